This design comes from an exercise in tuning for small area and a short achievable clock period on the open sky130 flow, not from production work.
At most, simulation tests tie the RTL to the original design; equivalence was not proved.
The runs stand in the order in which they began. Some may have run side by side, so a run need not build on the results above it, and the first need not be the original design.
The series may have gaps, and a smaller design here may also do less where the tests do not look.
For runs 2 to 9, 13, 16, 18, 20 and 21, only the layout was checked, not whether the RTL still works.
Power and IR drop assume default switching activity.

$ cat flow/config.mk
export PLATFORM = sky130hd
export DESIGN_NAME = mult_top
export DESIGN_NICKNAME = mult_top
export VERILOG_FILES = /design/flow/design.v
export SDC_FILE = /design/flow/constraint.sdc
export NUM_CORES = 4
export LEC_CHECK = 0
export CAP_MARGIN = 20
export CORE_MARGIN = 2
export CORE_UTILIZATION = 40
export PLACE_DENSITY = 0.6
export SLEW_MARGIN = 20
$ cat flow/constraint.sdc
create_clock -name core_clock -period 8.0 [get_ports {clk}]
set_input_delay 1.6000 -clock core_clock [delete_from_list [all_inputs] [get_ports {clk}]]
set_output_delay 1.6000 -clock core_clock [all_outputs]
set_load 0.01 [all_outputs]
$ cat flow/design.v
package mult_pkg;
    typedef logic [16-1:0]   operand_t;
    typedef logic [32-1:0] product_t;
    typedef logic [16-1:0] half_t;
    typedef union packed {
        product_t word;
        struct packed {
            half_t hi;
            half_t lo;
        } halves;
    } product_u;
endpackage
module compressor_4_2 (
    input  logic x0,
    input  logic x1,
    input  logic x2,
    input  logic x3,
    input  logic cin,
    output logic sum,
    output logic carry,
    output logic cout
);
    logic s1;
    assign s1   = x0 ^ x1 ^ x2;
    assign cout = (x0 & x1) | (x0 & x2) | (x1 & x2);
    assign sum   = s1 ^ x3 ^ cin;
    assign carry = (s1 & x3) | (s1 & cin) | (x3 & cin);
endmodule
module pp_reduce_tree (
    input  logic               clk,
    input  logic               reset,
    input  logic               in_valid,
    input  mult_pkg::operand_t a,
    input  mult_pkg::operand_t b,
    output mult_pkg::product_t sum_row,
    output mult_pkg::product_t carry_row,
    output logic               row_valid
);
    localparam int OP_W   = 16;
    localparam int PROD_W = 32;
    localparam int LEVELS = $clog2(OP_W) - 1;
    localparam int N_ROWS = 2 * OP_W - 2;
    localparam int LAST   = N_ROWS - 2;
    mult_pkg::product_t tree_rows [N_ROWS];
    for (genvar j = 0; j < OP_W; j++) begin : g_pp_row
        assign tree_rows[j] = mult_pkg::product_t'(a & {OP_W{b[j]}}) << j;
    end
    for (genvar lvl = 0; lvl < LEVELS; lvl++) begin : g_level
        localparam int SRC   = 2 * OP_W - ((2 * OP_W) >> lvl);
        localparam int DST   = 2 * OP_W - ((2 * OP_W) >> (lvl + 1));
        localparam int N_GRP = OP_W >> (lvl + 2);
        for (genvar grp = 0; grp < N_GRP; grp++) begin : g_group
            mult_pkg::product_t sum_v;
            mult_pkg::product_t carry_v;
            mult_pkg::product_t cout_v;
            mult_pkg::product_t cin_v;
            assign cin_v = {cout_v[PROD_W-2:0], 1'b0};
            for (genvar col = 0; col < PROD_W; col++) begin : g_col
                compressor_4_2 u_comp (
                    .x0    (tree_rows[SRC + 4*grp][col]),
                    .x1    (tree_rows[SRC + 4*grp + 1][col]),
                    .x2    (tree_rows[SRC + 4*grp + 2][col]),
                    .x3    (tree_rows[SRC + 4*grp + 3][col]),
                    .cin   (cin_v[col]),
                    .sum   (sum_v[col]),
                    .carry (carry_v[col]),
                    .cout  (cout_v[col])
                );
            end
            assign tree_rows[DST + 2*grp]     = sum_v;
            assign tree_rows[DST + 2*grp + 1] = {carry_v[PROD_W-2:0], 1'b0};
        end
    end
    always_ff @(posedge clk) begin
        if (reset) begin
            sum_row   <= '0;
            carry_row <= '0;
            row_valid <= 1'b0;
        end else begin
            row_valid <= in_valid;
            if (in_valid) begin
                sum_row   <= tree_rows[LAST];
                carry_row <= tree_rows[LAST + 1];
            end
        end
    end
endmodule
module cla_adder_16 (
    input  mult_pkg::half_t x,
    input  mult_pkg::half_t y,
    output mult_pkg::half_t sum,
    output logic            cout
);
    localparam int GW = 4;
    localparam int NG = 16 / 4;
    mult_pkg::half_t gen;
    mult_pkg::half_t prop;
    mult_pkg::half_t carry;
    logic [NG-1:0] grp_gen;
    logic [NG-1:1] grp_prop;
    logic [NG:0]   grp_carry;
    assign gen  = x & y;
    assign prop = x ^ y;
    always_comb begin
        logic run_p;
        for (int k = 0; k < NG; k++) begin
            grp_gen[k] = 1'b0;
            run_p      = 1'b1;
            for (int m = GW - 1; m >= 0; m--) begin
                grp_gen[k] = grp_gen[k] | (run_p & gen[k*GW + m]);
                run_p      = run_p & prop[k*GW + m];
            end
        end
    end
    for (genvar k = 1; k < NG; k++) begin : g_grp_prop
        assign grp_prop[k] = &prop[k*GW +: GW];
    end
    always_comb begin
        logic run_p;
        grp_carry[0] = 1'b0;
        for (int k = 1; k <= NG; k++) begin
            grp_carry[k] = 1'b0;
            run_p        = 1'b1;
            for (int m = k - 1; m >= 0; m--) begin
                grp_carry[k] = grp_carry[k] | (run_p & grp_gen[m]);
                if (m > 0) begin
                    run_p = run_p & grp_prop[m];
                end
            end
        end
    end
    always_comb begin
        logic run_p;
        logic acc;
        for (int k = 0; k < NG; k++) begin
            for (int j = 0; j < GW; j++) begin
                acc   = 1'b0;
                run_p = 1'b1;
                for (int m = j - 1; m >= 0; m--) begin
                    acc   = acc | (run_p & gen[k*GW + m]);
                    run_p = run_p & prop[k*GW + m];
                end
                carry[k*GW + j] = acc | (run_p & grp_carry[k]);
            end
        end
    end
    assign sum  = prop ^ carry;
    assign cout = grp_carry[NG];
endmodule
module final_adder (
    input  logic               clk,
    input  logic               reset,
    input  logic               row_valid,
    input  mult_pkg::product_t sum_row,
    input  mult_pkg::product_t carry_row,
    output logic               out_valid,
    output mult_pkg::product_u product
);
    localparam int HW = 16;
    mult_pkg::product_u sum_w;
    mult_pkg::product_u carry_w;
    mult_pkg::half_t    lo_sum;
    mult_pkg::half_t    hi_sum;
    logic     lo_cout;
    logic [HW-1:0] hi_c;
    assign sum_w.word   = sum_row;
    assign carry_w.word = carry_row;
    cla_adder_16 u_cla_adder_16 (
        .x    (sum_w.halves.lo),
        .y    (carry_w.halves.lo),
        .sum  (lo_sum),
        .cout (lo_cout)
    );
    assign hi_c[0] = lo_cout;
    for (genvar i = 0; i < HW; i++) begin : g_ripple
        assign hi_sum[i] = sum_w.halves.hi[i] ^ carry_w.halves.hi[i] ^ hi_c[i];
        if (i < HW - 1) begin : g_carry
            assign hi_c[i+1] = (sum_w.halves.hi[i] & carry_w.halves.hi[i])
                             | (sum_w.halves.hi[i] & hi_c[i])
                             | (carry_w.halves.hi[i] & hi_c[i]);
        end
    end
    always_ff @(posedge clk) begin
        if (reset) begin
            out_valid <= 1'b0;
            product   <= '0;
        end else begin
            out_valid <= row_valid;
            if (row_valid) begin
                product.halves.hi <= hi_sum;
                product.halves.lo <= lo_sum;
            end
        end
    end
endmodule
module mult_top (
    input  logic               clk,
    input  logic               reset,
    input  logic               in_valid,
    input  mult_pkg::operand_t a,
    input  mult_pkg::operand_t b,
    output logic               out_valid,
    output mult_pkg::product_u product
);
    mult_pkg::product_t sum_row;
    mult_pkg::product_t carry_row;
    logic     row_valid;
    pp_reduce_tree u_pp_reduce_tree (
        .clk       (clk),
        .reset     (reset),
        .in_valid  (in_valid),
        .a         (a),
        .b         (b),
        .sum_row   (sum_row),
        .carry_row (carry_row),
        .row_valid (row_valid)
    );
    final_adder u_final_adder (
        .clk       (clk),
        .reset     (reset),
        .row_valid (row_valid),
        .sum_row   (sum_row),
        .carry_row (carry_row),
        .out_valid (out_valid),
        .product   (product)
    );
endmodule
$ cat flow/run.sh
#!/bin/bash
# synth_recipe.tcl (not shown) runs the flow's synth.tcl, then flattens the netlist and writes it again
# the make line also repeats each setting of config.mk as NAME=value (left out here)
make -C /OpenROAD-flow-scripts/flow DESIGN_CONFIG=/design/flow/config.mk WORK_HOME=/design/flow/orfs CLKGATE_MAP_FILE= SYNTH_SCRIPT=/design/flow/synth_recipe.tcl finish
==> results of run 1 <==
-- state kept, by name, summed over array words and instances (netlist names) --
register / flops
u_pp_reduce_tree.sum_row: 32
u_final_adder.out_valid: 1
u_final_adder.product: 32
u_pp_reduce_tree.row_valid: 1
u_pp_reduce_tree.carry_row: 25
-- placed cells by master (no fill, tap or decap), types with 2 or more instances in the layout --
master             n
fa_1             214
clkbuf_16          9
a21oi_1            3
dfxtp_1           87
buf_4              5
nor3b_1            3
xnor2_1            5
ha_2               2
nor2_1            87
nand2_1            9
a211oi_1           3
clkinvlp_4         4
fa_2               2
nand2b_1           5
mux2i_1           82
o211ai_2           2
and2_1           250
dfxtp_2            4
o22ai_1            2
clkbuf_1           2
inv_1            160
o21bai_1           2
ha_1              48
ha_4               2
clkdlybuf4s50_1   65
-- stage by stage --
| stage | area (um^2) | std cells |
|---|---|---|
| 2_1_floorplan | 10700 | 1042 |
| 4_1_cts | 11900 | 1410 |
| 3_5_place_dp | 11600 | 1394 |
| 3_3_place_gp | 11600 | 1394 |
| 5_1_grt | 11900 | 1411 |
| 6_report | 11900 | 1411 |
-- per-layer routing --
| metal | wire length, um | vias to the layer above | GRT usage (%) |
|---|---|---|---|
| met5 | 0 | - | 0 |
| met4 | 434 | 0 | 3.86 |
| met3 | 633 | 22 | 2.41 |
| met2 | 12000 | 99 | 30.6 |
| met1 | 8890 | 3569 | 20.9 |
| li1 | - | 3175 | - |
-- worst max-delay path, cell delays in order, from the launching register on --
cell and delay, ns:
dfxtp_2 0.34, ha_4 0.25, a211oi_4 0.28, nor4_2 0.10, o31ai_1 0.21, nand2b_1 0.11
fa_1 0.38, fa_1 0.39, fa_2 0.34, fa_1 0.38, fa_1 0.39, fa_1 0.38
fa_1 0.39, fa_1 0.39, fa_1 0.38, fa_1 0.38, fa_1 0.39, fa_2 0.35
fa_1 0.39, fa_1 0.39, fa_1 0.39, xnor2_1 0.20, xnor2_1 0.14, mux2i_1 0.09
nor2_1 0.12
-- cells by family after synthesis --
family,synth area share [%]
multiplexers,7.67
adder cells (fa/ha/maj),46.5
XOR/XNOR,0.409
AND/OR/NAND/NOR,18.9
buffers and inverters,7.70
AO/OA/AOI/OAI,1.78
flip-flops,17.0
-- timing repair --
| action | CTS | global route |
|---|---|---|
| setup buffers | 0 | 1 |
| gates resized for setup | 0 | 10 |
| endpoints found under the setup margin | 0 | 1 |
-- power by group through the flow --
stage	clock (mW)	sequential [mW]	combinational (mW)
floorplan	0	0.622	1.22
CTS	0.401	0.623	1.81
finish	0.389	0.624	1.72
global route	0.421	0.638	2.02
global placement	0	0.630	1.76
detailed placement	0	0.633	1.80
-- cell type report --
cell class / count / area [um^2] / area share, %
Inverter: 160 / 601 / 5.05
Clock inverter: 5 / 38.8 / 0.326
Sequential cell: 91 / 1830 / 15.3
Tap cell: 335 / 419 / 3.52
Clock buffer: 11 / 233 / 1.96
Timing Repair Buffer: 71 / 693 / 5.82
Multi-Input combinational cell: 738 / 8090 / 68.0
-- how the worst max path moves through the flow --
stage | start | to | slack, ns
6_report | u_pp_reduce_tree.sum_row[8]$_SDFFE_PP0P_ | u_final_adder.product[31]$_SDFFE_PP0P_ | 0.40
5_1_grt | u_pp_reduce_tree.sum_row[8]$_SDFFE_PP0P_ | u_final_adder.product[31]$_SDFFE_PP0P_ | 0.01
4_1_cts | u_pp_reduce_tree.sum_row[8]$_SDFFE_PP0P_ | u_final_adder.product[31]$_SDFFE_PP0P_ | 0.17
3_5_place_dp | u_pp_reduce_tree.sum_row[8]$_SDFFE_PP0P_ | u_final_adder.product[31]$_SDFFE_PP0P_ | 0.19
3_3_place_gp | u_pp_reduce_tree.sum_row[8]$_SDFFE_PP0P_ | u_final_adder.product[31]$_SDFFE_PP0P_ | 0.27
2_1_floorplan | u_pp_reduce_tree.sum_row[8]$_SDFFE_PP0P_ | u_final_adder.product[31]$_SDFFE_PP0P_ | 0.44
==> summary.md, run 1 <==
| Metric | Value |
|---|---|
| Worst hold endpoint | `u_pp_reduce_tree.sum_row[0]$_SDFFE_PP0P_` |
| EDFF count, synth | `0` |
| Gp weighted congestion | `0.773` |
| Mapped Cells | `1042` |
| Pins Over Slew Limit | `0` |
| Library cells used by synthesis | `37` |
| Peak supply drop | `0.000147 V` |
| Setup TNS | `0 ns` |
| Crit path launch type | `register` |
| Final standard cell utilization of the core | `45.6%` |
| Hold crit path type | `reg -> reg` |
| YS warnings | `5` |
| Die W | `168 um` |
| Vias/cell | `4.87` |
| H-tree depth | `3` |
| Core area | `0.0261 mm^2` |
| Grt ovf | `0` |
| Via count | `6865` |
| Overall Power | `2.74 mW` |
| Clock Sinks | `91` |
| Final ANT Viol Nets | `0` |
| First-pass GRT wire length | `37.5 mm` |
| Max-capacitance violation count | `0` |
| Largest net degree at the start of global routing | `94` |
| Sequential share of power | `22.8%` |
| Largest area contributor in the netlist | `fa_1` |
| Nets@finish | `1374` |
| Overall routing resource usage | `16.7%` |
| Worst EP arrival | `7.87 ns` |
| Num ports | `68` |
| Top FF cell, synth | `dfxtp_1` |
| Final setup margin | `0.402 ns` |
| Dpl ws | `0.186 ns` |
| Worst slew margin relative to its limit | `31.7%` |
| Async S/R FF share, synth | `0%` |
| Fillers | `2549` |
| Antenna Cells | `0` |
| P&R area growth vs syn | `11.3%` |
| RR Startpoint | `u_pp_reduce_tree.sum_row[8]$_SDFFE_PP0P_` |
| Antenna violations before repair | `0` |
| Most common cell in the netlist | `and2_1` |
| Psw | `1.18 mW` |
| Synthesized area | `0.0107 mm^2` |
| Drt first-iter violations | `243` |
| Int Pwr | `1.55 mW` |
| Worst-path clk slew | `0.07 ns` |
| Total Wirelength | `22.0 mm` |
| Top cells by area, synth | `fa_1 40%, dfxtp_1 17%, and2_1 15%, mux2i_1 7.7%, ha_1 6.1%` |
| Power Density | `230 mW/mm^2` |
| Site Rows | `59` |
| RSZ-0062 raised after global routing | `false` |
| Worst Skew | `0.00976 ns` |
| Status | `finished clean` |
| Part of the power in combinational logic | `62.9%` |
| Hold Vio Cnt, Final | `0` |
| CTS tree | `done` |
| Syn Area/Cell | `10.3 um^2` |
| Die Y | `168 um` |
| Fraction of layout instances using a drive strength above 1 | `3.44%` |
| Kind of critical path | `reg -> reg` |
| Yosys top cell area share | `40.4%` |
| Synth top cells by count | `250 x and2_1, 216 x fa_1, 160 x inv_1, 91 x dfxtp_1, 87 x nor2_1` |
| Max Clock Freq | `0.132 GHz` |
| Vias in the first global route | `7432` |
| Final setup viols | `0` |
| Reg2reg path depth | `24` |
| CP max FO | `3` |
| Yosys reg bits | `91` |
| Port buffer count | `67` |
| Register area share after synthesis | `17.0%` |
| Drt pass-1 iters | `16` |
| Switching part of the total power | `43.2%` |
| LEAKAGE | `5.56 nW` |
| Crit. End Element | `register` |
| CTS Root Buffer Type | `clkbuf_16` |
| Clock latency (worst-skew pair) | `0.34 ns` |
| Worst hold slack | `0.468 ns` |
| CTS buffer count | `9` |
| Measured slew at the worst slew-check pin | `1.02 ns` |
| Clock share of power | `14.2%` |
| Final Cycle Share | `95.0%` |
| Tmin final | `7.60 ns` |
| Critical R2R Capture | `u_final_adder.product[31]$_SDFFE_PP0P_` |
| Worst Min Path Start | `u_pp_reduce_tree.sum_row[0]$_SDFFE_PP0P_` |
| Worst path required time | `8.27 ns` |
| Max clock buf depth | `2` |
| HPWL after DPL | `17.3 mm` |
| Drt wl/cell | `15.6 um` |
| DRC viols | `0` |
| CTS Hold Bufs | `0` |
| Hold Path Depth | `2` |
| Die footprint | `0.0281 mm^2` |
| Initial core utilization | `40.9%` |
| R2R setup slack | `0.40 ns` |
==> inputs of run 2 (changes only) <==
==> flow/design.v (replaced) <==
package mult_pkg;
    typedef logic [16-1:0]   operand_t;
    typedef logic [32-1:0] product_t;
    typedef logic [16-1:0] half_t;
    typedef union packed {
        product_t word;
        struct packed {
            half_t hi;
            half_t lo;
        } halves;
    } product_u;
endpackage
module mult_top (
    input  logic               clk,
    input  logic               reset,
    input  logic               in_valid,
    input  mult_pkg::operand_t a,
    input  mult_pkg::operand_t b,
    output logic               out_valid,
    output mult_pkg::product_u product
);
    logic [15:0] a_r, b_r;
    logic v1, v2;
    logic z1, z2;
    logic [31:0] sum_w;
    logic pp_0_0;
    logic pp_0_1;
    logic pp_0_2;
    logic pp_0_3;
    logic pp_0_4;
    logic pp_0_5;
    logic pp_0_6;
    logic pp_0_7;
    logic pp_0_8;
    logic pp_0_9;
    logic pp_0_10;
    logic pp_0_11;
    logic pp_0_12;
    logic pp_0_13;
    logic pp_0_14;
    logic pp_0_15;
    logic pp_1_0;
    logic pp_1_1;
    logic pp_1_2;
    logic pp_1_3;
    logic pp_1_4;
    logic pp_1_5;
    logic pp_1_6;
    logic pp_1_7;
    logic pp_1_8;
    logic pp_1_9;
    logic pp_1_10;
    logic pp_1_11;
    logic pp_1_12;
    logic pp_1_13;
    logic pp_1_14;
    logic pp_1_15;
    logic pp_2_0;
    logic pp_2_1;
    logic pp_2_2;
    logic pp_2_3;
    logic pp_2_4;
    logic pp_2_5;
    logic pp_2_6;
    logic pp_2_7;
    logic pp_2_8;
    logic pp_2_9;
    logic pp_2_10;
    logic pp_2_11;
    logic pp_2_12;
    logic pp_2_13;
    logic pp_2_14;
    logic pp_2_15;
    logic pp_3_0;
    logic pp_3_1;
    logic pp_3_2;
    logic pp_3_3;
    logic pp_3_4;
    logic pp_3_5;
    logic pp_3_6;
    logic pp_3_7;
    logic pp_3_8;
    logic pp_3_9;
    logic pp_3_10;
    logic pp_3_11;
    logic pp_3_12;
    logic pp_3_13;
    logic pp_3_14;
    logic pp_3_15;
    logic pp_4_0;
    logic pp_4_1;
    logic pp_4_2;
    logic pp_4_3;
    logic pp_4_4;
    logic pp_4_5;
    logic pp_4_6;
    logic pp_4_7;
    logic pp_4_8;
    logic pp_4_9;
    logic pp_4_10;
    logic pp_4_11;
    logic pp_4_12;
    logic pp_4_13;
    logic pp_4_14;
    logic pp_4_15;
    logic pp_5_0;
    logic pp_5_1;
    logic pp_5_2;
    logic pp_5_3;
    logic pp_5_4;
    logic pp_5_5;
    logic pp_5_6;
    logic pp_5_7;
    logic pp_5_8;
    logic pp_5_9;
    logic pp_5_10;
    logic pp_5_11;
    logic pp_5_12;
    logic pp_5_13;
    logic pp_5_14;
    logic pp_5_15;
    logic pp_6_0;
    logic pp_6_1;
    logic pp_6_2;
    logic pp_6_3;
    logic pp_6_4;
    logic pp_6_5;
    logic pp_6_6;
    logic pp_6_7;
    logic pp_6_8;
    logic pp_6_9;
    logic pp_6_10;
    logic pp_6_11;
    logic pp_6_12;
    logic pp_6_13;
    logic pp_6_14;
    logic pp_6_15;
    logic pp_7_0;
    logic pp_7_1;
    logic pp_7_2;
    logic pp_7_3;
    logic pp_7_4;
    logic pp_7_5;
    logic pp_7_6;
    logic pp_7_7;
    logic pp_7_8;
    logic pp_7_9;
    logic pp_7_10;
    logic pp_7_11;
    logic pp_7_12;
    logic pp_7_13;
    logic pp_7_14;
    logic pp_7_15;
    logic pp_8_0;
    logic pp_8_1;
    logic pp_8_2;
    logic pp_8_3;
    logic pp_8_4;
    logic pp_8_5;
    logic pp_8_6;
    logic pp_8_7;
    logic pp_8_8;
    logic pp_8_9;
    logic pp_8_10;
    logic pp_8_11;
    logic pp_8_12;
    logic pp_8_13;
    logic pp_8_14;
    logic pp_8_15;
    logic pp_9_0;
    logic pp_9_1;
    logic pp_9_2;
    logic pp_9_3;
    logic pp_9_4;
    logic pp_9_5;
    logic pp_9_6;
    logic pp_9_7;
    logic pp_9_8;
    logic pp_9_9;
    logic pp_9_10;
    logic pp_9_11;
    logic pp_9_12;
    logic pp_9_13;
    logic pp_9_14;
    logic pp_9_15;
    logic pp_10_0;
    logic pp_10_1;
    logic pp_10_2;
    logic pp_10_3;
    logic pp_10_4;
    logic pp_10_5;
    logic pp_10_6;
    logic pp_10_7;
    logic pp_10_8;
    logic pp_10_9;
    logic pp_10_10;
    logic pp_10_11;
    logic pp_10_12;
    logic pp_10_13;
    logic pp_10_14;
    logic pp_10_15;
    logic pp_11_0;
    logic pp_11_1;
    logic pp_11_2;
    logic pp_11_3;
    logic pp_11_4;
    logic pp_11_5;
    logic pp_11_6;
    logic pp_11_7;
    logic pp_11_8;
    logic pp_11_9;
    logic pp_11_10;
    logic pp_11_11;
    logic pp_11_12;
    logic pp_11_13;
    logic pp_11_14;
    logic pp_11_15;
    logic pp_12_0;
    logic pp_12_1;
    logic pp_12_2;
    logic pp_12_3;
    logic pp_12_4;
    logic pp_12_5;
    logic pp_12_6;
    logic pp_12_7;
    logic pp_12_8;
    logic pp_12_9;
    logic pp_12_10;
    logic pp_12_11;
    logic pp_12_12;
    logic pp_12_13;
    logic pp_12_14;
    logic pp_12_15;
    logic pp_13_0;
    logic pp_13_1;
    logic pp_13_2;
    logic pp_13_3;
    logic pp_13_4;
    logic pp_13_5;
    logic pp_13_6;
    logic pp_13_7;
    logic pp_13_8;
    logic pp_13_9;
    logic pp_13_10;
    logic pp_13_11;
    logic pp_13_12;
    logic pp_13_13;
    logic pp_13_14;
    logic pp_13_15;
    logic pp_14_0;
    logic pp_14_1;
    logic pp_14_2;
    logic pp_14_3;
    logic pp_14_4;
    logic pp_14_5;
    logic pp_14_6;
    logic pp_14_7;
    logic pp_14_8;
    logic pp_14_9;
    logic pp_14_10;
    logic pp_14_11;
    logic pp_14_12;
    logic pp_14_13;
    logic pp_14_14;
    logic pp_14_15;
    logic pp_15_0;
    logic pp_15_1;
    logic pp_15_2;
    logic pp_15_3;
    logic pp_15_4;
    logic pp_15_5;
    logic pp_15_6;
    logic pp_15_7;
    logic pp_15_8;
    logic pp_15_9;
    logic pp_15_10;
    logic pp_15_11;
    logic pp_15_12;
    logic pp_15_13;
    logic pp_15_14;
    logic pp_15_15;
    logic s1;
    logic c2;
    logic s3;
    logic c4;
    logic s5;
    logic c6;
    logic s7;
    logic c8;
    logic s9;
    logic c10;
    logic s11;
    logic c12;
    logic s13;
    logic c14;
    logic s15;
    logic c16;
    logic s17;
    logic c18;
    logic s19;
    logic c20;
    logic s21;
    logic c22;
    logic s23;
    logic c24;
    logic s25;
    logic c26;
    logic s27;
    logic c28;
    logic s29;
    logic c30;
    logic s31;
    logic c32;
    logic s33;
    logic c34;
    logic s35;
    logic c36;
    logic s37;
    logic c38;
    logic s39;
    logic c40;
    logic s41;
    logic c42;
    logic s43;
    logic c44;
    logic s45;
    logic c46;
    logic s47;
    logic c48;
    logic s49;
    logic c50;
    logic s51;
    logic c52;
    logic s53;
    logic c54;
    logic s55;
    logic c56;
    logic s57;
    logic c58;
    logic s59;
    logic c60;
    logic s61;
    logic c62;
    logic s63;
    logic c64;
    logic s65;
    logic c66;
    logic s67;
    logic c68;
    logic s69;
    logic c70;
    logic s71;
    logic c72;
    logic s73;
    logic c74;
    logic s75;
    logic c76;
    logic s77;
    logic c78;
    logic s79;
    logic c80;
    logic s81;
    logic c82;
    logic s83;
    logic c84;
    logic s85;
    logic c86;
    logic s87;
    logic c88;
    logic s89;
    logic c90;
    logic s91;
    logic c92;
    logic s93;
    logic c94;
    logic s95;
    logic c96;
    logic s97;
    logic c98;
    logic s99;
    logic c100;
    logic s101;
    logic c102;
    logic s103;
    logic c104;
    logic s105;
    logic c106;
    logic s107;
    logic c108;
    logic s109;
    logic c110;
    logic s111;
    logic c112;
    logic s113;
    logic c114;
    logic s115;
    logic c116;
    logic s117;
    logic c118;
    logic s119;
    logic c120;
    logic s121;
    logic c122;
    logic s123;
    logic c124;
    logic s125;
    logic c126;
    logic s127;
    logic c128;
    logic s129;
    logic c130;
    logic s131;
    logic c132;
    logic s133;
    logic c134;
    logic s135;
    logic c136;
    logic s137;
    logic c138;
    logic s139;
    logic c140;
    logic s141;
    logic c142;
    logic s143;
    logic c144;
    logic s145;
    logic c146;
    logic s147;
    logic c148;
    logic s149;
    logic c150;
    logic s151;
    logic c152;
    logic s153;
    logic c154;
    logic s155;
    logic c156;
    logic s157;
    logic c158;
    logic s159;
    logic c160;
    logic s161;
    logic c162;
    logic s163;
    logic c164;
    logic s165;
    logic c166;
    logic s167;
    logic c168;
    logic s169;
    logic c170;
    logic s171;
    logic c172;
    logic s173;
    logic c174;
    logic s175;
    logic c176;
    logic s177;
    logic c178;
    logic s179;
    logic c180;
    logic s181;
    logic c182;
    logic s183;
    logic c184;
    logic s185;
    logic c186;
    logic s187;
    logic c188;
    logic s189;
    logic c190;
    logic s191;
    logic c192;
    logic s193;
    logic c194;
    logic s195;
    logic c196;
    logic s197;
    logic c198;
    logic s199;
    logic c200;
    logic s201;
    logic c202;
    logic s203;
    logic c204;
    logic s205;
    logic c206;
    logic s207;
    logic c208;
    logic s209;
    logic c210;
    logic s211;
    logic c212;
    logic s213;
    logic c214;
    logic s215;
    logic c216;
    logic s217;
    logic c218;
    logic s219;
    logic c220;
    logic s221;
    logic c222;
    logic s223;
    logic c224;
    logic s225;
    logic c226;
    logic s227;
    logic c228;
    logic s229;
    logic c230;
    logic s231;
    logic c232;
    logic s233;
    logic c234;
    logic s235;
    logic c236;
    logic s237;
    logic c238;
    logic s239;
    logic c240;
    logic s241;
    logic c242;
    logic s243;
    logic c244;
    logic s245;
    logic c246;
    logic s247;
    logic c248;
    logic s249;
    logic c250;
    logic s251;
    logic c252;
    logic s253;
    logic c254;
    logic s255;
    logic c256;
    logic s257;
    logic c258;
    logic s259;
    logic c260;
    logic s261;
    logic c262;
    logic s263;
    logic c264;
    logic s265;
    logic c266;
    logic s267;
    logic c268;
    logic s269;
    logic c270;
    logic s271;
    logic c272;
    logic s273;
    logic c274;
    logic s275;
    logic c276;
    logic s277;
    logic c278;
    logic s279;
    logic c280;
    logic s281;
    logic c282;
    logic s283;
    logic c284;
    logic s285;
    logic c286;
    logic s287;
    logic c288;
    logic s289;
    logic c290;
    logic s291;
    logic c292;
    logic s293;
    logic c294;
    logic s295;
    logic c296;
    logic s297;
    logic c298;
    logic s299;
    logic c300;
    logic s301;
    logic c302;
    logic s303;
    logic c304;
    logic s305;
    logic c306;
    logic s307;
    logic c308;
    logic s309;
    logic c310;
    logic s311;
    logic c312;
    logic s313;
    logic c314;
    logic s315;
    logic c316;
    logic s317;
    logic c318;
    logic s319;
    logic c320;
    logic s321;
    logic c322;
    logic s323;
    logic c324;
    logic s325;
    logic c326;
    logic s327;
    logic c328;
    logic s329;
    logic c330;
    logic s331;
    logic c332;
    logic s333;
    logic c334;
    logic s335;
    logic c336;
    logic s337;
    logic c338;
    logic s339;
    logic c340;
    logic s341;
    logic c342;
    logic s343;
    logic c344;
    logic s345;
    logic c346;
    logic s347;
    logic c348;
    logic s349;
    logic c350;
    logic s351;
    logic c352;
    logic s353;
    logic c354;
    logic s355;
    logic c356;
    logic s357;
    logic c358;
    logic s359;
    logic c360;
    logic s361;
    logic c362;
    logic s363;
    logic c364;
    logic s365;
    logic c366;
    logic s367;
    logic c368;
    logic s369;
    logic c370;
    logic s371;
    logic c372;
    logic s373;
    logic c374;
    logic s375;
    logic c376;
    logic s377;
    logic c378;
    logic s379;
    logic c380;
    logic s381;
    logic c382;
    logic s383;
    logic c384;
    logic s385;
    logic c386;
    logic s387;
    logic c388;
    logic s389;
    logic c390;
    logic s391;
    logic c392;
    logic s393;
    logic c394;
    logic s395;
    logic c396;
    logic s397;
    logic c398;
    logic s399;
    logic c400;
    logic s401;
    logic c402;
    logic s403;
    logic c404;
    logic s405;
    logic c406;
    logic s407;
    logic c408;
    logic s409;
    logic c410;
    logic s411;
    logic c412;
    logic s413;
    logic c414;
    logic s415;
    logic c416;
    logic s417;
    logic c418;
    logic s419;
    logic c420;
    logic pp_0_0_q;
    logic pp_0_1_q;
    logic pp_1_0_q;
    logic pp_0_2_q;
    logic pp_1_1_q;
    logic pp_2_0_q;
    logic pp_2_1_q;
    logic pp_3_0_q;
    logic s313_q;
    logic c314_q;
    logic s221_q;
    logic s315_q;
    logic c316_q;
    logic s223_q;
    logic s317_q;
    logic c318_q;
    logic s229_q;
    logic s319_q;
    logic c320_q;
    logic s233_q;
    logic s321_q;
    logic s237_q;
    logic c322_q;
    logic s323_q;
    logic s241_q;
    logic c324_q;
    logic s325_q;
    logic c326_q;
    logic s245_q;
    logic s327_q;
    logic s249_q;
    logic c328_q;
    logic s329_q;
    logic s253_q;
    logic c330_q;
    logic s331_q;
    logic s257_q;
    logic c332_q;
    logic s333_q;
    logic s261_q;
    logic c334_q;
    logic s335_q;
    logic c336_q;
    logic s265_q;
    logic s337_q;
    logic s269_q;
    logic c338_q;
    logic s339_q;
    logic s273_q;
    logic c340_q;
    logic s341_q;
    logic s277_q;
    logic c342_q;
    logic s343_q;
    logic c278_q;
    logic c344_q;
    logic s345_q;
    logic c282_q;
    logic s347_q;
    logic c346_q;
    logic c286_q;
    logic s349_q;
    logic c348_q;
    logic s293_q;
    logic s351_q;
    logic c350_q;
    logic s297_q;
    logic c352_q;
    logic s353_q;
    logic c298_q;
    logic c354_q;
    logic s355_q;
    logic c302_q;
    logic s357_q;
    logic c356_q;
    logic c306_q;
    logic s359_q;
    logic c358_q;
    logic c310_q;
    logic s361_q;
    logic c360_q;
    logic c312_q;
    logic s363_q;
    logic c362_q;
    logic pp_14_15_q;
    logic pp_15_14_q;
    logic c364_q;
    logic pp_15_15_q;
    always_ff @(posedge clk) begin
        if (in_valid) begin
            a_r <= a;
            b_r <= b;
        end
    end
    always_ff @(posedge clk) begin
        if (reset) begin
            v1 <= 1'b0;
            v2 <= 1'b0;
            out_valid <= 1'b0;
            z1 <= 1'b1;
            z2 <= 1'b1;
        end else begin
            v1 <= in_valid;
            v2 <= v1;
            out_valid <= v2;
            z1 <= z1 & ~in_valid;
            z2 <= z1;
        end
    end
    assign pp_0_0 = a_r[0] & b_r[0];
    assign pp_0_1 = a_r[0] & b_r[1];
    assign pp_0_2 = a_r[0] & b_r[2];
    assign pp_0_3 = a_r[0] & b_r[3];
    assign pp_0_4 = a_r[0] & b_r[4];
    assign pp_0_5 = a_r[0] & b_r[5];
    assign pp_0_6 = a_r[0] & b_r[6];
    assign pp_0_7 = a_r[0] & b_r[7];
    assign pp_0_8 = a_r[0] & b_r[8];
    assign pp_0_9 = a_r[0] & b_r[9];
    assign pp_0_10 = a_r[0] & b_r[10];
    assign pp_0_11 = a_r[0] & b_r[11];
    assign pp_0_12 = a_r[0] & b_r[12];
    assign pp_0_13 = a_r[0] & b_r[13];
    assign pp_0_14 = a_r[0] & b_r[14];
    assign pp_0_15 = a_r[0] & b_r[15];
    assign pp_1_0 = a_r[1] & b_r[0];
    assign pp_1_1 = a_r[1] & b_r[1];
    assign pp_1_2 = a_r[1] & b_r[2];
    assign pp_1_3 = a_r[1] & b_r[3];
    assign pp_1_4 = a_r[1] & b_r[4];
    assign pp_1_5 = a_r[1] & b_r[5];
    assign pp_1_6 = a_r[1] & b_r[6];
    assign pp_1_7 = a_r[1] & b_r[7];
    assign pp_1_8 = a_r[1] & b_r[8];
    assign pp_1_9 = a_r[1] & b_r[9];
    assign pp_1_10 = a_r[1] & b_r[10];
    assign pp_1_11 = a_r[1] & b_r[11];
    assign pp_1_12 = a_r[1] & b_r[12];
    assign pp_1_13 = a_r[1] & b_r[13];
    assign pp_1_14 = a_r[1] & b_r[14];
    assign pp_1_15 = a_r[1] & b_r[15];
    assign pp_2_0 = a_r[2] & b_r[0];
    assign pp_2_1 = a_r[2] & b_r[1];
    assign pp_2_2 = a_r[2] & b_r[2];
    assign pp_2_3 = a_r[2] & b_r[3];
    assign pp_2_4 = a_r[2] & b_r[4];
    assign pp_2_5 = a_r[2] & b_r[5];
    assign pp_2_6 = a_r[2] & b_r[6];
    assign pp_2_7 = a_r[2] & b_r[7];
    assign pp_2_8 = a_r[2] & b_r[8];
    assign pp_2_9 = a_r[2] & b_r[9];
    assign pp_2_10 = a_r[2] & b_r[10];
    assign pp_2_11 = a_r[2] & b_r[11];
    assign pp_2_12 = a_r[2] & b_r[12];
    assign pp_2_13 = a_r[2] & b_r[13];
    assign pp_2_14 = a_r[2] & b_r[14];
    assign pp_2_15 = a_r[2] & b_r[15];
    assign pp_3_0 = a_r[3] & b_r[0];
    assign pp_3_1 = a_r[3] & b_r[1];
    assign pp_3_2 = a_r[3] & b_r[2];
    assign pp_3_3 = a_r[3] & b_r[3];
    assign pp_3_4 = a_r[3] & b_r[4];
    assign pp_3_5 = a_r[3] & b_r[5];
    assign pp_3_6 = a_r[3] & b_r[6];
    assign pp_3_7 = a_r[3] & b_r[7];
    assign pp_3_8 = a_r[3] & b_r[8];
    assign pp_3_9 = a_r[3] & b_r[9];
    assign pp_3_10 = a_r[3] & b_r[10];
    assign pp_3_11 = a_r[3] & b_r[11];
    assign pp_3_12 = a_r[3] & b_r[12];
    assign pp_3_13 = a_r[3] & b_r[13];
    assign pp_3_14 = a_r[3] & b_r[14];
    assign pp_3_15 = a_r[3] & b_r[15];
    assign pp_4_0 = a_r[4] & b_r[0];
    assign pp_4_1 = a_r[4] & b_r[1];
    assign pp_4_2 = a_r[4] & b_r[2];
    assign pp_4_3 = a_r[4] & b_r[3];
    assign pp_4_4 = a_r[4] & b_r[4];
    assign pp_4_5 = a_r[4] & b_r[5];
    assign pp_4_6 = a_r[4] & b_r[6];
    assign pp_4_7 = a_r[4] & b_r[7];
    assign pp_4_8 = a_r[4] & b_r[8];
    assign pp_4_9 = a_r[4] & b_r[9];
    assign pp_4_10 = a_r[4] & b_r[10];
    assign pp_4_11 = a_r[4] & b_r[11];
    assign pp_4_12 = a_r[4] & b_r[12];
    assign pp_4_13 = a_r[4] & b_r[13];
    assign pp_4_14 = a_r[4] & b_r[14];
    assign pp_4_15 = a_r[4] & b_r[15];
    assign pp_5_0 = a_r[5] & b_r[0];
    assign pp_5_1 = a_r[5] & b_r[1];
    assign pp_5_2 = a_r[5] & b_r[2];
    assign pp_5_3 = a_r[5] & b_r[3];
    assign pp_5_4 = a_r[5] & b_r[4];
    assign pp_5_5 = a_r[5] & b_r[5];
    assign pp_5_6 = a_r[5] & b_r[6];
    assign pp_5_7 = a_r[5] & b_r[7];
    assign pp_5_8 = a_r[5] & b_r[8];
    assign pp_5_9 = a_r[5] & b_r[9];
    assign pp_5_10 = a_r[5] & b_r[10];
    assign pp_5_11 = a_r[5] & b_r[11];
    assign pp_5_12 = a_r[5] & b_r[12];
    assign pp_5_13 = a_r[5] & b_r[13];
    assign pp_5_14 = a_r[5] & b_r[14];
    assign pp_5_15 = a_r[5] & b_r[15];
    assign pp_6_0 = a_r[6] & b_r[0];
    assign pp_6_1 = a_r[6] & b_r[1];
    assign pp_6_2 = a_r[6] & b_r[2];
    assign pp_6_3 = a_r[6] & b_r[3];
    assign pp_6_4 = a_r[6] & b_r[4];
    assign pp_6_5 = a_r[6] & b_r[5];
    assign pp_6_6 = a_r[6] & b_r[6];
    assign pp_6_7 = a_r[6] & b_r[7];
    assign pp_6_8 = a_r[6] & b_r[8];
    assign pp_6_9 = a_r[6] & b_r[9];
    assign pp_6_10 = a_r[6] & b_r[10];
    assign pp_6_11 = a_r[6] & b_r[11];
    assign pp_6_12 = a_r[6] & b_r[12];
    assign pp_6_13 = a_r[6] & b_r[13];
    assign pp_6_14 = a_r[6] & b_r[14];
    assign pp_6_15 = a_r[6] & b_r[15];
    assign pp_7_0 = a_r[7] & b_r[0];
    assign pp_7_1 = a_r[7] & b_r[1];
    assign pp_7_2 = a_r[7] & b_r[2];
    assign pp_7_3 = a_r[7] & b_r[3];
    assign pp_7_4 = a_r[7] & b_r[4];
    assign pp_7_5 = a_r[7] & b_r[5];
    assign pp_7_6 = a_r[7] & b_r[6];
    assign pp_7_7 = a_r[7] & b_r[7];
    assign pp_7_8 = a_r[7] & b_r[8];
    assign pp_7_9 = a_r[7] & b_r[9];
    assign pp_7_10 = a_r[7] & b_r[10];
    assign pp_7_11 = a_r[7] & b_r[11];
    assign pp_7_12 = a_r[7] & b_r[12];
    assign pp_7_13 = a_r[7] & b_r[13];
    assign pp_7_14 = a_r[7] & b_r[14];
    assign pp_7_15 = a_r[7] & b_r[15];
    assign pp_8_0 = a_r[8] & b_r[0];
    assign pp_8_1 = a_r[8] & b_r[1];
    assign pp_8_2 = a_r[8] & b_r[2];
    assign pp_8_3 = a_r[8] & b_r[3];
    assign pp_8_4 = a_r[8] & b_r[4];
    assign pp_8_5 = a_r[8] & b_r[5];
    assign pp_8_6 = a_r[8] & b_r[6];
    assign pp_8_7 = a_r[8] & b_r[7];
    assign pp_8_8 = a_r[8] & b_r[8];
    assign pp_8_9 = a_r[8] & b_r[9];
    assign pp_8_10 = a_r[8] & b_r[10];
    assign pp_8_11 = a_r[8] & b_r[11];
    assign pp_8_12 = a_r[8] & b_r[12];
    assign pp_8_13 = a_r[8] & b_r[13];
    assign pp_8_14 = a_r[8] & b_r[14];
    assign pp_8_15 = a_r[8] & b_r[15];
    assign pp_9_0 = a_r[9] & b_r[0];
    assign pp_9_1 = a_r[9] & b_r[1];
    assign pp_9_2 = a_r[9] & b_r[2];
    assign pp_9_3 = a_r[9] & b_r[3];
    assign pp_9_4 = a_r[9] & b_r[4];
    assign pp_9_5 = a_r[9] & b_r[5];
    assign pp_9_6 = a_r[9] & b_r[6];
    assign pp_9_7 = a_r[9] & b_r[7];
    assign pp_9_8 = a_r[9] & b_r[8];
    assign pp_9_9 = a_r[9] & b_r[9];
    assign pp_9_10 = a_r[9] & b_r[10];
    assign pp_9_11 = a_r[9] & b_r[11];
    assign pp_9_12 = a_r[9] & b_r[12];
    assign pp_9_13 = a_r[9] & b_r[13];
    assign pp_9_14 = a_r[9] & b_r[14];
    assign pp_9_15 = a_r[9] & b_r[15];
    assign pp_10_0 = a_r[10] & b_r[0];
    assign pp_10_1 = a_r[10] & b_r[1];
    assign pp_10_2 = a_r[10] & b_r[2];
    assign pp_10_3 = a_r[10] & b_r[3];
    assign pp_10_4 = a_r[10] & b_r[4];
    assign pp_10_5 = a_r[10] & b_r[5];
    assign pp_10_6 = a_r[10] & b_r[6];
    assign pp_10_7 = a_r[10] & b_r[7];
    assign pp_10_8 = a_r[10] & b_r[8];
    assign pp_10_9 = a_r[10] & b_r[9];
    assign pp_10_10 = a_r[10] & b_r[10];
    assign pp_10_11 = a_r[10] & b_r[11];
    assign pp_10_12 = a_r[10] & b_r[12];
    assign pp_10_13 = a_r[10] & b_r[13];
    assign pp_10_14 = a_r[10] & b_r[14];
    assign pp_10_15 = a_r[10] & b_r[15];
    assign pp_11_0 = a_r[11] & b_r[0];
    assign pp_11_1 = a_r[11] & b_r[1];
    assign pp_11_2 = a_r[11] & b_r[2];
    assign pp_11_3 = a_r[11] & b_r[3];
    assign pp_11_4 = a_r[11] & b_r[4];
    assign pp_11_5 = a_r[11] & b_r[5];
    assign pp_11_6 = a_r[11] & b_r[6];
    assign pp_11_7 = a_r[11] & b_r[7];
    assign pp_11_8 = a_r[11] & b_r[8];
    assign pp_11_9 = a_r[11] & b_r[9];
    assign pp_11_10 = a_r[11] & b_r[10];
    assign pp_11_11 = a_r[11] & b_r[11];
    assign pp_11_12 = a_r[11] & b_r[12];
    assign pp_11_13 = a_r[11] & b_r[13];
    assign pp_11_14 = a_r[11] & b_r[14];
    assign pp_11_15 = a_r[11] & b_r[15];
    assign pp_12_0 = a_r[12] & b_r[0];
    assign pp_12_1 = a_r[12] & b_r[1];
    assign pp_12_2 = a_r[12] & b_r[2];
    assign pp_12_3 = a_r[12] & b_r[3];
    assign pp_12_4 = a_r[12] & b_r[4];
    assign pp_12_5 = a_r[12] & b_r[5];
    assign pp_12_6 = a_r[12] & b_r[6];
    assign pp_12_7 = a_r[12] & b_r[7];
    assign pp_12_8 = a_r[12] & b_r[8];
    assign pp_12_9 = a_r[12] & b_r[9];
    assign pp_12_10 = a_r[12] & b_r[10];
    assign pp_12_11 = a_r[12] & b_r[11];
    assign pp_12_12 = a_r[12] & b_r[12];
    assign pp_12_13 = a_r[12] & b_r[13];
    assign pp_12_14 = a_r[12] & b_r[14];
    assign pp_12_15 = a_r[12] & b_r[15];
    assign pp_13_0 = a_r[13] & b_r[0];
    assign pp_13_1 = a_r[13] & b_r[1];
    assign pp_13_2 = a_r[13] & b_r[2];
    assign pp_13_3 = a_r[13] & b_r[3];
    assign pp_13_4 = a_r[13] & b_r[4];
    assign pp_13_5 = a_r[13] & b_r[5];
    assign pp_13_6 = a_r[13] & b_r[6];
    assign pp_13_7 = a_r[13] & b_r[7];
    assign pp_13_8 = a_r[13] & b_r[8];
    assign pp_13_9 = a_r[13] & b_r[9];
    assign pp_13_10 = a_r[13] & b_r[10];
    assign pp_13_11 = a_r[13] & b_r[11];
    assign pp_13_12 = a_r[13] & b_r[12];
    assign pp_13_13 = a_r[13] & b_r[13];
    assign pp_13_14 = a_r[13] & b_r[14];
    assign pp_13_15 = a_r[13] & b_r[15];
    assign pp_14_0 = a_r[14] & b_r[0];
    assign pp_14_1 = a_r[14] & b_r[1];
    assign pp_14_2 = a_r[14] & b_r[2];
    assign pp_14_3 = a_r[14] & b_r[3];
    assign pp_14_4 = a_r[14] & b_r[4];
    assign pp_14_5 = a_r[14] & b_r[5];
    assign pp_14_6 = a_r[14] & b_r[6];
    assign pp_14_7 = a_r[14] & b_r[7];
    assign pp_14_8 = a_r[14] & b_r[8];
    assign pp_14_9 = a_r[14] & b_r[9];
    assign pp_14_10 = a_r[14] & b_r[10];
    assign pp_14_11 = a_r[14] & b_r[11];
    assign pp_14_12 = a_r[14] & b_r[12];
    assign pp_14_13 = a_r[14] & b_r[13];
    assign pp_14_14 = a_r[14] & b_r[14];
    assign pp_14_15 = a_r[14] & b_r[15];
    assign pp_15_0 = a_r[15] & b_r[0];
    assign pp_15_1 = a_r[15] & b_r[1];
    assign pp_15_2 = a_r[15] & b_r[2];
    assign pp_15_3 = a_r[15] & b_r[3];
    assign pp_15_4 = a_r[15] & b_r[4];
    assign pp_15_5 = a_r[15] & b_r[5];
    assign pp_15_6 = a_r[15] & b_r[6];
    assign pp_15_7 = a_r[15] & b_r[7];
    assign pp_15_8 = a_r[15] & b_r[8];
    assign pp_15_9 = a_r[15] & b_r[9];
    assign pp_15_10 = a_r[15] & b_r[10];
    assign pp_15_11 = a_r[15] & b_r[11];
    assign pp_15_12 = a_r[15] & b_r[12];
    assign pp_15_13 = a_r[15] & b_r[13];
    assign pp_15_14 = a_r[15] & b_r[14];
    assign pp_15_15 = a_r[15] & b_r[15];
    assign s1 = pp_0_13 ^ pp_1_12;
    assign c2 = pp_0_13 & pp_1_12;
    assign s3 = pp_0_14 ^ pp_1_13 ^ pp_2_12;
    assign c4 = (pp_0_14 & pp_1_13) | (pp_0_14 & pp_2_12) | (pp_1_13 & pp_2_12);
    assign s5 = pp_3_11 ^ pp_4_10;
    assign c6 = pp_3_11 & pp_4_10;
    assign s7 = pp_0_15 ^ pp_1_14 ^ pp_2_13;
    assign c8 = (pp_0_15 & pp_1_14) | (pp_0_15 & pp_2_13) | (pp_1_14 & pp_2_13);
    assign s9 = pp_3_12 ^ pp_4_11 ^ pp_5_10;
    assign c10 = (pp_3_12 & pp_4_11) | (pp_3_12 & pp_5_10) | (pp_4_11 & pp_5_10);
    assign s11 = pp_6_9 ^ pp_7_8;
    assign c12 = pp_6_9 & pp_7_8;
    assign s13 = pp_1_15 ^ pp_2_14 ^ pp_3_13;
    assign c14 = (pp_1_15 & pp_2_14) | (pp_1_15 & pp_3_13) | (pp_2_14 & pp_3_13);
    assign s15 = pp_4_12 ^ pp_5_11 ^ pp_6_10;
    assign c16 = (pp_4_12 & pp_5_11) | (pp_4_12 & pp_6_10) | (pp_5_11 & pp_6_10);
    assign s17 = pp_7_9 ^ pp_8_8;
    assign c18 = pp_7_9 & pp_8_8;
    assign s19 = pp_2_15 ^ pp_3_14 ^ pp_4_13;
    assign c20 = (pp_2_15 & pp_3_14) | (pp_2_15 & pp_4_13) | (pp_3_14 & pp_4_13);
    assign s21 = pp_5_12 ^ pp_6_11 ^ pp_7_10;
    assign c22 = (pp_5_12 & pp_6_11) | (pp_5_12 & pp_7_10) | (pp_6_11 & pp_7_10);
    assign s23 = pp_3_15 ^ pp_4_14 ^ pp_5_13;
    assign c24 = (pp_3_15 & pp_4_14) | (pp_3_15 & pp_5_13) | (pp_4_14 & pp_5_13);
    assign s25 = pp_0_9 ^ pp_1_8;
    assign c26 = pp_0_9 & pp_1_8;
    assign s27 = pp_0_10 ^ pp_1_9 ^ pp_2_8;
    assign c28 = (pp_0_10 & pp_1_9) | (pp_0_10 & pp_2_8) | (pp_1_9 & pp_2_8);
    assign s29 = pp_3_7 ^ pp_4_6;
    assign c30 = pp_3_7 & pp_4_6;
    assign s31 = pp_0_11 ^ pp_1_10 ^ pp_2_9;
    assign c32 = (pp_0_11 & pp_1_10) | (pp_0_11 & pp_2_9) | (pp_1_10 & pp_2_9);
    assign s33 = pp_3_8 ^ pp_4_7 ^ pp_5_6;
    assign c34 = (pp_3_8 & pp_4_7) | (pp_3_8 & pp_5_6) | (pp_4_7 & pp_5_6);
    assign s35 = pp_6_5 ^ pp_7_4;
    assign c36 = pp_6_5 & pp_7_4;
    assign s37 = pp_0_12 ^ pp_1_11 ^ pp_2_10;
    assign c38 = (pp_0_12 & pp_1_11) | (pp_0_12 & pp_2_10) | (pp_1_11 & pp_2_10);
    assign s39 = pp_3_9 ^ pp_4_8 ^ pp_5_7;
    assign c40 = (pp_3_9 & pp_4_8) | (pp_3_9 & pp_5_7) | (pp_4_8 & pp_5_7);
    assign s41 = pp_6_6 ^ pp_7_5 ^ pp_8_4;
    assign c42 = (pp_6_6 & pp_7_5) | (pp_6_6 & pp_8_4) | (pp_7_5 & pp_8_4);
    assign s43 = pp_9_3 ^ pp_10_2;
    assign c44 = pp_9_3 & pp_10_2;
    assign s45 = pp_2_11 ^ pp_3_10 ^ pp_4_9;
    assign c46 = (pp_2_11 & pp_3_10) | (pp_2_11 & pp_4_9) | (pp_3_10 & pp_4_9);
    assign s47 = pp_5_8 ^ pp_6_7 ^ pp_7_6;
    assign c48 = (pp_5_8 & pp_6_7) | (pp_5_8 & pp_7_6) | (pp_6_7 & pp_7_6);
    assign s49 = pp_8_5 ^ pp_9_4 ^ pp_10_3;
    assign c50 = (pp_8_5 & pp_9_4) | (pp_8_5 & pp_10_3) | (pp_9_4 & pp_10_3);
    assign s51 = pp_11_2 ^ pp_12_1 ^ pp_13_0;
    assign c52 = (pp_11_2 & pp_12_1) | (pp_11_2 & pp_13_0) | (pp_12_1 & pp_13_0);
    assign s53 = pp_5_9 ^ pp_6_8 ^ pp_7_7;
    assign c54 = (pp_5_9 & pp_6_8) | (pp_5_9 & pp_7_7) | (pp_6_8 & pp_7_7);
    assign s55 = pp_8_6 ^ pp_9_5 ^ pp_10_4;
    assign c56 = (pp_8_6 & pp_9_5) | (pp_8_6 & pp_10_4) | (pp_9_5 & pp_10_4);
    assign s57 = pp_11_3 ^ pp_12_2 ^ pp_13_1;
    assign c58 = (pp_11_3 & pp_12_2) | (pp_11_3 & pp_13_1) | (pp_12_2 & pp_13_1);
    assign s59 = pp_14_0 ^ c2 ^ s5;
    assign c60 = (pp_14_0 & c2) | (pp_14_0 & s5) | (c2 & s5);
    assign s61 = pp_8_7 ^ pp_9_6 ^ pp_10_5;
    assign c62 = (pp_8_7 & pp_9_6) | (pp_8_7 & pp_10_5) | (pp_9_6 & pp_10_5);
    assign s63 = pp_11_4 ^ pp_12_3 ^ pp_13_2;
    assign c64 = (pp_11_4 & pp_12_3) | (pp_11_4 & pp_13_2) | (pp_12_3 & pp_13_2);
    assign s65 = pp_14_1 ^ pp_15_0 ^ c6;
    assign c66 = (pp_14_1 & pp_15_0) | (pp_14_1 & c6) | (pp_15_0 & c6);
    assign s67 = s11 ^ c4 ^ s7;
    assign c68 = (s11 & c4) | (s11 & s7) | (c4 & s7);
    assign s69 = pp_9_7 ^ pp_10_6 ^ pp_11_5;
    assign c70 = (pp_9_7 & pp_10_6) | (pp_9_7 & pp_11_5) | (pp_10_6 & pp_11_5);
    assign s71 = pp_12_4 ^ pp_13_3 ^ pp_14_2;
    assign c72 = (pp_12_4 & pp_13_3) | (pp_12_4 & pp_14_2) | (pp_13_3 & pp_14_2);
    assign s73 = pp_15_1 ^ c12 ^ s17;
    assign c74 = (pp_15_1 & c12) | (pp_15_1 & s17) | (c12 & s17);
    assign s75 = c8 ^ c10 ^ s13;
    assign c76 = (c8 & c10) | (c8 & s13) | (c10 & s13);
    assign s77 = pp_8_9 ^ pp_9_8 ^ pp_10_7;
    assign c78 = (pp_8_9 & pp_9_8) | (pp_8_9 & pp_10_7) | (pp_9_8 & pp_10_7);
    assign s79 = pp_11_6 ^ pp_12_5 ^ pp_13_4;
    assign c80 = (pp_11_6 & pp_12_5) | (pp_11_6 & pp_13_4) | (pp_12_5 & pp_13_4);
    assign s81 = pp_14_3 ^ pp_15_2 ^ c18;
    assign c82 = (pp_14_3 & pp_15_2) | (pp_14_3 & c18) | (pp_15_2 & c18);
    assign s83 = c14 ^ c16 ^ s19;
    assign c84 = (c14 & c16) | (c14 & s19) | (c16 & s19);
    assign s85 = pp_6_12 ^ pp_7_11 ^ pp_8_10;
    assign c86 = (pp_6_12 & pp_7_11) | (pp_6_12 & pp_8_10) | (pp_7_11 & pp_8_10);
    assign s87 = pp_9_9 ^ pp_10_8 ^ pp_11_7;
    assign c88 = (pp_9_9 & pp_10_8) | (pp_9_9 & pp_11_7) | (pp_10_8 & pp_11_7);
    assign s89 = pp_12_6 ^ pp_13_5 ^ pp_14_4;
    assign c90 = (pp_12_6 & pp_13_5) | (pp_12_6 & pp_14_4) | (pp_13_5 & pp_14_4);
    assign s91 = pp_15_3 ^ c20 ^ c22;
    assign c92 = (pp_15_3 & c20) | (pp_15_3 & c22) | (c20 & c22);
    assign s93 = pp_4_15 ^ pp_5_14 ^ pp_6_13;
    assign c94 = (pp_4_15 & pp_5_14) | (pp_4_15 & pp_6_13) | (pp_5_14 & pp_6_13);
    assign s95 = pp_7_12 ^ pp_8_11 ^ pp_9_10;
    assign c96 = (pp_7_12 & pp_8_11) | (pp_7_12 & pp_9_10) | (pp_8_11 & pp_9_10);
    assign s97 = pp_10_9 ^ pp_11_8 ^ pp_12_7;
    assign c98 = (pp_10_9 & pp_11_8) | (pp_10_9 & pp_12_7) | (pp_11_8 & pp_12_7);
    assign s99 = pp_13_6 ^ pp_14_5 ^ pp_15_4;
    assign c100 = (pp_13_6 & pp_14_5) | (pp_13_6 & pp_15_4) | (pp_14_5 & pp_15_4);
    assign s101 = pp_5_15 ^ pp_6_14 ^ pp_7_13;
    assign c102 = (pp_5_15 & pp_6_14) | (pp_5_15 & pp_7_13) | (pp_6_14 & pp_7_13);
    assign s103 = pp_8_12 ^ pp_9_11 ^ pp_10_10;
    assign c104 = (pp_8_12 & pp_9_11) | (pp_8_12 & pp_10_10) | (pp_9_11 & pp_10_10);
    assign s105 = pp_11_9 ^ pp_12_8 ^ pp_13_7;
    assign c106 = (pp_11_9 & pp_12_8) | (pp_11_9 & pp_13_7) | (pp_12_8 & pp_13_7);
    assign s107 = pp_6_15 ^ pp_7_14 ^ pp_8_13;
    assign c108 = (pp_6_15 & pp_7_14) | (pp_6_15 & pp_8_13) | (pp_7_14 & pp_8_13);
    assign s109 = pp_9_12 ^ pp_10_11 ^ pp_11_10;
    assign c110 = (pp_9_12 & pp_10_11) | (pp_9_12 & pp_11_10) | (pp_10_11 & pp_11_10);
    assign s111 = pp_7_15 ^ pp_8_14 ^ pp_9_13;
    assign c112 = (pp_7_15 & pp_8_14) | (pp_7_15 & pp_9_13) | (pp_8_14 & pp_9_13);
    assign s113 = pp_0_6 ^ pp_1_5;
    assign c114 = pp_0_6 & pp_1_5;
    assign s115 = pp_0_7 ^ pp_1_6 ^ pp_2_5;
    assign c116 = (pp_0_7 & pp_1_6) | (pp_0_7 & pp_2_5) | (pp_1_6 & pp_2_5);
    assign s117 = pp_3_4 ^ pp_4_3;
    assign c118 = pp_3_4 & pp_4_3;
    assign s119 = pp_0_8 ^ pp_1_7 ^ pp_2_6;
    assign c120 = (pp_0_8 & pp_1_7) | (pp_0_8 & pp_2_6) | (pp_1_7 & pp_2_6);
    assign s121 = pp_3_5 ^ pp_4_4 ^ pp_5_3;
    assign c122 = (pp_3_5 & pp_4_4) | (pp_3_5 & pp_5_3) | (pp_4_4 & pp_5_3);
    assign s123 = pp_6_2 ^ pp_7_1;
    assign c124 = pp_6_2 & pp_7_1;
    assign s125 = pp_2_7 ^ pp_3_6 ^ pp_4_5;
    assign c126 = (pp_2_7 & pp_3_6) | (pp_2_7 & pp_4_5) | (pp_3_6 & pp_4_5);
    assign s127 = pp_5_4 ^ pp_6_3 ^ pp_7_2;
    assign c128 = (pp_5_4 & pp_6_3) | (pp_5_4 & pp_7_2) | (pp_6_3 & pp_7_2);
    assign s129 = pp_8_1 ^ pp_9_0 ^ s25;
    assign c130 = (pp_8_1 & pp_9_0) | (pp_8_1 & s25) | (pp_9_0 & s25);
    assign s131 = pp_5_5 ^ pp_6_4 ^ pp_7_3;
    assign c132 = (pp_5_5 & pp_6_4) | (pp_5_5 & pp_7_3) | (pp_6_4 & pp_7_3);
    assign s133 = pp_8_2 ^ pp_9_1 ^ pp_10_0;
    assign c134 = (pp_8_2 & pp_9_1) | (pp_8_2 & pp_10_0) | (pp_9_1 & pp_10_0);
    assign s135 = c26 ^ s29 ^ s27;
    assign c136 = (c26 & s29) | (c26 & s27) | (s29 & s27);
    assign s137 = pp_8_3 ^ pp_9_2 ^ pp_10_1;
    assign c138 = (pp_8_3 & pp_9_2) | (pp_8_3 & pp_10_1) | (pp_9_2 & pp_10_1);
    assign s139 = pp_11_0 ^ c30 ^ s35;
    assign c140 = (pp_11_0 & c30) | (pp_11_0 & s35) | (c30 & s35);
    assign s141 = c28 ^ s31 ^ s33;
    assign c142 = (c28 & s31) | (c28 & s33) | (s31 & s33);
    assign s143 = pp_11_1 ^ pp_12_0 ^ c36;
    assign c144 = (pp_11_1 & pp_12_0) | (pp_11_1 & c36) | (pp_12_0 & c36);
    assign s145 = s43 ^ c32 ^ c34;
    assign c146 = (s43 & c32) | (s43 & c34) | (c32 & c34);
    assign s147 = s37 ^ s39 ^ s41;
    assign c148 = (s37 & s39) | (s37 & s41) | (s39 & s41);
    assign s149 = c44 ^ s1 ^ c38;
    assign c150 = (c44 & s1) | (c44 & c38) | (s1 & c38);
    assign s151 = c40 ^ c42 ^ s45;
    assign c152 = (c40 & c42) | (c40 & s45) | (c42 & s45);
    assign s153 = s47 ^ s49 ^ s51;
    assign c154 = (s47 & s49) | (s47 & s51) | (s49 & s51);
    assign s155 = c46 ^ c48 ^ c50;
    assign c156 = (c46 & c48) | (c46 & c50) | (c48 & c50);
    assign s157 = c52 ^ s3 ^ s53;
    assign c158 = (c52 & s3) | (c52 & s53) | (s3 & s53);
    assign s159 = s55 ^ s57 ^ s59;
    assign c160 = (s55 & s57) | (s55 & s59) | (s57 & s59);
    assign s161 = c54 ^ c56 ^ c58;
    assign c162 = (c54 & c56) | (c54 & c58) | (c56 & c58);
    assign s163 = s9 ^ s61 ^ s63;
    assign c164 = (s9 & s61) | (s9 & s63) | (s61 & s63);
    assign s165 = s65 ^ c60 ^ s67;
    assign c166 = (s65 & c60) | (s65 & s67) | (c60 & s67);
    assign s167 = c62 ^ c64 ^ s15;
    assign c168 = (c62 & c64) | (c62 & s15) | (c64 & s15);
    assign s169 = s69 ^ s71 ^ c66;
    assign c170 = (s69 & s71) | (s69 & c66) | (s71 & c66);
    assign s171 = s73 ^ c68 ^ s75;
    assign c172 = (s73 & c68) | (s73 & s75) | (c68 & s75);
    assign s173 = c70 ^ c72 ^ s21;
    assign c174 = (c70 & c72) | (c70 & s21) | (c72 & s21);
    assign s175 = s77 ^ s79 ^ s81;
    assign c176 = (s77 & s79) | (s77 & s81) | (s79 & s81);
    assign s177 = c74 ^ c76 ^ s83;
    assign c178 = (c74 & c76) | (c74 & s83) | (c76 & s83);
    assign s179 = c78 ^ c80 ^ s23;
    assign c180 = (c78 & c80) | (c78 & s23) | (c80 & s23);
    assign s181 = s85 ^ s87 ^ s89;
    assign c182 = (s85 & s87) | (s85 & s89) | (s87 & s89);
    assign s183 = c82 ^ s91 ^ c84;
    assign c184 = (c82 & s91) | (c82 & c84) | (s91 & c84);
    assign s185 = c24 ^ c86 ^ c88;
    assign c186 = (c24 & c86) | (c24 & c88) | (c86 & c88);
    assign s187 = c90 ^ s93 ^ s95;
    assign c188 = (c90 & s93) | (c90 & s95) | (s93 & s95);
    assign s189 = s97 ^ s99 ^ c92;
    assign c190 = (s97 & s99) | (s97 & c92) | (s99 & c92);
    assign s191 = pp_14_6 ^ pp_15_5 ^ c94;
    assign c192 = (pp_14_6 & pp_15_5) | (pp_14_6 & c94) | (pp_15_5 & c94);
    assign s193 = c96 ^ c98 ^ c100;
    assign c194 = (c96 & c98) | (c96 & c100) | (c98 & c100);
    assign s195 = s101 ^ s103 ^ s105;
    assign c196 = (s101 & s103) | (s101 & s105) | (s103 & s105);
    assign s197 = pp_12_9 ^ pp_13_8 ^ pp_14_7;
    assign c198 = (pp_12_9 & pp_13_8) | (pp_12_9 & pp_14_7) | (pp_13_8 & pp_14_7);
    assign s199 = pp_15_6 ^ c102 ^ c104;
    assign c200 = (pp_15_6 & c102) | (pp_15_6 & c104) | (c102 & c104);
    assign s201 = c106 ^ s107 ^ s109;
    assign c202 = (c106 & s107) | (c106 & s109) | (s107 & s109);
    assign s203 = pp_10_12 ^ pp_11_11 ^ pp_12_10;
    assign c204 = (pp_10_12 & pp_11_11) | (pp_10_12 & pp_12_10) | (pp_11_11 & pp_12_10);
    assign s205 = pp_13_9 ^ pp_14_8 ^ pp_15_7;
    assign c206 = (pp_13_9 & pp_14_8) | (pp_13_9 & pp_15_7) | (pp_14_8 & pp_15_7);
    assign s207 = c108 ^ c110 ^ s111;
    assign c208 = (c108 & c110) | (c108 & s111) | (c110 & s111);
    assign s209 = pp_8_15 ^ pp_9_14 ^ pp_10_13;
    assign c210 = (pp_8_15 & pp_9_14) | (pp_8_15 & pp_10_13) | (pp_9_14 & pp_10_13);
    assign s211 = pp_11_12 ^ pp_12_11 ^ pp_13_10;
    assign c212 = (pp_11_12 & pp_12_11) | (pp_11_12 & pp_13_10) | (pp_12_11 & pp_13_10);
    assign s213 = pp_14_9 ^ pp_15_8 ^ c112;
    assign c214 = (pp_14_9 & pp_15_8) | (pp_14_9 & c112) | (pp_15_8 & c112);
    assign s215 = pp_9_15 ^ pp_10_14 ^ pp_11_13;
    assign c216 = (pp_9_15 & pp_10_14) | (pp_9_15 & pp_11_13) | (pp_10_14 & pp_11_13);
    assign s217 = pp_12_12 ^ pp_13_11 ^ pp_14_10;
    assign c218 = (pp_12_12 & pp_13_11) | (pp_12_12 & pp_14_10) | (pp_13_11 & pp_14_10);
    assign s219 = pp_10_15 ^ pp_11_14 ^ pp_12_13;
    assign c220 = (pp_10_15 & pp_11_14) | (pp_10_15 & pp_12_13) | (pp_11_14 & pp_12_13);
    assign s221 = pp_0_4 ^ pp_1_3;
    assign c222 = pp_0_4 & pp_1_3;
    assign s223 = pp_0_5 ^ pp_1_4 ^ pp_2_3;
    assign c224 = (pp_0_5 & pp_1_4) | (pp_0_5 & pp_2_3) | (pp_1_4 & pp_2_3);
    assign s225 = pp_3_2 ^ pp_4_1;
    assign c226 = pp_3_2 & pp_4_1;
    assign s227 = pp_2_4 ^ pp_3_3 ^ pp_4_2;
    assign c228 = (pp_2_4 & pp_3_3) | (pp_2_4 & pp_4_2) | (pp_3_3 & pp_4_2);
    assign s229 = pp_5_1 ^ pp_6_0 ^ s113;
    assign c230 = (pp_5_1 & pp_6_0) | (pp_5_1 & s113) | (pp_6_0 & s113);
    assign s231 = pp_5_2 ^ pp_6_1 ^ pp_7_0;
    assign c232 = (pp_5_2 & pp_6_1) | (pp_5_2 & pp_7_0) | (pp_6_1 & pp_7_0);
    assign s233 = c114 ^ s117 ^ s115;
    assign c234 = (c114 & s117) | (c114 & s115) | (s117 & s115);
    assign s235 = pp_8_0 ^ c118 ^ s123;
    assign c236 = (pp_8_0 & c118) | (pp_8_0 & s123) | (c118 & s123);
    assign s237 = c116 ^ s119 ^ s121;
    assign c238 = (c116 & s119) | (c116 & s121) | (s119 & s121);
    assign s239 = c124 ^ c120 ^ c122;
    assign c240 = (c124 & c120) | (c124 & c122) | (c120 & c122);
    assign s241 = s125 ^ s127 ^ s129;
    assign c242 = (s125 & s127) | (s125 & s129) | (s127 & s129);
    assign s243 = c126 ^ c128 ^ s131;
    assign c244 = (c126 & c128) | (c126 & s131) | (c128 & s131);
    assign s245 = s133 ^ c130 ^ s135;
    assign c246 = (s133 & c130) | (s133 & s135) | (c130 & s135);
    assign s247 = c132 ^ c134 ^ s137;
    assign c248 = (c132 & c134) | (c132 & s137) | (c134 & s137);
    assign s249 = s139 ^ c136 ^ s141;
    assign c250 = (s139 & c136) | (s139 & s141) | (c136 & s141);
    assign s251 = c138 ^ s143 ^ c140;
    assign c252 = (c138 & s143) | (c138 & c140) | (s143 & c140);
    assign s253 = s145 ^ c142 ^ s147;
    assign c254 = (s145 & c142) | (s145 & s147) | (c142 & s147);
    assign s255 = c144 ^ c146 ^ s149;
    assign c256 = (c144 & c146) | (c144 & s149) | (c146 & s149);
    assign s257 = c148 ^ s151 ^ s153;
    assign c258 = (c148 & s151) | (c148 & s153) | (s151 & s153);
    assign s259 = c150 ^ s155 ^ c152;
    assign c260 = (c150 & s155) | (c150 & c152) | (s155 & c152);
    assign s261 = c154 ^ s157 ^ s159;
    assign c262 = (c154 & s157) | (c154 & s159) | (s157 & s159);
    assign s263 = c156 ^ s161 ^ c158;
    assign c264 = (c156 & s161) | (c156 & c158) | (s161 & c158);
    assign s265 = s163 ^ c160 ^ s165;
    assign c266 = (s163 & c160) | (s163 & s165) | (c160 & s165);
    assign s267 = c162 ^ c164 ^ s167;
    assign c268 = (c162 & c164) | (c162 & s167) | (c164 & s167);
    assign s269 = s169 ^ c166 ^ s171;
    assign c270 = (s169 & c166) | (s169 & s171) | (c166 & s171);
    assign s271 = c168 ^ s173 ^ c170;
    assign c272 = (c168 & s173) | (c168 & c170) | (s173 & c170);
    assign s273 = s175 ^ c172 ^ s177;
    assign c274 = (s175 & c172) | (s175 & s177) | (c172 & s177);
    assign s275 = c174 ^ s179 ^ s181;
    assign c276 = (c174 & s179) | (c174 & s181) | (s179 & s181);
    assign s277 = c176 ^ c178 ^ s183;
    assign c278 = (c176 & c178) | (c176 & s183) | (c178 & s183);
    assign s279 = s185 ^ c180 ^ c182;
    assign c280 = (s185 & c180) | (s185 & c182) | (c180 & c182);
    assign s281 = s187 ^ s189 ^ c184;
    assign c282 = (s187 & s189) | (s187 & c184) | (s189 & c184);
    assign s283 = c186 ^ s191 ^ s193;
    assign c284 = (c186 & s191) | (c186 & s193) | (s191 & s193);
    assign s285 = c188 ^ s195 ^ c190;
    assign c286 = (c188 & s195) | (c188 & c190) | (s195 & c190);
    assign s287 = s197 ^ c192 ^ c194;
    assign c288 = (s197 & c192) | (s197 & c194) | (c192 & c194);
    assign s289 = s199 ^ c196 ^ s201;
    assign c290 = (s199 & c196) | (s199 & s201) | (c196 & s201);
    assign s291 = c198 ^ s203 ^ s205;
    assign c292 = (c198 & s203) | (c198 & s205) | (s203 & s205);
    assign s293 = c200 ^ c202 ^ s207;
    assign c294 = (c200 & c202) | (c200 & s207) | (c202 & s207);
    assign s295 = c204 ^ c206 ^ s209;
    assign c296 = (c204 & c206) | (c204 & s209) | (c206 & s209);
    assign s297 = s211 ^ s213 ^ c208;
    assign c298 = (s211 & s213) | (s211 & c208) | (s213 & c208);
    assign s299 = pp_15_9 ^ c210 ^ c212;
    assign c300 = (pp_15_9 & c210) | (pp_15_9 & c212) | (c210 & c212);
    assign s301 = s215 ^ s217 ^ c214;
    assign c302 = (s215 & s217) | (s215 & c214) | (s217 & c214);
    assign s303 = pp_13_12 ^ pp_14_11 ^ pp_15_10;
    assign c304 = (pp_13_12 & pp_14_11) | (pp_13_12 & pp_15_10) | (pp_14_11 & pp_15_10);
    assign s305 = c216 ^ c218 ^ s219;
    assign c306 = (c216 & c218) | (c216 & s219) | (c218 & s219);
    assign s307 = pp_11_15 ^ pp_12_14 ^ pp_13_13;
    assign c308 = (pp_11_15 & pp_12_14) | (pp_11_15 & pp_13_13) | (pp_12_14 & pp_13_13);
    assign s309 = pp_14_12 ^ pp_15_11 ^ c220;
    assign c310 = (pp_14_12 & pp_15_11) | (pp_14_12 & c220) | (pp_15_11 & c220);
    assign s311 = pp_12_15 ^ pp_13_14 ^ pp_14_13;
    assign c312 = (pp_12_15 & pp_13_14) | (pp_12_15 & pp_14_13) | (pp_13_14 & pp_14_13);
    assign s313 = pp_0_3 ^ pp_1_2;
    assign c314 = pp_0_3 & pp_1_2;
    assign s315 = pp_2_2 ^ pp_3_1 ^ pp_4_0;
    assign c316 = (pp_2_2 & pp_3_1) | (pp_2_2 & pp_4_0) | (pp_3_1 & pp_4_0);
    assign s317 = pp_5_0 ^ c222 ^ s225;
    assign c318 = (pp_5_0 & c222) | (pp_5_0 & s225) | (c222 & s225);
    assign s319 = c226 ^ c224 ^ s227;
    assign c320 = (c226 & c224) | (c226 & s227) | (c224 & s227);
    assign s321 = c228 ^ s231 ^ c230;
    assign c322 = (c228 & s231) | (c228 & c230) | (s231 & c230);
    assign s323 = c232 ^ s235 ^ c234;
    assign c324 = (c232 & s235) | (c232 & c234) | (s235 & c234);
    assign s325 = c236 ^ s239 ^ c238;
    assign c326 = (c236 & s239) | (c236 & c238) | (s239 & c238);
    assign s327 = c240 ^ s243 ^ c242;
    assign c328 = (c240 & s243) | (c240 & c242) | (s243 & c242);
    assign s329 = c244 ^ s247 ^ c246;
    assign c330 = (c244 & s247) | (c244 & c246) | (s247 & c246);
    assign s331 = c248 ^ s251 ^ c250;
    assign c332 = (c248 & s251) | (c248 & c250) | (s251 & c250);
    assign s333 = c252 ^ s255 ^ c254;
    assign c334 = (c252 & s255) | (c252 & c254) | (s255 & c254);
    assign s335 = c256 ^ c258 ^ s259;
    assign c336 = (c256 & c258) | (c256 & s259) | (c258 & s259);
    assign s337 = c260 ^ s263 ^ c262;
    assign c338 = (c260 & s263) | (c260 & c262) | (s263 & c262);
    assign s339 = c264 ^ s267 ^ c266;
    assign c340 = (c264 & s267) | (c264 & c266) | (s267 & c266);
    assign s341 = c268 ^ s271 ^ c270;
    assign c342 = (c268 & s271) | (c268 & c270) | (s271 & c270);
    assign s343 = s275 ^ c272 ^ c274;
    assign c344 = (s275 & c272) | (s275 & c274) | (c272 & c274);
    assign s345 = c276 ^ s279 ^ s281;
    assign c346 = (c276 & s279) | (c276 & s281) | (s279 & s281);
    assign s347 = c280 ^ s283 ^ s285;
    assign c348 = (c280 & s283) | (c280 & s285) | (s283 & s285);
    assign s349 = c284 ^ s287 ^ s289;
    assign c350 = (c284 & s287) | (c284 & s289) | (s287 & s289);
    assign s351 = s291 ^ c288 ^ c290;
    assign c352 = (s291 & c288) | (s291 & c290) | (c288 & c290);
    assign s353 = c292 ^ s295 ^ c294;
    assign c354 = (c292 & s295) | (c292 & c294) | (s295 & c294);
    assign s355 = s299 ^ c296 ^ s301;
    assign c356 = (s299 & c296) | (s299 & s301) | (c296 & s301);
    assign s357 = s303 ^ c300 ^ s305;
    assign c358 = (s303 & c300) | (s303 & s305) | (c300 & s305);
    assign s359 = c304 ^ s307 ^ s309;
    assign c360 = (c304 & s307) | (c304 & s309) | (s307 & s309);
    assign s361 = pp_15_12 ^ c308 ^ s311;
    assign c362 = (pp_15_12 & c308) | (pp_15_12 & s311) | (c308 & s311);
    assign s363 = pp_13_15 ^ pp_14_14 ^ pp_15_13;
    assign c364 = (pp_13_15 & pp_14_14) | (pp_13_15 & pp_15_13) | (pp_14_14 & pp_15_13);
    assign s365 = pp_0_2_q ^ pp_1_1_q;
    assign c366 = pp_0_2_q & pp_1_1_q;
    assign s367 = pp_2_1_q ^ pp_3_0_q ^ s313_q;
    assign c368 = (pp_2_1_q & pp_3_0_q) | (pp_2_1_q & s313_q) | (pp_3_0_q & s313_q);
    assign s369 = c314_q ^ s221_q ^ s315_q;
    assign c370 = (c314_q & s221_q) | (c314_q & s315_q) | (s221_q & s315_q);
    assign s371 = c316_q ^ s223_q ^ s317_q;
    assign c372 = (c316_q & s223_q) | (c316_q & s317_q) | (s223_q & s317_q);
    assign s373 = c318_q ^ s229_q ^ s319_q;
    assign c374 = (c318_q & s229_q) | (c318_q & s319_q) | (s229_q & s319_q);
    assign s375 = c320_q ^ s233_q ^ s321_q;
    assign c376 = (c320_q & s233_q) | (c320_q & s321_q) | (s233_q & s321_q);
    assign s377 = s237_q ^ c322_q ^ s323_q;
    assign c378 = (s237_q & c322_q) | (s237_q & s323_q) | (c322_q & s323_q);
    assign s379 = s241_q ^ c324_q ^ s325_q;
    assign c380 = (s241_q & c324_q) | (s241_q & s325_q) | (c324_q & s325_q);
    assign s381 = c326_q ^ s245_q ^ s327_q;
    assign c382 = (c326_q & s245_q) | (c326_q & s327_q) | (s245_q & s327_q);
    assign s383 = s249_q ^ c328_q ^ s329_q;
    assign c384 = (s249_q & c328_q) | (s249_q & s329_q) | (c328_q & s329_q);
    assign s385 = s253_q ^ c330_q ^ s331_q;
    assign c386 = (s253_q & c330_q) | (s253_q & s331_q) | (c330_q & s331_q);
    assign s387 = s257_q ^ c332_q ^ s333_q;
    assign c388 = (s257_q & c332_q) | (s257_q & s333_q) | (c332_q & s333_q);
    assign s389 = s261_q ^ c334_q ^ s335_q;
    assign c390 = (s261_q & c334_q) | (s261_q & s335_q) | (c334_q & s335_q);
    assign s391 = c336_q ^ s265_q ^ s337_q;
    assign c392 = (c336_q & s265_q) | (c336_q & s337_q) | (s265_q & s337_q);
    assign s393 = s269_q ^ c338_q ^ s339_q;
    assign c394 = (s269_q & c338_q) | (s269_q & s339_q) | (c338_q & s339_q);
    assign s395 = s273_q ^ c340_q ^ s341_q;
    assign c396 = (s273_q & c340_q) | (s273_q & s341_q) | (c340_q & s341_q);
    assign s397 = s277_q ^ c342_q ^ s343_q;
    assign c398 = (s277_q & c342_q) | (s277_q & s343_q) | (c342_q & s343_q);
    assign s399 = c278_q ^ c344_q ^ s345_q;
    assign c400 = (c278_q & c344_q) | (c278_q & s345_q) | (c344_q & s345_q);
    assign s401 = c282_q ^ s347_q ^ c346_q;
    assign c402 = (c282_q & s347_q) | (c282_q & c346_q) | (s347_q & c346_q);
    assign s403 = c286_q ^ s349_q ^ c348_q;
    assign c404 = (c286_q & s349_q) | (c286_q & c348_q) | (s349_q & c348_q);
    assign s405 = s293_q ^ s351_q ^ c350_q;
    assign c406 = (s293_q & s351_q) | (s293_q & c350_q) | (s351_q & c350_q);
    assign s407 = s297_q ^ c352_q ^ s353_q;
    assign c408 = (s297_q & c352_q) | (s297_q & s353_q) | (c352_q & s353_q);
    assign s409 = c298_q ^ c354_q ^ s355_q;
    assign c410 = (c298_q & c354_q) | (c298_q & s355_q) | (c354_q & s355_q);
    assign s411 = c302_q ^ s357_q ^ c356_q;
    assign c412 = (c302_q & s357_q) | (c302_q & c356_q) | (s357_q & c356_q);
    assign s413 = c306_q ^ s359_q ^ c358_q;
    assign c414 = (c306_q & s359_q) | (c306_q & c358_q) | (s359_q & c358_q);
    assign s415 = c310_q ^ s361_q ^ c360_q;
    assign c416 = (c310_q & s361_q) | (c310_q & c360_q) | (s361_q & c360_q);
    assign s417 = c312_q ^ s363_q ^ c362_q;
    assign c418 = (c312_q & s363_q) | (c312_q & c362_q) | (s363_q & c362_q);
    assign s419 = pp_14_15_q ^ pp_15_14_q ^ c364_q;
    assign c420 = (pp_14_15_q & pp_15_14_q) | (pp_14_15_q & c364_q) | (pp_15_14_q & c364_q);
    assign sum_w = {1'b0, pp_15_15_q, c418, c416, c414, c412, c410, c408, c406, c404, c402, c400, c398, c396, c394, c392, c390, c388, c386, c384, c382, c380, c378, c376, c374, c372, c370, c368, c366, pp_2_0_q, pp_0_1_q, pp_0_0_q} + {1'b0, c420, s419, s417, s415, s413, s411, s409, s407, s405, s403, s401, s399, s397, s395, s393, s391, s389, s387, s385, s383, s381, s379, s377, s375, s373, s371, s369, s367, s365, pp_1_0_q, 1'b0};
    always_ff @(posedge clk) begin
        pp_0_0_q <= pp_0_0;
        pp_0_1_q <= pp_0_1;
        pp_1_0_q <= pp_1_0;
        pp_0_2_q <= pp_0_2;
        pp_1_1_q <= pp_1_1;
        pp_2_0_q <= pp_2_0;
        pp_2_1_q <= pp_2_1;
        pp_3_0_q <= pp_3_0;
        s313_q <= s313;
        c314_q <= c314;
        s221_q <= s221;
        s315_q <= s315;
        c316_q <= c316;
        s223_q <= s223;
        s317_q <= s317;
        c318_q <= c318;
        s229_q <= s229;
        s319_q <= s319;
        c320_q <= c320;
        s233_q <= s233;
        s321_q <= s321;
        s237_q <= s237;
        c322_q <= c322;
        s323_q <= s323;
        s241_q <= s241;
        c324_q <= c324;
        s325_q <= s325;
        c326_q <= c326;
        s245_q <= s245;
        s327_q <= s327;
        s249_q <= s249;
        c328_q <= c328;
        s329_q <= s329;
        s253_q <= s253;
        c330_q <= c330;
        s331_q <= s331;
        s257_q <= s257;
        c332_q <= c332;
        s333_q <= s333;
        s261_q <= s261;
        c334_q <= c334;
        s335_q <= s335;
        c336_q <= c336;
        s265_q <= s265;
        s337_q <= s337;
        s269_q <= s269;
        c338_q <= c338;
        s339_q <= s339;
        s273_q <= s273;
        c340_q <= c340;
        s341_q <= s341;
        s277_q <= s277;
        c342_q <= c342;
        s343_q <= s343;
        c278_q <= c278;
        c344_q <= c344;
        s345_q <= s345;
        c282_q <= c282;
        s347_q <= s347;
        c346_q <= c346;
        c286_q <= c286;
        s349_q <= s349;
        c348_q <= c348;
        s293_q <= s293;
        s351_q <= s351;
        c350_q <= c350;
        s297_q <= s297;
        c352_q <= c352;
        s353_q <= s353;
        c298_q <= c298;
        c354_q <= c354;
        s355_q <= s355;
        c302_q <= c302;
        s357_q <= s357;
        c356_q <= c356;
        c306_q <= c306;
        s359_q <= s359;
        c358_q <= c358;
        c310_q <= c310;
        s361_q <= s361;
        c360_q <= c360;
        c312_q <= c312;
        s363_q <= s363;
        c362_q <= c362;
        pp_14_15_q <= pp_14_15;
        pp_15_14_q <= pp_15_14;
        c364_q <= c364;
        pp_15_15_q <= pp_15_15;
    end
    always_ff @(posedge clk) begin
        if (reset || z2) product <= '0;
        else             product <= sum_w;
    end
endmodule
==> summary.md, run 2 <==
| Metric | Value |
|---|---|
| Worst Skew | `0.0168 ns (+0.00701 ns)` |
| Worst hold slack | `0.423 ns (-0.0456 ns)` |
| Library cells used by synthesis | `55 (+49%)` |
| EDFF count, synth | `32 (+32)` |
| Fillers | `2659 (+4.3%)` |
| Max-capacitance violation count | `0 (unchanged)` |
| Commonest non-fill, non-tap cells in the layout | `196 x fa_1, 181 x inv_1, 173 x and2_1` |
| H-tree depth | `4 (+1)` |
| Most common cell after layout, fill and taps aside | `fa_1` |
| CTS buffer count | `17 (+8)` |
| Clock Sinks | `157 (+73%)` |
| Post-CTS sizing | `0 (unchanged)` |
| Measured slew at the worst slew-check pin | `0.897 ns (-0.127 ns)` |
| First-pass GRT wire length | `41.5 mm (+11%)` |
| Initial core utilization | `40.4% (-0.52 points)` |
| Core area | `0.0286 mm^2 (+9.5%)` |
| Worst-path clk slew | `0.06 ns (about the same)` |
| Clock latency (worst-skew pair) | `0.43 ns (+0.09 ns)` |
| Register area share after synthesis | `29.9% (+13 points)` |
| RSZ-0062 raised after global routing | `false` |
| Int Pwr | `2.87 mW (+84%)` |
| Worst slew margin relative to its limit | `40.0% (+8.3 points)` |
| LEAKAGE | `5.81 nW (+4.5%)` |
| Fraction of layout instances using a drive strength above 1 | `4.18% (+0.74 points)` |
| Yosys reg bits | `157 (+73%)` |
| Setup repair bufs after CTS | `0 (unchanged)` |
| Vias/cell | `4.73 (-2.9%)` |
| Top FF cell, synth | `dfxtp_1` |
| RR Startpoint | `a_r[3]$_DFFE_PP_` |
| Crit path launch type | `register` |
| Hold crit path type | `reg -> reg` |
| Reg with most FFs | `product` |
| Pins Over Slew Limit | `0 (unchanged)` |
| CP startpoint | `a_r[3]$_DFFE_PP_` |
| Synthesized area | `0.0116 mm^2 (+8.2%)` |
| Switching part of the total power | `44.1% (+0.93 points)` |
| Total Wirelength | `25.5 mm (+16%)` |
| Vias in the first global route | `7722 (+3.9%)` |
| Site Rows | `62 (+5.1%)` |
| Worst setup endpoint | `s341_q$_DFF_P_` |
| Sequential share of power | `23.7% (+0.9 points)` |
| Critical R2R Capture | `s341_q$_DFF_P_` |
| Final ANT Viol Nets | `0 (unchanged)` |
| Overall Power | `5.13 mW (+87%)` |
| Max reg flops | `32` |
| Psw | `2.26 mW (+91%)` |
| Die W | `174 um (+3.9%)` |
| Worst EP arrival | `3.87 ns (-4.00 ns)` |
| Final Cycle Share | `44.6% (-50 points)` |
| Nets@finish | `1414 (+2.9%)` |
| Reg2reg path depth | `9 (-63%)` |
| Crit. End Element | `register` |
| Most common cell in the netlist | `fa_1` |
| Dpl ws | `4.35 ns (+4.17 ns)` |
| Drt pass-1 iters | `4 (-12)` |
| Final setup margin | `4.43 ns (+4.03 ns)` |
| Port buffer count | `67 (unchanged)` |
| CP max FO | `16 (+13)` |
| Die Y | `174 um (+3.9%)` |
| Drt wl/cell | `16.6 um (+6.8%)` |
| Synth top cells by count | `196 x fa_1, 181 x inv_1, 173 x and2_1, 125 x dfxtp_1, 104 x nand2_1` |
| YS warnings | `1 (-4)` |
| Peak supply drop | `0.000184 V (+24%)` |
| Biggest regs | `product: 32 flops, a_r: 16 flops, b_r: 16 flops` |
| CTS Root Buffer Type | `clkbuf_16` |
| Yosys top cell area share | `33.9% (-6.5 points)` |
| HPWL after DPL | `19.4 mm (+12%)` |
| Kind of critical path | `reg -> reg` |
| Num ports | `68 (unchanged)` |
| Syn Area/Cell | `10.5 um^2 (+2.7%)` |
| Antenna violations before repair | `1 (+1)` |
| DRC viols | `0 (unchanged)` |
| P&R area growth vs syn | `13.4%` |
| R2R setup slack | `4.43 ns (+4.03 ns)` |
| CTS tree | `done` |
| Hold Vio Cnt, Final | `0 (unchanged)` |
| Final setup viols | `0 (unchanged)` |
| Setup TNS | `0 ns (unchanged)` |
| Antenna Cells | `0 (unchanged)` |
| CTS Hold Bufs | `0 (unchanged)` |
| Tmin final | `3.57 ns (-4.03 ns)` |
| Worst path required time | `8.30 ns (+0.03 ns)` |
| Gp weighted congestion | `0.862 (+12%)` |
| Via count | `7239 (+5.4%)` |
| Clock share of power | `15.9% (+1.7 points)` |
| Max clock buf depth | `2 (unchanged)` |
| Power Density | `391 mW/mm^2 (+70%)` |
| Overall routing resource usage | `17.7% (+1.0 points)` |
| Status | `finished clean` |
| Largest area contributor in the netlist | `fa_1` |
| Mapped Cells | `1097 (+5.3%)` |
| Part of the power in combinational logic | `60.3% (-2.6 points)` |
| Top cells by area, synth | `fa_1 34%, dfxtp_1 22%, and2_1 9.4%, edfxtp_1 8.3%, inv_1 5.9%` |
| Max Clock Freq | `0.280 GHz (+110%)` |
| Die footprint | `0.0303 mm^2 (+8.0%)` |
| Grt ovf | `0 (unchanged)` |
| Drt first-iter violations | `329 (+35%)` |
| Largest net degree at the start of global routing | `34 (-64%)` |
| Async S/R FF share, synth | `0% (unchanged)` |
-- run 2: changes by cell type in the layout (fill, tap and decap cells not counted), sizes merged, moves of 14 or more --
cell	delta
nor2	-61
nand2	+95
nor3	+14
fa	-20
and2	-77
dfxtp	+34
inv	+22
o21ai	+16
mux2i	-81
edfxtp	+32
a21oi	+29
-- run 2: cell type report --
class	count	area (um^2)	share of cell area (%)
clock buffer	21	484	3.69
tap	384	480	3.66
multi-input combinational	714	7240	55.2
inverter	181	679	5.18
timing repair buffer	67	666	5.07
clock inverter	8	106	0.811
sequential	157	3460	26.4
-- run 2: worst min-delay path by stage --
stage / start / to / slack, ns / cells past startpoint
6_report: z1$_SDFF_PP1_ / z2$_SDFF_PP1_ / 0.42 / 1
5_1_grt: pp_0_0_q$_DFF_P_ / product[0]$_SDFF_PP0_ / 0.45 / 1
4_1_cts: z1$_SDFF_PP1_ / z2$_SDFF_PP1_ / 0.43 / 1
3_5_place_dp: z1$_SDFF_PP1_ / z2$_SDFF_PP1_ / 0.41 / 1
3_3_place_gp: z1$_SDFF_PP1_ / z2$_SDFF_PP1_ / 0.41 / 1
2_1_floorplan: z1$_SDFF_PP1_ / z2$_SDFF_PP1_ / 0.40 / 1
-- run 2: kinds of logic after synthesis --
| group | count (synthesis) | synth area share [%] |
|---|---|---|
| adders and majority gates | 241 | 38.8 |
| DFF | 157 | 29.9 |
| xor gates and xnor gates | 20 | 1.51 |
| and+or+nand+nor | 357 | 16.6 |
| AOI/OAI and AO/OA | 95 | 5.57 |
| muxes | 1 | 0.0865 |
| buffers and inverters | 226 | 7.45 |
-- run 2: per-stage QoR --
step	utilization (%)	std cells	cell area, um^2
3_5_place_dp	43.8	1503	12500
3_3_place_gp	43.8	1503	12500
2_1_floorplan	-	1097	11600
5_1_grt	45.8	1532	13100
4_1_cts	45.8	1532	13100
6_report	45.8	1532	13100
-- run 2: power by group through the flow --
stage / registers [mW] / clock network [mW] / logic (mW)
6_report: 1.22 / 0.818 / 3.09
2_1_floorplan: 1.19 / 0 / 2.33
3_5_place_dp: 1.24 / 0 / 3.08
5_1_grt: 1.25 / 0.867 / 3.50
4_1_cts: 1.22 / 0.837 / 3.10
3_3_place_gp: 1.23 / 0 / 3.05
-- run 2: worst max-delay path, cell delays in order, from the launching register on --
cell	delay, ns
edfxtp_1	0.75
nand2_1	0.17
fa_1	0.55
inv_1	0.05
fa_1	0.52
inv_1	0.05
fa_1	0.47
inv_1	0.05
fa_1	0.38
fa_1	0.44
-- run 2: routing by layer --
layer	global-route usage, %	part of all wire [%]
met5	0	0.039
met4	6.02	2.3
met3	4.51	5.9
met2	26.0	42
met1	25.6	50
==> run 3: too many edits to list; what changed since run 2 <==
flow/design.v: 1582 -> 1388 lines; modules unchanged: 0
  mult_top: edited, 1570 -> 1357 lines, shown in part
  mult_fa: new, 10 lines
  mult_ha: new, 9 lines
==> module mult_top as of run 3, first 55 of 1357 lines <==
module mult_top (
    input  logic               clk,
    input  logic               reset,
    input  logic               in_valid,
    input  mult_pkg::operand_t a,
    input  mult_pkg::operand_t b,
    output logic               out_valid,
    output mult_pkg::product_u product
);
    logic [15:0] a_r, b_r;
    logic [2:1] v;
    logic [2:1] z;
    logic [31:0] sum_w;
    logic pp_0_0;
    logic pp_0_1;
    logic pp_0_2;
    logic pp_0_3;
    logic pp_0_4;
    logic pp_0_5;
    logic pp_0_6;
    logic pp_0_7;
    logic pp_0_8;
    logic pp_0_9;
    logic pp_0_10;
    logic pp_0_11;
    logic pp_0_12;
    logic pp_0_13;
    logic pp_0_14;
    logic pp_0_15;
    logic pp_1_0;
    logic pp_1_1;
    logic pp_1_2;
    logic pp_1_3;
    logic pp_1_4;
    logic pp_1_5;
    logic pp_1_6;
    logic pp_1_7;
    logic pp_1_8;
    logic pp_1_9;
    logic pp_1_10;
    logic pp_1_11;
    logic pp_1_12;
    logic pp_1_13;
    logic pp_1_14;
    logic pp_1_15;
    logic pp_2_0;
    logic pp_2_1;
    logic pp_2_2;
    logic pp_2_3;
    logic pp_2_4;
    logic pp_2_5;
    logic pp_2_6;
    logic pp_2_7;
    logic pp_2_8;
    logic pp_2_9;
==> module mult_fa as of run 3 <==
module mult_fa (
    input  logic x,
    input  logic y,
    input  logic z,
    output logic s,
    output logic c
);
    assign s = x ^ y ^ z;
    assign c = (x & y) | (x & z) | (y & z);
endmodule
==> module mult_ha as of run 3 <==
module mult_ha (
    input  logic x,
    input  logic y,
    output logic s,
    output logic c
);
    assign s = x ^ y;
    assign c = x & y;
endmodule
--- a/flow/config.mk
+++ b/flow/config.mk
@@ -12 +12,2 @@
 export SLEW_MARGIN = 20
+export SYNTH_HIERARCHICAL = 1
==> summary.md, run 3 <==
| Metric | Value |
|---|---|
| Yosys top cell area share | `35.9% (+2.0 points)` |
| Die footprint | `0.0287 mm^2 (-5.4%)` |
| Multi-input logic area | `0.00729 mm^2 (+0.69%)` |
| HPWL after DPL | `18.8 mm (-3.2%)` |
| Final setup margin | `4.56 ns (+0.130 ns)` |
| Vias/cell | `4.98 (+5.4%)` |
| Worst slew margin relative to its limit | `53.7% (+14 points)` |
| CP max FO | `16 (unchanged)` |
| Via count | `6537 (-9.7%)` |
| R2R setup slack | `4.56 ns (+0.13 ns)` |
| Int Pwr | `2.78 mW (-3.1%)` |
| Total Wirelength | `24.9 mm (-2.1%)` |
| Setup repair bufs after CTS | `0 (unchanged)` |
| Overall routing resource usage | `18.6% (+0.88 points)` |
| Final Cycle Share | `43.0% (-1.6 points)` |
| Max Clock Freq | `0.291 GHz (+3.8%)` |
| Die W | `169 um (-2.7%)` |
| Top cells by area, synth | `fa_1 36%, dfxtp_1 23%, and2_1 15%, edfxtp_1 8.8%, ha_1 5.2%` |
| Yosys reg bits | `157 (unchanged)` |
| CTS Root Buffer Type | `clkbuf_16` |
| Final standard cell utilization of the core | `46.4% (+0.60 points)` |
| Synthesized area | `0.0109 mm^2 (-5.5%)` |
| First-pass GRT wire length | `40.2 mm (-3.2%)` |
| Nets@finish | `1235 (-13%)` |
| Drt first-iter violations | `387 (+18%)` |
| Post-CTS sizing | `0 (unchanged)` |
| Async S/R FF share, synth | `0% (unchanged)` |
| Final setup viols | `0 (unchanged)` |
| Biggest regs | `product: 32 flops, a_r: 16 flops, b_r: 16 flops` |
| Commonest non-fill, non-tap cells in the layout | `262 x and2_1, 196 x fa_1, 125 x dfxtp_1` |
| Peak supply drop | `0.000174 V (-5.4%)` |
| Worst-path clk slew | `0.07 ns (about the same)` |
| Dpl ws | `4.58 ns (+0.222 ns)` |
| Max clock buf depth | `2 (unchanged)` |
| Grt ovf | `0 (unchanged)` |
| Crit. End Element | `register` |
| Register area share after synthesis | `31.7% (+1.8 points)` |
| FF+latch area | `0.00346 mm^2 (unchanged)` |
| Most common cell in the netlist | `and2_1` |
| Antenna Cells | `0 (unchanged)` |
| Site Rows | `60 (-3.2%)` |
| P&R area growth vs syn | `14.2%` |
| Core area | `0.0269 mm^2 (-6.1%)` |
| Clock latency (worst-skew pair) | `0.43 ns (about the same)` |
| Antenna violations before repair | `0 (-1)` |
| Kind of critical path | `reg -> reg` |
| Fin cells | `1313 (-14%)` |
| Worst path required time | `8.30 ns (about the same)` |
| Clock Sinks | `157 (unchanged)` |
| Largest area contributor in the netlist | `fa_1` |
| Drt wl/cell | `19.0 um (+14%)` |
| Psw | `2.08 mW (-8.2%)` |
| Port buffer count | `67 (unchanged)` |
| Setup TNS | `0 ns (unchanged)` |
| Top FF cell, synth | `dfxtp_1` |
| Pins Over Slew Limit | `0 (unchanged)` |
| Most common cell after layout, fill and taps aside | `and2_1` |
| Switching part of the total power | `42.8% (-1.3 points)` |
| Crit path launch type | `register` |
| YS warnings | `7 (+6)` |
| Initial core utilization | `40.7% (+0.25 points)` |
| Max reg flops | `32 (unchanged)` |
| H-tree depth | `4 (unchanged)` |
| Status | `finished clean` |
| CTS buffer count | `17 (unchanged)` |
| Placed insts | `1281 (-15%)` |
| Sequential share of power | `25.0% (+1.3 points)` |
| Hold crit path type | `reg -> reg` |
| Measured slew at the worst slew-check pin | `0.694 ns (-0.203 ns)` |
| LEAKAGE | `5.21 nW (-10%)` |
| Overall Power | `4.85 mW (-5.3%)` |
| Num ports | `68 (unchanged)` |
| Gp weighted congestion | `0.899 (+4.3%)` |
| Tmin final | `3.44 ns (-0.130 ns)` |
| Library cells used by synthesis | `43 (-22%)` |
| Reg with most FFs | `product` |
| Final ANT Viol Nets | `0 (unchanged)` |
| Die Y | `169 um (-2.7%)` |
| Mapped Cells | `909 (-17%)` |
| Worst Skew | `0.0148 ns (-0.00195 ns)` |
| Max-capacitance violation count | `0 (unchanged)` |
| CTS tree | `done` |
| Fillers | `2451 (-7.8%)` |
| Synth top cells by count | `262 x and2_1, 196 x fa_1, 125 x dfxtp_1, 45 x ha_1, 37 x nor2_1` |
| RSZ-0062 raised after global routing | `false` |
| Worst EP arrival | `3.74 ns (-0.13 ns)` |
| EDFF count, synth | `32 (unchanged)` |
| Clock share of power | `16.8% (+0.9 points)` |
| Drt pass-1 iters | `4 (unchanged)` |
| Part of the power in combinational logic | `58.2% (-2.1 points)` |
| Fraction of layout instances using a drive strength above 1 | `3.91% (-0.27 points)` |
| Syn Area/Cell | `12.0 um^2 (+14%)` |
| Power Density | `389 mW/mm^2 (-0.50%)` |
| DRC viols | `0 (unchanged)` |
| Largest net degree at the start of global routing | `34 (unchanged)` |
| Hold Vio Cnt, Final | `0 (unchanged)` |
| Vias in the first global route | `7093 (-8.1%)` |
| CTS Hold Bufs | `0 (unchanged)` |
-- run 3: critical path, cell delays in order (launching register included) --
cell      delay (ns)
edfxtp_1        0.60
and2_1          0.28
fa_1            0.57
fa_1            0.45
fa_1            0.51
fa_1            0.43
fa_1            0.46
-- run 3: metal layers --
| metal | global-route usage, % | wire, um | share of wire, % | vias to the layer above |
|---|---|---|---|---|
| met5 | 0 | 0 | 0 | - |
| met4 | 4.01 | 232 | 0.93 | 0 |
| met3 | 4.99 | 1480 | 5.9 | 12 |
| met2 | 28.0 | 10900 | 44 | 167 |
| met1 | 27.1 | 12400 | 50 | 3322 |
| li1 | - | - | - | 3036 |
-- run 3: path summary, 6_finish.rpt --
| kind | from | end | depth (start not counted) |
|---|---|---|---|
| max reg2reg | a_r[2]$_DFFE_PP_ | m1_17_2$_DFF_P_ | 6 |
| min reg2reg | z[1]$_SDFF_PP1_ | z[2]$_SDFF_PP1_ | 1 |
| min | z[1]$_SDFF_PP1_ | z[2]$_SDFF_PP1_ | 1 |
| max | a_r[2]$_DFFE_PP_ | m1_17_2$_DFF_P_ | 6 |
-- run 3: cells by family (layout without fill, tap and decap cells) --
| family | after synthesis | count (layout) | share of synthesized area, % |
|---|---|---|---|
| xor gates and xnor gates | 22 | 22 | 1.76 |
| AOI/OAI and AO/OA | 86 | 86 | 4.87 |
| DFF | 157 | 157 | 31.7 |
| adders and majority gates | 241 | 241 | 41.1 |
| buffers and inverters | 45 | 108 | 1.57 |
| and+or+nand+nor | 358 | 358 | 19.0 |
-- run 3: final cells by class --
cell class                      instances  share of cell area, %
Multi-Input combinational cell        707                   58.4
Inverter                                8                  0.241
Clock buffer                           21                   3.69
Tap cell                              341                   3.42
Sequential cell                       157                   27.7
Timing Repair Buffer                   68                   5.43
Clock inverter                         11                   1.05
-- run 3: Yosys stat by module (local to each module, per instance) --
module | cells inside | area [um^2] | times used | flip-flops and latches
mult_fa | 1 | 20.0 | 195 | 0
mult_ha | 1 | 12.5 | 15 | 0
mult_top | 699 | 6840 | 1 | 157
-- run 3: power groups by stage --
| stage | Combinational, mW | Clock [mW] | Sequential, mW |
|---|---|---|---|
| 2_1_floorplan | 2.05 | 0 | 1.19 |
| 3_3_place_gp | 2.81 | 0 | 1.23 |
| 3_5_place_dp | 2.82 | 0 | 1.23 |
| 4_1_cts | 2.83 | 0.835 | 1.22 |
| 5_1_grt | 3.21 | 0.872 | 1.24 |
| 6_report | 2.82 | 0.816 | 1.21 |
-- run 3: through the flow --
| step | area (um^2) | hold WS [ns] |
|---|---|---|
| 5_1_grt | 12500 | 0.441 |
| 3_5_place_dp | 11900 | 0.419 |
| 4_1_cts | 12500 | 0.426 |
| 2_1_floorplan | 10900 | 0.401 |
| 6_report | 12500 | 0.416 |
| 3_3_place_gp | 11900 | 0.414 |
==> inputs of run 4 (changes only) <==
--- a/flow/config.mk
+++ b/flow/config.mk
@@ -11,2 +11,3 @@
 export PLACE_DENSITY = 0.6
+export SETUP_SLACK_MARGIN = 5
 export SLEW_MARGIN = 20
==> summary.md, run 4 <==
| Metric | Value |
|---|---|
| Worst slew margin relative to its limit | `60.1% (+6.4 points)` |
| Antenna Cells | `0 (unchanged)` |
| Gp weighted congestion | `0.871 (-3.2%)` |
| Most crowded layer after global routing | `met2` |
| Worst hold endpoint | `z[2]$_SDFF_PP1_` |
| Max Clock Freq | `0.320 GHz (+10%)` |
| Via count | `6940 (+6.2%)` |
| CTS Root Buffer Type | `clkbuf_16` |
| P&R area growth vs syn | `23.8%` |
| R2R setup slack | `4.87 ns (+0.31 ns)` |
| Antenna violations before repair | `0 (unchanged)` |
| Tmin final | `3.13 ns (-0.312 ns)` |
| Measured slew at the worst slew-check pin | `0.596 ns (-0.0984 ns)` |
| Hold Vio Cnt, Final | `0 (unchanged)` |
| CP startpoint | `b_r[13]$_DFFE_PP_` |
| Biggest regs | `product: 32 flops, a_r: 16 flops, b_r: 16 flops` |
| Psw | `2.23 mW (+7.5%)` |
| H-tree depth | `4 (unchanged)` |
| First-pass GRT wire length | `42.2 mm (+5.0%)` |
| RR Startpoint | `b_r[13]$_DFFE_PP_` |
| Status | `finished clean` |
| Met2 usage | `29.8% (+1.9 points)` |
| Int Pwr | `3.03 mW (+9.3%)` |
| Most frequent CP cell | `fa_2` |
| Fraction of layout instances using a drive strength above 1 | `18.2% (+14 points)` |
| Synthesized area | `0.0109 mm^2 (unchanged)` |
| GR Util met1 | `28.6% (+1.5 points)` |
| Part of the power in combinational logic | `61.6% (+3.4 points)` |
| Num ports | `68 (unchanged)` |
| Mapped Cells | `909 (unchanged)` |
| Synth top cells by count | `262 x and2_1, 196 x fa_1, 125 x dfxtp_1, 45 x ha_1, 37 x nor2_1` |
| Dpl ws | `4.74 ns (+0.161 ns)` |
| Worst path required time | `8.37 ns (+0.07 ns)` |
| HPWL after DPL | `18.8 mm (about the same)` |
| Library cells used by synthesis | `43 (unchanged)` |
| Critical R2R Capture | `m1_18_2$_DFF_P_` |
| Pins Over Slew Limit | `0 (unchanged)` |
| Slowest cell on crit path | `edfxtp_1` |
| Max clock buf depth | `2 (unchanged)` |
| Worst EP arrival | `3.50 ns (-0.24 ns)` |
| Top cells by area, synth | `fa_1 36%, dfxtp_1 23%, and2_1 15%, edfxtp_1 8.8%, ha_1 5.2%` |
| Hold crit path type | `reg -> reg` |
| Total Wirelength | `26.5 mm (+6.1%)` |
| Syn Area/Cell | `12.0 um^2 (unchanged)` |
| GRT met3 Usage | `4.36% (-0.63 points)` |
| Peak supply drop | `0.000193 V (+11%)` |
| YS warnings | `7 (unchanged)` |
| Crit path launch type | `register` |
| Register area share after synthesis | `31.7% (unchanged)` |
| EDFF count, synth | `32 (unchanged)` |
| Most common cell in the netlist | `and2_1` |
| Max-capacitance violation count | `0 (unchanged)` |
| Drt first-iter violations | `361 (-6.7%)` |
| Overall routing resource usage | `19.6% (+1.0 points)` |
| Vias in the first global route | `7460 (+5.2%)` |
| RSZ-0062 raised after global routing | `true` |
| Worst-path clk slew | `0.07 ns (about the same)` |
| Setup TNS | `0 ns (unchanged)` |
| DRC viols | `0 (unchanged)` |
| Area after DPL | `0.0119 mm^2 (+0.36%)` |
| CTS buffer count | `17 (unchanged)` |
| Die W | `169 um (unchanged)` |
| Crit-path cells | `and2_4 > fa_2 > fa_2 > fa_2 > fa_2 > fa_2` |
| Max reg flops | `32 (unchanged)` |
| Drt pass-1 iters | `4 (unchanged)` |
| Commonest non-fill, non-tap cells in the layout | `252 x and2_1, 157 x fa_1, 125 x dfxtp_1` |
| Post-route cell area | `0.0135 mm^2 (+8.4%)` |
| Core area | `0.0269 mm^2 (unchanged)` |
| Reg2reg path depth | `6 (unchanged)` |
| Die footprint | `0.0287 mm^2 (unchanged)` |
| Crit. End Element | `register` |
| Die Y | `169 um (unchanged)` |
| Worst Skew | `0.0141 ns (-0.000706 ns)` |
| Async S/R FF share, synth | `0% (unchanged)` |
| Switching part of the total power | `42.4% (-0.40 points)` |
| CP max FO | `7 (-9)` |
| Grt ovf | `0 (unchanged)` |
| Largest area contributor in the netlist | `fa_1` |
| Final setup margin | `4.87 ns (+0.312 ns)` |
| Sequential share of power | `22.2% (-2.8 points)` |
| Vias/cell | `4.94 (-0.79%)` |
| Clock share of power | `16.2% (-0.6 points)` |
| Most common cell after layout, fill and taps aside | `and2_1` |
| Worst Min Path Start | `z[1]$_SDFF_PP1_` |
| LEAKAGE | `5.65 nW (+8.6%)` |
| Overall Power | `5.27 mW (+8.5%)` |
| CP max stage delay | `0.54 ns (-0.06 ns)` |
| CTS Hold Bufs | `0 (unchanged)` |
| Top FF cell, synth | `dfxtp_1` |
| Nets@finish | `1327 (+7.4%)` |
| Clock Sinks | `157 (unchanged)` |
| Hold Path Depth | `1 (unchanged)` |
| Power Density | `389 mW/mm^2 (+0.14%)` |
| Final setup viols | `0 (unchanged)` |
| Final standard cell utilization of the core | `50.3% (+3.9 points)` |
| Reg with most FFs | `product` |
| CTS tree | `done` |
| Yosys reg bits | `157 (unchanged)` |
| Clock latency (worst-skew pair) | `0.43 ns (about the same)` |
| Yosys top cell area share | `35.9% (unchanged)` |
| Final ANT Viol Nets | `0 (unchanged)` |
| Largest net degree at the start of global routing | `34 (unchanged)` |
| Port buffer count | `67 (unchanged)` |
| Kind of critical path | `reg -> reg` |
| Drt wl/cell | `18.8 um (-0.85%)` |
| Final Cycle Share | `39.1% (-3.9 points)` |
| Initial core utilization | `40.7% (unchanged)` |
| Site Rows | `60 (unchanged)` |
==> run 4: metrics by stage <==
stage	hold WS [ns]	std cells
after detailed placement	0.418	1281
after CTS	0.426	1383
after global routing	0.447	1405
after global placement	0.413	1281
final	0.421	1405
after floorplan	0.401	909
==> run 4: power groups by stage <==
| stage | sequential [mW] | clock [mW] | combinational (mW) |
|---|---|---|---|
| floorplan | 1.19 | 0 | 2.06 |
| detailed placement | 1.24 | 0 | 2.84 |
| global placement | 1.23 | 0 | 2.81 |
| finish | 1.17 | 0.855 | 3.24 |
| global route | 1.20 | 0.903 | 3.63 |
| CTS | 1.18 | 0.874 | 2.99 |
==> run 4: layout make-up <==
| class | count | area [um^2] |
|---|---|---|
| fill | 2408 | 13300 |
| multi-input combinational | 707 | 7530 |
| sequential | 157 | 3460 |
| timing repair buffer | 160 | 1470 |
| clock buffer | 18 | 429 |
| tap | 341 | 427 |
| clock inverter | 14 | 180 |
| inverter | 8 | 30.0 |
==> run 4: kinds of logic (layout without fill, tap and decap cells) <==
group | Yosys count | after routing | share of synthesized area, %
adder cells (fa/ha/maj) | 241 | 241 | 41.1
XOR/XNOR | 22 | 22 | 1.76
AO/OA/AOI/OAI | 86 | 86 | 4.87
flip-flops | 157 | 157 | 31.7
AND/OR/NAND/NOR | 358 | 358 | 19.0
buffers and inverters | 45 | 200 | 1.57
==> run 4: metal layers <==
layer  vias to the layer above  wire length (um)
met5                         -                 0
met4                         0               299
met3                        22              1660
met2                       196             11800
met1                      3503             12700
li1                       3219                 -
==> run 4: worst max path at each step <==
stage	endpoint	slack (ns)	cells after the start
2_1_floorplan	m1_18_2$_DFF_P_	4.97	7
3_3_place_gp	m1_18_2$_DFF_P_	4.78	6
3_5_place_dp	m1_19_2$_DFF_P_	4.74	6
4_1_cts	m1_17_2$_DFF_P_	4.88	6
5_1_grt	m1_17_2$_DFF_P_	4.81	6
6_report	m1_18_2$_DFF_P_	4.87	6
==> run 4: repair_timing <==
action                                  CTS  global route
resized for setup                        12            54
pin swaps                                 9            39
endpoints found under the setup margin   28            35
setup buffers                            70            22
==> run 4: critical path, delay by kind of cell, from the launching register on <==
family / cells / cell delay [ns]
simple gates: 1 / 0.22
fa+ha+maj: 5 / 2.30
flops: 1 / 0.54
==> run 4: Yosys stat by module (local to each module, per instance) <==
module | flip-flops and latches | cells inside | area, um^2
mult_fa | 0 | 1 | 20.0
mult_top | 157 | 699 | 6840
mult_ha | 0 | 1 | 12.5
==> inputs of run 5 (changes only) <==
--- a/flow/design.v
+++ b/flow/design.v
@@ -807,267 +807,267 @@
     end
-    assign pp_0_0 = a_r[0] & b_r[0];
-    assign pp_0_1 = a_r[0] & b_r[1];
-    assign pp_0_2 = a_r[0] & b_r[2];
-    assign pp_0_3 = a_r[0] & b_r[3];
-    assign pp_0_4 = a_r[0] & b_r[4];
-    assign pp_0_5 = a_r[0] & b_r[5];
-    assign pp_0_6 = a_r[0] & b_r[6];
-    assign pp_0_7 = a_r[0] & b_r[7];
-    assign pp_0_8 = a_r[0] & b_r[8];
-    assign pp_0_9 = a_r[0] & b_r[9];
-    assign pp_0_10 = a_r[0] & b_r[10];
-    assign pp_0_11 = a_r[0] & b_r[11];
-    assign pp_0_12 = a_r[0] & b_r[12];
-    assign pp_0_13 = a_r[0] & b_r[13];
-    assign pp_0_14 = a_r[0] & b_r[14];
-    assign pp_0_15 = a_r[0] & b_r[15];
-    assign pp_1_0 = a_r[1] & b_r[0];
-    assign pp_1_1 = a_r[1] & b_r[1];
-    assign pp_1_2 = a_r[1] & b_r[2];
-    assign pp_1_3 = a_r[1] & b_r[3];
-    assign pp_1_4 = a_r[1] & b_r[4];
-    assign pp_1_5 = a_r[1] & b_r[5];
-    assign pp_1_6 = a_r[1] & b_r[6];
-    assign pp_1_7 = a_r[1] & b_r[7];
-    assign pp_1_8 = a_r[1] & b_r[8];
-    assign pp_1_9 = a_r[1] & b_r[9];
-    assign pp_1_10 = a_r[1] & b_r[10];
-    assign pp_1_11 = a_r[1] & b_r[11];
-    assign pp_1_12 = a_r[1] & b_r[12];
-    assign pp_1_13 = a_r[1] & b_r[13];
-    assign pp_1_14 = a_r[1] & b_r[14];
-    assign pp_1_15 = a_r[1] & b_r[15];
-    assign pp_2_0 = a_r[2] & b_r[0];
-    assign pp_2_1 = a_r[2] & b_r[1];
-    assign pp_2_2 = a_r[2] & b_r[2];
-    assign pp_2_3 = a_r[2] & b_r[3];
-    assign pp_2_4 = a_r[2] & b_r[4];
-    assign pp_2_5 = a_r[2] & b_r[5];
-    assign pp_2_6 = a_r[2] & b_r[6];
-    assign pp_2_7 = a_r[2] & b_r[7];
-    assign pp_2_8 = a_r[2] & b_r[8];
-    assign pp_2_9 = a_r[2] & b_r[9];
-    assign pp_2_10 = a_r[2] & b_r[10];
-    assign pp_2_11 = a_r[2] & b_r[11];
-    assign pp_2_12 = a_r[2] & b_r[12];
-    assign pp_2_13 = a_r[2] & b_r[13];
-    assign pp_2_14 = a_r[2] & b_r[14];
-    assign pp_2_15 = a_r[2] & b_r[15];
-    assign pp_3_0 = a_r[3] & b_r[0];
-    assign pp_3_1 = a_r[3] & b_r[1];
-    assign pp_3_2 = a_r[3] & b_r[2];
-    assign pp_3_3 = a_r[3] & b_r[3];
-    assign pp_3_4 = a_r[3] & b_r[4];
-    assign pp_3_5 = a_r[3] & b_r[5];
-    assign pp_3_6 = a_r[3] & b_r[6];
-    assign pp_3_7 = a_r[3] & b_r[7];
-    assign pp_3_8 = a_r[3] & b_r[8];
-    assign pp_3_9 = a_r[3] & b_r[9];
-    assign pp_3_10 = a_r[3] & b_r[10];
-    assign pp_3_11 = a_r[3] & b_r[11];
-    assign pp_3_12 = a_r[3] & b_r[12];
-    assign pp_3_13 = a_r[3] & b_r[13];
-    assign pp_3_14 = a_r[3] & b_r[14];
-    assign pp_3_15 = a_r[3] & b_r[15];
-    assign pp_4_0 = a_r[4] & b_r[0];
-    assign pp_4_1 = a_r[4] & b_r[1];
-    assign pp_4_2 = a_r[4] & b_r[2];
-    assign pp_4_3 = a_r[4] & b_r[3];
-    assign pp_4_4 = a_r[4] & b_r[4];
-    assign pp_4_5 = a_r[4] & b_r[5];
-    assign pp_4_6 = a_r[4] & b_r[6];
-    assign pp_4_7 = a_r[4] & b_r[7];
-    assign pp_4_8 = a_r[4] & b_r[8];
-    assign pp_4_9 = a_r[4] & b_r[9];
-    assign pp_4_10 = a_r[4] & b_r[10];
-    assign pp_4_11 = a_r[4] & b_r[11];
-    assign pp_4_12 = a_r[4] & b_r[12];
-    assign pp_4_13 = a_r[4] & b_r[13];
-    assign pp_4_14 = a_r[4] & b_r[14];
-    assign pp_4_15 = a_r[4] & b_r[15];
-    assign pp_5_0 = a_r[5] & b_r[0];
-    assign pp_5_1 = a_r[5] & b_r[1];
-    assign pp_5_2 = a_r[5] & b_r[2];
-    assign pp_5_3 = a_r[5] & b_r[3];
-    assign pp_5_4 = a_r[5] & b_r[4];
-    assign pp_5_5 = a_r[5] & b_r[5];
-    assign pp_5_6 = a_r[5] & b_r[6];
-    assign pp_5_7 = a_r[5] & b_r[7];
-    assign pp_5_8 = a_r[5] & b_r[8];
-    assign pp_5_9 = a_r[5] & b_r[9];
-    assign pp_5_10 = a_r[5] & b_r[10];
-    assign pp_5_11 = a_r[5] & b_r[11];
-    assign pp_5_12 = a_r[5] & b_r[12];
-    assign pp_5_13 = a_r[5] & b_r[13];
-    assign pp_5_14 = a_r[5] & b_r[14];
-    assign pp_5_15 = a_r[5] & b_r[15];
-    assign pp_6_0 = a_r[6] & b_r[0];
-    assign pp_6_1 = a_r[6] & b_r[1];
-    assign pp_6_2 = a_r[6] & b_r[2];
-    assign pp_6_3 = a_r[6] & b_r[3];
-    assign pp_6_4 = a_r[6] & b_r[4];
-    assign pp_6_5 = a_r[6] & b_r[5];
-    assign pp_6_6 = a_r[6] & b_r[6];
-    assign pp_6_7 = a_r[6] & b_r[7];
-    assign pp_6_8 = a_r[6] & b_r[8];
-    assign pp_6_9 = a_r[6] & b_r[9];
-    assign pp_6_10 = a_r[6] & b_r[10];
-    assign pp_6_11 = a_r[6] & b_r[11];
-    assign pp_6_12 = a_r[6] & b_r[12];
-    assign pp_6_13 = a_r[6] & b_r[13];
-    assign pp_6_14 = a_r[6] & b_r[14];
-    assign pp_6_15 = a_r[6] & b_r[15];
-    assign pp_7_0 = a_r[7] & b_r[0];
-    assign pp_7_1 = a_r[7] & b_r[1];
-    assign pp_7_2 = a_r[7] & b_r[2];
-    assign pp_7_3 = a_r[7] & b_r[3];
-    assign pp_7_4 = a_r[7] & b_r[4];
-    assign pp_7_5 = a_r[7] & b_r[5];
-    assign pp_7_6 = a_r[7] & b_r[6];
-    assign pp_7_7 = a_r[7] & b_r[7];
-    assign pp_7_8 = a_r[7] & b_r[8];
-    assign pp_7_9 = a_r[7] & b_r[9];
-    assign pp_7_10 = a_r[7] & b_r[10];
-    assign pp_7_11 = a_r[7] & b_r[11];
-    assign pp_7_12 = a_r[7] & b_r[12];
-    assign pp_7_13 = a_r[7] & b_r[13];
-    assign pp_7_14 = a_r[7] & b_r[14];
-    assign pp_7_15 = a_r[7] & b_r[15];
-    assign pp_8_0 = a_r[8] & b_r[0];
-    assign pp_8_1 = a_r[8] & b_r[1];
-    assign pp_8_2 = a_r[8] & b_r[2];
-    assign pp_8_3 = a_r[8] & b_r[3];
-    assign pp_8_4 = a_r[8] & b_r[4];
-    assign pp_8_5 = a_r[8] & b_r[5];
-    assign pp_8_6 = a_r[8] & b_r[6];
-    assign pp_8_7 = a_r[8] & b_r[7];
-    assign pp_8_8 = a_r[8] & b_r[8];
-    assign pp_8_9 = a_r[8] & b_r[9];
-    assign pp_8_10 = a_r[8] & b_r[10];
-    assign pp_8_11 = a_r[8] & b_r[11];
-    assign pp_8_12 = a_r[8] & b_r[12];
-    assign pp_8_13 = a_r[8] & b_r[13];
-    assign pp_8_14 = a_r[8] & b_r[14];
-    assign pp_8_15 = a_r[8] & b_r[15];
-    assign pp_9_0 = a_r[9] & b_r[0];
-    assign pp_9_1 = a_r[9] & b_r[1];
-    assign pp_9_2 = a_r[9] & b_r[2];
-    assign pp_9_3 = a_r[9] & b_r[3];
-    assign pp_9_4 = a_r[9] & b_r[4];
-    assign pp_9_5 = a_r[9] & b_r[5];
-    assign pp_9_6 = a_r[9] & b_r[6];
-    assign pp_9_7 = a_r[9] & b_r[7];
-    assign pp_9_8 = a_r[9] & b_r[8];
-    assign pp_9_9 = a_r[9] & b_r[9];
-    assign pp_9_10 = a_r[9] & b_r[10];
-    assign pp_9_11 = a_r[9] & b_r[11];
-    assign pp_9_12 = a_r[9] & b_r[12];
-    assign pp_9_13 = a_r[9] & b_r[13];
-    assign pp_9_14 = a_r[9] & b_r[14];
-    assign pp_9_15 = a_r[9] & b_r[15];
-    assign pp_10_0 = a_r[10] & b_r[0];
-    assign pp_10_1 = a_r[10] & b_r[1];
-    assign pp_10_2 = a_r[10] & b_r[2];
-    assign pp_10_3 = a_r[10] & b_r[3];
-    assign pp_10_4 = a_r[10] & b_r[4];
-    assign pp_10_5 = a_r[10] & b_r[5];
-    assign pp_10_6 = a_r[10] & b_r[6];
-    assign pp_10_7 = a_r[10] & b_r[7];
-    assign pp_10_8 = a_r[10] & b_r[8];
-    assign pp_10_9 = a_r[10] & b_r[9];
-    assign pp_10_10 = a_r[10] & b_r[10];
-    assign pp_10_11 = a_r[10] & b_r[11];
-    assign pp_10_12 = a_r[10] & b_r[12];
-    assign pp_10_13 = a_r[10] & b_r[13];
-    assign pp_10_14 = a_r[10] & b_r[14];
-    assign pp_10_15 = a_r[10] & b_r[15];
-    assign pp_11_0 = a_r[11] & b_r[0];
-    assign pp_11_1 = a_r[11] & b_r[1];
-    assign pp_11_2 = a_r[11] & b_r[2];
-    assign pp_11_3 = a_r[11] & b_r[3];
-    assign pp_11_4 = a_r[11] & b_r[4];
-    assign pp_11_5 = a_r[11] & b_r[5];
-    assign pp_11_6 = a_r[11] & b_r[6];
-    assign pp_11_7 = a_r[11] & b_r[7];
-    assign pp_11_8 = a_r[11] & b_r[8];
-    assign pp_11_9 = a_r[11] & b_r[9];
-    assign pp_11_10 = a_r[11] & b_r[10];
-    assign pp_11_11 = a_r[11] & b_r[11];
-    assign pp_11_12 = a_r[11] & b_r[12];
-    assign pp_11_13 = a_r[11] & b_r[13];
-    assign pp_11_14 = a_r[11] & b_r[14];
-    assign pp_11_15 = a_r[11] & b_r[15];
-    assign pp_12_0 = a_r[12] & b_r[0];
-    assign pp_12_1 = a_r[12] & b_r[1];
-    assign pp_12_2 = a_r[12] & b_r[2];
-    assign pp_12_3 = a_r[12] & b_r[3];
-    assign pp_12_4 = a_r[12] & b_r[4];
-    assign pp_12_5 = a_r[12] & b_r[5];
-    assign pp_12_6 = a_r[12] & b_r[6];
-    assign pp_12_7 = a_r[12] & b_r[7];
-    assign pp_12_8 = a_r[12] & b_r[8];
-    assign pp_12_9 = a_r[12] & b_r[9];
-    assign pp_12_10 = a_r[12] & b_r[10];
-    assign pp_12_11 = a_r[12] & b_r[11];
-    assign pp_12_12 = a_r[12] & b_r[12];
-    assign pp_12_13 = a_r[12] & b_r[13];
-    assign pp_12_14 = a_r[12] & b_r[14];
-    assign pp_12_15 = a_r[12] & b_r[15];
-    assign pp_13_0 = a_r[13] & b_r[0];
-    assign pp_13_1 = a_r[13] & b_r[1];
-    assign pp_13_2 = a_r[13] & b_r[2];
-    assign pp_13_3 = a_r[13] & b_r[3];
-    assign pp_13_4 = a_r[13] & b_r[4];
-    assign pp_13_5 = a_r[13] & b_r[5];
-    assign pp_13_6 = a_r[13] & b_r[6];
-    assign pp_13_7 = a_r[13] & b_r[7];
-    assign pp_13_8 = a_r[13] & b_r[8];
-    assign pp_13_9 = a_r[13] & b_r[9];
-    assign pp_13_10 = a_r[13] & b_r[10];
-    assign pp_13_11 = a_r[13] & b_r[11];
-    assign pp_13_12 = a_r[13] & b_r[12];
-    assign pp_13_13 = a_r[13] & b_r[13];
-    assign pp_13_14 = a_r[13] & b_r[14];
-    assign pp_13_15 = a_r[13] & b_r[15];
-    assign pp_14_0 = a_r[14] & b_r[0];
-    assign pp_14_1 = a_r[14] & b_r[1];
-    assign pp_14_2 = a_r[14] & b_r[2];
-    assign pp_14_3 = a_r[14] & b_r[3];
-    assign pp_14_4 = a_r[14] & b_r[4];
-    assign pp_14_5 = a_r[14] & b_r[5];
-    assign pp_14_6 = a_r[14] & b_r[6];
-    assign pp_14_7 = a_r[14] & b_r[7];
-    assign pp_14_8 = a_r[14] & b_r[8];
-    assign pp_14_9 = a_r[14] & b_r[9];
-    assign pp_14_10 = a_r[14] & b_r[10];
-    assign pp_14_11 = a_r[14] & b_r[11];
-    assign pp_14_12 = a_r[14] & b_r[12];
-    assign pp_14_13 = a_r[14] & b_r[13];
-    assign pp_14_14 = a_r[14] & b_r[14];
-    assign pp_14_15 = a_r[14] & b_r[15];
-    assign pp_15_0 = a_r[15] & b_r[0];
-    assign pp_15_1 = a_r[15] & b_r[1];
-    assign pp_15_2 = a_r[15] & b_r[2];
-    assign pp_15_3 = a_r[15] & b_r[3];
-    assign pp_15_4 = a_r[15] & b_r[4];
-    assign pp_15_5 = a_r[15] & b_r[5];
-    assign pp_15_6 = a_r[15] & b_r[6];
-    assign pp_15_7 = a_r[15] & b_r[7];
-    assign pp_15_8 = a_r[15] & b_r[8];
-    assign pp_15_9 = a_r[15] & b_r[9];
-    assign pp_15_10 = a_r[15] & b_r[10];
-    assign pp_15_11 = a_r[15] & b_r[11];
-    assign pp_15_12 = a_r[15] & b_r[12];
-    assign pp_15_13 = a_r[15] & b_r[13];
-    assign pp_15_14 = a_r[15] & b_r[14];
-    assign pp_15_15 = a_r[15] & b_r[15];
-    mult_ha u_s1 (.x(pp_0_13), .y(pp_1_12), .s(s1), .c(c2));
+    assign pp_0_0 = ~(a_r[0] & b_r[0]);
+    assign pp_0_1 = ~(a_r[0] & b_r[1]);
+    assign pp_0_2 = ~(a_r[0] & b_r[2]);
+    assign pp_0_3 = ~(a_r[0] & b_r[3]);
+    assign pp_0_4 = ~(a_r[0] & b_r[4]);
+    assign pp_0_5 = ~(a_r[0] & b_r[5]);
+    assign pp_0_6 = ~(a_r[0] & b_r[6]);
+    assign pp_0_7 = ~(a_r[0] & b_r[7]);
+    assign pp_0_8 = ~(a_r[0] & b_r[8]);
+    assign pp_0_9 = ~(a_r[0] & b_r[9]);
+    assign pp_0_10 = ~(a_r[0] & b_r[10]);
+    assign pp_0_11 = ~(a_r[0] & b_r[11]);
+    assign pp_0_12 = ~(a_r[0] & b_r[12]);
+    assign pp_0_13 = ~(a_r[0] & b_r[13]);
+    assign pp_0_14 = ~(a_r[0] & b_r[14]);
+    assign pp_0_15 = ~(a_r[0] & b_r[15]);
+    assign pp_1_0 = ~(a_r[1] & b_r[0]);
+    assign pp_1_1 = ~(a_r[1] & b_r[1]);
+    assign pp_1_2 = ~(a_r[1] & b_r[2]);
+    assign pp_1_3 = ~(a_r[1] & b_r[3]);
+    assign pp_1_4 = ~(a_r[1] & b_r[4]);
+    assign pp_1_5 = ~(a_r[1] & b_r[5]);
+    assign pp_1_6 = ~(a_r[1] & b_r[6]);
+    assign pp_1_7 = ~(a_r[1] & b_r[7]);
+    assign pp_1_8 = ~(a_r[1] & b_r[8]);
+    assign pp_1_9 = ~(a_r[1] & b_r[9]);
+    assign pp_1_10 = ~(a_r[1] & b_r[10]);
+    assign pp_1_11 = ~(a_r[1] & b_r[11]);
+    assign pp_1_12 = ~(a_r[1] & b_r[12]);
+    assign pp_1_13 = ~(a_r[1] & b_r[13]);
+    assign pp_1_14 = ~(a_r[1] & b_r[14]);
+    assign pp_1_15 = ~(a_r[1] & b_r[15]);
+    assign pp_2_0 = ~(a_r[2] & b_r[0]);
+    assign pp_2_1 = ~(a_r[2] & b_r[1]);
+    assign pp_2_2 = ~(a_r[2] & b_r[2]);
+    assign pp_2_3 = ~(a_r[2] & b_r[3]);
+    assign pp_2_4 = ~(a_r[2] & b_r[4]);
+    assign pp_2_5 = ~(a_r[2] & b_r[5]);
+    assign pp_2_6 = ~(a_r[2] & b_r[6]);
+    assign pp_2_7 = ~(a_r[2] & b_r[7]);
+    assign pp_2_8 = ~(a_r[2] & b_r[8]);
+    assign pp_2_9 = ~(a_r[2] & b_r[9]);
+    assign pp_2_10 = ~(a_r[2] & b_r[10]);
+    assign pp_2_11 = ~(a_r[2] & b_r[11]);
+    assign pp_2_12 = ~(a_r[2] & b_r[12]);
+    assign pp_2_13 = ~(a_r[2] & b_r[13]);
+    assign pp_2_14 = ~(a_r[2] & b_r[14]);
+    assign pp_2_15 = ~(a_r[2] & b_r[15]);
+    assign pp_3_0 = ~(a_r[3] & b_r[0]);
+    assign pp_3_1 = ~(a_r[3] & b_r[1]);
+    assign pp_3_2 = ~(a_r[3] & b_r[2]);
+    assign pp_3_3 = ~(a_r[3] & b_r[3]);
+    assign pp_3_4 = ~(a_r[3] & b_r[4]);
+    assign pp_3_5 = ~(a_r[3] & b_r[5]);
+    assign pp_3_6 = ~(a_r[3] & b_r[6]);
+    assign pp_3_7 = ~(a_r[3] & b_r[7]);
+    assign pp_3_8 = ~(a_r[3] & b_r[8]);
+    assign pp_3_9 = ~(a_r[3] & b_r[9]);
+    assign pp_3_10 = ~(a_r[3] & b_r[10]);
+    assign pp_3_11 = ~(a_r[3] & b_r[11]);
+    assign pp_3_12 = ~(a_r[3] & b_r[12]);
+    assign pp_3_13 = ~(a_r[3] & b_r[13]);
+    assign pp_3_14 = ~(a_r[3] & b_r[14]);
+    assign pp_3_15 = ~(a_r[3] & b_r[15]);
+    assign pp_4_0 = ~(a_r[4] & b_r[0]);
+    assign pp_4_1 = ~(a_r[4] & b_r[1]);
+    assign pp_4_2 = ~(a_r[4] & b_r[2]);
+    assign pp_4_3 = ~(a_r[4] & b_r[3]);
+    assign pp_4_4 = ~(a_r[4] & b_r[4]);
+    assign pp_4_5 = ~(a_r[4] & b_r[5]);
+    assign pp_4_6 = ~(a_r[4] & b_r[6]);
+    assign pp_4_7 = ~(a_r[4] & b_r[7]);
+    assign pp_4_8 = ~(a_r[4] & b_r[8]);
+    assign pp_4_9 = ~(a_r[4] & b_r[9]);
+    assign pp_4_10 = ~(a_r[4] & b_r[10]);
+    assign pp_4_11 = ~(a_r[4] & b_r[11]);
+    assign pp_4_12 = ~(a_r[4] & b_r[12]);
+    assign pp_4_13 = ~(a_r[4] & b_r[13]);
+    assign pp_4_14 = ~(a_r[4] & b_r[14]);
+    assign pp_4_15 = ~(a_r[4] & b_r[15]);
+    assign pp_5_0 = ~(a_r[5] & b_r[0]);
+    assign pp_5_1 = ~(a_r[5] & b_r[1]);
+    assign pp_5_2 = ~(a_r[5] & b_r[2]);
+    assign pp_5_3 = ~(a_r[5] & b_r[3]);
+    assign pp_5_4 = ~(a_r[5] & b_r[4]);
+    assign pp_5_5 = ~(a_r[5] & b_r[5]);
+    assign pp_5_6 = ~(a_r[5] & b_r[6]);
+    assign pp_5_7 = ~(a_r[5] & b_r[7]);
+    assign pp_5_8 = ~(a_r[5] & b_r[8]);
+    assign pp_5_9 = ~(a_r[5] & b_r[9]);
+    assign pp_5_10 = ~(a_r[5] & b_r[10]);
+    assign pp_5_11 = ~(a_r[5] & b_r[11]);
+    assign pp_5_12 = ~(a_r[5] & b_r[12]);
+    assign pp_5_13 = ~(a_r[5] & b_r[13]);
+    assign pp_5_14 = ~(a_r[5] & b_r[14]);
+    assign pp_5_15 = ~(a_r[5] & b_r[15]);
+    assign pp_6_0 = ~(a_r[6] & b_r[0]);
+    assign pp_6_1 = ~(a_r[6] & b_r[1]);
+    assign pp_6_2 = ~(a_r[6] & b_r[2]);
+    assign pp_6_3 = ~(a_r[6] & b_r[3]);
+    assign pp_6_4 = ~(a_r[6] & b_r[4]);
+    assign pp_6_5 = ~(a_r[6] & b_r[5]);
+    assign pp_6_6 = ~(a_r[6] & b_r[6]);
+    assign pp_6_7 = ~(a_r[6] & b_r[7]);
+    assign pp_6_8 = ~(a_r[6] & b_r[8]);
+    assign pp_6_9 = ~(a_r[6] & b_r[9]);
+    assign pp_6_10 = ~(a_r[6] & b_r[10]);
+    assign pp_6_11 = ~(a_r[6] & b_r[11]);
+    assign pp_6_12 = ~(a_r[6] & b_r[12]);
+    assign pp_6_13 = ~(a_r[6] & b_r[13]);
+    assign pp_6_14 = ~(a_r[6] & b_r[14]);
+    assign pp_6_15 = ~(a_r[6] & b_r[15]);
+    assign pp_7_0 = ~(a_r[7] & b_r[0]);
+    assign pp_7_1 = ~(a_r[7] & b_r[1]);
+    assign pp_7_2 = ~(a_r[7] & b_r[2]);
+    assign pp_7_3 = ~(a_r[7] & b_r[3]);
+    assign pp_7_4 = ~(a_r[7] & b_r[4]);
+    assign pp_7_5 = ~(a_r[7] & b_r[5]);
+    assign pp_7_6 = ~(a_r[7] & b_r[6]);
+    assign pp_7_7 = ~(a_r[7] & b_r[7]);
+    assign pp_7_8 = ~(a_r[7] & b_r[8]);
+    assign pp_7_9 = ~(a_r[7] & b_r[9]);
+    assign pp_7_10 = ~(a_r[7] & b_r[10]);
+    assign pp_7_11 = ~(a_r[7] & b_r[11]);
+    assign pp_7_12 = ~(a_r[7] & b_r[12]);
+    assign pp_7_13 = ~(a_r[7] & b_r[13]);
+    assign pp_7_14 = ~(a_r[7] & b_r[14]);
+    assign pp_7_15 = ~(a_r[7] & b_r[15]);
+    assign pp_8_0 = ~(a_r[8] & b_r[0]);
+    assign pp_8_1 = ~(a_r[8] & b_r[1]);
+    assign pp_8_2 = ~(a_r[8] & b_r[2]);
+    assign pp_8_3 = ~(a_r[8] & b_r[3]);
+    assign pp_8_4 = ~(a_r[8] & b_r[4]);
+    assign pp_8_5 = ~(a_r[8] & b_r[5]);
+    assign pp_8_6 = ~(a_r[8] & b_r[6]);
+    assign pp_8_7 = ~(a_r[8] & b_r[7]);
+    assign pp_8_8 = ~(a_r[8] & b_r[8]);
+    assign pp_8_9 = ~(a_r[8] & b_r[9]);
+    assign pp_8_10 = ~(a_r[8] & b_r[10]);
+    assign pp_8_11 = ~(a_r[8] & b_r[11]);
+    assign pp_8_12 = ~(a_r[8] & b_r[12]);
+    assign pp_8_13 = ~(a_r[8] & b_r[13]);
+    assign pp_8_14 = ~(a_r[8] & b_r[14]);
+    assign pp_8_15 = ~(a_r[8] & b_r[15]);
+    assign pp_9_0 = ~(a_r[9] & b_r[0]);
+    assign pp_9_1 = ~(a_r[9] & b_r[1]);
+    assign pp_9_2 = ~(a_r[9] & b_r[2]);
+    assign pp_9_3 = ~(a_r[9] & b_r[3]);
+    assign pp_9_4 = ~(a_r[9] & b_r[4]);
+    assign pp_9_5 = ~(a_r[9] & b_r[5]);
+    assign pp_9_6 = ~(a_r[9] & b_r[6]);
+    assign pp_9_7 = ~(a_r[9] & b_r[7]);
+    assign pp_9_8 = ~(a_r[9] & b_r[8]);
+    assign pp_9_9 = ~(a_r[9] & b_r[9]);
+    assign pp_9_10 = ~(a_r[9] & b_r[10]);
+    assign pp_9_11 = ~(a_r[9] & b_r[11]);
+    assign pp_9_12 = ~(a_r[9] & b_r[12]);
+    assign pp_9_13 = ~(a_r[9] & b_r[13]);
+    assign pp_9_14 = ~(a_r[9] & b_r[14]);
+    assign pp_9_15 = ~(a_r[9] & b_r[15]);
+    assign pp_10_0 = ~(a_r[10] & b_r[0]);
+    assign pp_10_1 = ~(a_r[10] & b_r[1]);
+    assign pp_10_2 = ~(a_r[10] & b_r[2]);
+    assign pp_10_3 = ~(a_r[10] & b_r[3]);
+    assign pp_10_4 = ~(a_r[10] & b_r[4]);
+    assign pp_10_5 = ~(a_r[10] & b_r[5]);
+    assign pp_10_6 = ~(a_r[10] & b_r[6]);
+    assign pp_10_7 = ~(a_r[10] & b_r[7]);
+    assign pp_10_8 = ~(a_r[10] & b_r[8]);
+    assign pp_10_9 = ~(a_r[10] & b_r[9]);
+    assign pp_10_10 = ~(a_r[10] & b_r[10]);
+    assign pp_10_11 = ~(a_r[10] & b_r[11]);
+    assign pp_10_12 = ~(a_r[10] & b_r[12]);
+    assign pp_10_13 = ~(a_r[10] & b_r[13]);
+    assign pp_10_14 = ~(a_r[10] & b_r[14]);
+    assign pp_10_15 = ~(a_r[10] & b_r[15]);
+    assign pp_11_0 = ~(a_r[11] & b_r[0]);
+    assign pp_11_1 = ~(a_r[11] & b_r[1]);
+    assign pp_11_2 = ~(a_r[11] & b_r[2]);
+    assign pp_11_3 = ~(a_r[11] & b_r[3]);
+    assign pp_11_4 = ~(a_r[11] & b_r[4]);
+    assign pp_11_5 = ~(a_r[11] & b_r[5]);
+    assign pp_11_6 = ~(a_r[11] & b_r[6]);
+    assign pp_11_7 = ~(a_r[11] & b_r[7]);
+    assign pp_11_8 = ~(a_r[11] & b_r[8]);
+    assign pp_11_9 = ~(a_r[11] & b_r[9]);
+    assign pp_11_10 = ~(a_r[11] & b_r[10]);
+    assign pp_11_11 = ~(a_r[11] & b_r[11]);
+    assign pp_11_12 = ~(a_r[11] & b_r[12]);
+    assign pp_11_13 = ~(a_r[11] & b_r[13]);
+    assign pp_11_14 = ~(a_r[11] & b_r[14]);
+    assign pp_11_15 = ~(a_r[11] & b_r[15]);
+    assign pp_12_0 = ~(a_r[12] & b_r[0]);
+    assign pp_12_1 = ~(a_r[12] & b_r[1]);
+    assign pp_12_2 = ~(a_r[12] & b_r[2]);
+    assign pp_12_3 = ~(a_r[12] & b_r[3]);
+    assign pp_12_4 = ~(a_r[12] & b_r[4]);
+    assign pp_12_5 = ~(a_r[12] & b_r[5]);
+    assign pp_12_6 = ~(a_r[12] & b_r[6]);
+    assign pp_12_7 = ~(a_r[12] & b_r[7]);
+    assign pp_12_8 = ~(a_r[12] & b_r[8]);
+    assign pp_12_9 = ~(a_r[12] & b_r[9]);
+    assign pp_12_10 = ~(a_r[12] & b_r[10]);
+    assign pp_12_11 = ~(a_r[12] & b_r[11]);
+    assign pp_12_12 = ~(a_r[12] & b_r[12]);
+    assign pp_12_13 = ~(a_r[12] & b_r[13]);
+    assign pp_12_14 = ~(a_r[12] & b_r[14]);
+    assign pp_12_15 = ~(a_r[12] & b_r[15]);
+    assign pp_13_0 = ~(a_r[13] & b_r[0]);
+    assign pp_13_1 = ~(a_r[13] & b_r[1]);
+    assign pp_13_2 = ~(a_r[13] & b_r[2]);
+    assign pp_13_3 = ~(a_r[13] & b_r[3]);
+    assign pp_13_4 = ~(a_r[13] & b_r[4]);
+    assign pp_13_5 = ~(a_r[13] & b_r[5]);
+    assign pp_13_6 = ~(a_r[13] & b_r[6]);
+    assign pp_13_7 = ~(a_r[13] & b_r[7]);
+    assign pp_13_8 = ~(a_r[13] & b_r[8]);
+    assign pp_13_9 = ~(a_r[13] & b_r[9]);
+    assign pp_13_10 = ~(a_r[13] & b_r[10]);
+    assign pp_13_11 = ~(a_r[13] & b_r[11]);
+    assign pp_13_12 = ~(a_r[13] & b_r[12]);
+    assign pp_13_13 = ~(a_r[13] & b_r[13]);
+    assign pp_13_14 = ~(a_r[13] & b_r[14]);
+    assign pp_13_15 = ~(a_r[13] & b_r[15]);
+    assign pp_14_0 = ~(a_r[14] & b_r[0]);
+    assign pp_14_1 = ~(a_r[14] & b_r[1]);
+    assign pp_14_2 = ~(a_r[14] & b_r[2]);
+    assign pp_14_3 = ~(a_r[14] & b_r[3]);
+    assign pp_14_4 = ~(a_r[14] & b_r[4]);
+    assign pp_14_5 = ~(a_r[14] & b_r[5]);
+    assign pp_14_6 = ~(a_r[14] & b_r[6]);
+    assign pp_14_7 = ~(a_r[14] & b_r[7]);
+    assign pp_14_8 = ~(a_r[14] & b_r[8]);
+    assign pp_14_9 = ~(a_r[14] & b_r[9]);
+    assign pp_14_10 = ~(a_r[14] & b_r[10]);
+    assign pp_14_11 = ~(a_r[14] & b_r[11]);
+    assign pp_14_12 = ~(a_r[14] & b_r[12]);
+    assign pp_14_13 = ~(a_r[14] & b_r[13]);
+    assign pp_14_14 = ~(a_r[14] & b_r[14]);
+    assign pp_14_15 = ~(a_r[14] & b_r[15]);
+    assign pp_15_0 = ~(a_r[15] & b_r[0]);
+    assign pp_15_1 = ~(a_r[15] & b_r[1]);
+    assign pp_15_2 = ~(a_r[15] & b_r[2]);
+    assign pp_15_3 = ~(a_r[15] & b_r[3]);
+    assign pp_15_4 = ~(a_r[15] & b_r[4]);
+    assign pp_15_5 = ~(a_r[15] & b_r[5]);
+    assign pp_15_6 = ~(a_r[15] & b_r[6]);
+    assign pp_15_7 = ~(a_r[15] & b_r[7]);
+    assign pp_15_8 = ~(a_r[15] & b_r[8]);
+    assign pp_15_9 = ~(a_r[15] & b_r[9]);
+    assign pp_15_10 = ~(a_r[15] & b_r[10]);
+    assign pp_15_11 = ~(a_r[15] & b_r[11]);
+    assign pp_15_12 = ~(a_r[15] & b_r[12]);
+    assign pp_15_13 = ~(a_r[15] & b_r[13]);
+    assign pp_15_14 = ~(a_r[15] & b_r[14]);
+    assign pp_15_15 = ~(a_r[15] & b_r[15]);
+    mult_hai u_s1 (.x(pp_0_13), .y(pp_1_12), .s(s1), .c(c2));
     mult_fa u_s3 (.x(pp_0_14), .y(pp_1_13), .z(pp_2_12), .s(s3), .c(c4));
-    mult_ha u_s5 (.x(pp_3_11), .y(pp_4_10), .s(s5), .c(c6));
+    mult_hai u_s5 (.x(pp_3_11), .y(pp_4_10), .s(s5), .c(c6));
     mult_fa u_s7 (.x(pp_0_15), .y(pp_1_14), .z(pp_2_13), .s(s7), .c(c8));
     mult_fa u_s9 (.x(pp_3_12), .y(pp_4_11), .z(pp_5_10), .s(s9), .c(c10));
-    mult_ha u_s11 (.x(pp_6_9), .y(pp_7_8), .s(s11), .c(c12));
+    mult_hai u_s11 (.x(pp_6_9), .y(pp_7_8), .s(s11), .c(c12));
     mult_fa u_s13 (.x(pp_1_15), .y(pp_2_14), .z(pp_3_13), .s(s13), .c(c14));
     mult_fa u_s15 (.x(pp_4_12), .y(pp_5_11), .z(pp_6_10), .s(s15), .c(c16));
-    mult_ha u_s17 (.x(pp_7_9), .y(pp_8_8), .s(s17), .c(c18));
+    mult_hai u_s17 (.x(pp_7_9), .y(pp_8_8), .s(s17), .c(c18));
     mult_fa u_s19 (.x(pp_2_15), .y(pp_3_14), .z(pp_4_13), .s(s19), .c(c20));
@@ -1075,8 +1075,8 @@
     mult_fa u_s23 (.x(pp_3_15), .y(pp_4_14), .z(pp_5_13), .s(s23), .c(c24));
-    mult_ha u_s25 (.x(pp_0_9), .y(pp_1_8), .s(s25), .c(c26));
+    mult_hai u_s25 (.x(pp_0_9), .y(pp_1_8), .s(s25), .c(c26));
     mult_fa u_s27 (.x(pp_0_10), .y(pp_1_9), .z(pp_2_8), .s(s27), .c(c28));
-    mult_ha u_s29 (.x(pp_3_7), .y(pp_4_6), .s(s29), .c(c30));
+    mult_hai u_s29 (.x(pp_3_7), .y(pp_4_6), .s(s29), .c(c30));
     mult_fa u_s31 (.x(pp_0_11), .y(pp_1_10), .z(pp_2_9), .s(s31), .c(c32));
     mult_fa u_s33 (.x(pp_3_8), .y(pp_4_7), .z(pp_5_6), .s(s33), .c(c34));
-    mult_ha u_s35 (.x(pp_6_5), .y(pp_7_4), .s(s35), .c(c36));
+    mult_hai u_s35 (.x(pp_6_5), .y(pp_7_4), .s(s35), .c(c36));
     mult_fa u_s37 (.x(pp_0_12), .y(pp_1_11), .z(pp_2_10), .s(s37), .c(c38));
@@ -1084,3 +1084,3 @@
     mult_fa u_s41 (.x(pp_6_6), .y(pp_7_5), .z(pp_8_4), .s(s41), .c(c42));
-    mult_ha u_s43 (.x(pp_9_3), .y(pp_10_2), .s(s43), .c(c44));
+    mult_hai u_s43 (.x(pp_9_3), .y(pp_10_2), .s(s43), .c(c44));
     mult_fa u_s45 (.x(pp_2_11), .y(pp_3_10), .z(pp_4_9), .s(s45), .c(c46));
@@ -1119,8 +1119,8 @@
     mult_fa u_s111 (.x(pp_7_15), .y(pp_8_14), .z(pp_9_13), .s(s111), .c(c112));
-    mult_ha u_s113 (.x(pp_0_6), .y(pp_1_5), .s(s113), .c(c114));
+    mult_hai u_s113 (.x(pp_0_6), .y(pp_1_5), .s(s113), .c(c114));
     mult_fa u_s115 (.x(pp_0_7), .y(pp_1_6), .z(pp_2_5), .s(s115), .c(c116));
-    mult_ha u_s117 (.x(pp_3_4), .y(pp_4_3), .s(s117), .c(c118));
+    mult_hai u_s117 (.x(pp_3_4), .y(pp_4_3), .s(s117), .c(c118));
     mult_fa u_s119 (.x(pp_0_8), .y(pp_1_7), .z(pp_2_6), .s(s119), .c(c120));
     mult_fa u_s121 (.x(pp_3_5), .y(pp_4_4), .z(pp_5_3), .s(s121), .c(c122));
-    mult_ha u_s123 (.x(pp_6_2), .y(pp_7_1), .s(s123), .c(c124));
+    mult_hai u_s123 (.x(pp_6_2), .y(pp_7_1), .s(s123), .c(c124));
     mult_fa u_s125 (.x(pp_2_7), .y(pp_3_6), .z(pp_4_5), .s(s125), .c(c126));
@@ -1173,5 +1173,5 @@
     mult_fa u_s219 (.x(pp_10_15), .y(pp_11_14), .z(pp_12_13), .s(s219), .c(c220));
-    mult_ha u_s221 (.x(pp_0_4), .y(pp_1_3), .s(s221), .c(c222));
+    mult_hai u_s221 (.x(pp_0_4), .y(pp_1_3), .s(s221), .c(c222));
     mult_fa u_s223 (.x(pp_0_5), .y(pp_1_4), .z(pp_2_3), .s(s223), .c(c224));
-    mult_ha u_s225 (.x(pp_3_2), .y(pp_4_1), .s(s225), .c(c226));
+    mult_hai u_s225 (.x(pp_3_2), .y(pp_4_1), .s(s225), .c(c226));
     mult_fa u_s227 (.x(pp_2_4), .y(pp_3_3), .z(pp_4_2), .s(s227), .c(c228));
@@ -1219,3 +1219,3 @@
     mult_fa u_s311 (.x(pp_12_15), .y(pp_13_14), .z(pp_14_13), .s(s311), .c(c312));
-    mult_ha u_s313 (.x(pp_0_3), .y(pp_1_2), .s(s313), .c(c314));
+    mult_hai u_s313 (.x(pp_0_3), .y(pp_1_2), .s(s313), .c(c314));
     mult_fa u_s315 (.x(pp_2_2), .y(pp_3_1), .z(pp_4_0), .s(s315), .c(c316));
@@ -1229,4 +1229,4 @@
     mult_fa u_s331 (.x(c248), .y(s251), .z(c250), .s(s331), .c(c332));
-    mult_fa u_s333 (.x(c252), .y(s255), .z(c254), .s(s333), .c(c334));
-    mult_fa u_s335 (.x(c256), .y(s259), .z(c258), .s(s335), .c(c336));
+    mult_fa u_s333 (.x(c252), .y(c254), .z(s255), .s(s333), .c(c334));
+    mult_fa u_s335 (.x(c256), .y(c258), .z(s259), .s(s335), .c(c336));
     mult_fa u_s337 (.x(c260), .y(s263), .z(c262), .s(s337), .c(c338));
@@ -1236,6 +1236,6 @@
     mult_fa u_s345 (.x(c276), .y(s279), .z(c278), .s(s345), .c(c346));
-    mult_fa u_s347 (.x(s283), .y(c280), .z(s285), .s(s347), .c(c348));
-    mult_fa u_s349 (.x(c284), .y(s287), .z(s289), .s(s349), .c(c350));
+    mult_fa u_s347 (.x(c280), .y(s283), .z(s285), .s(s347), .c(c348));
+    mult_fa u_s349 (.x(s287), .y(c284), .z(s289), .s(s349), .c(c350));
     mult_fa u_s351 (.x(s291), .y(c288), .z(c290), .s(s351), .c(c352));
-    mult_fa u_s353 (.x(s295), .y(c292), .z(s297), .s(s353), .c(c354));
+    mult_fa u_s353 (.x(s295), .y(c292), .z(c294), .s(s353), .c(c354));
     mult_fa u_s355 (.x(c296), .y(s299), .z(s301), .s(s355), .c(c356));
@@ -1245,3 +1245,3 @@
     mult_fa u_s363 (.x(pp_13_15), .y(pp_14_14), .z(pp_15_13), .s(s363), .c(c364));
-    mult_ha u_s365 (.x(m1_2_0), .y(m1_2_1), .s(s365), .c(c366));
+    mult_hai u_s365 (.x(m1_2_0), .y(m1_2_1), .s(s365), .c(c366));
     mult_fa u_s367 (.x(m1_3_0), .y(m1_3_1), .z(m1_3_2), .s(s367), .c(c368));
@@ -1273,3 +1273,3 @@
     mult_fa u_s419 (.x(m1_29_0), .y(m1_29_1), .z(m1_29_2), .s(s419), .c(c420));
-    assign sum_w = {1'b0, m1_30_0, c418, c416, c414, c412, c410, c408, c406, c404, c402, c400, c398, c396, c394, c392, c390, c388, c386, c384, c382, c380, c378, c376, c374, c372, c370, c368, c366, m1_2_2, m1_1_0, m1_0_0} + {1'b0, c420, s419, s417, s415, s413, s411, s409, s407, s405, s403, s401, s399, s397, s395, s393, s391, s389, s387, s385, s383, s381, s379, s377, s375, s373, s371, s369, s367, s365, m1_1_1, 1'b0};
+    assign sum_w = ~({1'b1, m1_30_0, c418, c416, c414, c412, c410, c408, c406, c404, c402, c400, c398, c396, c394, c392, c390, c388, c386, c384, c382, c380, c378, c376, c374, c372, c370, c368, c366, m1_2_2, m1_1_0, m1_0_0} + {1'b1, c420, s419, s417, s415, s413, s411, s409, s407, s405, s403, s401, s399, s397, s395, s393, s391, s389, s387, s385, s383, s381, s379, s377, s375, s373, s371, s369, s367, s365, m1_1_1, 1'b1} + 32'd1);
     always_ff @(posedge clk) begin
@@ -1341,3 +1341,3 @@
         m1_22_2 <= c350;
-        m1_23_0 <= c294;
+        m1_23_0 <= s297;
         m1_23_1 <= c352;
@@ -1379,2 +1379,11 @@
 endmodule
+module mult_hai (
+    input  logic x,
+    input  logic y,
+    output logic s,
+    output logic c
+);
+    assign s = ~(x ^ y);
+    assign c = x | y;
+endmodule
 module mult_ha (
==> summary.md, run 5 <==
| Metric | Value |
|---|---|
| Status | `finished clean` |
| Overall Power | `5.70 mW (+8.2%)` |
| Yosys top cell area share | `36.0% (+0.082 points)` |
| Via count | `7843 (+13%)` |
| CTS Root Buffer Type | `clkbuf_16` |
| Overall routing resource usage | `20.7% (+1.1 points)` |
| Kind of critical path | `reg -> reg` |
| CTS tree | `done` |
| Top FF cell, synth | `dfxtp_1` |
| RSZ-0062 raised after global routing | `true` |
| Most crowded layer after global routing | `met2` |
| Power Density | `424 mW/mm^2 (+9.0%)` |
| Clock latency (worst-skew pair) | `0.43 ns (about the same)` |
| Antenna violations before repair | `0 (unchanged)` |
| Drt first-iter violations | `510 (+41%)` |
| Largest area contributor in the netlist | `fa_1` |
| Library cells used by synthesis | `56 (+30%)` |
| CP max FO | `4 (-3)` |
| Crit path launch type | `register` |
| Num ports | `68 (unchanged)` |
| Pins Over Slew Limit | `0 (unchanged)` |
| YS warnings | `7 (unchanged)` |
| Max reg flops | `32 (unchanged)` |
| Vias in the first global route | `8261 (+11%)` |
| Worst slew margin relative to its limit | `63.1% (+3.0 points)` |
| Fraction of layout instances using a drive strength above 1 | `15.4% (-2.8 points)` |
| Clock Sinks | `157 (unchanged)` |
| DRC viols | `0 (unchanged)` |
| Commonest non-fill, non-tap cells in the layout | `280 x nand2_1, 178 x fa_1, 125 x dfxtp_1` |
| Die W | `169 um (-0.11%)` |
| Antenna Cells | `0 (unchanged)` |
| Met2 usage | `31.3% (+1.5 points)` |
| Largest family of logic cells by synthesized area | `adder cells` |
| Grt ovf | `0 (unchanged)` |
| CP startpoint | `a_r[0]$_DFFE_PP_` |
| Crit. End Element | `register` |
| Syn Area/Cell | `10.5 um^2 (-12%)` |
| Hold Vio Cnt, Final | `0 (unchanged)` |
| RR Startpoint | `a_r[0]$_DFFE_PP_` |
| Adder-cell share of the synthesized area | `41.2% (+0.094 points)` |
| Port buffer count | `67 (unchanged)` |
| P&R area growth vs syn | `23.2%` |
| Async S/R FF share, synth | `0% (unchanged)` |
| Nets@finish | `1430 (+7.8%)` |
| Worst EP arrival | `3.40 ns (-0.10 ns)` |
| CP max stage delay | `0.58 ns (+0.04 ns)` |
| Max Clock Freq | `0.323 GHz (+1.0%)` |
| Drt pass-1 iters | `5 (+1)` |
| HPWL after DPL | `19.0 mm (+0.91%)` |
| Most common cell after layout, fill and taps aside | `nand2_1` |
| Final Cycle Share | `38.7% (-0.39 points)` |
| First-pass GRT wire length | `45.0 mm (+6.7%)` |
| Most frequent CP cell | `fa_1` |
| CTS Hold Bufs | `0 (unchanged)` |
| Hold crit path type | `reg -> reg` |
| Setup TNS | `0 ns (unchanged)` |
| Mux contribution to synthesized area | `0.230% (+0.23 points)` |
| Worst Min Path Start | `m1_0_0$_DFF_P_` |
| Initial core utilization | `40.6% (-0.093 points)` |
| Measured slew at the worst slew-check pin | `0.552 ns (-0.0442 ns)` |
| Slowest cell on crit path | `fa_1` |
| Fillers | `2390 (-0.75%)` |
| GRT met3 Usage | `5.61% (+1.3 points)` |
| Worst path required time | `8.30 ns (-0.07 ns)` |
| Synthesized area | `0.0109 mm^2 (-0.23%)` |
| Yosys reg bits | `157 (unchanged)` |
| Register area share after synthesis | `31.8% (+0.073 points)` |
| Drt wl/cell | `18.5 um (-1.7%)` |
| Gp weighted congestion | `0.855 (-1.8%)` |
| Biggest regs | `product: 32 flops, a_r: 16 flops, b_r: 16 flops` |
| Crit-path cells | `nand2_1 > fa_1 > fa_2 > fa_1 > fa_2 > fa_1` |
| Final ANT Viol Nets | `0 (unchanged)` |
| CTS buffer count | `17 (unchanged)` |
| Core area | `0.0269 mm^2 (unchanged)` |
| Simple-Gate Fraction of Synth Area | `13.9% (-5.2 points)` |
| Most common cell in the netlist | `nand2_1` |
| WP buf/inv | `0 (unchanged)` |
| Max clock buf depth | `2 (unchanged)` |
| Vias/cell | `5.20 (+5.3%)` |
| Reg with most FFs | `product` |
| Top delay family on crit path | `adder cells` |
| Mapped Cells | `1034 (+14%)` |
| Post-synthesis xor/xnor area fraction | `1.53% (-0.24 points)` |
| Compound-gate portion of the synthesized area | `6.40% (+1.5 points)` |
| Synth top cells by count | `285 x nand2_1, 196 x fa_1, 125 x dfxtp_1, 66 x inv_1, 62 x clkbuf_1` |
| Die footprint | `0.0286 mm^2 (-0.22%)` |
| Total Wirelength | `27.9 mm (+5.5%)` |
| Site Rows | `60 (unchanged)` |
| GR Util met1 | `28.6% (-0.030 points)` |
| Die Y | `169 um (-0.11%)` |
| LEAKAGE | `5.33 nW (-5.8%)` |
| Tmin final | `3.10 ns (-0.0309 ns)` |
| EDFF count, synth | `32 (unchanged)` |
| Worst-path clk slew | `0.06 ns (about the same)` |
| H-tree depth | `4 (unchanged)` |
| Peak supply drop | `0.000222 V (+15%)` |
| Worst Skew | `0.0106 ns (-0.00348 ns)` |
| Max-capacitance violation count | `0 (unchanged)` |
| Largest net degree at the start of global routing | `34 (unchanged)` |
| Final setup viols | `0 (unchanged)` |
| Top cells by area, synth | `fa_1 36%, dfxtp_1 23%, nand2_1 9.8%, edfxtp_1 8.8%, ha_1 5.2%` |
## run 5: cell types whose count changed after synthesis, moves of 4 or more
| cell | change |
|---|---|
| nor3_1 | +4 |
| xor2_1 | -7 |
| buf_1 | +8 |
| and2_1 | -258 |
| nand2_1 | +261 |
| o21ai_0 | -7 |
| o21bai_1 | +4 |
| clkbuf_1 | +28 |
| xnor2_1 | +4 |
| a21oi_1 | +4 |
| inv_1 | +58 |
## run 5: per-layer routing
| layer | part of all wire [%] | up-vias |
|---|---|---|
| met2 | 44 | 372 |
| met5 | 0 | - |
| met3 | 8.5 | 59 |
| met1 | 45 | 3907 |
| met4 | 3.0 | 0 |
| li1 | - | 3505 |
## run 5: report_power, final
part / internal [mW] / switching, mW
clock: 0.431 / 0.337
sequential: 1.04 / 0.108
combinational: 1.63 / 2.16
## run 5: kinds of logic after synthesis
logic type | count (synthesis)
DFF | 157
buffers and inverters | 140
muxes | 2
xor gates and xnor gates | 19
adders and majority gates | 241
and+or+nand+nor | 373
AOI/OAI and AO/OA | 102
## run 5: per-module statistics from Yosys, one instance, submodules excluded
module,flip-flops and latches,cells
mult_fa,0,1
mult_hai,0,5
mult_top,157,764
## run 5: repair_timing
action,in CTS,in global routing
setup buffers,102,5
setup endpoints to repair,35,28
cloned,0,0
resized for setup,10,27
pin swaps,3,7
## run 5: per-stage QoR
stage	cells	hold WS [ns]	util (%)	cell area (um^2)	worst slack, ns
4_1_cts	1503	0.386	49.4	13300	4.90
3_5_place_dp	1369	0.375	43.7	11700	4.56
5_1_grt	1508	0.394	50.0	13400	4.83
2_1_floorplan	1034	0.368	-	11000	5.00
6_report	1508	0.384	50.0	13400	4.90
3_3_place_gp	1369	0.373	43.7	11700	4.62
## run 5: area by class of cell
cell class,count,area (um^2),share of cell area [%]
multi-input cells,737,7020,52.3
flip-flops and latches,157,3460,25.8
repair buffers,175,1720,12.8
clock buffers,20,437,3.25
well taps,341,427,3.18
inverters,66,248,1.84
clock inverters,12,111,0.829
## run 5: final timing paths
kind | end | slack (ns) | cells after the start
worst max-delay path | m1_17_2$_DFF_P_ | 4.90 | 6
worst min-delay path | product[0]$_SDFF_PP0_ | 0.38 | 1
worst max register to register | m1_17_2$_DFF_P_ | 4.90 | 6
worst min register to register | product[0]$_SDFF_PP0_ | 0.38 | 1
==> inputs of run 6 (changes only) <==
==> flow/flow/run.sh (new file) <==
#!/bin/bash
# Own layout flow: the standard layout (standard.sh, with its unchanged
# synthesis) plus a few extra ORFS make settings from flow/extra.txt, one
# VAR=value per line. Each step's full output goes to a log in this folder.
set -euo pipefail
EXTRA=()
while IFS= read -r l; do
  [[ -n "$l" && "$l" != \#* ]] && EXTRA+=("$l")
done < flow/extra.txt
# standard.sh passes its knobs on make's command line; ours go after them
sed 's#"${@:-finish}"#"${EXTRA[@]}" "${@:-finish}"#' standard.sh > own_standard.sh
( set -- synth; source ./own_standard.sh ) > synth.log 2>&1
( set -- finish; source ./own_standard.sh ) > layout.log 2>&1
test -f out/final.def
==> flow/flow/extra.txt (new file) <==
# port buffers: a plain buffer instead of the delay buffer buffer_ports picks
BUFFER_PORTS_ARGS=-buffer_cell sky130_fd_sc_hd__buf_2
==> flow/standard.sh (new file) <==
#!/bin/bash
# synth_recipe.tcl (not shown) runs the flow's synth.tcl, then flattens the netlist and writes it again
# the make line also repeats each setting of config.mk as NAME=value (left out here)
make -C /OpenROAD-flow-scripts/flow DESIGN_CONFIG=/design/flow/config.mk WORK_HOME=/design/flow/orfs CLKGATE_MAP_FILE= SYNTH_SCRIPT=/design/flow/synth_recipe.tcl "${@:-finish}"
removed: flow/run.sh
==> summary.md, run 6 <==
| Metric | Value |
|---|---|
| Peak supply drop | `0.000242 V (+9.0%)` |
| Vias in the first global route | `7782 (-5.8%)` |
| LEAKAGE | `5.34 nW (+0.23%)` |
| Max reg flops | `32 (unchanged)` |
| Largest net degree at the start of global routing | `34 (unchanged)` |
| Core area | `0.0269 mm^2 (unchanged)` |
| Nets@finish | `1421 (-0.63%)` |
| Max clock buf depth | `2 (unchanged)` |
| Kind of critical path | `reg -> reg` |
| RR Startpoint | `a_r[1]$_DFFE_PP_` |
| Syn Area/Cell | `10.5 um^2 (unchanged)` |
| Overall Power | `5.70 mW (about the same)` |
| Pins Over Slew Limit | `0 (unchanged)` |
| Hold crit path type | `reg -> reg` |
| H-tree depth | `4 (unchanged)` |
| Crit path launch type | `register` |
| YS warnings | `7 (unchanged)` |
| Most common cell in the netlist | `nand2_1` |
| Grt ovf | `0 (unchanged)` |
| Max-capacitance violation count | `0 (unchanged)` |
| Reg2reg path depth | `6 (unchanged)` |
| Synthesized area | `0.0109 mm^2 (unchanged)` |
| Die footprint | `0.0286 mm^2 (unchanged)` |
| Worst path required time | `8.30 ns (about the same)` |
| Drt pass-1 iters | `7 (+2)` |
| Setup TNS | `0 ns (unchanged)` |
| P&R area growth vs syn | `19.8%` |
| Overall routing resource usage | `20.0% (-0.70 points)` |
| Gp weighted congestion | `0.849 (-0.67%)` |
| Top FF cell, synth | `dfxtp_1` |
| Measured slew at the worst slew-check pin | `0.785 ns (+0.233 ns)` |
| HPWL after DPL | `19.5 mm (+2.7%)` |
| Commonest non-fill, non-tap cells in the layout | `275 x nand2_1, 175 x fa_1, 125 x dfxtp_1` |
| Final setup viols | `0 (unchanged)` |
| Max Clock Freq | `0.327 GHz (+1.4%)` |
| Clock Sinks | `157 (unchanged)` |
| Port buffer count | `67 (unchanged)` |
| Drt wl/cell | `18.6 um (+0.60%)` |
| CTS Hold Bufs | `0 (unchanged)` |
| Status | `finished clean` |
| Worst slew margin relative to its limit | `47.7% (-15 points)` |
| Worst EP arrival | `3.35 ns (-0.05 ns)` |
| CTS buffer count | `17 (unchanged)` |
| Via count | `7731 (-1.4%)` |
| Die Y | `169 um (unchanged)` |
| Yosys top cell area share | `36.0% (unchanged)` |
| Async S/R FF share, synth | `0% (unchanged)` |
| Tmin final | `3.06 ns (-0.0415 ns)` |
| Most common cell after layout, fill and taps aside | `nand2_1` |
| Simple-Gate Fraction of Synth Area | `13.9% (unchanged)` |
| Top cells by area, synth | `fa_1 36%, dfxtp_1 23%, nand2_1 9.8%, edfxtp_1 8.8%, ha_1 5.2%` |
| Initial core utilization | `40.6% (unchanged)` |
| Post-synthesis xor/xnor area fraction | `1.53% (unchanged)` |
| Worst-path clk slew | `0.07 ns (about the same)` |
| Site Rows | `60 (unchanged)` |
| Antenna Cells | `0 (unchanged)` |
| Hold Vio Cnt, Final | `0 (unchanged)` |
| Final Cycle Share | `38.2% (-0.52 points)` |
| R2R setup slack | `4.94 ns (+0.04 ns)` |
| Die W | `169 um (unchanged)` |
| Final ANT Viol Nets | `0 (unchanged)` |
| Register area share after synthesis | `31.8% (unchanged)` |
| Vias/cell | `5.16 (-0.84%)` |
| Hold Path Depth | `1 (unchanged)` |
| Yosys reg bits | `157 (unchanged)` |
| Worst Skew | `0.0167 ns (+0.00603 ns)` |
| Reg with most FFs | `product` |
| Largest family of logic cells by synthesized area | `adder cells` |
| Worst Min Path Start | `m1_0_0$_DFF_P_` |
| Library cells used by synthesis | `56 (unchanged)` |
| CTS tree | `done` |
| Crit. End Element | `register` |
| Mux contribution to synthesized area | `0.230% (unchanged)` |
| Largest area contributor in the netlist | `fa_1` |
| RSZ-0062 raised after global routing | `true` |
| Power Density | `436 mW/mm^2 (+2.8%)` |
| CTS Root Buffer Type | `clkbuf_16` |
| Worst hold endpoint | `product[0]$_SDFF_PP0_` |
| First-pass GRT wire length | `43.1 mm (-4.2%)` |
| CP max FO | `6 (+2)` |
| Critical R2R Capture | `m1_17_2$_DFF_P_` |
| DRC viols | `0 (unchanged)` |
| Drt first-iter violations | `523 (+2.5%)` |
| EDFF count, synth | `32 (unchanged)` |
| Biggest regs | `product: 32 flops, a_r: 16 flops, b_r: 16 flops` |
| Fraction of layout instances using a drive strength above 1 | `21.7% (+6.3 points)` |
| Num ports | `68 (unchanged)` |
| Antenna violations before repair | `0 (unchanged)` |
| Total Wirelength | `27.9 mm (unchanged)` |
| Worst hold slack | `0.385 ns (+0.00120 ns)` |
| Synth top cells by count | `285 x nand2_1, 196 x fa_1, 125 x dfxtp_1, 66 x inv_1, 62 x clkbuf_1` |
| Compound-gate portion of the synthesized area | `6.40% (unchanged)` |
| Adder-cell share of the synthesized area | `41.2% (unchanged)` |
| Clock latency (worst-skew pair) | `0.43 ns (about the same)` |
| Mapped Cells | `1034 (unchanged)` |
run 6: cell counts after synthesis:
Identical to the previous run, type by type.
run 6: layout make-up:
class | instances | area (um^2)
clock buffers | 18 | 439
clock inverters | 14 | 110
inverters | 66 | 248
repair buffers | 166 | 1350
multi-input cells | 737 | 7030
flip-flops and latches | 157 | 3460
fillers | 2434 | 13800
well taps | 341 | 427
run 6: worst max path at each step:
stage / cells past startpoint / to / slack, ns / startpoint
after floorplan: 8 / m1_18_2$_DFF_P_ / 5.00 / b_r[13]$_DFFE_PP_
after global placement: 6 / m1_19_2$_DFF_P_ / 4.65 / a_r[6]$_DFFE_PP_
after detailed placement: 6 / m1_20_1$_DFF_P_ / 4.55 / a_r[6]$_DFFE_PP_
after CTS: 9 / m1_15_2$_DFF_P_ / 4.97 / b_r[10]$_DFFE_PP_
after global routing: 6 / m1_17_2$_DFF_P_ / 4.88 / a_r[1]$_DFFE_PP_
final: 6 / m1_17_2$_DFF_P_ / 4.94 / a_r[1]$_DFFE_PP_
run 6: logic make-up after synthesis:
kind of cell             Yosys count
XOR/XNOR                          19
AND/OR/NAND/NOR                  373
buffers and inverters            140
multiplexers                       2
AO/OA/AOI/OAI                    102
flip-flops                       157
adder cells (fa/ha/maj)          241
run 6: layer usage:
| layer | routed length [um] | vias up | share of wire, % | GRT usage, % |
|---|---|---|---|---|
| li1 | - | 3483 | - | - |
| met1 | 12900 | 3904 | 46 | 29.2 |
| met2 | 12600 | 310 | 45 | 30.7 |
| met3 | 1890 | 34 | 6.8 | 4.02 |
| met4 | 461 | 0 | 1.7 | 5.43 |
| met5 | 0 | - | 0 | 0 |
run 6: what timing repair did:
action	in CTS	in global routing
pin swaps	9	18
setup buffers	90	9
resized for setup	11	33
setup endpoints to repair	35	26
hold endpoints to repair	0	0
run 6: worst max-delay path: stages (launching register included):
cell and delay [ns]:
edfxtp_1 0.52, nand2_1 0.14, fa_2 0.59, fa_1 0.43
fa_2 0.44, fa_2 0.35, fa_1 0.44
run 6: per-module statistics from Yosys, one instance, submodules excluded:
module / times used / cells / flip-flops and latches / area (um^2)
mult_fa: 195 / 1 / 0 / 20.0
mult_hai: 15 / 5 / 0 / 27.5
mult_top: 1 / 764 / 157 / 6590
run 6: stage by stage:
stage	setup WS [ns]	instances	instance area, um^2	utilization, %
global placement	4.65	1368	11400	42.4
floorplan	5.00	1034	11000	-
finish	4.94	1499	13100	48.6
CTS	4.97	1490	12900	47.9
detailed placement	4.55	1368	11400	42.4
global route	4.88	1499	13100	48.6
run 6: where the power goes:
part	switching [mW]	internal, mW	total, mW
registers	0.111	1.04	1.15
clock network	0.346	0.411	0.757
logic	2.19	1.60	3.79
==> inputs of run 7 (changes only) <==
--- a/flow/config.mk
+++ b/flow/config.mk
@@ -7,2 +7,3 @@
 export LEC_CHECK = 0
+export ABC_AREA = 1
 export CAP_MARGIN = 20
==> summary.md, run 7 <==
| Metric | Value |
|---|---|
| Antenna Cells | `0 (unchanged)` |
| Most frequent CP cell | `fa_2` |
| Fin cells | `1771 (+18%)` |
| RSZ-0062 raised after global routing | `true` |
| Top FF cell, synth | `dfxtp_1` |
| Setup TNS | `0 ns (unchanged)` |
| Synthesized area | `0.0114 mm^2 (+4.2%)` |
| R2R setup slack | `4.94 ns (about the same)` |
| Largest area contributor in the netlist | `fa_1` |
| Max-capacitance violation count | `0 (unchanged)` |
| Reg with most FFs | `product` |
| Multi-input logic area | `0.00708 mm^2 (+0.64%)` |
| Critical R2R Capture | `m1_18_2$_DFF_P_` |
| CTS Root Buffer Type | `clkbuf_16` |
| Max reg flops | `32 (unchanged)` |
| Top cells by area, synth | `fa_1 35%, dfxtp_1 22%, nand2_1 15%, edfxtp_1 8.5%, inv_1 5.5%` |
| Hold crit path type | `reg -> reg` |
| First-pass GRT wire length | `47.1 mm (+9.4%)` |
| Grt ovf | `0 (unchanged)` |
| Synth top cells by count | `448 x nand2_1, 196 x fa_1, 167 x inv_1, 125 x dfxtp_1, 67 x nor2_1` |
| Worst path required time | `8.32 ns (+0.02 ns)` |
| Core area | `0.0279 mm^2 (+3.7%)` |
| Max clock buf depth | `2 (unchanged)` |
| CTS Hold Bufs | `0 (unchanged)` |
| Max Clock Freq | `0.326 GHz (-0.25%)` |
| Clock Sinks | `157 (unchanged)` |
| Worst-path clk slew | `0.07 ns (about the same)` |
| Biggest regs | `product: 32 flops, a_r: 16 flops, b_r: 16 flops` |
| Drt wl/cell | `17.1 um (-8.2%)` |
| Fillers | `2617 (+7.5%)` |
| EDFF count, synth | `32 (unchanged)` |
| Final ANT Viol Nets | `0 (unchanged)` |
| Async S/R FF share, synth | `0% (unchanged)` |
| Largest net degree at the start of global routing | `35 (+2.9%)` |
| Num ports | `68 (unchanged)` |
| Yosys reg bits | `157 (unchanged)` |
| WP buf/inv | `1 (+1)` |
| Most common cell in the netlist | `nand2_1` |
| CP max stage delay | `0.52 ns (-0.07 ns)` |
| Library cells used by synthesis | `25 (-55%)` |
| Hold Vio Cnt, Final | `0 (unchanged)` |
| LEAKAGE | `6.18 nW (+16%)` |
| Initial core utilization | `40.8% (+0.20 points)` |
| Worst slew margin relative to its limit | `47.0% (-0.67 points)` |
| DRC viols | `0 (unchanged)` |
| Power Density | `423 mW/mm^2 (-3.0%)` |
| Mapped Cells | `1253 (+21%)` |
| Commonest non-fill, non-tap cells in the layout | `440 x nand2_1, 178 x fa_1, 167 x inv_1` |
| Site Rows | `61 (+1.7%)` |
| Final Cycle Share | `38.3% (+0.097 points)` |
| Nets@finish | `1656 (+17%)` |
| FF+latch area | `0.00346 mm^2 (unchanged)` |
| Register area share after synthesis | `30.5% (-1.3 points)` |
| Crit. End Element | `register` |
| Clock latency (worst-skew pair) | `0.45 ns (+0.02 ns)` |
| RR Startpoint | `b_r[15]$_DFFE_PP_` |
| Gp weighted congestion | `0.899 (+5.9%)` |
| Hold Path Depth | `1 (unchanged)` |
| Total Wirelength | `30.2 mm (+8.4%)` |
| Slowest cell on crit path | `edfxtp_1` |
| CTS buffer count | `17 (unchanged)` |
| Status | `finished clean` |
| Overall routing resource usage | `21.6% (+1.6 points)` |
| Kind of critical path | `reg -> reg` |
| Peak supply drop | `0.000194 V (-20%)` |
| Drt pass-1 iters | `5 (-2)` |
| Final setup margin | `4.94 ns (-0.00777 ns)` |
| Die footprint | `0.0298 mm^2 (+4.1%)` |
| Antenna violations before repair | `0 (unchanged)` |
| Measured slew at the worst slew-check pin | `0.795 ns (+0.0101 ns)` |
| Die Y | `172 um (+2.0%)` |
| Via count | `8532 (+10%)` |
| CTS tree | `done` |
| Fraction of layout instances using a drive strength above 1 | `17.1% (-4.6 points)` |
| Worst Min Path Start | `m1_0_0$_DFF_P_` |
| YS warnings | `7 (unchanged)` |
| CP max FO | `5 (-1)` |
| Port buffer count | `67 (unchanged)` |
| H-tree depth | `4 (unchanged)` |
| Drt first-iter violations | `682 (+30%)` |
| Crit path launch type | `register` |
| Tmin final | `3.06 ns (+0.00777 ns)` |
| Pins Over Slew Limit | `0 (unchanged)` |
| Vias in the first global route | `8670 (+11%)` |
| Worst EP arrival | `3.39 ns (+0.04 ns)` |
| Crit-path cells | `buf_6 > nand2_4 > fa_2 > fa_1 > fa_2 > fa_2 > fa_1` |
| Die W | `172 um (+2.0%)` |
| Worst Skew | `0.0133 ns (-0.00340 ns)` |
| Reg2reg path depth | `7 (+1)` |
| Yosys top cell area share | `34.6% (-1.4 points)` |
| Vias/cell | `4.82 (-6.6%)` |
| Most common cell after layout, fill and taps aside | `nand2_1` |
| Worst hold endpoint | `product[0]$_SDFF_PP0_` |
| Top delay family on crit path | `adder cells` |
| Placed insts | `1633 (+19%)` |
| P&R area growth vs syn | `19.7%` |
| Dpl ws | `4.59 ns (+0.0460 ns)` |
| Syn Area/Cell | `9.06 um^2 (-14%)` |
| HPWL after DPL | `21.3 mm (+9.2%)` |
| Final setup viols | `0 (unchanged)` |
[run 7: worst max path at each step]
stage                                 start              end  slack, ns  depth (start not counted)
after floorplan           b_r[13]$_DFFE_PP_  m1_18_2$_DFF_P_       5.00                          8
after global placement     a_r[7]$_DFFE_PP_  m1_20_1$_DFF_P_       4.70                          6
after detailed placement  b_r[13]$_DFFE_PP_  m1_16_2$_DFF_P_       4.59                          6
after CTS                  a_r[1]$_DFFE_PP_  m1_17_2$_DFF_P_       4.94                          6
after global routing      b_r[15]$_DFFE_PP_  m1_18_2$_DFF_P_       4.86                          7
final                     b_r[15]$_DFFE_PP_  m1_18_2$_DFF_P_       4.94                          7
[run 7: kinds of logic after synthesis]
group,share of synthesized area [%]
AO/OA/AOI/OAI,2.90
AND/OR/NAND/NOR,19.3
adder cells (fa/ha/maj),39.5
buffers and inverters,7.80
flip-flops,30.5
[run 7: Yosys stat by module (local to each module, per instance)]
module	flip-flops and latches	cell area [um^2]
mult_fa	0	20.0
mult_hai	0	27.5
mult_top	157	7040
[run 7: metrics by stage]
| stage | area, um^2 | power, mW | hold WS (ns) | utilization, % |
|---|---|---|---|---|
| 3_3_place_gp | 11900 | 4.73 | 0.373 | 42.9 |
| 6_report | 13600 | 5.74 | 0.388 | 48.8 |
| 2_1_floorplan | 11500 | 3.79 | 0.368 | - |
| 5_1_grt | 13600 | 6.37 | 0.415 | 48.8 |
| 3_5_place_dp | 11900 | 4.77 | 0.383 | 42.9 |
| 4_1_cts | 13500 | 5.73 | 0.394 | 48.3 |
[run 7: area by class of cell]
type / count / area share [%]
clock buffers: 17 / 3.13
clock inverters: 15 / 1.37
inverters: 167 / 4.61
multi-input cells: 863 / 52.1
flip-flops and latches: 157 / 25.5
well taps: 378 / 3.48
repair buffers: 174 / 9.83
[run 7: metal layers]
layer	track usage, %	routed length [um]
met1	30.1	13800
met2	33.4	13300
met3	5.15	2340
met4	6.76	810
met5	0	0
[run 7: worst register-to-register path, delay by kind of cell (launching register included)]
kind | cells | cell delay (ns)
buf+inv | 1 | 0.19
simple gates | 1 | 0.05
flops | 1 | 0.52
fa+ha+maj | 5 | 2.19
[run 7: repair_timing]
action,in CTS,in global routing
endpoints found under the hold margin,0,0
gates resized for setup,7,15
setup buffers,97,9
pin swaps,4,13
setup endpoints to repair,33,19
[run 7: power breakdown]
group	switching, mW	leakage, nW	internal [mW]	total (mW)
logic	2.35	4.52	1.38	3.73
clock network	0.410	0.303	0.453	0.863
registers	0.110	1.35	1.04	1.15
==> inputs of run 8 (changes only) <==
--- a/flow/design.v
+++ b/flow/design.v
@@ -22,4 +22,4 @@
     logic [15:0] a_r, b_r;
-    logic [2:1] v;
-    logic [2:1] z;
+    logic [3:1] v;
+    logic [3:1] z;
     logic [31:0] sum_w;
@@ -710,2 +710,3 @@
     logic m1_3_2;
+    logic m1_3_3;
     logic m1_4_0;
@@ -713,2 +714,3 @@
     logic m1_4_2;
+    logic m1_4_3;
     logic m1_5_0;
@@ -716,2 +718,3 @@
     logic m1_5_2;
+    logic m1_5_3;
     logic m1_6_0;
@@ -719,2 +722,3 @@
     logic m1_6_2;
+    logic m1_6_3;
     logic m1_7_0;
@@ -722,2 +726,3 @@
     logic m1_7_2;
+    logic m1_7_3;
     logic m1_8_0;
@@ -725,2 +730,3 @@
     logic m1_8_2;
+    logic m1_8_3;
     logic m1_9_0;
@@ -728,2 +734,3 @@
     logic m1_9_2;
+    logic m1_9_3;
     logic m1_10_0;
@@ -731,2 +738,3 @@
     logic m1_10_2;
+    logic m1_10_3;
     logic m1_11_0;
@@ -734,2 +742,3 @@
     logic m1_11_2;
+    logic m1_11_3;
     logic m1_12_0;
@@ -737,2 +746,3 @@
     logic m1_12_2;
+    logic m1_12_3;
     logic m1_13_0;
@@ -740,2 +750,3 @@
     logic m1_13_2;
+    logic m1_13_3;
     logic m1_14_0;
@@ -743,2 +754,3 @@
     logic m1_14_2;
+    logic m1_14_3;
     logic m1_15_0;
@@ -746,2 +758,3 @@
     logic m1_15_2;
+    logic m1_15_3;
     logic m1_16_0;
@@ -749,2 +762,3 @@
     logic m1_16_2;
+    logic m1_16_3;
     logic m1_17_0;
@@ -752,2 +766,3 @@
     logic m1_17_2;
+    logic m1_17_3;
     logic m1_18_0;
@@ -755,2 +770,3 @@
     logic m1_18_2;
+    logic m1_18_3;
     logic m1_19_0;
@@ -758,2 +774,3 @@
     logic m1_19_2;
+    logic m1_19_3;
     logic m1_20_0;
@@ -761,2 +778,3 @@
     logic m1_20_2;
+    logic m1_20_3;
     logic m1_21_0;
@@ -764,2 +782,3 @@
     logic m1_21_2;
+    logic m1_21_3;
     logic m1_22_0;
@@ -767,2 +786,3 @@
     logic m1_22_2;
+    logic m1_22_3;
     logic m1_23_0;
@@ -770,2 +790,3 @@
     logic m1_23_2;
+    logic m1_23_3;
     logic m1_24_0;
@@ -773,2 +794,3 @@
     logic m1_24_2;
+    logic m1_24_3;
     logic m1_25_0;
@@ -776,2 +798,3 @@
     logic m1_25_2;
+    logic m1_25_3;
     logic m1_26_0;
@@ -779,2 +802,3 @@
     logic m1_26_2;
+    logic m1_26_3;
     logic m1_27_0;
@@ -782,2 +806,3 @@
     logic m1_27_2;
+    logic m1_27_3;
     logic m1_28_0;
@@ -785,6 +810,67 @@
     logic m1_28_2;
+    logic m1_28_3;
     logic m1_29_0;
     logic m1_29_1;
-    logic m1_29_2;
     logic m1_30_0;
+    logic m2_0_0;
+    logic m2_1_0;
+    logic m2_1_1;
+    logic m2_2_0;
+    logic m2_2_1;
+    logic m2_3_0;
+    logic m2_3_1;
+    logic m2_4_0;
+    logic m2_4_1;
+    logic m2_5_0;
+    logic m2_5_1;
+    logic m2_6_0;
+    logic m2_6_1;
+    logic m2_7_0;
+    logic m2_7_1;
+    logic m2_8_0;
+    logic m2_8_1;
+    logic m2_9_0;
+    logic m2_9_1;
+    logic m2_10_0;
+    logic m2_10_1;
+    logic m2_11_0;
+    logic m2_11_1;
+    logic m2_12_0;
+    logic m2_12_1;
+    logic m2_13_0;
+    logic m2_13_1;
+    logic m2_14_0;
+    logic m2_14_1;
+    logic m2_15_0;
+    logic m2_15_1;
+    logic m2_16_0;
+    logic m2_16_1;
+    logic m2_17_0;
+    logic m2_17_1;
+    logic m2_18_0;
+    logic m2_18_1;
+    logic m2_19_0;
+    logic m2_19_1;
+    logic m2_20_0;
+    logic m2_20_1;
+    logic m2_21_0;
+    logic m2_21_1;
+    logic m2_22_0;
+    logic m2_22_1;
+    logic m2_23_0;
+    logic m2_23_1;
+    logic m2_24_0;
+    logic m2_24_1;
+    logic m2_25_0;
+    logic m2_25_1;
+    logic m2_26_0;
+    logic m2_26_1;
+    logic m2_27_0;
+    logic m2_27_1;
+    logic m2_28_0;
+    logic m2_28_1;
+    logic m2_29_0;
+    logic m2_29_1;
+    logic m2_30_0;
+    logic m2_30_1;
     always_ff @(posedge clk) begin
@@ -801,6 +887,6 @@
         end else begin
-            v         <= {v[1:1], in_valid};
+            v         <= {v[2:1], in_valid};
             z[1]      <= z[1] & ~in_valid;
-            z[2:2] <= z[1:1];
-            out_valid <= v[2];
+            z[3:2] <= z[2:1];
+            out_valid <= v[3];
         end
@@ -1219,57 +1305,57 @@
     mult_fa u_s311 (.x(pp_12_15), .y(pp_13_14), .z(pp_14_13), .s(s311), .c(c312));
-    mult_hai u_s313 (.x(pp_0_3), .y(pp_1_2), .s(s313), .c(c314));
-    mult_fa u_s315 (.x(pp_2_2), .y(pp_3_1), .z(pp_4_0), .s(s315), .c(c316));
-    mult_fa u_s317 (.x(pp_5_0), .y(c222), .z(s225), .s(s317), .c(c318));
-    mult_fa u_s319 (.x(c226), .y(c224), .z(s227), .s(s319), .c(c320));
-    mult_fa u_s321 (.x(c228), .y(s231), .z(c230), .s(s321), .c(c322));
-    mult_fa u_s323 (.x(c232), .y(s235), .z(c234), .s(s323), .c(c324));
-    mult_fa u_s325 (.x(c236), .y(s239), .z(c238), .s(s325), .c(c326));
-    mult_fa u_s327 (.x(c240), .y(s243), .z(c242), .s(s327), .c(c328));
-    mult_fa u_s329 (.x(c244), .y(s247), .z(c246), .s(s329), .c(c330));
-    mult_fa u_s331 (.x(c248), .y(s251), .z(c250), .s(s331), .c(c332));
-    mult_fa u_s333 (.x(c252), .y(c254), .z(s255), .s(s333), .c(c334));
-    mult_fa u_s335 (.x(c256), .y(c258), .z(s259), .s(s335), .c(c336));
-    mult_fa u_s337 (.x(c260), .y(s263), .z(c262), .s(s337), .c(c338));
-    mult_fa u_s339 (.x(c264), .y(s267), .z(c266), .s(s339), .c(c340));
-    mult_fa u_s341 (.x(c268), .y(s271), .z(c270), .s(s341), .c(c342));
-    mult_fa u_s343 (.x(c272), .y(s275), .z(c274), .s(s343), .c(c344));
-    mult_fa u_s345 (.x(c276), .y(s279), .z(c278), .s(s345), .c(c346));
-    mult_fa u_s347 (.x(c280), .y(s283), .z(s285), .s(s347), .c(c348));
-    mult_fa u_s349 (.x(s287), .y(c284), .z(s289), .s(s349), .c(c350));
-    mult_fa u_s351 (.x(s291), .y(c288), .z(c290), .s(s351), .c(c352));
-    mult_fa u_s353 (.x(s295), .y(c292), .z(c294), .s(s353), .c(c354));
-    mult_fa u_s355 (.x(c296), .y(s299), .z(s301), .s(s355), .c(c356));
-    mult_fa u_s357 (.x(s303), .y(c300), .z(s305), .s(s357), .c(c358));
-    mult_fa u_s359 (.x(c304), .y(s307), .z(s309), .s(s359), .c(c360));
-    mult_fa u_s361 (.x(pp_15_12), .y(c308), .z(s311), .s(s361), .c(c362));
-    mult_fa u_s363 (.x(pp_13_15), .y(pp_14_14), .z(pp_15_13), .s(s363), .c(c364));
+    mult_hai u_s313 (.x(m1_3_0), .y(m1_3_1), .s(s313), .c(c314));
+    mult_fa u_s315 (.x(m1_4_0), .y(m1_4_1), .z(m1_4_2), .s(s315), .c(c316));
+    mult_fa u_s317 (.x(m1_5_0), .y(m1_5_1), .z(m1_5_2), .s(s317), .c(c318));
+    mult_fa u_s319 (.x(m1_6_0), .y(m1_6_1), .z(m1_6_2), .s(s319), .c(c320));
+    mult_fa u_s321 (.x(m1_7_0), .y(m1_7_1), .z(m1_7_2), .s(s321), .c(c322));
+    mult_fa u_s323 (.x(m1_8_0), .y(m1_8_1), .z(m1_8_2), .s(s323), .c(c324));
+    mult_fa u_s325 (.x(m1_9_0), .y(m1_9_1), .z(m1_9_2), .s(s325), .c(c326));
+    mult_fa u_s327 (.x(m1_10_0), .y(m1_10_1), .z(m1_10_2), .s(s327), .c(c328));
+    mult_fa u_s329 (.x(m1_11_0), .y(m1_11_1), .z(m1_11_2), .s(s329), .c(c330));
+    mult_fa u_s331 (.x(m1_12_0), .y(m1_12_1), .z(m1_12_2), .s(s331), .c(c332));
+    mult_fa u_s333 (.x(m1_13_0), .y(m1_13_1), .z(m1_13_2), .s(s333), .c(c334));
+    mult_fa u_s335 (.x(m1_14_0), .y(m1_14_1), .z(m1_14_2), .s(s335), .c(c336));
+    mult_fa u_s337 (.x(m1_15_0), .y(m1_15_1), .z(m1_15_2), .s(s337), .c(c338));
+    mult_fa u_s339 (.x(m1_16_0), .y(m1_16_1), .z(m1_16_2), .s(s339), .c(c340));
+    mult_fa u_s341 (.x(m1_17_0), .y(m1_17_1), .z(m1_17_2), .s(s341), .c(c342));
+    mult_fa u_s343 (.x(m1_18_0), .y(m1_18_1), .z(m1_18_2), .s(s343), .c(c344));
+    mult_fa u_s345 (.x(m1_19_0), .y(m1_19_1), .z(m1_19_2), .s(s345), .c(c346));
+    mult_fa u_s347 (.x(m1_20_0), .y(m1_20_1), .z(m1_20_2), .s(s347), .c(c348));
+    mult_fa u_s349 (.x(m1_21_0), .y(m1_21_1), .z(m1_21_2), .s(s349), .c(c350));
+    mult_fa u_s351 (.x(m1_22_0), .y(m1_22_1), .z(m1_22_2), .s(s351), .c(c352));
+    mult_fa u_s353 (.x(m1_23_0), .y(m1_23_1), .z(m1_23_2), .s(s353), .c(c354));
+    mult_fa u_s355 (.x(m1_24_0), .y(m1_24_1), .z(m1_24_2), .s(s355), .c(c356));
+    mult_fa u_s357 (.x(m1_25_0), .y(m1_25_1), .z(m1_25_2), .s(s357), .c(c358));
+    mult_fa u_s359 (.x(m1_26_0), .y(m1_26_1), .z(m1_26_2), .s(s359), .c(c360));
+    mult_fa u_s361 (.x(m1_27_0), .y(m1_27_1), .z(m1_27_2), .s(s361), .c(c362));
+    mult_fa u_s363 (.x(m1_28_0), .y(m1_28_1), .z(m1_28_2), .s(s363), .c(c364));
     mult_hai u_s365 (.x(m1_2_0), .y(m1_2_1), .s(s365), .c(c366));
-    mult_fa u_s367 (.x(m1_3_0), .y(m1_3_1), .z(m1_3_2), .s(s367), .c(c368));
-    mult_fa u_s369 (.x(m1_4_0), .y(m1_4_1), .z(m1_4_2), .s(s369), .c(c370));
-    mult_fa u_s371 (.x(m1_5_0), .y(m1_5_1), .z(m1_5_2), .s(s371), .c(c372));
-    mult_fa u_s373 (.x(m1_6_0), .y(m1_6_1), .z(m1_6_2), .s(s373), .c(c374));
-    mult_fa u_s375 (.x(m1_7_0), .y(m1_7_1), .z(m1_7_2), .s(s375), .c(c376));
-    mult_fa u_s377 (.x(m1_8_0), .y(m1_8_1), .z(m1_8_2), .s(s377), .c(c378));
-    mult_fa u_s379 (.x(m1_9_0), .y(m1_9_1), .z(m1_9_2), .s(s379), .c(c380));
-    mult_fa u_s381 (.x(m1_10_0), .y(m1_10_1), .z(m1_10_2), .s(s381), .c(c382));
-    mult_fa u_s383 (.x(m1_11_0), .y(m1_11_1), .z(m1_11_2), .s(s383), .c(c384));
-    mult_fa u_s385 (.x(m1_12_0), .y(m1_12_1), .z(m1_12_2), .s(s385), .c(c386));
-    mult_fa u_s387 (.x(m1_13_0), .y(m1_13_1), .z(m1_13_2), .s(s387), .c(c388));
-    mult_fa u_s389 (.x(m1_14_0), .y(m1_14_1), .z(m1_14_2), .s(s389), .c(c390));
-    mult_fa u_s391 (.x(m1_15_0), .y(m1_15_1), .z(m1_15_2), .s(s391), .c(c392));
-    mult_fa u_s393 (.x(m1_16_0), .y(m1_16_1), .z(m1_16_2), .s(s393), .c(c394));
-    mult_fa u_s395 (.x(m1_17_0), .y(m1_17_1), .z(m1_17_2), .s(s395), .c(c396));
-    mult_fa u_s397 (.x(m1_18_0), .y(m1_18_1), .z(m1_18_2), .s(s397), .c(c398));
-    mult_fa u_s399 (.x(m1_19_0), .y(m1_19_1), .z(m1_19_2), .s(s399), .c(c400));
-    mult_fa u_s401 (.x(m1_20_0), .y(m1_20_1), .z(m1_20_2), .s(s401), .c(c402));
-    mult_fa u_s403 (.x(m1_21_0), .y(m1_21_1), .z(m1_21_2), .s(s403), .c(c404));
-    mult_fa u_s405 (.x(m1_22_0), .y(m1_22_1), .z(m1_22_2), .s(s405), .c(c406));
-    mult_fa u_s407 (.x(m1_23_0), .y(m1_23_1), .z(m1_23_2), .s(s407), .c(c408));
-    mult_fa u_s409 (.x(m1_24_0), .y(m1_24_1), .z(m1_24_2), .s(s409), .c(c410));
-    mult_fa u_s411 (.x(m1_25_0), .y(m1_25_1), .z(m1_25_2), .s(s411), .c(c412));
-    mult_fa u_s413 (.x(m1_26_0), .y(m1_26_1), .z(m1_26_2), .s(s413), .c(c414));
-    mult_fa u_s415 (.x(m1_27_0), .y(m1_27_1), .z(m1_27_2), .s(s415), .c(c416));
-    mult_fa u_s417 (.x(m1_28_0), .y(m1_28_1), .z(m1_28_2), .s(s417), .c(c418));
-    mult_fa u_s419 (.x(m1_29_0), .y(m1_29_1), .z(m1_29_2), .s(s419), .c(c420));
-    assign sum_w = ~({1'b1, m1_30_0, c418, c416, c414, c412, c410, c408, c406, c404, c402, c400, c398, c396, c394, c392, c390, c388, c386, c384, c382, c380, c378, c376, c374, c372, c370, c368, c366, m1_2_2, m1_1_0, m1_0_0} + {1'b1, c420, s419, s417, s415, s413, s411, s409, s407, s405, s403, s401, s399, s397, s395, s393, s391, s389, s387, s385, s383, s381, s379, s377, s375, s373, s371, s369, s367, s365, m1_1_1, 1'b1} + 32'd1);
+    mult_fa u_s367 (.x(m1_3_2), .y(m1_3_3), .z(s313), .s(s367), .c(c368));
+    mult_fa u_s369 (.x(m1_4_3), .y(c314), .z(s315), .s(s369), .c(c370));
+    mult_fa u_s371 (.x(m1_5_3), .y(c316), .z(s317), .s(s371), .c(c372));
+    mult_fa u_s373 (.x(m1_6_3), .y(c318), .z(s319), .s(s373), .c(c374));
+    mult_fa u_s375 (.x(m1_7_3), .y(c320), .z(s321), .s(s375), .c(c376));
+    mult_fa u_s377 (.x(m1_8_3), .y(c322), .z(s323), .s(s377), .c(c378));
+    mult_fa u_s379 (.x(m1_9_3), .y(c324), .z(s325), .s(s379), .c(c380));
+    mult_fa u_s381 (.x(m1_10_3), .y(c326), .z(s327), .s(s381), .c(c382));
+    mult_fa u_s383 (.x(m1_11_3), .y(c328), .z(s329), .s(s383), .c(c384));
+    mult_fa u_s385 (.x(m1_12_3), .y(c330), .z(s331), .s(s385), .c(c386));
+    mult_fa u_s387 (.x(m1_13_3), .y(c332), .z(s333), .s(s387), .c(c388));
+    mult_fa u_s389 (.x(m1_14_3), .y(c334), .z(s335), .s(s389), .c(c390));
+    mult_fa u_s391 (.x(m1_15_3), .y(c336), .z(s337), .s(s391), .c(c392));
+    mult_fa u_s393 (.x(m1_16_3), .y(c338), .z(s339), .s(s393), .c(c394));
+    mult_fa u_s395 (.x(m1_17_3), .y(c340), .z(s341), .s(s395), .c(c396));
+    mult_fa u_s397 (.x(m1_18_3), .y(c342), .z(s343), .s(s397), .c(c398));
+    mult_fa u_s399 (.x(m1_19_3), .y(c344), .z(s345), .s(s399), .c(c400));
+    mult_fa u_s401 (.x(m1_20_3), .y(c346), .z(s347), .s(s401), .c(c402));
+    mult_fa u_s403 (.x(m1_21_3), .y(c348), .z(s349), .s(s403), .c(c404));
+    mult_fa u_s405 (.x(m1_22_3), .y(c350), .z(s351), .s(s405), .c(c406));
+    mult_fa u_s407 (.x(m1_23_3), .y(c352), .z(s353), .s(s407), .c(c408));
+    mult_fa u_s409 (.x(m1_24_3), .y(c354), .z(s355), .s(s409), .c(c410));
+    mult_fa u_s411 (.x(m1_25_3), .y(c356), .z(s357), .s(s411), .c(c412));
+    mult_fa u_s413 (.x(m1_26_3), .y(c358), .z(s359), .s(s413), .c(c414));
+    mult_fa u_s415 (.x(m1_27_3), .y(c360), .z(s361), .s(s415), .c(c416));
+    mult_fa u_s417 (.x(m1_28_3), .y(c362), .z(s363), .s(s417), .c(c418));
+    mult_fa u_s419 (.x(m1_29_0), .y(m1_29_1), .z(c364), .s(s419), .c(c420));
+    assign sum_w = ~({1'b1, m2_30_0, m2_29_0, m2_28_0, m2_27_0, m2_26_0, m2_25_0, m2_24_0, m2_23_0, m2_22_0, m2_21_0, m2_20_0, m2_19_0, m2_18_0, m2_17_0, m2_16_0, m2_15_0, m2_14_0, m2_13_0, m2_12_0, m2_11_0, m2_10_0, m2_9_0, m2_8_0, m2_7_0, m2_6_0, m2_5_0, m2_4_0, m2_3_0, m2_2_0, m2_1_0, m2_0_0} + {1'b1, m2_30_1, m2_29_1, m2_28_1, m2_27_1, m2_26_1, m2_25_1, m2_24_1, m2_23_1, m2_22_1, m2_21_1, m2_20_1, m2_19_1, m2_18_1, m2_17_1, m2_16_1, m2_15_1, m2_14_1, m2_13_1, m2_12_1, m2_11_1, m2_10_1, m2_9_1, m2_8_1, m2_7_1, m2_6_1, m2_5_1, m2_4_1, m2_3_1, m2_2_1, m2_1_1, 1'b1} + 32'd1);
     always_ff @(posedge clk) begin
@@ -1281,83 +1367,108 @@
         m1_2_2 <= pp_2_0;
-        m1_3_0 <= pp_2_1;
-        m1_3_1 <= pp_3_0;
-        m1_3_2 <= s313;
-        m1_4_0 <= c314;
-        m1_4_1 <= s221;
-        m1_4_2 <= s315;
-        m1_5_0 <= c316;
-        m1_5_1 <= s223;
-        m1_5_2 <= s317;
-        m1_6_0 <= c318;
-        m1_6_1 <= s229;
-        m1_6_2 <= s319;
-        m1_7_0 <= c320;
-        m1_7_1 <= s233;
-        m1_7_2 <= s321;
-        m1_8_0 <= c322;
-        m1_8_1 <= s237;
-        m1_8_2 <= s323;
-        m1_9_0 <= s241;
-        m1_9_1 <= c324;
-        m1_9_2 <= s325;
-        m1_10_0 <= s245;
-        m1_10_1 <= c326;
-        m1_10_2 <= s327;
-        m1_11_0 <= c328;
-        m1_11_1 <= s249;
-        m1_11_2 <= s329;
-        m1_12_0 <= s253;
-        m1_12_1 <= c330;
-        m1_12_2 <= s331;
-        m1_13_0 <= s257;
-        m1_13_1 <= c332;
-        m1_13_2 <= s333;
-        m1_14_0 <= s261;
-        m1_14_1 <= c334;
-        m1_14_2 <= s335;
-        m1_15_0 <= s265;
-        m1_15_1 <= c336;
-        m1_15_2 <= s337;
-        m1_16_0 <= s269;
-        m1_16_1 <= c338;
-        m1_16_2 <= s339;
-        m1_17_0 <= s273;
-        m1_17_1 <= c340;
-        m1_17_2 <= s341;
-        m1_18_0 <= s277;
-        m1_18_1 <= c342;
-        m1_18_2 <= s343;
-        m1_19_0 <= s281;
-        m1_19_1 <= c344;
-        m1_19_2 <= s345;
-        m1_20_0 <= c282;
-        m1_20_1 <= s347;
-        m1_20_2 <= c346;
-        m1_21_0 <= c286;
-        m1_21_1 <= s349;
-        m1_21_2 <= c348;
-        m1_22_0 <= s293;
-        m1_22_1 <= s351;
-        m1_22_2 <= c350;
-        m1_23_0 <= s297;
-        m1_23_1 <= c352;
-        m1_23_2 <= s353;
-        m1_24_0 <= c298;
-        m1_24_1 <= s355;
-        m1_24_2 <= c354;
-        m1_25_0 <= c302;
-        m1_25_1 <= s357;
-        m1_25_2 <= c356;
-        m1_26_0 <= c306;
-        m1_26_1 <= s359;
-        m1_26_2 <= c358;
-        m1_27_0 <= c310;
-        m1_27_1 <= s361;
-        m1_27_2 <= c360;
-        m1_28_0 <= c312;
-        m1_28_1 <= s363;
-        m1_28_2 <= c362;
+        m1_3_0 <= pp_0_3;
+        m1_3_1 <= pp_1_2;
+        m1_3_2 <= pp_2_1;
+        m1_3_3 <= pp_3_0;
+        m1_4_0 <= pp_2_2;
+        m1_4_1 <= pp_3_1;
+        m1_4_2 <= pp_4_0;
+        m1_4_3 <= s221;
+        m1_5_0 <= pp_5_0;
+        m1_5_1 <= c222;
+        m1_5_2 <= s225;
+        m1_5_3 <= s223;
+        m1_6_0 <= c226;
+        m1_6_1 <= c224;
+        m1_6_2 <= s227;
+        m1_6_3 <= s229;
+        m1_7_0 <= c228;
+        m1_7_1 <= s231;
+        m1_7_2 <= c230;
+        m1_7_3 <= s233;
+        m1_8_0 <= c232;
+        m1_8_1 <= s235;
+        m1_8_2 <= c234;
+        m1_8_3 <= s237;
+        m1_9_0 <= c236;
+        m1_9_1 <= s239;
+        m1_9_2 <= c238;
+        m1_9_3 <= s241;
+        m1_10_0 <= c240;
+        m1_10_1 <= s243;
+        m1_10_2 <= c242;
+        m1_10_3 <= s245;
+        m1_11_0 <= c244;
+        m1_11_1 <= s247;
+        m1_11_2 <= c246;
+        m1_11_3 <= s249;
+        m1_12_0 <= c248;
+        m1_12_1 <= s251;
+        m1_12_2 <= c250;
+        m1_12_3 <= s253;
+        m1_13_0 <= c252;
+        m1_13_1 <= c254;
+        m1_13_2 <= s255;
+        m1_13_3 <= s257;
+        m1_14_0 <= c256;
+        m1_14_1 <= c258;
+        m1_14_2 <= s259;
+        m1_14_3 <= s261;
+        m1_15_0 <= c260;
+        m1_15_1 <= s263;
+        m1_15_2 <= c262;
+        m1_15_3 <= s265;
+        m1_16_0 <= c264;
+        m1_16_1 <= s267;
+        m1_16_2 <= c266;
+        m1_16_3 <= s269;
+        m1_17_0 <= c268;
+        m1_17_1 <= s271;
+        m1_17_2 <= c270;
+        m1_17_3 <= s273;
+        m1_18_0 <= c272;
+        m1_18_1 <= s275;
+        m1_18_2 <= c274;
+        m1_18_3 <= s277;
+        m1_19_0 <= c276;
+        m1_19_1 <= s279;
+        m1_19_2 <= c278;
+        m1_19_3 <= s281;
+        m1_20_0 <= c280;
+        m1_20_1 <= s283;
+        m1_20_2 <= s285;
+        m1_20_3 <= c282;
+        m1_21_0 <= s287;
+        m1_21_1 <= c284;
+        m1_21_2 <= s289;
+        m1_21_3 <= c286;
+        m1_22_0 <= s291;
+        m1_22_1 <= c288;
+        m1_22_2 <= c290;
+        m1_22_3 <= s293;
+        m1_23_0 <= s295;
+        m1_23_1 <= c292;
+        m1_23_2 <= c294;
+        m1_23_3 <= s297;
+        m1_24_0 <= c296;
+        m1_24_1 <= s299;
+        m1_24_2 <= s301;
+        m1_24_3 <= c298;
+        m1_25_0 <= s303;
+        m1_25_1 <= c300;
+        m1_25_2 <= s305;
+        m1_25_3 <= c302;
+        m1_26_0 <= c304;
+        m1_26_1 <= s307;
+        m1_26_2 <= s309;
+        m1_26_3 <= c306;
+        m1_27_0 <= pp_15_12;
+        m1_27_1 <= c308;
+        m1_27_2 <= s311;
+        m1_27_3 <= c310;
+        m1_28_0 <= pp_13_15;
+        m1_28_1 <= pp_14_14;
+        m1_28_2 <= pp_15_13;
+        m1_28_3 <= c312;
         m1_29_0 <= pp_14_15;
         m1_29_1 <= pp_15_14;
-        m1_29_2 <= c364;
         m1_30_0 <= pp_15_15;
@@ -1365,3 +1476,66 @@
     always_ff @(posedge clk) begin
-        if (reset || z[2]) product <= '0;
+        m2_0_0 <= m1_0_0;
+        m2_1_0 <= m1_1_0;
+        m2_1_1 <= m1_1_1;
+        m2_2_0 <= m1_2_2;
+        m2_2_1 <= s365;
+        m2_3_0 <= c366;
+        m2_3_1 <= s367;
+        m2_4_0 <= c368;
+        m2_4_1 <= s369;
+        m2_5_0 <= c370;
+        m2_5_1 <= s371;
+        m2_6_0 <= c372;
+        m2_6_1 <= s373;
+        m2_7_0 <= c374;
+        m2_7_1 <= s375;
+        m2_8_0 <= c376;
+        m2_8_1 <= s377;
+        m2_9_0 <= c378;
+        m2_9_1 <= s379;
+        m2_10_0 <= c380;
+        m2_10_1 <= s381;
+        m2_11_0 <= c382;
+        m2_11_1 <= s383;
+        m2_12_0 <= c384;
+        m2_12_1 <= s385;
+        m2_13_0 <= c386;
+        m2_13_1 <= s387;
+        m2_14_0 <= c388;
+        m2_14_1 <= s389;
+        m2_15_0 <= c390;
+        m2_15_1 <= s391;
+        m2_16_0 <= c392;
+        m2_16_1 <= s393;
+        m2_17_0 <= c394;
+        m2_17_1 <= s395;
+        m2_18_0 <= c396;
+        m2_18_1 <= s397;
+        m2_19_0 <= c398;
+        m2_19_1 <= s399;
+        m2_20_0 <= c400;
+        m2_20_1 <= s401;
+        m2_21_0 <= c402;
+        m2_21_1 <= s403;
+        m2_22_0 <= c404;
+        m2_22_1 <= s405;
+        m2_23_0 <= c406;
+        m2_23_1 <= s407;
+        m2_24_0 <= c408;
+        m2_24_1 <= s409;
+        m2_25_0 <= c410;
+        m2_25_1 <= s411;
+        m2_26_0 <= c412;
+        m2_26_1 <= s413;
+        m2_27_0 <= c414;
+        m2_27_1 <= s415;
+        m2_28_0 <= c416;
+        m2_28_1 <= s417;
+        m2_29_0 <= s419;
+        m2_29_1 <= c418;
+        m2_30_0 <= m1_30_0;
+        m2_30_1 <= c420;
+    end
+    always_ff @(posedge clk) begin
+        if (reset || z[3]) product <= '0;
         else                  product <= sum_w;
--- a/flow/flow/extra.txt
+++ b/flow/flow/extra.txt
@@ -2 +2,2 @@
 BUFFER_PORTS_ARGS=-buffer_cell sky130_fd_sc_hd__buf_2
+SETUP_SLACK_MARGIN=5.5
--- a/flow/config.mk
+++ b/flow/config.mk
@@ -7,3 +7,2 @@
 export LEC_CHECK = 0
-export ABC_AREA = 1
 export CAP_MARGIN = 20
@@ -12,3 +11,2 @@
 export PLACE_DENSITY = 0.6
-export SETUP_SLACK_MARGIN = 5
 export SLEW_MARGIN = 20
==> summary.md, run 8 <==
| Metric | Value |
|---|---|
| Status | `finished clean` |
| Worst setup endpoint | `m1_18_3$_DFF_P_` |
| DRC viols | `0 (unchanged)` |
| Synthesized area | `0.0127 mm^2 (+12%)` |
| Initial core utilization | `40.4% (-0.33 points)` |
| Area after DPL | `0.0133 mm^2 (+11%)` |
| First-pass GRT wire length | `49.0 mm (+4.0%)` |
| Grt ovf | `0 (unchanged)` |
| Drt wl/cell | `18.4 um (+7.7%)` |
| Power Density | `355 mW/mm^2 (-16%)` |
| HPWL after DPL | `21.0 mm (-1.5%)` |
| Largest area contributor in the netlist | `dfxtp_1` |
| Int Pwr | `3.44 mW (+20%)` |
| Most common cell in the netlist | `nand2_1` |
| Critical R2R Capture | `m1_18_3$_DFF_P_` |
| Peak supply drop | `0.000171 V (-12%)` |
| Fraction of layout instances using a drive strength above 1 | `23.2% (+6.1 points)` |
| Syn Area/Cell | `11.2 um^2 (+23%)` |
| Mapped Cells | `1139 (-9.1%)` |
| Reg with most FFs | `product` |
| RR Startpoint | `b_r[11]$_DFFE_PP_` |
| Max Clock Freq | `0.362 GHz (+11%)` |
| CTS buffer count | `27 (+10)` |
| Switching part of the total power | `37.9% (-12 points)` |
| CTS tree | `done` |
| Worst Skew | `0.0192 ns (+0.00595 ns)` |
| Pins Over Slew Limit | `0 (unchanged)` |
| Drt first-iter violations | `600 (-12%)` |
| Yosys top cell area share | `33.5% (-1.0 points)` |
| Crit. End Element | `register` |
| R2R setup slack | `5.23 ns (+0.30 ns)` |
| Final setup viols | `0 (unchanged)` |
| Die W | `182 um (+5.7%)` |
| P&R area growth vs syn | `22.5%` |
| LEAKAGE | `6.34 nW (+2.6%)` |
| Post-route cell area | `0.0156 mm^2 (+15%)` |
| Vias/cell | `5.00 (+3.8%)` |
| Final standard cell utilization of the core | `49.5% (+0.77 points)` |
| Sequential share of power | `32.0% (+12 points)` |
| CP max FO | `5 (unchanged)` |
| Total Wirelength | `31.0 mm (+2.4%)` |
| Max reg flops | `32 (unchanged)` |
| Yosys reg bits | `245 (+56%)` |
| Synth top cells by count | `291 x nand2_1, 213 x dfxtp_1, 196 x fa_1, 67 x clkbuf_1, 66 x inv_1` |
| CTS Root Buffer Type | `clkbuf_16` |
| Drt pass-1 iters | `5 (unchanged)` |
| Kind of critical path | `reg -> reg` |
| Clock Sinks | `245 (+56%)` |
| Die Y | `182 um (+5.7%)` |
| CP startpoint | `b_r[11]$_DFFE_PP_` |
| Biggest regs | `product: 32 flops, a_r: 16 flops, b_r: 16 flops` |
| Worst slew margin relative to its limit | `41.6% (-5.4 points)` |
| Clock share of power | `22.5% (+7.5 points)` |
| Antenna Cells | `0 (unchanged)` |
| Crit path launch type | `register` |
| Measured slew at the worst slew-check pin | `0.876 ns (+0.0808 ns)` |
| Site Rows | `65 (+6.6%)` |
| Top cells by area, synth | `dfxtp_1 34%, fa_1 31%, nand2_1 8.6%, edfxtp_1 7.6%, ha_1 4.4%` |
| Library cells used by synthesis | `52 (+110%)` |
| Fillers | `2760 (+5.5%)` |
| Nets@finish | `1538 (-7.1%)` |
| Worst EP arrival | `3.19 ns (-0.20 ns)` |
| Hold Vio Cnt, Final | `0 (unchanged)` |
| Gp weighted congestion | `0.853 (-5.1%)` |
| Overall routing resource usage | `19.0% (-2.6 points)` |
| Setup TNS | `0 ns (unchanged)` |
| Antenna violations before repair | `1 (+1)` |
| Psw | `2.10 mW (-27%)` |
| Part of the power in combinational logic | `45.5% (-20 points)` |
| Most common cell after layout, fill and taps aside | `nand2_1` |
| Vias in the first global route | `9008 (+3.9%)` |
| Max-capacitance violation count | `0 (unchanged)` |
| Max clock buf depth | `3 (+1)` |
| Commonest non-fill, non-tap cells in the layout | `273 x nand2_1, 196 x dfxtp_1, 173 x fa_1` |
| EDFF count, synth | `32 (unchanged)` |
| Final Cycle Share | `34.6% (-3.7 points)` |
| Top FF cell, synth | `dfxtp_1` |
| H-tree depth | `1 (-3)` |
| Worst path required time | `8.42 ns (+0.10 ns)` |
| Via count | `8427 (-1.2%)` |
| Async S/R FF share, synth | `0% (unchanged)` |
| Clock latency (worst-skew pair) | `0.54 ns (+0.09 ns)` |
| YS warnings | `7 (unchanged)` |
| Reg2reg path depth | `7 (unchanged)` |
| Largest net degree at the start of global routing | `34 (-2.9%)` |
| RSZ-0062 raised after global routing | `true` |
| Tmin final | `2.77 ns (-0.298 ns)` |
| Die footprint | `0.0333 mm^2 (+12%)` |
| Hold crit path type | `reg -> reg` |
| Port buffer count | `67 (unchanged)` |
| Core area | `0.0315 mm^2 (+13%)` |
| Num ports | `68 (unchanged)` |
| Register area share after synthesis | `41.1% (+11 points)` |
| Worst-path clk slew | `0.06 ns (about the same)` |
| Final ANT Viol Nets | `0 (unchanged)` |
==> run 8: cell families after synthesis <==
family / Yosys count / synth area share (%)
adders and majority gates: 241 / 35.3
muxes: 6 / 0.472
and+or+nand+nor: 386 / 12.5
DFF: 245 / 41.1
buffers and inverters: 140 / 4.14
AOI/OAI and AO/OA: 105 / 5.50
xor gates and xnor gates: 16 / 1.10
==> run 8: Yosys stat by module, one instance, submodules excluded <==
| module | cells | times used |
|---|---|---|
| mult_top | 869 | 1 |
| mult_hai | 5 | 15 |
| mult_fa | 1 | 195 |
==> run 8: per-layer routing <==
layer | track usage, % | vias up | wire, um
met3 | 3.41 | 75 | 2100
met4 | 6.45 | 0 | 978
met2 | 30.5 | 364 | 14000
li1 | - | 3841 | -
met5 | 0 | - | 0
met1 | 26.1 | 4147 | 13900
==> run 8: repair_timing <==
action | in CTS | in global routing
hold buffers | 0 | 0
pin swaps | 16 | 38
setup buffers | 82 | 19
gates resized for setup | 22 | 96
setup endpoints to repair | 87 | 70
==> run 8: how the worst min path moves through the flow <==
stage	from	end	cells after the start
global placement	m1_1_0$_DFF_P_	m2_1_0$_DFF_P_	0
detailed placement	m1_30_0$_DFF_P_	m2_30_0$_DFF_P_	0
finish	m1_30_0$_DFF_P_	m2_30_0$_DFF_P_	0
global route	m1_1_1$_DFF_P_	m2_1_1$_DFF_P_	0
floorplan	m1_0_0$_DFF_P_	m2_0_0$_DFF_P_	0
CTS	m1_30_0$_DFF_P_	m2_30_0$_DFF_P_	0
==> run 8: power groups by stage <==
stage | registers (mW) | logic, mW | clock network, mW
after floorplan | 1.75 | 1.67 | 0
after global placement | 1.85 | 2.23 | 0
after detailed placement | 1.86 | 2.26 | 0
after CTS | 1.77 | 2.43 | 1.28
after global routing | 1.80 | 2.83 | 1.33
final | 1.77 | 2.52 | 1.25
==> run 8: layout make-up <==
type | instances | area (um^2) | share of cell area (%)
Clock buffer | 36 | 771 | 4.94
Clock inverter | 14 | 146 | 0.939
Inverter | 66 | 250 | 1.60
Multi-Input combinational cell | 754 | 7170 | 46.0
Sequential cell | 245 | 5250 | 33.6
Tap cell | 402 | 503 | 3.23
Timing Repair Buffer | 168 | 1510 | 9.66
==> run 8: worst max-delay path, stage by stage, from the launching register on <==
cell and delay, ns:
edfxtp_1 0.57, buf_6 0.15, buf_6 0.10, nand2_2 0.05, fa_2 0.35, fa_2 0.47
fa_2 0.58, fa_1 0.40
==> run 8: stage by stage <==
step | instances | hold WS (ns) | worst slack [ns] | power, mW
after floorplan | 1139 | 0.310 | 5.37 | 3.42
after global placement | 1534 | 0.313 | 4.91 | 4.08
after detailed placement | 1534 | 0.313 | 4.87 | 4.12
after CTS | 1666 | 0.327 | 5.33 | 5.48
after global routing | 1685 | 0.334 | 5.23 | 5.96
final | 1685 | 0.327 | 5.23 | 5.54
==> inputs of run 9 (changes only) <==
--- a/flow/design.v
+++ b/flow/design.v
@@ -22,4 +22,3 @@
     logic [15:0] a_r, b_r;
-    logic [3:1] v;
-    logic [3:1] z;
+    logic [2:1] v;
     logic [31:0] sum_w;
@@ -710,3 +709,2 @@
     logic m1_3_2;
-    logic m1_3_3;
     logic m1_4_0;
@@ -714,3 +712,2 @@
     logic m1_4_2;
-    logic m1_4_3;
     logic m1_5_0;
@@ -718,3 +715,2 @@
     logic m1_5_2;
-    logic m1_5_3;
     logic m1_6_0;
@@ -722,3 +718,2 @@
     logic m1_6_2;
-    logic m1_6_3;
     logic m1_7_0;
@@ -726,3 +721,2 @@
     logic m1_7_2;
-    logic m1_7_3;
     logic m1_8_0;
@@ -730,3 +724,2 @@
     logic m1_8_2;
-    logic m1_8_3;
     logic m1_9_0;
@@ -734,3 +727,2 @@
     logic m1_9_2;
-    logic m1_9_3;
     logic m1_10_0;
@@ -738,3 +730,2 @@
     logic m1_10_2;
-    logic m1_10_3;
     logic m1_11_0;
@@ -742,3 +733,2 @@
     logic m1_11_2;
-    logic m1_11_3;
     logic m1_12_0;
@@ -746,3 +736,2 @@
     logic m1_12_2;
-    logic m1_12_3;
     logic m1_13_0;
@@ -750,3 +739,2 @@
     logic m1_13_2;
-    logic m1_13_3;
     logic m1_14_0;
@@ -754,3 +742,2 @@
     logic m1_14_2;
-    logic m1_14_3;
     logic m1_15_0;
@@ -758,3 +745,2 @@
     logic m1_15_2;
-    logic m1_15_3;
     logic m1_16_0;
@@ -762,3 +748,2 @@
     logic m1_16_2;
-    logic m1_16_3;
     logic m1_17_0;
@@ -766,3 +751,2 @@
     logic m1_17_2;
-    logic m1_17_3;
     logic m1_18_0;
@@ -770,3 +754,2 @@
     logic m1_18_2;
-    logic m1_18_3;
     logic m1_19_0;
@@ -774,3 +757,2 @@
     logic m1_19_2;
-    logic m1_19_3;
     logic m1_20_0;
@@ -778,3 +760,2 @@
     logic m1_20_2;
-    logic m1_20_3;
     logic m1_21_0;
@@ -782,3 +763,2 @@
     logic m1_21_2;
-    logic m1_21_3;
     logic m1_22_0;
@@ -786,3 +766,2 @@
     logic m1_22_2;
-    logic m1_22_3;
     logic m1_23_0;
@@ -790,3 +769,2 @@
     logic m1_23_2;
-    logic m1_23_3;
     logic m1_24_0;
@@ -794,3 +772,2 @@
     logic m1_24_2;
-    logic m1_24_3;
     logic m1_25_0;
@@ -798,3 +775,2 @@
     logic m1_25_2;
-    logic m1_25_3;
     logic m1_26_0;
@@ -802,3 +778,2 @@
     logic m1_26_2;
-    logic m1_26_3;
     logic m1_27_0;
@@ -806,3 +781,2 @@
     logic m1_27_2;
-    logic m1_27_3;
     logic m1_28_0;
@@ -810,72 +784,9 @@
     logic m1_28_2;
-    logic m1_28_3;
     logic m1_29_0;
     logic m1_29_1;
+    logic m1_29_2;
     logic m1_30_0;
-    logic m2_0_0;
-    logic m2_1_0;
-    logic m2_1_1;
-    logic m2_2_0;
-    logic m2_2_1;
-    logic m2_3_0;
-    logic m2_3_1;
-    logic m2_4_0;
-    logic m2_4_1;
-    logic m2_5_0;
-    logic m2_5_1;
-    logic m2_6_0;
-    logic m2_6_1;
-    logic m2_7_0;
-    logic m2_7_1;
-    logic m2_8_0;
-    logic m2_8_1;
-    logic m2_9_0;
-    logic m2_9_1;
-    logic m2_10_0;
-    logic m2_10_1;
-    logic m2_11_0;
-    logic m2_11_1;
-    logic m2_12_0;
-    logic m2_12_1;
-    logic m2_13_0;
-    logic m2_13_1;
-    logic m2_14_0;
-    logic m2_14_1;
-    logic m2_15_0;
-    logic m2_15_1;
-    logic m2_16_0;
-    logic m2_16_1;
-    logic m2_17_0;
-    logic m2_17_1;
-    logic m2_18_0;
-    logic m2_18_1;
-    logic m2_19_0;
-    logic m2_19_1;
-    logic m2_20_0;
-    logic m2_20_1;
-    logic m2_21_0;
-    logic m2_21_1;
-    logic m2_22_0;
-    logic m2_22_1;
-    logic m2_23_0;
-    logic m2_23_1;
-    logic m2_24_0;
-    logic m2_24_1;
-    logic m2_25_0;
-    logic m2_25_1;
-    logic m2_26_0;
-    logic m2_26_1;
-    logic m2_27_0;
-    logic m2_27_1;
-    logic m2_28_0;
-    logic m2_28_1;
-    logic m2_29_0;
-    logic m2_29_1;
-    logic m2_30_0;
-    logic m2_30_1;
     always_ff @(posedge clk) begin
-        if (in_valid) begin
-            a_r <= a;
-            b_r <= b;
-        end
+        a_r <= a;
+        b_r <= b;
     end
@@ -884,9 +795,6 @@
             v         <= '0;
-            z         <= '1;
             out_valid <= 1'b0;
         end else begin
-            v         <= {v[2:1], in_valid};
-            z[1]      <= z[1] & ~in_valid;
-            z[3:2] <= z[2:1];
-            out_valid <= v[3];
+            v         <= {v[1:1], in_valid};
+            out_valid <= v[2];
         end
@@ -1305,57 +1213,57 @@
     mult_fa u_s311 (.x(pp_12_15), .y(pp_13_14), .z(pp_14_13), .s(s311), .c(c312));
-    mult_hai u_s313 (.x(m1_3_0), .y(m1_3_1), .s(s313), .c(c314));
-    mult_fa u_s315 (.x(m1_4_0), .y(m1_4_1), .z(m1_4_2), .s(s315), .c(c316));
-    mult_fa u_s317 (.x(m1_5_0), .y(m1_5_1), .z(m1_5_2), .s(s317), .c(c318));
-    mult_fa u_s319 (.x(m1_6_0), .y(m1_6_1), .z(m1_6_2), .s(s319), .c(c320));
-    mult_fa u_s321 (.x(m1_7_0), .y(m1_7_1), .z(m1_7_2), .s(s321), .c(c322));
-    mult_fa u_s323 (.x(m1_8_0), .y(m1_8_1), .z(m1_8_2), .s(s323), .c(c324));
-    mult_fa u_s325 (.x(m1_9_0), .y(m1_9_1), .z(m1_9_2), .s(s325), .c(c326));
-    mult_fa u_s327 (.x(m1_10_0), .y(m1_10_1), .z(m1_10_2), .s(s327), .c(c328));
-    mult_fa u_s329 (.x(m1_11_0), .y(m1_11_1), .z(m1_11_2), .s(s329), .c(c330));
-    mult_fa u_s331 (.x(m1_12_0), .y(m1_12_1), .z(m1_12_2), .s(s331), .c(c332));
-    mult_fa u_s333 (.x(m1_13_0), .y(m1_13_1), .z(m1_13_2), .s(s333), .c(c334));
-    mult_fa u_s335 (.x(m1_14_0), .y(m1_14_1), .z(m1_14_2), .s(s335), .c(c336));
-    mult_fa u_s337 (.x(m1_15_0), .y(m1_15_1), .z(m1_15_2), .s(s337), .c(c338));
-    mult_fa u_s339 (.x(m1_16_0), .y(m1_16_1), .z(m1_16_2), .s(s339), .c(c340));
-    mult_fa u_s341 (.x(m1_17_0), .y(m1_17_1), .z(m1_17_2), .s(s341), .c(c342));
-    mult_fa u_s343 (.x(m1_18_0), .y(m1_18_1), .z(m1_18_2), .s(s343), .c(c344));
-    mult_fa u_s345 (.x(m1_19_0), .y(m1_19_1), .z(m1_19_2), .s(s345), .c(c346));
-    mult_fa u_s347 (.x(m1_20_0), .y(m1_20_1), .z(m1_20_2), .s(s347), .c(c348));
-    mult_fa u_s349 (.x(m1_21_0), .y(m1_21_1), .z(m1_21_2), .s(s349), .c(c350));
-    mult_fa u_s351 (.x(m1_22_0), .y(m1_22_1), .z(m1_22_2), .s(s351), .c(c352));
-    mult_fa u_s353 (.x(m1_23_0), .y(m1_23_1), .z(m1_23_2), .s(s353), .c(c354));
-    mult_fa u_s355 (.x(m1_24_0), .y(m1_24_1), .z(m1_24_2), .s(s355), .c(c356));
-    mult_fa u_s357 (.x(m1_25_0), .y(m1_25_1), .z(m1_25_2), .s(s357), .c(c358));
-    mult_fa u_s359 (.x(m1_26_0), .y(m1_26_1), .z(m1_26_2), .s(s359), .c(c360));
-    mult_fa u_s361 (.x(m1_27_0), .y(m1_27_1), .z(m1_27_2), .s(s361), .c(c362));
-    mult_fa u_s363 (.x(m1_28_0), .y(m1_28_1), .z(m1_28_2), .s(s363), .c(c364));
+    mult_hai u_s313 (.x(pp_0_3), .y(pp_1_2), .s(s313), .c(c314));
+    mult_fa u_s315 (.x(pp_2_2), .y(pp_3_1), .z(pp_4_0), .s(s315), .c(c316));
+    mult_fa u_s317 (.x(pp_5_0), .y(c222), .z(s225), .s(s317), .c(c318));
+    mult_fa u_s319 (.x(c226), .y(c224), .z(s227), .s(s319), .c(c320));
+    mult_fa u_s321 (.x(c228), .y(s231), .z(c230), .s(s321), .c(c322));
+    mult_fa u_s323 (.x(c232), .y(s235), .z(c234), .s(s323), .c(c324));
+    mult_fa u_s325 (.x(c236), .y(s239), .z(c238), .s(s325), .c(c326));
+    mult_fa u_s327 (.x(c240), .y(s243), .z(c242), .s(s327), .c(c328));
+    mult_fa u_s329 (.x(c244), .y(s247), .z(c246), .s(s329), .c(c330));
+    mult_fa u_s331 (.x(c248), .y(s251), .z(c250), .s(s331), .c(c332));
+    mult_fa u_s333 (.x(c252), .y(c254), .z(s255), .s(s333), .c(c334));
+    mult_fa u_s335 (.x(c256), .y(c258), .z(s259), .s(s335), .c(c336));
+    mult_fa u_s337 (.x(c260), .y(s263), .z(c262), .s(s337), .c(c338));
+    mult_fa u_s339 (.x(c264), .y(s267), .z(c266), .s(s339), .c(c340));
+    mult_fa u_s341 (.x(c268), .y(s271), .z(c270), .s(s341), .c(c342));
+    mult_fa u_s343 (.x(c272), .y(s275), .z(c274), .s(s343), .c(c344));
+    mult_fa u_s345 (.x(c276), .y(s279), .z(c278), .s(s345), .c(c346));
+    mult_fa u_s347 (.x(c280), .y(s283), .z(s285), .s(s347), .c(c348));
+    mult_fa u_s349 (.x(s287), .y(c284), .z(s289), .s(s349), .c(c350));
+    mult_fa u_s351 (.x(s291), .y(c288), .z(c290), .s(s351), .c(c352));
+    mult_fa u_s353 (.x(s295), .y(c292), .z(c294), .s(s353), .c(c354));
+    mult_fa u_s355 (.x(c296), .y(s299), .z(s301), .s(s355), .c(c356));
+    mult_fa u_s357 (.x(s303), .y(c300), .z(s305), .s(s357), .c(c358));
+    mult_fa u_s359 (.x(c304), .y(s307), .z(s309), .s(s359), .c(c360));
+    mult_fa u_s361 (.x(pp_15_12), .y(c308), .z(s311), .s(s361), .c(c362));
+    mult_fa u_s363 (.x(pp_13_15), .y(pp_14_14), .z(pp_15_13), .s(s363), .c(c364));
     mult_hai u_s365 (.x(m1_2_0), .y(m1_2_1), .s(s365), .c(c366));
-    mult_fa u_s367 (.x(m1_3_2), .y(m1_3_3), .z(s313), .s(s367), .c(c368));
-    mult_fa u_s369 (.x(m1_4_3), .y(c314), .z(s315), .s(s369), .c(c370));
-    mult_fa u_s371 (.x(m1_5_3), .y(c316), .z(s317), .s(s371), .c(c372));
-    mult_fa u_s373 (.x(m1_6_3), .y(c318), .z(s319), .s(s373), .c(c374));
-    mult_fa u_s375 (.x(m1_7_3), .y(c320), .z(s321), .s(s375), .c(c376));
-    mult_fa u_s377 (.x(m1_8_3), .y(c322), .z(s323), .s(s377), .c(c378));
-    mult_fa u_s379 (.x(m1_9_3), .y(c324), .z(s325), .s(s379), .c(c380));
-    mult_fa u_s381 (.x(m1_10_3), .y(c326), .z(s327), .s(s381), .c(c382));
-    mult_fa u_s383 (.x(m1_11_3), .y(c328), .z(s329), .s(s383), .c(c384));
-    mult_fa u_s385 (.x(m1_12_3), .y(c330), .z(s331), .s(s385), .c(c386));
-    mult_fa u_s387 (.x(m1_13_3), .y(c332), .z(s333), .s(s387), .c(c388));
-    mult_fa u_s389 (.x(m1_14_3), .y(c334), .z(s335), .s(s389), .c(c390));
-    mult_fa u_s391 (.x(m1_15_3), .y(c336), .z(s337), .s(s391), .c(c392));
-    mult_fa u_s393 (.x(m1_16_3), .y(c338), .z(s339), .s(s393), .c(c394));
-    mult_fa u_s395 (.x(m1_17_3), .y(c340), .z(s341), .s(s395), .c(c396));
-    mult_fa u_s397 (.x(m1_18_3), .y(c342), .z(s343), .s(s397), .c(c398));
-    mult_fa u_s399 (.x(m1_19_3), .y(c344), .z(s345), .s(s399), .c(c400));
-    mult_fa u_s401 (.x(m1_20_3), .y(c346), .z(s347), .s(s401), .c(c402));
-    mult_fa u_s403 (.x(m1_21_3), .y(c348), .z(s349), .s(s403), .c(c404));
-    mult_fa u_s405 (.x(m1_22_3), .y(c350), .z(s351), .s(s405), .c(c406));
-    mult_fa u_s407 (.x(m1_23_3), .y(c352), .z(s353), .s(s407), .c(c408));
-    mult_fa u_s409 (.x(m1_24_3), .y(c354), .z(s355), .s(s409), .c(c410));
-    mult_fa u_s411 (.x(m1_25_3), .y(c356), .z(s357), .s(s411), .c(c412));
-    mult_fa u_s413 (.x(m1_26_3), .y(c358), .z(s359), .s(s413), .c(c414));
-    mult_fa u_s415 (.x(m1_27_3), .y(c360), .z(s361), .s(s415), .c(c416));
-    mult_fa u_s417 (.x(m1_28_3), .y(c362), .z(s363), .s(s417), .c(c418));
-    mult_fa u_s419 (.x(m1_29_0), .y(m1_29_1), .z(c364), .s(s419), .c(c420));
-    assign sum_w = ~({1'b1, m2_30_0, m2_29_0, m2_28_0, m2_27_0, m2_26_0, m2_25_0, m2_24_0, m2_23_0, m2_22_0, m2_21_0, m2_20_0, m2_19_0, m2_18_0, m2_17_0, m2_16_0, m2_15_0, m2_14_0, m2_13_0, m2_12_0, m2_11_0, m2_10_0, m2_9_0, m2_8_0, m2_7_0, m2_6_0, m2_5_0, m2_4_0, m2_3_0, m2_2_0, m2_1_0, m2_0_0} + {1'b1, m2_30_1, m2_29_1, m2_28_1, m2_27_1, m2_26_1, m2_25_1, m2_24_1, m2_23_1, m2_22_1, m2_21_1, m2_20_1, m2_19_1, m2_18_1, m2_17_1, m2_16_1, m2_15_1, m2_14_1, m2_13_1, m2_12_1, m2_11_1, m2_10_1, m2_9_1, m2_8_1, m2_7_1, m2_6_1, m2_5_1, m2_4_1, m2_3_1, m2_2_1, m2_1_1, 1'b1} + 32'd1);
+    mult_fa u_s367 (.x(m1_3_0), .y(m1_3_1), .z(m1_3_2), .s(s367), .c(c368));
+    mult_fa u_s369 (.x(m1_4_0), .y(m1_4_1), .z(m1_4_2), .s(s369), .c(c370));
+    mult_fa u_s371 (.x(m1_5_0), .y(m1_5_1), .z(m1_5_2), .s(s371), .c(c372));
+    mult_fa u_s373 (.x(m1_6_0), .y(m1_6_1), .z(m1_6_2), .s(s373), .c(c374));
+    mult_fa u_s375 (.x(m1_7_0), .y(m1_7_1), .z(m1_7_2), .s(s375), .c(c376));
+    mult_fa u_s377 (.x(m1_8_0), .y(m1_8_1), .z(m1_8_2), .s(s377), .c(c378));
+    mult_fa u_s379 (.x(m1_9_0), .y(m1_9_1), .z(m1_9_2), .s(s379), .c(c380));
+    mult_fa u_s381 (.x(m1_10_0), .y(m1_10_1), .z(m1_10_2), .s(s381), .c(c382));
+    mult_fa u_s383 (.x(m1_11_0), .y(m1_11_1), .z(m1_11_2), .s(s383), .c(c384));
+    mult_fa u_s385 (.x(m1_12_0), .y(m1_12_1), .z(m1_12_2), .s(s385), .c(c386));
+    mult_fa u_s387 (.x(m1_13_0), .y(m1_13_1), .z(m1_13_2), .s(s387), .c(c388));
+    mult_fa u_s389 (.x(m1_14_0), .y(m1_14_1), .z(m1_14_2), .s(s389), .c(c390));
+    mult_fa u_s391 (.x(m1_15_0), .y(m1_15_1), .z(m1_15_2), .s(s391), .c(c392));
+    mult_fa u_s393 (.x(m1_16_0), .y(m1_16_1), .z(m1_16_2), .s(s393), .c(c394));
+    mult_fa u_s395 (.x(m1_17_0), .y(m1_17_1), .z(m1_17_2), .s(s395), .c(c396));
+    mult_fa u_s397 (.x(m1_18_0), .y(m1_18_1), .z(m1_18_2), .s(s397), .c(c398));
+    mult_fa u_s399 (.x(m1_19_0), .y(m1_19_1), .z(m1_19_2), .s(s399), .c(c400));
+    mult_fa u_s401 (.x(m1_20_0), .y(m1_20_1), .z(m1_20_2), .s(s401), .c(c402));
+    mult_fa u_s403 (.x(m1_21_0), .y(m1_21_1), .z(m1_21_2), .s(s403), .c(c404));
+    mult_fa u_s405 (.x(m1_22_0), .y(m1_22_1), .z(m1_22_2), .s(s405), .c(c406));
+    mult_fa u_s407 (.x(m1_23_0), .y(m1_23_1), .z(m1_23_2), .s(s407), .c(c408));
+    mult_fa u_s409 (.x(m1_24_0), .y(m1_24_1), .z(m1_24_2), .s(s409), .c(c410));
+    mult_fa u_s411 (.x(m1_25_0), .y(m1_25_1), .z(m1_25_2), .s(s411), .c(c412));
+    mult_fa u_s413 (.x(m1_26_0), .y(m1_26_1), .z(m1_26_2), .s(s413), .c(c414));
+    mult_fa u_s415 (.x(m1_27_0), .y(m1_27_1), .z(m1_27_2), .s(s415), .c(c416));
+    mult_fa u_s417 (.x(m1_28_0), .y(m1_28_1), .z(m1_28_2), .s(s417), .c(c418));
+    mult_fa u_s419 (.x(m1_29_0), .y(m1_29_1), .z(m1_29_2), .s(s419), .c(c420));
+    assign sum_w = ~({1'b1, m1_30_0, c418, c416, c414, c412, c410, c408, c406, c404, c402, c400, c398, c396, c394, c392, c390, c388, c386, c384, c382, c380, c378, c376, c374, c372, c370, c368, c366, m1_2_2, m1_1_0, m1_0_0} + {1'b1, c420, s419, s417, s415, s413, s411, s409, s407, s405, s403, s401, s399, s397, s395, s393, s391, s389, s387, s385, s383, s381, s379, s377, s375, s373, s371, s369, s367, s365, m1_1_1, 1'b1} + 32'd1);
     always_ff @(posedge clk) begin
@@ -1367,108 +1275,83 @@
         m1_2_2 <= pp_2_0;
-        m1_3_0 <= pp_0_3;
-        m1_3_1 <= pp_1_2;
-        m1_3_2 <= pp_2_1;
-        m1_3_3 <= pp_3_0;
-        m1_4_0 <= pp_2_2;
-        m1_4_1 <= pp_3_1;
-        m1_4_2 <= pp_4_0;
-        m1_4_3 <= s221;
-        m1_5_0 <= pp_5_0;
-        m1_5_1 <= c222;
-        m1_5_2 <= s225;
-        m1_5_3 <= s223;
-        m1_6_0 <= c226;
-        m1_6_1 <= c224;
-        m1_6_2 <= s227;
-        m1_6_3 <= s229;
-        m1_7_0 <= c228;
-        m1_7_1 <= s231;
-        m1_7_2 <= c230;
-        m1_7_3 <= s233;
-        m1_8_0 <= c232;
-        m1_8_1 <= s235;
-        m1_8_2 <= c234;
-        m1_8_3 <= s237;
-        m1_9_0 <= c236;
-        m1_9_1 <= s239;
-        m1_9_2 <= c238;
-        m1_9_3 <= s241;
-        m1_10_0 <= c240;
-        m1_10_1 <= s243;
-        m1_10_2 <= c242;
-        m1_10_3 <= s245;
-        m1_11_0 <= c244;
-        m1_11_1 <= s247;
-        m1_11_2 <= c246;
-        m1_11_3 <= s249;
-        m1_12_0 <= c248;
-        m1_12_1 <= s251;
-        m1_12_2 <= c250;
-        m1_12_3 <= s253;
-        m1_13_0 <= c252;
-        m1_13_1 <= c254;
-        m1_13_2 <= s255;
-        m1_13_3 <= s257;
-        m1_14_0 <= c256;
-        m1_14_1 <= c258;
-        m1_14_2 <= s259;
-        m1_14_3 <= s261;
-        m1_15_0 <= c260;
-        m1_15_1 <= s263;
-        m1_15_2 <= c262;
-        m1_15_3 <= s265;
-        m1_16_0 <= c264;
-        m1_16_1 <= s267;
-        m1_16_2 <= c266;
-        m1_16_3 <= s269;
-        m1_17_0 <= c268;
-        m1_17_1 <= s271;
-        m1_17_2 <= c270;
-        m1_17_3 <= s273;
-        m1_18_0 <= c272;
-        m1_18_1 <= s275;
-        m1_18_2 <= c274;
-        m1_18_3 <= s277;
-        m1_19_0 <= c276;
-        m1_19_1 <= s279;
-        m1_19_2 <= c278;
-        m1_19_3 <= s281;
-        m1_20_0 <= c280;
-        m1_20_1 <= s283;
-        m1_20_2 <= s285;
-        m1_20_3 <= c282;
-        m1_21_0 <= s287;
-        m1_21_1 <= c284;
-        m1_21_2 <= s289;
-        m1_21_3 <= c286;
-        m1_22_0 <= s291;
-        m1_22_1 <= c288;
-        m1_22_2 <= c290;
-        m1_22_3 <= s293;
-        m1_23_0 <= s295;
-        m1_23_1 <= c292;
-        m1_23_2 <= c294;
-        m1_23_3 <= s297;
-        m1_24_0 <= c296;
-        m1_24_1 <= s299;
-        m1_24_2 <= s301;
-        m1_24_3 <= c298;
-        m1_25_0 <= s303;
-        m1_25_1 <= c300;
-        m1_25_2 <= s305;
-        m1_25_3 <= c302;
-        m1_26_0 <= c304;
-        m1_26_1 <= s307;
-        m1_26_2 <= s309;
-        m1_26_3 <= c306;
-        m1_27_0 <= pp_15_12;
-        m1_27_1 <= c308;
-        m1_27_2 <= s311;
-        m1_27_3 <= c310;
-        m1_28_0 <= pp_13_15;
-        m1_28_1 <= pp_14_14;
-        m1_28_2 <= pp_15_13;
-        m1_28_3 <= c312;
+        m1_3_0 <= pp_2_1;
+        m1_3_1 <= pp_3_0;
+        m1_3_2 <= s313;
+        m1_4_0 <= c314;
+        m1_4_1 <= s221;
+        m1_4_2 <= s315;
+        m1_5_0 <= c316;
+        m1_5_1 <= s223;
+        m1_5_2 <= s317;
+        m1_6_0 <= c318;
+        m1_6_1 <= s229;
+        m1_6_2 <= s319;
+        m1_7_0 <= c320;
+        m1_7_1 <= s233;
+        m1_7_2 <= s321;
+        m1_8_0 <= c322;
+        m1_8_1 <= s237;
+        m1_8_2 <= s323;
+        m1_9_0 <= s241;
+        m1_9_1 <= c324;
+        m1_9_2 <= s325;
+        m1_10_0 <= s245;
+        m1_10_1 <= c326;
+        m1_10_2 <= s327;
+        m1_11_0 <= c328;
+        m1_11_1 <= s249;
+        m1_11_2 <= s329;
+        m1_12_0 <= s253;
+        m1_12_1 <= c330;
+        m1_12_2 <= s331;
+        m1_13_0 <= s257;
+        m1_13_1 <= c332;
+        m1_13_2 <= s333;
+        m1_14_0 <= s261;
+        m1_14_1 <= c334;
+        m1_14_2 <= s335;
+        m1_15_0 <= s265;
+        m1_15_1 <= c336;
+        m1_15_2 <= s337;
+        m1_16_0 <= s269;
+        m1_16_1 <= c338;
+        m1_16_2 <= s339;
+        m1_17_0 <= s273;
+        m1_17_1 <= c340;
+        m1_17_2 <= s341;
+        m1_18_0 <= s277;
+        m1_18_1 <= c342;
+        m1_18_2 <= s343;
+        m1_19_0 <= s281;
+        m1_19_1 <= c344;
+        m1_19_2 <= s345;
+        m1_20_0 <= c282;
+        m1_20_1 <= s347;
+        m1_20_2 <= c346;
+        m1_21_0 <= c286;
+        m1_21_1 <= s349;
+        m1_21_2 <= c348;
+        m1_22_0 <= s293;
+        m1_22_1 <= s351;
+        m1_22_2 <= c350;
+        m1_23_0 <= s297;
+        m1_23_1 <= c352;
+        m1_23_2 <= s353;
+        m1_24_0 <= c298;
+        m1_24_1 <= s355;
+        m1_24_2 <= c354;
+        m1_25_0 <= c302;
+        m1_25_1 <= s357;
+        m1_25_2 <= c356;
+        m1_26_0 <= c306;
+        m1_26_1 <= s359;
+        m1_26_2 <= c358;
+        m1_27_0 <= c310;
+        m1_27_1 <= s361;
+        m1_27_2 <= c360;
+        m1_28_0 <= c312;
+        m1_28_1 <= s363;
+        m1_28_2 <= c362;
         m1_29_0 <= pp_14_15;
         m1_29_1 <= pp_15_14;
+        m1_29_2 <= c364;
         m1_30_0 <= pp_15_15;
@@ -1476,67 +1359,4 @@
     always_ff @(posedge clk) begin
-        m2_0_0 <= m1_0_0;
-        m2_1_0 <= m1_1_0;
-        m2_1_1 <= m1_1_1;
-        m2_2_0 <= m1_2_2;
-        m2_2_1 <= s365;
-        m2_3_0 <= c366;
-        m2_3_1 <= s367;
-        m2_4_0 <= c368;
-        m2_4_1 <= s369;
-        m2_5_0 <= c370;
-        m2_5_1 <= s371;
-        m2_6_0 <= c372;
-        m2_6_1 <= s373;
-        m2_7_0 <= c374;
-        m2_7_1 <= s375;
-        m2_8_0 <= c376;
-        m2_8_1 <= s377;
-        m2_9_0 <= c378;
-        m2_9_1 <= s379;
-        m2_10_0 <= c380;
-        m2_10_1 <= s381;
-        m2_11_0 <= c382;
-        m2_11_1 <= s383;
-        m2_12_0 <= c384;
-        m2_12_1 <= s385;
-        m2_13_0 <= c386;
-        m2_13_1 <= s387;
-        m2_14_0 <= c388;
-        m2_14_1 <= s389;
-        m2_15_0 <= c390;
-        m2_15_1 <= s391;
-        m2_16_0 <= c392;
-        m2_16_1 <= s393;
-        m2_17_0 <= c394;
-        m2_17_1 <= s395;
-        m2_18_0 <= c396;
-        m2_18_1 <= s397;
-        m2_19_0 <= c398;
-        m2_19_1 <= s399;
-        m2_20_0 <= c400;
-        m2_20_1 <= s401;
-        m2_21_0 <= c402;
-        m2_21_1 <= s403;
-        m2_22_0 <= c404;
-        m2_22_1 <= s405;
-        m2_23_0 <= c406;
-        m2_23_1 <= s407;
-        m2_24_0 <= c408;
-        m2_24_1 <= s409;
-        m2_25_0 <= c410;
-        m2_25_1 <= s411;
-        m2_26_0 <= c412;
-        m2_26_1 <= s413;
-        m2_27_0 <= c414;
-        m2_27_1 <= s415;
-        m2_28_0 <= c416;
-        m2_28_1 <= s417;
-        m2_29_0 <= s419;
-        m2_29_1 <= c418;
-        m2_30_0 <= m1_30_0;
-        m2_30_1 <= c420;
-    end
-    always_ff @(posedge clk) begin
-        if (reset || z[3]) product <= '0;
-        else                  product <= sum_w;
+        if (reset)         product <= '0;
+        else if (v[2]) product <= sum_w;
     end
==> flow/flow/extra.txt (replaced) <==
# port buffers: a plain buffer instead of the delay buffer buffer_ports picks
BUFFER_PORTS_ARGS=-buffer_cell sky130_fd_sc_hd__buf_2
--- a/flow/config.mk
+++ b/flow/config.mk
@@ -11,2 +11,3 @@
 export PLACE_DENSITY = 0.6
+export SETUP_SLACK_MARGIN = 5
 export SLEW_MARGIN = 20
==> summary.md, run 9 <==
| Metric | Value |
|---|---|
| Status | `finished clean` |
| Max Clock Freq | `0.336 GHz (-7.0%)` |
| Die W | `169 um (-7.4%)` |
| Largest area contributor in the netlist | `fa_1` |
| Library cells used by synthesis | `63 (+21%)` |
| Pins Over Slew Limit | `0 (unchanged)` |
| Max clock buf depth | `2 (-1)` |
| Most crowded layer after global routing | `met1` |
| Yosys reg bits | `155 (-37%)` |
| Vias/cell | `5.15 (+2.9%)` |
| Final setup viols | `0 (unchanged)` |
| Tmin final | `2.97 ns (+0.207 ns)` |
| Final ANT Viol Nets | `0 (unchanged)` |
| DRC viols | `0 (unchanged)` |
| Peak supply drop | `0.000244 V (+43%)` |
| Max reg flops | `32 (unchanged)` |
| R2R setup slack | `5.03 ns (-0.21 ns)` |
| Mapped Cells | `1071 (-6.0%)` |
| CTS Root Buffer Type | `clkbuf_16` |
| Crit. End Element | `register` |
| RSZ-0062 raised after global routing | `true` |
| Die footprint | `0.0285 mm^2 (-14%)` |
| GRT met3 Usage | `4.49% (+1.1 points)` |
| Fin cells | `1465 (-13%)` |
| Setup TNS | `0 ns (unchanged)` |
| Reg with most FFs | `product` |
| Gp weighted congestion | `0.902 (+5.7%)` |
| Initial core utilization | `40.5% (+0.094 points)` |
| Die Y | `169 um (-7.4%)` |
| Worst Min Path Start | `m1_0_0$_DFF_P_` |
| Core area | `0.0268 mm^2 (-15%)` |
| Clock Sinks | `155 (-37%)` |
| Final standard cell utilization of the core | `46.2% (-3.3 points)` |
| Reg2reg path depth | `8 (+1)` |
| Worst path required time | `8.32 ns (-0.10 ns)` |
| Nets@finish | `1387 (-9.8%)` |
| Post-route cell area | `0.0124 mm^2 (-21%)` |
| Grt ovf | `0 (unchanged)` |
| Synth top cells by count | `281 x nand2_1, 196 x fa_1, 155 x dfxtp_1, 76 x clkbuf_1, 65 x inv_1` |
| Max-capacitance violation count | `0 (unchanged)` |
| Most common cell in the netlist | `nand2_1` |
| RR Startpoint | `b_r[8]$_DFF_P_` |
| First-pass GRT wire length | `42.2 mm (-14%)` |
| Worst hold slack | `0.416 ns (+0.0890 ns)` |
| Largest net degree at the start of global routing | `61 (+79%)` |
| Measured slew at the worst slew-check pin | `0.665 ns (-0.210 ns)` |
| Num ports | `68 (unchanged)` |
| Placed insts | `1398 (-8.9%)` |
| Fillers | `2493 (-9.7%)` |
| Worst-path clk slew | `0.07 ns (about the same)` |
| GR Util met1 | `28.9% (+2.9 points)` |
| Hold Vio Cnt, Final | `0 (unchanged)` |
| CTS Hold Bufs | `0 (unchanged)` |
| Drt pass-1 iters | `5 (unchanged)` |
| Biggest regs | `product: 32 flops, a_r: 16 flops, b_r: 16 flops` |
| Yosys top cell area share | `36.1% (+2.6 points)` |
| Top FF cell, synth | `dfxtp_1` |
| Syn Area/Cell | `10.1 um^2 (-9.2%)` |
| Hold crit path type | `reg -> reg` |
| Worst Skew | `0.0128 ns (-0.00641 ns)` |
| CTS tree | `done` |
| Antenna violations before repair | `0 (-1)` |
| Clock latency (worst-skew pair) | `0.44 ns (-0.10 ns)` |
| CP max FO | `16 (+11)` |
| Antenna Cells | `0 (unchanged)` |
| Drt wl/cell | `18.3 um (-0.63%)` |
| Register area share after synthesis | `28.6% (-12 points)` |
| Critical R2R Capture | `m1_18_2$_DFF_P_` |
| Top cells by area, synth | `fa_1 36%, dfxtp_1 29%, nand2_1 9.7%, ha_1 5.2%, clkbuf_1 2.6%` |
| Total Wirelength | `26.8 mm (-14%)` |
| Async S/R FF share, synth | `0% (unchanged)` |
| Via count | `7539 (-11%)` |
| Crit path launch type | `register` |
| Fraction of layout instances using a drive strength above 1 | `19.2% (-4.0 points)` |
| Worst EP arrival | `3.29 ns (+0.10 ns)` |
| H-tree depth | `4 (+3)` |
| Vias in the first global route | `7749 (-14%)` |
| Overall routing resource usage | `19.3% (+0.35 points)` |
| Worst slew margin relative to its limit | `55.6% (+14 points)` |
| Site Rows | `60 (-7.7%)` |
| Hold Path Depth | `1 (+1)` |
| Kind of critical path | `reg -> reg` |
| Power Density | `417 mW/mm^2 (+17%)` |
| Area after DPL | `0.0113 mm^2 (-15%)` |
| CTS buffer count | `17 (-37%)` |
| Drt first-iter violations | `618 (+3.0%)` |
| YS warnings | `7 (unchanged)` |
| LEAKAGE | `4.94 nW (-22%)` |
| Port buffer count | `67 (unchanged)` |
| HPWL after DPL | `19.7 mm (-6.2%)` |
| Commonest non-fill, non-tap cells in the layout | `281 x nand2_1, 186 x fa_1, 121 x dfxtp_1` |
| Worst hold endpoint | `product[0]$_SDFFE_PP0P_` |
| Synthesized area | `0.0109 mm^2 (-15%)` |
| Met2 usage | `28.1% (-2.4 points)` |
| P&R area growth vs syn | `14.1%` |
| Final Cycle Share | `37.2% (+2.6 points)` |
| Most common cell after layout, fill and taps aside | `nand2_1` |
| EDFF count, synth | `0 (-100%)` |
run 9: cell types whose count changed after synthesis, moves of 4 or more:
cell and delta:
edfxtp_1 -32, or3_1 -5, dfxtp_1 -58, a21oi_1 -11, o21a_1 +8, clkbuf_1 +9
nor2_1 +4, nand2_1 -10, buf_1 -4, a311oi_1 +6, a211oi_1 +20
run 9: modules after synthesis, one instance, submodules excluded:
module    times used  cell area (um^2)  flops+latches  cells
mult_fa          195              20.0              0      1
mult_top           1              6550            155    801
mult_hai          15              27.5              0      5
run 9: routing by layer:
layer,share of wire [%],routed length [um],vias to the layer above
li1,-,-,3477
met1,49,13100,3760
met2,43,11500,274
met3,6.8,1810,28
met4,1.3,335,0
met5,0,0,-
run 9: timing repair:
item | 4_1_cts | 5_1_grt
pin swaps | 0 | 5
endpoints found under the hold margin | 0 | 0
endpoints found under the setup margin | 32 | 18
setup buffers | 0 | 35
gates resized for setup | 46 | 16
run 9: worst max path at each step:
stage                    startpoint  cells after the start               to
floorplan           b_r[15]$_DFF_P_                      8  m1_16_2$_DFF_P_
global placement     a_r[6]$_DFF_P_                      6  m1_19_2$_DFF_P_
detailed placement   a_r[6]$_DFF_P_                      6  m1_20_1$_DFF_P_
CTS                  a_r[6]$_DFF_P_                      6  m1_20_1$_DFF_P_
global route         b_r[9]$_DFF_P_                      8  m1_16_2$_DFF_P_
finish               b_r[8]$_DFF_P_                      8  m1_18_2$_DFF_P_
run 9: cell type report:
| cell class | instances | area (um^2) | share of cell area [%] |
|---|---|---|---|
| Clock buffer | 17 | 425 | 3.43 |
| Multi-Input combinational cell | 769 | 7290 | 58.8 |
| Inverter | 65 | 244 | 1.97 |
| Tap cell | 341 | 427 | 3.44 |
| Sequential cell | 155 | 3180 | 25.7 |
| Timing Repair Buffer | 103 | 616 | 4.97 |
| Clock inverter | 15 | 210 | 1.70 |
run 9: power breakdown:
group	total (mW)	internal [mW]	switching, mW
Combinational	3.22	1.40	1.83
Sequential	1.08	0.952	0.132
Clock	0.853	0.458	0.395
run 9: critical path, stage by stage, from the launching register on:
cell     delay (ns)
dfxtp_2        0.57
nand2_1        0.10
inv_1          0.07
ha_1           0.15
inv_1          0.06
fa_1           0.47
fa_1           0.45
fa_1           0.50
fa_1           0.47
run 9: stage by stage:
step	total power [mW]	worst slack, ns
final	5.16	5.03
after global routing	5.59	4.94
after CTS	5.06	4.95
after detailed placement	4.16	4.61
after global placement	4.13	4.71
after floorplan	3.42	5.00
run 9: kinds of logic after synthesis:
kind of cell,count (synthesis),synth area share [%]
AO/OA/AOI/OAI,133,8.99
XOR/XNOR,17,1.37
adder cells (fa/ha/maj),241,41.3
buffers and inverters,147,5.13
flip-flops,155,28.6
multiplexers,4,0.369
AND/OR/NAND/NOR,374,14.3
==> inputs of run 10 (changes only) <==
--- a/flow/design.v
+++ b/flow/design.v
@@ -700,20 +700,2 @@
     logic c420;
-    logic m1_0_0;
-    logic m1_1_0;
-    logic m1_1_1;
-    logic m1_2_0;
-    logic m1_2_1;
-    logic m1_2_2;
-    logic m1_3_0;
-    logic m1_3_1;
-    logic m1_3_2;
-    logic m1_4_0;
-    logic m1_4_1;
-    logic m1_4_2;
-    logic m1_5_0;
-    logic m1_5_1;
-    logic m1_5_2;
-    logic m1_6_0;
-    logic m1_6_1;
-    logic m1_6_2;
     logic m1_7_0;
@@ -721,2 +703,3 @@
     logic m1_7_2;
+    logic m1_7_3;
     logic m1_8_0;
@@ -788,2 +771,3 @@
     logic m1_30_0;
+    logic [7:0] lo_w, lo_q;
     always_ff @(posedge clk) begin
@@ -1239,7 +1223,8 @@
     mult_fa u_s363 (.x(pp_13_15), .y(pp_14_14), .z(pp_15_13), .s(s363), .c(c364));
-    mult_hai u_s365 (.x(m1_2_0), .y(m1_2_1), .s(s365), .c(c366));
-    mult_fa u_s367 (.x(m1_3_0), .y(m1_3_1), .z(m1_3_2), .s(s367), .c(c368));
-    mult_fa u_s369 (.x(m1_4_0), .y(m1_4_1), .z(m1_4_2), .s(s369), .c(c370));
-    mult_fa u_s371 (.x(m1_5_0), .y(m1_5_1), .z(m1_5_2), .s(s371), .c(c372));
-    mult_fa u_s373 (.x(m1_6_0), .y(m1_6_1), .z(m1_6_2), .s(s373), .c(c374));
+    mult_hai u_s365 (.x(pp_0_2), .y(pp_1_1), .s(s365), .c(c366));
+    mult_fa u_s367 (.x(pp_2_1), .y(pp_3_0), .z(s313), .s(s367), .c(c368));
+    mult_fa u_s369 (.x(c314), .y(s221), .z(s315), .s(s369), .c(c370));
+    mult_fa u_s371 (.x(c316), .y(s223), .z(s317), .s(s371), .c(c372));
+    mult_fa u_s373 (.x(c318), .y(s229), .z(s319), .s(s373), .c(c374));
+    assign lo_w = {1'b0, {c372, c370, c368, c366, pp_2_0, pp_0_1, pp_0_0}} + {1'b0, {s373, s371, s369, s367, s365, pp_1_0, 1'b1}} + 1'b1;
     mult_fa u_s375 (.x(m1_7_0), .y(m1_7_1), .z(m1_7_2), .s(s375), .c(c376));
@@ -1267,22 +1252,6 @@
     mult_fa u_s419 (.x(m1_29_0), .y(m1_29_1), .z(m1_29_2), .s(s419), .c(c420));
-    assign sum_w = ~({1'b1, m1_30_0, c418, c416, c414, c412, c410, c408, c406, c404, c402, c400, c398, c396, c394, c392, c390, c388, c386, c384, c382, c380, c378, c376, c374, c372, c370, c368, c366, m1_2_2, m1_1_0, m1_0_0} + {1'b1, c420, s419, s417, s415, s413, s411, s409, s407, s405, s403, s401, s399, s397, s395, s393, s391, s389, s387, s385, s383, s381, s379, s377, s375, s373, s371, s369, s367, s365, m1_1_1, 1'b1} + 32'd1);
+    assign sum_w[6:0] = ~lo_q[6:0];
+    assign sum_w[31:7] = ~({1'b1, m1_30_0, c418, c416, c414, c412, c410, c408, c406, c404, c402, c400, c398, c396, c394, c392, c390, c388, c386, c384, c382, c380, c378, c376, m1_7_3} + {1'b1, c420, s419, s417, s415, s413, s411, s409, s407, s405, s403, s401, s399, s397, s395, s393, s391, s389, s387, s385, s383, s381, s379, s377, s375} + {24'd0, lo_q[7]});
     always_ff @(posedge clk) begin
-        m1_0_0 <= pp_0_0;
-        m1_1_0 <= pp_0_1;
-        m1_1_1 <= pp_1_0;
-        m1_2_0 <= pp_0_2;
-        m1_2_1 <= pp_1_1;
-        m1_2_2 <= pp_2_0;
-        m1_3_0 <= pp_2_1;
-        m1_3_1 <= pp_3_0;
-        m1_3_2 <= s313;
-        m1_4_0 <= c314;
-        m1_4_1 <= s221;
-        m1_4_2 <= s315;
-        m1_5_0 <= c316;
-        m1_5_1 <= s223;
-        m1_5_2 <= s317;
-        m1_6_0 <= c318;
-        m1_6_1 <= s229;
-        m1_6_2 <= s319;
+        lo_q <= lo_w;
         m1_7_0 <= c320;
@@ -1290,2 +1259,3 @@
         m1_7_2 <= s321;
+        m1_7_3 <= c374;
         m1_8_0 <= c322;
==> summary.md, run 10 <==
| Metric | Value |
|---|---|
| HPWL after DPL | `19.4 mm (-1.0%)` |
| Fraction of layout instances using a drive strength above 1 | `18.4% (-0.80 points)` |
| Core area | `0.0258 mm^2 (-3.6%)` |
| Critical R2R Capture | `product[25]$_SDFFE_PP0P_` |
| Biggest regs | `product: 32 flops, a_r: 16 flops, b_r: 16 flops` |
| Worst Skew | `0.0128 ns (+0.0000316 ns)` |
| Status | `finished clean` |
| Port buffer count | `67 (unchanged)` |
| Max-capacitance violation count | `0 (unchanged)` |
| Met2 wire length | `11.7 mm (+2.2%)` |
| Mapped Cells | `1028 (-4.0%)` |
| FF+latch area | `0.00303 mm^2 (-4.7%)` |
| Largest net degree at the start of global routing | `54 (-11%)` |
| Clock Sinks | `146 (-5.8%)` |
| Die Y | `165 um (-2.0%)` |
| Final setup viols | `0 (unchanged)` |
| LEAKAGE | `4.83 nW (-2.3%)` |
| H-tree depth | `4 (unchanged)` |
| Tmin final | `2.97 ns (-0.00500 ns)` |
| Hold Path Depth | `1 (unchanged)` |
| Hold Vio Cnt, Final | `0 (unchanged)` |
| Async S/R FF share, synth | `0% (unchanged)` |
| Reg2reg path depth | `9 (+1)` |
| Crit path launch type | `register` |
| Peak supply drop | `0.000282 V (+16%)` |
| Power Density | `404 mW/mm^2 (-3.0%)` |
| Worst Min Path Start | `lo_q[0]$_DFF_P_` |
| R2R setup slack | `5.03 ns (about the same)` |
| Worst hold endpoint | `product[0]$_SDFFE_PP0P_` |
| DRC viols | `0 (unchanged)` |
| Drt first-iter violations | `593 (-4.0%)` |
| Num ports | `68 (unchanged)` |
| Register area share after synthesis | `28.0% (-0.53 points)` |
| Hold crit path type | `reg -> reg` |
| Fillers | `2452 (-1.6%)` |
| Max Clock Freq | `0.337 GHz (+0.17%)` |
| CP max FO | `4 (-12)` |
| Commonest non-fill, non-tap cells in the layout | `278 x nand2_1, 185 x fa_1, 112 x dfxtp_1` |
| Final standard cell utilization of the core | `46.5% (+0.22 points)` |
| CTS buffer count | `17 (unchanged)` |
| Final ANT Viol Nets | `0 (unchanged)` |
| Total Wirelength | `26.5 mm (-1.2%)` |
| Site Rows | `59 (-1.7%)` |
| YS warnings | `7 (unchanged)` |
| RR Startpoint | `m1_7_0$_DFF_P_` |
| Crit-path cells | `fa_1 > fa_2 > fa_2 > a21o_1 > a221oi_4 > a21oi_2 > a21boi_2 > a2111oi_2 > nor4_1` |
| Final Cycle Share | `37.1% (-0.062 points)` |
| Worst path required time | `8.34 ns (+0.02 ns)` |
| RSZ-0062 raised after global routing | `true` |
| Max reg flops | `32 (unchanged)` |
| Multi-input logic area | `0.00703 mm^2 (-3.6%)` |
| Area after DPL | `0.0109 mm^2 (-3.8%)` |
| First-pass GRT wire length | `42.3 mm (+0.21%)` |
| Most frequent CP cell | `fa_2` |
| Top cells by area, synth | `fa_1 38%, dfxtp_1 28%, nand2_1 10%, ha_1 5.3%, inv_1 2.7%` |
| Wire length on met1 | `12.0 mm (-8.3%)` |
| Vias/cell | `5.12 (-0.60%)` |
| Crit. End Element | `register` |
| Top sig layer | `met4` |
| Setup TNS | `0 ns (unchanged)` |
| Worst-path clk slew | `0.07 ns (about the same)` |
| Largest area contributor in the netlist | `fa_1` |
| Grt ovf | `0 (unchanged)` |
| Post-route cell area | `0.0120 mm^2 (-3.1%)` |
| Most common cell after layout, fill and taps aside | `nand2_1` |
| Worst slew margin relative to its limit | `36.9% (-19 points)` |
| Gp weighted congestion | `0.865 (-4.1%)` |
| Kind of critical path | `reg -> reg` |
| Most common cell in the netlist | `nand2_1` |
| Reg with most FFs | `product` |
| Syn Area/Cell | `10.1 um^2 (about the same)` |
| Max clock buf depth | `2 (unchanged)` |
| Antenna violations before repair | `0 (unchanged)` |
| Die W | `165 um (-2.0%)` |
| Pins Over Slew Limit | `0 (unchanged)` |
| Nets@finish | `1351 (-2.6%)` |
| Slowest cell on crit path | `fa_1` |
| Vias in the first global route | `7635 (-1.5%)` |
| Worst EP arrival | `3.31 ns (+0.02 ns)` |
| Yosys top cell area share | `38.0% (+1.9 points)` |
| CP max stage delay | `0.50 ns (-0.07 ns)` |
| Initial core utilization | `40.3% (-0.18 points)` |
| P&R area growth vs syn | `15.1%` |
| Measured slew at the worst slew-check pin | `0.946 ns (+0.281 ns)` |
| CTS Root Buffer Type | `clkbuf_16` |
| Synthesized area | `0.0104 mm^2 (-4.0%)` |
| Overall routing resource usage | `20.7% (+1.3 points)` |
| CTS tree | `done` |
| Library cells used by synthesis | `53 (-16%)` |
| Clock latency (worst-skew pair) | `0.43 ns (about the same)` |
| Synth top cells by count | `282 x nand2_1, 198 x fa_1, 146 x dfxtp_1, 74 x inv_1, 67 x clkbuf_1` |
| Routed wl met3 | `2.09 mm (+16%)` |
| Drt pass-1 iters | `5 (unchanged)` |
| Yosys reg bits | `146 (-5.8%)` |
| Die footprint | `0.0274 mm^2 (-3.9%)` |
| Antenna Cells | `0 (unchanged)` |
| Via count | `7269 (-3.6%)` |
| EDFF count, synth | `0 (unchanged)` |
| Drt wl/cell | `18.6 um (+1.9%)` |
| Top FF cell, synth | `dfxtp_1` |
## run 10: cell count changes in the layout (fill, tap and decap cells not counted), moves of 6 or more
| cell | before | now |
|---|---|---|
| dfxtp_2 | 20 | 8 |
| dfxtp_1 | 121 | 112 |
| o21a_1 | 12 | 5 |
| inv_1 | 65 | 74 |
| o21ai_0 | 23 | 17 |
| dfxtp_4 | 14 | 26 |
## run 10: how the worst max path moves through the flow
stage | startpoint | to | slack [ns] | cells past startpoint
2_1_floorplan | b_r[13]$_DFF_P_ | m1_18_2$_DFF_P_ | 4.98 | 8
3_3_place_gp | b_r[15]$_DFF_P_ | m1_18_2$_DFF_P_ | 4.64 | 6
3_5_place_dp | b_r[15]$_DFF_P_ | m1_18_2$_DFF_P_ | 4.57 | 6
4_1_cts | a_r[5]$_DFF_P_ | m1_18_2$_DFF_P_ | 4.97 | 6
5_1_grt | m1_7_0$_DFF_P_ | product[23]$_SDFFE_PP0P_ | 4.89 | 9
6_report | m1_7_0$_DFF_P_ | product[25]$_SDFFE_PP0P_ | 5.03 | 9
## run 10: cell type report
class	count	share of cell area [%]
Tap cell	335	3.49
Multi-Input combinational cell	734	58.5
Inverter	74	2.31
Clock buffer	18	3.58
Timing Repair Buffer	101	5.32
Clock inverter	13	1.52
Sequential cell	146	25.2
## run 10: power by group
group	internal, mW	switching [mW]
Sequential	0.914	0.134
Combinational	1.22	1.73
Clock	0.521	0.334
Total	2.65	2.20
## run 10: Yosys stat by module (local to each module, per instance)
module	flip-flops and latches	copies in the design	cells inside
mult_fa	0	195	1
mult_top	146	1	758
mult_hai	0	15	5
## run 10: cells by family after synthesis
kind of cell,after synthesis,synth area share (%)
simple gates,360,13.9
fa+ha+maj,242,43.3
buf+inv,148,5.44
flops,146,28.0
compound gates,113,7.75
xor+xnor,18,1.51
mux,1,0.0960
## run 10: worst max-delay path: cells and delay by family (launching register included)
kind | cells | cell delay [ns]
adder cells (fa/ha/maj) | 3 | 1.29
AO/OA/AOI/OAI | 5 | 1.04
flip-flops | 1 | 0.32
AND/OR/NAND/NOR | 1 | 0.22
## run 10: routing by layer
layer	vias up	track usage [%]
li1	3321	-
met1	3618	29.6
met2	284	31.7
met3	46	4.47
met4	0	5.88
met5	-	0
## run 10: what timing repair did
action	4_1_cts	5_1_grt
setup buffers	15	19
endpoints found under the setup margin	43	29
hold buffers	0	0
resized for setup	50	33
pin swaps	4	25
hold endpoints to repair	0	0
## run 10: per-stage QoR
stage	hold slack, ns	power, mW	worst slack (ns)	std cells
2_1_floorplan	0.393	3.14	4.98	1028
3_3_place_gp	0.397	3.82	4.64	1356
3_5_place_dp	0.398	3.85	4.57	1356
4_1_cts	0.407	4.78	4.97	1402
5_1_grt	0.419	5.27	4.89	1421
6_report	0.406	4.85	5.03	1421
==> inputs of run 11 (changes only) <==
--- a/flow/flow/extra.txt
+++ b/flow/flow/extra.txt
@@ -2 +2,2 @@
 BUFFER_PORTS_ARGS=-buffer_cell sky130_fd_sc_hd__buf_2
+SETUP_SLACK_MARGIN=5.3
--- a/flow/config.mk
+++ b/flow/config.mk
@@ -11,3 +11,2 @@
 export PLACE_DENSITY = 0.6
-export SETUP_SLACK_MARGIN = 5
 export SLEW_MARGIN = 20
==> summary.md, run 11 <==
| Metric | Value |
|---|---|
| Antenna Cells | `0 (unchanged)` |
| Site Rows | `59 (unchanged)` |
| Reg with most FFs | `product` |
| Hold Path Depth | `1 (unchanged)` |
| Yosys reg bits | `146 (unchanged)` |
| P&R area growth vs syn | `26.0%` |
| Crit-path cells | `fa_2 > fa_2 > fa_2 > a21o_1 > a221oi_4 > a21oi_2 > a21boi_2 > buf_4 > xnor2_2 > a211oi_2` |
| Reg2reg path depth | `10 (+1)` |
| Die Y | `165 um (unchanged)` |
| Async S/R FF share, synth | `0% (unchanged)` |
| Gp weighted congestion | `0.833 (-3.7%)` |
| Yosys top cell area share | `38.0% (unchanged)` |
| Hold Vio Cnt, Final | `0 (unchanged)` |
| Biggest regs | `product: 32 flops, a_r: 16 flops, b_r: 16 flops` |
| Die footprint | `0.0274 mm^2 (unchanged)` |
| Final setup viols | `0 (unchanged)` |
| Fraction of layout instances using a drive strength above 1 | `31.3% (+13 points)` |
| Fillers | `2295 (-6.4%)` |
| Hold crit path type | `reg -> reg` |
| Drt pass-1 iters | `5 (unchanged)` |
| Initial core utilization | `40.3% (unchanged)` |
| Mapped Cells | `1028 (unchanged)` |
| Most frequent CP cell | `fa_2` |
| Via count | `7762 (+6.8%)` |
| Worst Skew | `0.0140 ns (+0.00116 ns)` |
| RSZ-0062 raised after global routing | `true` |
| CTS buffer count | `17 (unchanged)` |
| Drt wl/cell | `19.3 um (+3.8%)` |
| Worst-path clk slew | `0.07 ns (about the same)` |
| Critical R2R Capture | `product[21]$_SDFFE_PP0P_` |
| Crit. End Element | `register` |
| Peak supply drop | `0.000271 V (-4.0%)` |
| Max clock buf depth | `2 (unchanged)` |
| CTS Root Buffer Type | `clkbuf_16` |
| Overall routing resource usage | `21.7% (+1.1 points)` |
| Clock Sinks | `146 (unchanged)` |
| Syn Area/Cell | `10.1 um^2 (unchanged)` |
| Measured slew at the worst slew-check pin | `0.964 ns (+0.0179 ns)` |
| R2R setup slack | `5.03 ns (about the same)` |
| Num ports | `68 (unchanged)` |
| Largest area contributor in the netlist | `fa_1` |
| Register area share after synthesis | `28.0% (unchanged)` |
| Drt first-iter violations | `609 (+2.7%)` |
| Largest net degree at the start of global routing | `54 (unchanged)` |
| Port buffer count | `67 (unchanged)` |
| Status | `finished clean` |
| Max Clock Freq | `0.336 GHz (-0.15%)` |
| Synth top cells by count | `282 x nand2_1, 198 x fa_1, 146 x dfxtp_1, 74 x inv_1, 67 x clkbuf_1` |
| YS warnings | `7 (unchanged)` |
| Synthesized area | `0.0104 mm^2 (unchanged)` |
| Final Cycle Share | `37.2% (+0.057 points)` |
| First-pass GRT wire length | `44.2 mm (+4.5%)` |
| Pins Over Slew Limit | `0 (unchanged)` |
| Worst hold endpoint | `product[0]$_SDFFE_PP0P_` |
| Tmin final | `2.97 ns (+0.00452 ns)` |
| Worst Min Path Start | `lo_q[0]$_DFF_P_` |
| Commonest non-fill, non-tap cells in the layout | `258 x nand2_1, 144 x fa_1, 111 x dfxtp_1` |
| Max reg flops | `32 (unchanged)` |
| Nets@finish | `1419 (+5.0%)` |
| Setup TNS | `0 ns (unchanged)` |
| Grt ovf | `0 (unchanged)` |
| Most common cell after layout, fill and taps aside | `nand2_1` |
| Final standard cell utilization of the core | `50.8% (+4.4 points)` |
| HPWL after DPL | `19.2 mm (-1.1%)` |
| DRC viols | `0 (unchanged)` |
| LEAKAGE | `5.29 nW (+9.6%)` |
| Vias in the first global route | `8141 (+6.6%)` |
| Kind of critical path | `reg -> reg` |
| Die W | `165 um (unchanged)` |
| CTS tree | `done` |
| H-tree depth | `4 (unchanged)` |
| Slowest cell on crit path | `fa_2` |
| CP max FO | `4 (unchanged)` |
| Crit path launch type | `register` |
| Final ANT Viol Nets | `0 (unchanged)` |
| Worst EP arrival | `3.33 ns (+0.02 ns)` |
| Vias/cell | `5.21 (+1.8%)` |
| Worst slew margin relative to its limit | `35.7% (-1.2 points)` |
| Most common cell in the netlist | `nand2_1` |
| Power Density | `413 mW/mm^2 (+2.2%)` |
| Clock latency (worst-skew pair) | `0.44 ns (about the same)` |
| Worst path required time | `8.36 ns (+0.02 ns)` |
| RR Startpoint | `m1_7_2$_DFF_P_` |
| Antenna violations before repair | `0 (unchanged)` |
| Core area | `0.0258 mm^2 (unchanged)` |
| Max-capacitance violation count | `0 (unchanged)` |
| Top FF cell, synth | `dfxtp_1` |
| Library cells used by synthesis | `53 (unchanged)` |
| CP max stage delay | `0.50 ns (about the same)` |
| Total Wirelength | `28.8 mm (+8.9%)` |
| EDFF count, synth | `0 (unchanged)` |
| Top cells by area, synth | `fa_1 38%, dfxtp_1 28%, nand2_1 10%, ha_1 5.3%, inv_1 2.7%` |
==> run 11: timing repair <==
item	in CTS	in global routing
setup endpoints to repair	62	44
pin swaps	41	65
hold buffers	0	0
setup buffers	77	25
resized for setup	139	86
==> run 11: worst max-delay path by stage <==
stage	from	slack (ns)	depth (start not counted)	end
after floorplan	b_r[12]$_DFF_P_	5.12	8	m1_18_2$_DFF_P_
after global placement	b_r[12]$_DFF_P_	4.71	6	m1_16_2$_DFF_P_
after detailed placement	b_r[12]$_DFF_P_	4.64	6	m1_16_2$_DFF_P_
after CTS	m1_7_1$_DFF_P_	5.03	9	product[25]$_SDFFE_PP0P_
after global routing	m1_7_2$_DFF_P_	4.84	9	product[25]$_SDFFE_PP0P_
final	m1_7_2$_DFF_P_	5.03	10	product[21]$_SDFFE_PP0P_
==> run 11: metrics by stage <==
step / instance area [um^2] / hold slack, ns / power, mW / cells / setup slack (ns)
after CTS: 12600 / 0.408 / 5.05 / 1465 / 5.03
after detailed placement: 11000 / 0.399 / 3.87 / 1356 / 4.64
after global routing: 13100 / 0.420 / 5.85 / 1490 / 4.84
final: 13100 / 0.408 / 5.43 / 1490 / 5.03
after global placement: 11000 / 0.398 / 3.84 / 1356 / 4.71
after floorplan: 10800 / 0.393 / 3.16 / 1028 / 5.12
==> run 11: power breakdown <==
part / switching (mW) / internal, mW / total (mW)
Sequential: 0.130 / 0.914 / 1.04
Combinational: 1.95 / 1.61 / 3.56
Clock: 0.376 / 0.450 / 0.826
==> run 11: logic make-up after synthesis <==
kind of cell | after synthesis | synth area share [%]
and+or+nand+nor | 360 | 13.9
AOI/OAI and AO/OA | 113 | 7.75
xor gates and xnor gates | 18 | 1.51
DFF | 146 | 28.0
muxes | 1 | 0.0960
adders and majority gates | 242 | 43.3
buffers and inverters | 148 | 5.44
==> run 11: layout make-up <==
type	count	area (um^2)	share of cell area, %
clock inverters	15	188	1.43
multi-input cells	734	7480	56.9
inverters	74	280	2.13
well taps	335	419	3.19
flip-flops and latches	146	3040	23.2
repair buffers	169	1300	9.90
clock buffers	17	425	3.24
==> run 11: routing by layer <==
metal  wire length (um)  vias to the layer above  global-route usage [%]
li1                   -                     3449                       -
met1              12400                     3893                    29.3
met2              13200                      362                    34.3
met3               2440                       58                    6.17
met4                736                        0                    6.31
met5                  0                        -                       0
==> run 11: worst max-delay path: cells and delay by family (launching register included) <==
kind | cells | cell delay [ns]
xor+xnor | 1 | 0.06
flops | 1 | 0.33
fa+ha+maj | 3 | 1.27
compound gates | 5 | 1.08
buf+inv | 1 | 0.15
==> run 11: modules after synthesis, one instance, submodules excluded <==
module | flip-flops and latches | cells inside | times used | area (um^2)
mult_hai | 0 | 5 | 15 | 27.5
mult_fa | 0 | 1 | 195 | 20.0
mult_top | 146 | 758 | 1 | 6110
==> inputs of run 12 (changes only) <==
--- a/flow/design.v
+++ b/flow/design.v
@@ -700,2 +700,32 @@
     logic c420;
+    logic s421;
+    logic c422;
+    logic s423;
+    logic c424;
+    logic s425;
+    logic c426;
+    logic s427;
+    logic c428;
+    logic s429;
+    logic c430;
+    logic s431;
+    logic c432;
+    logic s433;
+    logic c434;
+    logic s435;
+    logic c436;
+    logic s437;
+    logic c438;
+    logic s439;
+    logic c440;
+    logic s441;
+    logic c442;
+    logic s443;
+    logic c444;
+    logic s445;
+    logic c446;
+    logic s447;
+    logic c448;
+    logic s449;
+    logic c450;
     logic m1_7_0;
@@ -772,2 +802,4 @@
     logic [7:0] lo_w, lo_q;
+    logic [8:0] lo_t;
+    logic [25:0] hi_w;
     always_ff @(posedge clk) begin
@@ -1041,287 +1073,289 @@
     assign pp_15_15 = ~(a_r[15] & b_r[15]);
-    mult_hai u_s1 (.x(pp_0_13), .y(pp_1_12), .s(s1), .c(c2));
-    mult_fa u_s3 (.x(pp_0_14), .y(pp_1_13), .z(pp_2_12), .s(s3), .c(c4));
-    mult_hai u_s5 (.x(pp_3_11), .y(pp_4_10), .s(s5), .c(c6));
-    mult_fa u_s7 (.x(pp_0_15), .y(pp_1_14), .z(pp_2_13), .s(s7), .c(c8));
-    mult_fa u_s9 (.x(pp_3_12), .y(pp_4_11), .z(pp_5_10), .s(s9), .c(c10));
-    mult_hai u_s11 (.x(pp_6_9), .y(pp_7_8), .s(s11), .c(c12));
-    mult_fa u_s13 (.x(pp_1_15), .y(pp_2_14), .z(pp_3_13), .s(s13), .c(c14));
-    mult_fa u_s15 (.x(pp_4_12), .y(pp_5_11), .z(pp_6_10), .s(s15), .c(c16));
-    mult_hai u_s17 (.x(pp_7_9), .y(pp_8_8), .s(s17), .c(c18));
-    mult_fa u_s19 (.x(pp_2_15), .y(pp_3_14), .z(pp_4_13), .s(s19), .c(c20));
-    mult_fa u_s21 (.x(pp_5_12), .y(pp_6_11), .z(pp_7_10), .s(s21), .c(c22));
-    mult_fa u_s23 (.x(pp_3_15), .y(pp_4_14), .z(pp_5_13), .s(s23), .c(c24));
-    mult_hai u_s25 (.x(pp_0_9), .y(pp_1_8), .s(s25), .c(c26));
-    mult_fa u_s27 (.x(pp_0_10), .y(pp_1_9), .z(pp_2_8), .s(s27), .c(c28));
-    mult_hai u_s29 (.x(pp_3_7), .y(pp_4_6), .s(s29), .c(c30));
-    mult_fa u_s31 (.x(pp_0_11), .y(pp_1_10), .z(pp_2_9), .s(s31), .c(c32));
-    mult_fa u_s33 (.x(pp_3_8), .y(pp_4_7), .z(pp_5_6), .s(s33), .c(c34));
-    mult_hai u_s35 (.x(pp_6_5), .y(pp_7_4), .s(s35), .c(c36));
-    mult_fa u_s37 (.x(pp_0_12), .y(pp_1_11), .z(pp_2_10), .s(s37), .c(c38));
-    mult_fa u_s39 (.x(pp_3_9), .y(pp_4_8), .z(pp_5_7), .s(s39), .c(c40));
-    mult_fa u_s41 (.x(pp_6_6), .y(pp_7_5), .z(pp_8_4), .s(s41), .c(c42));
-    mult_hai u_s43 (.x(pp_9_3), .y(pp_10_2), .s(s43), .c(c44));
-    mult_fa u_s45 (.x(pp_2_11), .y(pp_3_10), .z(pp_4_9), .s(s45), .c(c46));
-    mult_fa u_s47 (.x(pp_5_8), .y(pp_6_7), .z(pp_7_6), .s(s47), .c(c48));
-    mult_fa u_s49 (.x(pp_8_5), .y(pp_9_4), .z(pp_10_3), .s(s49), .c(c50));
-    mult_fa u_s51 (.x(pp_11_2), .y(pp_12_1), .z(pp_13_0), .s(s51), .c(c52));
-    mult_fa u_s53 (.x(pp_5_9), .y(pp_6_8), .z(pp_7_7), .s(s53), .c(c54));
-    mult_fa u_s55 (.x(pp_8_6), .y(pp_9_5), .z(pp_10_4), .s(s55), .c(c56));
-    mult_fa u_s57 (.x(pp_11_3), .y(pp_12_2), .z(pp_13_1), .s(s57), .c(c58));
-    mult_fa u_s59 (.x(pp_14_0), .y(c2), .z(s5), .s(s59), .c(c60));
-    mult_fa u_s61 (.x(pp_8_7), .y(pp_9_6), .z(pp_10_5), .s(s61), .c(c62));
-    mult_fa u_s63 (.x(pp_11_4), .y(pp_12_3), .z(pp_13_2), .s(s63), .c(c64));
-    mult_fa u_s65 (.x(pp_14_1), .y(pp_15_0), .z(c6), .s(s65), .c(c66));
-    mult_fa u_s67 (.x(s11), .y(c4), .z(s7), .s(s67), .c(c68));
-    mult_fa u_s69 (.x(pp_9_7), .y(pp_10_6), .z(pp_11_5), .s(s69), .c(c70));
-    mult_fa u_s71 (.x(pp_12_4), .y(pp_13_3), .z(pp_14_2), .s(s71), .c(c72));
-    mult_fa u_s73 (.x(pp_15_1), .y(c12), .z(s17), .s(s73), .c(c74));
-    mult_fa u_s75 (.x(c8), .y(c10), .z(s13), .s(s75), .c(c76));
-    mult_fa u_s77 (.x(pp_8_9), .y(pp_9_8), .z(pp_10_7), .s(s77), .c(c78));
-    mult_fa u_s79 (.x(pp_11_6), .y(pp_12_5), .z(pp_13_4), .s(s79), .c(c80));
-    mult_fa u_s81 (.x(pp_14_3), .y(pp_15_2), .z(c18), .s(s81), .c(c82));
-    mult_fa u_s83 (.x(c14), .y(c16), .z(s19), .s(s83), .c(c84));
-    mult_fa u_s85 (.x(pp_6_12), .y(pp_7_11), .z(pp_8_10), .s(s85), .c(c86));
-    mult_fa u_s87 (.x(pp_9_9), .y(pp_10_8), .z(pp_11_7), .s(s87), .c(c88));
-    mult_fa u_s89 (.x(pp_12_6), .y(pp_13_5), .z(pp_14_4), .s(s89), .c(c90));
-    mult_fa u_s91 (.x(pp_15_3), .y(c20), .z(c22), .s(s91), .c(c92));
-    mult_fa u_s93 (.x(pp_4_15), .y(pp_5_14), .z(pp_6_13), .s(s93), .c(c94));
-    mult_fa u_s95 (.x(pp_7_12), .y(pp_8_11), .z(pp_9_10), .s(s95), .c(c96));
-    mult_fa u_s97 (.x(pp_10_9), .y(pp_11_8), .z(pp_12_7), .s(s97), .c(c98));
-    mult_fa u_s99 (.x(pp_13_6), .y(pp_14_5), .z(pp_15_4), .s(s99), .c(c100));
-    mult_fa u_s101 (.x(pp_5_15), .y(pp_6_14), .z(pp_7_13), .s(s101), .c(c102));
-    mult_fa u_s103 (.x(pp_8_12), .y(pp_9_11), .z(pp_10_10), .s(s103), .c(c104));
-    mult_fa u_s105 (.x(pp_11_9), .y(pp_12_8), .z(pp_13_7), .s(s105), .c(c106));
-    mult_fa u_s107 (.x(pp_6_15), .y(pp_7_14), .z(pp_8_13), .s(s107), .c(c108));
-    mult_fa u_s109 (.x(pp_9_12), .y(pp_10_11), .z(pp_11_10), .s(s109), .c(c110));
-    mult_fa u_s111 (.x(pp_7_15), .y(pp_8_14), .z(pp_9_13), .s(s111), .c(c112));
-    mult_hai u_s113 (.x(pp_0_6), .y(pp_1_5), .s(s113), .c(c114));
-    mult_fa u_s115 (.x(pp_0_7), .y(pp_1_6), .z(pp_2_5), .s(s115), .c(c116));
-    mult_hai u_s117 (.x(pp_3_4), .y(pp_4_3), .s(s117), .c(c118));
-    mult_fa u_s119 (.x(pp_0_8), .y(pp_1_7), .z(pp_2_6), .s(s119), .c(c120));
-    mult_fa u_s121 (.x(pp_3_5), .y(pp_4_4), .z(pp_5_3), .s(s121), .c(c122));
-    mult_hai u_s123 (.x(pp_6_2), .y(pp_7_1), .s(s123), .c(c124));
-    mult_fa u_s125 (.x(pp_2_7), .y(pp_3_6), .z(pp_4_5), .s(s125), .c(c126));
-    mult_fa u_s127 (.x(pp_5_4), .y(pp_6_3), .z(pp_7_2), .s(s127), .c(c128));
-    mult_fa u_s129 (.x(pp_8_1), .y(pp_9_0), .z(s25), .s(s129), .c(c130));
-    mult_fa u_s131 (.x(pp_5_5), .y(pp_6_4), .z(pp_7_3), .s(s131), .c(c132));
-    mult_fa u_s133 (.x(pp_8_2), .y(pp_9_1), .z(pp_10_0), .s(s133), .c(c134));
-    mult_fa u_s135 (.x(c26), .y(s29), .z(s27), .s(s135), .c(c136));
-    mult_fa u_s137 (.x(pp_8_3), .y(pp_9_2), .z(pp_10_1), .s(s137), .c(c138));
-    mult_fa u_s139 (.x(pp_11_0), .y(c30), .z(s35), .s(s139), .c(c140));
-    mult_fa u_s141 (.x(c28), .y(s31), .z(s33), .s(s141), .c(c142));
-    mult_fa u_s143 (.x(pp_11_1), .y(pp_12_0), .z(c36), .s(s143), .c(c144));
-    mult_fa u_s145 (.x(s43), .y(c32), .z(c34), .s(s145), .c(c146));
-    mult_fa u_s147 (.x(s37), .y(s39), .z(s41), .s(s147), .c(c148));
-    mult_fa u_s149 (.x(c44), .y(s1), .z(c38), .s(s149), .c(c150));
-    mult_fa u_s151 (.x(c40), .y(c42), .z(s45), .s(s151), .c(c152));
-    mult_fa u_s153 (.x(s47), .y(s49), .z(s51), .s(s153), .c(c154));
-    mult_fa u_s155 (.x(c46), .y(c48), .z(c50), .s(s155), .c(c156));
-    mult_fa u_s157 (.x(c52), .y(s3), .z(s53), .s(s157), .c(c158));
-    mult_fa u_s159 (.x(s55), .y(s57), .z(s59), .s(s159), .c(c160));
-    mult_fa u_s161 (.x(c54), .y(c56), .z(c58), .s(s161), .c(c162));
-    mult_fa u_s163 (.x(s9), .y(s61), .z(s63), .s(s163), .c(c164));
-    mult_fa u_s165 (.x(s65), .y(c60), .z(s67), .s(s165), .c(c166));
-    mult_fa u_s167 (.x(c62), .y(c64), .z(s15), .s(s167), .c(c168));
-    mult_fa u_s169 (.x(s69), .y(s71), .z(c66), .s(s169), .c(c170));
-    mult_fa u_s171 (.x(s73), .y(c68), .z(s75), .s(s171), .c(c172));
-    mult_fa u_s173 (.x(c70), .y(c72), .z(s21), .s(s173), .c(c174));
-    mult_fa u_s175 (.x(s77), .y(s79), .z(s81), .s(s175), .c(c176));
-    mult_fa u_s177 (.x(c74), .y(c76), .z(s83), .s(s177), .c(c178));
-    mult_fa u_s179 (.x(c78), .y(c80), .z(s23), .s(s179), .c(c180));
-    mult_fa u_s181 (.x(s85), .y(s87), .z(s89), .s(s181), .c(c182));
-    mult_fa u_s183 (.x(c82), .y(c84), .z(s91), .s(s183), .c(c184));
-    mult_fa u_s185 (.x(c24), .y(c86), .z(c88), .s(s185), .c(c186));
-    mult_fa u_s187 (.x(c90), .y(s93), .z(s95), .s(s187), .c(c188));
-    mult_fa u_s189 (.x(s97), .y(s99), .z(c92), .s(s189), .c(c190));
-    mult_fa u_s191 (.x(pp_14_6), .y(pp_15_5), .z(c94), .s(s191), .c(c192));
-    mult_fa u_s193 (.x(c96), .y(c98), .z(c100), .s(s193), .c(c194));
-    mult_fa u_s195 (.x(s101), .y(s103), .z(s105), .s(s195), .c(c196));
-    mult_fa u_s197 (.x(pp_12_9), .y(pp_13_8), .z(pp_14_7), .s(s197), .c(c198));
-    mult_fa u_s199 (.x(pp_15_6), .y(c102), .z(c104), .s(s199), .c(c200));
-    mult_fa u_s201 (.x(c106), .y(s107), .z(s109), .s(s201), .c(c202));
-    mult_fa u_s203 (.x(pp_10_12), .y(pp_11_11), .z(pp_12_10), .s(s203), .c(c204));
-    mult_fa u_s205 (.x(pp_13_9), .y(pp_14_8), .z(pp_15_7), .s(s205), .c(c206));
-    mult_fa u_s207 (.x(c108), .y(c110), .z(s111), .s(s207), .c(c208));
-    mult_fa u_s209 (.x(pp_8_15), .y(pp_9_14), .z(pp_10_13), .s(s209), .c(c210));
-    mult_fa u_s211 (.x(pp_11_12), .y(pp_12_11), .z(pp_13_10), .s(s211), .c(c212));
-    mult_fa u_s213 (.x(pp_14_9), .y(pp_15_8), .z(c112), .s(s213), .c(c214));
-    mult_fa u_s215 (.x(pp_9_15), .y(pp_10_14), .z(pp_11_13), .s(s215), .c(c216));
-    mult_fa u_s217 (.x(pp_12_12), .y(pp_13_11), .z(pp_14_10), .s(s217), .c(c218));
-    mult_fa u_s219 (.x(pp_10_15), .y(pp_11_14), .z(pp_12_13), .s(s219), .c(c220));
-    mult_hai u_s221 (.x(pp_0_4), .y(pp_1_3), .s(s221), .c(c222));
-    mult_fa u_s223 (.x(pp_0_5), .y(pp_1_4), .z(pp_2_3), .s(s223), .c(c224));
-    mult_hai u_s225 (.x(pp_3_2), .y(pp_4_1), .s(s225), .c(c226));
-    mult_fa u_s227 (.x(pp_2_4), .y(pp_3_3), .z(pp_4_2), .s(s227), .c(c228));
-    mult_fa u_s229 (.x(pp_5_1), .y(pp_6_0), .z(s113), .s(s229), .c(c230));
-    mult_fa u_s231 (.x(pp_5_2), .y(pp_6_1), .z(pp_7_0), .s(s231), .c(c232));
-    mult_fa u_s233 (.x(c114), .y(s117), .z(s115), .s(s233), .c(c234));
-    mult_fa u_s235 (.x(pp_8_0), .y(c118), .z(s123), .s(s235), .c(c236));
-    mult_fa u_s237 (.x(c116), .y(s119), .z(s121), .s(s237), .c(c238));
-    mult_fa u_s239 (.x(c124), .y(c120), .z(c122), .s(s239), .c(c240));
-    mult_fa u_s241 (.x(s125), .y(s127), .z(s129), .s(s241), .c(c242));
-    mult_fa u_s243 (.x(c126), .y(c128), .z(s131), .s(s243), .c(c244));
-    mult_fa u_s245 (.x(s133), .y(c130), .z(s135), .s(s245), .c(c246));
-    mult_fa u_s247 (.x(c132), .y(c134), .z(s137), .s(s247), .c(c248));
-    mult_fa u_s249 (.x(s139), .y(c136), .z(s141), .s(s249), .c(c250));
-    mult_fa u_s251 (.x(c138), .y(s143), .z(c140), .s(s251), .c(c252));
-    mult_fa u_s253 (.x(s145), .y(c142), .z(s147), .s(s253), .c(c254));
-    mult_fa u_s255 (.x(c144), .y(s149), .z(c146), .s(s255), .c(c256));
-    mult_fa u_s257 (.x(s151), .y(c148), .z(s153), .s(s257), .c(c258));
-    mult_fa u_s259 (.x(c150), .y(c152), .z(s155), .s(s259), .c(c260));
-    mult_fa u_s261 (.x(c154), .y(s157), .z(s159), .s(s261), .c(c262));
-    mult_fa u_s263 (.x(c156), .y(s161), .z(c158), .s(s263), .c(c264));
-    mult_fa u_s265 (.x(s163), .y(c160), .z(s165), .s(s265), .c(c266));
-    mult_fa u_s267 (.x(c162), .y(s167), .z(c164), .s(s267), .c(c268));
-    mult_fa u_s269 (.x(s169), .y(c166), .z(s171), .s(s269), .c(c270));
-    mult_fa u_s271 (.x(c168), .y(s173), .z(c170), .s(s271), .c(c272));
-    mult_fa u_s273 (.x(s175), .y(c172), .z(s177), .s(s273), .c(c274));
-    mult_fa u_s275 (.x(c174), .y(s179), .z(c176), .s(s275), .c(c276));
-    mult_fa u_s277 (.x(s181), .y(c178), .z(s183), .s(s277), .c(c278));
-    mult_fa u_s279 (.x(c180), .y(s185), .z(c182), .s(s279), .c(c280));
-    mult_fa u_s281 (.x(s187), .y(s189), .z(c184), .s(s281), .c(c282));
-    mult_fa u_s283 (.x(s191), .y(c186), .z(s193), .s(s283), .c(c284));
-    mult_fa u_s285 (.x(c188), .y(s195), .z(c190), .s(s285), .c(c286));
-    mult_fa u_s287 (.x(s197), .y(c192), .z(c194), .s(s287), .c(c288));
-    mult_fa u_s289 (.x(s199), .y(c196), .z(s201), .s(s289), .c(c290));
-    mult_fa u_s291 (.x(c198), .y(s203), .z(s205), .s(s291), .c(c292));
-    mult_fa u_s293 (.x(c200), .y(s207), .z(c202), .s(s293), .c(c294));
-    mult_fa u_s295 (.x(c204), .y(c206), .z(s209), .s(s295), .c(c296));
-    mult_fa u_s297 (.x(s211), .y(s213), .z(c208), .s(s297), .c(c298));
-    mult_fa u_s299 (.x(pp_15_9), .y(c210), .z(c212), .s(s299), .c(c300));
-    mult_fa u_s301 (.x(s215), .y(s217), .z(c214), .s(s301), .c(c302));
-    mult_fa u_s303 (.x(pp_13_12), .y(pp_14_11), .z(pp_15_10), .s(s303), .c(c304));
-    mult_fa u_s305 (.x(c216), .y(c218), .z(s219), .s(s305), .c(c306));
-    mult_fa u_s307 (.x(pp_11_15), .y(pp_12_14), .z(pp_13_13), .s(s307), .c(c308));
-    mult_fa u_s309 (.x(pp_14_12), .y(pp_15_11), .z(c220), .s(s309), .c(c310));
-    mult_fa u_s311 (.x(pp_12_15), .y(pp_13_14), .z(pp_14_13), .s(s311), .c(c312));
-    mult_hai u_s313 (.x(pp_0_3), .y(pp_1_2), .s(s313), .c(c314));
-    mult_fa u_s315 (.x(pp_2_2), .y(pp_3_1), .z(pp_4_0), .s(s315), .c(c316));
-    mult_fa u_s317 (.x(pp_5_0), .y(c222), .z(s225), .s(s317), .c(c318));
-    mult_fa u_s319 (.x(c226), .y(c224), .z(s227), .s(s319), .c(c320));
-    mult_fa u_s321 (.x(c228), .y(s231), .z(c230), .s(s321), .c(c322));
-    mult_fa u_s323 (.x(c232), .y(s235), .z(c234), .s(s323), .c(c324));
-    mult_fa u_s325 (.x(c236), .y(s239), .z(c238), .s(s325), .c(c326));
-    mult_fa u_s327 (.x(c240), .y(s243), .z(c242), .s(s327), .c(c328));
-    mult_fa u_s329 (.x(c244), .y(s247), .z(c246), .s(s329), .c(c330));
-    mult_fa u_s331 (.x(c248), .y(s251), .z(c250), .s(s331), .c(c332));
-    mult_fa u_s333 (.x(c252), .y(c254), .z(s255), .s(s333), .c(c334));
-    mult_fa u_s335 (.x(c256), .y(c258), .z(s259), .s(s335), .c(c336));
-    mult_fa u_s337 (.x(c260), .y(s263), .z(c262), .s(s337), .c(c338));
-    mult_fa u_s339 (.x(c264), .y(s267), .z(c266), .s(s339), .c(c340));
-    mult_fa u_s341 (.x(c268), .y(s271), .z(c270), .s(s341), .c(c342));
-    mult_fa u_s343 (.x(c272), .y(s275), .z(c274), .s(s343), .c(c344));
-    mult_fa u_s345 (.x(c276), .y(s279), .z(c278), .s(s345), .c(c346));
-    mult_fa u_s347 (.x(c280), .y(s283), .z(s285), .s(s347), .c(c348));
-    mult_fa u_s349 (.x(s287), .y(c284), .z(s289), .s(s349), .c(c350));
-    mult_fa u_s351 (.x(s291), .y(c288), .z(c290), .s(s351), .c(c352));
-    mult_fa u_s353 (.x(s295), .y(c292), .z(c294), .s(s353), .c(c354));
-    mult_fa u_s355 (.x(c296), .y(s299), .z(s301), .s(s355), .c(c356));
-    mult_fa u_s357 (.x(s303), .y(c300), .z(s305), .s(s357), .c(c358));
-    mult_fa u_s359 (.x(c304), .y(s307), .z(s309), .s(s359), .c(c360));
-    mult_fa u_s361 (.x(pp_15_12), .y(c308), .z(s311), .s(s361), .c(c362));
-    mult_fa u_s363 (.x(pp_13_15), .y(pp_14_14), .z(pp_15_13), .s(s363), .c(c364));
-    mult_hai u_s365 (.x(pp_0_2), .y(pp_1_1), .s(s365), .c(c366));
-    mult_fa u_s367 (.x(pp_2_1), .y(pp_3_0), .z(s313), .s(s367), .c(c368));
-    mult_fa u_s369 (.x(c314), .y(s221), .z(s315), .s(s369), .c(c370));
-    mult_fa u_s371 (.x(c316), .y(s223), .z(s317), .s(s371), .c(c372));
-    mult_fa u_s373 (.x(c318), .y(s229), .z(s319), .s(s373), .c(c374));
-    assign lo_w = {1'b0, {c372, c370, c368, c366, pp_2_0, pp_0_1, pp_0_0}} + {1'b0, {s373, s371, s369, s367, s365, pp_1_0, 1'b1}} + 1'b1;
-    mult_fa u_s375 (.x(m1_7_0), .y(m1_7_1), .z(m1_7_2), .s(s375), .c(c376));
-    mult_fa u_s377 (.x(m1_8_0), .y(m1_8_1), .z(m1_8_2), .s(s377), .c(c378));
-    mult_fa u_s379 (.x(m1_9_0), .y(m1_9_1), .z(m1_9_2), .s(s379), .c(c380));
-    mult_fa u_s381 (.x(m1_10_0), .y(m1_10_1), .z(m1_10_2), .s(s381), .c(c382));
-    mult_fa u_s383 (.x(m1_11_0), .y(m1_11_1), .z(m1_11_2), .s(s383), .c(c384));
-    mult_fa u_s385 (.x(m1_12_0), .y(m1_12_1), .z(m1_12_2), .s(s385), .c(c386));
-    mult_fa u_s387 (.x(m1_13_0), .y(m1_13_1), .z(m1_13_2), .s(s387), .c(c388));
-    mult_fa u_s389 (.x(m1_14_0), .y(m1_14_1), .z(m1_14_2), .s(s389), .c(c390));
-    mult_fa u_s391 (.x(m1_15_0), .y(m1_15_1), .z(m1_15_2), .s(s391), .c(c392));
-    mult_fa u_s393 (.x(m1_16_0), .y(m1_16_1), .z(m1_16_2), .s(s393), .c(c394));
-    mult_fa u_s395 (.x(m1_17_0), .y(m1_17_1), .z(m1_17_2), .s(s395), .c(c396));
-    mult_fa u_s397 (.x(m1_18_0), .y(m1_18_1), .z(m1_18_2), .s(s397), .c(c398));
-    mult_fa u_s399 (.x(m1_19_0), .y(m1_19_1), .z(m1_19_2), .s(s399), .c(c400));
-    mult_fa u_s401 (.x(m1_20_0), .y(m1_20_1), .z(m1_20_2), .s(s401), .c(c402));
-    mult_fa u_s403 (.x(m1_21_0), .y(m1_21_1), .z(m1_21_2), .s(s403), .c(c404));
-    mult_fa u_s405 (.x(m1_22_0), .y(m1_22_1), .z(m1_22_2), .s(s405), .c(c406));
-    mult_fa u_s407 (.x(m1_23_0), .y(m1_23_1), .z(m1_23_2), .s(s407), .c(c408));
-    mult_fa u_s409 (.x(m1_24_0), .y(m1_24_1), .z(m1_24_2), .s(s409), .c(c410));
-    mult_fa u_s411 (.x(m1_25_0), .y(m1_25_1), .z(m1_25_2), .s(s411), .c(c412));
-    mult_fa u_s413 (.x(m1_26_0), .y(m1_26_1), .z(m1_26_2), .s(s413), .c(c414));
-    mult_fa u_s415 (.x(m1_27_0), .y(m1_27_1), .z(m1_27_2), .s(s415), .c(c416));
-    mult_fa u_s417 (.x(m1_28_0), .y(m1_28_1), .z(m1_28_2), .s(s417), .c(c418));
-    mult_fa u_s419 (.x(m1_29_0), .y(m1_29_1), .z(m1_29_2), .s(s419), .c(c420));
+    mult_fa u_s3 (.x(pp_0_13), .y(pp_1_12), .z(1'b1), .s(s3), .c(c4));
+    mult_fa u_s5 (.x(pp_0_14), .y(pp_1_13), .z(pp_2_12), .s(s5), .c(c6));
+    mult_fa u_s9 (.x(pp_3_11), .y(pp_4_10), .z(1'b1), .s(s9), .c(c10));
+    mult_fa u_s11 (.x(pp_0_15), .y(pp_1_14), .z(pp_2_13), .s(s11), .c(c12));
+    mult_fa u_s13 (.x(pp_3_12), .y(pp_4_11), .z(pp_5_10), .s(s13), .c(c14));
+    mult_fa u_s17 (.x(pp_6_9), .y(pp_7_8), .z(1'b1), .s(s17), .c(c18));
+    mult_fa u_s19 (.x(pp_1_15), .y(pp_2_14), .z(pp_3_13), .s(s19), .c(c20));
+    mult_fa u_s21 (.x(pp_4_12), .y(pp_5_11), .z(pp_6_10), .s(s21), .c(c22));
+    mult_fa u_s25 (.x(pp_7_9), .y(pp_8_8), .z(1'b1), .s(s25), .c(c26));
+    mult_fa u_s27 (.x(pp_2_15), .y(pp_3_14), .z(pp_4_13), .s(s27), .c(c28));
+    mult_fa u_s29 (.x(pp_5_12), .y(pp_6_11), .z(pp_7_10), .s(s29), .c(c30));
+    mult_fa u_s31 (.x(pp_3_15), .y(pp_4_14), .z(pp_5_13), .s(s31), .c(c32));
+    mult_fa u_s35 (.x(pp_0_9), .y(pp_1_8), .z(1'b1), .s(s35), .c(c36));
+    mult_fa u_s37 (.x(pp_0_10), .y(pp_1_9), .z(pp_2_8), .s(s37), .c(c38));
+    mult_fa u_s41 (.x(pp_3_7), .y(pp_4_6), .z(1'b1), .s(s41), .c(c42));
+    mult_fa u_s43 (.x(pp_0_11), .y(pp_1_10), .z(pp_2_9), .s(s43), .c(c44));
+    mult_fa u_s45 (.x(pp_3_8), .y(pp_4_7), .z(pp_5_6), .s(s45), .c(c46));
+    mult_fa u_s49 (.x(pp_6_5), .y(pp_7_4), .z(1'b1), .s(s49), .c(c50));
+    mult_fa u_s51 (.x(pp_0_12), .y(pp_1_11), .z(pp_2_10), .s(s51), .c(c52));
+    mult_fa u_s53 (.x(pp_3_9), .y(pp_4_8), .z(pp_5_7), .s(s53), .c(c54));
+    mult_fa u_s55 (.x(pp_6_6), .y(pp_7_5), .z(pp_8_4), .s(s55), .c(c56));
+    mult_fa u_s59 (.x(pp_9_3), .y(pp_10_2), .z(1'b1), .s(s59), .c(c60));
+    mult_fa u_s61 (.x(pp_2_11), .y(pp_3_10), .z(pp_4_9), .s(s61), .c(c62));
+    mult_fa u_s63 (.x(pp_5_8), .y(pp_6_7), .z(pp_7_6), .s(s63), .c(c64));
+    mult_fa u_s65 (.x(pp_8_5), .y(pp_9_4), .z(pp_10_3), .s(s65), .c(c66));
+    mult_fa u_s67 (.x(pp_11_2), .y(pp_12_1), .z(pp_13_0), .s(s67), .c(c68));
+    mult_fa u_s69 (.x(pp_5_9), .y(pp_6_8), .z(pp_7_7), .s(s69), .c(c70));
+    mult_fa u_s71 (.x(pp_8_6), .y(pp_9_5), .z(pp_10_4), .s(s71), .c(c72));
+    mult_fa u_s73 (.x(pp_11_3), .y(pp_12_2), .z(pp_13_1), .s(s73), .c(c74));
+    mult_fa u_s75 (.x(pp_14_0), .y(c4), .z(s5), .s(s75), .c(c76));
+    mult_fa u_s77 (.x(pp_8_7), .y(pp_9_6), .z(pp_10_5), .s(s77), .c(c78));
+    mult_fa u_s79 (.x(pp_11_4), .y(pp_12_3), .z(pp_13_2), .s(s79), .c(c80));
+    mult_fa u_s81 (.x(pp_14_1), .y(pp_15_0), .z(c6), .s(s81), .c(c82));
+    mult_fa u_s83 (.x(c10), .y(s11), .z(s13), .s(s83), .c(c84));
+    mult_fa u_s85 (.x(pp_9_7), .y(pp_10_6), .z(pp_11_5), .s(s85), .c(c86));
+    mult_fa u_s87 (.x(pp_12_4), .y(pp_13_3), .z(pp_14_2), .s(s87), .c(c88));
+    mult_fa u_s89 (.x(pp_15_1), .y(c12), .z(c14), .s(s89), .c(c90));
+    mult_fa u_s91 (.x(c18), .y(s19), .z(s21), .s(s91), .c(c92));
+    mult_fa u_s93 (.x(pp_8_9), .y(pp_9_8), .z(pp_10_7), .s(s93), .c(c94));
+    mult_fa u_s95 (.x(pp_11_6), .y(pp_12_5), .z(pp_13_4), .s(s95), .c(c96));
+    mult_fa u_s97 (.x(pp_14_3), .y(pp_15_2), .z(c20), .s(s97), .c(c98));
+    mult_fa u_s99 (.x(c22), .y(c26), .z(s27), .s(s99), .c(c100));
+    mult_fa u_s101 (.x(pp_6_12), .y(pp_7_11), .z(pp_8_10), .s(s101), .c(c102));
+    mult_fa u_s103 (.x(pp_9_9), .y(pp_10_8), .z(pp_11_7), .s(s103), .c(c104));
+    mult_fa u_s105 (.x(pp_12_6), .y(pp_13_5), .z(pp_14_4), .s(s105), .c(c106));
+    mult_fa u_s107 (.x(pp_15_3), .y(c28), .z(c30), .s(s107), .c(c108));
+    mult_fa u_s109 (.x(pp_4_15), .y(pp_5_14), .z(pp_6_13), .s(s109), .c(c110));
+    mult_fa u_s111 (.x(pp_7_12), .y(pp_8_11), .z(pp_9_10), .s(s111), .c(c112));
+    mult_fa u_s113 (.x(pp_10_9), .y(pp_11_8), .z(pp_12_7), .s(s113), .c(c114));
+    mult_fa u_s115 (.x(pp_13_6), .y(pp_14_5), .z(pp_15_4), .s(s115), .c(c116));
+    mult_fa u_s117 (.x(pp_5_15), .y(pp_6_14), .z(pp_7_13), .s(s117), .c(c118));
+    mult_fa u_s119 (.x(pp_8_12), .y(pp_9_11), .z(pp_10_10), .s(s119), .c(c120));
+    mult_fa u_s121 (.x(pp_11_9), .y(pp_12_8), .z(pp_13_7), .s(s121), .c(c122));
+    mult_fa u_s123 (.x(pp_6_15), .y(pp_7_14), .z(pp_8_13), .s(s123), .c(c124));
+    mult_fa u_s125 (.x(pp_9_12), .y(pp_10_11), .z(pp_11_10), .s(s125), .c(c126));
+    mult_fa u_s127 (.x(pp_7_15), .y(pp_8_14), .z(pp_9_13), .s(s127), .c(c128));
+    mult_fa u_s131 (.x(pp_0_6), .y(pp_1_5), .z(1'b1), .s(s131), .c(c132));
+    mult_fa u_s133 (.x(pp_0_7), .y(pp_1_6), .z(pp_2_5), .s(s133), .c(c134));
+    mult_fa u_s137 (.x(pp_3_4), .y(pp_4_3), .z(1'b1), .s(s137), .c(c138));
+    mult_fa u_s139 (.x(pp_0_8), .y(pp_1_7), .z(pp_2_6), .s(s139), .c(c140));
+    mult_fa u_s141 (.x(pp_3_5), .y(pp_4_4), .z(pp_5_3), .s(s141), .c(c142));
+    mult_fa u_s145 (.x(pp_6_2), .y(pp_7_1), .z(1'b1), .s(s145), .c(c146));
+    mult_fa u_s147 (.x(pp_2_7), .y(pp_3_6), .z(pp_4_5), .s(s147), .c(c148));
+    mult_fa u_s149 (.x(pp_5_4), .y(pp_6_3), .z(pp_7_2), .s(s149), .c(c150));
+    mult_fa u_s151 (.x(pp_8_1), .y(pp_9_0), .z(s35), .s(s151), .c(c152));
+    mult_fa u_s153 (.x(pp_5_5), .y(pp_6_4), .z(pp_7_3), .s(s153), .c(c154));
+    mult_fa u_s155 (.x(pp_8_2), .y(pp_9_1), .z(pp_10_0), .s(s155), .c(c156));
+    mult_fa u_s157 (.x(c36), .y(s37), .z(s41), .s(s157), .c(c158));
+    mult_fa u_s159 (.x(pp_8_3), .y(pp_9_2), .z(pp_10_1), .s(s159), .c(c160));
+    mult_fa u_s161 (.x(pp_11_0), .y(c38), .z(c42), .s(s161), .c(c162));
+    mult_fa u_s163 (.x(s43), .y(s45), .z(s49), .s(s163), .c(c164));
+    mult_fa u_s165 (.x(pp_11_1), .y(pp_12_0), .z(c44), .s(s165), .c(c166));
+    mult_fa u_s167 (.x(c46), .y(c50), .z(s51), .s(s167), .c(c168));
+    mult_fa u_s169 (.x(s53), .y(s55), .z(s59), .s(s169), .c(c170));
+    mult_fa u_s171 (.x(c52), .y(c54), .z(c56), .s(s171), .c(c172));
+    mult_fa u_s173 (.x(c60), .y(s3), .z(s61), .s(s173), .c(c174));
+    mult_fa u_s175 (.x(s63), .y(s65), .z(s67), .s(s175), .c(c176));
+    mult_fa u_s177 (.x(c62), .y(c64), .z(c66), .s(s177), .c(c178));
+    mult_fa u_s179 (.x(c68), .y(s9), .z(s69), .s(s179), .c(c180));
+    mult_fa u_s181 (.x(s71), .y(s73), .z(s75), .s(s181), .c(c182));
+    mult_fa u_s183 (.x(c70), .y(c72), .z(c74), .s(s183), .c(c184));
+    mult_fa u_s185 (.x(s17), .y(s77), .z(s79), .s(s185), .c(c186));
+    mult_fa u_s187 (.x(s81), .y(c76), .z(s83), .s(s187), .c(c188));
+    mult_fa u_s189 (.x(c78), .y(c80), .z(s25), .s(s189), .c(c190));
+    mult_fa u_s191 (.x(s85), .y(s87), .z(c82), .s(s191), .c(c192));
+    mult_fa u_s193 (.x(s89), .y(c84), .z(s91), .s(s193), .c(c194));
+    mult_fa u_s195 (.x(c86), .y(c88), .z(s29), .s(s195), .c(c196));
+    mult_fa u_s197 (.x(s93), .y(s95), .z(s97), .s(s197), .c(c198));
+    mult_fa u_s199 (.x(c90), .y(s99), .z(c92), .s(s199), .c(c200));
+    mult_fa u_s201 (.x(c94), .y(c96), .z(s31), .s(s201), .c(c202));
+    mult_fa u_s203 (.x(s101), .y(s103), .z(s105), .s(s203), .c(c204));
+    mult_fa u_s205 (.x(c98), .y(c100), .z(s107), .s(s205), .c(c206));
+    mult_fa u_s207 (.x(c32), .y(c102), .z(c104), .s(s207), .c(c208));
+    mult_fa u_s209 (.x(c106), .y(s109), .z(s111), .s(s209), .c(c210));
+    mult_fa u_s211 (.x(s113), .y(s115), .z(c108), .s(s211), .c(c212));
+    mult_fa u_s213 (.x(pp_14_6), .y(pp_15_5), .z(c110), .s(s213), .c(c214));
+    mult_fa u_s215 (.x(c112), .y(c114), .z(c116), .s(s215), .c(c216));
+    mult_fa u_s217 (.x(s117), .y(s119), .z(s121), .s(s217), .c(c218));
+    mult_fa u_s219 (.x(pp_12_9), .y(pp_13_8), .z(pp_14_7), .s(s219), .c(c220));
+    mult_fa u_s221 (.x(pp_15_6), .y(c118), .z(c120), .s(s221), .c(c222));
+    mult_fa u_s223 (.x(c122), .y(s123), .z(s125), .s(s223), .c(c224));
+    mult_fa u_s225 (.x(pp_10_12), .y(pp_11_11), .z(pp_12_10), .s(s225), .c(c226));
+    mult_fa u_s227 (.x(pp_13_9), .y(pp_14_8), .z(pp_15_7), .s(s227), .c(c228));
+    mult_fa u_s229 (.x(c124), .y(c126), .z(s127), .s(s229), .c(c230));
+    mult_fa u_s231 (.x(pp_8_15), .y(pp_9_14), .z(pp_10_13), .s(s231), .c(c232));
+    mult_fa u_s233 (.x(pp_11_12), .y(pp_12_11), .z(pp_13_10), .s(s233), .c(c234));
+    mult_fa u_s235 (.x(pp_14_9), .y(pp_15_8), .z(c128), .s(s235), .c(c236));
+    mult_fa u_s237 (.x(pp_9_15), .y(pp_10_14), .z(pp_11_13), .s(s237), .c(c238));
+    mult_fa u_s239 (.x(pp_12_12), .y(pp_13_11), .z(pp_14_10), .s(s239), .c(c240));
+    mult_fa u_s241 (.x(pp_10_15), .y(pp_11_14), .z(pp_12_13), .s(s241), .c(c242));
+    mult_fa u_s245 (.x(pp_0_4), .y(pp_1_3), .z(1'b1), .s(s245), .c(c246));
+    mult_fa u_s247 (.x(pp_0_5), .y(pp_1_4), .z(pp_2_3), .s(s247), .c(c248));
+    mult_fa u_s251 (.x(pp_3_2), .y(pp_4_1), .z(1'b1), .s(s251), .c(c252));
+    mult_fa u_s253 (.x(pp_2_4), .y(pp_3_3), .z(pp_4_2), .s(s253), .c(c254));
+    mult_fa u_s255 (.x(pp_5_1), .y(pp_6_0), .z(s131), .s(s255), .c(c256));
+    mult_fa u_s257 (.x(pp_5_2), .y(pp_6_1), .z(pp_7_0), .s(s257), .c(c258));
+    mult_fa u_s259 (.x(c132), .y(s133), .z(s137), .s(s259), .c(c260));
+    mult_fa u_s261 (.x(pp_8_0), .y(c134), .z(c138), .s(s261), .c(c262));
+    mult_fa u_s263 (.x(s139), .y(s141), .z(s145), .s(s263), .c(c264));
+    mult_fa u_s265 (.x(c140), .y(c142), .z(c146), .s(s265), .c(c266));
+    mult_fa u_s267 (.x(s147), .y(s149), .z(s151), .s(s267), .c(c268));
+    mult_fa u_s269 (.x(c148), .y(c150), .z(s153), .s(s269), .c(c270));
+    mult_fa u_s271 (.x(s155), .y(c152), .z(s157), .s(s271), .c(c272));
+    mult_fa u_s273 (.x(c154), .y(c156), .z(s159), .s(s273), .c(c274));
+    mult_fa u_s275 (.x(s161), .y(c158), .z(s163), .s(s275), .c(c276));
+    mult_fa u_s277 (.x(c160), .y(s165), .z(c162), .s(s277), .c(c278));
+    mult_fa u_s279 (.x(s167), .y(c164), .z(s169), .s(s279), .c(c280));
+    mult_fa u_s281 (.x(c166), .y(c168), .z(s171), .s(s281), .c(c282));
+    mult_fa u_s283 (.x(c170), .y(s173), .z(s175), .s(s283), .c(c284));
+    mult_fa u_s285 (.x(c172), .y(s177), .z(c174), .s(s285), .c(c286));
+    mult_fa u_s287 (.x(c176), .y(s179), .z(s181), .s(s287), .c(c288));
+    mult_fa u_s289 (.x(c178), .y(s183), .z(c180), .s(s289), .c(c290));
+    mult_fa u_s291 (.x(s185), .y(c182), .z(s187), .s(s291), .c(c292));
+    mult_fa u_s293 (.x(c184), .y(s189), .z(c186), .s(s293), .c(c294));
+    mult_fa u_s295 (.x(s191), .y(c188), .z(s193), .s(s295), .c(c296));
+    mult_fa u_s297 (.x(c190), .y(s195), .z(c192), .s(s297), .c(c298));
+    mult_fa u_s299 (.x(s197), .y(c194), .z(s199), .s(s299), .c(c300));
+    mult_fa u_s301 (.x(c196), .y(s201), .z(s203), .s(s301), .c(c302));
+    mult_fa u_s303 (.x(c198), .y(c200), .z(s205), .s(s303), .c(c304));
+    mult_fa u_s305 (.x(c202), .y(s207), .z(c204), .s(s305), .c(c306));
+    mult_fa u_s307 (.x(s209), .y(s211), .z(c206), .s(s307), .c(c308));
+    mult_fa u_s309 (.x(s213), .y(c208), .z(s215), .s(s309), .c(c310));
+    mult_fa u_s311 (.x(c210), .y(s217), .z(c212), .s(s311), .c(c312));
+    mult_fa u_s313 (.x(s219), .y(c214), .z(c216), .s(s313), .c(c314));
+    mult_fa u_s315 (.x(s221), .y(c218), .z(s223), .s(s315), .c(c316));
+    mult_fa u_s317 (.x(c220), .y(s225), .z(s227), .s(s317), .c(c318));
+    mult_fa u_s319 (.x(c222), .y(s229), .z(c224), .s(s319), .c(c320));
+    mult_fa u_s321 (.x(c226), .y(c228), .z(s231), .s(s321), .c(c322));
+    mult_fa u_s323 (.x(s233), .y(s235), .z(c230), .s(s323), .c(c324));
+    mult_fa u_s325 (.x(pp_15_9), .y(c232), .z(c234), .s(s325), .c(c326));
+    mult_fa u_s327 (.x(s237), .y(s239), .z(c236), .s(s327), .c(c328));
+    mult_fa u_s329 (.x(pp_13_12), .y(pp_14_11), .z(pp_15_10), .s(s329), .c(c330));
+    mult_fa u_s331 (.x(c238), .y(c240), .z(s241), .s(s331), .c(c332));
+    mult_fa u_s333 (.x(pp_11_15), .y(pp_12_14), .z(pp_13_13), .s(s333), .c(c334));
+    mult_fa u_s335 (.x(pp_14_12), .y(pp_15_11), .z(c242), .s(s335), .c(c336));
+    mult_fa u_s337 (.x(pp_12_15), .y(pp_13_14), .z(pp_14_13), .s(s337), .c(c338));
+    mult_fa u_s341 (.x(pp_0_3), .y(pp_1_2), .z(1'b1), .s(s341), .c(c342));
+    mult_fa u_s343 (.x(pp_2_2), .y(pp_3_1), .z(pp_4_0), .s(s343), .c(c344));
+    mult_fa u_s345 (.x(pp_5_0), .y(c246), .z(s247), .s(s345), .c(c346));
+    mult_fa u_s347 (.x(c248), .y(c252), .z(s253), .s(s347), .c(c348));
+    mult_fa u_s349 (.x(c254), .y(s257), .z(c256), .s(s349), .c(c350));
+    mult_fa u_s351 (.x(c258), .y(s261), .z(c260), .s(s351), .c(c352));
+    mult_fa u_s353 (.x(c262), .y(s265), .z(c264), .s(s353), .c(c354));
+    mult_fa u_s355 (.x(c266), .y(s269), .z(c268), .s(s355), .c(c356));
+    mult_fa u_s357 (.x(c270), .y(s273), .z(c272), .s(s357), .c(c358));
+    mult_fa u_s359 (.x(c274), .y(c276), .z(s277), .s(s359), .c(c360));
+    mult_fa u_s361 (.x(c278), .y(c280), .z(s281), .s(s361), .c(c362));
+    mult_fa u_s363 (.x(c282), .y(s285), .z(c284), .s(s363), .c(c364));
+    mult_fa u_s365 (.x(c286), .y(s289), .z(c288), .s(s365), .c(c366));
+    mult_fa u_s367 (.x(c290), .y(s293), .z(c292), .s(s367), .c(c368));
+    mult_fa u_s369 (.x(c294), .y(s297), .z(c296), .s(s369), .c(c370));
+    mult_fa u_s371 (.x(s301), .y(c298), .z(c300), .s(s371), .c(c372));
+    mult_fa u_s373 (.x(c302), .y(s305), .z(c304), .s(s373), .c(c374));
+    mult_fa u_s375 (.x(c306), .y(s309), .z(s311), .s(s375), .c(c376));
+    mult_fa u_s377 (.x(s313), .y(c310), .z(s315), .s(s377), .c(c378));
+    mult_fa u_s379 (.x(s317), .y(c314), .z(c316), .s(s379), .c(c380));
+    mult_fa u_s381 (.x(s321), .y(c318), .z(c320), .s(s381), .c(c382));
+    mult_fa u_s383 (.x(c322), .y(s325), .z(s327), .s(s383), .c(c384));
+    mult_fa u_s385 (.x(s329), .y(c326), .z(s331), .s(s385), .c(c386));
+    mult_fa u_s387 (.x(c330), .y(s333), .z(s335), .s(s387), .c(c388));
+    mult_fa u_s389 (.x(pp_15_12), .y(c334), .z(s337), .s(s389), .c(c390));
+    mult_fa u_s391 (.x(pp_13_15), .y(pp_14_14), .z(pp_15_13), .s(s391), .c(c392));
+    mult_fa u_s395 (.x(pp_0_2), .y(pp_1_1), .z(1'b1), .s(s395), .c(c396));
+    mult_fa u_s397 (.x(pp_2_1), .y(pp_3_0), .z(s341), .s(s397), .c(c398));
+    mult_fa u_s399 (.x(c342), .y(s245), .z(s343), .s(s399), .c(c400));
+    mult_fa u_s401 (.x(c344), .y(s251), .z(s345), .s(s401), .c(c402));
+    mult_fa u_s403 (.x(c346), .y(s255), .z(s347), .s(s403), .c(c404));
+    assign lo_t = {1'b0, c402, c400, c398, c396, pp_2_0, pp_0_1, pp_0_0, 1'b1} + {1'b0, s403, s401, s399, s397, s395, pp_1_0, 1'b1, 1'b1};
+    assign lo_w = lo_t[8:1];
+    mult_fa u_s405 (.x(m1_7_0), .y(m1_7_1), .z(m1_7_2), .s(s405), .c(c406));
+    mult_fa u_s407 (.x(m1_8_0), .y(m1_8_1), .z(m1_8_2), .s(s407), .c(c408));
+    mult_fa u_s409 (.x(m1_9_0), .y(m1_9_1), .z(m1_9_2), .s(s409), .c(c410));
+    mult_fa u_s411 (.x(m1_10_0), .y(m1_10_1), .z(m1_10_2), .s(s411), .c(c412));
+    mult_fa u_s413 (.x(m1_11_0), .y(m1_11_1), .z(m1_11_2), .s(s413), .c(c414));
+    mult_fa u_s415 (.x(m1_12_0), .y(m1_12_1), .z(m1_12_2), .s(s415), .c(c416));
+    mult_fa u_s417 (.x(m1_13_0), .y(m1_13_1), .z(m1_13_2), .s(s417), .c(c418));
+    mult_fa u_s419 (.x(m1_14_0), .y(m1_14_1), .z(m1_14_2), .s(s419), .c(c420));
+    mult_fa u_s421 (.x(m1_15_0), .y(m1_15_1), .z(m1_15_2), .s(s421), .c(c422));
+    mult_fa u_s423 (.x(m1_16_0), .y(m1_16_1), .z(m1_16_2), .s(s423), .c(c424));
+    mult_fa u_s425 (.x(m1_17_0), .y(m1_17_1), .z(m1_17_2), .s(s425), .c(c426));
+    mult_fa u_s427 (.x(m1_18_0), .y(m1_18_1), .z(m1_18_2), .s(s427), .c(c428));
+    mult_fa u_s429 (.x(m1_19_0), .y(m1_19_1), .z(m1_19_2), .s(s429), .c(c430));
+    mult_fa u_s431 (.x(m1_20_0), .y(m1_20_1), .z(m1_20_2), .s(s431), .c(c432));
+    mult_fa u_s433 (.x(m1_21_0), .y(m1_21_1), .z(m1_21_2), .s(s433), .c(c434));
+    mult_fa u_s435 (.x(m1_22_0), .y(m1_22_1), .z(m1_22_2), .s(s435), .c(c436));
+    mult_fa u_s437 (.x(m1_23_0), .y(m1_23_1), .z(m1_23_2), .s(s437), .c(c438));
+    mult_fa u_s439 (.x(m1_24_0), .y(m1_24_1), .z(m1_24_2), .s(s439), .c(c440));
+    mult_fa u_s441 (.x(m1_25_0), .y(m1_25_1), .z(m1_25_2), .s(s441), .c(c442));
+    mult_fa u_s443 (.x(m1_26_0), .y(m1_26_1), .z(m1_26_2), .s(s443), .c(c444));
+    mult_fa u_s445 (.x(m1_27_0), .y(m1_27_1), .z(m1_27_2), .s(s445), .c(c446));
+    mult_fa u_s447 (.x(m1_28_0), .y(m1_28_1), .z(m1_28_2), .s(s447), .c(c448));
+    mult_fa u_s449 (.x(m1_29_0), .y(m1_29_1), .z(m1_29_2), .s(s449), .c(c450));
+    assign hi_w = {1'b1, m1_30_0, c448, c446, c444, c442, c440, c438, c436, c434, c432, c430, c428, c426, c424, c422, c420, c418, c416, c414, c412, c410, c408, c406, m1_7_3, lo_q[7]} + {1'b1, c450, s449, s447, s445, s443, s441, s439, s437, s435, s433, s431, s429, s427, s425, s423, s421, s419, s417, s415, s413, s411, s409, s407, s405, lo_q[7]};
     assign sum_w[6:0] = ~lo_q[6:0];
-    assign sum_w[31:7] = ~({1'b1, m1_30_0, c418, c416, c414, c412, c410, c408, c406, c404, c402, c400, c398, c396, c394, c392, c390, c388, c386, c384, c382, c380, c378, c376, m1_7_3} + {1'b1, c420, s419, s417, s415, s413, s411, s409, s407, s405, s403, s401, s399, s397, s395, s393, s391, s389, s387, s385, s383, s381, s379, s377, s375} + {24'd0, lo_q[7]});
+    assign sum_w[31:7] = ~hi_w[25:1];
     always_ff @(posedge clk) begin
         lo_q <= lo_w;
-        m1_7_0 <= c320;
-        m1_7_1 <= s233;
-        m1_7_2 <= s321;
-        m1_7_3 <= c374;
-        m1_8_0 <= c322;
-        m1_8_1 <= s237;
-        m1_8_2 <= s323;
-        m1_9_0 <= s241;
-        m1_9_1 <= c324;
-        m1_9_2 <= s325;
-        m1_10_0 <= s245;
-        m1_10_1 <= c326;
-        m1_10_2 <= s327;
-        m1_11_0 <= c328;
-        m1_11_1 <= s249;
-        m1_11_2 <= s329;
-        m1_12_0 <= s253;
-        m1_12_1 <= c330;
-        m1_12_2 <= s331;
-        m1_13_0 <= s257;
-        m1_13_1 <= c332;
-        m1_13_2 <= s333;
-        m1_14_0 <= s261;
-        m1_14_1 <= c334;
-        m1_14_2 <= s335;
-        m1_15_0 <= s265;
-        m1_15_1 <= c336;
-        m1_15_2 <= s337;
-        m1_16_0 <= s269;
-        m1_16_1 <= c338;
-        m1_16_2 <= s339;
-        m1_17_0 <= s273;
-        m1_17_1 <= c340;
-        m1_17_2 <= s341;
-        m1_18_0 <= s277;
-        m1_18_1 <= c342;
-        m1_18_2 <= s343;
-        m1_19_0 <= s281;
-        m1_19_1 <= c344;
-        m1_19_2 <= s345;
-        m1_20_0 <= c282;
-        m1_20_1 <= s347;
-        m1_20_2 <= c346;
-        m1_21_0 <= c286;
-        m1_21_1 <= s349;
-        m1_21_2 <= c348;
-        m1_22_0 <= s293;
-        m1_22_1 <= s351;
-        m1_22_2 <= c350;
-        m1_23_0 <= s297;
-        m1_23_1 <= c352;
-        m1_23_2 <= s353;
-        m1_24_0 <= c298;
-        m1_24_1 <= s355;
-        m1_24_2 <= c354;
-        m1_25_0 <= c302;
-        m1_25_1 <= s357;
-        m1_25_2 <= c356;
-        m1_26_0 <= c306;
-        m1_26_1 <= s359;
-        m1_26_2 <= c358;
-        m1_27_0 <= c310;
-        m1_27_1 <= s361;
-        m1_27_2 <= c360;
-        m1_28_0 <= c312;
-        m1_28_1 <= s363;
-        m1_28_2 <= c362;
+        m1_7_0 <= c348;
+        m1_7_1 <= s259;
+        m1_7_2 <= s349;
+        m1_7_3 <= c404;
+        m1_8_0 <= s263;
+        m1_8_1 <= c350;
+        m1_8_2 <= s351;
+        m1_9_0 <= s267;
+        m1_9_1 <= c352;
+        m1_9_2 <= s353;
+        m1_10_0 <= c354;
+        m1_10_1 <= s271;
+        m1_10_2 <= s355;
+        m1_11_0 <= s275;
+        m1_11_1 <= c356;
+        m1_11_2 <= s357;
+        m1_12_0 <= s279;
+        m1_12_1 <= c358;
+        m1_12_2 <= s359;
+        m1_13_0 <= s283;
+        m1_13_1 <= c360;
+        m1_13_2 <= s361;
+        m1_14_0 <= s287;
+        m1_14_1 <= c362;
+        m1_14_2 <= s363;
+        m1_15_0 <= s291;
+        m1_15_1 <= c364;
+        m1_15_2 <= s365;
+        m1_16_0 <= s295;
+        m1_16_1 <= c366;
+        m1_16_2 <= s367;
+        m1_17_0 <= s299;
+        m1_17_1 <= c368;
+        m1_17_2 <= s369;
+        m1_18_0 <= s303;
+        m1_18_1 <= c370;
+        m1_18_2 <= s371;
+        m1_19_0 <= s307;
+        m1_19_1 <= c372;
+        m1_19_2 <= s373;
+        m1_20_0 <= c308;
+        m1_20_1 <= s375;
+        m1_20_2 <= c374;
+        m1_21_0 <= c312;
+        m1_21_1 <= s377;
+        m1_21_2 <= c376;
+        m1_22_0 <= s319;
+        m1_22_1 <= s379;
+        m1_22_2 <= c378;
+        m1_23_0 <= s323;
+        m1_23_1 <= c380;
+        m1_23_2 <= s381;
+        m1_24_0 <= c324;
+        m1_24_1 <= s383;
+        m1_24_2 <= c382;
+        m1_25_0 <= c328;
+        m1_25_1 <= s385;
+        m1_25_2 <= c384;
+        m1_26_0 <= c332;
+        m1_26_1 <= s387;
+        m1_26_2 <= c386;
+        m1_27_0 <= c336;
+        m1_27_1 <= s389;
+        m1_27_2 <= c388;
+        m1_28_0 <= c338;
+        m1_28_1 <= s391;
+        m1_28_2 <= c390;
         m1_29_0 <= pp_14_15;
         m1_29_1 <= pp_15_14;
-        m1_29_2 <= c364;
+        m1_29_2 <= c392;
         m1_30_0 <= pp_15_15;
==> flow/flow/extra.txt (replaced) <==
# port buffers: a plain buffer instead of the delay buffer buffer_ports picks
BUFFER_PORTS_ARGS=-buffer_cell sky130_fd_sc_hd__buf_2
--- a/flow/config.mk
+++ b/flow/config.mk
@@ -11,2 +11,3 @@
 export PLACE_DENSITY = 0.6
+export SETUP_SLACK_MARGIN = 5
 export SLEW_MARGIN = 20
==> summary.md, run 12 <==
| Metric | Value |
|---|---|
| Worst EP arrival | `3.28 ns (-0.05 ns)` |
| EDFF count, synth | `0 (unchanged)` |
| Nets@finish | `1315 (-7.3%)` |
| Post-route cell area | `0.0120 mm^2 (-8.3%)` |
| WP buf/inv | `0 (-1)` |
| Critical R2R Capture | `m1_17_2$_DFF_P_` |
| Via count | `7032 (-9.4%)` |
| Multi-input logic area | `0.00726 mm^2 (-2.9%)` |
| LEAKAGE | `4.61 nW (-13%)` |
| Gp weighted congestion | `0.883 (+6.0%)` |
| Port buffer count | `67 (unchanged)` |
| Reg2reg path depth | `6 (-4)` |
| Most common cell in the netlist | `nand2_1` |
| Async S/R FF share, synth | `0% (unchanged)` |
| Synth top cells by count | `278 x nand2_1, 212 x fa_1, 146 x dfxtp_1, 74 x clkbuf_1, 38 x nor2_1` |
| Worst Skew | `0.0123 ns (-0.00166 ns)` |
| H-tree depth | `4 (unchanged)` |
| Max reg flops | `32 (unchanged)` |
| Site Rows | `58 (-1.7%)` |
| Clock Sinks | `146 (unchanged)` |
| RSZ-0062 raised after global routing | `true` |
| Worst hold endpoint | `product[1]$_SDFFE_PP0P_` |
| Die footprint | `0.0271 mm^2 (-1.1%)` |
| Top cells by area, synth | `fa_1 41%, dfxtp_1 28%, nand2_1 10%, ha_1 3.6%, clkbuf_1 2.7%` |
| Reg with most FFs | `product` |
| CP max FO | `7 (+3)` |
| Max clock buf depth | `2 (unchanged)` |
| Worst-path clk slew | `0.07 ns (about the same)` |
| Peak supply drop | `0.000218 V (-20%)` |
| RR Startpoint | `b_r[10]$_DFF_P_` |
| Final Cycle Share | `37.2% (+0.081 points)` |
| Max Clock Freq | `0.336 GHz (-0.22%)` |
| Final ANT Viol Nets | `0 (unchanged)` |
| Die W | `165 um (-0.54%)` |
| Initial core utilization | `40.8% (+0.48 points)` |
| Syn Area/Cell | `10.7 um^2 (+5.5%)` |
| R2R setup slack | `5.02 ns (about the same)` |
| CTS buffer count | `17 (unchanged)` |
| First-pass GRT wire length | `42.0 mm (-4.9%)` |
| Crit. End Element | `register` |
| CTS tree | `done` |
| Drt wl/cell | `18.7 um (-3.3%)` |
| Worst Min Path Start | `lo_q[1]$_DFF_P_` |
| Top delay family on crit path | `adder cells` |
| Hold Vio Cnt, Final | `0 (unchanged)` |
| HPWL after DPL | `18.6 mm (-3.4%)` |
| Library cells used by synthesis | `54 (+1.9%)` |
| Worst slew margin relative to its limit | `33.5% (-2.2 points)` |
| CTS Root Buffer Type | `clkbuf_16` |
| Total Wirelength | `25.8 mm (-10%)` |
| Pins Over Slew Limit | `0 (unchanged)` |
| Yosys reg bits | `146 (unchanged)` |
| Status | `finished clean` |
| Hold Path Depth | `1 (unchanged)` |
| Power Density | `411 mW/mm^2 (-0.55%)` |
| Max-capacitance violation count | `0 (unchanged)` |
| Synthesized area | `0.0103 mm^2 (-1.1%)` |
| DRC viols | `0 (unchanged)` |
| Mapped Cells | `964 (-6.2%)` |
| Vias/cell | `5.09 (-2.3%)` |
| Worst path required time | `8.30 ns (-0.06 ns)` |
| Die Y | `165 um (-0.54%)` |
| YS warnings | `7 (unchanged)` |
| Num ports | `68 (unchanged)` |
| Drt pass-1 iters | `7 (+2)` |
| Most frequent CP cell | `fa_1` |
| Register area share after synthesis | `28.3% (+0.31 points)` |
| Grt ovf | `0 (unchanged)` |
| Core area | `0.0253 mm^2 (-2.3%)` |
| Hold crit path type | `reg -> reg` |
| Drt first-iter violations | `519 (-15%)` |
| FF+latch area | `0.00303 mm^2 (-0.41%)` |
| Vias in the first global route | `7676 (-5.7%)` |
| Top FF cell, synth | `dfxtp_1` |
| Yosys top cell area share | `41.2% (+3.1 points)` |
| Antenna Cells | `0 (unchanged)` |
| CTS Hold Bufs | `0 (unchanged)` |
| Antenna violations before repair | `0 (unchanged)` |
| Clock latency (worst-skew pair) | `0.43 ns (about the same)` |
| Fillers | `2331 (+1.6%)` |
| CP max stage delay | `0.60 ns (+0.10 ns)` |
| Commonest non-fill, non-tap cells in the layout | `273 x nand2_1, 197 x fa_1, 113 x dfxtp_1` |
| Slowest cell on crit path | `fa_1` |
| Biggest regs | `product: 32 flops, a_r: 16 flops, b_r: 16 flops` |
| Measured slew at the worst slew-check pin | `0.997 ns (+0.0334 ns)` |
| Crit-path cells | `nand2_2 > fa_1 > fa_1 > fa_2 > fa_2 > fa_1` |
| Largest area contributor in the netlist | `fa_1` |
| P&R area growth vs syn | `16.8%` |
| Fraction of layout instances using a drive strength above 1 | `21.3% (-9.9 points)` |
| Area after DPL | `0.0108 mm^2 (-1.3%)` |
| Tmin final | `2.98 ns (+0.00647 ns)` |
| Most common cell after layout, fill and taps aside | `nand2_1` |
| Largest net degree at the start of global routing | `58 (+7.4%)` |
| Final setup viols | `0 (unchanged)` |
| Overall routing resource usage | `20.6% (-1.1 points)` |
| Kind of critical path | `reg -> reg` |
| Crit path launch type | `register` |
| Setup TNS | `0 ns (unchanged)` |
run 12: changes by cell type after synthesis, moves of 3 or more:
| cell | change |
|---|---|
| a21oi_1 | -4 |
| clkbuf_1 | +7 |
| ha_1 | -14 |
| o31ai_1 | +3 |
| nand2_1 | -4 |
| buf_1 | -3 |
| o211ai_1 | -4 |
| inv_1 | -60 |
| fa_1 | +14 |
run 12: modules after synthesis, one instance, submodules excluded:
module | cell area [um^2] | flops+latches | copies in the design
mult_top | 6110 | 146 | 1
mult_fa | 20.0 | 0 | 210
run 12: cells by family after synthesis:
kind of cell / share of synthesized area, %
AND/OR/NAND/NOR: 13.9
adder cells (fa/ha/maj): 44.8
AO/OA/AOI/OAI: 7.74
buffers and inverters: 3.20
flip-flops: 28.3
other: 0.0364
XOR/XNOR: 1.70
multiplexers: 0.291
run 12: power by group:
group / internal (mW) / switching [mW] / leakage [nW]
clock network: 0.438 / 0.347 / 0.265
logic: 1.34 / 1.76 / 3.12
registers: 0.925 / 0.140 / 1.23
total: 2.70 / 2.24 / 4.61
run 12: how the worst max path moves through the flow:
| stage | slack (ns) | start | end | cells after the start |
|---|---|---|---|---|
| 2_1_floorplan | 4.98 | a_r[8]$_DFF_P_ | m1_18_2$_DFF_P_ | 8 |
| 3_3_place_gp | 4.60 | b_r[13]$_DFF_P_ | m1_15_2$_DFF_P_ | 6 |
| 3_5_place_dp | 4.54 | b_r[13]$_DFF_P_ | m1_15_2$_DFF_P_ | 6 |
| 4_1_cts | 4.96 | a_r[0]$_DFF_P_ | m1_15_2$_DFF_P_ | 6 |
| 5_1_grt | 4.94 | m1_7_0$_DFF_P_ | product[30]$_SDFFE_PP0P_ | 10 |
| 6_report | 5.02 | b_r[10]$_DFF_P_ | m1_17_2$_DFF_P_ | 6 |
run 12: layout make-up:
cell class	count	share of cell area (%)
flip-flops and latches	146	25.2
clock buffers	18	3.56
clock inverters	14	1.18
inverters	14	0.436
repair buffers	115	5.96
well taps	330	3.43
multi-input cells	744	60.3
run 12: routing by layer:
layer,vias up,global-route usage [%],share of wire (%)
met3,29,5.65,7.9
met5,-,0,0
met1,3536,29.4,46
li1,3202,-,-
met4,0,5.77,1.6
met2,265,31.1,45
run 12: what timing repair did:
action,in CTS,in global routing
gates resized for setup,54,42
setup buffers,31,17
gates cloned,0,0
endpoints found under the setup margin,42,25
pin swaps,4,26
run 12: metrics by stage:
step	util, %	total power, mW	instances	setup slack [ns]	hold slack (ns)
3_5_place_dp	43.0	3.97	1301	4.54	0.404
6_report	47.7	4.95	1381	5.02	0.408
5_1_grt	47.7	5.41	1381	4.94	0.421
2_1_floorplan	-	3.22	978	4.98	0.393
3_3_place_gp	43.0	3.93	1301	4.60	0.397
4_1_cts	46.6	4.83	1364	4.96	0.414
==> inputs of run 13 (changes only) <==
--- a/flow/design.v
+++ b/flow/design.v
@@ -730,9 +730,2 @@
     logic c450;
-    logic m1_7_0;
-    logic m1_7_1;
-    logic m1_7_2;
-    logic m1_7_3;
-    logic m1_8_0;
-    logic m1_8_1;
-    logic m1_8_2;
     logic m1_9_0;
@@ -740,2 +733,3 @@
     logic m1_9_2;
+    logic m1_9_3;
     logic m1_10_0;
@@ -801,5 +795,5 @@
     logic m1_30_0;
-    logic [7:0] lo_w, lo_q;
-    logic [8:0] lo_t;
-    logic [25:0] hi_w;
+    logic [9:0] lo_w, lo_q;
+    logic [10:0] lo_t;
+    logic [23:0] hi_w;
     always_ff @(posedge clk) begin
@@ -1260,6 +1254,6 @@
     mult_fa u_s403 (.x(c346), .y(s255), .z(s347), .s(s403), .c(c404));
-    assign lo_t = {1'b0, c402, c400, c398, c396, pp_2_0, pp_0_1, pp_0_0, 1'b1} + {1'b0, s403, s401, s399, s397, s395, pp_1_0, 1'b1, 1'b1};
-    assign lo_w = lo_t[8:1];
-    mult_fa u_s405 (.x(m1_7_0), .y(m1_7_1), .z(m1_7_2), .s(s405), .c(c406));
-    mult_fa u_s407 (.x(m1_8_0), .y(m1_8_1), .z(m1_8_2), .s(s407), .c(c408));
+    mult_fa u_s405 (.x(c348), .y(s259), .z(s349), .s(s405), .c(c406));
+    mult_fa u_s407 (.x(s263), .y(c350), .z(s351), .s(s407), .c(c408));
+    assign lo_t = {1'b0, c406, c404, c402, c400, c398, c396, pp_2_0, pp_0_1, pp_0_0, 1'b1} + {1'b0, s407, s405, s403, s401, s399, s397, s395, pp_1_0, 1'b1, 1'b1};
+    assign lo_w = lo_t[10:1];
     mult_fa u_s409 (.x(m1_9_0), .y(m1_9_1), .z(m1_9_2), .s(s409), .c(c410));
@@ -1285,14 +1279,7 @@
     mult_fa u_s449 (.x(m1_29_0), .y(m1_29_1), .z(m1_29_2), .s(s449), .c(c450));
-    assign hi_w = {1'b1, m1_30_0, c448, c446, c444, c442, c440, c438, c436, c434, c432, c430, c428, c426, c424, c422, c420, c418, c416, c414, c412, c410, c408, c406, m1_7_3, lo_q[7]} + {1'b1, c450, s449, s447, s445, s443, s441, s439, s437, s435, s433, s431, s429, s427, s425, s423, s421, s419, s417, s415, s413, s411, s409, s407, s405, lo_q[7]};
-    assign sum_w[6:0] = ~lo_q[6:0];
-    assign sum_w[31:7] = ~hi_w[25:1];
+    assign hi_w = {1'b1, m1_30_0, c448, c446, c444, c442, c440, c438, c436, c434, c432, c430, c428, c426, c424, c422, c420, c418, c416, c414, c412, c410, m1_9_3, lo_q[9]} + {1'b1, c450, s449, s447, s445, s443, s441, s439, s437, s435, s433, s431, s429, s427, s425, s423, s421, s419, s417, s415, s413, s411, s409, lo_q[9]};
+    assign sum_w[8:0] = ~lo_q[8:0];
+    assign sum_w[31:9] = ~hi_w[23:1];
     always_ff @(posedge clk) begin
         lo_q <= lo_w;
-        m1_7_0 <= c348;
-        m1_7_1 <= s259;
-        m1_7_2 <= s349;
-        m1_7_3 <= c404;
-        m1_8_0 <= s263;
-        m1_8_1 <= c350;
-        m1_8_2 <= s351;
         m1_9_0 <= s267;
@@ -1300,2 +1287,3 @@
         m1_9_2 <= s353;
+        m1_9_3 <= c408;
         m1_10_0 <= c354;
==> summary.md, run 13 <==
| Metric | Value |
|---|---|
| Measured slew at the worst slew-check pin | `0.680 ns (-0.317 ns)` |
| CTS Root Buffer Type | `clkbuf_16` |
| Synth top cells by count | `282 x nand2_1, 212 x fa_1, 142 x dfxtp_1, 64 x clkbuf_1, 31 x nor2_1` |
| H-tree depth | `4 (unchanged)` |
| EDFF count, synth | `0 (unchanged)` |
| Async S/R FF share, synth | `0% (unchanged)` |
| Biggest regs | `product: 32 flops, a_r: 16 flops, b_r: 16 flops` |
| Commonest non-fill, non-tap cells in the layout | `279 x nand2_1, 182 x fa_1, 112 x dfxtp_1` |
| Vias/cell | `5.07 (-0.47%)` |
| DRC viols | `0 (unchanged)` |
| Yosys reg bits | `142 (-2.7%)` |
| Placed insts | `1292 (-0.69%)` |
| Post-synthesis xor/xnor area fraction | `1.81% (+0.11 points)` |
| CP max FO | `6 (-1)` |
| HPWL after DPL | `17.4 mm (-6.3%)` |
| Max Clock Freq | `0.319 GHz (-4.9%)` |
| Register area share after synthesis | `28.0% (-0.32 points)` |
| Reg with most FFs | `product` |
| Status | `finished clean` |
| Clock Sinks | `142 (-2.7%)` |
| Fraction of layout instances using a drive strength above 1 | `23.7% (+2.3 points)` |
| Max clock buf depth | `2 (unchanged)` |
| Max reg flops | `32 (unchanged)` |
| Max-capacitance violation count | `0 (unchanged)` |
| Most common cell after layout, fill and taps aside | `nand2_1` |
| Final Cycle Share | `39.1% (+1.9 points)` |
| Nets@finish | `1329 (+1.1%)` |
| Drt first-iter violations | `551 (+6.2%)` |
| Adder-cell share of the synthesized area | `45.5% (+0.74 points)` |
| Setup TNS | `0 ns (unchanged)` |
| Initial core utilization | `40.5% (-0.31 points)` |
| Reg2reg path depth | `8 (+2)` |
| Drt wl/cell | `17.9 um (-4.4%)` |
| Hold Path Depth | `1 (unchanged)` |
| Top cells by area, synth | `fa_1 42%, dfxtp_1 28%, nand2_1 10%, ha_1 3.7%, clkbuf_1 2.4%` |
| Grt ovf | `0 (unchanged)` |
| Via count | `7070 (+0.54%)` |
| Vias in the first global route | `7551 (-1.6%)` |
| Simple-Gate Fraction of Synth Area | `14.0% (+0.12 points)` |
| Most common cell in the netlist | `nand2_1` |
| Mux contribution to synthesized area | `0.296% (+0.0048 points)` |
| Pins Over Slew Limit | `0 (unchanged)` |
| Drt pass-1 iters | `5 (-2)` |
| Peak supply drop | `0.000199 V (-8.5%)` |
| Compound-gate portion of the synthesized area | `7.17% (-0.58 points)` |
| Power Density | `377 mW/mm^2 (-8.2%)` |
| CTS Hold Bufs | `0 (unchanged)` |
| Synthesized area | `0.0101 mm^2 (-1.6%)` |
| Top FF cell, synth | `dfxtp_1` |
| Fin cells | `1395 (+1.0%)` |
| Mapped Cells | `952 (-1.2%)` |
| CTS buffer count | `17 (unchanged)` |
| P&R area growth vs syn | `19.6%` |
| Overall Power | `4.57 mW (-7.6%)` |
| Yosys top cell area share | `41.8% (+0.68 points)` |
| Hold crit path type | `reg -> reg` |
| Worst path required time | `8.29 ns (about the same)` |
| Worst EP arrival | `3.42 ns (+0.14 ns)` |
| CTS tree | `done` |
| Fillers | `2271 (-2.6%)` |
| Syn Area/Cell | `10.7 um^2 (-0.39%)` |
| Worst-path clk slew | `0.07 ns (about the same)` |
| Tmin final | `3.13 ns (+0.152 ns)` |
| Dpl ws | `4.38 ns (-0.158 ns)` |
| Library cells used by synthesis | `48 (-11%)` |
| Die Y | `163 um (-0.80%)` |
| LEAKAGE | `4.67 nW (+1.2%)` |
| Core area | `0.0250 mm^2 (-0.86%)` |
| YS warnings | `7 (unchanged)` |
| Die footprint | `0.0266 mm^2 (-1.6%)` |
| Worst slew margin relative to its limit | `54.5% (+21 points)` |
| Overall routing resource usage | `20.1% (-0.55 points)` |
| Final setup viols | `0 (unchanged)` |
| Hold Vio Cnt, Final | `0 (unchanged)` |
| Final ANT Viol Nets | `0 (unchanged)` |
| Largest family of logic cells by synthesized area | `adder cells` |
| Gp weighted congestion | `0.860 (-2.6%)` |
| Num ports | `68 (unchanged)` |
| Antenna violations before repair | `1 (+1)` |
| Crit path launch type | `register` |
| Final setup margin | `4.87 ns (-0.152 ns)` |
| Final standard cell utilization of the core | `48.4% (+0.74 points)` |
| Kind of critical path | `reg -> reg` |
| RSZ-0062 raised after global routing | `true` |
| Port buffer count | `67 (unchanged)` |
| Largest area contributor in the netlist | `fa_1` |
| FF+latch area | `0.00294 mm^2 (-3.1%)` |
| Antenna Cells | `0 (unchanged)` |
| Clock latency (worst-skew pair) | `0.42 ns (about the same)` |
| Worst Skew | `0.0127 ns (+0.000337 ns)` |
| Total Wirelength | `24.9 mm (-3.4%)` |
| Die W | `163 um (-0.80%)` |
| First-pass GRT wire length | `40.7 mm (-3.2%)` |
| Largest net degree at the start of global routing | `48 (-17%)` |
| Crit. End Element | `register` |
| Multi-input logic area | `0.00719 mm^2 (-0.97%)` |
| Site Rows | `58 (unchanged)` |
-- run 13: kinds of logic (layout without fill, tap and decap cells) --
group / count (synthesis) / after routing
AND/OR/NAND/NOR: 351 / 351
adder cells (fa/ha/maj): 242 / 242
flip-flops: 142 / 142
AO/OA/AOI/OAI: 108 / 108
buffers and inverters: 84 / 183
XOR/XNOR: 21 / 21
multiplexers: 3 / 3
other: 1 / 15
-- run 13: worst max-delay path: stages (launching register included) --
cell     delay (ns)
dfxtp_4        0.41
buf_4          0.18
buf_4          0.15
nand2_1        0.07
fa_1           0.38
fa_2           0.56
fa_2           0.45
fa_2           0.36
fa_1           0.44
-- run 13: final cells by class --
type / count / share of cell area [%]
Multi-Input combinational cell: 740 / 59.3
Tap cell: 330 / 3.40
Timing Repair Buffer: 141 / 7.66
Clock inverter: 15 / 1.62
Clock buffer: 17 / 3.51
Sequential cell: 142 / 24.2
Inverter: 10 / 0.309
-- run 13: path summary, 6_finish.rpt --
path,from,to,slack [ns]
min reg2reg,lo_q[3]$_DFF_P_,product[3]$_SDFFE_PP0P_,0.41
max,a_r[3]$_DFF_P_,m1_16_2$_DFF_P_,4.87
max reg2reg,a_r[3]$_DFF_P_,m1_16_2$_DFF_P_,4.87
min,lo_q[3]$_DFF_P_,product[3]$_SDFFE_PP0P_,0.41
-- run 13: power by group --
part,switching (mW),internal [mW],total (mW)
sequential,0.124,0.908,1.03
combinational,1.53,1.16,2.69
clock,0.347,0.502,0.849
total,2.00,2.58,4.57
-- run 13: through the flow --
stage / hold WS (ns) / instance area [um^2]
after floorplan: 0.393 / 10500
after global placement: 0.398 / 10700
after detailed placement: 0.402 / 10700
after CTS: 0.408 / 12000
after global routing: 0.415 / 12100
final: 0.407 / 12100
-- run 13: per-layer routing --
metal / share of wire, % / routed length [um] / track usage, % / vias to the layer above
met4: 2.0 / 506 / 6.76 / 2
met2: 44 / 10900 / 30.1 / 286
li1: - / - / - / 3231
met5: 0.032 / 8 / 0 / -
met1: 46 / 11500 / 28.4 / 3510
met3: 7.9 / 1980 / 5.05 / 41
-- run 13: modules after synthesis, one instance, submodules excluded --
module    times used  flops+latches  cells
mult_top           1            142    742
mult_fa          210              0      1
-- run 13: what timing repair did --
item | in CTS | in global routing
gates resized for setup | 69 | 27
pin swaps | 14 | 13
endpoints found under the setup margin | 39 | 23
setup buffers | 61 | 10
==> inputs of run 14 (changes only) <==
==> flow/design.v: back to that of run 12 <==
--- a/flow/flow/extra.txt
+++ b/flow/flow/extra.txt
@@ -2 +2,2 @@
 BUFFER_PORTS_ARGS=-buffer_cell sky130_fd_sc_hd__buf_2
+SETUP_SLACK_MARGIN=5.3
--- a/flow/config.mk
+++ b/flow/config.mk
@@ -11,3 +11,2 @@
 export PLACE_DENSITY = 0.6
-export SETUP_SLACK_MARGIN = 5
 export SLEW_MARGIN = 20
==> summary.md, run 14 <==
| Metric | Value |
|---|---|
| Measured slew at the worst slew-check pin | `1.04 ns (+0.364 ns)` |
| Compound-gate portion of the synthesized area | `7.74% (+0.58 points)` |
| Top cells by area, synth | `fa_1 41%, dfxtp_1 28%, nand2_1 10%, ha_1 3.6%, clkbuf_1 2.7%` |
| Crit-path cells | `nand2_2 > fa_1 > fa_1 > fa_2 > fa_2 > fa_1` |
| Register area share after synthesis | `28.3% (+0.32 points)` |
| Worst Skew | `0.0142 ns (+0.00154 ns)` |
| Hold crit path type | `reg -> reg` |
| Tmin final | `2.95 ns (-0.184 ns)` |
| Yosys top cell area share | `41.2% (-0.68 points)` |
| Drt first-iter violations | `607 (+10%)` |
| Simple-Gate Fraction of Synth Area | `13.9% (-0.12 points)` |
| Hold Vio Cnt, Final | `0 (unchanged)` |
| Drt pass-1 iters | `5 (unchanged)` |
| Core area | `0.0253 mm^2 (+0.87%)` |
| Vias in the first global route | `8117 (+7.5%)` |
| Largest family of logic cells by synthesized area | `adder cells` |
| Worst slew margin relative to its limit | `30.4% (-24 points)` |
| Top FF cell, synth | `dfxtp_1` |
| Overall routing resource usage | `21.6% (+1.5 points)` |
| CTS tree | `done` |
| Max clock buf depth | `2 (unchanged)` |
| CP max FO | `5 (-1)` |
| Status | `finished clean` |
| Biggest regs | `product: 32 flops, a_r: 16 flops, b_r: 16 flops` |
| Via count | `7462 (+5.5%)` |
| Die W | `165 um (+0.80%)` |
| HPWL after DPL | `18.7 mm (+7.3%)` |
| Crit path launch type | `register` |
| Final setup viols | `0 (unchanged)` |
| Site Rows | `58 (unchanged)` |
| Port buffer count | `67 (unchanged)` |
| Final Cycle Share | `36.8% (-2.3 points)` |
| Top delay family on crit path | `adder cells` |
| Antenna Cells | `0 (unchanged)` |
| Clock Sinks | `146 (+2.8%)` |
| Die footprint | `0.0271 mm^2 (+1.6%)` |
| Kind of critical path | `reg -> reg` |
| Syn Area/Cell | `10.7 um^2 (+0.39%)` |
| RSZ-0062 raised after global routing | `true` |
| Post-route cell area | `0.0131 mm^2 (+7.8%)` |
| First-pass GRT wire length | `44.0 mm (+8.2%)` |
| Synthesized area | `0.0103 mm^2 (+1.7%)` |
| YS warnings | `7 (unchanged)` |
| CP max stage delay | `0.59 ns (+0.03 ns)` |
| Die Y | `165 um (+0.80%)` |
| Largest area contributor in the netlist | `fa_1` |
| Worst EP arrival | `3.25 ns (-0.17 ns)` |
| Gp weighted congestion | `0.823 (-4.4%)` |
| Mapped Cells | `964 (+1.3%)` |
| WP buf/inv | `0 (-2)` |
| Clock latency (worst-skew pair) | `0.43 ns (about the same)` |
| Peak supply drop | `0.000303 V (+52%)` |
| Setup TNS | `0 ns (unchanged)` |
| Nets@finish | `1359 (+2.3%)` |
| Drt wl/cell | `19.6 um (+9.9%)` |
| Adder-cell share of the synthesized area | `44.8% (-0.74 points)` |
| Worst-path clk slew | `0.07 ns (about the same)` |
| Synth top cells by count | `278 x nand2_1, 212 x fa_1, 146 x dfxtp_1, 74 x clkbuf_1, 38 x nor2_1` |
| Most frequent CP cell | `fa_1` |
| Commonest non-fill, non-tap cells in the layout | `263 x nand2_1, 160 x fa_1, 108 x dfxtp_1` |
| Crit. End Element | `register` |
| Initial core utilization | `40.8% (+0.31 points)` |
| Total Wirelength | `28.0 mm (+12%)` |
| Worst path required time | `8.31 ns (+0.02 ns)` |
| CTS Hold Bufs | `0 (unchanged)` |
| Most common cell in the netlist | `nand2_1` |
| Final ANT Viol Nets | `0 (unchanged)` |
| Antenna violations before repair | `0 (-1)` |
| Vias/cell | `5.24 (+3.3%)` |
| LEAKAGE | `4.93 nW (+5.7%)` |
| Power Density | `457 mW/mm^2 (+21%)` |
| Pins Over Slew Limit | `0 (unchanged)` |
| CTS Root Buffer Type | `clkbuf_16` |
| Max Clock Freq | `0.339 GHz (+6.3%)` |
| CTS buffer count | `17 (unchanged)` |
| Most common cell after layout, fill and taps aside | `nand2_1` |
| Async S/R FF share, synth | `0% (unchanged)` |
| H-tree depth | `4 (unchanged)` |
| Yosys reg bits | `146 (+2.8%)` |
| Slowest cell on crit path | `fa_1` |
| Mux contribution to synthesized area | `0.291% (-0.0048 points)` |
| Area after DPL | `0.0109 mm^2 (+1.6%)` |
| DRC viols | `0 (unchanged)` |
| Fraction of layout instances using a drive strength above 1 | `33.0% (+9.3 points)` |
| Grt ovf | `0 (unchanged)` |
| Post-synthesis xor/xnor area fraction | `1.70% (-0.11 points)` |
| Library cells used by synthesis | `54 (+13%)` |
| P&R area growth vs syn | `26.8%` |
| EDFF count, synth | `0 (unchanged)` |
| Max-capacitance violation count | `0 (unchanged)` |
| Num ports | `68 (unchanged)` |
| Largest net degree at the start of global routing | `58 (+21%)` |
| Max reg flops | `32 (unchanged)` |
| Reg with most FFs | `product` |
-- run 14: path summary, 6_finish.rpt --
path / endpoint / slack, ns / depth (start not counted) / start
worst max-delay path: m1_16_2$_DFF_P_ / 5.05 / 6 / a_r[4]$_DFF_P_
worst min-delay path: product[6]$_SDFFE_PP0P_ / 0.41 / 1 / lo_q[6]$_DFF_P_
worst min register to register: product[6]$_SDFFE_PP0P_ / 0.41 / 1 / lo_q[6]$_DFF_P_
worst max register to register: m1_16_2$_DFF_P_ / 5.05 / 6 / a_r[4]$_DFF_P_
-- run 14: report_power, final --
part	switching [mW]	internal (mW)
clock	0.363	0.442
combinational	2.15	1.95
sequential	0.143	0.927
-- run 14: cells by family after synthesis --
group	count (synthesis)
adder cells (fa/ha/maj)	242
AND/OR/NAND/NOR	355
other	1
AO/OA/AOI/OAI	109
buffers and inverters	88
flip-flops	146
multiplexers	3
XOR/XNOR	20
-- run 14: layout make-up --
type | instances | area (um^2)
timing repair buffer | 159 | 1190
clock buffer | 17 | 425
inverter | 14 | 52.6
tap | 330 | 413
multi-input combinational | 744 | 7770
sequential | 146 | 3050
fill | 2184 | 12200
clock inverter | 15 | 168
-- run 14: Yosys stat by module, one instance, submodules excluded --
module / times used / cell area [um^2] / cells inside / flip-flops and latches
mult_top: 1 / 6110 / 754 / 146
mult_fa: 210 / 20.0 / 1 / 0
-- run 14: metal layers --
metal | vias to the layer above | track usage (%) | share of wire (%)
met1 | 3833 | 28.6 | 44
met3 | 42 | 6.00 | 7.1
met4 | 0 | 6.96 | 2.0
li1 | 3300 | - | -
met2 | 287 | 34.5 | 47
met5 | - | 0 | 0
-- run 14: metrics by stage --
stage / cells / util, % / power (mW) / hold slack (ns) / worst slack, ns
finish: 1425 / 51.8 / 5.97 / 0.406 / 5.05
global route: 1425 / 51.8 / 6.42 / 0.429 / 4.99
CTS: 1387 / 48.8 / 5.43 / 0.408 / 5.07
detailed placement: 1301 / 43.2 / 4.00 / 0.402 / 4.50
global placement: 1301 / 43.2 / 3.94 / 0.400 / 4.60
floorplan: 978 / - / 3.26 / 0.393 / 5.04
-- run 14: timing repair --
item | CTS | global route
resized for setup | 126 | 104
setup buffers | 54 | 36
pin swaps | 51 | 56
hold endpoints to repair | 0 | 0
setup endpoints to repair | 60 | 46
gates cloned | 0 | 2
==> inputs of run 15 (changes only) <==
==> flow/flow/extra.txt (replaced) <==
# port buffers: a plain buffer instead of the delay buffer buffer_ports picks
BUFFER_PORTS_ARGS=-buffer_cell sky130_fd_sc_hd__buf_2
--- a/flow/config.mk
+++ b/flow/config.mk
@@ -9,4 +9,5 @@
 export CORE_MARGIN = 2
-export CORE_UTILIZATION = 40
-export PLACE_DENSITY = 0.6
+export CORE_UTILIZATION = 60
+export PLACE_DENSITY = 0.75
+export SETUP_SLACK_MARGIN = 5
 export SLEW_MARGIN = 20
==> summary.md, run 15 <==
| Metric | Value |
|---|---|
| Pins Over Slew Limit | `0 (unchanged)` |
| Peak supply drop | `0.000293 V (-3.3%)` |
| First-pass GRT wire length | `39.8 mm (-9.6%)` |
| Kind of critical path | `reg -> reg` |
| YS warnings | `7 (unchanged)` |
| Worst EP arrival | `3.36 ns (+0.11 ns)` |
| Via count | `7291 (-2.3%)` |
| Setup TNS | `0 ns (unchanged)` |
| Drt pass-1 iters | `5 (unchanged)` |
| Num ports | `68 (unchanged)` |
| Measured slew at the worst slew-check pin | `0.995 ns (-0.0495 ns)` |
| EDFF count, synth | `0 (unchanged)` |
| Core area | `0.0167 mm^2 (-34%)` |
| CTS buffer count | `17 (unchanged)` |
| Fraction of layout instances using a drive strength above 1 | `21.1% (-12 points)` |
| Status | `finished clean` |
| Worst slew margin relative to its limit | `33.7% (+3.3 points)` |
| Hold crit path type | `reg -> reg` |
| Total Wirelength | `25.0 mm (-10%)` |
| Top FF cell, synth | `dfxtp_1` |
| Antenna violations before repair | `0 (unchanged)` |
| Crit path launch type | `register` |
| HPWL after DPL | `17.4 mm (-6.9%)` |
| Nets@finish | `1307 (-3.8%)` |
| Library cells used by synthesis | `54 (unchanged)` |
| Final standard cell utilization of the core | `71.2% (+19 points)` |
| Crit-path cells | `buf_12 > nand2_4 > fa_1 > fa_1 > fa_1 > fa_2 > fa_1` |
| Largest area contributor in the netlist | `fa_1` |
| CTS Hold Bufs | `0 (unchanged)` |
| Max Clock Freq | `0.328 GHz (-3.3%)` |
| Final setup viols | `0 (unchanged)` |
| Worst Skew | `0.00845 ns (-0.00574 ns)` |
| Max reg flops | `32 (unchanged)` |
| CP max FO | `5 (unchanged)` |
| Synth top cells by count | `278 x nand2_1, 212 x fa_1, 146 x dfxtp_1, 74 x clkbuf_1, 38 x nor2_1` |
| Die W | `135 um (-18%)` |
| Worst-path clk slew | `0.07 ns (about the same)` |
| Tmin final | `3.05 ns (+0.101 ns)` |
| Final ANT Viol Nets | `0 (unchanged)` |
| Slowest cell on crit path | `fa_1` |
| P&R area growth vs syn | `15.3%` |
| Most common cell in the netlist | `nand2_1` |
| Overall routing resource usage | `29.2% (+7.6 points)` |
| Final Cycle Share | `38.1% (+1.3 points)` |
| Overall Power | `5.03 mW (-16%)` |
| Top cells by area, synth | `fa_1 41%, dfxtp_1 28%, nand2_1 10%, ha_1 3.6%, clkbuf_1 2.7%` |
| Async S/R FF share, synth | `0% (unchanged)` |
| Reg with most FFs | `product` |
| Clock Sinks | `146 (unchanged)` |
| Initial core utilization | `61.7% (+21 points)` |
| Mapped Cells | `964 (unchanged)` |
| Die Y | `135 um (-18%)` |
| CTS Root Buffer Type | `clkbuf_16` |
| Hold Vio Cnt, Final | `0 (unchanged)` |
| Crit. End Element | `register` |
| Die footprint | `0.0182 mm^2 (-33%)` |
| RSZ-0062 raised after global routing | `true` |
| Drt wl/cell | `19.8 um (+0.99%)` |
| Yosys reg bits | `146 (unchanged)` |
| Gp weighted congestion | `0.892 (+8.5%)` |
| Antenna Cells | `0 (unchanged)` |
| Max-capacitance violation count | `0 (unchanged)` |
| Yosys top cell area share | `41.2% (unchanged)` |
| Biggest regs | `product: 32 flops, a_r: 16 flops, b_r: 16 flops` |
| Syn Area/Cell | `10.7 um^2 (unchanged)` |
| Most common cell after layout, fill and taps aside | `nand2_1` |
| Largest net degree at the start of global routing | `58 (unchanged)` |
| Power Density | `423 mW/mm^2 (-7.3%)` |
| Vias/cell | `5.77 (+10%)` |
| Most frequent CP cell | `fa_1` |
| Port buffer count | `67 (unchanged)` |
| Synthesized area | `0.0103 mm^2 (unchanged)` |
| Site Rows | `47 (-19%)` |
| DRC viols | `0 (unchanged)` |
| Clock latency (worst-skew pair) | `0.44 ns (about the same)` |
| Grt ovf | `0 (unchanged)` |
| Max clock buf depth | `2 (unchanged)` |
| Worst path required time | `8.31 ns (about the same)` |
| Register area share after synthesis | `28.3% (unchanged)` |
| Vias in the first global route | `7525 (-7.3%)` |
| CP max stage delay | `0.58 ns (about the same)` |
| Drt first-iter violations | `692 (+14%)` |
| Commonest non-fill, non-tap cells in the layout | `273 x nand2_1, 199 x fa_1, 112 x dfxtp_1` |
| CTS tree | `done` |
| H-tree depth | `4 (unchanged)` |
| LEAKAGE | `4.60 nW (-6.7%)` |
## run 15: cell counts after synthesis
No cell type changed its count.
## run 15: critical path, delay by kind of cell (launching register included)
kind | cells | cell delay, ns
flops | 1 | 0.41
simple gates | 1 | 0.04
fa+ha+maj | 5 | 2.35
buf+inv | 1 | 0.12
## run 15: kinds of logic (layout without fill, tap and decap cells)
kind of cell	count (synthesis)	after routing	share of synthesized area, %
simple gates	355	355	13.9
xor+xnor	20	20	1.70
other cells	1	15	0.0364
fa+ha+maj	242	242	44.8
flops	146	146	28.3
compound gates	109	109	7.74
buf+inv	88	153	3.20
mux	3	3	0.291
## run 15: path summary, 6_finish.rpt
kind | startpoint | end | cells past startpoint | slack [ns]
setup / recovery | a_r[4]$_DFF_P_ | m1_17_2$_DFF_P_ | 7 | 4.95
hold / removal | lo_q[2]$_DFF_P_ | product[2]$_SDFFE_PP0P_ | 1 | 0.41
setup reg to reg | a_r[4]$_DFF_P_ | m1_17_2$_DFF_P_ | 7 | 4.95
hold reg to reg | lo_q[2]$_DFF_P_ | product[2]$_SDFFE_PP0P_ | 1 | 0.41
## run 15: layout make-up
class,count,area [um^2]
Clock buffer,17,425
Tap cell,220,275
Multi-Input combinational cell,744,7290
Clock inverter,15,165
Timing Repair Buffer,107,656
Sequential cell,146,3020
Fill cell,1172,4810
Inverter,14,52.6
## run 15: metrics by stage
stage,setup WS (ns),hold WS (ns),cells,instance area (um^2)
6_report,4.95,0.411,1263,11900
5_1_grt,4.90,0.421,1263,11900
4_1_cts,4.96,0.412,1250,11600
3_5_place_dp,4.53,0.402,1191,10700
3_3_place_gp,4.64,0.401,1191,10700
2_1_floorplan,4.98,0.393,978,10500
## run 15: modules after synthesis, one instance, submodules excluded
module,flip-flops and latches,cells inside
mult_fa,0,1
mult_top,146,754
## run 15: metal layers
metal | up-vias | routed length [um] | GRT usage, % | share of wire [%]
met5 | - | 0 | 0 | 0
met4 | 0 | 720 | 9.72 | 2.9
met3 | 74 | 2560 | 6.87 | 10
met2 | 451 | 11400 | 46.1 | 46
met1 | 3570 | 10300 | 40.3 | 41
li1 | 3196 | - | - | -
## run 15: what timing repair did
action                     in CTS  in global routing
pin swaps                       2                 29
setup endpoints to repair      40                 20
setup buffers                  27                 13
resized for setup              51                 43
## run 15: power by group
| part | internal [mW] | total [mW] | switching (mW) |
|---|---|---|---|
| logic | 1.36 | 3.17 | 1.81 |
| clock network | 0.444 | 0.795 | 0.351 |
| registers | 0.927 | 1.07 | 0.142 |
| total | 2.73 | 5.03 | 2.30 |
==> inputs of run 16 (changes only) <==
--- a/flow/design.v
+++ b/flow/design.v
@@ -22,3 +22,3 @@
     logic [15:0] a_r, b_r;
-    logic [2:1] v;
+    logic [3:1] v;
     logic [31:0] sum_w;
@@ -730,2 +730,24 @@
     logic c450;
+    logic m1_0_0;
+    logic m1_1_0;
+    logic m1_1_1;
+    logic m1_2_0;
+    logic m1_2_1;
+    logic m1_2_2;
+    logic m1_3_0;
+    logic m1_3_1;
+    logic m1_3_2;
+    logic m1_3_3;
+    logic m1_4_0;
+    logic m1_4_1;
+    logic m1_4_2;
+    logic m1_4_3;
+    logic m1_5_0;
+    logic m1_5_1;
+    logic m1_5_2;
+    logic m1_5_3;
+    logic m1_6_0;
+    logic m1_6_1;
+    logic m1_6_2;
+    logic m1_6_3;
     logic m1_7_0;
@@ -737,2 +759,3 @@
     logic m1_8_2;
+    logic m1_8_3;
     logic m1_9_0;
@@ -740,2 +763,3 @@
     logic m1_9_2;
+    logic m1_9_3;
     logic m1_10_0;
@@ -743,2 +767,3 @@
     logic m1_10_2;
+    logic m1_10_3;
     logic m1_11_0;
@@ -746,2 +771,3 @@
     logic m1_11_2;
+    logic m1_11_3;
     logic m1_12_0;
@@ -749,2 +775,3 @@
     logic m1_12_2;
+    logic m1_12_3;
     logic m1_13_0;
@@ -752,2 +779,3 @@
     logic m1_13_2;
+    logic m1_13_3;
     logic m1_14_0;
@@ -755,2 +783,3 @@
     logic m1_14_2;
+    logic m1_14_3;
     logic m1_15_0;
@@ -758,2 +787,3 @@
     logic m1_15_2;
+    logic m1_15_3;
     logic m1_16_0;
@@ -761,2 +791,3 @@
     logic m1_16_2;
+    logic m1_16_3;
     logic m1_17_0;
@@ -764,2 +795,3 @@
     logic m1_17_2;
+    logic m1_17_3;
     logic m1_18_0;
@@ -767,2 +799,3 @@
     logic m1_18_2;
+    logic m1_18_3;
     logic m1_19_0;
@@ -770,2 +803,3 @@
     logic m1_19_2;
+    logic m1_19_3;
     logic m1_20_0;
@@ -773,2 +807,3 @@
     logic m1_20_2;
+    logic m1_20_3;
     logic m1_21_0;
@@ -776,2 +811,3 @@
     logic m1_21_2;
+    logic m1_21_3;
     logic m1_22_0;
@@ -779,2 +815,3 @@
     logic m1_22_2;
+    logic m1_22_3;
     logic m1_23_0;
@@ -782,2 +819,3 @@
     logic m1_23_2;
+    logic m1_23_3;
     logic m1_24_0;
@@ -785,2 +823,3 @@
     logic m1_24_2;
+    logic m1_24_3;
     logic m1_25_0;
@@ -788,2 +827,3 @@
     logic m1_25_2;
+    logic m1_25_3;
     logic m1_26_0;
@@ -791,2 +831,3 @@
     logic m1_26_2;
+    logic m1_26_3;
     logic m1_27_0;
@@ -794,2 +835,3 @@
     logic m1_27_2;
+    logic m1_27_3;
     logic m1_28_0;
@@ -797,9 +839,39 @@
     logic m1_28_2;
+    logic m1_28_3;
     logic m1_29_0;
     logic m1_29_1;
-    logic m1_29_2;
     logic m1_30_0;
-    logic [7:0] lo_w, lo_q;
-    logic [8:0] lo_t;
-    logic [25:0] hi_w;
+    logic m2_16_0;
+    logic m2_16_1;
+    logic m2_17_0;
+    logic m2_17_1;
+    logic m2_18_0;
+    logic m2_18_1;
+    logic m2_19_0;
+    logic m2_19_1;
+    logic m2_20_0;
+    logic m2_20_1;
+    logic m2_21_0;
+    logic m2_21_1;
+    logic m2_22_0;
+    logic m2_22_1;
+    logic m2_23_0;
+    logic m2_23_1;
+    logic m2_24_0;
+    logic m2_24_1;
+    logic m2_25_0;
+    logic m2_25_1;
+    logic m2_26_0;
+    logic m2_26_1;
+    logic m2_27_0;
+    logic m2_27_1;
+    logic m2_28_0;
+    logic m2_28_1;
+    logic m2_29_0;
+    logic m2_29_1;
+    logic m2_30_0;
+    logic m2_30_1;
+    logic [17:0] md_t;
+    logic [16:0] md_w, md_q;
+    logic [16:0] hi_w;
     always_ff @(posedge clk) begin
@@ -813,4 +885,4 @@
         end else begin
-            v         <= {v[1:1], in_valid};
-            out_valid <= v[2];
+            v         <= {v[2:1], in_valid};
+            out_valid <= v[3];
         end
@@ -1229,133 +1301,174 @@
     mult_fa u_s337 (.x(pp_12_15), .y(pp_13_14), .z(pp_14_13), .s(s337), .c(c338));
-    mult_fa u_s341 (.x(pp_0_3), .y(pp_1_2), .z(1'b1), .s(s341), .c(c342));
-    mult_fa u_s343 (.x(pp_2_2), .y(pp_3_1), .z(pp_4_0), .s(s343), .c(c344));
-    mult_fa u_s345 (.x(pp_5_0), .y(c246), .z(s247), .s(s345), .c(c346));
-    mult_fa u_s347 (.x(c248), .y(c252), .z(s253), .s(s347), .c(c348));
-    mult_fa u_s349 (.x(c254), .y(s257), .z(c256), .s(s349), .c(c350));
-    mult_fa u_s351 (.x(c258), .y(s261), .z(c260), .s(s351), .c(c352));
-    mult_fa u_s353 (.x(c262), .y(s265), .z(c264), .s(s353), .c(c354));
-    mult_fa u_s355 (.x(c266), .y(s269), .z(c268), .s(s355), .c(c356));
-    mult_fa u_s357 (.x(c270), .y(s273), .z(c272), .s(s357), .c(c358));
-    mult_fa u_s359 (.x(c274), .y(c276), .z(s277), .s(s359), .c(c360));
-    mult_fa u_s361 (.x(c278), .y(c280), .z(s281), .s(s361), .c(c362));
-    mult_fa u_s363 (.x(c282), .y(s285), .z(c284), .s(s363), .c(c364));
-    mult_fa u_s365 (.x(c286), .y(s289), .z(c288), .s(s365), .c(c366));
-    mult_fa u_s367 (.x(c290), .y(s293), .z(c292), .s(s367), .c(c368));
-    mult_fa u_s369 (.x(c294), .y(s297), .z(c296), .s(s369), .c(c370));
-    mult_fa u_s371 (.x(s301), .y(c298), .z(c300), .s(s371), .c(c372));
-    mult_fa u_s373 (.x(c302), .y(s305), .z(c304), .s(s373), .c(c374));
-    mult_fa u_s375 (.x(c306), .y(s309), .z(s311), .s(s375), .c(c376));
-    mult_fa u_s377 (.x(s313), .y(c310), .z(s315), .s(s377), .c(c378));
-    mult_fa u_s379 (.x(s317), .y(c314), .z(c316), .s(s379), .c(c380));
-    mult_fa u_s381 (.x(s321), .y(c318), .z(c320), .s(s381), .c(c382));
-    mult_fa u_s383 (.x(c322), .y(s325), .z(s327), .s(s383), .c(c384));
-    mult_fa u_s385 (.x(s329), .y(c326), .z(s331), .s(s385), .c(c386));
-    mult_fa u_s387 (.x(c330), .y(s333), .z(s335), .s(s387), .c(c388));
-    mult_fa u_s389 (.x(pp_15_12), .y(c334), .z(s337), .s(s389), .c(c390));
-    mult_fa u_s391 (.x(pp_13_15), .y(pp_14_14), .z(pp_15_13), .s(s391), .c(c392));
-    mult_fa u_s395 (.x(pp_0_2), .y(pp_1_1), .z(1'b1), .s(s395), .c(c396));
-    mult_fa u_s397 (.x(pp_2_1), .y(pp_3_0), .z(s341), .s(s397), .c(c398));
-    mult_fa u_s399 (.x(c342), .y(s245), .z(s343), .s(s399), .c(c400));
-    mult_fa u_s401 (.x(c344), .y(s251), .z(s345), .s(s401), .c(c402));
-    mult_fa u_s403 (.x(c346), .y(s255), .z(s347), .s(s403), .c(c404));
-    assign lo_t = {1'b0, c402, c400, c398, c396, pp_2_0, pp_0_1, pp_0_0, 1'b1} + {1'b0, s403, s401, s399, s397, s395, pp_1_0, 1'b1, 1'b1};
-    assign lo_w = lo_t[8:1];
-    mult_fa u_s405 (.x(m1_7_0), .y(m1_7_1), .z(m1_7_2), .s(s405), .c(c406));
-    mult_fa u_s407 (.x(m1_8_0), .y(m1_8_1), .z(m1_8_2), .s(s407), .c(c408));
-    mult_fa u_s409 (.x(m1_9_0), .y(m1_9_1), .z(m1_9_2), .s(s409), .c(c410));
-    mult_fa u_s411 (.x(m1_10_0), .y(m1_10_1), .z(m1_10_2), .s(s411), .c(c412));
-    mult_fa u_s413 (.x(m1_11_0), .y(m1_11_1), .z(m1_11_2), .s(s413), .c(c414));
-    mult_fa u_s415 (.x(m1_12_0), .y(m1_12_1), .z(m1_12_2), .s(s415), .c(c416));
-    mult_fa u_s417 (.x(m1_13_0), .y(m1_13_1), .z(m1_13_2), .s(s417), .c(c418));
-    mult_fa u_s419 (.x(m1_14_0), .y(m1_14_1), .z(m1_14_2), .s(s419), .c(c420));
-    mult_fa u_s421 (.x(m1_15_0), .y(m1_15_1), .z(m1_15_2), .s(s421), .c(c422));
-    mult_fa u_s423 (.x(m1_16_0), .y(m1_16_1), .z(m1_16_2), .s(s423), .c(c424));
-    mult_fa u_s425 (.x(m1_17_0), .y(m1_17_1), .z(m1_17_2), .s(s425), .c(c426));
-    mult_fa u_s427 (.x(m1_18_0), .y(m1_18_1), .z(m1_18_2), .s(s427), .c(c428));
-    mult_fa u_s429 (.x(m1_19_0), .y(m1_19_1), .z(m1_19_2), .s(s429), .c(c430));
-    mult_fa u_s431 (.x(m1_20_0), .y(m1_20_1), .z(m1_20_2), .s(s431), .c(c432));
-    mult_fa u_s433 (.x(m1_21_0), .y(m1_21_1), .z(m1_21_2), .s(s433), .c(c434));
-    mult_fa u_s435 (.x(m1_22_0), .y(m1_22_1), .z(m1_22_2), .s(s435), .c(c436));
-    mult_fa u_s437 (.x(m1_23_0), .y(m1_23_1), .z(m1_23_2), .s(s437), .c(c438));
-    mult_fa u_s439 (.x(m1_24_0), .y(m1_24_1), .z(m1_24_2), .s(s439), .c(c440));
-    mult_fa u_s441 (.x(m1_25_0), .y(m1_25_1), .z(m1_25_2), .s(s441), .c(c442));
-    mult_fa u_s443 (.x(m1_26_0), .y(m1_26_1), .z(m1_26_2), .s(s443), .c(c444));
-    mult_fa u_s445 (.x(m1_27_0), .y(m1_27_1), .z(m1_27_2), .s(s445), .c(c446));
-    mult_fa u_s447 (.x(m1_28_0), .y(m1_28_1), .z(m1_28_2), .s(s447), .c(c448));
-    mult_fa u_s449 (.x(m1_29_0), .y(m1_29_1), .z(m1_29_2), .s(s449), .c(c450));
-    assign hi_w = {1'b1, m1_30_0, c448, c446, c444, c442, c440, c438, c436, c434, c432, c430, c428, c426, c424, c422, c420, c418, c416, c414, c412, c410, c408, c406, m1_7_3, lo_q[7]} + {1'b1, c450, s449, s447, s445, s443, s441, s439, s437, s435, s433, s431, s429, s427, s425, s423, s421, s419, s417, s415, s413, s411, s409, s407, s405, lo_q[7]};
-    assign sum_w[6:0] = ~lo_q[6:0];
-    assign sum_w[31:7] = ~hi_w[25:1];
+    mult_fa u_s341 (.x(m1_3_0), .y(m1_3_1), .z(1'b1), .s(s341), .c(c342));
+    mult_fa u_s343 (.x(m1_4_0), .y(m1_4_1), .z(m1_4_2), .s(s343), .c(c344));
+    mult_fa u_s345 (.x(m1_5_0), .y(m1_5_1), .z(m1_5_2), .s(s345), .c(c346));
+    mult_fa u_s347 (.x(m1_6_0), .y(m1_6_1), .z(m1_6_2), .s(s347), .c(c348));
+    mult_fa u_s349 (.x(m1_7_0), .y(m1_7_1), .z(m1_7_2), .s(s349), .c(c350));
+    mult_fa u_s351 (.x(m1_8_0), .y(m1_8_1), .z(m1_8_2), .s(s351), .c(c352));
+    mult_fa u_s353 (.x(m1_9_0), .y(m1_9_1), .z(m1_9_2), .s(s353), .c(c354));
+    mult_fa u_s355 (.x(m1_10_0), .y(m1_10_1), .z(m1_10_2), .s(s355), .c(c356));
+    mult_fa u_s357 (.x(m1_11_0), .y(m1_11_1), .z(m1_11_2), .s(s357), .c(c358));
+    mult_fa u_s359 (.x(m1_12_0), .y(m1_12_1), .z(m1_12_2), .s(s359), .c(c360));
+    mult_fa u_s361 (.x(m1_13_0), .y(m1_13_1), .z(m1_13_2), .s(s361), .c(c362));
+    mult_fa u_s363 (.x(m1_14_0), .y(m1_14_1), .z(m1_14_2), .s(s363), .c(c364));
+    mult_fa u_s365 (.x(m1_15_0), .y(m1_15_1), .z(m1_15_2), .s(s365), .c(c366));
+    mult_fa u_s367 (.x(m1_16_0), .y(m1_16_1), .z(m1_16_2), .s(s367), .c(c368));
+    mult_fa u_s369 (.x(m1_17_0), .y(m1_17_1), .z(m1_17_2), .s(s369), .c(c370));
+    mult_fa u_s371 (.x(m1_18_0), .y(m1_18_1), .z(m1_18_2), .s(s371), .c(c372));
+    mult_fa u_s373 (.x(m1_19_0), .y(m1_19_1), .z(m1_19_2), .s(s373), .c(c374));
+    mult_fa u_s375 (.x(m1_20_0), .y(m1_20_1), .z(m1_20_2), .s(s375), .c(c376));
+    mult_fa u_s377 (.x(m1_21_0), .y(m1_21_1), .z(m1_21_2), .s(s377), .c(c378));
+    mult_fa u_s379 (.x(m1_22_0), .y(m1_22_1), .z(m1_22_2), .s(s379), .c(c380));
+    mult_fa u_s381 (.x(m1_23_0), .y(m1_23_1), .z(m1_23_2), .s(s381), .c(c382));
+    mult_fa u_s383 (.x(m1_24_0), .y(m1_24_1), .z(m1_24_2), .s(s383), .c(c384));
+    mult_fa u_s385 (.x(m1_25_0), .y(m1_25_1), .z(m1_25_2), .s(s385), .c(c386));
+    mult_fa u_s387 (.x(m1_26_0), .y(m1_26_1), .z(m1_26_2), .s(s387), .c(c388));
+    mult_fa u_s389 (.x(m1_27_0), .y(m1_27_1), .z(m1_27_2), .s(s389), .c(c390));
+    mult_fa u_s391 (.x(m1_28_0), .y(m1_28_1), .z(m1_28_2), .s(s391), .c(c392));
+    mult_fa u_s395 (.x(m1_2_0), .y(m1_2_1), .z(1'b1), .s(s395), .c(c396));
+    mult_fa u_s397 (.x(m1_3_2), .y(m1_3_3), .z(s341), .s(s397), .c(c398));
+    mult_fa u_s399 (.x(m1_4_3), .y(c342), .z(s343), .s(s399), .c(c400));
+    mult_fa u_s401 (.x(m1_5_3), .y(c344), .z(s345), .s(s401), .c(c402));
+    mult_fa u_s403 (.x(m1_6_3), .y(c346), .z(s347), .s(s403), .c(c404));
+    mult_fa u_s405 (.x(m1_7_3), .y(c348), .z(s349), .s(s405), .c(c406));
+    mult_fa u_s407 (.x(m1_8_3), .y(c350), .z(s351), .s(s407), .c(c408));
+    mult_fa u_s409 (.x(m1_9_3), .y(c352), .z(s353), .s(s409), .c(c410));
+    mult_fa u_s411 (.x(m1_10_3), .y(c354), .z(s355), .s(s411), .c(c412));
+    mult_fa u_s413 (.x(m1_11_3), .y(c356), .z(s357), .s(s413), .c(c414));
+    mult_fa u_s415 (.x(m1_12_3), .y(c358), .z(s359), .s(s415), .c(c416));
+    mult_fa u_s417 (.x(m1_13_3), .y(c360), .z(s361), .s(s417), .c(c418));
+    mult_fa u_s419 (.x(m1_14_3), .y(c362), .z(s363), .s(s419), .c(c420));
+    mult_fa u_s421 (.x(m1_15_3), .y(c364), .z(s365), .s(s421), .c(c422));
+    mult_fa u_s423 (.x(m1_16_3), .y(c366), .z(s367), .s(s423), .c(c424));
+    mult_fa u_s425 (.x(m1_17_3), .y(c368), .z(s369), .s(s425), .c(c426));
+    mult_fa u_s427 (.x(m1_18_3), .y(c370), .z(s371), .s(s427), .c(c428));
+    mult_fa u_s429 (.x(m1_19_3), .y(c372), .z(s373), .s(s429), .c(c430));
+    mult_fa u_s431 (.x(m1_20_3), .y(c374), .z(s375), .s(s431), .c(c432));
+    mult_fa u_s433 (.x(m1_21_3), .y(c376), .z(s377), .s(s433), .c(c434));
+    mult_fa u_s435 (.x(m1_22_3), .y(c378), .z(s379), .s(s435), .c(c436));
+    mult_fa u_s437 (.x(m1_23_3), .y(c380), .z(s381), .s(s437), .c(c438));
+    mult_fa u_s439 (.x(m1_24_3), .y(c382), .z(s383), .s(s439), .c(c440));
+    mult_fa u_s441 (.x(m1_25_3), .y(c384), .z(s385), .s(s441), .c(c442));
+    mult_fa u_s443 (.x(m1_26_3), .y(c386), .z(s387), .s(s443), .c(c444));
+    mult_fa u_s445 (.x(m1_27_3), .y(c388), .z(s389), .s(s445), .c(c446));
+    mult_fa u_s447 (.x(m1_28_3), .y(c390), .z(s391), .s(s447), .c(c448));
+    mult_fa u_s449 (.x(m1_29_0), .y(m1_29_1), .z(c392), .s(s449), .c(c450));
+    assign md_t = {1'b0, c420, c418, c416, c414, c412, c410, c408, c406, c404, c402, c400, c398, c396, m1_2_2, m1_1_0, m1_0_0, 1'b1} + {1'b0, s421, s419, s417, s415, s413, s411, s409, s407, s405, s403, s401, s399, s397, s395, m1_1_1, 1'b1, 1'b1};
+    assign md_w = md_t[17:1];
+    assign hi_w = {1'b1, m2_30_0, m2_29_0, m2_28_0, m2_27_0, m2_26_0, m2_25_0, m2_24_0, m2_23_0, m2_22_0, m2_21_0, m2_20_0, m2_19_0, m2_18_0, m2_17_0, m2_16_0, md_q[16]} + {1'b1, m2_30_1, m2_29_1, m2_28_1, m2_27_1, m2_26_1, m2_25_1, m2_24_1, m2_23_1, m2_22_1, m2_21_1, m2_20_1, m2_19_1, m2_18_1, m2_17_1, m2_16_1, md_q[16]};
+    assign sum_w[15:0] = ~md_q[15:0];
+    assign sum_w[31:16] = ~hi_w[16:1];
     always_ff @(posedge clk) begin
-        lo_q <= lo_w;
-        m1_7_0 <= c348;
-        m1_7_1 <= s259;
-        m1_7_2 <= s349;
-        m1_7_3 <= c404;
-        m1_8_0 <= s263;
-        m1_8_1 <= c350;
-        m1_8_2 <= s351;
-        m1_9_0 <= s267;
-        m1_9_1 <= c352;
-        m1_9_2 <= s353;
-        m1_10_0 <= c354;
-        m1_10_1 <= s271;
-        m1_10_2 <= s355;
-        m1_11_0 <= s275;
-        m1_11_1 <= c356;
-        m1_11_2 <= s357;
-        m1_12_0 <= s279;
-        m1_12_1 <= c358;
-        m1_12_2 <= s359;
-        m1_13_0 <= s283;
-        m1_13_1 <= c360;
-        m1_13_2 <= s361;
-        m1_14_0 <= s287;
-        m1_14_1 <= c362;
-        m1_14_2 <= s363;
-        m1_15_0 <= s291;
-        m1_15_1 <= c364;
-        m1_15_2 <= s365;
-        m1_16_0 <= s295;
-        m1_16_1 <= c366;
-        m1_16_2 <= s367;
-        m1_17_0 <= s299;
-        m1_17_1 <= c368;
-        m1_17_2 <= s369;
-        m1_18_0 <= s303;
-        m1_18_1 <= c370;
-        m1_18_2 <= s371;
-        m1_19_0 <= s307;
-        m1_19_1 <= c372;
-        m1_19_2 <= s373;
-        m1_20_0 <= c308;
-        m1_20_1 <= s375;
-        m1_20_2 <= c374;
-        m1_21_0 <= c312;
-        m1_21_1 <= s377;
-        m1_21_2 <= c376;
-        m1_22_0 <= s319;
-        m1_22_1 <= s379;
-        m1_22_2 <= c378;
-        m1_23_0 <= s323;
-        m1_23_1 <= c380;
-        m1_23_2 <= s381;
-        m1_24_0 <= c324;
-        m1_24_1 <= s383;
-        m1_24_2 <= c382;
-        m1_25_0 <= c328;
-        m1_25_1 <= s385;
-        m1_25_2 <= c384;
-        m1_26_0 <= c332;
-        m1_26_1 <= s387;
-        m1_26_2 <= c386;
-        m1_27_0 <= c336;
-        m1_27_1 <= s389;
-        m1_27_2 <= c388;
-        m1_28_0 <= c338;
-        m1_28_1 <= s391;
-        m1_28_2 <= c390;
+        m1_0_0 <= pp_0_0;
+        m1_1_0 <= pp_0_1;
+        m1_1_1 <= pp_1_0;
+        m1_2_0 <= pp_0_2;
+        m1_2_1 <= pp_1_1;
+        m1_2_2 <= pp_2_0;
+        m1_3_0 <= pp_0_3;
+        m1_3_1 <= pp_1_2;
+        m1_3_2 <= pp_2_1;
+        m1_3_3 <= pp_3_0;
+        m1_4_0 <= pp_2_2;
+        m1_4_1 <= pp_3_1;
+        m1_4_2 <= pp_4_0;
+        m1_4_3 <= s245;
+        m1_5_0 <= pp_5_0;
+        m1_5_1 <= c246;
+        m1_5_2 <= s247;
+        m1_5_3 <= s251;
+        m1_6_0 <= c248;
+        m1_6_1 <= c252;
+        m1_6_2 <= s253;
+        m1_6_3 <= s255;
+        m1_7_0 <= c254;
+        m1_7_1 <= s257;
+        m1_7_2 <= c256;
+        m1_7_3 <= s259;
+        m1_8_0 <= c258;
+        m1_8_1 <= s261;
+        m1_8_2 <= c260;
+        m1_8_3 <= s263;
+        m1_9_0 <= c262;
+        m1_9_1 <= s265;
+        m1_9_2 <= c264;
+        m1_9_3 <= s267;
+        m1_10_0 <= c266;
+        m1_10_1 <= s269;
+        m1_10_2 <= c268;
+        m1_10_3 <= s271;
+        m1_11_0 <= c270;
+        m1_11_1 <= s273;
+        m1_11_2 <= c272;
+        m1_11_3 <= s275;
+        m1_12_0 <= c274;
+        m1_12_1 <= c276;
+        m1_12_2 <= s277;
+        m1_12_3 <= s279;
+        m1_13_0 <= c278;
+        m1_13_1 <= c280;
+        m1_13_2 <= s281;
+        m1_13_3 <= s283;
+        m1_14_0 <= c282;
+        m1_14_1 <= s285;
+        m1_14_2 <= c284;
+        m1_14_3 <= s287;
+        m1_15_0 <= c286;
+        m1_15_1 <= s289;
+        m1_15_2 <= c288;
+        m1_15_3 <= s291;
+        m1_16_0 <= c290;
+        m1_16_1 <= s293;
+        m1_16_2 <= c292;
+        m1_16_3 <= s295;
+        m1_17_0 <= c294;
+        m1_17_1 <= s297;
+        m1_17_2 <= c296;
+        m1_17_3 <= s299;
+        m1_18_0 <= s301;
+        m1_18_1 <= c298;
+        m1_18_2 <= c300;
+        m1_18_3 <= s303;
+        m1_19_0 <= c302;
+        m1_19_1 <= s305;
+        m1_19_2 <= c304;
+        m1_19_3 <= s307;
+        m1_20_0 <= c306;
+        m1_20_1 <= s309;
+        m1_20_2 <= s311;
+        m1_20_3 <= c308;
+        m1_21_0 <= s313;
+        m1_21_1 <= c310;
+        m1_21_2 <= s315;
+        m1_21_3 <= c312;
+        m1_22_0 <= s317;
+        m1_22_1 <= c314;
+        m1_22_2 <= c316;
+        m1_22_3 <= s319;
+        m1_23_0 <= s321;
+        m1_23_1 <= c318;
+        m1_23_2 <= c320;
+        m1_23_3 <= s323;
+        m1_24_0 <= c322;
+        m1_24_1 <= s325;
+        m1_24_2 <= s327;
+        m1_24_3 <= c324;
+        m1_25_0 <= s329;
+        m1_25_1 <= c326;
+        m1_25_2 <= s331;
+        m1_25_3 <= c328;
+        m1_26_0 <= c330;
+        m1_26_1 <= s333;
+        m1_26_2 <= s335;
+        m1_26_3 <= c332;
+        m1_27_0 <= pp_15_12;
+        m1_27_1 <= c334;
+        m1_27_2 <= s337;
+        m1_27_3 <= c336;
+        m1_28_0 <= pp_13_15;
+        m1_28_1 <= pp_14_14;
+        m1_28_2 <= pp_15_13;
+        m1_28_3 <= c338;
         m1_29_0 <= pp_14_15;
         m1_29_1 <= pp_15_14;
-        m1_29_2 <= c392;
         m1_30_0 <= pp_15_15;
@@ -1363,4 +1476,37 @@
     always_ff @(posedge clk) begin
+        md_q <= md_w;
+        m2_16_0 <= c422;
+        m2_16_1 <= s423;
+        m2_17_0 <= c424;
+        m2_17_1 <= s425;
+        m2_18_0 <= c426;
+        m2_18_1 <= s427;
+        m2_19_0 <= c428;
+        m2_19_1 <= s429;
+        m2_20_0 <= c430;
+        m2_20_1 <= s431;
+        m2_21_0 <= c432;
+        m2_21_1 <= s433;
+        m2_22_0 <= c434;
+        m2_22_1 <= s435;
+        m2_23_0 <= c436;
+        m2_23_1 <= s437;
+        m2_24_0 <= c438;
+        m2_24_1 <= s439;
+        m2_25_0 <= c440;
+        m2_25_1 <= s441;
+        m2_26_0 <= c442;
+        m2_26_1 <= s443;
+        m2_27_0 <= c444;
+        m2_27_1 <= s445;
+        m2_28_0 <= c446;
+        m2_28_1 <= s447;
+        m2_29_0 <= s449;
+        m2_29_1 <= c448;
+        m2_30_0 <= m1_30_0;
+        m2_30_1 <= c450;
+    end
+    always_ff @(posedge clk) begin
         if (reset)         product <= '0;
-        else if (v[2]) product <= sum_w;
+        else if (v[3]) product <= sum_w;
     end
--- a/flow/flow/extra.txt
+++ b/flow/flow/extra.txt
@@ -2 +2,2 @@
 BUFFER_PORTS_ARGS=-buffer_cell sky130_fd_sc_hd__buf_2
+SETUP_SLACK_MARGIN=5.45
--- a/flow/config.mk
+++ b/flow/config.mk
@@ -9,5 +9,4 @@
 export CORE_MARGIN = 2
-export CORE_UTILIZATION = 60
-export PLACE_DENSITY = 0.75
-export SETUP_SLACK_MARGIN = 5
+export CORE_UTILIZATION = 40
+export PLACE_DENSITY = 0.6
 export SLEW_MARGIN = 20
==> summary.md, run 16 <==
| Metric | Value |
|---|---|
| Status | `finished clean` |
| Antenna violations before repair | `0 (unchanged)` |
| Synthesized area | `0.0120 mm^2 (+17%)` |
| Hold Vio Cnt, Final | `0 (unchanged)` |
| Worst-path clk slew | `0.06 ns (about the same)` |
| Yosys reg bits | `228 (+56%)` |
| Max Clock Freq | `0.377 GHz (+15%)` |
| Final setup viols | `0 (unchanged)` |
| Synth top cells by count | `278 x nand2_1, 228 x dfxtp_1, 212 x fa_1, 72 x clkbuf_1, 48 x nor2_1` |
| Setup TNS | `0 ns (unchanged)` |
| CTS tree | `done` |
| Site Rows | `63 (+34%)` |
| Max clock buf depth | `3 (+1)` |
| RSZ-0062 raised after global routing | `true` |
| Syn Area/Cell | `11.2 um^2 (+5.0%)` |
| Clock share of power | `21.3% (+5.5 points)` |
| CP max FO | `6 (+1)` |
| Drt wl/cell | `17.9 um (-9.6%)` |
| Die W | `178 um (+31%)` |
| Worst Skew | `0.0175 ns (+0.00901 ns)` |
| Final Cycle Share | `33.2% (-4.9 points)` |
| Int Pwr | `3.45 mW (+27%)` |
| Reg with most FFs | `product` |
| Die footprint | `0.0315 mm^2 (+73%)` |
| Pins Over Slew Limit | `0 (unchanged)` |
| Met2 wire length | `12.6 mm (+10%)` |
| Tmin final | `2.65 ns (-0.394 ns)` |
| Measured slew at the worst slew-check pin | `0.623 ns (-0.372 ns)` |
| Num ports | `68 (unchanged)` |
| Library cells used by synthesis | `55 (+1.9%)` |
| Hold crit path type | `reg -> reg` |
| Clock Sinks | `228 (+56%)` |
| First-pass GRT wire length | `45.3 mm (+14%)` |
| Max reg flops | `32 (unchanged)` |
| Worst EP arrival | `3.05 ns (-0.31 ns)` |
| Sequential share of power | `29.0% (+7.8 points)` |
| Top FF cell, synth | `dfxtp_1` |
| Most common cell in the netlist | `nand2_1` |
| DRC viols | `0 (unchanged)` |
| Grt ovf | `0 (unchanged)` |
| Core area | `0.0296 mm^2 (+77%)` |
| Overall routing resource usage | `18.4% (-11 points)` |
| Total Wirelength | `27.9 mm (+11%)` |
| CP startpoint | `m1_8_0$_DFF_P_` |
| Largest net degree at the start of global routing | `67 (+16%)` |
| Reg2reg path depth | `8 (+1)` |
| Nets@finish | `1429 (+9.3%)` |
| Max-capacitance violation count | `0 (unchanged)` |
| Fraction of layout instances using a drive strength above 1 | `24.9% (+3.8 points)` |
| Routed wl met3 | `2.06 mm (-20%)` |
| Kind of critical path | `reg -> reg` |
| Wire length on met1 | `12.6 mm (+22%)` |
| CTS buffer count | `25 (+8)` |
| EDFF count, synth | `0 (unchanged)` |
| Psw | `2.06 mW (-10%)` |
| Port buffer count | `67 (unchanged)` |
| R2R setup slack | `5.35 ns (+0.39 ns)` |
| Antenna Cells | `0 (unchanged)` |
| Initial core utilization | `40.6% (-21 points)` |
| CTS Hold Bufs | `0 (unchanged)` |
| Switching part of the total power | `37.4% (-8.4 points)` |
| Async S/R FF share, synth | `0% (unchanged)` |
| Worst slew margin relative to its limit | `58.0% (+24 points)` |
| Crit path launch type | `register` |
| Overall Power | `5.52 mW (+9.6%)` |
| Gp weighted congestion | `0.823 (-7.8%)` |
| Critical R2R Capture | `md_q[15]$_DFF_P_` |
| Via count | `7800 (+7.0%)` |
| Biggest regs | `product: 32 flops, md_q: 17 flops` |
| Top cells by area, synth | `dfxtp_1 38%, fa_1 35%, nand2_1 8.7%, ha_1 3.1%, clkbuf_1 2.2%` |
| Most common cell after layout, fill and taps aside | `nand2_1` |
| Die Y | `178 um (+31%)` |
| Vias/cell | `5.01 (-13%)` |
| Final ANT Viol Nets | `0 (unchanged)` |
| Fillers | `2674 (+130%)` |
| RR Startpoint | `m1_8_0$_DFF_P_` |
| Drt first-iter violations | `443 (-36%)` |
| H-tree depth | `1 (-3)` |
| Clock latency (worst-skew pair) | `0.53 ns (+0.09 ns)` |
| Mapped Cells | `1072 (+11%)` |
| HPWL after DPL | `19.9 mm (+14%)` |
| Worst path required time | `8.39 ns (+0.08 ns)` |
| Peak supply drop | `0.000250 V (-15%)` |
| Crit. End Element | `register` |
| Drt pass-1 iters | `5 (unchanged)` |
| CTS Root Buffer Type | `clkbuf_16` |
| P&R area growth vs syn | `20.5%` |
| Largest area contributor in the netlist | `dfxtp_1` |
| Yosys top cell area share | `37.9% (-3.3 points)` |
| Worst setup endpoint | `md_q[15]$_DFF_P_` |
| YS warnings | `7 (unchanged)` |
| Top sig layer | `met4` |
| Register area share after synthesis | `37.9% (+9.6 points)` |
| Power Density | `380 mW/mm^2 (-10%)` |
| Vias in the first global route | `8502 (+13%)` |
| Part of the power in combinational logic | `49.7% (-13 points)` |
| Commonest non-fill, non-tap cells in the layout | `270 x nand2_1, 191 x fa_1, 160 x dfxtp_1` |
| LEAKAGE | `5.53 nW (+20%)` |
run 16: changes by cell type in the layout (fill, tap and decap cells not counted), moves of 7 or more:
cell,delta
inv_8,-7
fa_2,+8
dfxtp_1,+48
buf_6,+32
dfxtp_2,+37
a21oi_1,+10
fa_1,-8
ha_4,+7
clkbuf_16,+8
buf_4,+10
nor2_1,+11
buf_2,-33
run 16: power groups by stage:
stage	sequential, mW	combinational [mW]	clock (mW)
floorplan	1.56	1.85	0
global placement	1.63	2.38	0
detailed placement	1.64	2.42	0
CTS	1.60	2.69	1.21
global route	1.63	3.05	1.26
finish	1.60	2.74	1.17
run 16: layout make-up:
class	count	area [um^2]	share of cell area (%)
inverters	12	45.0	0.310
repair buffers	117	933	6.43
multi-input cells	768	7510	51.7
flip-flops and latches	228	4700	32.4
clock inverters	11	163	1.12
well taps	390	488	3.36
clock buffers	31	678	4.67
run 16: per-module statistics from Yosys, one instance, submodules excluded:
| module | flip-flops and latches | cell area [um^2] | cells |
|---|---|---|---|
| mult_fa | 0 | 20.0 | 1 |
| mult_top | 228 | 7840 | 862 |
run 16: cells by family (layout without fill, tap and decap cells):
| logic type | Yosys count | count (layout) | share of synthesized area, % |
|---|---|---|---|
| AOI/OAI and AO/OA | 122 | 122 | 7.08 |
| xor gates and xnor gates | 15 | 15 | 1.09 |
| adders and majority gates | 242 | 242 | 38.4 |
| buffers and inverters | 90 | 171 | 2.82 |
| DFF | 228 | 228 | 37.9 |
| muxes | 3 | 3 | 0.249 |
| other | 1 | 15 | 0.0311 |
| and+or+nand+nor | 371 | 371 | 12.5 |
run 16: how the worst min path moves through the flow:
stage               startpoint         endpoint  slack (ns)  cells past startpoint
2_1_floorplan  m1_30_0$_DFF_P_  m2_30_0$_DFF_P_        0.31                      0
3_3_place_gp   m1_30_0$_DFF_P_  m2_30_0$_DFF_P_        0.31                      0
3_5_place_dp   m1_30_0$_DFF_P_  m2_30_0$_DFF_P_        0.32                      0
4_1_cts        m1_30_0$_DFF_P_  m2_30_0$_DFF_P_        0.33                      0
5_1_grt        m1_30_0$_DFF_P_  m2_30_0$_DFF_P_        0.33                      0
6_report       m1_30_0$_DFF_P_  m2_30_0$_DFF_P_        0.32                      0
run 16: worst max-delay path: stages, from the launching register on:
cell and delay [ns]:
dfxtp_2 0.32, fa_2 0.57, fa_1 0.46, ha_4 0.28, and2_4 0.17, and4_4 0.19
a31o_2 0.21, a221oi_2 0.22, nand2_1 0.12
run 16: routing by layer:
metal	GRT usage, %	up-vias
met5	0	-
met4	4.78	0
met3	4.35	46
met2	29.0	278
met1	25.6	3908
li1	-	3568
run 16: timing repair:
action                                  4_1_cts  5_1_grt
resized for setup                           144       30
pin swaps                                    18       15
endpoints found under the setup margin       89       56
setup buffers                                35       14
run 16: through the flow:
step	instance area [um^2]	hold WS (ns)	instances	util (%)	setup slack, ns
floorplan	12300	0.310	1086	-	5.41
global placement	12700	0.313	1466	43.0	5.01
detailed placement	12700	0.317	1466	43.0	4.93
CTS	14300	0.328	1543	48.3	5.37
global route	14500	0.331	1557	49.0	5.28
finish	14500	0.325	1557	49.0	5.35
==> inputs of run 17 (changes only) <==
==> flow/design.v: back to that of run 12 <==
==> flow/flow/extra.txt (replaced) <==
# port buffers: a plain buffer instead of the delay buffer buffer_ports picks
BUFFER_PORTS_ARGS=-buffer_cell sky130_fd_sc_hd__buf_2
--- a/flow/config.mk
+++ b/flow/config.mk
@@ -11,2 +11,3 @@
 export PLACE_DENSITY = 0.6
+export SETUP_SLACK_MARGIN = 4.85
 export SLEW_MARGIN = 20
==> summary.md, run 17 <==
| Metric | Value |
|---|---|
| Status | `finished clean` |
| Mapped Cells | `964 (-10%)` |
| Int Pwr | `2.57 mW (-25%)` |
| Fillers | `2323 (-13%)` |
| Part of the power in combinational logic | `61.3% (+12 points)` |
| Top cells by area, synth | `fa_1 41%, dfxtp_1 28%, nand2_1 10%, ha_1 3.6%, clkbuf_1 2.7%` |
| Antenna violations before repair | `1 (+1)` |
| Largest area contributor in the netlist | `fa_1` |
| HPWL after DPL | `18.7 mm (-6.3%)` |
| Power Density | `406 mW/mm^2 (+6.8%)` |
| Psw | `2.21 mW (+7.0%)` |
| Switching part of the total power | `46.2% (+8.8 points)` |
| Worst hold slack | `0.406 ns (+0.0815 ns)` |
| Pins Over Slew Limit | `0 (unchanged)` |
| Hold Vio Cnt, Final | `0 (unchanged)` |
| Kind of critical path | `reg -> reg` |
| Slowest cell on crit path | `fa_1` |
| Worst slew margin relative to its limit | `33.1% (-25 points)` |
| Site Rows | `58 (-7.9%)` |
| Drt first-iter violations | `569 (+28%)` |
| Biggest regs | `product: 32 flops, a_r: 16 flops, b_r: 16 flops` |
| CTS Hold Bufs | `0 (unchanged)` |
| Measured slew at the worst slew-check pin | `1.00 ns (+0.381 ns)` |
| Antenna Cells | `0 (unchanged)` |
| Setup TNS | `0 ns (unchanged)` |
| Worst path required time | `8.31 ns (-0.08 ns)` |
| Core area | `0.0253 mm^2 (-15%)` |
| Crit-path cells | `nand2_1 > fa_1 > fa_1 > fa_1 > fa_1 > fa_1` |
| Final Cycle Share | `38.2% (+5.0 points)` |
| P&R area growth vs syn | `14.3%` |
| WP buf/inv | `0 (unchanged)` |
| Die Y | `165 um (-7.3%)` |
| Worst-path clk slew | `0.07 ns (about the same)` |
| Port buffer count | `67 (unchanged)` |
| Most common cell in the netlist | `nand2_1` |
| YS warnings | `7 (unchanged)` |
| Top delay family on crit path | `adder cells` |
| Crit path launch type | `register` |
| CP max FO | `9 (+3)` |
| Reg with most FFs | `product` |
| Worst Skew | `0.00975 ns (-0.00771 ns)` |
| Crit. End Element | `register` |
| Top FF cell, synth | `dfxtp_1` |
| RSZ-0062 raised after global routing | `true` |
| Async S/R FF share, synth | `0% (unchanged)` |
| Synthesized area | `0.0103 mm^2 (-14%)` |
| Grt ovf | `0 (unchanged)` |
| Commonest non-fill, non-tap cells in the layout | `278 x nand2_1, 209 x fa_1, 115 x dfxtp_1` |
| Sequential share of power | `22.4% (-6.6 points)` |
| Clock Sinks | `146 (-36%)` |
| Total Wirelength | `25.4 mm (-8.8%)` |
| Register area share after synthesis | `28.3% (-9.6 points)` |
| H-tree depth | `4 (+3)` |
| Overall routing resource usage | `19.8% (+1.4 points)` |
| Via count | `7084 (-9.2%)` |
| CTS Root Buffer Type | `clkbuf_16` |
| Clock share of power | `16.3% (-5.0 points)` |
| Most frequent CP cell | `fa_1` |
| Die footprint | `0.0271 mm^2 (-14%)` |
| Multi-input logic area | `0.00713 mm^2 (-5.0%)` |
| Num ports | `68 (unchanged)` |
| Max-capacitance violation count | `0 (unchanged)` |
| Peak supply drop | `0.000205 V (-18%)` |
| Yosys reg bits | `146 (-36%)` |
| Vias in the first global route | `7255 (-15%)` |
| Largest net degree at the start of global routing | `58 (-13%)` |
| Final ANT Viol Nets | `0 (unchanged)` |
| Final setup viols | `0 (unchanged)` |
| Clock latency (worst-skew pair) | `0.43 ns (-0.10 ns)` |
| FF+latch area | `0.00300 mm^2 (-36%)` |
| Synth top cells by count | `278 x nand2_1, 212 x fa_1, 146 x dfxtp_1, 74 x clkbuf_1, 38 x nor2_1` |
| Drt pass-1 iters | `4 (-1)` |
| CP max stage delay | `0.57 ns (about the same)` |
| Drt wl/cell | `18.6 um (+3.8%)` |
| DRC viols | `0 (unchanged)` |
| Yosys top cell area share | `41.2% (+3.3 points)` |
| CTS buffer count | `17 (-32%)` |
| Fraction of layout instances using a drive strength above 1 | `17.4% (-7.4 points)` |
| Most common cell after layout, fill and taps aside | `nand2_1` |
| Hold crit path type | `reg -> reg` |
| Worst EP arrival | `3.36 ns (+0.31 ns)` |
| Library cells used by synthesis | `54 (-1.8%)` |
| Vias/cell | `5.18 (+3.4%)` |
| Max clock buf depth | `2 (-1)` |
| First-pass GRT wire length | `40.1 mm (-11%)` |
| EDFF count, synth | `0 (unchanged)` |
| Gp weighted congestion | `0.867 (+5.3%)` |
| CTS tree | `done` |
| LEAKAGE | `4.55 nW (-18%)` |
| Max Clock Freq | `0.327 GHz (-13%)` |
| Max reg flops | `32 (unchanged)` |
| Tmin final | `3.05 ns (+0.402 ns)` |
| Syn Area/Cell | `10.7 um^2 (-4.8%)` |
| Nets@finish | `1302 (-8.9%)` |
| Initial core utilization | `40.8% (+0.19 points)` |
| Die W | `165 um (-7.3%)` |
run 17: cell count changes after synthesis, moves of 3 or more:
cell | before | now
a21oi_1 | 27 | 19
a211oi_1 | 24 | 21
o21ai_0 | 17 | 20
xnor2_1 | 9 | 12
o21a_1 | 9 | 4
nor2_1 | 48 | 38
dfxtp_1 | 228 | 146
nor2b_1 | 9 | 6
or2_2 | 3 | 0
buf_1 | 5 | 0
o21bai_1 | 5 | 2
run 17: cells by family (layout without fill, tap and decap cells):
family / count (synthesis) / count (layout) / synth area share (%)
AO/OA/AOI/OAI: 109 / 109 / 7.74
XOR/XNOR: 20 / 20 / 1.70
adder cells (fa/ha/maj): 242 / 242 / 44.8
buffers and inverters: 88 / 148 / 3.20
flip-flops: 146 / 146 / 28.3
multiplexers: 3 / 3 / 0.291
other: 1 / 15 / 0.0364
AND/OR/NAND/NOR: 355 / 355 / 13.9
run 17: power by group through the flow:
stage | combinational (mW) | clock (mW) | sequential, mW
after floorplan | 2.18 | 0 | 1.04
final | 2.93 | 0.778 | 1.07
after global routing | 3.28 | 0.822 | 1.09
after detailed placement | 2.86 | 0 | 1.10
after CTS | 2.88 | 0.795 | 1.08
after global placement | 2.82 | 0 | 1.10
run 17: area by class of cell:
type / instances / area share [%]
multi-input cells: 744 / 60.5
flip-flops and latches: 146 / 25.5
repair buffers: 102 / 5.27
clock buffers: 17 / 3.61
well taps: 330 / 3.50
clock inverters: 15 / 1.19
inverters: 14 / 0.446
run 17: final timing paths:
check	to	from	cells after the start	slack [ns]
worst max-delay path	m1_15_2$_DFF_P_	b_r[13]$_DFF_P_	6	4.95
worst min-delay path	product[0]$_SDFFE_PP0P_	lo_q[0]$_DFF_P_	1	0.41
worst max register to register	m1_15_2$_DFF_P_	b_r[13]$_DFF_P_	6	4.95
worst min register to register	product[0]$_SDFFE_PP0P_	lo_q[0]$_DFF_P_	1	0.41
run 17: through the flow:
stage               setup slack (ns)  utilization (%)  cells  area [um^2]  power (mW)
finish                          4.95             46.7   1368        11800        4.78
global route                    4.85             46.7   1368        11800        5.20
CTS                             4.84             45.5   1336        11500        4.76
detailed placement              4.48             42.9   1301        10800        3.96
global placement                4.53             42.9   1301        10800        3.92
floorplan                       4.86                -    978        10400        3.21
run 17: metal layers:
layer | up-vias | wire, um | track usage, %
met5 | - | 0 | 0
met4 | 0 | 343 | 4.94
met3 | 21 | 2030 | 4.17
met2 | 296 | 11100 | 29.9
met1 | 3580 | 11900 | 29.1
li1 | 3187 | - | -
run 17: modules after synthesis, one instance, submodules excluded:
module | cells inside | flops+latches | times used | area, um^2
mult_top | 754 | 146 | 1 | 6110
mult_fa | 1 | 0 | 210 | 20.0
run 17: timing repair:
item | 4_1_cts | 5_1_grt
setup buffers | 3 | 32
pin swaps | 0 | 2
gates resized for setup | 42 | 11
endpoints found under the setup margin | 22 | 27
--- run 18: outline of the changes from run 17 ---
flow/design.v: 1395 -> 1404 lines; modules unchanged: 3
  mult_top: edited, 1355 -> 1340 lines, shown in part
  mult_bsel: new, 10 lines
  mult_xnor: new, 7 lines
  mult_or: new, 7 lines
==> module mult_top as of run 18, first 39 of 1340 lines <==
module mult_top (
    input  logic               clk,
    input  logic               reset,
    input  logic               in_valid,
    input  mult_pkg::operand_t a,
    input  mult_pkg::operand_t b,
    output logic               out_valid,
    output mult_pkg::product_u product
);
    logic [15:0] a_r, b_r;
    logic [2:1] v;
    logic [31:0] sum_w;
    logic pp_0_0;
    logic pp_0_1;
    logic pp_0_2;
    logic pp_0_3;
    logic pp_0_4;
    logic pp_0_5;
    logic pp_0_6;
    logic pp_0_7;
    logic pp_0_8;
    logic pp_0_9;
    logic pp_0_10;
    logic pp_0_11;
    logic pp_0_12;
    logic pp_0_13;
    logic pp_0_14;
    logic pp_0_15;
    logic pp_1_0;
    logic pp_1_1;
    logic pp_1_2;
    logic pp_1_3;
    logic pp_1_4;
    logic pp_1_5;
    logic pp_1_6;
    logic pp_1_7;
    logic pp_1_8;
    logic pp_1_9;
    logic pp_1_10;
==> module mult_bsel as of run 18 <==
module mult_bsel (
    input  logic one,
    input  logic two,
    input  logic neg,
    input  logic a1,
    input  logic a0,
    output logic p
);
    assign p = ((one & a1) | (two & a0)) ^ neg;
endmodule
==> module mult_xnor as of run 18 <==
module mult_xnor (
    input  logic x,
    input  logic y,
    output logic s
);
    assign s = ~(x ^ y);
endmodule
==> module mult_or as of run 18 <==
module mult_or (
    input  logic x,
    input  logic y,
    output logic c
);
    assign c = x | y;
endmodule
--- a/flow/config.mk
+++ b/flow/config.mk
@@ -10,4 +10,5 @@
 export CORE_UTILIZATION = 40
+export CTS_BUF_LIST = sky130_fd_sc_hd__clkbuf_4 sky130_fd_sc_hd__clkbuf_8
 export PLACE_DENSITY = 0.6
-export SETUP_SLACK_MARGIN = 4.85
+export SETUP_SLACK_MARGIN = 5
 export SLEW_MARGIN = 20
==> summary.md, run 18 <==
| Metric | Value |
|---|---|
| Status | `finished clean` |
| Kind of critical path | `reg -> reg` |
| Max-capacitance violation count | `0 (unchanged)` |
| Final Cycle Share | `37.4% (-0.74 points)` |
| Grt ovf | `0 (unchanged)` |
| Setup TNS | `0 ns (unchanged)` |
| Measured slew at the worst slew-check pin | `0.788 ns (-0.215 ns)` |
| Antenna Cells | `0 (unchanged)` |
| Top FF cell, synth | `dfxtp_1` |
| Clock latency (worst-skew pair) | `0.45 ns (+0.02 ns)` |
| CTS Hold Bufs | `0 (unchanged)` |
| Worst path required time | `8.33 ns (+0.02 ns)` |
| RR Startpoint | `m1_9_1$_DFF_P_` |
| Clock share of power | `14.5% (-1.8 points)` |
| Library cells used by synthesis | `49 (-9.3%)` |
| Async S/R FF share, synth | `0% (unchanged)` |
| Worst EP arrival | `3.33 ns (-0.03 ns)` |
| Register area share after synthesis | `28.3% (-0.031 points)` |
| Final ANT Viol Nets | `0 (unchanged)` |
| Drt pass-1 iters | `5 (+1)` |
| Biggest regs | `product: 32 flops, a_r: 16 flops, b_r: 16 flops` |
| Clock Sinks | `146 (unchanged)` |
| Hold Vio Cnt, Final | `0 (unchanged)` |
| Final setup viols | `0 (unchanged)` |
| Area after DPL | `0.0108 mm^2 (-0.45%)` |
| CTS buffer count | `17 (unchanged)` |
| Worst Skew | `0.0184 ns (+0.00861 ns)` |
| Num ports | `68 (unchanged)` |
| LEAKAGE | `4.41 nW (-3.0%)` |
| Power Density | `387 mW/mm^2 (-4.7%)` |
| WP buf/inv | `0 (unchanged)` |
| Reg with most FFs | `product` |
| Worst-path clk slew | `0.10 ns (+0.03 ns)` |
| HPWL after DPL | `18.8 mm (+0.73%)` |
| RSZ-0062 raised after global routing | `true` |
| P&R area growth vs syn | `14.2%` |
| Pins Over Slew Limit | `0 (unchanged)` |
| Via count | `7217 (+1.9%)` |
| Vias/cell | `5.18 (+0.12%)` |
| CTS Root Buffer Type | `clkbuf_8` |
| Most common cell in the netlist | `nand2_1` |
| EDFF count, synth | `0 (unchanged)` |
| CP max FO | `4 (-5)` |
| YS warnings | `7 (unchanged)` |
| Synthesized area | `0.0103 mm^2 (+0.11%)` |
| Total Wirelength | `25.9 mm (+1.7%)` |
| First-pass GRT wire length | `42.0 mm (+4.7%)` |
| Yosys top cell area share | `38.2% (-3.0 points)` |
| Max clock buf depth | `2 (unchanged)` |
| Worst Min Path Start | `lo_q[6]$_DFF_P_` |
| Max Clock Freq | `0.334 GHz (+2.0%)` |
| Hold crit path type | `reg -> reg` |
| Commonest non-fill, non-tap cells in the layout | `282 x nand2_1, 183 x fa_1, 112 x dfxtp_1` |
| Overall Power | `4.56 mW (-4.7%)` |
| Sequential share of power | `23.0% (+0.6 points)` |
| Largest net degree at the start of global routing | `61 (+5.2%)` |
| Peak supply drop | `0.000183 V (-10%)` |
| Worst slew margin relative to its limit | `47.4% (+14 points)` |
| Slowest cell on crit path | `or4_4` |
| Part of the power in combinational logic | `62.6% (+1.3 points)` |
| Die W | `165 um (about the same)` |
| Initial core utilization | `40.9% (+0.045 points)` |
| Port buffer count | `67 (unchanged)` |
| Top delay family on crit path | `compound AO/OA/AOI/OAI gates` |
| Tmin final | `3.00 ns (-0.0590 ns)` |
| Top cells by area, synth | `fa_1 38%, dfxtp_1 28%, nand2_1 10%, ha_1 3.6%, clkbuf_1 2.7%` |
| Switching part of the total power | `45.6% (-0.56 points)` |
| CTS tree | `done` |
| Int Pwr | `2.48 mW (-3.7%)` |
| Post-route cell area | `0.0118 mm^2 (about the same)` |
| Core area | `0.0253 mm^2 (unchanged)` |
| Overall routing resource usage | `20.5% (+0.71 points)` |
| Syn Area/Cell | `10.3 um^2 (-3.6%)` |
| Synth top cells by count | `284 x nand2_1, 197 x fa_1, 146 x dfxtp_1, 75 x clkbuf_1, 46 x nor2_1` |
| Drt first-iter violations | `425 (-25%)` |
| Max reg flops | `32 (unchanged)` |
| Die footprint | `0.0271 mm^2 (+0.10%)` |
| Nets@finish | `1312 (+0.77%)` |
| Vias in the first global route | `7725 (+6.5%)` |
| Most common cell after layout, fill and taps aside | `nand2_1` |
| Crit-path cells | `fa_1 > ha_4 > o211ai_2 > o21a_1 > or4_4 > a211o_4 > a2111oi_4 > o21ai_1` |
| Psw | `2.08 mW (-5.8%)` |
| Drt wl/cell | `18.6 um (about the same)` |
| DRC viols | `0 (unchanged)` |
| Die Y | `165 um (about the same)` |
| Antenna violations before repair | `0 (-1)` |
| Crit. End Element | `register` |
| Gp weighted congestion | `0.853 (-1.6%)` |
| H-tree depth | `4 (unchanged)` |
| Site Rows | `58 (unchanged)` |
| CP startpoint | `m1_9_1$_DFF_P_` |
| CP max stage delay | `0.56 ns (about the same)` |
| Fraction of layout instances using a drive strength above 1 | `19.6% (+2.1 points)` |
| Largest area contributor in the netlist | `fa_1` |
| Crit path launch type | `register` |
| Mapped Cells | `1001 (+3.8%)` |
| Yosys reg bits | `146 (unchanged)` |
[run 18: cell types whose count changed after synthesis, sizes merged, moves of 3 or more]
cell,delta
mux2i,+4
or2,+16
nand2,+6
o21ai,-3
xnor2,+15
o31ai,-3
buf,+3
a21o,+3
o211ai,+4
nor2,+8
a2111oi,+3
fa,-15
[run 18: path summary, 6_finish.rpt]
kind	endpoint	slack [ns]	depth (start not counted)
worst max-delay path	product[31]$_SDFFE_PP0P_	5.00	8
worst min register to register	product[6]$_SDFFE_PP0P_	0.41	1
worst max register to register	product[31]$_SDFFE_PP0P_	5.00	8
worst min-delay path	product[6]$_SDFFE_PP0P_	0.41	1
[run 18: power by group through the flow]
stage	registers (mW)	clock network, mW	logic [mW]
after global routing	1.07	0.709	3.23
final	1.05	0.659	2.85
after floorplan	1.02	0	1.96
after global placement	1.07	0	2.53
after detailed placement	1.08	0	2.57
after CTS	1.05	0.681	2.69
[run 18: area by class of cell]
| type | count | area (um^2) |
|---|---|---|
| Tap cell | 330 | 413 |
| Clock buffer | 17 | 234 |
| Clock inverter | 14 | 203 |
| Multi-Input combinational cell | 764 | 7220 |
| Sequential cell | 146 | 3030 |
| Fill cell | 2361 | 13500 |
| Timing Repair Buffer | 108 | 641 |
| Inverter | 13 | 48.8 |
[run 18: stage by stage]
stage | worst slack [ns] | hold WS, ns | instances | util [%]
after global routing | 4.90 | 0.437 | 1392 | 46.7
after detailed placement | 4.52 | 0.406 | 1320 | 42.7
after global placement | 4.63 | 0.400 | 1320 | 42.7
after CTS | 4.93 | 0.414 | 1371 | 45.7
after floorplan | 4.99 | 0.393 | 1001 | -
final | 5.00 | 0.414 | 1392 | 46.7
[run 18: kinds of logic (layout without fill, tap and decap cells)]
group	count (synthesis)	in the layout	synth area share, %
AND/OR/NAND/NOR	379	379	15.0
adder cells (fa/ha/maj)	227	227	41.8
flip-flops	146	146	28.3
AO/OA/AOI/OAI	118	118	8.03
buffers and inverters	91	152	3.31
XOR/XNOR	33	33	2.80
multiplexers	7	7	0.679
[run 18: Yosys stat by module, one instance, submodules excluded]
| module | cells inside | flops+latches | cell area (um^2) | times used |
|---|---|---|---|---|
| mult_top | 776 | 146 | 6190 | 1 |
| mult_or | 1 | 0 | 6.26 | 15 |
| mult_fa | 1 | 0 | 20.0 | 195 |
| mult_xnor | 1 | 0 | 8.76 | 15 |
[run 18: timing repair]
action                     in CTS  in global routing
resized for setup              56                 29
setup buffers                  20                 21
pin swaps                       3                 22
setup endpoints to repair      38                 26
[run 18: layer usage]
metal	global-route usage, %	wire length [um]
met4	6.25	403
met2	30.8	11600
met3	5.83	2030
met1	28.8	11800
met5	0	0
==> inputs of run 19 (changes only) <==
==> flow/design.v: back to that of run 12 <==
==> summary.md, run 19 <==
| Metric | Value |
|---|---|
| Core area | `0.0253 mm^2 (unchanged)` |
| Most frequent CP cell | `fa_1` |
| Worst hold endpoint | `product[2]$_SDFFE_PP0P_` |
| Fraction of layout instances using a drive strength above 1 | `21.3% (+1.7 points)` |
| Top FF cell, synth | `dfxtp_1` |
| Antenna violations before repair | `0 (unchanged)` |
| Final ANT Viol Nets | `0 (unchanged)` |
| Drt first-iter violations | `568 (+34%)` |
| YS warnings | `7 (unchanged)` |
| First-pass GRT wire length | `41.8 mm (-0.66%)` |
| Commonest non-fill, non-tap cells in the layout | `275 x nand2_1, 197 x fa_1, 112 x dfxtp_1` |
| Vias/cell | `5.09 (-1.9%)` |
| Clock Sinks | `146 (unchanged)` |
| Library cells used by synthesis | `54 (+10%)` |
| EDFF count, synth | `0 (unchanged)` |
| Multi-input logic area | `0.00725 mm^2 (+0.35%)` |
| Met2 wire length | `11.2 mm (-3.8%)` |
| Top delay family on crit path | `adder cells` |
| Clock latency (worst-skew pair) | `0.47 ns (+0.02 ns)` |
| Crit. path cell count | `6 (-2)` |
| Placed insts | `1301 (-1.4%)` |
| CTS Root Buffer Type | `clkbuf_8` |
| Kind of critical path | `reg -> reg` |
| Crit path launch type | `register` |
| Reg2reg path depth | `6 (-2)` |
| Worst path required time | `8.34 ns (about the same)` |
| P&R area growth vs syn | `14.8%` |
| CTS Hold Bufs | `0 (unchanged)` |
| Gp weighted congestion | `0.883 (+3.6%)` |
| Top sig layer | `met4` |
| Antenna Cells | `0 (unchanged)` |
| RSZ-0062 raised after global routing | `true` |
| Max Clock Freq | `0.336 GHz (+0.57%)` |
| Die footprint | `0.0271 mm^2 (-0.10%)` |
| FF+latch area | `0.00303 mm^2 (+0.25%)` |
| Die Y | `165 um (about the same)` |
| Nets@finish | `1315 (+0.23%)` |
| Grt ovf | `0 (unchanged)` |
| Vias in the first global route | `7596 (-1.7%)` |
| Max reg flops | `32 (unchanged)` |
| Slowest cell on crit path | `fa_1` |
| Hold Vio Cnt, Final | `0 (unchanged)` |
| RR Startpoint | `b_r[14]$_DFF_P_` |
| CP max stage delay | `0.58 ns (+0.02 ns)` |
| Worst slew margin relative to its limit | `34.1% (-13 points)` |
| Via count | `7027 (-2.6%)` |
| CP max FO | `6 (+2)` |
| Final setup viols | `0 (unchanged)` |
| Register area share after synthesis | `28.3% (+0.031 points)` |
| Worst hold slack | `0.412 ns (-0.00137 ns)` |
| HPWL after DPL | `18.6 mm (-1.2%)` |
| Yosys top cell area share | `41.2% (+3.0 points)` |
| Initial core utilization | `40.8% (-0.045 points)` |
| Overall routing resource usage | `20.5% (+0.040 points)` |
| Async S/R FF share, synth | `0% (unchanged)` |
| Crit-path cells | `nand2_2 > fa_1 > fa_1 > fa_1 > fa_2 > fa_1` |
| Yosys reg bits | `146 (unchanged)` |
| Biggest regs | `product: 32 flops, a_r: 16 flops, b_r: 16 flops` |
| Total Wirelength | `25.6 mm (-1.0%)` |
| Max clock buf depth | `2 (unchanged)` |
| Mapped Cells | `964 (-3.7%)` |
| CTS buffer count | `17 (unchanged)` |
| Pins Over Slew Limit | `0 (unchanged)` |
| Most common cell after layout, fill and taps aside | `nand2_1` |
| Site Rows | `58 (unchanged)` |
| Synthesized area | `0.0103 mm^2 (-0.11%)` |
| H-tree depth | `4 (unchanged)` |
| Wire length on met1 | `11.7 mm (-0.64%)` |
| Largest area contributor in the netlist | `fa_1` |
| Num ports | `68 (unchanged)` |
| Worst Min Path Start | `lo_q[2]$_DFF_P_` |
| Drt wl/cell | `18.5 um (-0.24%)` |
| Fin cells | `1381 (-0.79%)` |
| Setup TNS | `0 ns (unchanged)` |
| Measured slew at the worst slew-check pin | `0.989 ns (+0.200 ns)` |
| Status | `finished clean` |
| Drt pass-1 iters | `5 (unchanged)` |
| Peak supply drop | `0.000199 V (+8.4%)` |
| Fillers | `2367 (+0.25%)` |
| Port buffer count | `67 (unchanged)` |
| Critical R2R Capture | `m1_17_2$_DFF_P_` |
| CTS tree | `done` |
| Worst-path clk slew | `0.10 ns (about the same)` |
| Tmin final | `2.98 ns (-0.0168 ns)` |
| Top cells by area, synth | `fa_1 41%, dfxtp_1 28%, nand2_1 10%, ha_1 3.6%, clkbuf_1 2.7%` |
| Crit. End Element | `register` |
| Final Cycle Share | `37.2% (-0.21 points)` |
| Worst Skew | `0.0181 ns (-0.000308 ns)` |
| Power Density | `403 mW/mm^2 (+4.3%)` |
| Hold crit path type | `reg -> reg` |
| DRC viols | `0 (unchanged)` |
| LEAKAGE | `4.51 nW (+2.3%)` |
| Synth top cells by count | `278 x nand2_1, 212 x fa_1, 146 x dfxtp_1, 74 x clkbuf_1, 38 x nor2_1` |
| Routed wl met3 | `2.14 mm (+5.4%)` |
| Worst EP arrival | `3.32 ns (about the same)` |
| Syn Area/Cell | `10.7 um^2 (+3.7%)` |
| WP buf/inv | `0 (unchanged)` |
| Reg with most FFs | `product` |
| R2R setup slack | `5.02 ns (+0.02 ns)` |
| Hold Path Depth | `1 (unchanged)` |
| Most common cell in the netlist | `nand2_1` |
| Die W | `165 um (about the same)` |
| Max-capacitance violation count | `0 (unchanged)` |
| Largest net degree at the start of global routing | `58 (-4.9%)` |
==> run 19: changes by cell type after synthesis, sizes merged, moves of 4 or more <==
cell,previous run,this run
fa,197,212
mux2i,7,3
nand2,284,278
nor2,46,38
o211ai,7,3
or2,16,0
xnor2,27,12
==> run 19: Yosys stat by module (local to each module, per instance) <==
module | copies in the design | area, um^2
mult_fa | 210 | 20.0
mult_top | 1 | 6110
==> run 19: worst reg2reg max path, cell delays in order (launching register included) <==
cell and delay [ns]:
dfxtp_4 0.42, nand2_2 0.07, fa_1 0.58, fa_1 0.46
fa_1 0.51, fa_2 0.38, fa_1 0.44
==> run 19: kinds of logic (layout without fill, tap and decap cells) <==
logic type	Yosys count	count (layout)	synth area share, %
fa+ha+maj	242	242	44.8
buf+inv	88	161	3.20
compound gates	109	109	7.74
xor+xnor	20	20	1.70
simple gates	355	355	13.9
mux	3	3	0.291
other cells	1	15	0.0364
flops	146	146	28.3
==> run 19: how the worst max path moves through the flow <==
stage | from | to | slack (ns)
2_1_floorplan | a_r[8]$_DFF_P_ | m1_18_2$_DFF_P_ | 4.98
3_3_place_gp | b_r[13]$_DFF_P_ | m1_15_2$_DFF_P_ | 4.60
3_5_place_dp | b_r[13]$_DFF_P_ | m1_15_2$_DFF_P_ | 4.54
4_1_cts | b_r[13]$_DFF_P_ | m1_15_2$_DFF_P_ | 4.98
5_1_grt | b_r[15]$_DFF_P_ | m1_18_2$_DFF_P_ | 4.96
6_report | b_r[14]$_DFF_P_ | m1_17_2$_DFF_P_ | 5.02
==> run 19: per-layer routing <==
layer | vias up | global-route usage (%)
li1 | 3200 | -
met1 | 3508 | 29.3
met2 | 279 | 30.4
met3 | 40 | 5.75
met4 | 0 | 6.36
met5 | - | 0
==> run 19: final cells by class <==
cell class                 count  share of cell area (%)
multi-input combinational    744                    61.2
tap                          330                    3.49
sequential                   146                    25.6
timing repair buffer         115                    5.94
inverter                      14                   0.444
clock inverter                14                    1.21
clock buffer                  18                    2.04
==> run 19: timing repair <==
action	CTS	global route
pin swaps	5	24
setup buffers	32	16
gates resized for setup	55	36
endpoints found under the setup margin	42	22
==> run 19: where the power goes <==
group	switching, mW	leakage (nW)	internal [mW]
registers	0.140	1.23	0.924
logic	1.76	3.10	1.37
clock network	0.321	0.181	0.258
==> run 19: stage by stage <==
step	worst slack (ns)	total power, mW	area (um^2)	util (%)
after floorplan	4.98	3.22	10500	-
after global placement	4.60	3.93	10800	43.0
after detailed placement	4.54	3.97	10800	43.0
after CTS	4.98	4.63	11600	45.9
after global routing	4.96	5.24	11800	46.8
final	5.02	4.77	11800	46.8
--- run 20: outline of the changes from run 19 ---
flow/design.v: 1395 -> 1392 lines; modules unchanged: 3
  mult_top: edited, 1355 -> 1328 lines, shown in part
  mult_bsel: new, 10 lines
  mult_xnor: new, 7 lines
  mult_or: new, 7 lines
==> module mult_top, changes in run 20, first 56 of 635 lines <==
@@ -688,39 +688,2 @@
     logic c420;
-    logic s421;
-    logic c422;
-    logic s423;
-    logic c424;
-    logic s425;
-    logic c426;
-    logic s427;
-    logic c428;
-    logic s429;
-    logic c430;
-    logic s431;
-    logic c432;
-    logic s433;
-    logic c434;
-    logic s435;
-    logic c436;
-    logic s437;
-    logic c438;
-    logic s439;
-    logic c440;
-    logic s441;
-    logic c442;
-    logic s443;
-    logic c444;
-    logic s445;
-    logic c446;
-    logic s447;
-    logic c448;
-    logic s449;
-    logic c450;
-    logic m1_7_0;
-    logic m1_7_1;
-    logic m1_7_2;
-    logic m1_7_3;
-    logic m1_8_0;
-    logic m1_8_1;
-    logic m1_8_2;
     logic m1_9_0;
@@ -728,2 +691,3 @@
     logic m1_9_2;
+    logic m1_9_3;
     logic m1_10_0;
@@ -789,5 +753,5 @@
     logic m1_30_0;
-    logic [7:0] lo_w, lo_q;
-    logic [8:0] lo_t;
-    logic [25:0] hi_w;
+    logic [9:0] lo_w, lo_q;
+    logic [10:0] lo_t;
+    logic [23:0] hi_w;
     always_ff @(posedge clk) begin
@@ -1061,289 +1025,298 @@
     assign pp_15_15 = ~(a_r[15] & b_r[15]);
-    mult_fa u_s3 (.x(pp_0_13), .y(pp_1_12), .z(1'b1), .s(s3), .c(c4));
==> module mult_bsel as of run 20 <==
module mult_bsel (
    input  logic one,
    input  logic two,
    input  logic neg,
    input  logic a1,
    input  logic a0,
    output logic p
);
    assign p = ((one & a1) | (two & a0)) ^ neg;
endmodule
==> module mult_xnor as of run 20 <==
module mult_xnor (
    input  logic x,
    input  logic y,
    output logic s
);
    assign s = ~(x ^ y);
endmodule
==> module mult_or as of run 20 <==
module mult_or (
    input  logic x,
    input  logic y,
    output logic c
);
    assign c = x | y;
endmodule
==> summary.md, run 20 <==
| Metric | Value |
|---|---|
| CTS Hold Bufs | `0 (unchanged)` |
| Worst Skew | `0.0204 ns (+0.00234 ns)` |
| Yosys reg bits | `142 (-2.7%)` |
| Core area | `0.0250 mm^2 (-1.1%)` |
| Clock Sinks | `142 (-2.7%)` |
| Syn Area/Cell | `10.4 um^2 (-2.6%)` |
| Worst slew margin relative to its limit | `52.6% (+18 points)` |
| Overall routing resource usage | `20.0% (-0.47 points)` |
| Crit. End Element | `register` |
| Site Rows | `58 (unchanged)` |
| Overall Power | `4.14 mW (-13%)` |
| Top cells by area, synth | `fa_1 39%, dfxtp_1 28%, nand2_1 11%, ha_1 3.7%, clkbuf_1 2.6%` |
| Fin cells | `1391 (+0.72%)` |
| Num ports | `68 (unchanged)` |
| Grt ovf | `0 (unchanged)` |
| Mapped Cells | `966 (+0.21%)` |
| Power Density | `352 mW/mm^2 (-13%)` |
| RSZ-0062 raised after global routing | `true` |
| Clock latency (worst-skew pair) | `0.46 ns (about the same)` |
| Setup TNS | `0 ns (unchanged)` |
| Die Y | `163 um (-1.2%)` |
| Slowest cell on crit path | `fa_1` |
| H-tree depth | `4 (unchanged)` |
| Final Cycle Share | `37.9% (+0.66 points)` |
| Top FF cell, synth | `dfxtp_1` |
| WP buf/inv | `1 (+1)` |
| Max Clock Freq | `0.330 GHz (-1.7%)` |
| Nets@finish | `1310 (-0.38%)` |
| CP max FO | `5 (-1)` |
| Worst-path clk slew | `0.10 ns (about the same)` |
| Max-capacitance violation count | `0 (unchanged)` |
| CP max stage delay | `0.56 ns (-0.02 ns)` |
| Most common cell after layout, fill and taps aside | `nand2_1` |
| Max clock buf depth | `2 (unchanged)` |
| Dpl ws | `4.47 ns (-0.0715 ns)` |
| Largest net degree at the start of global routing | `48 (-17%)` |
| Hold Vio Cnt, Final | `0 (unchanged)` |
| Drt pass-1 iters | `5 (unchanged)` |
| Commonest non-fill, non-tap cells in the layout | `270 x nand2_1, 182 x fa_1, 110 x dfxtp_1` |
| YS warnings | `7 (unchanged)` |
| CTS tree | `done` |
| Peak supply drop | `0.000183 V (-7.6%)` |
| Vias/cell | `5.18 (+1.8%)` |
| Drt wl/cell | `18.2 um (-1.6%)` |
| Crit-path cells | `buf_12 > nand2_2 > fa_1 > fa_2 > fa_1 > fa_1 > ha_4 > a21oi_1 > o21ai_0` |
| Drt first-iter violations | `500 (-12%)` |
| P&R area growth vs syn | `16.9%` |
| Final setup margin | `4.97 ns (-0.0525 ns)` |
| Measured slew at the worst slew-check pin | `0.709 ns (-0.280 ns)` |
| LEAKAGE | `4.44 nW (-1.4%)` |
| Die W | `163 um (-1.2%)` |
| Final ANT Viol Nets | `0 (unchanged)` |
| Placed insts | `1290 (-0.85%)` |
| CTS Root Buffer Type | `clkbuf_8` |
| Port buffer count | `67 (unchanged)` |
| Worst EP arrival | `3.38 ns (+0.06 ns)` |
| Most common cell in the netlist | `nand2_1` |
| Register area share after synthesis | `28.2% (-0.10 points)` |
| EDFF count, synth | `0 (unchanged)` |
| Largest area contributor in the netlist | `fa_1` |
| Gp weighted congestion | `0.861 (-2.6%)` |
| Crit path launch type | `register` |
| First-pass GRT wire length | `40.6 mm (-2.8%)` |
| Vias in the first global route | `7476 (-1.6%)` |
| Antenna Cells | `0 (unchanged)` |
| Final setup viols | `0 (unchanged)` |
| Worst path required time | `8.35 ns (about the same)` |
| Worst hold slack | `0.401 ns (-0.0114 ns)` |
| Tmin final | `3.03 ns (+0.0525 ns)` |
| Biggest regs | `product: 32 flops, a_r: 16 flops, b_r: 16 flops` |
| Yosys top cell area share | `39.2% (-2.0 points)` |
| Max reg flops | `32 (unchanged)` |
| Synth top cells by count | `282 x nand2_1, 197 x fa_1, 142 x dfxtp_1, 70 x clkbuf_1, 31 x nor2_1` |
| Fraction of layout instances using a drive strength above 1 | `22.7% (+1.4 points)` |
| CTS buffer count | `17 (unchanged)` |
| Hold crit path type | `reg -> reg` |
| Via count | `7206 (+2.5%)` |
| Most frequent CP cell | `fa_1` |
| Antenna violations before repair | `0 (unchanged)` |
| Status | `finished clean` |
| Total Wirelength | `25.4 mm (-0.94%)` |
| Initial core utilization | `40.3% (-0.51 points)` |
| HPWL after DPL | `18.1 mm (-2.7%)` |
| Synthesized area | `0.0101 mm^2 (-2.4%)` |
| Async S/R FF share, synth | `0% (unchanged)` |
| Reg with most FFs | `product` |
| Pins Over Slew Limit | `0 (unchanged)` |
| Top delay family on crit path | `adder cells` |
| Die footprint | `0.0264 mm^2 (-2.3%)` |
| Library cells used by synthesis | `48 (-11%)` |
| DRC viols | `0 (unchanged)` |
| Kind of critical path | `reg -> reg` |
==> run 20: stage by stage <==
step | instance area, um^2 | util, %
after floorplan | 10400 | -
after global placement | 10600 | 42.4
after detailed placement | 10600 | 42.4
after CTS | 11400 | 45.5
after global routing | 11800 | 47.1
final | 11800 | 47.1
==> run 20: cell type report <==
cell class	count	area, um^2
repair buffers	137	940
flip-flops and latches	142	2950
multi-input cells	740	7060
clock inverters	15	129
inverters	10	37.5
well taps	330	413
clock buffers	17	234
fillers	2327	13200
==> run 20: metal layers <==
layer | GRT usage (%) | vias up | wire length [um]
li1 | - | 3238 | -
met1 | 27.9 | 3606 | 11500
met2 | 30.5 | 316 | 11200
met3 | 6.21 | 46 | 2110
met4 | 5.51 | 0 | 552
met5 | 0 | - | 0
==> run 20: path summary, 6_finish.rpt <==
path                    from                      end  slack [ns]  cells past startpoint
max           a_r[2]$_DFF_P_          lo_q[9]$_DFF_P_        4.97                      9
min          lo_q[7]$_DFF_P_  product[7]$_SDFFE_PP0P_        0.40                      1
max reg2reg   a_r[2]$_DFF_P_          lo_q[9]$_DFF_P_        4.97                      9
min reg2reg  lo_q[7]$_DFF_P_  product[7]$_SDFFE_PP0P_        0.40                      1
==> run 20: per-module statistics from Yosys (local to each module, per instance) <==
module / cell area, um^2 / flip-flops and latches
mult_top: 5930 / 142
mult_fa: 20.0 / 0
mult_xnor: 8.76 / 0
mult_or: 6.26 / 0
==> run 20: logic make-up (layout without fill, tap and decap cells) <==
kind of cell    after synthesis  after routing  share of synthesized area, %
buf+inv                      84            179                          3.15
fa+ha+maj                   227            227                          42.9
compound gates              108            108                          7.22
simple gates                366            366                          15.0
xor+xnor                     36             36                          3.13
flops                       142            142                          28.2
mux                           3              3                         0.298
==> run 20: power by group <==
part / internal [mW] / switching [mW]
sequential: 0.898 / 0.120
clock: 0.224 / 0.320
combinational: 1.10 / 1.48
total: 2.22 / 1.92
==> run 20: what timing repair did <==
item | CTS | global route
endpoints found under the setup margin | 36 | 15
gates resized for setup | 59 | 35
gates cloned | 0 | 0
pin swaps | 9 | 26
setup buffers | 36 | 33
==> inputs of run 21 (changes only) <==
--- a/flow/design.v
+++ b/flow/design.v
@@ -700,2 +700,6 @@
     logic c420;
+    logic m1_8_0;
+    logic m1_8_1;
+    logic m1_8_2;
+    logic m1_8_3;
     logic m1_9_0;
@@ -703,3 +707,2 @@
     logic m1_9_2;
-    logic m1_9_3;
     logic m1_10_0;
@@ -753,17 +756,11 @@
     logic m1_26_0;
-    logic m1_26_1;
-    logic m1_26_2;
     logic m1_27_0;
-    logic m1_27_1;
-    logic m1_27_2;
     logic m1_28_0;
-    logic m1_28_1;
-    logic m1_28_2;
     logic m1_29_0;
-    logic m1_29_1;
-    logic m1_29_2;
     logic m1_30_0;
-    logic [9:0] lo_w, lo_q;
-    logic [10:0] lo_t;
-    logic [23:0] hi_w;
+    logic m1_31_0;
+    logic [8:0] lo_w, lo_q;
+    logic [9:0] lo_t;
+    logic [6:0] hb_t;
+    logic [24:0] hi_w;
     always_ff @(posedge clk) begin
@@ -1240,31 +1237,36 @@
     mult_fa u_s375 (.x(c320), .y(s233), .z(s321), .s(s375), .c(c376));
-    mult_fa u_s377 (.x(c322), .y(s237), .z(s323), .s(s377), .c(c378));
-    assign lo_t = {1'b0, c376, c374, c372, c370, c368, c366, pp_2_0, pp_0_1, pp_0_0, 1'b1} + {1'b0, s377, s375, s373, s371, s369, s367, s365, pp_1_0, 1'b1, 1'b1};
-    assign lo_w = lo_t[10:1];
-    mult_fa u_s379 (.x(m1_9_0), .y(m1_9_1), .z(m1_9_2), .s(s379), .c(c380));
-    mult_fa u_s381 (.x(m1_10_0), .y(m1_10_1), .z(m1_10_2), .s(s381), .c(c382));
-    mult_fa u_s383 (.x(m1_11_0), .y(m1_11_1), .z(m1_11_2), .s(s383), .c(c384));
-    mult_fa u_s385 (.x(m1_12_0), .y(m1_12_1), .z(m1_12_2), .s(s385), .c(c386));
-    mult_fa u_s387 (.x(m1_13_0), .y(m1_13_1), .z(m1_13_2), .s(s387), .c(c388));
-    mult_fa u_s389 (.x(m1_14_0), .y(m1_14_1), .z(m1_14_2), .s(s389), .c(c390));
-    mult_fa u_s391 (.x(m1_15_0), .y(m1_15_1), .z(m1_15_2), .s(s391), .c(c392));
-    mult_fa u_s393 (.x(m1_16_0), .y(m1_16_1), .z(m1_16_2), .s(s393), .c(c394));
-    mult_fa u_s395 (.x(m1_17_0), .y(m1_17_1), .z(m1_17_2), .s(s395), .c(c396));
-    mult_fa u_s397 (.x(m1_18_0), .y(m1_18_1), .z(m1_18_2), .s(s397), .c(c398));
-    mult_fa u_s399 (.x(m1_19_0), .y(m1_19_1), .z(m1_19_2), .s(s399), .c(c400));
-    mult_fa u_s401 (.x(m1_20_0), .y(m1_20_1), .z(m1_20_2), .s(s401), .c(c402));
-    mult_fa u_s403 (.x(m1_21_0), .y(m1_21_1), .z(m1_21_2), .s(s403), .c(c404));
-    mult_fa u_s405 (.x(m1_22_0), .y(m1_22_1), .z(m1_22_2), .s(s405), .c(c406));
-    mult_fa u_s407 (.x(m1_23_0), .y(m1_23_1), .z(m1_23_2), .s(s407), .c(c408));
-    mult_fa u_s409 (.x(m1_24_0), .y(m1_24_1), .z(m1_24_2), .s(s409), .c(c410));
-    mult_fa u_s411 (.x(m1_25_0), .y(m1_25_1), .z(m1_25_2), .s(s411), .c(c412));
-    mult_fa u_s413 (.x(m1_26_0), .y(m1_26_1), .z(m1_26_2), .s(s413), .c(c414));
-    mult_fa u_s415 (.x(m1_27_0), .y(m1_27_1), .z(m1_27_2), .s(s415), .c(c416));
-    mult_fa u_s417 (.x(m1_28_0), .y(m1_28_1), .z(m1_28_2), .s(s417), .c(c418));
-    mult_fa u_s419 (.x(m1_29_0), .y(m1_29_1), .z(m1_29_2), .s(s419), .c(c420));
-    assign hi_w = {1'b1, m1_30_0, c418, c416, c414, c412, c410, c408, c406, c404, c402, c400, c398, c396, c394, c392, c390, c388, c386, c384, c382, c380, m1_9_3, lo_q[9]} + {1'b1, c420, s419, s417, s415, s413, s411, s409, s407, s405, s403, s401, s399, s397, s395, s393, s391, s389, s387, s385, s383, s381, s379, lo_q[9]};
-    assign sum_w[8:0] = ~lo_q[8:0];
-    assign sum_w[31:9] = ~hi_w[23:1];
+    assign lo_t = {1'b0, c374, c372, c370, c368, c366, pp_2_0, pp_0_1, pp_0_0, 1'b1} + {1'b0, s375, s373, s371, s369, s367, s365, pp_1_0, 1'b1, 1'b1};
+    assign lo_w = lo_t[9:1];
+    mult_fa u_s377 (.x(c306), .y(s359), .z(c358), .s(s377), .c(c378));
+    mult_fa u_s379 (.x(c310), .y(s361), .z(c360), .s(s379), .c(c380));
+    mult_fa u_s381 (.x(c312), .y(s363), .z(c362), .s(s381), .c(c382));
+    mult_fa u_s383 (.x(pp_14_15), .y(pp_15_14), .z(c364), .s(s383), .c(c384));
+    assign hb_t = {1'b1, pp_15_15, s383, s381, s379, s377, 1'b1} + {1'b1, c384, c382, c380, c378, 1'b1, 1'b1};
+    mult_fa u_s385 (.x(m1_8_0), .y(m1_8_1), .z(m1_8_2), .s(s385), .c(c386));
+    mult_fa u_s387 (.x(m1_9_0), .y(m1_9_1), .z(m1_9_2), .s(s387), .c(c388));
+    mult_fa u_s389 (.x(m1_10_0), .y(m1_10_1), .z(m1_10_2), .s(s389), .c(c390));
+    mult_fa u_s391 (.x(m1_11_0), .y(m1_11_1), .z(m1_11_2), .s(s391), .c(c392));
+    mult_fa u_s393 (.x(m1_12_0), .y(m1_12_1), .z(m1_12_2), .s(s393), .c(c394));
+    mult_fa u_s395 (.x(m1_13_0), .y(m1_13_1), .z(m1_13_2), .s(s395), .c(c396));
+    mult_fa u_s397 (.x(m1_14_0), .y(m1_14_1), .z(m1_14_2), .s(s397), .c(c398));
+    mult_fa u_s399 (.x(m1_15_0), .y(m1_15_1), .z(m1_15_2), .s(s399), .c(c400));
+    mult_fa u_s401 (.x(m1_16_0), .y(m1_16_1), .z(m1_16_2), .s(s401), .c(c402));
+    mult_fa u_s403 (.x(m1_17_0), .y(m1_17_1), .z(m1_17_2), .s(s403), .c(c404));
+    mult_fa u_s405 (.x(m1_18_0), .y(m1_18_1), .z(m1_18_2), .s(s405), .c(c406));
+    mult_fa u_s407 (.x(m1_19_0), .y(m1_19_1), .z(m1_19_2), .s(s407), .c(c408));
+    mult_fa u_s409 (.x(m1_20_0), .y(m1_20_1), .z(m1_20_2), .s(s409), .c(c410));
+    mult_fa u_s411 (.x(m1_21_0), .y(m1_21_1), .z(m1_21_2), .s(s411), .c(c412));
+    mult_fa u_s413 (.x(m1_22_0), .y(m1_22_1), .z(m1_22_2), .s(s413), .c(c414));
+    mult_fa u_s415 (.x(m1_23_0), .y(m1_23_1), .z(m1_23_2), .s(s415), .c(c416));
+    mult_fa u_s417 (.x(m1_24_0), .y(m1_24_1), .z(m1_24_2), .s(s417), .c(c418));
+    mult_fa u_s419 (.x(m1_25_0), .y(m1_25_1), .z(m1_25_2), .s(s419), .c(c420));
+    assign hi_w = {m1_31_0, m1_30_0, m1_29_0, m1_28_0, m1_27_0, m1_26_0, c418, c416, c414, c412, c410, c408, c406, c404, c402, c400, c398, c396, c394, c392, c390, c388, c386, m1_8_3, lo_q[8]} + {1'b1, 1'b1, 1'b1, 1'b1, 1'b1, c420, s419, s417, s415, s413, s411, s409, s407, s405, s403, s401, s399, s397, s395, s393, s391, s389, s387, s385, lo_q[8]};
+    assign sum_w[7:0] = ~lo_q[7:0];
+    assign sum_w[31:8] = ~hi_w[24:1];
     always_ff @(posedge clk) begin
         lo_q <= lo_w;
+        m1_8_0 <= c322;
+        m1_8_1 <= s237;
+        m1_8_2 <= s323;
+        m1_8_3 <= c376;
         m1_9_0 <= s241;
@@ -1272,3 +1274,2 @@
         m1_9_2 <= s325;
-        m1_9_3 <= c378;
         m1_10_0 <= s245;
@@ -1321,15 +1322,8 @@
         m1_25_2 <= c356;
-        m1_26_0 <= c306;
-        m1_26_1 <= s359;
-        m1_26_2 <= c358;
-        m1_27_0 <= c310;
-        m1_27_1 <= s361;
-        m1_27_2 <= c360;
-        m1_28_0 <= c312;
-        m1_28_1 <= s363;
-        m1_28_2 <= c362;
-        m1_29_0 <= pp_14_15;
-        m1_29_1 <= pp_15_14;
-        m1_29_2 <= c364;
-        m1_30_0 <= pp_15_15;
+        m1_26_0 <= hb_t[1];
+        m1_27_0 <= hb_t[2];
+        m1_28_0 <= hb_t[3];
+        m1_29_0 <= hb_t[4];
+        m1_30_0 <= hb_t[5];
+        m1_31_0 <= hb_t[6];
     end
==> summary.md, run 21 <==
| Metric | Value |
|---|---|
| Status | `finished clean` |
| Via count | `7118 (-1.2%)` |
| Synthesized area | `0.0102 mm^2 (+1.2%)` |
| Worst Skew | `0.0210 ns (+0.000577 ns)` |
| Power Density | `374 mW/mm^2 (+6.1%)` |
| Fin cells | `1391 (unchanged)` |
| Sequential share of power | `23.0% (-1.6 points)` |
| DRC viols | `0 (unchanged)` |
| Library cells used by synthesis | `64 (+33%)` |
| Core area | `0.0251 mm^2 (+0.58%)` |
| Register area share after synthesis | `26.9% (-1.3 points)` |
| Final standard cell utilization of the core | `47.1% (about the same)` |
| Syn Area/Cell | `10.4 um^2 (-0.20%)` |
| Largest net degree at the start of global routing | `54 (+13%)` |
| Initial core utilization | `40.6% (+0.27 points)` |
| CTS buffer count | `17 (unchanged)` |
| Nets@finish | `1311 (+0.076%)` |
| Placed insts | `1303 (+1.0%)` |
| Final setup viols | `0 (unchanged)` |
| Int Pwr | `2.35 mW (+5.5%)` |
| CTS tree | `done` |
| Worst Min Path Start | `lo_q[5]$_DFF_P_` |
| Vias/cell | `5.12 (-1.2%)` |
| Num ports | `68 (unchanged)` |
| Final Cycle Share | `39.2% (+1.3 points)` |
| Gp weighted congestion | `0.861 (about the same)` |
| FF+latch area | `0.00286 mm^2 (-3.1%)` |
| Max reg flops | `32 (unchanged)` |
| Final ANT Viol Nets | `0 (unchanged)` |
| Clock Sinks | `137 (-3.5%)` |
| Peak supply drop | `0.000195 V (+6.1%)` |
| Measured slew at the worst slew-check pin | `0.952 ns (+0.243 ns)` |
| Psw | `2.08 mW (+8.3%)` |
| LEAKAGE | `4.47 nW (+0.61%)` |
| Die footprint | `0.0268 mm^2 (+1.2%)` |
| Worst path required time | `8.41 ns (+0.06 ns)` |
| First-pass GRT wire length | `40.7 mm (+0.29%)` |
| CP startpoint | `b_r[14]$_DFF_P_` |
| HPWL after DPL | `18.6 mm (+2.7%)` |
| Clock share of power | `14.1% (+1.0 points)` |
| EDFF count, synth | `0 (unchanged)` |
| Post-route cell area | `0.0118 mm^2 (+0.62%)` |
| Most common cell after layout, fill and taps aside | `nand2_1` |
| Hold Vio Cnt, Final | `0 (unchanged)` |
| RR Startpoint | `b_r[14]$_DFF_P_` |
| Mapped Cells | `980 (+1.4%)` |
| Area after DPL | `0.0107 mm^2 (+0.87%)` |
| Max clock buf depth | `2 (unchanged)` |
| Most common cell in the netlist | `nand2_1` |
| Yosys top cell area share | `38.9% (-0.28 points)` |
| Pins Over Slew Limit | `0 (unchanged)` |
| H-tree depth | `4 (unchanged)` |
| CP max FO | `5 (unchanged)` |
| Kind of critical path | `reg -> reg` |
| Top FF cell, synth | `dfxtp_1` |
| Reg with most FFs | `product` |
| Worst hold slack | `0.406 ns (+0.00483 ns)` |
| Setup TNS | `0 ns (unchanged)` |
| Antenna violations before repair | `0 (unchanged)` |
| Worst slew margin relative to its limit | `36.5% (-16 points)` |
| Antenna Cells | `0 (unchanged)` |
| Drt first-iter violations | `401 (-20%)` |
| Tmin final | `3.13 ns (+0.101 ns)` |
| Overall routing resource usage | `20.1% (+0.042 points)` |
| Port buffer count | `67 (unchanged)` |
| Total Wirelength | `25.4 mm (+0.30%)` |
| Clock latency (worst-skew pair) | `0.47 ns (about the same)` |
| Drt wl/cell | `18.3 um (+0.30%)` |
| CTS Root Buffer Type | `clkbuf_8` |
| Synth top cells by count | `277 x nand2_1, 198 x fa_1, 137 x dfxtp_1, 65 x clkbuf_1, 42 x nor2_1` |
| YS warnings | `7 (unchanged)` |
| Die W | `164 um (+0.60%)` |
| RSZ-0062 raised after global routing | `true` |
| Crit. End Element | `register` |
| Switching part of the total power | `47.0% (+0.66 points)` |
| Commonest non-fill, non-tap cells in the layout | `269 x nand2_1, 162 x fa_1, 104 x dfxtp_1` |
| Largest area contributor in the netlist | `fa_1` |
| Vias in the first global route | `7616 (+1.9%)` |
| Dpl ws | `4.32 ns (-0.150 ns)` |
| Fraction of layout instances using a drive strength above 1 | `24.1% (+1.4 points)` |
| Overall Power | `4.42 mW (+6.8%)` |
| Die Y | `164 um (+0.60%)` |
| Max-capacitance violation count | `0 (unchanged)` |
| Hold crit path type | `reg -> reg` |
| Multi-input logic area | `0.00726 mm^2 (+2.9%)` |
| Worst-path clk slew | `0.10 ns (about the same)` |
| Drt pass-1 iters | `4 (-1)` |
| Worst EP arrival | `3.54 ns (+0.16 ns)` |
| CTS Hold Bufs | `0 (unchanged)` |
| Crit path launch type | `register` |
| P&R area growth vs syn | `16.2%` |
| Grt ovf | `0 (unchanged)` |
| Part of the power in combinational logic | `62.9% (+0.6 points)` |
| Async S/R FF share, synth | `0% (unchanged)` |
| Max Clock Freq | `0.319 GHz (-3.2%)` |
| Yosys reg bits | `137 (-3.5%)` |
| Site Rows | `58 (unchanged)` |
| Biggest regs | `product: 32 flops, a_r: 16 flops, b_r: 16 flops` |
| Final setup margin | `4.87 ns (-0.101 ns)` |
| Fillers | `2398 (+3.1%)` |
| Top cells by area, synth | `fa_1 39%, dfxtp_1 27%, nand2_1 10%, ha_1 3.7%, clkbuf_1 2.4%` |
## run 21: cell types whose count changed after synthesis, moves of 4 or more
cell	delta
nor2_1	+11
a21o_1	+6
clkbuf_1	-5
dfxtp_1	-5
nand2_1	-5
nand3_1	-5
or3_1	+5
inv_1	+4
o21ai_1	-4
## run 21: worst paths after layout
check                            endpoint  slack, ns  depth (start not counted)
setup / recovery          m1_18_2$_DFF_P_       4.87                          9
hold / removal    product[5]$_SDFFE_PP0P_       0.41                          1
setup reg to reg          m1_18_2$_DFF_P_       4.87                          9
hold reg to reg   product[5]$_SDFFE_PP0P_       0.41                          1
## run 21: Yosys stat by module (local to each module, per instance)
module | cells inside | cell area (um^2) | flip-flops and latches
mult_fa | 1 | 20.0 | 0
mult_or | 1 | 6.26 | 0
mult_top | 755 | 6060 | 137
mult_xnor | 1 | 8.76 | 0
## run 21: cell type report
class                   count  area share [%]
clock inverters            15            1.68
clock buffers              17            1.98
flip-flops and latches    137            24.2
repair buffers            123            6.86
multi-input cells         754            61.3
well taps                 330            3.49
inverters                  15           0.476
## run 21: critical path, stage by stage, from the launching register on
cell	delay, ns
dfxtp_4	0.37
buf_4	0.13
buf_6	0.12
buf_6	0.12
nand2_4	0.05
fa_2	0.43
fa_2	0.54
fa_2	0.44
fa_2	0.35
fa_2	0.52
## run 21: what timing repair did
item,4_1_cts,5_1_grt
pin swaps,21,27
setup buffers,38,18
setup endpoints to repair,43,25
gates resized for setup,80,35
## run 21: power groups by stage
stage,logic (mW),clock network [mW],registers [mW]
finish,2.78,0.626,1.02
CTS,2.72,0.646,1.02
global route,3.11,0.673,1.04
detailed placement,2.63,0,1.05
floorplan,2.07,0,0.986
global placement,2.61,0,1.05
## run 21: metal layers
layer  vias to the layer above  GRT usage [%]  wire, um
met1                      3572           27.0     11500
met5                         -              0         0
met4                         0           5.30       395
met3                        29           6.30      1960
li1                       3293              -         -
met2                       224           31.6     11600
## run 21: logic make-up after synthesis
group	after synthesis	synth area share, %
AND/OR/NAND/NOR	375	15.6
multiplexers	2	0.196
flip-flops	137	26.9
adder cells (fa/ha/maj)	228	42.6
buffers and inverters	89	3.66
AO/OA/AOI/OAI	116	8.24
XOR/XNOR	33	2.84
==> inputs of run 22 (changes only) <==
--- a/flow/design.v
+++ b/flow/design.v
@@ -756,10 +756,16 @@
     logic m1_26_0;
+    logic m1_26_1;
+    logic m1_26_2;
     logic m1_27_0;
+    logic m1_27_1;
+    logic m1_27_2;
     logic m1_28_0;
+    logic m1_28_1;
+    logic m1_28_2;
     logic m1_29_0;
+    logic m1_29_1;
+    logic m1_29_2;
     logic m1_30_0;
-    logic m1_31_0;
     logic [8:0] lo_w, lo_q;
     logic [9:0] lo_t;
-    logic [6:0] hb_t;
     logic [24:0] hi_w;
@@ -1239,26 +1245,25 @@
     assign lo_w = lo_t[9:1];
-    mult_fa u_s377 (.x(c306), .y(s359), .z(c358), .s(s377), .c(c378));
-    mult_fa u_s379 (.x(c310), .y(s361), .z(c360), .s(s379), .c(c380));
-    mult_fa u_s381 (.x(c312), .y(s363), .z(c362), .s(s381), .c(c382));
-    mult_fa u_s383 (.x(pp_14_15), .y(pp_15_14), .z(c364), .s(s383), .c(c384));
-    assign hb_t = {1'b1, pp_15_15, s383, s381, s379, s377, 1'b1} + {1'b1, c384, c382, c380, c378, 1'b1, 1'b1};
-    mult_fa u_s385 (.x(m1_8_0), .y(m1_8_1), .z(m1_8_2), .s(s385), .c(c386));
-    mult_fa u_s387 (.x(m1_9_0), .y(m1_9_1), .z(m1_9_2), .s(s387), .c(c388));
-    mult_fa u_s389 (.x(m1_10_0), .y(m1_10_1), .z(m1_10_2), .s(s389), .c(c390));
-    mult_fa u_s391 (.x(m1_11_0), .y(m1_11_1), .z(m1_11_2), .s(s391), .c(c392));
-    mult_fa u_s393 (.x(m1_12_0), .y(m1_12_1), .z(m1_12_2), .s(s393), .c(c394));
-    mult_fa u_s395 (.x(m1_13_0), .y(m1_13_1), .z(m1_13_2), .s(s395), .c(c396));
-    mult_fa u_s397 (.x(m1_14_0), .y(m1_14_1), .z(m1_14_2), .s(s397), .c(c398));
-    mult_fa u_s399 (.x(m1_15_0), .y(m1_15_1), .z(m1_15_2), .s(s399), .c(c400));
-    mult_fa u_s401 (.x(m1_16_0), .y(m1_16_1), .z(m1_16_2), .s(s401), .c(c402));
-    mult_fa u_s403 (.x(m1_17_0), .y(m1_17_1), .z(m1_17_2), .s(s403), .c(c404));
-    mult_fa u_s405 (.x(m1_18_0), .y(m1_18_1), .z(m1_18_2), .s(s405), .c(c406));
-    mult_fa u_s407 (.x(m1_19_0), .y(m1_19_1), .z(m1_19_2), .s(s407), .c(c408));
-    mult_fa u_s409 (.x(m1_20_0), .y(m1_20_1), .z(m1_20_2), .s(s409), .c(c410));
-    mult_fa u_s411 (.x(m1_21_0), .y(m1_21_1), .z(m1_21_2), .s(s411), .c(c412));
-    mult_fa u_s413 (.x(m1_22_0), .y(m1_22_1), .z(m1_22_2), .s(s413), .c(c414));
-    mult_fa u_s415 (.x(m1_23_0), .y(m1_23_1), .z(m1_23_2), .s(s415), .c(c416));
-    mult_fa u_s417 (.x(m1_24_0), .y(m1_24_1), .z(m1_24_2), .s(s417), .c(c418));
-    mult_fa u_s419 (.x(m1_25_0), .y(m1_25_1), .z(m1_25_2), .s(s419), .c(c420));
-    assign hi_w = {m1_31_0, m1_30_0, m1_29_0, m1_28_0, m1_27_0, m1_26_0, c418, c416, c414, c412, c410, c408, c406, c404, c402, c400, c398, c396, c394, c392, c390, c388, c386, m1_8_3, lo_q[8]} + {1'b1, 1'b1, 1'b1, 1'b1, 1'b1, c420, s419, s417, s415, s413, s411, s409, s407, s405, s403, s401, s399, s397, s395, s393, s391, s389, s387, s385, lo_q[8]};
+    mult_fa u_s377 (.x(m1_8_0), .y(m1_8_1), .z(m1_8_2), .s(s377), .c(c378));
+    mult_fa u_s379 (.x(m1_9_0), .y(m1_9_1), .z(m1_9_2), .s(s379), .c(c380));
+    mult_fa u_s381 (.x(m1_10_0), .y(m1_10_1), .z(m1_10_2), .s(s381), .c(c382));
+    mult_fa u_s383 (.x(m1_11_0), .y(m1_11_1), .z(m1_11_2), .s(s383), .c(c384));
+    mult_fa u_s385 (.x(m1_12_0), .y(m1_12_1), .z(m1_12_2), .s(s385), .c(c386));
+    mult_fa u_s387 (.x(m1_13_0), .y(m1_13_1), .z(m1_13_2), .s(s387), .c(c388));
+    mult_fa u_s389 (.x(m1_14_0), .y(m1_14_1), .z(m1_14_2), .s(s389), .c(c390));
+    mult_fa u_s391 (.x(m1_15_0), .y(m1_15_1), .z(m1_15_2), .s(s391), .c(c392));
+    mult_fa u_s393 (.x(m1_16_0), .y(m1_16_1), .z(m1_16_2), .s(s393), .c(c394));
+    mult_fa u_s395 (.x(m1_17_0), .y(m1_17_1), .z(m1_17_2), .s(s395), .c(c396));
+    mult_fa u_s397 (.x(m1_18_0), .y(m1_18_1), .z(m1_18_2), .s(s397), .c(c398));
+    mult_fa u_s399 (.x(m1_19_0), .y(m1_19_1), .z(m1_19_2), .s(s399), .c(c400));
+    mult_fa u_s401 (.x(m1_20_0), .y(m1_20_1), .z(m1_20_2), .s(s401), .c(c402));
+    mult_fa u_s403 (.x(m1_21_0), .y(m1_21_1), .z(m1_21_2), .s(s403), .c(c404));
+    mult_fa u_s405 (.x(m1_22_0), .y(m1_22_1), .z(m1_22_2), .s(s405), .c(c406));
+    mult_fa u_s407 (.x(m1_23_0), .y(m1_23_1), .z(m1_23_2), .s(s407), .c(c408));
+    mult_fa u_s409 (.x(m1_24_0), .y(m1_24_1), .z(m1_24_2), .s(s409), .c(c410));
+    mult_fa u_s411 (.x(m1_25_0), .y(m1_25_1), .z(m1_25_2), .s(s411), .c(c412));
+    mult_fa u_s413 (.x(m1_26_0), .y(m1_26_1), .z(m1_26_2), .s(s413), .c(c414));
+    mult_fa u_s415 (.x(m1_27_0), .y(m1_27_1), .z(m1_27_2), .s(s415), .c(c416));
+    mult_fa u_s417 (.x(m1_28_0), .y(m1_28_1), .z(m1_28_2), .s(s417), .c(c418));
+    mult_fa u_s419 (.x(m1_29_0), .y(m1_29_1), .z(m1_29_2), .s(s419), .c(c420));
+    assign hi_w = {1'b1, m1_30_0, c418, c416, c414, c412, c410, c408, c406, c404, c402, c400, c398, c396, c394, c392, c390, c388, c386, c384, c382, c380, c378, m1_8_3, lo_q[8]} + {1'b1, c420, s419, s417, s415, s413, s411, s409, s407, s405, s403, s401, s399, s397, s395, s393, s391, s389, s387, s385, s383, s381, s379, s377, lo_q[8]};
     assign sum_w[7:0] = ~lo_q[7:0];
@@ -1322,8 +1327,15 @@
         m1_25_2 <= c356;
-        m1_26_0 <= hb_t[1];
-        m1_27_0 <= hb_t[2];
-        m1_28_0 <= hb_t[3];
-        m1_29_0 <= hb_t[4];
-        m1_30_0 <= hb_t[5];
-        m1_31_0 <= hb_t[6];
+        m1_26_0 <= c306;
+        m1_26_1 <= s359;
+        m1_26_2 <= c358;
+        m1_27_0 <= c310;
+        m1_27_1 <= s361;
+        m1_27_2 <= c360;
+        m1_28_0 <= c312;
+        m1_28_1 <= s363;
+        m1_28_2 <= c362;
+        m1_29_0 <= pp_14_15;
+        m1_29_1 <= pp_15_14;
+        m1_29_2 <= c364;
+        m1_30_0 <= pp_15_15;
     end
==> summary.md, run 22 <==
| Metric | Value |
|---|---|
| DRC viols | `0 (unchanged)` |
| Mux contribution to synthesized area | `0.195% (-0.0017 points)` |
| Slowest cell on crit path | `fa_1` |
| Most common cell in the netlist | `nand2_1` |
| P&R area growth vs syn | `13.3%` |
| Kind of critical path | `reg -> reg` |
| RSZ-0062 raised after global routing | `true` |
| Compound-gate portion of the synthesized area | `9.02% (+0.78 points)` |
| Yosys top cell area share | `38.4% (-0.54 points)` |
| Tmin final | `2.96 ns (-0.175 ns)` |
| Clock Sinks | `144 (+5.1%)` |
| Vias in the first global route | `7514 (-1.3%)` |
| Worst path required time | `8.33 ns (-0.08 ns)` |
| Drt wl/cell | `18.6 um (+2.0%)` |
| Post-synthesis xor/xnor area fraction | `2.98% (+0.15 points)` |
| Adder-cell share of the synthesized area | `42.0% (-0.57 points)` |
| Power Density | `392 mW/mm^2 (+4.8%)` |
| Status | `finished clean` |
| Gp weighted congestion | `0.848 (-1.6%)` |
| Synth top cells by count | `272 x nand2_1, 197 x fa_1, 144 x dfxtp_1, 69 x clkbuf_1, 36 x nor2_1` |
| Reg with most FFs | `product` |
| Port buffer count | `67 (unchanged)` |
| Worst Skew | `0.0162 ns (-0.00474 ns)` |
| Initial core utilization | `40.8% (+0.24 points)` |
| Fillers | `2352 (-1.9%)` |
| Async S/R FF share, synth | `0% (unchanged)` |
| Worst slew margin relative to its limit | `38.7% (+2.1 points)` |
| Drt pass-1 iters | `5 (+1)` |
| Final setup viols | `0 (unchanged)` |
| Fin cells | `1373 (-1.3%)` |
| CTS tree | `done` |
| Die Y | `164 um (+0.43%)` |
| Peak supply drop | `0.000214 V (+9.9%)` |
| Post-route cell area | `0.0116 mm^2 (-1.6%)` |
| Worst EP arrival | `3.28 ns (-0.26 ns)` |
| EDFF count, synth | `0 (unchanged)` |
| CP max FO | `6 (+1)` |
| Num ports | `68 (unchanged)` |
| Top FF cell, synth | `dfxtp_1` |
| Max clock buf depth | `2 (unchanged)` |
| Simple-Gate Fraction of Synth Area | `14.3% (-1.2 points)` |
| Largest family of logic cells by synthesized area | `adder cells` |
| Crit-path cells | `buf_4 > nand2_1 > fa_2 > fa_1 > fa_1 > fa_2 > fa_1` |
| Mapped Cells | `985 (+0.51%)` |
| Max Clock Freq | `0.338 GHz (+5.9%)` |
| First-pass GRT wire length | `41.1 mm (+0.95%)` |
| Commonest non-fill, non-tap cells in the layout | `272 x nand2_1, 187 x fa_1, 111 x dfxtp_1` |
| CTS buffer count | `17 (unchanged)` |
| Via count | `7069 (-0.69%)` |
| Synthesized area | `0.0103 mm^2 (+0.88%)` |
| Most common cell after layout, fill and taps aside | `nand2_1` |
| Drt first-iter violations | `515 (+28%)` |
| LEAKAGE | `4.40 nW (-1.5%)` |
| Final standard cell utilization of the core | `46.2% (-0.90 points)` |
| Most frequent CP cell | `fa_1` |
| Measured slew at the worst slew-check pin | `0.920 ns (-0.0319 ns)` |
| Overall Power | `4.56 mW (+3.1%)` |
| Crit. End Element | `register` |
| Pins Over Slew Limit | `0 (unchanged)` |
| Core area | `0.0252 mm^2 (+0.29%)` |
| Max-capacitance violation count | `0 (unchanged)` |
| Fraction of layout instances using a drive strength above 1 | `19.1% (-5.0 points)` |
| YS warnings | `7 (unchanged)` |
| Area after DPL | `0.0107 mm^2 (+0.55%)` |
| CP max stage delay | `0.56 ns (+0.02 ns)` |
| Hold crit path type | `reg -> reg` |
| Clock latency (worst-skew pair) | `0.46 ns (about the same)` |
| Die footprint | `0.0270 mm^2 (+0.86%)` |
| Largest area contributor in the netlist | `fa_1` |
| Top cells by area, synth | `fa_1 38%, dfxtp_1 28%, nand2_1 9.9%, ha_1 3.7%, clkbuf_1 2.5%` |
| Library cells used by synthesis | `60 (-6.3%)` |
| Register area share after synthesis | `28.0% (+1.1 points)` |
| H-tree depth | `4 (unchanged)` |
| Setup TNS | `0 ns (unchanged)` |
| Nets@finish | `1292 (-1.4%)` |
| Crit path launch type | `register` |
| Final Cycle Share | `37.0% (-2.2 points)` |
| Total Wirelength | `25.6 mm (+0.67%)` |
| Syn Area/Cell | `10.4 um^2 (+0.37%)` |
| Yosys reg bits | `144 (+5.1%)` |
| Final ANT Viol Nets | `0 (unchanged)` |
| Worst-path clk slew | `0.10 ns (about the same)` |
| Hold Vio Cnt, Final | `0 (unchanged)` |
| Largest net degree at the start of global routing | `52 (-3.7%)` |
| HPWL after DPL | `18.0 mm (-2.8%)` |
| Antenna Cells | `0 (unchanged)` |
| Grt ovf | `0 (unchanged)` |
| Vias/cell | `5.15 (+0.61%)` |
| Antenna violations before repair | `0 (unchanged)` |
| Overall routing resource usage | `20.2% (+0.12 points)` |
| Biggest regs | `product: 32 flops, a_r: 16 flops, b_r: 16 flops` |
| Die W | `164 um (+0.43%)` |
| Placed insts | `1303 (unchanged)` |
| Max reg flops | `32 (unchanged)` |
| CTS Root Buffer Type | `clkbuf_8` |
| Site Rows | `58 (unchanged)` |
-- run 22: cell types whose count changed after synthesis, sizes merged, moves of 6 or more --
| cell | before | now |
|---|---|---|
| or3 | 8 | 0 |
| dfxtp | 137 | 144 |
| nor2 | 42 | 36 |
| nor3 | 1 | 7 |
| o21a | 2 | 8 |
-- run 22: worst max-delay path, delay by kind of cell, from the launching register on --
kind / cells / cell delay, ns
and+or+nand+nor: 1 / 0.07
adders and majority gates: 5 / 2.20
buffers and inverters: 1 / 0.13
DFF: 1 / 0.41
-- run 22: power by group --
| group | leakage, nW | internal (mW) | switching [mW] |
|---|---|---|---|
| combinational | 3.01 | 1.29 | 1.67 |
| clock | 0.181 | 0.233 | 0.326 |
| sequential | 1.21 | 0.908 | 0.137 |
| total | 4.40 | 2.43 | 2.13 |
-- run 22: worst paths after layout --
kind,from,end,slack (ns),cells after the start
max,a_r[3]$_DFF_P_,m1_17_2$_DFF_P_,5.04,7
min,lo_q[3]$_DFF_P_,product[3]$_SDFFE_PP0P_,0.40,1
max reg2reg,a_r[3]$_DFF_P_,m1_17_2$_DFF_P_,5.04,7
min reg2reg,lo_q[3]$_DFF_P_,product[3]$_SDFFE_PP0P_,0.40,1
-- run 22: per-stage QoR --
| step | setup WS, ns | hold WS, ns |
|---|---|---|
| after floorplan | 4.98 | 0.393 |
| after global placement | 4.62 | 0.397 |
| after detailed placement | 4.57 | 0.399 |
| after CTS | 4.97 | 0.395 |
| after global routing | 4.98 | 0.411 |
| final | 5.04 | 0.399 |
-- run 22: cell type report --
type	count	area, um^2	area share (%)
clock buffer	18	248	2.13
clock inverter	14	120	1.03
inverter	13	48.8	0.419
multi-input combinational	749	7130	61.3
sequential	144	2990	25.7
tap	330	413	3.55
timing repair buffer	105	687	5.90
-- run 22: repair_timing --
| action | 4_1_cts | 5_1_grt |
|---|---|---|
| pin swaps | 0 | 9 |
| gates resized for setup | 52 | 24 |
| hold buffers | 0 | 0 |
| setup buffers | 24 | 14 |
| endpoints found under the setup margin | 36 | 21 |
-- run 22: modules after synthesis, one instance, submodules excluded --
module,cells,times used
mult_top,760,1
mult_fa,1,195
mult_xnor,1,15
mult_or,1,15
-- run 22: kinds of logic (layout without fill, tap and decap cells) --
kind of cell               Yosys count  in the layout
and+or+nand+nor                    358            358
adders and majority gates          227            227
DFF                                144            144
AOI/OAI and AO/OA                  127            127
buffers and inverters               92            150
xor gates and xnor gates            35             35
muxes                                2              2
-- run 22: metal layers --
| metal | vias to the layer above | GRT usage, % | share of wire [%] |
|---|---|---|---|
| met1 | 3528 | 27.3 | 45 |
| met3 | 28 | 6.54 | 8.4 |
| met5 | - | 0 | 0 |
| met4 | 0 | 5.90 | 1.6 |
| li1 | 3242 | - | - |
| met2 | 271 | 31.2 | 45 |
==> inputs of run 23 (changes only) <==
--- a/flow/design.v
+++ b/flow/design.v
@@ -762,10 +762,8 @@
     logic m1_28_0;
-    logic m1_28_1;
-    logic m1_28_2;
     logic m1_29_0;
-    logic m1_29_1;
-    logic m1_29_2;
     logic m1_30_0;
+    logic m1_31_0;
     logic [8:0] lo_w, lo_q;
     logic [9:0] lo_t;
+    logic [4:0] hb_t;
     logic [24:0] hi_w;
@@ -1245,25 +1243,26 @@
     assign lo_w = lo_t[9:1];
-    mult_fa u_s377 (.x(m1_8_0), .y(m1_8_1), .z(m1_8_2), .s(s377), .c(c378));
-    mult_fa u_s379 (.x(m1_9_0), .y(m1_9_1), .z(m1_9_2), .s(s379), .c(c380));
-    mult_fa u_s381 (.x(m1_10_0), .y(m1_10_1), .z(m1_10_2), .s(s381), .c(c382));
-    mult_fa u_s383 (.x(m1_11_0), .y(m1_11_1), .z(m1_11_2), .s(s383), .c(c384));
-    mult_fa u_s385 (.x(m1_12_0), .y(m1_12_1), .z(m1_12_2), .s(s385), .c(c386));
-    mult_fa u_s387 (.x(m1_13_0), .y(m1_13_1), .z(m1_13_2), .s(s387), .c(c388));
-    mult_fa u_s389 (.x(m1_14_0), .y(m1_14_1), .z(m1_14_2), .s(s389), .c(c390));
-    mult_fa u_s391 (.x(m1_15_0), .y(m1_15_1), .z(m1_15_2), .s(s391), .c(c392));
-    mult_fa u_s393 (.x(m1_16_0), .y(m1_16_1), .z(m1_16_2), .s(s393), .c(c394));
-    mult_fa u_s395 (.x(m1_17_0), .y(m1_17_1), .z(m1_17_2), .s(s395), .c(c396));
-    mult_fa u_s397 (.x(m1_18_0), .y(m1_18_1), .z(m1_18_2), .s(s397), .c(c398));
-    mult_fa u_s399 (.x(m1_19_0), .y(m1_19_1), .z(m1_19_2), .s(s399), .c(c400));
-    mult_fa u_s401 (.x(m1_20_0), .y(m1_20_1), .z(m1_20_2), .s(s401), .c(c402));
-    mult_fa u_s403 (.x(m1_21_0), .y(m1_21_1), .z(m1_21_2), .s(s403), .c(c404));
-    mult_fa u_s405 (.x(m1_22_0), .y(m1_22_1), .z(m1_22_2), .s(s405), .c(c406));
-    mult_fa u_s407 (.x(m1_23_0), .y(m1_23_1), .z(m1_23_2), .s(s407), .c(c408));
-    mult_fa u_s409 (.x(m1_24_0), .y(m1_24_1), .z(m1_24_2), .s(s409), .c(c410));
-    mult_fa u_s411 (.x(m1_25_0), .y(m1_25_1), .z(m1_25_2), .s(s411), .c(c412));
-    mult_fa u_s413 (.x(m1_26_0), .y(m1_26_1), .z(m1_26_2), .s(s413), .c(c414));
-    mult_fa u_s415 (.x(m1_27_0), .y(m1_27_1), .z(m1_27_2), .s(s415), .c(c416));
-    mult_fa u_s417 (.x(m1_28_0), .y(m1_28_1), .z(m1_28_2), .s(s417), .c(c418));
-    mult_fa u_s419 (.x(m1_29_0), .y(m1_29_1), .z(m1_29_2), .s(s419), .c(c420));
-    assign hi_w = {1'b1, m1_30_0, c418, c416, c414, c412, c410, c408, c406, c404, c402, c400, c398, c396, c394, c392, c390, c388, c386, c384, c382, c380, c378, m1_8_3, lo_q[8]} + {1'b1, c420, s419, s417, s415, s413, s411, s409, s407, s405, s403, s401, s399, s397, s395, s393, s391, s389, s387, s385, s383, s381, s379, s377, lo_q[8]};
+    mult_fa u_s377 (.x(c312), .y(s363), .z(c362), .s(s377), .c(c378));
+    mult_fa u_s379 (.x(pp_14_15), .y(pp_15_14), .z(c364), .s(s379), .c(c380));
+    assign hb_t = {1'b1, pp_15_15, s379, s377, 1'b1} + {1'b1, c380, c378, 1'b1, 1'b1};
+    mult_fa u_s381 (.x(m1_8_0), .y(m1_8_1), .z(m1_8_2), .s(s381), .c(c382));
+    mult_fa u_s383 (.x(m1_9_0), .y(m1_9_1), .z(m1_9_2), .s(s383), .c(c384));
+    mult_fa u_s385 (.x(m1_10_0), .y(m1_10_1), .z(m1_10_2), .s(s385), .c(c386));
+    mult_fa u_s387 (.x(m1_11_0), .y(m1_11_1), .z(m1_11_2), .s(s387), .c(c388));
+    mult_fa u_s389 (.x(m1_12_0), .y(m1_12_1), .z(m1_12_2), .s(s389), .c(c390));
+    mult_fa u_s391 (.x(m1_13_0), .y(m1_13_1), .z(m1_13_2), .s(s391), .c(c392));
+    mult_fa u_s393 (.x(m1_14_0), .y(m1_14_1), .z(m1_14_2), .s(s393), .c(c394));
+    mult_fa u_s395 (.x(m1_15_0), .y(m1_15_1), .z(m1_15_2), .s(s395), .c(c396));
+    mult_fa u_s397 (.x(m1_16_0), .y(m1_16_1), .z(m1_16_2), .s(s397), .c(c398));
+    mult_fa u_s399 (.x(m1_17_0), .y(m1_17_1), .z(m1_17_2), .s(s399), .c(c400));
+    mult_fa u_s401 (.x(m1_18_0), .y(m1_18_1), .z(m1_18_2), .s(s401), .c(c402));
+    mult_fa u_s403 (.x(m1_19_0), .y(m1_19_1), .z(m1_19_2), .s(s403), .c(c404));
+    mult_fa u_s405 (.x(m1_20_0), .y(m1_20_1), .z(m1_20_2), .s(s405), .c(c406));
+    mult_fa u_s407 (.x(m1_21_0), .y(m1_21_1), .z(m1_21_2), .s(s407), .c(c408));
+    mult_fa u_s409 (.x(m1_22_0), .y(m1_22_1), .z(m1_22_2), .s(s409), .c(c410));
+    mult_fa u_s411 (.x(m1_23_0), .y(m1_23_1), .z(m1_23_2), .s(s411), .c(c412));
+    mult_fa u_s413 (.x(m1_24_0), .y(m1_24_1), .z(m1_24_2), .s(s413), .c(c414));
+    mult_fa u_s415 (.x(m1_25_0), .y(m1_25_1), .z(m1_25_2), .s(s415), .c(c416));
+    mult_fa u_s417 (.x(m1_26_0), .y(m1_26_1), .z(m1_26_2), .s(s417), .c(c418));
+    mult_fa u_s419 (.x(m1_27_0), .y(m1_27_1), .z(m1_27_2), .s(s419), .c(c420));
+    assign hi_w = {m1_31_0, m1_30_0, m1_29_0, m1_28_0, c418, c416, c414, c412, c410, c408, c406, c404, c402, c400, c398, c396, c394, c392, c390, c388, c386, c384, c382, m1_8_3, lo_q[8]} + {1'b1, 1'b1, 1'b1, c420, s419, s417, s415, s413, s411, s409, s407, s405, s403, s401, s399, s397, s395, s393, s391, s389, s387, s385, s383, s381, lo_q[8]};
     assign sum_w[7:0] = ~lo_q[7:0];
@@ -1333,9 +1332,6 @@
         m1_27_2 <= c360;
-        m1_28_0 <= c312;
-        m1_28_1 <= s363;
-        m1_28_2 <= c362;
-        m1_29_0 <= pp_14_15;
-        m1_29_1 <= pp_15_14;
-        m1_29_2 <= c364;
-        m1_30_0 <= pp_15_15;
+        m1_28_0 <= hb_t[1];
+        m1_29_0 <= hb_t[2];
+        m1_30_0 <= hb_t[3];
+        m1_31_0 <= hb_t[4];
     end
==> summary.md, run 23 <==
| Metric | Value |
|---|---|
| Status | `finished clean` |
| Top FF cell, synth | `dfxtp_1` |
| Site Rows | `58 (unchanged)` |
| CTS tree | `done` |
| RSZ-0062 raised after global routing | `true` |
| Top cells by area, synth | `fa_1 39%, dfxtp_1 28%, nand2_1 11%, ha_1 3.6%, clkbuf_1 2.6%` |
| First-pass GRT wire length | `39.8 mm (-3.0%)` |
| Library cells used by synthesis | `47 (-22%)` |
| Drt wl/cell | `18.3 um (-2.0%)` |
| Area after DPL | `0.0106 mm^2 (-1.4%)` |
| Pins Over Slew Limit | `0 (unchanged)` |
| Commonest non-fill, non-tap cells in the layout | `280 x nand2_1, 184 x fa_1, 108 x dfxtp_1` |
| Worst path required time | `8.33 ns (about the same)` |
| Port buffer count | `67 (unchanged)` |
| Worst Skew | `0.0240 ns (+0.00772 ns)` |
| Crit path launch type | `register` |
| Max Clock Freq | `0.336 GHz (-0.58%)` |
| Most common cell after layout, fill and taps aside | `nand2_1` |
| Power Density | `383 mW/mm^2 (-2.3%)` |
| Die footprint | `0.0266 mm^2 (-1.5%)` |
| Drt pass-1 iters | `5 (unchanged)` |
| Antenna violations before repair | `0 (unchanged)` |
| Max reg flops | `32 (unchanged)` |
| Largest net degree at the start of global routing | `62 (+19%)` |
| Worst hold slack | `0.387 ns (-0.0119 ns)` |
| Via count | `6948 (-1.7%)` |
| HPWL after DPL | `17.7 mm (-1.8%)` |
| Placed insts | `1297 (-0.46%)` |
| Die Y | `163 um (-0.78%)` |
| Syn Area/Cell | `10.4 um^2 (-0.47%)` |
| YS warnings | `7 (unchanged)` |
| Async S/R FF share, synth | `0% (unchanged)` |
| Register area share after synthesis | `27.9% (-0.14 points)` |
| Grt ovf | `0 (unchanged)` |
| CTS Root Buffer Type | `clkbuf_8` |
| Biggest regs | `product: 32 flops, a_r: 16 flops, b_r: 16 flops` |
| Synthesized area | `0.0101 mm^2 (-1.6%)` |
| Synth top cells by count | `283 x nand2_1, 198 x fa_1, 141 x dfxtp_1, 69 x clkbuf_1, 39 x nor2_1` |
| EDFF count, synth | `0 (unchanged)` |
| Total Wirelength | `24.9 mm (-2.9%)` |
| Core area | `0.0250 mm^2 (-0.58%)` |
| Vias in the first global route | `7345 (-2.2%)` |
| CTS Hold Bufs | `0 (unchanged)` |
| Yosys top cell area share | `39.2% (+0.81 points)` |
| Reg with most FFs | `product` |
| Fin cells | `1360 (-0.95%)` |
| LEAKAGE | `4.30 nW (-2.3%)` |
| Setup TNS | `0 ns (unchanged)` |
| Final Cycle Share | `37.2% (+0.22 points)` |
| DRC viols | `0 (unchanged)` |
| Final ANT Viol Nets | `0 (unchanged)` |
| Initial core utilization | `40.4% (-0.41 points)` |
| Hold crit path type | `reg -> reg` |
| Yosys reg bits | `141 (-2.1%)` |
| Nets@finish | `1279 (-1.0%)` |
| Overall routing resource usage | `19.8% (-0.44 points)` |
| CP max FO | `5 (-1)` |
| H-tree depth | `4 (unchanged)` |
| Worst slew margin relative to its limit | `56.5% (+18 points)` |
| Fraction of layout instances using a drive strength above 1 | `18.8% (-0.24 points)` |
| Worst-path clk slew | `0.10 ns (about the same)` |
| Vias/cell | `5.11 (-0.77%)` |
| Drt first-iter violations | `449 (-13%)` |
| Post-route cell area | `0.0114 mm^2 (-1.9%)` |
| P&R area growth vs syn | `12.9%` |
| Final setup viols | `0 (unchanged)` |
| Num ports | `68 (unchanged)` |
| Measured slew at the worst slew-check pin | `0.653 ns (-0.267 ns)` |
| Clock latency (worst-skew pair) | `0.47 ns (about the same)` |
| Mapped Cells | `974 (-1.1%)` |
| Peak supply drop | `0.000210 V (-2.0%)` |
| CTS buffer count | `17 (unchanged)` |
| Max clock buf depth | `2 (unchanged)` |
| Tmin final | `2.97 ns (+0.0174 ns)` |
| Most common cell in the netlist | `nand2_1` |
| Hold Vio Cnt, Final | `0 (unchanged)` |
| Largest area contributor in the netlist | `fa_1` |
| Overall Power | `4.37 mW (-4.1%)` |
| Max-capacitance violation count | `0 (unchanged)` |
| Kind of critical path | `reg -> reg` |
| Clock Sinks | `141 (-2.1%)` |
| Antenna Cells | `0 (unchanged)` |
| Crit. End Element | `register` |
| Worst EP arrival | `3.31 ns (+0.03 ns)` |
| Gp weighted congestion | `0.821 (-3.2%)` |
| Die W | `163 um (-0.78%)` |
-- run 23: per-layer routing --
| layer | share of wire (%) | global-route usage (%) | wire (um) | vias up |
|---|---|---|---|---|
| met5 | 0 | 0 | 0 | - |
| met4 | 1.7 | 5.35 | 415 | 0 |
| met3 | 7.5 | 3.86 | 1870 | 31 |
| met2 | 44 | 29.9 | 11000 | 244 |
| met1 | 47 | 29.2 | 11600 | 3499 |
| li1 | - | - | - | 3174 |
-- run 23: worst paths after layout --
check / startpoint / end / slack [ns] / cells past startpoint
max: b_r[14]$_DFF_P_ / m1_18_2$_DFF_P_ / 5.03 / 7
min: lo_q[3]$_DFF_P_ / product[3]$_SDFFE_PP0P_ / 0.39 / 1
max reg2reg: b_r[14]$_DFF_P_ / m1_18_2$_DFF_P_ / 5.03 / 7
min reg2reg: lo_q[3]$_DFF_P_ / product[3]$_SDFFE_PP0P_ / 0.39 / 1
-- run 23: cell families (layout without fill, tap and decap cells) --
| kind of cell | count (synthesis) | count (layout) | share of synthesized area [%] |
|---|---|---|---|
| simple gates | 370 | 370 | 14.9 |
| fa+ha+maj | 227 | 227 | 42.8 |
| flops | 141 | 141 | 27.9 |
| compound gates | 107 | 107 | 7.56 |
| buf+inv | 89 | 145 | 3.34 |
| xor+xnor | 38 | 38 | 3.29 |
| mux | 2 | 2 | 0.198 |
-- run 23: area by class of cell --
class | count | area [um^2]
clock buffer | 18 | 248
fill | 2357 | 13600
tap | 330 | 413
clock inverter | 14 | 176
multi-input combinational | 744 | 7020
sequential | 141 | 2930
inverter | 15 | 56.3
timing repair buffer | 98 | 576
-- run 23: timing repair --
action | 4_1_cts | 5_1_grt
resized for setup | 50 | 27
hold endpoints to repair | 0 | 0
setup buffers | 23 | 8
pin swaps | 3 | 18
endpoints found under the setup margin | 35 | 20
-- run 23: power breakdown --
part           switching [mW]  internal (mW)
sequential              0.134          0.888
combinational            1.57           1.16
clock                   0.322          0.298
-- run 23: Yosys stat by module (local to each module, per instance) --
module     copies in the design  flip-flops and latches
mult_xnor                    15                       0
mult_fa                     195                       0
mult_top                      1                     141
mult_or                      15                       0
-- run 23: through the flow --
step / worst slack, ns / util (%)
floorplan: 4.99 / -
global placement: 4.61 / 42.3
detailed placement: 4.50 / 42.3
CTS: 4.95 / 45.0
global route: 4.92 / 45.6
finish: 5.03 / 45.6
-- run 23: critical path, stage by stage (launching register included) --
cell and delay (ns):
dfxtp_4 0.40, buf_6 0.12, nand2_1 0.07, fa_2 0.46, fa_2 0.56, fa_2 0.44
fa_2 0.35, fa_1 0.45
==> inputs of run 24 (changes only) <==
--- a/flow/config.mk
+++ b/flow/config.mk
@@ -11,3 +11,3 @@
 export CTS_BUF_LIST = sky130_fd_sc_hd__clkbuf_4 sky130_fd_sc_hd__clkbuf_8
-export PLACE_DENSITY = 0.6
+export PLACE_DENSITY = 0.7
 export SETUP_SLACK_MARGIN = 5
==> summary.md, run 24 <==
| Metric | Value |
|---|---|
| Worst slew margin relative to its limit | `30.0% (-26 points)` |
| Part of the power in combinational logic | `62.7% (+0.3 points)` |
| Clock share of power | `13.8% (-0.4 points)` |
| Top FF cell, synth | `dfxtp_1` |
| Worst-path clk slew | `0.09 ns (about the same)` |
| Register area share after synthesis | `27.9% (unchanged)` |
| Crit path launch type | `register` |
| Synth top cells by count | `283 x nand2_1, 198 x fa_1, 141 x dfxtp_1, 69 x clkbuf_1, 39 x nor2_1` |
| Crit. End Element | `register` |
| Antenna Cells | `0 (unchanged)` |
| H-tree depth | `4 (unchanged)` |
| DRC viols | `0 (unchanged)` |
| Most common cell after layout, fill and taps aside | `nand2_1` |
| Gp weighted congestion | `0.856 (+4.3%)` |
| Reg with most FFs | `product` |
| Measured slew at the worst slew-check pin | `1.05 ns (+0.397 ns)` |
| Initial core utilization | `40.4% (unchanged)` |
| EDFF count, synth | `0 (unchanged)` |
| Most common cell in the netlist | `nand2_1` |
| Sequential share of power | `23.5% (about the same)` |
| Max-capacitance violation count | `0 (unchanged)` |
| Hold crit path type | `reg -> reg` |
| Die W | `163 um (unchanged)` |
| Biggest regs | `product: 32 flops, a_r: 16 flops, b_r: 16 flops` |
| Commonest non-fill, non-tap cells in the layout | `281 x nand2_1, 186 x fa_1, 108 x dfxtp_1` |
| Synthesized area | `0.0101 mm^2 (unchanged)` |
| Largest area contributor in the netlist | `fa_1` |
| Site Rows | `58 (unchanged)` |
| Die footprint | `0.0266 mm^2 (unchanged)` |
| Fraction of layout instances using a drive strength above 1 | `18.8% (about the same)` |
| Syn Area/Cell | `10.4 um^2 (unchanged)` |
| Worst hold slack | `0.403 ns (+0.0165 ns)` |
| Adder-cell share of the synthesized area | `42.8% (unchanged)` |
| R2R setup slack | `5.02 ns (about the same)` |
| Vias in the first global route | `7584 (+3.3%)` |
| Switching part of the total power | `46.0% (-0.29 points)` |
| Simple-Gate Fraction of Synth Area | `14.9% (unchanged)` |
| Tmin final | `2.98 ns (+0.00213 ns)` |
| Core area | `0.0250 mm^2 (unchanged)` |
| Mapped Cells | `974 (unchanged)` |
| CTS Root Buffer Type | `clkbuf_8` |
| Library cells used by synthesis | `47 (unchanged)` |
| CP max FO | `5 (unchanged)` |
| Drt pass-1 iters | `5 (unchanged)` |
| Psw | `2.00 mW (-1.3%)` |
| Post-synthesis xor/xnor area fraction | `3.29% (unchanged)` |
| Overall routing resource usage | `19.3% (-0.46 points)` |
| Drt first-iter violations | `451 (+0.45%)` |
| Final ANT Viol Nets | `0 (unchanged)` |
| P&R area growth vs syn | `13.0% (about the same)` |
| Clock latency (worst-skew pair) | `0.47 ns (about the same)` |
| Compound-gate portion of the synthesized area | `7.56% (unchanged)` |
| Nets@finish | `1284 (+0.39%)` |
| Final setup viols | `0 (unchanged)` |
| Drt wl/cell | `17.7 um (-2.9%)` |
| Largest family of logic cells by synthesized area | `adder cells` |
| YS warnings | `7 (unchanged)` |
| Yosys reg bits | `141 (unchanged)` |
| Antenna violations before repair | `0 (unchanged)` |
| Port buffer count | `67 (unchanged)` |
| Worst EP arrival | `3.31 ns (about the same)` |
| Mux contribution to synthesized area | `0.198% (unchanged)` |
| Max clock buf depth | `2 (unchanged)` |
| Vias/cell | `5.21 (+2.0%)` |
| Hold Vio Cnt, Final | `0 (unchanged)` |
| Async S/R FF share, synth | `0% (unchanged)` |
| Via count | `7112 (+2.4%)` |
| Yosys top cell area share | `39.2% (unchanged)` |
| Max Clock Freq | `0.336 GHz (about the same)` |
| HPWL after DPL | `17.5 mm (-1.0%)` |
| Worst path required time | `8.34 ns (about the same)` |
| Pins Over Slew Limit | `0 (unchanged)` |
| Peak supply drop | `0.000200 V (-4.4%)` |
| First-pass GRT wire length | `39.3 mm (-1.4%)` |
| Power Density | `380 mW/mm^2 (-0.76%)` |
| Clock Sinks | `141 (unchanged)` |
| Max reg flops | `32 (unchanged)` |
| Setup TNS | `0 ns (unchanged)` |
| RSZ-0062 raised after global routing | `true` |
| Worst Skew | `0.0190 ns (-0.00490 ns)` |
| CTS buffer count | `17 (unchanged)` |
| Total Wirelength | `24.2 mm (-2.6%)` |
| Num ports | `68 (unchanged)` |
| Final Cycle Share | `37.2% (about the same)` |
| Grt ovf | `0 (unchanged)` |
| Int Pwr | `2.34 mW (-0.19%)` |
| Largest net degree at the start of global routing | `62 (unchanged)` |
| Top cells by area, synth | `fa_1 39%, dfxtp_1 28%, nand2_1 11%, ha_1 3.6%, clkbuf_1 2.6%` |
| Die Y | `163 um (unchanged)` |
| Kind of critical path | `reg -> reg` |
| Status | `finished clean` |
| CTS tree | `done` |
| LEAKAGE | `4.33 nW (+0.49%)` |
## run 24: cell counts after synthesis
Identical to the previous run, type by type.
## run 24: power groups by stage
stage / sequential (mW) / combinational (mW) / clock (mW)
6_report: 1.02 / 2.72 / 0.599
3_5_place_dp: 1.05 / 2.63 / 0
4_1_cts: 1.03 / 2.68 / 0.612
2_1_floorplan: 0.994 / 2.08 / 0
3_3_place_gp: 1.05 / 2.59 / 0
5_1_grt: 1.04 / 3.06 / 0.642
## run 24: kinds of logic (layout without fill, tap and decap cells)
group / after synthesis / in the layout
and+or+nand+nor: 370 / 370
adders and majority gates: 227 / 227
DFF: 141 / 141
AOI/OAI and AO/OA: 107 / 107
buffers and inverters: 89 / 150
xor gates and xnor gates: 38 / 38
muxes: 2 / 2
## run 24: cell type report
class,instances,area (um^2)
Inverter,15,56.3
Tap cell,330,413
Clock buffer,18,248
Clock inverter,14,161
Multi-Input combinational cell,744,7000
Timing Repair Buffer,103,622
Fill cell,2298,13600
Sequential cell,141,2930
## run 24: timing repair
item                       4_1_cts  5_1_grt
gates resized for setup         49       21
pin swaps                        1       20
setup buffers                   32        4
hold buffers                     0        0
setup endpoints to repair       37       13
## run 24: worst max-delay path, cell delays in order, from the launching register on
cell and delay (ns):
dfxtp_4 0.39, nand2_2 0.07, fa_1 0.51, fa_1 0.60
fa_2 0.45, fa_2 0.36, fa_1 0.46
## run 24: worst paths after layout
path / startpoint / endpoint / cells after the start
worst min-delay path: lo_q[5]$_DFF_P_ / product[5]$_SDFFE_PP0P_ / 1
worst max-delay path: a_r[3]$_DFF_P_ / m1_17_2$_DFF_P_ / 6
worst min register to register: lo_q[5]$_DFF_P_ / product[5]$_SDFFE_PP0P_ / 1
worst max register to register: a_r[3]$_DFF_P_ / m1_17_2$_DFF_P_ / 6
## run 24: routing by layer
layer | vias to the layer above | GRT usage (%) | part of all wire, %
met5 | - | 0 | 0
met4 | 0 | 7.56 | 2.5
met3 | 51 | 5.00 | 8.7
met2 | 311 | 30.3 | 46
met1 | 3564 | 25.7 | 43
li1 | 3186 | - | -
## run 24: through the flow
stage	setup slack [ns]	instance area [um^2]	std cells	total power, mW	utilization [%]
global placement	4.64	10600	1297	3.63	42.3
finish	5.02	11400	1365	4.34	45.6
CTS	4.99	11300	1361	4.31	45.3
global route	4.96	11400	1365	4.75	45.6
detailed placement	4.57	10600	1297	3.69	42.3
floorplan	4.99	10200	974	3.08	-
## run 24: modules after synthesis, one instance, submodules excluded
module / flops+latches / cells
mult_xnor: 0 / 1
mult_or: 0 / 1
mult_top: 141 / 749
mult_fa: 0 / 1
==> inputs of run 25 (changes only) <==
--- a/flow/config.mk
+++ b/flow/config.mk
@@ -11,3 +11,3 @@
 export CTS_BUF_LIST = sky130_fd_sc_hd__clkbuf_4 sky130_fd_sc_hd__clkbuf_8
-export PLACE_DENSITY = 0.7
+export PLACE_DENSITY = 0.6
 export SETUP_SLACK_MARGIN = 5
@@ -15 +15,2 @@
 export SYNTH_HIERARCHICAL = 1
+export TNS_END_PERCENT = 30
==> summary.md, run 25 <==
| Metric | Value |
|---|---|
| Mapped Cells | `974 (unchanged)` |
| CTS Root Buffer Type | `clkbuf_8` |
| Worst hold slack | `0.406 ns (+0.00297 ns)` |
| Hold crit path type | `reg -> reg` |
| Clock latency (worst-skew pair) | `0.46 ns (about the same)` |
| Syn Area/Cell | `10.4 um^2 (unchanged)` |
| Yosys reg bits | `141 (unchanged)` |
| Site Rows | `58 (unchanged)` |
| Fillers | `2363 (+2.8%)` |
| Placed insts | `1297 (unchanged)` |
| Int Pwr | `2.30 mW (-1.6%)` |
| Peak supply drop | `0.000229 V (+14%)` |
| Library cells used by synthesis | `47 (unchanged)` |
| FF+latch area | `0.00292 mm^2 (-0.17%)` |
| GR Util met1 | `28.4% (+2.7 points)` |
| Synthesized area | `0.0101 mm^2 (unchanged)` |
| Largest area contributor in the netlist | `fa_1` |
| Biggest regs | `product: 32 flops, a_r: 16 flops, b_r: 16 flops` |
| Final Cycle Share | `37.3% (+0.12 points)` |
| Worst Skew | `0.0199 ns (+0.000854 ns)` |
| Crit. End Element | `register` |
| YS warnings | `7 (unchanged)` |
| Drt wl/cell | `18.1 um (+2.3%)` |
| Pins Over Slew Limit | `0 (unchanged)` |
| Switching part of the total power | `46.5% (+0.43 points)` |
| Vias in the first global route | `7387 (-2.6%)` |
| Multi-input logic area | `0.00700 mm^2 (about the same)` |
| Crit path launch type | `register` |
| Worst path required time | `8.33 ns (about the same)` |
| Die footprint | `0.0266 mm^2 (unchanged)` |
| Grt ovf | `0 (unchanged)` |
| Sequential share of power | `23.8% (+0.3 points)` |
| Largest net degree at the start of global routing | `62 (unchanged)` |
| Final standard cell utilization of the core | `45.5% (-0.15 points)` |
| Met2 usage | `29.2% (-1.1 points)` |
| Antenna violations before repair | `0 (unchanged)` |
| Clock Sinks | `141 (unchanged)` |
| Total Wirelength | `24.8 mm (+2.3%)` |
| Synth top cells by count | `283 x nand2_1, 198 x fa_1, 141 x dfxtp_1, 69 x clkbuf_1, 39 x nor2_1` |
| CTS buffer count | `17 (unchanged)` |
| RSZ-0062 raised after global routing | `true` |
| Worst EP arrival | `3.31 ns (about the same)` |
| CP max FO | `6 (+1)` |
| Fraction of layout instances using a drive strength above 1 | `18.4% (-0.48 points)` |
| Initial core utilization | `40.4% (unchanged)` |
| Overall routing resource usage | `19.8% (+0.49 points)` |
| Die Y | `163 um (unchanged)` |
| DRC viols | `0 (unchanged)` |
| Drt pass-1 iters | `5 (unchanged)` |
| Yosys top cell area share | `39.2% (unchanged)` |
| Drt first-iter violations | `435 (-3.5%)` |
| Via count | `6974 (-1.9%)` |
| Commonest non-fill, non-tap cells in the layout | `281 x nand2_1, 191 x fa_1, 108 x dfxtp_1` |
| Max Clock Freq | `0.335 GHz (-0.33%)` |
| LEAKAGE | `4.30 nW (-0.54%)` |
| Clock share of power | `13.0% (-0.8 points)` |
| Vias/cell | `5.11 (-1.9%)` |
| Most common cell after layout, fill and taps aside | `nand2_1` |
| Fin cells | `1365 (unchanged)` |
| Tmin final | `2.99 ns (+0.00995 ns)` |
| Worst slew margin relative to its limit | `57.5% (+27 points)` |
| HPWL after DPL | `17.8 mm (+1.6%)` |
| Setup TNS | `0 ns (unchanged)` |
| Max reg flops | `32 (unchanged)` |
| EDFF count, synth | `0 (unchanged)` |
| GRT met3 Usage | `4.57% (-0.43 points)` |
| Nets@finish | `1284 (unchanged)` |
| Kind of critical path | `reg -> reg` |
| Part of the power in combinational logic | `63.3% (+0.6 points)` |
| Die W | `163 um (unchanged)` |
| Most common cell in the netlist | `nand2_1` |
| CTS Hold Bufs | `0 (unchanged)` |
| Worst-path clk slew | `0.08 ns (about the same)` |
| Psw | `2.00 mW (+0.11%)` |
| H-tree depth | `4 (unchanged)` |
| Measured slew at the worst slew-check pin | `0.637 ns (-0.412 ns)` |
| Final ANT Viol Nets | `0 (unchanged)` |
| Antenna Cells | `0 (unchanged)` |
| Async S/R FF share, synth | `0% (unchanged)` |
| Most crowded layer after global routing | `met2` |
| Final setup viols | `0 (unchanged)` |
| Reg with most FFs | `product` |
| Max clock buf depth | `2 (unchanged)` |
| Max-capacitance violation count | `0 (unchanged)` |
| Register area share after synthesis | `27.9% (unchanged)` |
| Gp weighted congestion | `0.846 (-1.2%)` |
| First-pass GRT wire length | `39.8 mm (+1.3%)` |
| Top FF cell, synth | `dfxtp_1` |
| Core area | `0.0250 mm^2 (unchanged)` |
| Num ports | `68 (unchanged)` |
| P&R area growth vs syn | `12.6%` |
| Status | `finished clean` |
| CTS tree | `done` |
| Top cells by area, synth | `fa_1 39%, dfxtp_1 28%, nand2_1 11%, ha_1 3.6%, clkbuf_1 2.6%` |
| Port buffer count | `67 (unchanged)` |
| Hold Vio Cnt, Final | `0 (unchanged)` |
| Power Density | `378 mW/mm^2 (-0.51%)` |
[run 25: changes by cell type in the layout (fill, tap and decap cells not counted), sizes merged]
cell,change
clkinvlp,+3
clkbuf,+2
clkinv,-2
inv,-2
bufinv,-1
[run 25: path summary, 6_finish.rpt]
kind / start / endpoint / slack, ns / cells past startpoint
worst max-delay path: b_r[14]$_DFF_P_ / m1_19_2$_DFF_P_ / 5.01 / 7
worst min-delay path: lo_q[0]$_DFF_P_ / product[0]$_SDFFE_PP0P_ / 0.41 / 1
worst max register to register: b_r[14]$_DFF_P_ / m1_19_2$_DFF_P_ / 5.01 / 7
worst min register to register: lo_q[0]$_DFF_P_ / product[0]$_SDFFE_PP0P_ / 0.41 / 1
[run 25: power by group through the flow]
stage	sequential [mW]	clock, mW	combinational, mW
after floorplan	0.994	0	2.08
after global placement	1.05	0	2.64
after detailed placement	1.06	0	2.67
after CTS	1.03	0.572	2.71
after global routing	1.05	0.605	3.07
final	1.02	0.558	2.72
[run 25: worst max-delay path, cell delays in order (launching register included)]
cell and delay, ns:
dfxtp_4 0.41, buf_4 0.13, nand2_1 0.06, fa_1 0.39, fa_1 0.58, fa_1 0.45, fa_2 0.39, fa_1 0.45
[run 25: final cells by class]
cell class | instances | area share, %
well taps | 330 | 3.62
multi-input cells | 744 | 61.4
clock inverters | 12 | 0.999
flip-flops and latches | 141 | 25.6
clock buffers | 20 | 2.25
repair buffers | 103 | 5.57
inverters | 15 | 0.494
[run 25: kinds of logic (layout without fill, tap and decap cells)]
kind of cell / count (synthesis) / in the layout / synth area share (%)
AO/OA/AOI/OAI: 107 / 107 / 7.56
XOR/XNOR: 38 / 38 / 3.29
buffers and inverters: 89 / 150 / 3.34
multiplexers: 2 / 2 / 0.198
flip-flops: 141 / 141 / 27.9
adder cells (fa/ha/maj): 227 / 227 / 42.8
AND/OR/NAND/NOR: 370 / 370 / 14.9
[run 25: repair_timing]
item / in CTS / in global routing
setup buffers: 29 / 6
gates resized for setup: 48 / 15
endpoints found under the setup margin: 37 / 19
pin swaps: 0 / 6
[run 25: per-module statistics from Yosys (local to each module, per instance)]
module     copies in the design  cells  flops+latches
mult_top                      1    749            141
mult_fa                     195      1              0
mult_xnor                    15      1              0
mult_or                      15      1              0
[run 25: per-stage QoR]
stage | power, mW | worst slack, ns | cell area [um^2]
floorplan | 3.08 | 4.99 | 10200
global placement | 3.69 | 4.59 | 10600
detailed placement | 3.73 | 4.49 | 10600
CTS | 4.31 | 4.89 | 11300
global route | 4.72 | 4.94 | 11400
finish | 4.31 | 5.01 | 11400
[run 25: layer usage]
| layer | vias to the layer above | wire length (um) |
|---|---|---|
| met5 | - | 0 |
| met4 | 0 | 649 |
| met3 | 40 | 1760 |
| met2 | 279 | 10700 |
| met1 | 3466 | 11600 |
| li1 | 3189 | - |
==> inputs of run 26 (changes only) <==
--- a/flow/config.mk
+++ b/flow/config.mk
@@ -12,5 +12,4 @@
 export PLACE_DENSITY = 0.6
-export SETUP_SLACK_MARGIN = 5
+export SETUP_SLACK_MARGIN = 4.9
 export SLEW_MARGIN = 20
 export SYNTH_HIERARCHICAL = 1
-export TNS_END_PERCENT = 30
==> summary.md, run 26 <==
| Metric | Value |
|---|---|
| Final ANT Viol Nets | `0 (unchanged)` |
| Grt ovf | `0 (unchanged)` |
| Final setup margin | `4.96 ns (-0.0499 ns)` |
| Num ports | `68 (unchanged)` |
| Tmin final | `3.04 ns (+0.0499 ns)` |
| Largest net degree at the start of global routing | `62 (unchanged)` |
| Peak supply drop | `0.000184 V (-20%)` |
| Die Y | `163 um (unchanged)` |
| Fraction of layout instances using a drive strength above 1 | `18.0% (-0.34 points)` |
| Port buffer count | `67 (unchanged)` |
| Worst path required time | `8.34 ns (about the same)` |
| EDFF count, synth | `0 (unchanged)` |
| DRC viols | `0 (unchanged)` |
| Hold crit path type | `reg -> reg` |
| Top cells by area, synth | `fa_1 39%, dfxtp_1 28%, nand2_1 11%, ha_1 3.6%, clkbuf_1 2.6%` |
| CTS Hold Bufs | `0 (unchanged)` |
| RSZ-0062 raised after global routing | `false` |
| Adder-cell share of the synthesized area | `42.8% (unchanged)` |
| Vias/cell | `5.03 (-1.6%)` |
| Total Wirelength | `24.2 mm (-2.3%)` |
| Vias in the first global route | `7100 (-3.9%)` |
| HPWL after DPL | `17.6 mm (-1.1%)` |
| Worst setup endpoint | `m1_20_1$_DFF_P_` |
| R2R setup slack | `4.96 ns (-0.05 ns)` |
| Dpl ws | `4.55 ns (+0.0591 ns)` |
| CP max FO | `16 (+10)` |
| Pins Over Slew Limit | `0 (unchanged)` |
| Final Cycle Share | `38.0% (+0.62 points)` |
| Mapped Cells | `974 (unchanged)` |
| Most common cell in the netlist | `nand2_1` |
| Synth top cells by count | `283 x nand2_1, 198 x fa_1, 141 x dfxtp_1, 69 x clkbuf_1, 39 x nor2_1` |
| Most common cell after layout, fill and taps aside | `nand2_1` |
| Worst EP arrival | `3.37 ns (+0.06 ns)` |
| Worst slew margin relative to its limit | `57.4% (-0.094 points)` |
| Drt wl/cell | `17.7 um (-2.5%)` |
| Kind of critical path | `reg -> reg` |
| Worst hold slack | `0.400 ns (-0.00653 ns)` |
| Drt first-iter violations | `358 (-18%)` |
| Hold Path Depth | `1 (unchanged)` |
| CTS Root Buffer Type | `clkbuf_8` |
| Die W | `163 um (unchanged)` |
| Compound-gate portion of the synthesized area | `7.56% (unchanged)` |
| CP startpoint | `a_r[9]$_DFF_P_` |
| Mux contribution to synthesized area | `0.198% (unchanged)` |
| Crit. End Element | `register` |
| Fillers | `2395 (+1.4%)` |
| FF+latch area | `0.00291 mm^2 (-0.43%)` |
| Syn Area/Cell | `10.4 um^2 (unchanged)` |
| Initial core utilization | `40.4% (unchanged)` |
| Library cells used by synthesis | `47 (unchanged)` |
| Setup TNS | `0 ns (unchanged)` |
| Site Rows | `58 (unchanged)` |
| Die footprint | `0.0266 mm^2 (unchanged)` |
| Simple-Gate Fraction of Synth Area | `14.9% (unchanged)` |
| Antenna Cells | `0 (unchanged)` |
| Register area share after synthesis | `27.9% (unchanged)` |
| Final standard cell utilization of the core | `45.5% (-0.050 points)` |
| Max reg flops | `32 (unchanged)` |
| Synthesized area | `0.0101 mm^2 (unchanged)` |
| Final setup viols | `0 (unchanged)` |
| Worst-path clk slew | `0.09 ns (about the same)` |
| Clock latency (worst-skew pair) | `0.47 ns (about the same)` |
| Worst Skew | `0.0195 ns (-0.000363 ns)` |
| Largest area contributor in the netlist | `fa_1` |
| Commonest non-fill, non-tap cells in the layout | `283 x nand2_1, 194 x fa_1, 108 x dfxtp_1` |
| Power Density | `380 mW/mm^2 (+0.62%)` |
| RR Startpoint | `a_r[9]$_DFF_P_` |
| LEAKAGE | `4.33 nW (+0.53%)` |
| Multi-input logic area | `0.00697 mm^2 (-0.36%)` |
| Gp weighted congestion | `0.869 (+2.7%)` |
| Critical R2R Capture | `m1_20_1$_DFF_P_` |
| Max-capacitance violation count | `0 (unchanged)` |
| P&R area growth vs syn | `12.5%` |
| Clock Sinks | `141 (unchanged)` |
| Antenna violations before repair | `0 (unchanged)` |
| Max clock buf depth | `2 (unchanged)` |
| CTS tree | `done` |
| Hold Vio Cnt, Final | `0 (unchanged)` |
| Yosys top cell area share | `39.2% (unchanged)` |
| YS warnings | `7 (unchanged)` |
| Biggest regs | `product: 32 flops, a_r: 16 flops, b_r: 16 flops` |
| First-pass GRT wire length | `38.6 mm (-3.0%)` |
| Reg with most FFs | `product` |
| Top FF cell, synth | `dfxtp_1` |
| Yosys reg bits | `141 (unchanged)` |
| Via count | `6880 (-1.3%)` |
| Max Clock Freq | `0.329 GHz (-1.6%)` |
| Nets@finish | `1287 (+0.23%)` |
| Area after DPL | `0.0106 mm^2 (about the same)` |
| Core area | `0.0250 mm^2 (unchanged)` |
| Largest family of logic cells by synthesized area | `adder cells` |
| Post-synthesis xor/xnor area fraction | `3.29% (unchanged)` |
| Overall routing resource usage | `19.1% (-0.72 points)` |
| H-tree depth | `4 (unchanged)` |
| Crit path launch type | `register` |
| Reg2reg path depth | `5 (-2)` |
| Drt pass-1 iters | `5 (unchanged)` |
| CTS buffer count | `17 (unchanged)` |
| Post-route cell area | `0.0114 mm^2 (-0.11%)` |
| Status | `finished clean` |
| Measured slew at the worst slew-check pin | `0.639 ns (+0.00141 ns)` |
| Async S/R FF share, synth | `0% (unchanged)` |
run 26: cell counts after synthesis:
No cell type changed its count.
run 26: per-stage QoR:
step                      instances  power [mW]
after global placement         1297        3.68
after floorplan                 974        3.08
after CTS                      1329        4.33
after global routing           1368        4.75
after detailed placement       1297        3.70
final                          1368        4.33
run 26: final cells by class:
type                            instances  area share (%)
Timing Repair Buffer                  106            5.48
Sequential cell                       141            25.6
Tap cell                              330            3.63
Clock inverter                         15            1.52
Multi-Input combinational cell        744            61.3
Inverter                               15           0.495
Clock buffer                           17            2.06
run 26: cell families after synthesis:
| logic type | Yosys count |
|---|---|
| multiplexers | 2 |
| AND/OR/NAND/NOR | 370 |
| flip-flops | 141 |
| buffers and inverters | 89 |
| adder cells (fa/ha/maj) | 227 |
| AO/OA/AOI/OAI | 107 |
| XOR/XNOR | 38 |
run 26: power breakdown:
group | internal (mW) | switching (mW)
clock network | 0.288 | 0.319
logic | 1.15 | 1.54
registers | 0.890 | 0.137
run 26: worst max-delay path, stage by stage, from the launching register on:
cell	delay (ns)
dfxtp_2	0.65
nand2_1	0.17
fa_1	0.53
fa_1	0.55
fa_1	0.59
fa_1	0.43
run 26: worst min path at each step:
stage               startpoint                       to  slack (ns)
2_1_floorplan  lo_q[0]$_DFF_P_  product[0]$_SDFFE_PP0P_        0.39
3_3_place_gp   lo_q[4]$_DFF_P_  product[4]$_SDFFE_PP0P_        0.40
3_5_place_dp   lo_q[1]$_DFF_P_  product[1]$_SDFFE_PP0P_        0.40
4_1_cts        lo_q[3]$_DFF_P_  product[3]$_SDFFE_PP0P_        0.40
5_1_grt        lo_q[3]$_DFF_P_  product[3]$_SDFFE_PP0P_        0.42
6_report       lo_q[3]$_DFF_P_  product[3]$_SDFFE_PP0P_        0.40
run 26: per-module statistics from Yosys, one instance, submodules excluded:
module     times used  cells
mult_xnor          15      1
mult_fa           195      1
mult_top            1    749
mult_or            15      1
run 26: timing repair:
action / CTS / global route
setup buffers: 0 / 39
endpoints found under the setup margin: 29 / 14
resized for setup: 42 / 9
run 26: metal layers:
layer | share of wire [%] | track usage, % | vias up
met2 | 43 | 28.0 | 242
met4 | 1.8 | 5.59 | 0
met5 | 0 | 0 | -
met3 | 7.2 | 5.18 | 30
met1 | 48 | 27.7 | 3414
li1 | - | - | 3194
==> inputs of run 27 (changes only) <==
--- a/flow/config.mk
+++ b/flow/config.mk
@@ -7,2 +7,3 @@
 export LEC_CHECK = 0
+export ABC_AREA = 1
 export CAP_MARGIN = 20
@@ -12,3 +13,3 @@
 export PLACE_DENSITY = 0.6
-export SETUP_SLACK_MARGIN = 4.9
+export SETUP_SLACK_MARGIN = 5
 export SLEW_MARGIN = 20
==> summary.md, run 27 <==
| Metric | Value |
|---|---|
| Clock latency (worst-skew pair) | `0.46 ns (about the same)` |
| Most common cell in the netlist | `nand2_1` |
| Antenna Cells | `0 (unchanged)` |
| Via count | `8178 (+19%)` |
| DRC viols | `0 (unchanged)` |
| Die W | `170 um (+4.0%)` |
| Nets@finish | `1599 (+24%)` |
| Overall Power | `4.75 mW (+9.7%)` |
| Switching part of the total power | `50.8% (+4.6 points)` |
| Vias in the first global route | `8406 (+18%)` |
| Peak supply drop | `0.000211 V (+15%)` |
| Compound-gate portion of the synthesized area | `2.89% (-4.7 points)` |
| CTS buffer count | `17 (unchanged)` |
| Final setup viols | `0 (unchanged)` |
| Crit. End Element | `register` |
| Int Pwr | `2.34 mW (+0.28%)` |
| Grt ovf | `0 (unchanged)` |
| Gp weighted congestion | `0.854 (-1.7%)` |
| Clock share of power | `12.6% (-1.4 points)` |
| Setup TNS | `0 ns (unchanged)` |
| Worst-path clk slew | `0.10 ns (about the same)` |
| LEAKAGE | `5.67 nW (+31%)` |
| Max Clock Freq | `0.339 GHz (+3.1%)` |
| Reg with most FFs | `product` |
| Largest family of logic cells by synthesized area | `adder cells` |
| Fraction of layout instances using a drive strength above 1 | `14.6% (-3.4 points)` |
| Measured slew at the worst slew-check pin | `0.620 ns (-0.0190 ns)` |
| Worst EP arrival | `3.28 ns (-0.09 ns)` |
| First-pass GRT wire length | `44.5 mm (+15%)` |
| Commonest non-fill, non-tap cells in the layout | `480 x nand2_1, 190 x fa_1, 168 x inv_1` |
| Async S/R FF share, synth | `0% (unchanged)` |
| Worst path required time | `8.34 ns (about the same)` |
| Site Rows | `60 (+3.4%)` |
| H-tree depth | `4 (unchanged)` |
| Hold crit path type | `reg -> reg` |
| Adder-cell share of the synthesized area | `39.5% (-3.3 points)` |
| Antenna violations before repair | `1 (+1)` |
| RSZ-0062 raised after global routing | `true` |
| Mapped Cells | `1292 (+33%)` |
| Biggest regs | `product: 32 flops, a_r: 16 flops, b_r: 16 flops` |
| Met2 wire length | `12.1 mm (+15%)` |
| Largest net degree at the start of global routing | `48 (-23%)` |
| Largest area contributor in the netlist | `fa_1` |
| Worst Skew | `0.0172 ns (-0.00238 ns)` |
| EDFF count, synth | `0 (unchanged)` |
| Synthesized area | `0.0110 mm^2 (+8.3%)` |
| Kind of critical path | `reg -> reg` |
| Wire length on met1 | `13.2 mm (+15%)` |
| Hold Vio Cnt, Final | `0 (unchanged)` |
| Vias/cell | `4.84 (-3.8%)` |
| HPWL after DPL | `20.6 mm (+17%)` |
| YS warnings | `7 (unchanged)` |
| Most common cell after layout, fill and taps aside | `nand2_1` |
| Final ANT Viol Nets | `0 (unchanged)` |
| Max clock buf depth | `2 (unchanged)` |
| Max-capacitance violation count | `0 (unchanged)` |
| Syn Area/Cell | `8.48 um^2 (-18%)` |
| Post-route cell area | `0.0122 mm^2 (+7.4%)` |
| CP max FO | `5 (-11)` |
| Die footprint | `0.0287 mm^2 (+8.1%)` |
| Worst slew margin relative to its limit | `58.6% (+1.2 points)` |
| Synth top cells by count | `480 x nand2_1, 198 x fa_1, 168 x inv_1, 141 x dfxtp_1, 66 x clkbuf_1` |
| Clock Sinks | `141 (unchanged)` |
| Yosys top cell area share | `36.2% (-3.0 points)` |
| Top cells by area, synth | `fa_1 36%, dfxtp_1 26%, nand2_1 16%, inv_1 5.8%, ha_1 3.3%` |
| Overall routing resource usage | `20.1% (+1.0 points)` |
| Max reg flops | `32 (unchanged)` |
| Status | `finished clean` |
| Num ports | `68 (unchanged)` |
| Die Y | `170 um (+4.0%)` |
| Simple-Gate Fraction of Synth Area | `22.4% (+7.4 points)` |
| Power Density | `389 mW/mm^2 (+2.2%)` |
| Initial core utilization | `40.7% (+0.25 points)` |
| Sequential share of power | `21.6% (-2.1 points)` |
| Area after DPL | `0.0114 mm^2 (+8.0%)` |
| CTS tree | `done` |
| Crit path launch type | `register` |
| Yosys reg bits | `141 (unchanged)` |
| Total Wirelength | `27.3 mm (+13%)` |
| Register area share after synthesis | `25.8% (-2.1 points)` |
| Final standard cell utilization of the core | `45.3% (-0.11 points)` |
| Top FF cell, synth | `dfxtp_1` |
| Psw | `2.41 mW (+21%)` |
| Post-synthesis xor/xnor area fraction | `1.04% (-2.3 points)` |
| Tmin final | `2.95 ns (-0.0912 ns)` |
| Routed wl met3 | `1.64 mm (-5.5%)` |
| Part of the power in combinational logic | `65.8% (+3.6 points)` |
| Drt wl/cell | `16.1 um (-8.7%)` |
| P&R area growth vs syn | `11.5%` |
| Drt pass-1 iters | `6 (+1)` |
| CTS Root Buffer Type | `clkbuf_8` |
| Drt first-iter violations | `559 (+56%)` |
| Mux contribution to synthesized area | `0% (-0.20 points)` |
| Library cells used by synthesis | `28 (-40%)` |
| Port buffer count | `67 (unchanged)` |
| Final Cycle Share | `36.8% (-1.1 points)` |
| Pins Over Slew Limit | `0 (unchanged)` |
| Top sig layer | `met5` |
| Core area | `0.0270 mm^2 (+7.6%)` |
run 27: cell types whose count changed in the layout (fill, tap and decap cells not counted), sizes merged, moves of 6 or more:
cell	change
nand2	+208
or2	-11
xnor2	-21
nor2	+25
a21o	-11
nand3b	+6
o21ai	+6
nand3	+30
buf	-6
a21oi	+6
a211oi	-25
inv	+155
run 27: power groups by stage:
stage	clock network (mW)	registers, mW	logic, mW
2_1_floorplan	0	1.00	2.35
4_1_cts	0.615	1.03	3.12
3_5_place_dp	0	1.06	3.09
5_1_grt	0.646	1.05	3.59
6_report	0.600	1.03	3.12
3_3_place_gp	0	1.05	3.05
run 27: timing repair:
action,4_1_cts,5_1_grt
gates resized for setup,48,19
hold buffers,0,0
endpoints found under the setup margin,36,13
pin swaps,0,5
setup buffers,21,11
run 27: per-layer routing:
| layer | track usage (%) | up-vias |
|---|---|---|
| met5 | 0 | - |
| met4 | 5.17 | 2 |
| met3 | 3.43 | 27 |
| met2 | 31.0 | 267 |
| met1 | 29.5 | 3980 |
| li1 | - | 3902 |
run 27: stage by stage:
step	hold slack [ns]	cells	setup WS, ns
finish	0.408	1691	5.05
global route	0.416	1691	4.96
CTS	0.411	1680	4.97
detailed placement	0.395	1627	4.55
global placement	0.390	1627	4.59
floorplan	0.387	1292	4.98
run 27: path summary, 6_finish.rpt:
kind,startpoint,endpoint,slack [ns],depth (start not counted)
min,v[1]$_SDFF_PP0_,v[2]$_SDFF_PP0_,0.41,2
max reg2reg,b_r[14]$_DFF_P_,m1_17_2$_DFF_P_,5.05,6
min reg2reg,v[1]$_SDFF_PP0_,v[2]$_SDFF_PP0_,0.41,2
max,b_r[14]$_DFF_P_,m1_17_2$_DFF_P_,5.05,6
run 27: area by class of cell:
class                      instances  area (um^2)
tap                              341          427
clock buffer                      17          234
sequential                       141         2940
fill                            2624        14700
multi-input combinational        909         7240
clock inverter                    15          166
inverter                         168          631
timing repair buffer             100          584
run 27: kinds of logic after synthesis:
family          count (synthesis)
xor+xnor                       13
simple gates                  610
compound gates                 59
fa+ha+maj                     227
flops                         141
buf+inv                       242
run 27: per-module statistics from Yosys, one instance, submodules excluded:
module / cell area, um^2 / times used / cells inside / flops+latches
mult_fa: 20.0 / 195 / 1 / 0
mult_xnor: 18.8 / 15 / 5 / 0
mult_top: 6600 / 1 / 977 / 141
mult_or: 11.3 / 15 / 3 / 0
run 27: worst max-delay path, cell delays in order, from the launching register on:
cell and delay (ns):
dfxtp_4 0.40, nand2_1 0.08, fa_1 0.50, fa_1 0.54, fa_1 0.45, fa_2 0.38
fa_1 0.47

port drivers added, routing unchanged:
How much do the figures lean on ideal ports? The routed layouts below were timed once more, with nothing changed but the port constraints. Step 1, drivers: a clkbuf_16 drives clk and a buf_2 each remaining input, both assumed. Step 2 times the ports against the registers' clock, not the clock port: input delays grow and output delays shrink by t, the midpoint of the rising clock arrivals with the driver on. Slacks: ideal / step 1 / step 2; pairs: ideal / step 1.
run | t, ns | setup slack, ns | worst data-port slew with drivers (ns)
run 1 | 0.374 | 0.402 / 0.402 / 0.402 | 0.05
run 2 | 0.475 | 4.430 / 4.430 / 4.355 | 0.03
run 3 | 0.469 | 4.560 / 4.560 / 4.560 | 0.03
run 4 | 0.473 | 4.872 / 4.872 / 4.815 | 0.03
run 5 | 0.472 | 4.903 / 4.903 / 4.803 | 0.03
run 6 | 0.465 | 4.944 / 4.944 / 4.944 | 0.04
run 7 | 0.494 | 4.937 / 4.937 / 4.937 | 0.03
run 8 | 0.583 | 5.234 / 5.234 / 5.048 | 0.03
run 9 | 0.481 | 5.027 / 5.027 / 5.027 | 0.03
run 10 | 0.468 | 5.032 / 5.032 / 4.809 | 0.04
run 11 | 0.485 | 5.028 / 5.028 / 4.778 | 0.04
run 12 | 0.468 | 5.021 / 5.021 / 4.712 | 0.04
run 13 | 0.461 | 4.869 / 4.869 / 4.786 | 0.04
run 14 | 0.475 | 5.053 / 5.053 / 4.809 | 0.04
run 15 | 0.477 | 4.952 / 4.952 / 4.724 | 0.04
run 16 | 0.567 | 5.347 / 5.347 / 5.154 | 0.03
run 17 | 0.476 | 4.945 / 4.945 / 4.691 | 0.04
run 18 | 0.490 | 5.004 / 5.004 / 5.004 | 0.04
run 19 | 0.510 | 5.021 / 5.021 / 4.711 | 0.04
run 20 | 0.494 | 4.968 / 4.968 / 4.684 | 0.04
run 21 | 0.502 | 4.867 / 4.867 / 4.664 | 0.07
run 22 | 0.493 | 5.043 / 5.043 / 4.889 | 0.04
run 23 | 0.497 | 5.025 / 5.025 / 5.025 | 0.03
run 24 | 0.506 | 5.023 / 5.023 / 5.023 | 0.04
run 25 | 0.496 | 5.013 / 5.013 / 5.013 | 0.04
run 26 | 0.497 | 4.963 / 4.963 / 4.963 | 0.04
run 27 | 0.495 | 5.054 / 5.054 / 5.054 | 0.03
After both steps setup and hold are still met in every run listed. The setup slack of run 19, which loses most, moves by 0.000 ns with the drivers and by -0.310 ns with both steps.
